This is an optimization exercise on Yosys and OpenROAD, whose aim is small area and few clock cycles per item, not a production implementation. At most, simulation tests tie the RTL to the original design; equivalence was not proved. Runs are listed by start time; runs that overlapped did not see each other's results, and the first one shown may already differ from the original design. Some runs may be left out. An edit can pass the tests and still lose a function that they never use. Function not checked in runs 2 and 9: the RTL went through the layout flow alone.

<file path="config.mk">
export PLATFORM = sky130hd
export DESIGN_NAME = str_dot_top
export DESIGN_NICKNAME = str_dot_top
export VERILOG_FILES = /design/flow/design.v
export SDC_FILE = /design/flow/constraint.sdc
export NUM_CORES = 4
export LEC_CHECK = 0
export CAP_MARGIN = 20
export CORE_MARGIN = 2
export CORE_UTILIZATION = 40
export PLACE_DENSITY = 0.6
export SLEW_MARGIN = 20
</file>
<file path="constraint.sdc">
create_clock -name core_clock -period 6.0 [get_ports {clk}]
set_input_delay 1.2000 -clock core_clock [delete_from_list [all_inputs] [get_ports {clk}]]
set_output_delay 1.2000 -clock core_clock [all_outputs]
set_load 0.01 [all_outputs]
</file>
<file path="design.v">
package str_pkg;
    localparam int data_w = 8;
    localparam int frac_w = 7;
    localparam int prod_w      = 12;
    localparam int prod_frac_w = 10;
    localparam int prod_shift = 2 * frac_w - prod_frac_w;
    localparam int default_ch = 8;
endpackage
`timescale 1ns/100ps
module str_birs #(
    parameter int w = 1
) (
    input  logic         clk,
    input  logic         rst,
    input  logic [w-1:0] up_data,
    input  logic         up_last,
    input  logic         up_valid,
    output logic         up_ready,
    output logic [w-1:0] down_data,
    output logic         down_last,
    output logic         down_valid,
    input  logic         down_ready
);
    logic [w-1:0] mem_data0;
    logic [w-1:0] mem_data1;
    logic         mem_last0;
    logic         mem_last1;
    logic         wp;
    logic         rp;
    logic [1:0]   count;
    logic         up_hs;
    logic         down_hs;
    assign up_hs   = up_valid & up_ready;
    assign down_hs = down_valid & down_ready;
    assign up_ready   = count < 2'd2;
    assign down_valid = count != 2'd0;
    assign down_data  = rp ? mem_data1 : mem_data0;
    assign down_last  = rp ? mem_last1 : mem_last0;
    always_ff @(posedge clk) begin
        if (rst) begin
            wp    <= 1'b0;
            rp    <= 1'b0;
            count <= 2'd0;
        end else begin
            if (up_hs) begin
                wp <= ~wp;
            end
            if (down_hs) begin
                rp <= ~rp;
            end
            case ({up_hs, down_hs})
                2'b10:   count <= count + 2'd1;
                2'b01:   count <= count - 2'd1;
                default: count <= count;
            endcase
        end
    end
    always_ff @(posedge clk) begin
        if (up_hs && !wp) begin
            mem_data0 <= up_data;
            mem_last0 <= up_last;
        end
        if (up_hs && wp) begin
            mem_data1 <= up_data;
            mem_last1 <= up_last;
        end
    end
endmodule
`timescale 1ns/100ps
module str_fork #(
    parameter int w = 1
) (
    input  logic         clk,
    input  logic         rst,
    input  logic [w-1:0] up_data,
    input  logic         up_last,
    input  logic         up_valid,
    output logic         up_ready,
    output logic [w-1:0] left_data,
    output logic         left_last,
    output logic         left_valid,
    input  logic         left_ready,
    output logic [w-1:0] right_data,
    output logic         right_last,
    output logic         right_valid,
    input  logic         right_ready
);
    logic to_left_valid;
    logic to_left_ready;
    logic to_right_valid;
    logic to_right_ready;
    assign up_ready       = to_left_ready & to_right_ready;
    assign to_left_valid  = up_valid & to_right_ready;
    assign to_right_valid = up_valid & to_left_ready;
    str_birs #(
        .w(w)
    ) u_left_rs (
        .clk        (clk),
        .rst        (rst),
        .up_data    (up_data),
        .up_last    (up_last),
        .up_valid   (to_left_valid),
        .up_ready   (to_left_ready),
        .down_data  (left_data),
        .down_last  (left_last),
        .down_valid (left_valid),
        .down_ready (left_ready)
    );
    str_birs #(
        .w(w)
    ) u_right_rs (
        .clk        (clk),
        .rst        (rst),
        .up_data    (up_data),
        .up_last    (up_last),
        .up_valid   (to_right_valid),
        .up_ready   (to_right_ready),
        .down_data  (right_data),
        .down_last  (right_last),
        .down_valid (right_valid),
        .down_ready (right_ready)
    );
endmodule
`timescale 1ns/100ps
module str_add_tree #(
    parameter int ch    = 4,
    parameter int in_w  = 12,
    parameter int out_w = in_w + $clog2(ch)
) (
    input  logic                    clk,
    input  logic                    rst,
    input  logic [ch*in_w-1:0]      in_data,
    input  logic                    in_last,
    input  logic                    in_valid,
    output logic                    in_ready,
    output logic signed [out_w-1:0] out_data,
    output logic                    out_last,
    output logic                    out_valid,
    input  logic                    out_ready
);
    localparam int stg = $clog2(ch);
    localparam int ech = 1 << stg;
    wire [(stg+1)*ech*out_w-1:0] node;
    wire [stg:0]                 node_last;
    wire [stg:0]                 node_valid;
    wire [stg:0]                 node_ready;
    for (genvar i = 0; i < ech; i++) begin : g_pad
        if (i < ch) begin : g_in
            assign node[i*out_w +: out_w] = out_w'($signed(in_data[i*in_w +: in_w]));
        end else begin : g_zero
            assign node[i*out_w +: out_w] = '0;
        end
    end
    assign node_last[0]  = in_last;
    assign node_valid[0] = in_valid;
    assign in_ready      = node_ready[0];
    for (genvar s = 0; s < stg; s++) begin : g_stage
        localparam int iw = in_w + s;
        localparam int ow = iw + 1;
        localparam int n  = ech >> (s + 1);
        logic q_last;
        logic q_valid;
        logic hs;
        assign hs              = node_valid[s] & node_ready[s];
        assign node_ready[s]   = ~q_valid | node_ready[s+1];
        assign node_valid[s+1] = q_valid;
        assign node_last[s+1]  = q_last;
        always_ff @(posedge clk) begin
            if (rst) begin
                q_valid <= 1'b0;
            end else if (hs) begin
                q_valid <= 1'b1;
            end else if (node_ready[s+1]) begin
                q_valid <= 1'b0;
            end
        end
        always_ff @(posedge clk) begin
            if (hs) begin
                q_last <= node_last[s];
            end
        end
        for (genvar i = 0; i < n; i++) begin : g_lane
            logic signed [iw-1:0]    x0;
            logic signed [iw-1:0]    x1;
            logic signed [ow-1:0]    sum;
            logic signed [out_w-1:0] q;
            assign x0  = node[((s*ech)+2*i)*out_w +: iw];
            assign x1  = node[((s*ech)+2*i+1)*out_w +: iw];
            assign sum = ow'(x0) + ow'(x1);
            always_ff @(posedge clk) begin
                if (hs) begin
                    q <= out_w'(sum);
                end
            end
            assign node[(((s+1)*ech)+i)*out_w +: out_w] = q;
        end
        for (genvar i = n; i < ech; i++) begin : g_unused
            assign node[(((s+1)*ech)+i)*out_w +: out_w] = '0;
        end
    end
    assign out_data          = node[(stg*ech)*out_w +: out_w];
    assign out_last          = node_last[stg];
    assign out_valid         = node_valid[stg];
    assign node_ready[stg]   = out_ready;
endmodule
`timescale 1ns/100ps
module str_dot_branch #(
    parameter int ch    = str_pkg::default_ch,
    parameter int dot_w = str_pkg::prod_w + $clog2(ch)
) (
    input  logic                           clk,
    input  logic                           rst,
    input  logic [2*ch*str_pkg::data_w-1:0] up_data,
    input  logic                           up_last,
    input  logic                           up_valid,
    output logic                           up_ready,
    output logic signed [dot_w-1:0]        down_data,
    output logic                           down_last,
    output logic                           down_valid,
    input  logic                           down_ready
);
    localparam int data_w     = str_pkg::data_w;
    localparam int prod_w     = str_pkg::prod_w;
    localparam int prod_shift = str_pkg::prod_shift;
    logic [ch*prod_w-1:0] prod_d;
    logic [ch*prod_w-1:0] prod_q;
    logic                 prod_last;
    logic                 prod_valid;
    logic                 prod_ready;
    logic                 up_hs;
    assign up_hs    = up_valid & up_ready;
    assign up_ready = ~prod_valid | prod_ready;
    for (genvar i = 0; i < ch; i++) begin : g_mul
        logic signed [data_w-1:0]   a;
        logic signed [data_w-1:0]   b;
        logic signed [2*data_w-1:0] full;
        logic signed [2*data_w-1:0] shifted;
        assign a       = up_data[i*data_w +: data_w];
        assign b       = up_data[(ch+i)*data_w +: data_w];
        assign full    = a * b;
        assign shifted = full >>> prod_shift;
        assign prod_d[i*prod_w +: prod_w] = shifted[prod_w-1:0];
    end
    always_ff @(posedge clk) begin
        if (rst) begin
            prod_valid <= 1'b0;
        end else if (up_hs) begin
            prod_valid <= 1'b1;
        end else if (prod_ready) begin
            prod_valid <= 1'b0;
        end
    end
    always_ff @(posedge clk) begin
        if (up_hs) begin
            prod_q    <= prod_d;
            prod_last <= up_last;
        end
    end
    str_add_tree #(
        .ch    (ch),
        .in_w  (prod_w),
        .out_w (dot_w)
    ) u_tree (
        .clk       (clk),
        .rst       (rst),
        .in_data   (prod_q),
        .in_last   (prod_last),
        .in_valid  (prod_valid),
        .in_ready  (prod_ready),
        .out_data  (down_data),
        .out_last  (down_last),
        .out_valid (down_valid),
        .out_ready (down_ready)
    );
endmodule
`timescale 1ns/100ps
module str_join #(
    parameter int dot_w = 15,
    parameter int sum_w = 11
) (
    input  logic                   clk,
    input  logic                   rst,
    input  logic [dot_w-1:0]       dot_in_data,
    input  logic                   dot_in_last,
    input  logic                   dot_in_valid,
    output logic                   dot_in_ready,
    input  logic [sum_w-1:0]       sum_in_data,
    input  logic                   sum_in_valid,
    output logic                   sum_in_ready,
    output logic [dot_w+sum_w-1:0] down_data,
    output logic                   down_last,
    output logic                   down_valid,
    input  logic                   down_ready
);
    logic load_ok;
    logic take;
    assign load_ok = ~down_valid | down_ready;
    assign dot_in_ready = sum_in_valid & load_ok;
    assign sum_in_ready = dot_in_valid & load_ok;
    assign take         = dot_in_valid & sum_in_valid & load_ok;
    always_ff @(posedge clk) begin
        if (rst) begin
            down_valid <= 1'b0;
        end else if (take) begin
            down_valid <= 1'b1;
        end else if (down_ready) begin
            down_valid <= 1'b0;
        end
    end
    always_ff @(posedge clk) begin
        if (take) begin
            down_data <= {dot_in_data, sum_in_data};
            down_last <= dot_in_last;
        end
    end
endmodule
`timescale 1ns/100ps
module str_dot_top #(
    parameter int  ch    = str_pkg::default_ch,
    localparam int dot_w = str_pkg::prod_w + $clog2(ch),
    localparam int sum_w = str_pkg::data_w + $clog2(ch)
) (
    input  logic                    clk,
    input  logic                    rst,
    input  logic [ch*8-1:0]         in_a,
    input  logic [ch*8-1:0]         in_b,
    input  logic                    in_last,
    input  logic                    in_valid,
    output logic                    in_ready,
    output logic signed [dot_w-1:0] out_dot,
    output logic signed [sum_w-1:0] out_sum,
    output logic                    out_last,
    output logic                    out_valid,
    input  logic                    out_ready
);
    localparam int vec_w = 2 * ch * str_pkg::data_w;
    logic [vec_w-1:0]       prod_in_data;
    logic                   prod_in_last;
    logic                   prod_in_valid;
    logic                   prod_in_ready;
    logic [vec_w-1:0]       sum_in_data;
    logic                   sum_in_last;
    logic                   sum_in_valid;
    logic                   sum_in_ready;
    logic [dot_w-1:0]       prod_out_data;
    logic                   prod_out_last;
    logic                   prod_out_valid;
    logic                   prod_out_ready;
    logic [sum_w-1:0]       sum_out_data;
    logic                   sum_out_valid;
    logic                   sum_out_ready;
    logic [dot_w+sum_w-1:0] res_data;
    str_fork #(
        .w(vec_w)
    ) u_fork (
        .clk         (clk),
        .rst         (rst),
        .up_data     ({in_b, in_a}),
        .up_last     (in_last),
        .up_valid    (in_valid),
        .up_ready    (in_ready),
        .left_data   (prod_in_data),
        .left_last   (prod_in_last),
        .left_valid  (prod_in_valid),
        .left_ready  (prod_in_ready),
        .right_data  (sum_in_data),
        .right_last  (sum_in_last),
        .right_valid (sum_in_valid),
        .right_ready (sum_in_ready)
    );
    str_dot_branch #(
        .ch    (ch),
        .dot_w (dot_w)
    ) u_dot (
        .clk        (clk),
        .rst        (rst),
        .up_data    (prod_in_data),
        .up_last    (prod_in_last),
        .up_valid   (prod_in_valid),
        .up_ready   (prod_in_ready),
        .down_data  (prod_out_data),
        .down_last  (prod_out_last),
        .down_valid (prod_out_valid),
        .down_ready (prod_out_ready)
    );
    str_add_tree #(
        .ch    (ch),
        .in_w  (str_pkg::data_w),
        .out_w (sum_w)
    ) u_sum (
        .clk       (clk),
        .rst       (rst),
        .in_data   (sum_in_data[ch*str_pkg::data_w-1:0]),
        .in_last   (sum_in_last),
        .in_valid  (sum_in_valid),
        .in_ready  (sum_in_ready),
        .out_data  (sum_out_data),
        .out_last  (),
        .out_valid (sum_out_valid),
        .out_ready (sum_out_ready)
    );
    str_join #(
        .dot_w (dot_w),
        .sum_w (sum_w)
    ) u_join (
        .clk          (clk),
        .rst          (rst),
        .dot_in_data  (prod_out_data),
        .dot_in_last  (prod_out_last),
        .dot_in_valid (prod_out_valid),
        .dot_in_ready (prod_out_ready),
        .sum_in_data  (sum_out_data),
        .sum_in_valid (sum_out_valid),
        .sum_in_ready (sum_out_ready),
        .down_data    (res_data),
        .down_last    (out_last),
        .down_valid   (out_valid),
        .down_ready   (out_ready)
    );
    assign out_dot = res_data[dot_w+sum_w-1:sum_w];
    assign out_sum = res_data[sum_w-1:0];
endmodule
</file>
<file path="run.sh">
#!/bin/bash
# synth_recipe.tcl (not shown) runs the flow's synth.tcl, then flattens the netlist and writes it again
# the make line also repeats each setting of config.mk as NAME=value (left out here)
make -C /OpenROAD-flow-scripts/flow DESIGN_CONFIG=/design/flow/config.mk WORK_HOME=/design/flow/orfs CLKGATE_MAP_FILE= SYNTH_SCRIPT=/design/flow/synth_recipe.tcl finish
</file>
==> results of run 1 <==
==> area by class of cell <==
class                      count  share of cell area
timing repair buffer         294              0.0489
antenna                        1           0.0000450
multi-input combinational   2553               0.445
clock buffer                  93              0.0373
sequential                   691               0.370
clock inverter                56              0.0123
inverter                     743              0.0501
tap                         1612              0.0363
==> metal layers <==
layer	part of all wire	global-route usage	routed length, um	vias to the layer above
li1	-	-	-	14100
met1	0.48	0.240	48500	14400
met2	0.46	0.268	46400	502
met3	0.048	0.0286	4890	108
met4	0.016	0.0395	1620	8
met5	0.00052	0	53	-
==> kinds of logic after synthesis <==
logic type / count (synthesis) / synth area share
buffers and inverters: 768 / 0.0603
adders and majority gates: 820 / 0.283
AOI/OAI and AO/OA: 415 / 0.0554
xor gates and xnor gates: 234 / 0.0426
muxes: 210 / 0.0453
DFF: 691 / 0.428
and+or+nand+nor: 874 / 0.0862
==> sequential cells by signal, summed over array words and instances (netlist names), 2 cells and up <==
| signal | count |
|---|---|
| u_fork.u_left_rs.mem_data1 | 128 |
| u_join.down_data | 26 |
| u_fork.u_right_rs.mem_data1 | 64 |
| u_sum.g_stage.q_valid | 3 |
| u_fork.u_right_rs.count | 2 |
| u_fork.u_left_rs.count | 2 |
| u_dot.prod_q | 96 |
| u_fork.u_left_rs.mem_data0 | 128 |
| u_dot.u_tree.g_stage.q_valid | 3 |
| u_sum.g_stage.g_lane.q | 67 |
| u_fork.u_right_rs.mem_data0 | 64 |
| u_dot.u_tree.g_stage.q_last | 3 |
| u_dot.u_tree.g_stage.g_lane.q | 95 |
==> metrics by stage <==
step,hold WS [ns],cells
after floorplan,0.400,4012
after detailed placement,0.405,5893
after CTS,0.414,6042
after global placement,0.404,5892
final,0.416,6043
after global routing,0.426,6042
==> placed cells by master, fill, tap and decap left out, types with 13 or more instances in the layout <==
master,instances
clkinv_2,13
clkbuf_16,81
dfxtp_1,14
nand3_1,27
xor2_1,46
buf_4,125
nor3_1,29
a21boi_0,13
inv_1,743
nor2_1,443
xnor2_1,188
nand2_1,77
or2_2,97
a31oi_1,18
mux2_2,63
nand2b_1,40
o21a_1,27
ha_1,374
fa_1,446
mux2i_1,146
o21bai_1,14
clkdlybuf4s50_1,161
a21o_1,46
clkinv_1,14
edfxtp_1,675
a21oi_1,109
nor2b_1,89
o21ai_0,97
==> worst paths after layout <==
check,start,cells past startpoint,endpoint
setup / recovery,u_fork.u_left_rs.rp,19,u_dot.prod_q[95]
hold / removal,u_dot.u_tree.g_stage[2].g_lane[0].q[14],0,u_join.down_data[25]
setup reg to reg,u_fork.u_left_rs.rp,19,u_dot.prod_q[95]
hold reg to reg,u_dot.u_tree.g_stage[2].g_lane[0].q[14],0,u_join.down_data[25]
==> what timing repair did <==
item	CTS	global route
hold endpoints to repair	0	0
setup buffers	0	0
resized for setup	0	1
setup endpoints to repair	0	1
==> out/metrics.csv, run 1 <==
metric,value,unit
status,timing/DRC/antenna clean,
period utilisation layout,0.936,
Main synth FF type,edfxtp_1,
clk root buf,clkbuf_16,
RSZ-0062 raised after global routing,no,
pin count of the biggest net entering global routing,83,
Seq cells post-synth,691,
row count,127,
Worst setup SP type,register,
Max Slew Vio Count,0,
slowest CP cell,mux2i_1,
die width,351,um
setup TNS,0,ns
critical path required time,6.41,ns
Max Fclk,0.178,GHz
DR vias/cell,4.82,
area grow syn2layout,15.5,%
Syn Nets,4965,
Crit. End Element,register,
Multi-input gate area,24700,um2
Avg Inst Size Synth,12.0,um2
core area,120000,um2
Routed Antenna Nets,0,
"critical path fanouts, max",24,
worst setup margin,0.385,ns
post-route cell area,55600,um2
total track usage,0.168,
Starting DRT DRC Count,1716,
"Setup violations, final",0,
"Largest stage delay, worst path",0.57,ns
Worst Hold Class,reg -> reg,
Post-synth EDFFs,675,
most frequent cell after synthesis,inv_1,
WL final,101000,um
largest area contributor in the synthesized netlist,edfxtp_1,
Post-Synthesis Cells,4012,
crit path time final,5.61,ns
total grt overflow,0,
WL per Instance,16.8,um
synth top area cells,"edfxtp_1 (42%), fa_1 (19%), ha_1 (9.7%)",
Remaining DRCs,0,
Netlist cell types,63,
first-pass GRT wire length,162000,um
R2R setup slack,0.39,ns
max_cap viols,0,
classification of the worst setup path,reg -> reg,
Die Height,351,um
# IOs,162,
CTS buffer count,81,
Synth top cells by count,"inv_1 (743), edfxtp_1 (675), fa_1 (446), nor2_1 (445), ha_1 (374)",
share of cells above drive strength 1,0.0980,
clock sinks,691,
synthesized area,48200,um2
die area,123000,um2
DRT Pass-1 Iters,5,
crit path cell chain,buf_12 > buf_12 > mux2i_1 > nor2_1 > fa_1 > inv_1 > fa_1 > inv_1 > fa_1 > inv_1 > fa_1 > inv_1 > ha_1 > a21oi_1 > nor2b_1 > a311oi_1 > o2bb2ai_1 > o21ai_0 > xnor2_1,
Bufs and invs on worst path,6,
vias in the first global route,29900,
DP Wirelength,79700,um
Hold Buf Count CTS,0,
dpl ws,0.398,ns
Final GP Congestion,0.862,
fraction of registers with async set/reset,0,
clock latency (worst-skew pair),0.68,ns
initial core utilization,0.402,
Finished Core Util,0.465,
clock skew,0.0359,ns
initial antenna violation count,9,
post-synth top area share,0.421,
CTS H-tree lvls,3,
Slew headroom,0.294,
FILL cells,10800,
Vias,29100,
endpoint arrival time on the critical path,6.03,ns
Final Hold Viols,0,
storage element area,20600,um2
Clock Pin Slew Worst Setup and Hold Paths,0.06,ns
Max Root-Sink Buffers,3,
yosys warns,5,
CTS tree,built,
placed instance area,52800,um2
Top delay family on crit path,adder cells,
fin nets,5317,
"Seq/Total Area, Yosys",0.428,
measured slew at the worst slew-check pin,1.05,ns
port bufs,161,
Testbench counts, summed over its fixed seeds: cycles 2,504, items 2,048.
Power of run 1 is not shown: default switching activity piles up to over one toggle a cycle in this logic, so the estimate is an artifact.
==> inputs of run 2 (changes only) <==
==> design.v (replaced) <==
package str_pkg;
    localparam int data_w = 8;
    localparam int frac_w = 7;
    localparam int prod_w      = 12;
    localparam int prod_frac_w = 10;
    localparam int prod_shift = 2 * frac_w - prod_frac_w;
    localparam int default_ch = 8;
endpackage
`timescale 1ns/100ps
module str_dot_top (
    input  logic               clk,
    input  logic               rst,
    input  logic [63:0]        in_a,
    input  logic [63:0]        in_b,
    input  logic               in_last,
    input  logic               in_valid,
    output logic               in_ready,
    output logic signed [14:0] out_dot,
    output logic signed [10:0] out_sum,
    output logic               out_last,
    output logic               out_valid,
    input  logic               out_ready
);
    wire [63:0] a = in_a;
    wire [63:0] b = in_b;
    wire q1 = a[0] & b[0];
    wire q2 = a[0] & b[1];
    wire q3 = a[0] & b[2];
    wire q4 = a[0] & b[3];
    wire q5 = a[1] & b[0];
    wire q6 = a[1] & b[1];
    wire q7 = a[1] & b[2];
    wire q8 = a[2] & b[0];
    wire q9 = a[2] & b[1];
    wire q10 = a[3] & b[0];
    wire c11 = q2 & q5;
    wire s12, c13;
    str_fa u_s12 (.a(q3), .b(q6), .c(q8), .s(s12), .co(c13));
    wire c14 = c11 & s12;
    wire s15, c16;
    str_fa u_s15 (.a(q4), .b(q7), .c(q9), .s(s15), .co(c16));
    wire s17, c18;
    str_fa u_s17 (.a(q10), .b(c13), .c(s15), .s(s17), .co(c18));
    wire c19 = c14 & s17;
    wire q20 = a[0] & b[4];
    wire q21 = a[0] & b[5];
    wire q22 = a[0] & b[6];
    wire q23 = ~(a[0] & b[7]);
    wire q24 = a[1] & b[3];
    wire q25 = a[1] & b[4];
    wire q26 = a[1] & b[5];
    wire q27 = a[1] & b[6];
    wire q28 = ~(a[1] & b[7]);
    wire q29 = a[2] & b[2];
    wire q30 = a[2] & b[3];
    wire q31 = a[2] & b[4];
    wire q32 = a[2] & b[5];
    wire q33 = a[2] & b[6];
    wire q34 = ~(a[2] & b[7]);
    wire q35 = a[3] & b[1];
    wire q36 = a[3] & b[2];
    wire q37 = a[3] & b[3];
    wire q38 = a[3] & b[4];
    wire q39 = a[3] & b[5];
    wire q40 = a[3] & b[6];
    wire q41 = ~(a[3] & b[7]);
    wire q42 = a[4] & b[0];
    wire q43 = a[4] & b[1];
    wire q44 = a[4] & b[2];
    wire q45 = a[4] & b[3];
    wire q46 = a[4] & b[4];
    wire q47 = a[4] & b[5];
    wire q48 = a[4] & b[6];
    wire q49 = ~(a[4] & b[7]);
    wire q50 = a[5] & b[0];
    wire q51 = a[5] & b[1];
    wire q52 = a[5] & b[2];
    wire q53 = a[5] & b[3];
    wire q54 = a[5] & b[4];
    wire q55 = a[5] & b[5];
    wire q56 = a[5] & b[6];
    wire q57 = ~(a[5] & b[7]);
    wire q58 = a[6] & b[0];
    wire q59 = a[6] & b[1];
    wire q60 = a[6] & b[2];
    wire q61 = a[6] & b[3];
    wire q62 = a[6] & b[4];
    wire q63 = a[6] & b[5];
    wire q64 = a[6] & b[6];
    wire q65 = ~(a[6] & b[7]);
    wire q66 = ~(a[7] & b[0]);
    wire q67 = ~(a[7] & b[1]);
    wire q68 = ~(a[7] & b[2]);
    wire q69 = ~(a[7] & b[3]);
    wire q70 = ~(a[7] & b[4]);
    wire q71 = ~(a[7] & b[5]);
    wire q72 = ~(a[7] & b[6]);
    wire q73 = a[7] & b[7];
    wire q74 = a[8] & b[8];
    wire q75 = a[8] & b[9];
    wire q76 = a[8] & b[10];
    wire q77 = a[8] & b[11];
    wire q78 = a[9] & b[8];
    wire q79 = a[9] & b[9];
    wire q80 = a[9] & b[10];
    wire q81 = a[10] & b[8];
    wire q82 = a[10] & b[9];
    wire q83 = a[11] & b[8];
    wire c84 = q75 & q78;
    wire s85, c86;
    str_fa u_s85 (.a(q76), .b(q79), .c(q81), .s(s85), .co(c86));
    wire c87 = c84 & s85;
    wire s88, c89;
    str_fa u_s88 (.a(q77), .b(q80), .c(q82), .s(s88), .co(c89));
    wire s90, c91;
    str_fa u_s90 (.a(q83), .b(c86), .c(s88), .s(s90), .co(c91));
    wire c92 = c87 & s90;
    wire q93 = a[8] & b[12];
    wire q94 = a[8] & b[13];
    wire q95 = a[8] & b[14];
    wire q96 = ~(a[8] & b[15]);
    wire q97 = a[9] & b[11];
    wire q98 = a[9] & b[12];
    wire q99 = a[9] & b[13];
    wire q100 = a[9] & b[14];
    wire q101 = ~(a[9] & b[15]);
    wire q102 = a[10] & b[10];
    wire q103 = a[10] & b[11];
    wire q104 = a[10] & b[12];
    wire q105 = a[10] & b[13];
    wire q106 = a[10] & b[14];
    wire q107 = ~(a[10] & b[15]);
    wire q108 = a[11] & b[9];
    wire q109 = a[11] & b[10];
    wire q110 = a[11] & b[11];
    wire q111 = a[11] & b[12];
    wire q112 = a[11] & b[13];
    wire q113 = a[11] & b[14];
    wire q114 = ~(a[11] & b[15]);
    wire q115 = a[12] & b[8];
    wire q116 = a[12] & b[9];
    wire q117 = a[12] & b[10];
    wire q118 = a[12] & b[11];
    wire q119 = a[12] & b[12];
    wire q120 = a[12] & b[13];
    wire q121 = a[12] & b[14];
    wire q122 = ~(a[12] & b[15]);
    wire q123 = a[13] & b[8];
    wire q124 = a[13] & b[9];
    wire q125 = a[13] & b[10];
    wire q126 = a[13] & b[11];
    wire q127 = a[13] & b[12];
    wire q128 = a[13] & b[13];
    wire q129 = a[13] & b[14];
    wire q130 = ~(a[13] & b[15]);
    wire q131 = a[14] & b[8];
    wire q132 = a[14] & b[9];
    wire q133 = a[14] & b[10];
    wire q134 = a[14] & b[11];
    wire q135 = a[14] & b[12];
    wire q136 = a[14] & b[13];
    wire q137 = a[14] & b[14];
    wire q138 = ~(a[14] & b[15]);
    wire q139 = ~(a[15] & b[8]);
    wire q140 = ~(a[15] & b[9]);
    wire q141 = ~(a[15] & b[10]);
    wire q142 = ~(a[15] & b[11]);
    wire q143 = ~(a[15] & b[12]);
    wire q144 = ~(a[15] & b[13]);
    wire q145 = ~(a[15] & b[14]);
    wire q146 = a[15] & b[15];
    wire q147 = a[16] & b[16];
    wire q148 = a[16] & b[17];
    wire q149 = a[16] & b[18];
    wire q150 = a[16] & b[19];
    wire q151 = a[17] & b[16];
    wire q152 = a[17] & b[17];
    wire q153 = a[17] & b[18];
    wire q154 = a[18] & b[16];
    wire q155 = a[18] & b[17];
    wire q156 = a[19] & b[16];
    wire c157 = q148 & q151;
    wire s158, c159;
    str_fa u_s158 (.a(q149), .b(q152), .c(q154), .s(s158), .co(c159));
    wire c160 = c157 & s158;
    wire s161, c162;
    str_fa u_s161 (.a(q150), .b(q153), .c(q155), .s(s161), .co(c162));
    wire s163, c164;
    str_fa u_s163 (.a(q156), .b(c159), .c(s161), .s(s163), .co(c164));
    wire c165 = c160 & s163;
    wire q166 = a[16] & b[20];
    wire q167 = a[16] & b[21];
    wire q168 = a[16] & b[22];
    wire q169 = ~(a[16] & b[23]);
    wire q170 = a[17] & b[19];
    wire q171 = a[17] & b[20];
    wire q172 = a[17] & b[21];
    wire q173 = a[17] & b[22];
    wire q174 = ~(a[17] & b[23]);
    wire q175 = a[18] & b[18];
    wire q176 = a[18] & b[19];
    wire q177 = a[18] & b[20];
    wire q178 = a[18] & b[21];
    wire q179 = a[18] & b[22];
    wire q180 = ~(a[18] & b[23]);
    wire q181 = a[19] & b[17];
    wire q182 = a[19] & b[18];
    wire q183 = a[19] & b[19];
    wire q184 = a[19] & b[20];
    wire q185 = a[19] & b[21];
    wire q186 = a[19] & b[22];
    wire q187 = ~(a[19] & b[23]);
    wire q188 = a[20] & b[16];
    wire q189 = a[20] & b[17];
    wire q190 = a[20] & b[18];
    wire q191 = a[20] & b[19];
    wire q192 = a[20] & b[20];
    wire q193 = a[20] & b[21];
    wire q194 = a[20] & b[22];
    wire q195 = ~(a[20] & b[23]);
    wire q196 = a[21] & b[16];
    wire q197 = a[21] & b[17];
    wire q198 = a[21] & b[18];
    wire q199 = a[21] & b[19];
    wire q200 = a[21] & b[20];
    wire q201 = a[21] & b[21];
    wire q202 = a[21] & b[22];
    wire q203 = ~(a[21] & b[23]);
    wire q204 = a[22] & b[16];
    wire q205 = a[22] & b[17];
    wire q206 = a[22] & b[18];
    wire q207 = a[22] & b[19];
    wire q208 = a[22] & b[20];
    wire q209 = a[22] & b[21];
    wire q210 = a[22] & b[22];
    wire q211 = ~(a[22] & b[23]);
    wire q212 = ~(a[23] & b[16]);
    wire q213 = ~(a[23] & b[17]);
    wire q214 = ~(a[23] & b[18]);
    wire q215 = ~(a[23] & b[19]);
    wire q216 = ~(a[23] & b[20]);
    wire q217 = ~(a[23] & b[21]);
    wire q218 = ~(a[23] & b[22]);
    wire q219 = a[23] & b[23];
    wire q220 = a[24] & b[24];
    wire q221 = a[24] & b[25];
    wire q222 = a[24] & b[26];
    wire q223 = a[24] & b[27];
    wire q224 = a[25] & b[24];
    wire q225 = a[25] & b[25];
    wire q226 = a[25] & b[26];
    wire q227 = a[26] & b[24];
    wire q228 = a[26] & b[25];
    wire q229 = a[27] & b[24];
    wire c230 = q221 & q224;
    wire s231, c232;
    str_fa u_s231 (.a(q222), .b(q225), .c(q227), .s(s231), .co(c232));
    wire c233 = c230 & s231;
    wire s234, c235;
    str_fa u_s234 (.a(q223), .b(q226), .c(q228), .s(s234), .co(c235));
    wire s236, c237;
    str_fa u_s236 (.a(q229), .b(c232), .c(s234), .s(s236), .co(c237));
    wire c238 = c233 & s236;
    wire q239 = a[24] & b[28];
    wire q240 = a[24] & b[29];
    wire q241 = a[24] & b[30];
    wire q242 = ~(a[24] & b[31]);
    wire q243 = a[25] & b[27];
    wire q244 = a[25] & b[28];
    wire q245 = a[25] & b[29];
    wire q246 = a[25] & b[30];
    wire q247 = ~(a[25] & b[31]);
    wire q248 = a[26] & b[26];
    wire q249 = a[26] & b[27];
    wire q250 = a[26] & b[28];
    wire q251 = a[26] & b[29];
    wire q252 = a[26] & b[30];
    wire q253 = ~(a[26] & b[31]);
    wire q254 = a[27] & b[25];
    wire q255 = a[27] & b[26];
    wire q256 = a[27] & b[27];
    wire q257 = a[27] & b[28];
    wire q258 = a[27] & b[29];
    wire q259 = a[27] & b[30];
    wire q260 = ~(a[27] & b[31]);
    wire q261 = a[28] & b[24];
    wire q262 = a[28] & b[25];
    wire q263 = a[28] & b[26];
    wire q264 = a[28] & b[27];
    wire q265 = a[28] & b[28];
    wire q266 = a[28] & b[29];
    wire q267 = a[28] & b[30];
    wire q268 = ~(a[28] & b[31]);
    wire q269 = a[29] & b[24];
    wire q270 = a[29] & b[25];
    wire q271 = a[29] & b[26];
    wire q272 = a[29] & b[27];
    wire q273 = a[29] & b[28];
    wire q274 = a[29] & b[29];
    wire q275 = a[29] & b[30];
    wire q276 = ~(a[29] & b[31]);
    wire q277 = a[30] & b[24];
    wire q278 = a[30] & b[25];
    wire q279 = a[30] & b[26];
    wire q280 = a[30] & b[27];
    wire q281 = a[30] & b[28];
    wire q282 = a[30] & b[29];
    wire q283 = a[30] & b[30];
    wire q284 = ~(a[30] & b[31]);
    wire q285 = ~(a[31] & b[24]);
    wire q286 = ~(a[31] & b[25]);
    wire q287 = ~(a[31] & b[26]);
    wire q288 = ~(a[31] & b[27]);
    wire q289 = ~(a[31] & b[28]);
    wire q290 = ~(a[31] & b[29]);
    wire q291 = ~(a[31] & b[30]);
    wire q292 = a[31] & b[31];
    wire q293 = a[32] & b[32];
    wire q294 = a[32] & b[33];
    wire q295 = a[32] & b[34];
    wire q296 = a[32] & b[35];
    wire q297 = a[33] & b[32];
    wire q298 = a[33] & b[33];
    wire q299 = a[33] & b[34];
    wire q300 = a[34] & b[32];
    wire q301 = a[34] & b[33];
    wire q302 = a[35] & b[32];
    wire c303 = q294 & q297;
    wire s304, c305;
    str_fa u_s304 (.a(q295), .b(q298), .c(q300), .s(s304), .co(c305));
    wire c306 = c303 & s304;
    wire s307, c308;
    str_fa u_s307 (.a(q296), .b(q299), .c(q301), .s(s307), .co(c308));
    wire s309, c310;
    str_fa u_s309 (.a(q302), .b(c305), .c(s307), .s(s309), .co(c310));
    wire c311 = c306 & s309;
    wire q312 = a[32] & b[36];
    wire q313 = a[32] & b[37];
    wire q314 = a[32] & b[38];
    wire q315 = ~(a[32] & b[39]);
    wire q316 = a[33] & b[35];
    wire q317 = a[33] & b[36];
    wire q318 = a[33] & b[37];
    wire q319 = a[33] & b[38];
    wire q320 = ~(a[33] & b[39]);
    wire q321 = a[34] & b[34];
    wire q322 = a[34] & b[35];
    wire q323 = a[34] & b[36];
    wire q324 = a[34] & b[37];
    wire q325 = a[34] & b[38];
    wire q326 = ~(a[34] & b[39]);
    wire q327 = a[35] & b[33];
    wire q328 = a[35] & b[34];
    wire q329 = a[35] & b[35];
    wire q330 = a[35] & b[36];
    wire q331 = a[35] & b[37];
    wire q332 = a[35] & b[38];
    wire q333 = ~(a[35] & b[39]);
    wire q334 = a[36] & b[32];
    wire q335 = a[36] & b[33];
    wire q336 = a[36] & b[34];
    wire q337 = a[36] & b[35];
    wire q338 = a[36] & b[36];
    wire q339 = a[36] & b[37];
    wire q340 = a[36] & b[38];
    wire q341 = ~(a[36] & b[39]);
    wire q342 = a[37] & b[32];
    wire q343 = a[37] & b[33];
    wire q344 = a[37] & b[34];
    wire q345 = a[37] & b[35];
    wire q346 = a[37] & b[36];
    wire q347 = a[37] & b[37];
    wire q348 = a[37] & b[38];
    wire q349 = ~(a[37] & b[39]);
    wire q350 = a[38] & b[32];
    wire q351 = a[38] & b[33];
    wire q352 = a[38] & b[34];
    wire q353 = a[38] & b[35];
    wire q354 = a[38] & b[36];
    wire q355 = a[38] & b[37];
    wire q356 = a[38] & b[38];
    wire q357 = ~(a[38] & b[39]);
    wire q358 = ~(a[39] & b[32]);
    wire q359 = ~(a[39] & b[33]);
    wire q360 = ~(a[39] & b[34]);
    wire q361 = ~(a[39] & b[35]);
    wire q362 = ~(a[39] & b[36]);
    wire q363 = ~(a[39] & b[37]);
    wire q364 = ~(a[39] & b[38]);
    wire q365 = a[39] & b[39];
    wire q366 = a[40] & b[40];
    wire q367 = a[40] & b[41];
    wire q368 = a[40] & b[42];
    wire q369 = a[40] & b[43];
    wire q370 = a[41] & b[40];
    wire q371 = a[41] & b[41];
    wire q372 = a[41] & b[42];
    wire q373 = a[42] & b[40];
    wire q374 = a[42] & b[41];
    wire q375 = a[43] & b[40];
    wire c376 = q367 & q370;
    wire s377, c378;
    str_fa u_s377 (.a(q368), .b(q371), .c(q373), .s(s377), .co(c378));
    wire c379 = c376 & s377;
    wire s380, c381;
    str_fa u_s380 (.a(q369), .b(q372), .c(q374), .s(s380), .co(c381));
    wire s382, c383;
    str_fa u_s382 (.a(q375), .b(c378), .c(s380), .s(s382), .co(c383));
    wire c384 = c379 & s382;
    wire q385 = a[40] & b[44];
    wire q386 = a[40] & b[45];
    wire q387 = a[40] & b[46];
    wire q388 = ~(a[40] & b[47]);
    wire q389 = a[41] & b[43];
    wire q390 = a[41] & b[44];
    wire q391 = a[41] & b[45];
    wire q392 = a[41] & b[46];
    wire q393 = ~(a[41] & b[47]);
    wire q394 = a[42] & b[42];
    wire q395 = a[42] & b[43];
    wire q396 = a[42] & b[44];
    wire q397 = a[42] & b[45];
    wire q398 = a[42] & b[46];
    wire q399 = ~(a[42] & b[47]);
    wire q400 = a[43] & b[41];
    wire q401 = a[43] & b[42];
    wire q402 = a[43] & b[43];
    wire q403 = a[43] & b[44];
    wire q404 = a[43] & b[45];
    wire q405 = a[43] & b[46];
    wire q406 = ~(a[43] & b[47]);
    wire q407 = a[44] & b[40];
    wire q408 = a[44] & b[41];
    wire q409 = a[44] & b[42];
    wire q410 = a[44] & b[43];
    wire q411 = a[44] & b[44];
    wire q412 = a[44] & b[45];
    wire q413 = a[44] & b[46];
    wire q414 = ~(a[44] & b[47]);
    wire q415 = a[45] & b[40];
    wire q416 = a[45] & b[41];
    wire q417 = a[45] & b[42];
    wire q418 = a[45] & b[43];
    wire q419 = a[45] & b[44];
    wire q420 = a[45] & b[45];
    wire q421 = a[45] & b[46];
    wire q422 = ~(a[45] & b[47]);
    wire q423 = a[46] & b[40];
    wire q424 = a[46] & b[41];
    wire q425 = a[46] & b[42];
    wire q426 = a[46] & b[43];
    wire q427 = a[46] & b[44];
    wire q428 = a[46] & b[45];
    wire q429 = a[46] & b[46];
    wire q430 = ~(a[46] & b[47]);
    wire q431 = ~(a[47] & b[40]);
    wire q432 = ~(a[47] & b[41]);
    wire q433 = ~(a[47] & b[42]);
    wire q434 = ~(a[47] & b[43]);
    wire q435 = ~(a[47] & b[44]);
    wire q436 = ~(a[47] & b[45]);
    wire q437 = ~(a[47] & b[46]);
    wire q438 = a[47] & b[47];
    wire q439 = a[48] & b[48];
    wire q440 = a[48] & b[49];
    wire q441 = a[48] & b[50];
    wire q442 = a[48] & b[51];
    wire q443 = a[49] & b[48];
    wire q444 = a[49] & b[49];
    wire q445 = a[49] & b[50];
    wire q446 = a[50] & b[48];
    wire q447 = a[50] & b[49];
    wire q448 = a[51] & b[48];
    wire c449 = q440 & q443;
    wire s450, c451;
    str_fa u_s450 (.a(q441), .b(q444), .c(q446), .s(s450), .co(c451));
    wire c452 = c449 & s450;
    wire s453, c454;
    str_fa u_s453 (.a(q442), .b(q445), .c(q447), .s(s453), .co(c454));
    wire s455, c456;
    str_fa u_s455 (.a(q448), .b(c451), .c(s453), .s(s455), .co(c456));
    wire c457 = c452 & s455;
    wire q458 = a[48] & b[52];
    wire q459 = a[48] & b[53];
    wire q460 = a[48] & b[54];
    wire q461 = ~(a[48] & b[55]);
    wire q462 = a[49] & b[51];
    wire q463 = a[49] & b[52];
    wire q464 = a[49] & b[53];
    wire q465 = a[49] & b[54];
    wire q466 = ~(a[49] & b[55]);
    wire q467 = a[50] & b[50];
    wire q468 = a[50] & b[51];
    wire q469 = a[50] & b[52];
    wire q470 = a[50] & b[53];
    wire q471 = a[50] & b[54];
    wire q472 = ~(a[50] & b[55]);
    wire q473 = a[51] & b[49];
    wire q474 = a[51] & b[50];
    wire q475 = a[51] & b[51];
    wire q476 = a[51] & b[52];
    wire q477 = a[51] & b[53];
    wire q478 = a[51] & b[54];
    wire q479 = ~(a[51] & b[55]);
    wire q480 = a[52] & b[48];
    wire q481 = a[52] & b[49];
    wire q482 = a[52] & b[50];
    wire q483 = a[52] & b[51];
    wire q484 = a[52] & b[52];
    wire q485 = a[52] & b[53];
    wire q486 = a[52] & b[54];
    wire q487 = ~(a[52] & b[55]);
    wire q488 = a[53] & b[48];
    wire q489 = a[53] & b[49];
    wire q490 = a[53] & b[50];
    wire q491 = a[53] & b[51];
    wire q492 = a[53] & b[52];
    wire q493 = a[53] & b[53];
    wire q494 = a[53] & b[54];
    wire q495 = ~(a[53] & b[55]);
    wire q496 = a[54] & b[48];
    wire q497 = a[54] & b[49];
    wire q498 = a[54] & b[50];
    wire q499 = a[54] & b[51];
    wire q500 = a[54] & b[52];
    wire q501 = a[54] & b[53];
    wire q502 = a[54] & b[54];
    wire q503 = ~(a[54] & b[55]);
    wire q504 = ~(a[55] & b[48]);
    wire q505 = ~(a[55] & b[49]);
    wire q506 = ~(a[55] & b[50]);
    wire q507 = ~(a[55] & b[51]);
    wire q508 = ~(a[55] & b[52]);
    wire q509 = ~(a[55] & b[53]);
    wire q510 = ~(a[55] & b[54]);
    wire q511 = a[55] & b[55];
    wire q512 = a[56] & b[56];
    wire q513 = a[56] & b[57];
    wire q514 = a[56] & b[58];
    wire q515 = a[56] & b[59];
    wire q516 = a[57] & b[56];
    wire q517 = a[57] & b[57];
    wire q518 = a[57] & b[58];
    wire q519 = a[58] & b[56];
    wire q520 = a[58] & b[57];
    wire q521 = a[59] & b[56];
    wire c522 = q513 & q516;
    wire s523, c524;
    str_fa u_s523 (.a(q514), .b(q517), .c(q519), .s(s523), .co(c524));
    wire c525 = c522 & s523;
    wire s526, c527;
    str_fa u_s526 (.a(q515), .b(q518), .c(q520), .s(s526), .co(c527));
    wire s528, c529;
    str_fa u_s528 (.a(q521), .b(c524), .c(s526), .s(s528), .co(c529));
    wire c530 = c525 & s528;
    wire q531 = a[56] & b[60];
    wire q532 = a[56] & b[61];
    wire q533 = a[56] & b[62];
    wire q534 = ~(a[56] & b[63]);
    wire q535 = a[57] & b[59];
    wire q536 = a[57] & b[60];
    wire q537 = a[57] & b[61];
    wire q538 = a[57] & b[62];
    wire q539 = ~(a[57] & b[63]);
    wire q540 = a[58] & b[58];
    wire q541 = a[58] & b[59];
    wire q542 = a[58] & b[60];
    wire q543 = a[58] & b[61];
    wire q544 = a[58] & b[62];
    wire q545 = ~(a[58] & b[63]);
    wire q546 = a[59] & b[57];
    wire q547 = a[59] & b[58];
    wire q548 = a[59] & b[59];
    wire q549 = a[59] & b[60];
    wire q550 = a[59] & b[61];
    wire q551 = a[59] & b[62];
    wire q552 = ~(a[59] & b[63]);
    wire q553 = a[60] & b[56];
    wire q554 = a[60] & b[57];
    wire q555 = a[60] & b[58];
    wire q556 = a[60] & b[59];
    wire q557 = a[60] & b[60];
    wire q558 = a[60] & b[61];
    wire q559 = a[60] & b[62];
    wire q560 = ~(a[60] & b[63]);
    wire q561 = a[61] & b[56];
    wire q562 = a[61] & b[57];
    wire q563 = a[61] & b[58];
    wire q564 = a[61] & b[59];
    wire q565 = a[61] & b[60];
    wire q566 = a[61] & b[61];
    wire q567 = a[61] & b[62];
    wire q568 = ~(a[61] & b[63]);
    wire q569 = a[62] & b[56];
    wire q570 = a[62] & b[57];
    wire q571 = a[62] & b[58];
    wire q572 = a[62] & b[59];
    wire q573 = a[62] & b[60];
    wire q574 = a[62] & b[61];
    wire q575 = a[62] & b[62];
    wire q576 = ~(a[62] & b[63]);
    wire q577 = ~(a[63] & b[56]);
    wire q578 = ~(a[63] & b[57]);
    wire q579 = ~(a[63] & b[58]);
    wire q580 = ~(a[63] & b[59]);
    wire q581 = ~(a[63] & b[60]);
    wire q582 = ~(a[63] & b[61]);
    wire q583 = ~(a[63] & b[62]);
    wire q584 = a[63] & b[63];
    wire s585, c586;
    str_fa u_s585 (.a(q20), .b(q24), .c(q29), .s(s585), .co(c586));
    wire s587, c588;
    str_fa u_s587 (.a(q35), .b(q42), .c(q93), .s(s587), .co(c588));
    wire s589, c590;
    str_fa u_s589 (.a(q97), .b(q102), .c(q108), .s(s589), .co(c590));
    wire s591, c592;
    str_fa u_s591 (.a(q115), .b(q166), .c(q170), .s(s591), .co(c592));
    wire s593, c594;
    str_fa u_s593 (.a(q175), .b(q181), .c(q188), .s(s593), .co(c594));
    wire s595, c596;
    str_fa u_s595 (.a(q239), .b(q243), .c(q248), .s(s595), .co(c596));
    wire s597, c598;
    str_fa u_s597 (.a(q254), .b(q261), .c(q312), .s(s597), .co(c598));
    wire s599, c600;
    str_fa u_s599 (.a(q316), .b(q321), .c(q327), .s(s599), .co(c600));
    wire s601, c602;
    str_fa u_s601 (.a(q334), .b(q385), .c(q389), .s(s601), .co(c602));
    wire s603, c604;
    str_fa u_s603 (.a(q394), .b(q400), .c(q407), .s(s603), .co(c604));
    wire s605, c606;
    str_fa u_s605 (.a(q458), .b(q462), .c(q467), .s(s605), .co(c606));
    wire s607, c608;
    str_fa u_s607 (.a(q473), .b(q480), .c(q531), .s(s607), .co(c608));
    wire s609, c610;
    str_fa u_s609 (.a(q535), .b(q540), .c(q546), .s(s609), .co(c610));
    wire s611, c612;
    str_fa u_s611 (.a(q553), .b(c16), .c(c89), .s(s611), .co(c612));
    wire s613, c614;
    str_fa u_s613 (.a(c162), .b(c235), .c(c308), .s(s613), .co(c614));
    wire s615, c616;
    str_fa u_s615 (.a(c381), .b(c454), .c(c527), .s(s615), .co(c616));
    wire s617, c618;
    str_fa u_s617 (.a(s585), .b(s587), .c(s589), .s(s617), .co(c618));
    wire s619, c620;
    str_fa u_s619 (.a(s591), .b(s593), .c(s595), .s(s619), .co(c620));
    wire s621, c622;
    str_fa u_s621 (.a(s597), .b(s599), .c(s601), .s(s621), .co(c622));
    wire s623, c624;
    str_fa u_s623 (.a(s603), .b(s605), .c(s607), .s(s623), .co(c624));
    wire s625, c626;
    str_fa u_s625 (.a(s609), .b(s611), .c(s613), .s(s625), .co(c626));
    wire s627, c628;
    str_fa u_s627 (.a(s615), .b(c18), .c(c91), .s(s627), .co(c628));
    wire s629, c630;
    str_fa u_s629 (.a(c164), .b(c237), .c(c310), .s(s629), .co(c630));
    wire s631, c632;
    str_fa u_s631 (.a(c383), .b(c456), .c(c529), .s(s631), .co(c632));
    wire s633, c634;
    str_fa u_s633 (.a(s617), .b(s619), .c(s621), .s(s633), .co(c634));
    wire s635, c636;
    str_fa u_s635 (.a(s623), .b(c19), .c(c92), .s(s635), .co(c636));
    wire s637, c638;
    str_fa u_s637 (.a(c165), .b(c238), .c(c311), .s(s637), .co(c638));
    wire s639, c640;
    str_fa u_s639 (.a(c384), .b(c457), .c(c530), .s(s639), .co(c640));
    wire s641, c642;
    str_fa u_s641 (.a(s625), .b(s627), .c(s629), .s(s641), .co(c642));
    wire s643, c644;
    str_fa u_s643 (.a(s631), .b(s633), .c(s635), .s(s643), .co(c644));
    wire s645, c646;
    str_fa u_s645 (.a(s637), .b(s639), .c(s641), .s(s645), .co(c646));
    wire s647, c648;
    str_fa u_s647 (.a(q21), .b(q25), .c(q30), .s(s647), .co(c648));
    wire s649, c650;
    str_fa u_s649 (.a(q36), .b(q43), .c(q50), .s(s649), .co(c650));
    wire s651, c652;
    str_fa u_s651 (.a(q94), .b(q98), .c(q103), .s(s651), .co(c652));
    wire s653, c654;
    str_fa u_s653 (.a(q109), .b(q116), .c(q123), .s(s653), .co(c654));
    wire s655, c656;
    str_fa u_s655 (.a(q167), .b(q171), .c(q176), .s(s655), .co(c656));
    wire s657, c658;
    str_fa u_s657 (.a(q182), .b(q189), .c(q196), .s(s657), .co(c658));
    wire s659, c660;
    str_fa u_s659 (.a(q240), .b(q244), .c(q249), .s(s659), .co(c660));
    wire s661, c662;
    str_fa u_s661 (.a(q255), .b(q262), .c(q269), .s(s661), .co(c662));
    wire s663, c664;
    str_fa u_s663 (.a(q313), .b(q317), .c(q322), .s(s663), .co(c664));
    wire s665, c666;
    str_fa u_s665 (.a(q328), .b(q335), .c(q342), .s(s665), .co(c666));
    wire s667, c668;
    str_fa u_s667 (.a(q386), .b(q390), .c(q395), .s(s667), .co(c668));
    wire s669, c670;
    str_fa u_s669 (.a(q401), .b(q408), .c(q415), .s(s669), .co(c670));
    wire s671, c672;
    str_fa u_s671 (.a(q459), .b(q463), .c(q468), .s(s671), .co(c672));
    wire s673, c674;
    str_fa u_s673 (.a(q474), .b(q481), .c(q488), .s(s673), .co(c674));
    wire s675, c676;
    str_fa u_s675 (.a(q532), .b(q536), .c(q541), .s(s675), .co(c676));
    wire s677, c678;
    str_fa u_s677 (.a(q547), .b(q554), .c(q561), .s(s677), .co(c678));
    wire s679, c680;
    str_fa u_s679 (.a(c586), .b(c588), .c(c590), .s(s679), .co(c680));
    wire s681, c682;
    str_fa u_s681 (.a(c592), .b(c594), .c(c596), .s(s681), .co(c682));
    wire s683, c684;
    str_fa u_s683 (.a(c598), .b(c600), .c(c602), .s(s683), .co(c684));
    wire s685, c686;
    str_fa u_s685 (.a(c604), .b(c606), .c(c608), .s(s685), .co(c686));
    wire s687, c688;
    str_fa u_s687 (.a(c610), .b(s647), .c(s649), .s(s687), .co(c688));
    wire s689, c690;
    str_fa u_s689 (.a(s651), .b(s653), .c(s655), .s(s689), .co(c690));
    wire s691, c692;
    str_fa u_s691 (.a(s657), .b(s659), .c(s661), .s(s691), .co(c692));
    wire s693, c694;
    str_fa u_s693 (.a(s663), .b(s665), .c(s667), .s(s693), .co(c694));
    wire s695, c696;
    str_fa u_s695 (.a(s669), .b(s671), .c(s673), .s(s695), .co(c696));
    wire s697, c698;
    str_fa u_s697 (.a(s675), .b(s677), .c(c612), .s(s697), .co(c698));
    wire s699, c700;
    str_fa u_s699 (.a(c614), .b(c616), .c(s679), .s(s699), .co(c700));
    wire s701, c702;
    str_fa u_s701 (.a(s681), .b(s683), .c(s685), .s(s701), .co(c702));
    wire s703, c704;
    str_fa u_s703 (.a(c618), .b(c620), .c(c622), .s(s703), .co(c704));
    wire s705, c706;
    str_fa u_s705 (.a(c624), .b(s687), .c(s689), .s(s705), .co(c706));
    wire s707, c708;
    str_fa u_s707 (.a(s691), .b(s693), .c(s695), .s(s707), .co(c708));
    wire s709, c710;
    str_fa u_s709 (.a(c626), .b(c628), .c(c630), .s(s709), .co(c710));
    wire s711, c712;
    str_fa u_s711 (.a(c632), .b(s697), .c(c634), .s(s711), .co(c712));
    wire s713, c714;
    str_fa u_s713 (.a(s699), .b(s701), .c(s703), .s(s713), .co(c714));
    wire s715, c716;
    str_fa u_s715 (.a(s705), .b(s707), .c(c636), .s(s715), .co(c716));
    wire s717, c718;
    str_fa u_s717 (.a(c638), .b(c640), .c(s709), .s(s717), .co(c718));
    wire s719, c720;
    str_fa u_s719 (.a(c642), .b(s711), .c(s713), .s(s719), .co(c720));
    wire s721, c722;
    str_fa u_s721 (.a(c644), .b(s715), .c(c646), .s(s721), .co(c722));
    wire s723, c724;
    str_fa u_s723 (.a(s717), .b(s719), .c(s721), .s(s723), .co(c724));
    wire s725, c726;
    str_fa u_s725 (.a(q22), .b(q26), .c(q31), .s(s725), .co(c726));
    wire s727, c728;
    str_fa u_s727 (.a(q37), .b(q44), .c(q51), .s(s727), .co(c728));
    wire s729, c730;
    str_fa u_s729 (.a(q58), .b(q95), .c(q99), .s(s729), .co(c730));
    wire s731, c732;
    str_fa u_s731 (.a(q104), .b(q110), .c(q117), .s(s731), .co(c732));
    wire s733, c734;
    str_fa u_s733 (.a(q124), .b(q131), .c(q168), .s(s733), .co(c734));
    wire s735, c736;
    str_fa u_s735 (.a(q172), .b(q177), .c(q183), .s(s735), .co(c736));
    wire s737, c738;
    str_fa u_s737 (.a(q190), .b(q197), .c(q204), .s(s737), .co(c738));
    wire s739, c740;
    str_fa u_s739 (.a(q241), .b(q245), .c(q250), .s(s739), .co(c740));
    wire s741, c742;
    str_fa u_s741 (.a(q256), .b(q263), .c(q270), .s(s741), .co(c742));
    wire s743, c744;
    str_fa u_s743 (.a(q277), .b(q314), .c(q318), .s(s743), .co(c744));
    wire s745, c746;
    str_fa u_s745 (.a(q323), .b(q329), .c(q336), .s(s745), .co(c746));
    wire s747, c748;
    str_fa u_s747 (.a(q343), .b(q350), .c(q387), .s(s747), .co(c748));
    wire s749, c750;
    str_fa u_s749 (.a(q391), .b(q396), .c(q402), .s(s749), .co(c750));
    wire s751, c752;
    str_fa u_s751 (.a(q409), .b(q416), .c(q423), .s(s751), .co(c752));
    wire s753, c754;
    str_fa u_s753 (.a(q460), .b(q464), .c(q469), .s(s753), .co(c754));
    wire s755, c756;
    str_fa u_s755 (.a(q475), .b(q482), .c(q489), .s(s755), .co(c756));
    wire s757, c758;
    str_fa u_s757 (.a(q496), .b(q533), .c(q537), .s(s757), .co(c758));
    wire s759, c760;
    str_fa u_s759 (.a(q542), .b(q548), .c(q555), .s(s759), .co(c760));
    wire s761, c762;
    str_fa u_s761 (.a(q562), .b(q569), .c(c648), .s(s761), .co(c762));
    wire s763, c764;
    str_fa u_s763 (.a(c650), .b(c652), .c(c654), .s(s763), .co(c764));
    wire s765, c766;
    str_fa u_s765 (.a(c656), .b(c658), .c(c660), .s(s765), .co(c766));
    wire s767, c768;
    str_fa u_s767 (.a(c662), .b(c664), .c(c666), .s(s767), .co(c768));
    wire s769, c770;
    str_fa u_s769 (.a(c668), .b(c670), .c(c672), .s(s769), .co(c770));
    wire s771, c772;
    str_fa u_s771 (.a(c674), .b(c676), .c(c678), .s(s771), .co(c772));
    wire s773, c774;
    str_fa u_s773 (.a(s725), .b(s727), .c(s729), .s(s773), .co(c774));
    wire s775, c776;
    str_fa u_s775 (.a(s731), .b(s733), .c(s735), .s(s775), .co(c776));
    wire s777, c778;
    str_fa u_s777 (.a(s737), .b(s739), .c(s741), .s(s777), .co(c778));
    wire s779, c780;
    str_fa u_s779 (.a(s743), .b(s745), .c(s747), .s(s779), .co(c780));
    wire s781, c782;
    str_fa u_s781 (.a(s749), .b(s751), .c(s753), .s(s781), .co(c782));
    wire s783, c784;
    str_fa u_s783 (.a(s755), .b(s757), .c(s759), .s(s783), .co(c784));
    wire s785, c786;
    str_fa u_s785 (.a(c680), .b(c682), .c(c684), .s(s785), .co(c786));
    wire s787, c788;
    str_fa u_s787 (.a(c686), .b(s761), .c(s763), .s(s787), .co(c788));
    wire s789, c790;
    str_fa u_s789 (.a(s765), .b(s767), .c(s769), .s(s789), .co(c790));
    wire s791, c792;
    str_fa u_s791 (.a(s771), .b(c688), .c(c690), .s(s791), .co(c792));
    wire s793, c794;
    str_fa u_s793 (.a(c692), .b(c694), .c(c696), .s(s793), .co(c794));
    wire s795, c796;
    str_fa u_s795 (.a(s773), .b(s775), .c(s777), .s(s795), .co(c796));
    wire s797, c798;
    str_fa u_s797 (.a(s779), .b(s781), .c(s783), .s(s797), .co(c798));
    wire s799, c800;
    str_fa u_s799 (.a(c698), .b(c700), .c(c702), .s(s799), .co(c800));
    wire s801, c802;
    str_fa u_s801 (.a(c704), .b(s785), .c(c706), .s(s801), .co(c802));
    wire s803, c804;
    str_fa u_s803 (.a(c708), .b(s787), .c(s789), .s(s803), .co(c804));
    wire s805, c806;
    str_fa u_s805 (.a(s791), .b(s793), .c(s795), .s(s805), .co(c806));
    wire s807, c808;
    str_fa u_s807 (.a(s797), .b(c710), .c(c712), .s(s807), .co(c808));
    wire s809, c810;
    str_fa u_s809 (.a(s799), .b(c714), .c(s801), .s(s809), .co(c810));
    wire s811, c812;
    str_fa u_s811 (.a(s803), .b(s805), .c(c716), .s(s811), .co(c812));
    wire s813, c814;
    str_fa u_s813 (.a(c718), .b(s807), .c(c720), .s(s813), .co(c814));
    wire s815, c816;
    str_fa u_s815 (.a(s809), .b(s811), .c(c722), .s(s815), .co(c816));
    wire s817, c818;
    str_fa u_s817 (.a(s813), .b(c724), .c(s815), .s(s817), .co(c818));
    wire s819, c820;
    str_fa u_s819 (.a(q23), .b(q27), .c(q32), .s(s819), .co(c820));
    wire s821, c822;
    str_fa u_s821 (.a(q38), .b(q45), .c(q52), .s(s821), .co(c822));
    wire s823, c824;
    str_fa u_s823 (.a(q59), .b(q66), .c(q96), .s(s823), .co(c824));
    wire s825, c826;
    str_fa u_s825 (.a(q100), .b(q105), .c(q111), .s(s825), .co(c826));
    wire s827, c828;
    str_fa u_s827 (.a(q118), .b(q125), .c(q132), .s(s827), .co(c828));
    wire s829, c830;
    str_fa u_s829 (.a(q139), .b(q169), .c(q173), .s(s829), .co(c830));
    wire s831, c832;
    str_fa u_s831 (.a(q178), .b(q184), .c(q191), .s(s831), .co(c832));
    wire s833, c834;
    str_fa u_s833 (.a(q198), .b(q205), .c(q212), .s(s833), .co(c834));
    wire s835, c836;
    str_fa u_s835 (.a(q242), .b(q246), .c(q251), .s(s835), .co(c836));
    wire s837, c838;
    str_fa u_s837 (.a(q257), .b(q264), .c(q271), .s(s837), .co(c838));
    wire s839, c840;
    str_fa u_s839 (.a(q278), .b(q285), .c(q315), .s(s839), .co(c840));
    wire s841, c842;
    str_fa u_s841 (.a(q319), .b(q324), .c(q330), .s(s841), .co(c842));
    wire s843, c844;
    str_fa u_s843 (.a(q337), .b(q344), .c(q351), .s(s843), .co(c844));
    wire s845, c846;
    str_fa u_s845 (.a(q358), .b(q388), .c(q392), .s(s845), .co(c846));
    wire s847, c848;
    str_fa u_s847 (.a(q397), .b(q403), .c(q410), .s(s847), .co(c848));
    wire s849, c850;
    str_fa u_s849 (.a(q417), .b(q424), .c(q431), .s(s849), .co(c850));
    wire s851, c852;
    str_fa u_s851 (.a(q461), .b(q465), .c(q470), .s(s851), .co(c852));
    wire s853, c854;
    str_fa u_s853 (.a(q476), .b(q483), .c(q490), .s(s853), .co(c854));
    wire s855, c856;
    str_fa u_s855 (.a(q497), .b(q504), .c(q534), .s(s855), .co(c856));
    wire s857, c858;
    str_fa u_s857 (.a(q538), .b(q543), .c(q549), .s(s857), .co(c858));
    wire s859, c860;
    str_fa u_s859 (.a(q556), .b(q563), .c(q570), .s(s859), .co(c860));
    wire s861, c862;
    str_fa u_s861 (.a(q577), .b(c726), .c(c728), .s(s861), .co(c862));
    wire s863, c864;
    str_fa u_s863 (.a(c730), .b(c732), .c(c734), .s(s863), .co(c864));
    wire s865, c866;
    str_fa u_s865 (.a(c736), .b(c738), .c(c740), .s(s865), .co(c866));
    wire s867, c868;
    str_fa u_s867 (.a(c742), .b(c744), .c(c746), .s(s867), .co(c868));
    wire s869, c870;
    str_fa u_s869 (.a(c748), .b(c750), .c(c752), .s(s869), .co(c870));
    wire s871, c872;
    str_fa u_s871 (.a(c754), .b(c756), .c(c758), .s(s871), .co(c872));
    wire s873, c874;
    str_fa u_s873 (.a(c760), .b(s819), .c(s821), .s(s873), .co(c874));
    wire s875, c876;
    str_fa u_s875 (.a(s823), .b(s825), .c(s827), .s(s875), .co(c876));
    wire s877, c878;
    str_fa u_s877 (.a(s829), .b(s831), .c(s833), .s(s877), .co(c878));
    wire s879, c880;
    str_fa u_s879 (.a(s835), .b(s837), .c(s839), .s(s879), .co(c880));
    wire s881, c882;
    str_fa u_s881 (.a(s841), .b(s843), .c(s845), .s(s881), .co(c882));
    wire s883, c884;
    str_fa u_s883 (.a(s847), .b(s849), .c(s851), .s(s883), .co(c884));
    wire s885, c886;
    str_fa u_s885 (.a(s853), .b(s855), .c(s857), .s(s885), .co(c886));
    wire s887, c888;
    str_fa u_s887 (.a(s859), .b(c762), .c(c764), .s(s887), .co(c888));
    wire s889, c890;
    str_fa u_s889 (.a(c766), .b(c768), .c(c770), .s(s889), .co(c890));
    wire s891, c892;
    str_fa u_s891 (.a(c772), .b(s861), .c(s863), .s(s891), .co(c892));
    wire s893, c894;
    str_fa u_s893 (.a(s865), .b(s867), .c(s869), .s(s893), .co(c894));
    wire s895, c896;
    str_fa u_s895 (.a(s871), .b(c774), .c(c776), .s(s895), .co(c896));
    wire s897, c898;
    str_fa u_s897 (.a(c778), .b(c780), .c(c782), .s(s897), .co(c898));
    wire s899, c900;
    str_fa u_s899 (.a(c784), .b(s873), .c(s875), .s(s899), .co(c900));
    wire s901, c902;
    str_fa u_s901 (.a(s877), .b(s879), .c(s881), .s(s901), .co(c902));
    wire s903, c904;
    str_fa u_s903 (.a(s883), .b(s885), .c(c786), .s(s903), .co(c904));
    wire s905, c906;
    str_fa u_s905 (.a(c788), .b(c790), .c(c792), .s(s905), .co(c906));
    wire s907, c908;
    str_fa u_s907 (.a(c794), .b(s887), .c(s889), .s(s907), .co(c908));
    wire s909, c910;
    str_fa u_s909 (.a(c796), .b(c798), .c(s891), .s(s909), .co(c910));
    wire s911, c912;
    str_fa u_s911 (.a(s893), .b(s895), .c(s897), .s(s911), .co(c912));
    wire s913, c914;
    str_fa u_s913 (.a(s899), .b(s901), .c(c800), .s(s913), .co(c914));
    wire s915, c916;
    str_fa u_s915 (.a(s903), .b(c802), .c(c804), .s(s915), .co(c916));
    wire s917, c918;
    str_fa u_s917 (.a(s905), .b(s907), .c(c806), .s(s917), .co(c918));
    wire s919, c920;
    str_fa u_s919 (.a(s909), .b(s911), .c(c808), .s(s919), .co(c920));
    wire s921, c922;
    str_fa u_s921 (.a(s913), .b(c810), .c(s915), .s(s921), .co(c922));
    wire s923, c924;
    str_fa u_s923 (.a(s917), .b(c812), .c(s919), .s(s923), .co(c924));
    wire s925, c926;
    str_fa u_s925 (.a(c814), .b(s921), .c(c816), .s(s925), .co(c926));
    wire s927, c928;
    str_fa u_s927 (.a(s923), .b(c818), .c(s925), .s(s927), .co(c928));
    wire s929, c930;
    str_fa u_s929 (.a(q28), .b(q33), .c(q39), .s(s929), .co(c930));
    wire s931, c932;
    str_fa u_s931 (.a(q46), .b(q53), .c(q60), .s(s931), .co(c932));
    wire s933, c934;
    str_fa u_s933 (.a(q67), .b(q101), .c(q106), .s(s933), .co(c934));
    wire s935, c936;
    str_fa u_s935 (.a(q112), .b(q119), .c(q126), .s(s935), .co(c936));
    wire s937, c938;
    str_fa u_s937 (.a(q133), .b(q140), .c(q174), .s(s937), .co(c938));
    wire s939, c940;
    str_fa u_s939 (.a(q179), .b(q185), .c(q192), .s(s939), .co(c940));
    wire s941, c942;
    str_fa u_s941 (.a(q199), .b(q206), .c(q213), .s(s941), .co(c942));
    wire s943, c944;
    str_fa u_s943 (.a(q247), .b(q252), .c(q258), .s(s943), .co(c944));
    wire s945, c946;
    str_fa u_s945 (.a(q265), .b(q272), .c(q279), .s(s945), .co(c946));
    wire s947, c948;
    str_fa u_s947 (.a(q286), .b(q320), .c(q325), .s(s947), .co(c948));
    wire s949, c950;
    str_fa u_s949 (.a(q331), .b(q338), .c(q345), .s(s949), .co(c950));
    wire s951, c952;
    str_fa u_s951 (.a(q352), .b(q359), .c(q393), .s(s951), .co(c952));
    wire s953, c954;
    str_fa u_s953 (.a(q398), .b(q404), .c(q411), .s(s953), .co(c954));
    wire s955, c956;
    str_fa u_s955 (.a(q418), .b(q425), .c(q432), .s(s955), .co(c956));
    wire s957, c958;
    str_fa u_s957 (.a(q466), .b(q471), .c(q477), .s(s957), .co(c958));
    wire s959, c960;
    str_fa u_s959 (.a(q484), .b(q491), .c(q498), .s(s959), .co(c960));
    wire s961, c962;
    str_fa u_s961 (.a(q505), .b(q539), .c(q544), .s(s961), .co(c962));
    wire s963, c964;
    str_fa u_s963 (.a(q550), .b(q557), .c(q564), .s(s963), .co(c964));
    wire s965, c966;
    str_fa u_s965 (.a(q571), .b(q578), .c(c820), .s(s965), .co(c966));
    wire s967, c968;
    str_fa u_s967 (.a(c822), .b(c824), .c(c826), .s(s967), .co(c968));
    wire s969, c970;
    str_fa u_s969 (.a(c828), .b(c830), .c(c832), .s(s969), .co(c970));
    wire s971, c972;
    str_fa u_s971 (.a(c834), .b(c836), .c(c838), .s(s971), .co(c972));
    wire s973, c974;
    str_fa u_s973 (.a(c840), .b(c842), .c(c844), .s(s973), .co(c974));
    wire s975, c976;
    str_fa u_s975 (.a(c846), .b(c848), .c(c850), .s(s975), .co(c976));
    wire s977, c978;
    str_fa u_s977 (.a(c852), .b(c854), .c(c856), .s(s977), .co(c978));
    wire s979, c980;
    str_fa u_s979 (.a(c858), .b(c860), .c(s929), .s(s979), .co(c980));
    wire s981, c982;
    str_fa u_s981 (.a(s931), .b(s933), .c(s935), .s(s981), .co(c982));
    wire s983, c984;
    str_fa u_s983 (.a(s937), .b(s939), .c(s941), .s(s983), .co(c984));
    wire s985, c986;
    str_fa u_s985 (.a(s943), .b(s945), .c(s947), .s(s985), .co(c986));
    wire s987, c988;
    str_fa u_s987 (.a(s949), .b(s951), .c(s953), .s(s987), .co(c988));
    wire s989, c990;
    str_fa u_s989 (.a(s955), .b(s957), .c(s959), .s(s989), .co(c990));
    wire s991, c992;
    str_fa u_s991 (.a(s961), .b(s963), .c(c862), .s(s991), .co(c992));
    wire s993, c994;
    str_fa u_s993 (.a(c864), .b(c866), .c(c868), .s(s993), .co(c994));
    wire s995, c996;
    str_fa u_s995 (.a(c870), .b(c872), .c(s965), .s(s995), .co(c996));
    wire s997, c998;
    str_fa u_s997 (.a(s967), .b(s969), .c(s971), .s(s997), .co(c998));
    wire s999, c1000;
    str_fa u_s999 (.a(s973), .b(s975), .c(s977), .s(s999), .co(c1000));
    wire s1001, c1002;
    str_fa u_s1001 (.a(c874), .b(c876), .c(c878), .s(s1001), .co(c1002));
    wire s1003, c1004;
    str_fa u_s1003 (.a(c880), .b(c882), .c(c884), .s(s1003), .co(c1004));
    wire s1005, c1006;
    str_fa u_s1005 (.a(c886), .b(s979), .c(s981), .s(s1005), .co(c1006));
    wire s1007, c1008;
    str_fa u_s1007 (.a(s983), .b(s985), .c(s987), .s(s1007), .co(c1008));
    wire s1009, c1010;
    str_fa u_s1009 (.a(s989), .b(c888), .c(c890), .s(s1009), .co(c1010));
    wire s1011, c1012;
    str_fa u_s1011 (.a(c892), .b(c894), .c(c896), .s(s1011), .co(c1012));
    wire s1013, c1014;
    str_fa u_s1013 (.a(c898), .b(s991), .c(s993), .s(s1013), .co(c1014));
    wire s1015, c1016;
    str_fa u_s1015 (.a(c900), .b(c902), .c(s995), .s(s1015), .co(c1016));
    wire s1017, c1018;
    str_fa u_s1017 (.a(s997), .b(s999), .c(s1001), .s(s1017), .co(c1018));
    wire s1019, c1020;
    str_fa u_s1019 (.a(s1003), .b(s1005), .c(s1007), .s(s1019), .co(c1020));
    wire s1021, c1022;
    str_fa u_s1021 (.a(c904), .b(s1009), .c(c906), .s(s1021), .co(c1022));
    wire s1023, c1024;
    str_fa u_s1023 (.a(c908), .b(c910), .c(s1011), .s(s1023), .co(c1024));
    wire s1025, c1026;
    str_fa u_s1025 (.a(s1013), .b(c912), .c(s1015), .s(s1025), .co(c1026));
    wire s1027, c1028;
    str_fa u_s1027 (.a(s1017), .b(s1019), .c(c914), .s(s1027), .co(c1028));
    wire s1029, c1030;
    str_fa u_s1029 (.a(c916), .b(s1021), .c(c918), .s(s1029), .co(c1030));
    wire s1031, c1032;
    str_fa u_s1031 (.a(s1023), .b(s1025), .c(c920), .s(s1031), .co(c1032));
    wire s1033, c1034;
    str_fa u_s1033 (.a(s1027), .b(c922), .c(s1029), .s(s1033), .co(c1034));
    wire s1035, c1036;
    str_fa u_s1035 (.a(c924), .b(s1031), .c(s1033), .s(s1035), .co(c1036));
    wire s1037, c1038;
    str_fa u_s1037 (.a(c926), .b(s1035), .c(c928), .s(s1037), .co(c1038));
    wire s1039, c1040;
    str_fa u_s1039 (.a(q34), .b(q40), .c(q47), .s(s1039), .co(c1040));
    wire s1041, c1042;
    str_fa u_s1041 (.a(q54), .b(q61), .c(q68), .s(s1041), .co(c1042));
    wire s1043, c1044;
    str_fa u_s1043 (.a(q107), .b(q113), .c(q120), .s(s1043), .co(c1044));
    wire s1045, c1046;
    str_fa u_s1045 (.a(q127), .b(q134), .c(q141), .s(s1045), .co(c1046));
    wire s1047, c1048;
    str_fa u_s1047 (.a(q180), .b(q186), .c(q193), .s(s1047), .co(c1048));
    wire s1049, c1050;
    str_fa u_s1049 (.a(q200), .b(q207), .c(q214), .s(s1049), .co(c1050));
    wire s1051, c1052;
    str_fa u_s1051 (.a(q253), .b(q259), .c(q266), .s(s1051), .co(c1052));
    wire s1053, c1054;
    str_fa u_s1053 (.a(q273), .b(q280), .c(q287), .s(s1053), .co(c1054));
    wire s1055, c1056;
    str_fa u_s1055 (.a(q326), .b(q332), .c(q339), .s(s1055), .co(c1056));
    wire s1057, c1058;
    str_fa u_s1057 (.a(q346), .b(q353), .c(q360), .s(s1057), .co(c1058));
    wire s1059, c1060;
    str_fa u_s1059 (.a(q399), .b(q405), .c(q412), .s(s1059), .co(c1060));
    wire s1061, c1062;
    str_fa u_s1061 (.a(q419), .b(q426), .c(q433), .s(s1061), .co(c1062));
    wire s1063, c1064;
    str_fa u_s1063 (.a(q472), .b(q478), .c(q485), .s(s1063), .co(c1064));
    wire s1065, c1066;
    str_fa u_s1065 (.a(q492), .b(q499), .c(q506), .s(s1065), .co(c1066));
    wire s1067, c1068;
    str_fa u_s1067 (.a(q545), .b(q551), .c(q558), .s(s1067), .co(c1068));
    wire s1069, c1070;
    str_fa u_s1069 (.a(q565), .b(q572), .c(q579), .s(s1069), .co(c1070));
    wire s1071, c1072;
    str_fa u_s1071 (.a(c930), .b(c932), .c(c934), .s(s1071), .co(c1072));
    wire s1073, c1074;
    str_fa u_s1073 (.a(c936), .b(c938), .c(c940), .s(s1073), .co(c1074));
    wire s1075, c1076;
    str_fa u_s1075 (.a(c942), .b(c944), .c(c946), .s(s1075), .co(c1076));
    wire s1077, c1078;
    str_fa u_s1077 (.a(c948), .b(c950), .c(c952), .s(s1077), .co(c1078));
    wire s1079, c1080;
    str_fa u_s1079 (.a(c954), .b(c956), .c(c958), .s(s1079), .co(c1080));
    wire s1081, c1082;
    str_fa u_s1081 (.a(c960), .b(c962), .c(c964), .s(s1081), .co(c1082));
    wire s1083, c1084;
    str_fa u_s1083 (.a(s1039), .b(s1041), .c(s1043), .s(s1083), .co(c1084));
    wire s1085, c1086;
    str_fa u_s1085 (.a(s1045), .b(s1047), .c(s1049), .s(s1085), .co(c1086));
    wire s1087, c1088;
    str_fa u_s1087 (.a(s1051), .b(s1053), .c(s1055), .s(s1087), .co(c1088));
    wire s1089, c1090;
    str_fa u_s1089 (.a(s1057), .b(s1059), .c(s1061), .s(s1089), .co(c1090));
    wire s1091, c1092;
    str_fa u_s1091 (.a(s1063), .b(s1065), .c(s1067), .s(s1091), .co(c1092));
    wire s1093, c1094;
    str_fa u_s1093 (.a(s1069), .b(c966), .c(c968), .s(s1093), .co(c1094));
    wire s1095, c1096;
    str_fa u_s1095 (.a(c970), .b(c972), .c(c974), .s(s1095), .co(c1096));
    wire s1097, c1098;
    str_fa u_s1097 (.a(c976), .b(c978), .c(s1071), .s(s1097), .co(c1098));
    wire s1099, c1100;
    str_fa u_s1099 (.a(s1073), .b(s1075), .c(s1077), .s(s1099), .co(c1100));
    wire s1101, c1102;
    str_fa u_s1101 (.a(s1079), .b(s1081), .c(c980), .s(s1101), .co(c1102));
    wire s1103, c1104;
    str_fa u_s1103 (.a(c982), .b(c984), .c(c986), .s(s1103), .co(c1104));
    wire s1105, c1106;
    str_fa u_s1105 (.a(c988), .b(c990), .c(s1083), .s(s1105), .co(c1106));
    wire s1107, c1108;
    str_fa u_s1107 (.a(s1085), .b(s1087), .c(s1089), .s(s1107), .co(c1108));
    wire s1109, c1110;
    str_fa u_s1109 (.a(s1091), .b(c992), .c(c994), .s(s1109), .co(c1110));
    wire s1111, c1112;
    str_fa u_s1111 (.a(c996), .b(c998), .c(c1000), .s(s1111), .co(c1112));
    wire s1113, c1114;
    str_fa u_s1113 (.a(c1002), .b(c1004), .c(s1093), .s(s1113), .co(c1114));
    wire s1115, c1116;
    str_fa u_s1115 (.a(s1095), .b(c1006), .c(c1008), .s(s1115), .co(c1116));
    wire s1117, c1118;
    str_fa u_s1117 (.a(s1097), .b(s1099), .c(s1101), .s(s1117), .co(c1118));
    wire s1119, c1120;
    str_fa u_s1119 (.a(s1103), .b(s1105), .c(s1107), .s(s1119), .co(c1120));
    wire s1121, c1122;
    str_fa u_s1121 (.a(c1010), .b(s1109), .c(c1012), .s(s1121), .co(c1122));
    wire s1123, c1124;
    str_fa u_s1123 (.a(c1014), .b(c1016), .c(s1111), .s(s1123), .co(c1124));
    wire s1125, c1126;
    str_fa u_s1125 (.a(s1113), .b(c1018), .c(c1020), .s(s1125), .co(c1126));
    wire s1127, c1128;
    str_fa u_s1127 (.a(s1115), .b(s1117), .c(s1119), .s(s1127), .co(c1128));
    wire s1129, c1130;
    str_fa u_s1129 (.a(c1022), .b(c1024), .c(s1121), .s(s1129), .co(c1130));
    wire s1131, c1132;
    str_fa u_s1131 (.a(c1026), .b(s1123), .c(s1125), .s(s1131), .co(c1132));
    wire s1133, c1134;
    str_fa u_s1133 (.a(s1127), .b(c1028), .c(c1030), .s(s1133), .co(c1134));
    wire s1135, c1136;
    str_fa u_s1135 (.a(s1129), .b(s1131), .c(c1032), .s(s1135), .co(c1136));
    wire s1137, c1138;
    str_fa u_s1137 (.a(c1034), .b(s1133), .c(s1135), .s(s1137), .co(c1138));
    wire s1139, c1140;
    str_fa u_s1139 (.a(c1036), .b(s1137), .c(c1038), .s(s1139), .co(c1140));
    wire s1141, c1142;
    str_fa u_s1141 (.a(q41), .b(q48), .c(q55), .s(s1141), .co(c1142));
    wire s1143, c1144;
    str_fa u_s1143 (.a(q62), .b(q69), .c(q114), .s(s1143), .co(c1144));
    wire s1145, c1146;
    str_fa u_s1145 (.a(q121), .b(q128), .c(q135), .s(s1145), .co(c1146));
    wire s1147, c1148;
    str_fa u_s1147 (.a(q142), .b(q187), .c(q194), .s(s1147), .co(c1148));
    wire s1149, c1150;
    str_fa u_s1149 (.a(q201), .b(q208), .c(q215), .s(s1149), .co(c1150));
    wire s1151, c1152;
    str_fa u_s1151 (.a(q260), .b(q267), .c(q274), .s(s1151), .co(c1152));
    wire s1153, c1154;
    str_fa u_s1153 (.a(q281), .b(q288), .c(q333), .s(s1153), .co(c1154));
    wire s1155, c1156;
    str_fa u_s1155 (.a(q340), .b(q347), .c(q354), .s(s1155), .co(c1156));
    wire s1157, c1158;
    str_fa u_s1157 (.a(q361), .b(q406), .c(q413), .s(s1157), .co(c1158));
    wire s1159, c1160;
    str_fa u_s1159 (.a(q420), .b(q427), .c(q434), .s(s1159), .co(c1160));
    wire s1161, c1162;
    str_fa u_s1161 (.a(q479), .b(q486), .c(q493), .s(s1161), .co(c1162));
    wire s1163, c1164;
    str_fa u_s1163 (.a(q500), .b(q507), .c(q552), .s(s1163), .co(c1164));
    wire s1165, c1166;
    str_fa u_s1165 (.a(q559), .b(q566), .c(q573), .s(s1165), .co(c1166));
    wire s1167, c1168;
    str_fa u_s1167 (.a(q580), .b(c1040), .c(c1042), .s(s1167), .co(c1168));
    wire s1169, c1170;
    str_fa u_s1169 (.a(c1044), .b(c1046), .c(c1048), .s(s1169), .co(c1170));
    wire s1171, c1172;
    str_fa u_s1171 (.a(c1050), .b(c1052), .c(c1054), .s(s1171), .co(c1172));
    wire s1173, c1174;
    str_fa u_s1173 (.a(c1056), .b(c1058), .c(c1060), .s(s1173), .co(c1174));
    wire s1175, c1176;
    str_fa u_s1175 (.a(c1062), .b(c1064), .c(c1066), .s(s1175), .co(c1176));
    wire s1177, c1178;
    str_fa u_s1177 (.a(c1068), .b(c1070), .c(s1141), .s(s1177), .co(c1178));
    wire s1179, c1180;
    str_fa u_s1179 (.a(s1143), .b(s1145), .c(s1147), .s(s1179), .co(c1180));
    wire s1181, c1182;
    str_fa u_s1181 (.a(s1149), .b(s1151), .c(s1153), .s(s1181), .co(c1182));
    wire s1183, c1184;
    str_fa u_s1183 (.a(s1155), .b(s1157), .c(s1159), .s(s1183), .co(c1184));
    wire s1185, c1186;
    str_fa u_s1185 (.a(s1161), .b(s1163), .c(s1165), .s(s1185), .co(c1186));
    wire s1187, c1188;
    str_fa u_s1187 (.a(c1072), .b(c1074), .c(c1076), .s(s1187), .co(c1188));
    wire s1189, c1190;
    str_fa u_s1189 (.a(c1078), .b(c1080), .c(c1082), .s(s1189), .co(c1190));
    wire s1191, c1192;
    str_fa u_s1191 (.a(s1167), .b(s1169), .c(s1171), .s(s1191), .co(c1192));
    wire s1193, c1194;
    str_fa u_s1193 (.a(s1173), .b(s1175), .c(c1084), .s(s1193), .co(c1194));
    wire s1195, c1196;
    str_fa u_s1195 (.a(c1086), .b(c1088), .c(c1090), .s(s1195), .co(c1196));
    wire s1197, c1198;
    str_fa u_s1197 (.a(c1092), .b(s1177), .c(s1179), .s(s1197), .co(c1198));
    wire s1199, c1200;
    str_fa u_s1199 (.a(s1181), .b(s1183), .c(s1185), .s(s1199), .co(c1200));
    wire s1201, c1202;
    str_fa u_s1201 (.a(c1094), .b(c1096), .c(c1098), .s(s1201), .co(c1202));
    wire s1203, c1204;
    str_fa u_s1203 (.a(c1100), .b(c1102), .c(c1104), .s(s1203), .co(c1204));
    wire s1205, c1206;
    str_fa u_s1205 (.a(s1187), .b(s1189), .c(c1106), .s(s1205), .co(c1206));
    wire s1207, c1208;
    str_fa u_s1207 (.a(c1108), .b(s1191), .c(s1193), .s(s1207), .co(c1208));
    wire s1209, c1210;
    str_fa u_s1209 (.a(s1195), .b(s1197), .c(s1199), .s(s1209), .co(c1210));
    wire s1211, c1212;
    str_fa u_s1211 (.a(c1110), .b(c1112), .c(c1114), .s(s1211), .co(c1212));
    wire s1213, c1214;
    str_fa u_s1213 (.a(c1116), .b(s1201), .c(s1203), .s(s1213), .co(c1214));
    wire s1215, c1216;
    str_fa u_s1215 (.a(c1118), .b(c1120), .c(s1205), .s(s1215), .co(c1216));
    wire s1217, c1218;
    str_fa u_s1217 (.a(s1207), .b(s1209), .c(c1122), .s(s1217), .co(c1218));
    wire s1219, c1220;
    str_fa u_s1219 (.a(c1124), .b(s1211), .c(c1126), .s(s1219), .co(c1220));
    wire s1221, c1222;
    str_fa u_s1221 (.a(s1213), .b(c1128), .c(s1215), .s(s1221), .co(c1222));
    wire s1223, c1224;
    str_fa u_s1223 (.a(c1130), .b(s1217), .c(c1132), .s(s1223), .co(c1224));
    wire s1225, c1226;
    str_fa u_s1225 (.a(s1219), .b(s1221), .c(c1134), .s(s1225), .co(c1226));
    wire s1227, c1228;
    str_fa u_s1227 (.a(s1223), .b(c1136), .c(s1225), .s(s1227), .co(c1228));
    wire s1229, c1230;
    str_fa u_s1229 (.a(c1138), .b(s1227), .c(c1140), .s(s1229), .co(c1230));
    wire s1231, c1232;
    str_fa u_s1231 (.a(1'b1), .b(q49), .c(q56), .s(s1231), .co(c1232));
    wire s1233, c1234;
    str_fa u_s1233 (.a(q63), .b(q70), .c(q122), .s(s1233), .co(c1234));
    wire s1235, c1236;
    str_fa u_s1235 (.a(q129), .b(q136), .c(q143), .s(s1235), .co(c1236));
    wire s1237, c1238;
    str_fa u_s1237 (.a(q195), .b(q202), .c(q209), .s(s1237), .co(c1238));
    wire s1239, c1240;
    str_fa u_s1239 (.a(q216), .b(q268), .c(q275), .s(s1239), .co(c1240));
    wire s1241, c1242;
    str_fa u_s1241 (.a(q282), .b(q289), .c(q341), .s(s1241), .co(c1242));
    wire s1243, c1244;
    str_fa u_s1243 (.a(q348), .b(q355), .c(q362), .s(s1243), .co(c1244));
    wire s1245, c1246;
    str_fa u_s1245 (.a(q414), .b(q421), .c(q428), .s(s1245), .co(c1246));
    wire s1247, c1248;
    str_fa u_s1247 (.a(q435), .b(q487), .c(q494), .s(s1247), .co(c1248));
    wire s1249, c1250;
    str_fa u_s1249 (.a(q501), .b(q508), .c(q560), .s(s1249), .co(c1250));
    wire s1251, c1252;
    str_fa u_s1251 (.a(q567), .b(q574), .c(q581), .s(s1251), .co(c1252));
    wire s1253, c1254;
    str_fa u_s1253 (.a(c1142), .b(c1144), .c(c1146), .s(s1253), .co(c1254));
    wire s1255, c1256;
    str_fa u_s1255 (.a(c1148), .b(c1150), .c(c1152), .s(s1255), .co(c1256));
    wire s1257, c1258;
    str_fa u_s1257 (.a(c1154), .b(c1156), .c(c1158), .s(s1257), .co(c1258));
    wire s1259, c1260;
    str_fa u_s1259 (.a(c1160), .b(c1162), .c(c1164), .s(s1259), .co(c1260));
    wire s1261, c1262;
    str_fa u_s1261 (.a(c1166), .b(s1231), .c(s1233), .s(s1261), .co(c1262));
    wire s1263, c1264;
    str_fa u_s1263 (.a(s1235), .b(s1237), .c(s1239), .s(s1263), .co(c1264));
    wire s1265, c1266;
    str_fa u_s1265 (.a(s1241), .b(s1243), .c(s1245), .s(s1265), .co(c1266));
    wire s1267, c1268;
    str_fa u_s1267 (.a(s1247), .b(s1249), .c(s1251), .s(s1267), .co(c1268));
    wire s1269, c1270;
    str_fa u_s1269 (.a(c1168), .b(c1170), .c(c1172), .s(s1269), .co(c1270));
    wire s1271, c1272;
    str_fa u_s1271 (.a(c1174), .b(c1176), .c(s1253), .s(s1271), .co(c1272));
    wire s1273, c1274;
    str_fa u_s1273 (.a(s1255), .b(s1257), .c(s1259), .s(s1273), .co(c1274));
    wire s1275, c1276;
    str_fa u_s1275 (.a(c1178), .b(c1180), .c(c1182), .s(s1275), .co(c1276));
    wire s1277, c1278;
    str_fa u_s1277 (.a(c1184), .b(c1186), .c(s1261), .s(s1277), .co(c1278));
    wire s1279, c1280;
    str_fa u_s1279 (.a(s1263), .b(s1265), .c(s1267), .s(s1279), .co(c1280));
    wire s1281, c1282;
    str_fa u_s1281 (.a(c1188), .b(c1190), .c(c1192), .s(s1281), .co(c1282));
    wire s1283, c1284;
    str_fa u_s1283 (.a(c1194), .b(c1196), .c(s1269), .s(s1283), .co(c1284));
    wire s1285, c1286;
    str_fa u_s1285 (.a(c1198), .b(c1200), .c(s1271), .s(s1285), .co(c1286));
    wire s1287, c1288;
    str_fa u_s1287 (.a(s1273), .b(s1275), .c(s1277), .s(s1287), .co(c1288));
    wire s1289, c1290;
    str_fa u_s1289 (.a(s1279), .b(c1202), .c(c1204), .s(s1289), .co(c1290));
    wire s1291, c1292;
    str_fa u_s1291 (.a(c1206), .b(s1281), .c(s1283), .s(s1291), .co(c1292));
    wire s1293, c1294;
    str_fa u_s1293 (.a(c1208), .b(c1210), .c(s1285), .s(s1293), .co(c1294));
    wire s1295, c1296;
    str_fa u_s1295 (.a(s1287), .b(c1212), .c(c1214), .s(s1295), .co(c1296));
    wire s1297, c1298;
    str_fa u_s1297 (.a(s1289), .b(c1216), .c(s1291), .s(s1297), .co(c1298));
    wire s1299, c1300;
    str_fa u_s1299 (.a(s1293), .b(c1218), .c(c1220), .s(s1299), .co(c1300));
    wire s1301, c1302;
    str_fa u_s1301 (.a(s1295), .b(c1222), .c(s1297), .s(s1301), .co(c1302));
    wire s1303, c1304;
    str_fa u_s1303 (.a(c1224), .b(s1299), .c(s1301), .s(s1303), .co(c1304));
    wire s1305, c1306;
    str_fa u_s1305 (.a(c1226), .b(s1303), .c(c1228), .s(s1305), .co(c1306));
    wire s1307, c1308;
    str_fa u_s1307 (.a(q57), .b(q64), .c(q71), .s(s1307), .co(c1308));
    wire s1309, c1310;
    str_fa u_s1309 (.a(q130), .b(q137), .c(q144), .s(s1309), .co(c1310));
    wire s1311, c1312;
    str_fa u_s1311 (.a(q203), .b(q210), .c(q217), .s(s1311), .co(c1312));
    wire s1313, c1314;
    str_fa u_s1313 (.a(q276), .b(q283), .c(q290), .s(s1313), .co(c1314));
    wire s1315, c1316;
    str_fa u_s1315 (.a(q349), .b(q356), .c(q363), .s(s1315), .co(c1316));
    wire s1317, c1318;
    str_fa u_s1317 (.a(q422), .b(q429), .c(q436), .s(s1317), .co(c1318));
    wire s1319, c1320;
    str_fa u_s1319 (.a(q495), .b(q502), .c(q509), .s(s1319), .co(c1320));
    wire s1321, c1322;
    str_fa u_s1321 (.a(q568), .b(q575), .c(q582), .s(s1321), .co(c1322));
    wire s1323, c1324;
    str_fa u_s1323 (.a(c1232), .b(c1234), .c(c1236), .s(s1323), .co(c1324));
    wire s1325, c1326;
    str_fa u_s1325 (.a(c1238), .b(c1240), .c(c1242), .s(s1325), .co(c1326));
    wire s1327, c1328;
    str_fa u_s1327 (.a(c1244), .b(c1246), .c(c1248), .s(s1327), .co(c1328));
    wire s1329, c1330;
    str_fa u_s1329 (.a(c1250), .b(c1252), .c(s1307), .s(s1329), .co(c1330));
    wire s1331, c1332;
    str_fa u_s1331 (.a(s1309), .b(s1311), .c(s1313), .s(s1331), .co(c1332));
    wire s1333, c1334;
    str_fa u_s1333 (.a(s1315), .b(s1317), .c(s1319), .s(s1333), .co(c1334));
    wire s1335, c1336;
    str_fa u_s1335 (.a(s1321), .b(c1254), .c(c1256), .s(s1335), .co(c1336));
    wire s1337, c1338;
    str_fa u_s1337 (.a(c1258), .b(c1260), .c(s1323), .s(s1337), .co(c1338));
    wire s1339, c1340;
    str_fa u_s1339 (.a(s1325), .b(s1327), .c(c1262), .s(s1339), .co(c1340));
    wire s1341, c1342;
    str_fa u_s1341 (.a(c1264), .b(c1266), .c(c1268), .s(s1341), .co(c1342));
    wire s1343, c1344;
    str_fa u_s1343 (.a(s1329), .b(s1331), .c(s1333), .s(s1343), .co(c1344));
    wire s1345, c1346;
    str_fa u_s1345 (.a(c1270), .b(c1272), .c(c1274), .s(s1345), .co(c1346));
    wire s1347, c1348;
    str_fa u_s1347 (.a(c1276), .b(s1335), .c(c1278), .s(s1347), .co(c1348));
    wire s1349, c1350;
    str_fa u_s1349 (.a(c1280), .b(s1337), .c(s1339), .s(s1349), .co(c1350));
    wire s1351, c1352;
    str_fa u_s1351 (.a(s1341), .b(s1343), .c(c1282), .s(s1351), .co(c1352));
    wire s1353, c1354;
    str_fa u_s1353 (.a(c1284), .b(c1286), .c(s1345), .s(s1353), .co(c1354));
    wire s1355, c1356;
    str_fa u_s1355 (.a(c1288), .b(s1347), .c(s1349), .s(s1355), .co(c1356));
    wire s1357, c1358;
    str_fa u_s1357 (.a(c1290), .b(s1351), .c(c1292), .s(s1357), .co(c1358));
    wire s1359, c1360;
    str_fa u_s1359 (.a(c1294), .b(s1353), .c(s1355), .s(s1359), .co(c1360));
    wire s1361, c1362;
    str_fa u_s1361 (.a(c1296), .b(c1298), .c(s1357), .s(s1361), .co(c1362));
    wire s1363, c1364;
    str_fa u_s1363 (.a(s1359), .b(c1300), .c(c1302), .s(s1363), .co(c1364));
    wire s1365, c1366;
    str_fa u_s1365 (.a(s1361), .b(c1304), .c(s1363), .s(s1365), .co(c1366));
    wire s1367, c1368;
    str_fa u_s1367 (.a(q65), .b(q72), .c(q138), .s(s1367), .co(c1368));
    wire s1369, c1370;
    str_fa u_s1369 (.a(q145), .b(q211), .c(q218), .s(s1369), .co(c1370));
    wire s1371, c1372;
    str_fa u_s1371 (.a(q284), .b(q291), .c(q357), .s(s1371), .co(c1372));
    wire s1373, c1374;
    str_fa u_s1373 (.a(q364), .b(q430), .c(q437), .s(s1373), .co(c1374));
    wire s1375, c1376;
    str_fa u_s1375 (.a(q503), .b(q510), .c(q576), .s(s1375), .co(c1376));
    wire s1377, c1378;
    str_fa u_s1377 (.a(q583), .b(c1308), .c(c1310), .s(s1377), .co(c1378));
    wire s1379, c1380;
    str_fa u_s1379 (.a(c1312), .b(c1314), .c(c1316), .s(s1379), .co(c1380));
    wire s1381, c1382;
    str_fa u_s1381 (.a(c1318), .b(c1320), .c(c1322), .s(s1381), .co(c1382));
    wire s1383, c1384;
    str_fa u_s1383 (.a(s1367), .b(s1369), .c(s1371), .s(s1383), .co(c1384));
    wire s1385, c1386;
    str_fa u_s1385 (.a(s1373), .b(s1375), .c(c1324), .s(s1385), .co(c1386));
    wire s1387, c1388;
    str_fa u_s1387 (.a(c1326), .b(c1328), .c(s1377), .s(s1387), .co(c1388));
    wire s1389, c1390;
    str_fa u_s1389 (.a(s1379), .b(s1381), .c(c1330), .s(s1389), .co(c1390));
    wire s1391, c1392;
    str_fa u_s1391 (.a(c1332), .b(c1334), .c(s1383), .s(s1391), .co(c1392));
    wire s1393, c1394;
    str_fa u_s1393 (.a(c1336), .b(c1338), .c(c1340), .s(s1393), .co(c1394));
    wire s1395, c1396;
    str_fa u_s1395 (.a(c1342), .b(s1385), .c(c1344), .s(s1395), .co(c1396));
    wire s1397, c1398;
    str_fa u_s1397 (.a(s1387), .b(s1389), .c(s1391), .s(s1397), .co(c1398));
    wire s1399, c1400;
    str_fa u_s1399 (.a(c1346), .b(c1348), .c(s1393), .s(s1399), .co(c1400));
    wire s1401, c1402;
    str_fa u_s1401 (.a(c1350), .b(s1395), .c(s1397), .s(s1401), .co(c1402));
    wire s1403, c1404;
    str_fa u_s1403 (.a(c1352), .b(c1354), .c(c1356), .s(s1403), .co(c1404));
    wire s1405, c1406;
    str_fa u_s1405 (.a(s1399), .b(s1401), .c(c1358), .s(s1405), .co(c1406));
    wire s1407, c1408;
    str_fa u_s1407 (.a(c1360), .b(s1403), .c(c1362), .s(s1407), .co(c1408));
    wire s1409, c1410;
    str_fa u_s1409 (.a(s1405), .b(c1364), .c(s1407), .s(s1409), .co(c1410));
    wire s1411, c1412;
    str_fa u_s1411 (.a(q73), .b(q146), .c(q219), .s(s1411), .co(c1412));
    wire s1413, c1414;
    str_fa u_s1413 (.a(q292), .b(q365), .c(q438), .s(s1413), .co(c1414));
    wire s1415, c1416;
    str_fa u_s1415 (.a(q511), .b(q584), .c(c1368), .s(s1415), .co(c1416));
    wire s1417, c1418;
    str_fa u_s1417 (.a(c1370), .b(c1372), .c(c1374), .s(s1417), .co(c1418));
    wire s1419, c1420;
    str_fa u_s1419 (.a(c1376), .b(s1411), .c(s1413), .s(s1419), .co(c1420));
    wire s1421, c1422;
    str_fa u_s1421 (.a(c1378), .b(c1380), .c(c1382), .s(s1421), .co(c1422));
    wire s1423, c1424;
    str_fa u_s1423 (.a(s1415), .b(s1417), .c(c1384), .s(s1423), .co(c1424));
    wire s1425, c1426;
    str_fa u_s1425 (.a(s1419), .b(c1386), .c(c1388), .s(s1425), .co(c1426));
    wire s1427, c1428;
    str_fa u_s1427 (.a(c1390), .b(s1421), .c(c1392), .s(s1427), .co(c1428));
    wire s1429, c1430;
    str_fa u_s1429 (.a(s1423), .b(c1394), .c(c1396), .s(s1429), .co(c1430));
    wire s1431, c1432;
    str_fa u_s1431 (.a(s1425), .b(c1398), .c(s1427), .s(s1431), .co(c1432));
    wire s1433, c1434;
    str_fa u_s1433 (.a(c1400), .b(s1429), .c(c1402), .s(s1433), .co(c1434));
    wire s1435, c1436;
    str_fa u_s1435 (.a(s1431), .b(c1404), .c(s1433), .s(s1435), .co(c1436));
    wire s1437, c1438;
    str_fa u_s1437 (.a(c1406), .b(s1435), .c(c1408), .s(s1437), .co(c1438));
    wire s1439, c1440;
    str_fa u_s1439 (.a(c1412), .b(c1414), .c(c1416), .s(s1439), .co(c1440));
    wire s1441, c1442;
    str_fa u_s1441 (.a(c1418), .b(c1420), .c(c1422), .s(s1441), .co(c1442));
    wire s1443, c1444;
    str_fa u_s1443 (.a(c1424), .b(s1439), .c(c1426), .s(s1443), .co(c1444));
    wire s1445, c1446;
    str_fa u_s1445 (.a(s1441), .b(c1428), .c(c1430), .s(s1445), .co(c1446));
    wire s1447, c1448;
    str_fa u_s1447 (.a(s1443), .b(c1432), .c(s1445), .s(s1447), .co(c1448));
    wire s1449, c1450;
    str_fa u_s1449 (.a(c1434), .b(s1447), .c(c1436), .s(s1449), .co(c1450));
    wire s1451, c1452;
    str_fa u_s1451 (.a(c1440), .b(c1442), .c(c1444), .s(s1451), .co(c1452));
    wire s1453, c1454;
    str_fa u_s1453 (.a(c1446), .b(s1451), .c(c1448), .s(s1453), .co(c1454));
    wire [14:0] dot_f_ra = {1'b1, c1452, c1450, c1438, c1410, c1366, c1306, c1230, s1229, s1139, s1037, s927, s817, s723, s643};
    wire [14:0] dot_f_rb = {1'b0, c1454, s1453, s1449, s1437, s1409, s1365, s1305, 1'b0, 1'b0, 1'b0, 1'b0, 1'b0, 1'b0, s645};
    wire [14:0] dot_f = dot_f_ra + dot_f_rb;
    wire q1455 = ~a[7];
    wire q1456 = ~a[15];
    wire q1457 = ~a[23];
    wire q1458 = ~a[31];
    wire q1459 = ~a[39];
    wire q1460 = ~a[47];
    wire q1461 = ~a[55];
    wire q1462 = ~a[63];
    wire s1463, c1464;
    str_fa u_s1463 (.a(a[0]), .b(a[8]), .c(a[16]), .s(s1463), .co(c1464));
    wire s1465, c1466;
    str_fa u_s1465 (.a(a[24]), .b(a[32]), .c(a[40]), .s(s1465), .co(c1466));
    wire s1467, c1468;
    str_fa u_s1467 (.a(a[48]), .b(a[56]), .c(s1463), .s(s1467), .co(c1468));
    wire s1469, c1470;
    str_fa u_s1469 (.a(a[1]), .b(a[9]), .c(a[17]), .s(s1469), .co(c1470));
    wire s1471, c1472;
    str_fa u_s1471 (.a(a[25]), .b(a[33]), .c(a[41]), .s(s1471), .co(c1472));
    wire s1473, c1474;
    str_fa u_s1473 (.a(a[49]), .b(a[57]), .c(c1464), .s(s1473), .co(c1474));
    wire s1475, c1476;
    str_fa u_s1475 (.a(c1466), .b(s1469), .c(s1471), .s(s1475), .co(c1476));
    wire s1477, c1478;
    str_fa u_s1477 (.a(c1468), .b(s1473), .c(s1475), .s(s1477), .co(c1478));
    wire s1479, c1480;
    str_fa u_s1479 (.a(a[2]), .b(a[10]), .c(a[18]), .s(s1479), .co(c1480));
    wire s1481, c1482;
    str_fa u_s1481 (.a(a[26]), .b(a[34]), .c(a[42]), .s(s1481), .co(c1482));
    wire s1483, c1484;
    str_fa u_s1483 (.a(a[50]), .b(a[58]), .c(c1470), .s(s1483), .co(c1484));
    wire s1485, c1486;
    str_fa u_s1485 (.a(c1472), .b(s1479), .c(s1481), .s(s1485), .co(c1486));
    wire s1487, c1488;
    str_fa u_s1487 (.a(c1474), .b(c1476), .c(s1483), .s(s1487), .co(c1488));
    wire s1489, c1490;
    str_fa u_s1489 (.a(s1485), .b(c1478), .c(s1487), .s(s1489), .co(c1490));
    wire s1491, c1492;
    str_fa u_s1491 (.a(a[3]), .b(a[11]), .c(a[19]), .s(s1491), .co(c1492));
    wire s1493, c1494;
    str_fa u_s1493 (.a(a[27]), .b(a[35]), .c(a[43]), .s(s1493), .co(c1494));
    wire s1495, c1496;
    str_fa u_s1495 (.a(a[51]), .b(a[59]), .c(c1480), .s(s1495), .co(c1496));
    wire s1497, c1498;
    str_fa u_s1497 (.a(c1482), .b(s1491), .c(s1493), .s(s1497), .co(c1498));
    wire s1499, c1500;
    str_fa u_s1499 (.a(c1484), .b(c1486), .c(s1495), .s(s1499), .co(c1500));
    wire s1501, c1502;
    str_fa u_s1501 (.a(s1497), .b(c1488), .c(s1499), .s(s1501), .co(c1502));
    wire s1503, c1504;
    str_fa u_s1503 (.a(a[4]), .b(a[12]), .c(a[20]), .s(s1503), .co(c1504));
    wire s1505, c1506;
    str_fa u_s1505 (.a(a[28]), .b(a[36]), .c(a[44]), .s(s1505), .co(c1506));
    wire s1507, c1508;
    str_fa u_s1507 (.a(a[52]), .b(a[60]), .c(c1492), .s(s1507), .co(c1508));
    wire s1509, c1510;
    str_fa u_s1509 (.a(c1494), .b(s1503), .c(s1505), .s(s1509), .co(c1510));
    wire s1511, c1512;
    str_fa u_s1511 (.a(c1496), .b(c1498), .c(s1507), .s(s1511), .co(c1512));
    wire s1513, c1514;
    str_fa u_s1513 (.a(s1509), .b(c1500), .c(s1511), .s(s1513), .co(c1514));
    wire s1515, c1516;
    str_fa u_s1515 (.a(a[5]), .b(a[13]), .c(a[21]), .s(s1515), .co(c1516));
    wire s1517, c1518;
    str_fa u_s1517 (.a(a[29]), .b(a[37]), .c(a[45]), .s(s1517), .co(c1518));
    wire s1519, c1520;
    str_fa u_s1519 (.a(a[53]), .b(a[61]), .c(c1504), .s(s1519), .co(c1520));
    wire s1521, c1522;
    str_fa u_s1521 (.a(c1506), .b(s1515), .c(s1517), .s(s1521), .co(c1522));
    wire s1523, c1524;
    str_fa u_s1523 (.a(c1508), .b(c1510), .c(s1519), .s(s1523), .co(c1524));
    wire s1525, c1526;
    str_fa u_s1525 (.a(s1521), .b(c1512), .c(s1523), .s(s1525), .co(c1526));
    wire s1527, c1528;
    str_fa u_s1527 (.a(a[6]), .b(a[14]), .c(a[22]), .s(s1527), .co(c1528));
    wire s1529, c1530;
    str_fa u_s1529 (.a(a[30]), .b(a[38]), .c(a[46]), .s(s1529), .co(c1530));
    wire s1531, c1532;
    str_fa u_s1531 (.a(a[54]), .b(a[62]), .c(c1516), .s(s1531), .co(c1532));
    wire s1533, c1534;
    str_fa u_s1533 (.a(c1518), .b(s1527), .c(s1529), .s(s1533), .co(c1534));
    wire s1535, c1536;
    str_fa u_s1535 (.a(c1520), .b(c1522), .c(s1531), .s(s1535), .co(c1536));
    wire s1537, c1538;
    str_fa u_s1537 (.a(s1533), .b(c1524), .c(s1535), .s(s1537), .co(c1538));
    wire s1539, c1540;
    str_fa u_s1539 (.a(q1455), .b(q1456), .c(q1457), .s(s1539), .co(c1540));
    wire s1541, c1542;
    str_fa u_s1541 (.a(q1458), .b(q1459), .c(q1460), .s(s1541), .co(c1542));
    wire s1543, c1544;
    str_fa u_s1543 (.a(q1461), .b(q1462), .c(c1528), .s(s1543), .co(c1544));
    wire s1545, c1546;
    str_fa u_s1545 (.a(c1530), .b(s1539), .c(s1541), .s(s1545), .co(c1546));
    wire s1547, c1548;
    str_fa u_s1547 (.a(c1532), .b(c1534), .c(s1543), .s(s1547), .co(c1548));
    wire s1549, c1550;
    str_fa u_s1549 (.a(s1545), .b(c1536), .c(s1547), .s(s1549), .co(c1550));
    wire s1551, c1552;
    str_fa u_s1551 (.a(c1540), .b(c1542), .c(c1544), .s(s1551), .co(c1552));
    wire s1553, c1554;
    str_fa u_s1553 (.a(c1546), .b(s1551), .c(c1548), .s(s1553), .co(c1554));
    wire [10:0] sum_f_ra = {1'b1, c1552, c1550, c1538, c1526, c1514, c1502, c1490, s1489, s1477, s1465};
    wire [10:0] sum_f_rb = {1'b0, c1554, s1553, s1549, s1537, s1525, s1513, s1501, 1'b0, 1'b0, s1467};
    wire [10:0] sum_f = sum_f_ra + sum_f_rb;
    wire [14:0] dot_d = {dot_f[14], dot_f[13], dot_f[12], dot_f[11], dot_f[10], dot_f[9], dot_f[8], dot_f[7], dot_f[6], dot_f[5], dot_f[4], dot_f[3], dot_f[2], dot_f[1], dot_f[0]};
    wire [10:0] sum_d = {sum_f[10], sum_f[9], sum_f[8], sum_f[7], sum_f[6], sum_f[5], sum_f[4], sum_f[3], sum_f[2], sum_f[1], sum_f[0]};
    assign in_ready = ~out_valid | out_ready;
    always_ff @(posedge clk) begin
        if (rst) begin
            out_valid <= 1'b0;
        end else if (in_ready) begin
            out_valid <= in_valid;
        end
    end
    always_ff @(posedge clk) begin
        if (in_ready) begin
            out_dot  <= dot_d;
            out_sum  <= sum_d;
            out_last <= in_last;
        end
    end
endmodule
module str_fa (
    input  logic a,
    input  logic b,
    input  logic c,
    output logic s,
    output logic co
);
    assign s  = a ^ b ^ c;
    assign co = (a & b) | (a & c) | (b & c);
endmodule
--- a/config.mk
+++ b/config.mk
@@ -10,3 +10,4 @@
 export CORE_UTILIZATION = 40
 export PLACE_DENSITY = 0.6
 export SLEW_MARGIN = 20
+export SYNTH_HIERARCHICAL = 1
==> out/metrics.csv, run 2 <==
metric,value,unit
Final Hold Viols,0,
status,"complete, but fails checks",
# IOs,162,
"commonest non-fill, non-tap cell in the layout",fa_1,
Post-synth EDFFs,27,
largest area contributor in the synthesized netlist,fa_1,
"commonest cells after routing, fill and taps aside","fa_1 (398), and2_1 (299), buf_4 (220), nand2_1 (121), fa_2 (107)",
Worst Hold Class,reg -> reg,
Failing Checks,setup timing,
hold depth,2,
storage element area,831,um2
reg2reg path depth,2,
Final GP Congestion,0.956,
row count,70,
slowest CP cell,fa_1,
clock skew,0.00248,ns
Synth top cells by count,"fa_1 (505), and2_1 (369), nand2_1 (126), edfxtp_1 (27), inv_1 (23)",
clk root buf,clkbuf_16,
Routed Antenna Nets,0,
DR vias/cell,5.31,
synth top area cells,"fa_1 (68%), and2_1 (16%), edfxtp_1 (5.5%)",
Vias,10900,
Max Slew Vio Count,0,
pin count of the biggest net entering global routing,30,
"Most flops, register",out_dot,
DP Wirelength,48800,um
Starting DRT DRC Count,1055,
Worst setup SP type,input port,
dpl ws,-2.19,ns
die width,196,um
core area,36500,um2
FILL cells,3285,
RSZ-0062 raised after global routing,yes,
fin nets,2250,
number of flip-flops in the largest register,15,
fraction of registers with async set/reset,0,
Crit. End Element,register,
Hold Slack,0.846,ns
Netlist cell types,41,
worst setup margin,-1.36,ns
yosys warns,7,
initial core utilization,0.405,
Clock Pin Slew Worst Setup and Hold Paths,0.07,ns
"Setup violations, final",11,
first-pass GRT wire length,79600,um
Seq cells post-synth,28,
"Seq/Total Area, Yosys",0.0561,
Multi-input gate area,14400,um2
area grow syn2layout,29.7,%
Syn Nets,1851,
clock sinks,28,
CTS H-tree lvls,1,
crit path cell chain,buf_2 > and2_1 > fa_2 > fa_2 > fa_1 > fa_1 > fa_2 > fa_1 > fa_2 > fa_2 > fa_2 > fa_2 > fa_2 > fa_2 > ha_4 > buf_6 > nand4_1 > a22oi_2 > a31oi_1,
"critical path fanouts, max",6,
period utilisation layout,1.23,
WL final,53700,um
share of cells above drive strength 1,0.352,
Max Root-Sink Buffers,2,
"Largest stage delay, worst path",0.55,ns
biggest regs,"out_dot x15, out_sum x11",
Main synth FF type,edfxtp_1,
clock latency (worst-skew pair),0.27,ns
post-synth top area share,0.683,
initial antenna violation count,1,
CP dominant cell by count,fa_2,
critical path required time,6.02,ns
Avg Inst Size Synth,12.4,um2
Die Height,196,um
total track usage,0.290,
WL per Instance,26.0,um
Max Fclk,0.136,GHz
total grt overflow,0,
crit path time final,7.36,ns
DRT Pass-1 Iters,5,
CTS buffer count,3,
vias in the first global route,12500,
Post-Synthesis Cells,1195,
Finished Core Util,0.526,
Remaining DRCs,0,
classification of the worst setup path,in -> reg,
endpoint arrival time on the critical path,7.37,ns
port bufs,161,
synthesized area,14800,um2
max_cap viols,0,
most frequent cell after synthesis,fa_1,
CTS tree,built,
die area,38600,um2
run 2: cell types whose count changed after synthesis, moves of 94 or more:
cell	previous run	this run
a21oi_1	110	9
and2_1	3	369
edfxtp_1	675	27
ha_1	374	18
inv_1	743	23
mux2i_1	147	2
nor2_1	445	21
o21ai_0	97	3
or2_2	97	0
xnor2_1	188	10
run 2: kinds of logic after synthesis:
kind of cell,synth area share
muxes,0.00211
adders and majority gates,0.698
buffers and inverters,0.0101
AOI/OAI and AO/OA,0.0173
other,0.000253
DFF,0.0561
xor gates and xnor gates,0.00828
and+or+nand+nor,0.208
run 2: worst max-delay path: cells and delay by family:
family                   cells  cell delay (ns)
adder cells (fa/ha/maj)     13             5.24
AO/OA/AOI/OAI                2             0.34
AND/OR/NAND/NOR              2             0.30
buffers and inverters        2             0.28
run 2: what timing repair did:
| action | CTS | global route |
|---|---|---|
| setup buffers | 24 | 3 |
| setup endpoints to repair | 13 | 11 |
| gates cloned | 1 | 0 |
| gates resized for setup | 621 | 79 |
| pin swaps | 114 | 56 |
| hold buffers | 0 | 0 |
run 2: cell type report:
type / instances / share of cell area
tap: 468 / 0.0305
sequential: 28 / 0.0433
inverter: 23 / 0.00450
clock inverter: 1 / 0.00156
clock buffer: 3 / 0.00391
antenna: 1 / 0.000130
multi-input combinational: 1127 / 0.748
timing repair buffer: 411 / 0.168
run 2: metal layers:
metal / routed length (um) / part of all wire / GRT usage / up-vias
met4: 2310 / 0.043 / 0.0993 / 2
met5: 15 / 0.00028 / 0 / -
met2: 26300 / 0.49 / 0.482 / 533
li1: - / - / - / 4510
met1: 21000 / 0.39 / 0.388 / 5809
met3: 4080 / 0.076 / 0.0491 / 91
run 2: worst paths after layout:
kind,startpoint,endpoint,slack [ns]
worst min register to register,out_valid,out_last,0.85
worst min-delay path,out_valid,out_last,0.85
worst max-delay path,in_b[2],out_dot[14],-1.36
worst max register to register,out_valid,out_dot[7],4.93
run 2: Yosys stat by module (local to each module, per instance):
module	cells inside	copies in the design	flip-flops and latches
str_dot_top	690	1	28
str_fa	1	505	0
run 2: per-stage QoR:
step	area, um2	setup TNS, ns	std cells
finish	19200	-11.61	2062
global placement	18800	-22.07	2035
global route	19200	-12.56	2061
detailed placement	18800	-22.04	2035
floorplan	14900	-9.11	1195
CTS	19200	-11.49	2064
Power of run 2 is left out for the same reason.
--- run 3: outline of the changes from run 2 ---
design.v: 1613 -> 1551 lines; modules unchanged: 1
  str_dot_top: edited, 1594 -> 1532 lines, shown in part
==> module str_dot_top as of run 3, first 29 of 1532 lines <==
module str_dot_top (
    input  logic               clk,
    input  logic               rst,
    input  logic [63:0]        in_a,
    input  logic [63:0]        in_b,
    input  logic               in_last,
    input  logic               in_valid,
    output logic               in_ready,
    output logic signed [14:0] out_dot,
    output logic signed [10:0] out_sum,
    output logic               out_last,
    output logic               out_valid,
    input  logic               out_ready
);
    logic [36:0] dot_d_q;
    wire  [36:0] dot_d_n = {c1351, i1352, c1346, c1340, s1348, c1338, c1313, c1311, s1337, s1335, c1305, i1314, c1271, s1310, s1270, s1268, c1141, s1212, c1139, s1208, c1055, s1140, c1052, s1132, s1054, i954, c845, s932, c1359, c741, c738, s846, s844, s842, s1358, s1356, s1354};
    logic [10:0] sum_d_q;
    wire  [10:0] sum_d_n = {sum_d_f[10], sum_d_f[9], sum_d_f[8], sum_d_f[7], sum_d_f[6], sum_d_f[5], sum_d_f[4], sum_d_f[3], sum_d_f[2], sum_d_f[1], sum_d_f[0]};
    wire lc1 = (in_a[0] & in_b[1]) & (in_a[1] & in_b[0]);
    wire lc2 = ((in_a[0] & in_b[2]) & (in_a[1] & in_b[1])) | ((in_a[0] & in_b[2]) & (in_a[2] & in_b[0])) | ((in_a[1] & in_b[1]) & (in_a[2] & in_b[0]));
    wire ls3 = (in_a[0] & in_b[2]) ^ (in_a[1] & in_b[1]) ^ (in_a[2] & in_b[0]);
    wire lc4 = lc1 & ls3;
    wire lc5 = ((in_a[0] & in_b[3]) & (in_a[1] & in_b[2])) | ((in_a[0] & in_b[3]) & (in_a[2] & in_b[1])) | ((in_a[1] & in_b[2]) & (in_a[2] & in_b[1]));
    wire ls6 = (in_a[0] & in_b[3]) ^ (in_a[1] & in_b[2]) ^ (in_a[2] & in_b[1]);
    wire lc7 = ((in_a[3] & in_b[0]) & lc2) | ((in_a[3] & in_b[0]) & lc4) | (lc2 & lc4);
    wire ls8 = (in_a[3] & in_b[0]) ^ lc2 ^ lc4;
    wire lc9 = ls6 & ls8;
    wire q10 = ~(in_a[0] & in_b[4]);
    wire q11 = ~(in_a[0] & in_b[5]);
==> out/metrics.csv, run 3 <==
metric,value,unit
Hold Buf Count CTS,0,
Max Slew Vio Count,0,
yosys warns,7,
worst setup margin,-0.0674,ns
port bufs,161,
Clock Pin Slew Worst Setup and Hold Paths,0.07,ns
Vias,11600,
pin count of the biggest net entering global routing,51,
first-pass GRT wire length,86900,um
clock sinks,50,
die area,38900,um2
fraction of registers with async set/reset,0,
Worst Hold Class,reg -> reg,
largest area contributor in the synthesized netlist,fa_1,
Netlist cell types,42,
period utilisation layout,1.01,
Worst Min Path Start,out_valid,
fin nets,2283,
reg2reg path depth,2,
Slew headroom,0.555,
Max Fclk,0.165,GHz
Synth top cells by count,"fa_1 (504), nand2_1 (435), and2_1 (65), clkbuf_1 (64), edfxtp_1 (49)",
biggest regs,"dot_d_q x37, sum_d_q x11",
Post-synth EDFFs,49,
"commonest non-fill, non-tap cell in the layout",nand2_1,
Seq cells post-synth,50,
"critical path fanouts, max",4,
endpoint arrival time on the critical path,6.10,ns
row count,70,
"Seq/Total Area, Yosys",0.100,
Final Hold Viols,0,
Remaining DRCs,0,
Avg Inst Size Synth,11.8,um2
Crit. End Element,register,
status,"complete, but fails checks",
Failing Checks,setup timing,
most frequent cell after synthesis,fa_1,
DP Wirelength,53700,um
clk root buf,clkbuf_16,
Post-Synthesis Cells,1266,
Multi-input gate area,13500,um2
total track usage,0.325,
Die Height,197,um
Main synth FF type,edfxtp_1,
clock skew,0.00400,ns
post-synth top area share,0.676,
Max Root-Sink Buffers,2,
WL per Instance,28.8,um
max_cap viols,0,
Final GP Congestion,0.990,
share of cells above drive strength 1,0.294,
DRT Pass-1 Iters,8,
CTS buffer count,5,
WL final,60400,um
vias in the first global route,12900,
classification of the worst setup path,in -> reg,
FF-to-FF Start,out_valid,
worst hold endpoint,out_last,
core area,36700,um2
DR vias/cell,5.55,
CTS H-tree lvls,2,
synthesized area,14900,um2
Syn Nets,1925,
dpl cells,2060,
number of flip-flops in the largest register,37,
FILL cells,3186,
die width,197,um
"commonest cells after routing, fill and taps aside","nand2_1 (421), fa_1 (372), buf_4 (166), fa_2 (132), dlymetal6s2s_1 (63)",
initial antenna violation count,2,
Routed Antenna Nets,0,
initial core utilization,0.407,
"Setup violations, final",1,
area grow syn2layout,33.9,%
clock latency (worst-skew pair),0.29,ns
storage element area,1490,um2
CTS tree,built,
synth top area cells,"fa_1 (68%), nand2_1 (11%), edfxtp_1 (9.9%)",
R2R setup slack,4.66,ns
"non-filler cells, final",2094,
measured slew at the worst slew-check pin,0.668,ns
crit path time final,6.07,ns
hold depth,2,
# IOs,162,
terminus of the critical flop-to-flop path,sum_d_q[10],
Worst setup SP type,input port,
RSZ-0062 raised after global routing,yes,
Starting DRT DRC Count,1013,
"Most flops, register",dot_d_q,
total grt overflow,0,
critical path required time,6.04,ns
==> run 3: changes by cell type after synthesis, moves of 4 or more <==
cell | before | now
nand3_1 | 8 | 4
and4_1 | 1 | 8
inv_1 | 23 | 37
edfxtp_1 | 27 | 49
nand2_1 | 126 | 435
ha_1 | 18 | 22
clkbuf_1 | 17 | 64
nor2_1 | 21 | 6
and2_1 | 369 | 65
nand4_1 | 11 | 4
==> run 3: metrics by stage <==
stage / setup WS [ns] / hold WS, ns / area, um2 / utilization / setup TNS (ns)
after floorplan: 0.00500 / 1.27 / 14900 / - / 0
after global placement: -0.808 / 0.986 / 18900 / 0.515 / -10.85
after detailed placement: -0.854 / 1.00 / 18900 / 0.515 / -11.55
after CTS: -0.273 / 1.02 / 19400 / 0.529 / -1.13
after global routing: -0.0963 / 1.07 / 20000 / 0.544 / -0.0963
final: -0.0674 / 0.988 / 20000 / 0.544 / -0.0674
==> run 3: cells by family (layout without fill, tap and decap cells) <==
kind of cell / Yosys count / count (layout) / synth area share
xor+xnor: 11 / 11 / 0.00646
mux: 3 / 3 / 0.00201
simple gates: 538 / 538 / 0.152
buf+inv: 105 / 463 / 0.0273
other cells: 0 / 2 / 0
compound gates: 33 / 33 / 0.0172
flops: 50 / 50 / 0.100
fa+ha+maj: 526 / 526 / 0.695
==> run 3: what timing repair did <==
| item | 4_1_cts | 5_1_grt |
|---|---|---|
| pin swaps | 59 | 86 |
| setup buffers | 6 | 19 |
| resized for setup | 190 | 257 |
| setup endpoints to repair | 23 | 19 |
==> run 3: per-layer routing <==
metal / up-vias / track usage / wire [um]
li1: 4603 / - / -
met1: 6139 / 0.451 / 23400
met2: 751 / 0.509 / 27900
met3: 129 / 0.0531 / 5490
met4: 0 / 0.145 / 3640
met5: - / 0 / 0
==> run 3: critical path: stages <==
cell and delay, ns:
clkdlybuf4s15_1 0.37, buf_4 0.18, nand2_1 0.08, fa_1 0.51, fa_1 0.42, fa_2 0.62, fa_1 0.45, fa_1 0.42
fa_2 0.37, fa_1 0.41, fa_2 0.61, fa_2 0.44
==> run 3: worst max path at each step <==
stage / endpoint / start
floorplan: dot_d_q[12] / in_a[20]
global placement: dot_d_q[12] / in_b[24]
detailed placement: dot_d_q[12] / in_b[24]
CTS: dot_d_q[12] / in_a[9]
global route: dot_d_q[12] / in_b[11]
finish: dot_d_q[12] / in_b[24]
==> run 3: layout make-up <==
class / instances / share of cell area
tap: 468 / 0.0293
multi-input combinational: 1111 / 0.675
sequential: 50 / 0.0747
inverter: 37 / 0.00695
clock buffer: 5 / 0.00626
antenna: 2 / 0.000251
timing repair buffer: 419 / 0.205
clock inverter: 2 / 0.00169
==> run 3: per-module statistics from Yosys, one instance, submodules excluded <==
| module | cells | copies in the design | flip-flops and latches |
|---|---|---|---|
| str_fa | 1 | 480 | 0 |
| str_dot_top | 786 | 1 | 50 |
Testbench counts for the RTL of run 3, summed over its fixed seeds: cycles 2,056, items 2,048.
Power of run 3 is not shown: the default activity estimate is doubtful for this run.
## Run 4: large edit since run 3, in outline
design.v: 1551 -> 1550 lines; modules unchanged: 1
  str_dot_top: edited, 1532 -> 1531 lines, shown in part
==> module str_dot_top, changes in run 4, first 26 of 1406 lines <==
@@ -12,8 +12,8 @@
     output logic               out_valid,
     input  logic               out_ready
 );
-    logic [36:0] dot_d_q;
-    wire  [36:0] dot_d_n = {c1351, i1352, c1346, c1340, s1348, c1338, c1313, c1311, s1337, s1335, c1305, i1314, c1271, s1310, s1270, s1268, c1141, s1212, c1139, s1208, c1055, s1140, c1052, s1132, s1054, i954, c845, s932, c1359, c741, c738, s846, s844, s842, s1358, s1356, s1354};
+    logic [43:0] dot_d_q;
+    wire  [43:0] dot_d_n = {c1339, c1336, c1334, c1332, c1330, s1338, c1327, i1328, s1324, c1301, c1265, c1263, s1302, c1261, s1300, c1259, s1264, c1208, s1262, c1206, s1207, c1136, i1209, c1051, s1135, c1049, s1133, s1129, s1050, c952, i1052, i953, c843, s931, c738, s844, s842, i846, c1344, s737, c646, i739, s1343, s1341};
     logic [10:0] sum_d_q;
     wire  [10:0] sum_d_n = {sum_d_f[10], sum_d_f[9], sum_d_f[8], sum_d_f[7], sum_d_f[6], sum_d_f[5], sum_d_f[4], sum_d_f[3], sum_d_f[2], sum_d_f[1], sum_d_f[0]};
     wire lc1 = (in_a[0] & in_b[1]) & (in_a[1] & in_b[0]);
@@ -756,760 +756,759 @@
     str_fa u_s737 (.a(c641), .b(s733), .c(c643), .s(s737), .co(c738));
     wire i739 = ~s735;
     wire s740, c741;
-    str_fa u_s740 (.a(i739), .b(c646), .c(s737), .s(s740), .co(c741));
+    str_fa u_s740 (.a(q13), .b(q56), .c(q76), .s(s740), .co(c741));
     wire s742, c743;
-    str_fa u_s742 (.a(q13), .b(q56), .c(q76), .s(s742), .co(c743));
+    str_fa u_s742 (.a(q119), .b(q139), .c(q182), .s(s742), .co(c743));
     wire s744, c745;
-    str_fa u_s744 (.a(q119), .b(q139), .c(q182), .s(s744), .co(c745));
+    str_fa u_s744 (.a(q202), .b(q245), .c(q265), .s(s744), .co(c745));
     wire s746, c747;
-    str_fa u_s746 (.a(q202), .b(q245), .c(q265), .s(s746), .co(c747));
+    str_fa u_s746 (.a(q308), .b(q328), .c(q371), .s(s746), .co(c747));
--- a/config.mk
+++ b/config.mk
@@ -8,6 +8,7 @@
 export CAP_MARGIN = 20
 export CORE_MARGIN = 2
 export CORE_UTILIZATION = 40
+export GPL_TIMING_DRIVEN = 0
 export PLACE_DENSITY = 0.6
 export SLEW_MARGIN = 20
 export SYNTH_HIERARCHICAL = 1
==> out/metrics.csv, run 4 <==
metric,value,unit
status,timing/DRC/antenna clean,
measured slew at the worst slew-check pin,0.828,ns
Post-synth EDFFs,56,
RSZ-0062 raised after global routing,yes,
Clock Pin Slew Worst Setup and Hold Paths,0.06,ns
DRT Pass-1 Iters,5,
n_diodes,0,
WL per Instance,29.2,um
dpl ws,-0.944,ns
FF-to-FF Start,out_valid,
crit path time final,5.97,ns
Max Slew Vio Count,0,
"non-filler cells, final",1982,
number of flip-flops in the largest register,44,
worst setup margin,0.0304,ns
dpl cells,1923,
FILL cells,3458,
row count,71,
R2R setup slack,4.78,ns
fin nets,2125,
Avg Inst Size Synth,11.8,um2
synth top area cells,"fa_1 (66%), edfxtp_1 (11%), nand2_1 (11%)",
pin count of the biggest net entering global routing,45,
initial antenna violation count,0,
Remaining DRCs,0,
clk root buf,clkbuf_16,
biggest regs,"dot_d_q x44, sum_d_q x11",
die area,39500,um2
Slew headroom,0.448,
Max Fclk,0.168,GHz
CTS tree,built,
routing usage on met3,0.0668,
classification of the worst setup path,in -> reg,
core area,37500,um2
DR vias/cell,5.64,
Final Hold Viols,0,
port bufs,121,
initial core utilization,0.405,
worst hold endpoint,out_last,
Synth top cells by count,"fa_1 (504), nand2_1 (434), clkbuf_1 (82), and2_1 (65), edfxtp_1 (56)",
grt peak-use layer,met2,
Worst Hold Class,reg -> reg,
Starting DRT DRC Count,1153,
clock skew,0.0111,ns
share of cells above drive strength 1,0.106,
area grow syn2layout,19.0,%
Syn Nets,1949,
CTS buffer count,9,
met1 usage,0.417,
endpoint arrival time on the critical path,6.05,ns
first-pass GRT wire length,83600,um
met2 Track Usage GR,0.477,
Final GP Congestion,0.985,
Worst setup SP type,input port,
Die Height,199,um
# IOs,162,
"critical path fanouts, max",8,
synthesized area,15200,um2
Post-Synthesis Cells,1290,
"Seq/Total Area, Yosys",0.112,
clock latency (worst-skew pair),0.36,ns
CTS H-tree lvls,3,
WL final,57900,um
hold depth,1,
largest area contributor in the synthesized netlist,fa_1,
"commonest cells after routing, fill and taps aside","fa_1 (476), nand2_1 (434), and2_1 (65), edfxtp_1 (56), clkdlybuf4s50_1 (55)",
reg2reg path depth,2,
max_cap viols,0,
DP Wirelength,45900,um
Crit. End Element,register,
die width,199,um
total grt overflow,0,
post-synth top area share,0.664,
total track usage,0.307,
Max Root-Sink Buffers,2,
Netlist cell types,37,
critical path required time,6.08,ns
Routed Antenna Nets,0,
clock sinks,57,
"Setup violations, final",0,
Main synth FF type,edfxtp_1,
"commonest non-fill, non-tap cell in the layout",fa_1,
most frequent cell after synthesis,fa_1,
period utilisation layout,0.995,
"Most flops, register",dot_d_q,
Seq cells post-synth,57,
setup TNS,0,ns
terminus of the critical flop-to-flop path,dot_d_q[42],
Hold Slack,0.781,ns
fraction of registers with async set/reset,0,
yosys warns,7,
Worst Min Path Start,out_valid,
vias in the first global route,12800,
Vias,11200,
-- run 4: cell count changes after synthesis, sizes merged, moves of 3 or more --
cell / change
inv: -5
clkbuf: +18
edfxtp: +7
a21oi: +3
-- run 4: metrics by stage --
step	utilization	cell area, um2
floorplan	-	15200
global placement	0.454	17000
detailed placement	0.455	17100
CTS	0.469	17600
global route	0.482	18100
finish	0.482	18100
-- run 4: kinds of logic after synthesis --
family                   count (synthesis)  share of synthesized area
AO/OA/AOI/OAI                           32                     0.0148
XOR/XNOR                                12                    0.00692
adder cells (fa/ha/maj)                526                      0.683
buffers and inverters                  117                     0.0297
flip-flops                              57                      0.112
multiplexers                             3                    0.00206
AND/OR/NAND/NOR                        543                      0.152
-- run 4: Yosys stat by module (local to each module, per instance) --
module,flip-flops and latches,times used,cells inside,area [um2]
str_fa,0,480,1,20.0
str_dot_top,57,1,810,5580
-- run 4: worst max path at each step --
stage / from / to / slack, ns
2_1_floorplan: in_b[6] / dot_d_q[12] / 0.46
3_3_place_gp: in_a[51] / dot_d_q[15] / -0.90
3_5_place_dp: in_a[51] / dot_d_q[15] / -0.94
4_1_cts: in_b[17] / dot_d_q[15] / -0.01
5_1_grt: in_a[36] / dot_d_q[12] / -0.05
6_report: in_a[36] / dot_d_q[12] / 0.03
-- run 4: worst max-delay path, cell delays in order --
cell and delay, ns:
clkdlybuf4s50_1 0.56, buf_6 0.19, nand2_1 0.09, fa_1 0.53
fa_2 0.64, fa_1 0.43, fa_1 0.53, fa_1 0.44
fa_1 0.39, fa_1 0.40, fa_1 0.53, inv_1 0.10
-- run 4: layout make-up --
| cell class | instances | area, um2 | area share |
|---|---|---|---|
| multi-input combinational | 1116 | 13100 | 0.727 |
| clock buffer | 9 | 225 | 0.0125 |
| sequential | 57 | 1700 | 0.0942 |
| inverter | 32 | 120 | 0.00665 |
| clock inverter | 7 | 70.1 | 0.00388 |
| timing repair buffer | 165 | 1540 | 0.0852 |
| buffer | 85 | 639 | 0.0354 |
| tap | 511 | 639 | 0.0354 |
-- run 4: timing repair --
| item | in CTS | in global routing |
|---|---|---|
| resized for setup | 131 | 147 |
| setup buffers | 5 | 38 |
| hold buffers | 0 | 0 |
| setup endpoints to repair | 21 | 10 |
| pin swaps | 5 | 25 |
| hold endpoints to repair | 0 | 0 |
-- run 4: layer usage --
layer / routed length (um) / up-vias / share of wire
met5: 0 / - / 0
met4: 2820 / 0 / 0.049
met3: 5800 / 137 / 0.10
met2: 26600 / 757 / 0.46
met1: 22600 / 5984 / 0.39
li1: - / 4303 / -
Testbench counts for the RTL of run 4, summed over its fixed seeds: cycles 2,056, items 2,048.
Power of run 4 is not shown: the default activity estimate is doubtful for this run.
==> inputs of run 5 (changes only) <==
==> design.v: back to that of run 3 <==
==> out/metrics.csv, run 5 <==
metric,value,unit
largest area contributor in the synthesized netlist,fa_1,
Worst Hold Class,reg -> reg,
DRT Pass-1 Iters,5,
placed instance area,16800,um2
initial antenna violation count,1,
# IOs,162,
reg2reg path depth,1,
FILL cells,3322,
Vias,11000,
vias in the first global route,12500,
share of cells above drive strength 1,0.196,
period utilisation layout,0.992,
Main synth FF type,edfxtp_1,
terminus of the critical flop-to-flop path,sum_d_q[8],
yosys warns,7,
Final Hold Viols,0,
worst setup path endpoint,dot_d_q[12],
Final GP Congestion,0.973,
"commonest cells after routing, fill and taps aside","fa_1 (435), nand2_1 (429), fa_2 (69), and2_1 (65), buf_2 (56)",
"commonest non-fill, non-tap cell in the layout",fa_1,
measured slew at the worst slew-check pin,0.730,ns
met2 WL,24700,um
initial core utilization,0.407,
DR vias/cell,5.78,
"non-filler cells, final",1905,
Crit. End Element,register,
Max Fclk,0.168,GHz
area grow syn2layout,17.4,%
status,timing/DRC/antenna clean,
Hold Slack,1.05,ns
"Most flops, register",dot_d_q,
Max Slew Vio Count,0,
Max Root-Sink Buffers,2,
dpl cells,1863,
DP Wirelength,44300,um
Finished Core Util,0.477,
Top Metal Used,met5,
biggest regs,"dot_d_q x37, sum_d_q x11",
critical path required time,6.04,ns
classification of the worst setup path,in -> reg,
first-pass GRT wire length,82200,um
fraction of registers with async set/reset,0,
Worst setup SP type,input port,
Post-Synthesis Cells,1266,
Starting DRT DRC Count,868,
most frequent cell after synthesis,fa_1,
core area,36700,um2
row count,70,
clock skew,0.00400,ns
port bufs,129,
Avg Inst Size Synth,11.8,um2
Die Height,197,um
Synth top cells by count,"fa_1 (504), nand2_1 (435), and2_1 (65), clkbuf_1 (64), edfxtp_1 (49)",
Syn Nets,1925,
WL final,55900,um
WL per Instance,29.3,um
synthesized area,14900,um2
"Setup violations, final",0,
fin nets,2095,
crit path launch,in_a[35],
"Seq/Total Area, Yosys",0.100,
pin count of the biggest net entering global routing,52,
crit path time final,5.95,ns
Netlist cell types,42,
clock sinks,50,
Slew headroom,0.513,
CTS buffer count,5,
Clock Pin Slew Worst Setup and Hold Paths,0.07,ns
"critical path fanouts, max",9,
number of flip-flops in the largest register,37,
CTS H-tree lvls,2,
RSZ-0062 raised after global routing,yes,
post-route cell area,17500,um2
Remaining DRCs,0,
total grt overflow,0,
Routed Antenna Nets,0,
clk root buf,clkbuf_16,
FF-to-FF Start,out_valid,
max_cap viols,0,
metal1 wirelength,21600,um
total track usage,0.302,
die width,197,um
Seq cells post-synth,50,
R2R setup slack,4.72,ns
die area,38900,um2
post-synth top area share,0.676,
endpoint arrival time on the critical path,5.99,ns
synth top area cells,"fa_1 (68%), nand2_1 (11%), edfxtp_1 (9.9%)",
clock latency (worst-skew pair),0.29,ns
CTS tree,built,
Post-synth EDFFs,49,
metal3 WL,6480,um
run 5: cells by family (layout without fill, tap and decap cells):
family          count (synthesis)  count (layout)  synth area share
mux                             3               3           0.00201
xor+xnor                       11              11           0.00646
buf+inv                       105             275            0.0273
compound gates                 33              33            0.0172
flops                          50              50             0.100
other cells                     0               1                 0
fa+ha+maj                     526             526             0.695
simple gates                  538             538             0.152
run 5: critical path, cell delays in order:
cell     delay, ns
buf_2         0.28
nand2_1       0.12
fa_1          0.54
fa_2          0.47
fa_2          0.60
fa_2          0.46
fa_2          0.38
fa_2          0.38
fa_1          0.50
fa_2          0.61
fa_1          0.43
run 5: per-layer routing:
metal,GRT usage,vias up
met5,0,-
met4,0.130,2
met3,0.0966,145
met2,0.452,751
met1,0.409,5893
li1,-,4218
run 5: modules after synthesis, one instance, submodules excluded:
module | times used | cell area [um2]
str_dot_top | 1 | 5310
str_fa | 480 | 20.0
run 5: metrics by stage:
step           worst slack (ns)  TNS [ns]
3_3_place_gp              -1.34    -19.64
2_1_floorplan           0.00500         0
5_1_grt                 -0.0780    -0.235
6_report                 0.0490         0
3_5_place_dp              -1.36    -20.53
4_1_cts                 -0.0550   -0.0550
run 5: cell type report:
cell class                 count  area (um2)  share of cell area
antenna                        1        2.50            0.000143
inverter                      37         139             0.00793
timing repair buffer         167        1250              0.0715
clock buffer                   5         125             0.00714
sequential                    50        1490              0.0851
multi-input combinational   1111       13300               0.758
tap                          468         586              0.0334
clock inverter                 2        38.8             0.00221
buffer                        64         598              0.0341
run 5: worst min-delay path by stage:
stage	cells after the start	start	slack, ns	end
2_1_floorplan	1	rst	1.27	out_valid
3_3_place_gp	3	in_valid	1.75	out_valid
3_5_place_dp	2	out_valid	1.09	out_valid
4_1_cts	2	out_valid	1.11	out_valid
5_1_grt	2	out_valid	1.17	out_valid
6_report	2	out_valid	1.05	out_valid
run 5: what timing repair did:
action                                 in CTS  in global routing
setup buffers                              34                  4
pin swaps                                  47                 45
setup endpoints to repair                  31                 16
gates resized for setup                   531                161
endpoints found under the hold margin       0                  0
hold buffers                                0                  0
Testbench counts for the RTL of run 5, summed over its fixed seeds: cycles 2,056, items 2,048.
Power of run 5 is not shown: the default activity estimate is doubtful for this run.
==> inputs of run 6 (changes only) <==
==> flow/run.sh (new file) <==
#!/bin/bash
# Standard ORFS layout (standard.sh, unchanged synthesis), with the port
# buffers made from the smallest plain buffer instead of the default choice.
set -euo pipefail
bash standard.sh BUFFER_PORTS_ARGS="-buffer_cell sky130_fd_sc_hd__buf_2" finish > flow.log 2>&1
==> standard.sh (new file) <==
#!/bin/bash
# synth_recipe.tcl (not shown) runs the flow's synth.tcl, then flattens the netlist and writes it again
# the make line also repeats each setting of config.mk as NAME=value (left out here)
make -C /OpenROAD-flow-scripts/flow DESIGN_CONFIG=/design/flow/config.mk WORK_HOME=/design/flow/orfs CLKGATE_MAP_FILE= SYNTH_SCRIPT=/design/flow/synth_recipe.tcl "${@:-finish}"
--- a/config.mk
+++ b/config.mk
@@ -7,8 +7,10 @@
 export LEC_CHECK = 0
 export CAP_MARGIN = 20
 export CORE_MARGIN = 2
-export CORE_UTILIZATION = 40
+export CORE_UTILIZATION = 60
+export CTS_BUF_LIST = sky130_fd_sc_hd__clkbuf_8
 export GPL_TIMING_DRIVEN = 0
-export PLACE_DENSITY = 0.6
+export PLACE_DENSITY = 0.7
+export SETUP_SLACK_MARGIN = 0.1
 export SLEW_MARGIN = 20
 export SYNTH_HIERARCHICAL = 1
removed: run.sh
==> out/metrics.csv, run 6 <==
metric,value,unit
"Setup violations, final",0,
critical path required time,6.05,ns
post-route cell area,16900,um2
Max Root-Sink Buffers,2,
Syn Nets,1925,
largest area contributor in the synthesized netlist,fa_1,
first-pass GRT wire length,77200,um
core area,24400,um2
CTS buffer count,5,
Synth top cells by count,"fa_1 (504), nand2_1 (435), and2_1 (65), clkbuf_1 (64), edfxtp_1 (49)",
Top delay family on crit path,adder cells,
Starting DRT DRC Count,1382,
area grow syn2layout,13.3,%
Post-Synthesis Cells,1266,
total grt overflow,0,
crit path time final,5.88,ns
Final GP Congestion,1.03,
Final Hold Viols,0,
Crit. End Element,register,
WL final,52800,um
Multi-input gate area,13200,um2
yosys warns,7,
Hold Slack,1.03,ns
"commonest cells after routing, fill and taps aside","fa_1 (440), nand2_1 (432), buf_4 (77), buf_2 (66), and2_1 (65)",
fraction of registers with async set/reset,0,
FF-to-FF Start,out_valid,
"Largest stage delay, worst path",0.62,ns
classification of the worst setup path,in -> reg,
n_diodes,0,
CP dominant cell by count,fa_2,
Post-synth EDFFs,49,
dpl cells,1719,
CTS tree,built,
CTS H-tree lvls,2,
worst setup path endpoint,dot_d_q[12],
vias in the first global route,12300,
initial antenna violation count,0,
synth top area cells,"fa_1 (68%), nand2_1 (11%), edfxtp_1 (9.9%)",
max_cap viols,0,
# IOs,162,
FILL cells,1849,
CP Depth,12,
share of cells above drive strength 1,0.201,
DRT Pass-1 Iters,5,
period utilisation layout,0.980,
port bufs,129,
endpoint arrival time on the critical path,5.93,ns
fin nets,2061,
Worst Hold Class,reg -> reg,
row count,57,
"Seq/Total Area, Yosys",0.100,
measured slew at the worst slew-check pin,0.688,ns
initial core utilization,0.612,
status,timing/DRC/antenna clean,
clock sinks,50,
pin count of the biggest net entering global routing,52,
Routed Antenna Nets,0,
total track usage,0.426,
Remaining DRCs,0,
Netlist cell types,42,
storage element area,1490,um2
slowest CP cell,fa_2,
"non-filler cells, final",1727,
RSZ-0062 raised after global routing,yes,
WL per Instance,30.6,um
"commonest non-fill, non-tap cell in the layout",fa_1,
die area,26100,um2
placed instance area,16000,um2
terminus of the critical flop-to-flop path,dot_d_q[33],
Worst setup SP type,input port,
Seq cells post-synth,50,
die width,162,um
number of flip-flops in the largest register,37,
clock latency (worst-skew pair),0.31,ns
Die Height,162,um
Main synth FF type,edfxtp_1,
Vias,11100,
clock skew,0.00505,ns
post-synth top area share,0.676,
crit path cell chain,buf_2 > clkbuf_16 > nand2_1 > fa_2 > fa_2 > fa_2 > fa_2 > fa_2 > fa_1 > fa_1 > fa_2 > fa_1,
R2R setup slack,4.76,ns
"critical path fanouts, max",5,
Max Fclk,0.170,GHz
Max Slew Vio Count,0,
most frequent cell after synthesis,fa_1,
DP Wirelength,41900,um
clk root buf,clkbuf_8,
crit path launch,in_a[36],
biggest regs,"dot_d_q x37, sum_d_q x11",
DR vias/cell,6.45,
Bufs and invs on worst path,2,
Clock Pin Slew Worst Setup and Hold Paths,0.09,ns
Hold Buf Count CTS,0,
reg2reg path depth,1,
Slew headroom,0.541,
"Most flops, register",dot_d_q,
setup TNS,0,ns
synthesized area,14900,um2
Avg Inst Size Synth,11.8,um2
-- run 6: cell counts after synthesis --
Identical to the previous run, type by type.
-- run 6: per-layer routing --
metal | vias to the layer above | GRT usage | wire, um
li1 | 4144 | - | -
met1 | 5703 | 0.561 | 17600
met2 | 1080 | 0.614 | 22900
met3 | 220 | 0.155 | 8000
met4 | 0 | 0.260 | 4340
met5 | - | 0 | 0
-- run 6: worst min-delay path by stage --
stage / startpoint / to / slack [ns] / depth (start not counted)
floorplan: rst / out_valid / 1.27 / 1
global placement: rst / out_valid / 1.36 / 2
detailed placement: out_valid / out_valid / 1.05 / 2
CTS: rst / out_valid / 1.03 / 2
global route: rst / out_valid / 1.02 / 2
finish: out_valid / out_valid / 1.03 / 2
-- run 6: final cells by class --
cell class	count	area share
well taps	324	0.0240
repair buffers	145	0.0566
inverters	37	0.00822
flip-flops and latches	50	0.0883
clock inverters	3	0.000740
plain buffers	52	0.0346
clock buffers	5	0.00407
multi-input cells	1111	0.784
-- run 6: kinds of logic after synthesis --
logic type | synth area share
XOR/XNOR | 0.00646
multiplexers | 0.00201
adder cells (fa/ha/maj) | 0.695
buffers and inverters | 0.0273
AO/OA/AOI/OAI | 0.0172
AND/OR/NAND/NOR | 0.152
flip-flops | 0.100
-- run 6: Yosys stat by module (local to each module, per instance) --
| module | area, um2 | cells |
|---|---|---|
| str_fa | 20.0 | 1 |
| str_dot_top | 5310 | 786 |
-- run 6: metrics by stage --
stage	setup slack (ns)	utilization
after floorplan	0.104	-
after global placement	-0.640	0.657
after detailed placement	-0.662	0.657
after CTS	0.0703	0.687
after global routing	0.0769	0.693
final	0.118	0.693
-- run 6: timing repair --
action	in CTS	in global routing
setup buffers	15	1
pin swaps	28	29
gates resized for setup	174	64
setup endpoints to repair	15	10
-- run 6: worst min-delay path: cells and delay by family (launching register included) --
family	cells	cell delay, ns
AND/OR/NAND/NOR	1	0.50
flip-flops	1	0.34
AO/OA/AOI/OAI	1	0.15
Power of run 6 is not shown: the default activity estimate is doubtful for this run.
==> inputs of run 7 (changes only) <==
--- a/config.mk
+++ b/config.mk
@@ -7,10 +7,10 @@
 export LEC_CHECK = 0
 export CAP_MARGIN = 20
 export CORE_MARGIN = 2
-export CORE_UTILIZATION = 60
+export CORE_UTILIZATION = 70
 export CTS_BUF_LIST = sky130_fd_sc_hd__clkbuf_8
 export GPL_TIMING_DRIVEN = 0
-export PLACE_DENSITY = 0.7
-export SETUP_SLACK_MARGIN = 0.1
+export PLACE_DENSITY = 0.8
+export SETUP_SLACK_MARGIN = 0.05
 export SLEW_MARGIN = 20
 export SYNTH_HIERARCHICAL = 1
==> out/metrics.csv, run 7 <==
metric,value,unit
status,timing/DRC/antenna clean,
period utilisation layout,0.993,
Post-Synthesis Cells,1266,
DR vias/cell,6.94,
Max Root-Sink Buffers,2,
largest area contributor in the synthesized netlist,fa_1,
Final GP Congestion,1.04,
hold depth,2,
vias in the first global route,12900,
"Largest stage delay, worst path",0.60,ns
clock skew,0.00749,ns
Synth top cells by count,"fa_1 (504), nand2_1 (435), and2_1 (65), clkbuf_1 (64), edfxtp_1 (49)",
Seq cells post-synth,50,
initial core utilization,0.712,
crit path time final,5.96,ns
"commonest non-fill, non-tap cell in the layout",fa_1,
"Most flops, register",dot_d_q,
clk root buf,clkbuf_8,
Avg Inst Size Synth,11.8,um2
# IOs,162,
DRT Pass-1 Iters,11,
Routed Antenna Nets,0,
CTS buffer count,5,
core area,21000,um2
Clock Pin Slew Worst Setup and Hold Paths,0.10,ns
Remaining DRCs,0,
critical path required time,6.07,ns
"Setup violations, final",0,
"non-filler cells, final",1649,
post-synth top area share,0.676,
measured slew at the worst slew-check pin,0.725,ns
Worst setup SP type,input port,
port bufs,129,
Vias,11400,
Max Slew Vio Count,0,
"critical path fanouts, max",8,
Post-synth EDFFs,49,
Netlist cell types,42,
Worst Hold Class,in -> reg,
number of flip-flops in the largest register,37,
initial antenna violation count,2,
Starting DRT DRC Count,1495,
reg2reg path depth,1,
slowest CP cell,fa_2,
classification of the worst setup path,in -> reg,
Slew headroom,0.516,
pin count of the biggest net entering global routing,52,
CTS tree,built,
dpl cells,1670,
post-route cell area,16300,um2
total track usage,0.507,
FILL cells,1328,
biggest regs,"dot_d_q x37, sum_d_q x11",
most frequent cell after synthesis,fa_1,
first-pass GRT wire length,77800,um
synth top area cells,"fa_1 (68%), nand2_1 (11%), edfxtp_1 (9.9%)",
synthesized area,14900,um2
share of cells above drive strength 1,0.144,
Final Hold Viols,0,
endpoint arrival time on the critical path,6.03,ns
Crit. End Element,register,
die width,150,um
area grow syn2layout,8.99,%
row count,53,
Syn Nets,1925,
WL per Instance,32.1,um
clock latency (worst-skew pair),0.32,ns
CTS H-tree lvls,2,
max_cap viols,0,
Max Fclk,0.168,GHz
die area,22500,um2
RSZ-0062 raised after global routing,yes,
CP dominant cell by count,fa_1,
Die Height,150,um
total grt overflow,0,
fin nets,2031,
clock sinks,50,
placed instance area,15900,um2
yosys warns,7,
fraction of registers with async set/reset,0,
"commonest cells after routing, fill and taps aside","fa_1 (489), nand2_1 (435), buf_2 (67), and2_1 (65), clkbuf_4 (57)",
WL final,53000,um
crit path cell chain,buf_2 > nand2_1 > fa_1 > fa_1 > fa_1 > fa_1 > fa_1 > fa_1 > fa_1 > fa_2 > fa_1,
DP Wirelength,41700,um
Main synth FF type,edfxtp_1,
"Seq/Total Area, Yosys",0.100,
Hold Buf Count CTS,0,
run 7: cell counts after synthesis:
Identical to the previous run, type by type.
run 7: area by class of cell:
| cell class | count | area [um2] | share of cell area |
|---|---|---|---|
| clock inverters | 3 | 45.0 | 0.00277 |
| clock buffers | 5 | 68.8 | 0.00423 |
| repair buffers | 129 | 842 | 0.0518 |
| multi-input cells | 1111 | 13100 | 0.805 |
| flip-flops and latches | 50 | 1490 | 0.0917 |
| plain buffers | 38 | 233 | 0.0143 |
| well taps | 275 | 344 | 0.0212 |
| inverters | 37 | 139 | 0.00854 |
| diodes | 1 | 2.50 | 0.000154 |
run 7: worst max-delay path, delay by kind of cell:
kind	cells	cell delay (ns)
adder cells (fa/ha/maj)	9	4.39
AND/OR/NAND/NOR	1	0.14
buffers and inverters	1	0.27
run 7: routing by layer:
layer / global-route usage / vias to the layer above / part of all wire
met5: 0.0318 / - / 0.00051
met4: 0.356 / 4 / 0.095
met3: 0.245 / 322 / 0.16
met2: 0.711 / 1240 / 0.43
met1: 0.618 / 5777 / 0.31
li1: - / 4095 / -
run 7: modules after synthesis (local to each module, per instance):
module	copies in the design	flip-flops and latches	cells
str_dot_top	1	50	786
str_fa	480	0	1
run 7: final timing paths:
path | start | endpoint | slack (ns)
worst min register to register | out_valid | out_valid | 1.09
worst max register to register | out_valid | sum_d_q[9] | 4.71
worst max-delay path | in_b[52] | dot_d_q[12] | 0.04
worst min-delay path | rst | out_valid | 1.03
run 7: timing repair:
item                                    4_1_cts  5_1_grt
gates resized for setup                      42      131
endpoints found under the setup margin       21       10
setup buffers                                 0        0
pin swaps                                     1        1
endpoints found under the hold margin         0        0
run 7: per-stage QoR:
step / worst slack [ns] / TNS (ns) / util / hold slack, ns
finish: 0.0417 / 0 / 0.776 / 1.03
global route: -0.0000724 / -0.0000724 / 0.776 / 1.03
CTS: 0.00670 / 0 / 0.765 / 1.02
detailed placement: -0.884 / -8.46 / 0.760 / 1.08
global placement: -0.754 / -6.06 / 0.760 / 1.35
floorplan: 0.0528 / 0 / - / 1.27
run 7: cells by family (layout without fill, tap and decap cells):
| logic type | count (synthesis) | after routing | share of synthesized area |
|---|---|---|---|
| AOI/OAI and AO/OA | 33 | 33 | 0.0172 |
| buffers and inverters | 105 | 212 | 0.0273 |
| muxes | 3 | 3 | 0.00201 |
| xor gates and xnor gates | 11 | 11 | 0.00646 |
| and+or+nand+nor | 538 | 538 | 0.152 |
| adders and majority gates | 526 | 526 | 0.695 |
| other | 0 | 1 | 0 |
| DFF | 50 | 50 | 0.100 |
Power of run 7 is not shown: the default activity estimate is doubtful for this run.
==> inputs of run 8 (changes only) <==
--- a/config.mk
+++ b/config.mk
@@ -9,6 +9,8 @@
 export CORE_MARGIN = 2
 export CORE_UTILIZATION = 70
 export CTS_BUF_LIST = sky130_fd_sc_hd__clkbuf_8
+export CTS_CLUSTER_DIAMETER = 100
+export CTS_CLUSTER_SIZE = 30
 export GPL_TIMING_DRIVEN = 0
 export PLACE_DENSITY = 0.8
 export SETUP_SLACK_MARGIN = 0.05
==> out/metrics.csv, run 8 <==
metric,value,unit
# IOs,162,
most frequent cell after synthesis,fa_1,
WL final,53000,um
pin count of the biggest net entering global routing,52,
fraction of registers with async set/reset,0,
synthesized area,14900,um2
total track usage,0.507,
WL per Instance,32.1,um
biggest regs,"dot_d_q x37, sum_d_q x11",
Syn Nets,1925,
endpoint arrival time on the critical path,6.03,ns
R2R setup slack,4.71,ns
measured slew at the worst slew-check pin,0.725,ns
vias in the first global route,12900,
largest family of logic cells by synthesized area,adder cells,
clock sinks,50,
Crit. End Element,register,
post-synthesis compound-gate area fraction,0.0172,
clock skew,0.00749,ns
dpl cells,1670,
core area,21000,um2
Post-synth EDFFs,49,
initial antenna violation count,2,
Die Height,150,um
area grow syn2layout,8.99,%
port bufs,129,
Slew headroom,0.516,
"Seq/Total Area, Yosys",0.100,
row count,53,
share of cells above drive strength 1,0.144,
Vias,11400,
clk root buf,clkbuf_8,
Avg Inst Size Synth,11.8,um2
Hold Buf Count CTS,0,
Clock Pin Slew Worst Setup and Hold Paths,0.10,ns
Max Root-Sink Buffers,2,
die area,22500,um2
xor/xnor share of the synthesized area,0.00646,
Final GP Congestion,1.04,
Final Hold Viols,0,
fin nets,2031,
Max Fclk,0.168,GHz
Worst Hold Class,in -> reg,
CTS tree,built,
post-synth top area share,0.676,
initial core utilization,0.712,
synth top area cells,"fa_1 (68%), nand2_1 (11%), edfxtp_1 (9.9%)",
DR vias/cell,6.94,
"critical path fanouts, max",8,
Main synth FF type,edfxtp_1,
Hold Slack,1.03,ns
max_cap viols,0,
"commonest cells after routing, fill and taps aside","fa_1 (489), nand2_1 (435), buf_2 (67), and2_1 (65), clkbuf_4 (57)",
yosys warns,7,
Seq cells post-synth,50,
"non-filler cells, final",1649,
"Most flops, register",dot_d_q,
Remaining DRCs,0,
Routed Antenna Nets,0,
Starting DRT DRC Count,1495,
post-synthesis adder-cell area fraction,0.695,
clock latency (worst-skew pair),0.32,ns
DP Wirelength,41700,um
"Setup violations, final",0,
die width,150,um
classification of the worst setup path,in -> reg,
post-synthesis simple-gate area fraction,0.152,
crit path time final,5.96,ns
DRT Pass-1 Iters,11,
Max Slew Vio Count,0,
CTS buffer count,5,
critical path required time,6.07,ns
Netlist cell types,42,
status,timing/DRC/antenna clean,
setup TNS,0,ns
Finished Core Util,0.776,
Synth top cells by count,"fa_1 (504), nand2_1 (435), and2_1 (65), clkbuf_1 (64), edfxtp_1 (49)",
mux contribution to synthesized area,0.00201,
Post-Synthesis Cells,1266,
number of flip-flops in the largest register,37,
total grt overflow,0,
first-pass GRT wire length,77800,um
CTS H-tree lvls,2,
period utilisation layout,0.993,
post-CTS setup buffers,0,
Worst setup SP type,input port,
largest area contributor in the synthesized netlist,fa_1,
RSZ-0062 raised after global routing,yes,
"commonest non-fill, non-tap cell in the layout",fa_1,
run 8: what timing repair did:
action,4_1_cts,5_1_grt
gates resized for setup,42,131
pin swaps,1,1
endpoints found under the setup margin,21,10
run 8: final cells by class:
type,instances,area (um2)
Clock buffer,5,68.8
Timing Repair Buffer,129,842
Inverter,37,139
Antenna cell,1,2.50
Multi-Input combinational cell,1111,13100
Buffer,38,233
Sequential cell,50,1490
Fill cell,1328,4690
Tap cell,275,344
Clock inverter,3,45.0
run 8: critical path, stage by stage:
cell and delay, ns:
buf_2 0.27, nand2_1 0.14, fa_1 0.45, fa_1 0.47
fa_1 0.48, fa_1 0.44, fa_1 0.49, fa_1 0.50
fa_1 0.53, fa_2 0.60, fa_1 0.43
run 8: cell families after synthesis:
group	Yosys count
flops	50
fa+ha+maj	526
mux	3
buf+inv	105
compound gates	33
simple gates	538
xor+xnor	11
run 8: through the flow:
| stage | setup WS [ns] | instance area (um2) |
|---|---|---|
| 2_1_floorplan | 0.0528 | 14900 |
| 3_3_place_gp | -0.754 | 15900 |
| 3_5_place_dp | -0.884 | 15900 |
| 4_1_cts | 0.00670 | 16000 |
| 5_1_grt | -0.0000724 | 16300 |
| 6_report | 0.0417 | 16300 |
run 8: worst paths after layout:
kind | start | end | cells after the start
max reg2reg | out_valid | sum_d_q[9] | 1
min | rst | out_valid | 2
min reg2reg | out_valid | out_valid | 2
max | in_b[52] | dot_d_q[12] | 11
run 8: per-layer routing:
metal / wire, um / vias to the layer above / track usage
li1: - / 4095 / -
met1: 16400 / 5777 / 0.618
met2: 22900 / 1240 / 0.711
met3: 8630 / 322 / 0.245
met4: 5010 / 4 / 0.356
met5: 27 / - / 0.0318
run 8: modules after synthesis (local to each module, per instance):
module | cells inside | times used | flip-flops and latches | cell area [um2]
str_fa | 1 | 480 | 0 | 20.0
str_dot_top | 786 | 1 | 50 | 5310
Power of run 8 is not shown: the default activity estimate is doubtful for this run.
--- run 9: outline of the changes from run 8 ---
design.v: 1551 -> 1638 lines; modules unchanged: 1
  str_dot_top: edited, 1532 -> 1619 lines, shown in part
==> module str_dot_top as of run 9, first 39 of 1619 lines <==
module str_dot_top (
    input  logic               clk,
    input  logic               rst,
    input  logic [63:0]        in_a,
    input  logic [63:0]        in_b,
    input  logic               in_last,
    input  logic               in_valid,
    output logic               in_ready,
    output logic signed [14:0] out_dot,
    output logic signed [10:0] out_sum,
    output logic               out_last,
    output logic               out_valid,
    input  logic               out_ready
);
    logic [36:0] dot_d_q;
    wire  [36:0] dot_d_n = {c1439, i1440, c1434, c1428, s1436, c1426, c1401, c1399, s1425, s1423, c1393, i1402, c1359, s1398, s1358, s1356, c1228, s1300, c1226, s1296, s1227, c1142, i1229, c1044, s1141, c1041, s1129, s1043, c1447, c829, s934, c826, s886, s884, s1446, s1444, s1442};
    logic [10:0] sum_d_q;
    wire  [10:0] sum_d_n = {sum_d_f[10], sum_d_f[9], sum_d_f[8], sum_d_f[7], sum_d_f[6], sum_d_f[5], sum_d_f[4], sum_d_f[3], sum_d_f[2], sum_d_f[1], sum_d_f[0]};
    wire lq1 = ~(in_a[0] & in_b[1]);
    wire lq2 = ~(in_a[0] & in_b[2]);
    wire lq3 = ~(in_a[0] & in_b[3]);
    wire lq4 = ~(in_a[1] & in_b[0]);
    wire lq5 = ~(in_a[1] & in_b[1]);
    wire lq6 = ~(in_a[1] & in_b[2]);
    wire lq7 = ~(in_a[2] & in_b[0]);
    wire lq8 = ~(in_a[2] & in_b[1]);
    wire lq9 = ~(in_a[3] & in_b[0]);
    wire lc10 = ~(lq1 | lq4);
    wire lc11 = (lq2 & lq5) | (lq2 & lq7) | (lq5 & lq7);
    wire ls12 = lq2 ^ lq5 ^ lq7;
    wire i13 = ~lc10;
    wire lc14 = ~(i13 | ls12);
    wire lc15 = (lq3 & lq6) | (lq3 & lq8) | (lq6 & lq8);
    wire ls16 = lq3 ^ lq6 ^ lq8;
    wire lc17 = (lq9 & lc11) | (lq9 & ls16) | (lc11 & ls16);
    wire ls18 = lq9 ^ lc11 ^ ls16;
    wire i19 = ~lc14;
    wire lc20 = ~(i19 | ls18);
    wire q21 = ~(in_a[0] & in_b[4]);
--- a/config.mk
+++ b/config.mk
@@ -9,8 +9,6 @@
 export CORE_MARGIN = 2
 export CORE_UTILIZATION = 70
 export CTS_BUF_LIST = sky130_fd_sc_hd__clkbuf_8
-export CTS_CLUSTER_DIAMETER = 100
-export CTS_CLUSTER_SIZE = 30
 export GPL_TIMING_DRIVEN = 0
 export PLACE_DENSITY = 0.8
 export SETUP_SLACK_MARGIN = 0.05
==> out/metrics.csv, run 9 <==
metric,value,unit
clock sinks,50,
Main synth FF type,edfxtp_1,
RSZ-0062 raised after global routing,yes,
Remaining DRCs,0,
critical path required time,6.09,ns
row count,53,
Max Fclk,0.166,GHz
Hold Slack,0.985,ns
Clock Pin Slew Worst Setup and Hold Paths,0.11,ns
CTS tree,built,
core area,21000,um2
measured slew at the worst slew-check pin,0.705,ns
vias in the first global route,12800,
total grt overflow,0,
Starting DRT DRC Count,1510,
Post-Synthesis Cells,1298,
period utilisation layout,1.00,
R2R setup slack,4.74,ns
port bufs,129,
Worst Hold Class,in -> reg,
"commonest cells after routing, fill and taps aside","fa_1 (498), nand2_1 (476), buf_2 (98), inv_1 (50), edfxtp_1 (49)",
clock skew,0.0124,ns
Max Root-Sink Buffers,2,
share of cells above drive strength 1,0.130,
most frequent cell after synthesis,fa_1,
initial antenna violation count,3,
largest area contributor in the synthesized netlist,fa_1,
Crit. End Element,register,
reg2reg path depth,1,
crit path time final,6.01,ns
total track usage,0.503,
die width,150,um
Final Hold Viols,0,
Failing Checks,setup timing,
biggest regs,"dot_d_q x37, sum_d_q x11",
"critical path fanouts, max",8,
Netlist cell types,41,
FF-to-FF Start,out_valid,
Seq cells post-synth,50,
Max Slew Vio Count,0,
Avg Inst Size Synth,11.5,um2
yosys warns,7,
"Seq/Total Area, Yosys",0.0998,
first-pass GRT wire length,77100,um
CTS H-tree lvls,2,
DRT Pass-1 Iters,8,
area grow syn2layout,7.66,%
die area,22500,um2
synth top area cells,"fa_1 (68%), nand2_1 (12%), edfxtp_1 (9.8%)",
status,"complete, but fails checks",
endpoint arrival time on the critical path,6.10,ns
terminus of the critical flop-to-flop path,dot_d_q[12],
Vias,11400,
fin nets,2056,
post-synth top area share,0.675,
worst setup margin,-0.0102,ns
"Setup violations, final",1,
clk root buf,clkbuf_8,
hold depth,2,
fraction of registers with async set/reset,0,
max_cap viols,0,
CTS buffer count,5,
Routed Antenna Nets,0,
Slew headroom,0.530,
"Most flops, register",dot_d_q,
Syn Nets,1957,
synthesized area,14900,um2
initial core utilization,0.711,
Post-synth EDFFs,49,
Worst setup SP type,input port,
worst hold endpoint,out_valid,
Die Height,150,um
Hold Buf Count CTS,0,
pin count of the biggest net entering global routing,52,
WL final,52600,um
number of flip-flops in the largest register,37,
Synth top cells by count,"fa_1 (504), nand2_1 (476), clkbuf_1 (72), inv_1 (52), edfxtp_1 (49)",
# IOs,162,
Worst Min Path Start,rst,
WL per Instance,31.4,um
classification of the worst setup path,in -> reg,
"commonest non-fill, non-tap cell in the layout",fa_1,
clock latency (worst-skew pair),0.35,ns
dpl ws,-0.799,ns
DP Wirelength,41500,um
Final GP Congestion,1.06,
DR vias/cell,6.82,
-- run 9: cell types whose count changed in the layout (fill, tap and decap cells not counted), moves of 5 or more --
cell	previous run	this run
nand2_1	435	476
and2_1	65	27
fa_1	489	498
buf_4	23	5
a21oi_1	5	10
buf_6	7	0
clkbuf_4	57	43
and4_1	8	0
inv_1	37	50
nor4_1	0	9
buf_2	67	98
clkbuf_1	4	9
fa_2	15	6
-- run 9: worst max-delay path: stages --
cell and delay, ns:
buf_2 0.30, nand2_1 0.13, fa_1 0.50, fa_1 0.46
fa_1 0.55, fa_1 0.46, fa_1 0.45, fa_1 0.45
fa_1 0.52, fa_1 0.63, fa_1 0.45
-- run 9: cells by family (layout without fill, tap and decap cells) --
logic type	after synthesis	count (layout)	synth area share
simple gates	546	546	0.148
fa+ha+maj	526	526	0.694
buf+inv	127	227	0.0326
flops	50	50	0.0998
compound gates	35	35	0.0174
xor+xnor	12	12	0.00703
mux	2	2	0.00134
other cells	0	1	0
-- run 9: per-stage QoR --
step / setup TNS (ns) / area [um2] / instances / util
after floorplan: 0 / 14900 / 1298 / -
after global placement: -7.95 / 15900 / 1702 / 0.758
after global routing: -0.0314 / 16100 / 1674 / 0.765
after detailed placement: -9.40 / 15900 / 1702 / 0.758
after CTS: 0 / 16000 / 1679 / 0.760
final: -0.0102 / 16100 / 1674 / 0.765
-- run 9: how the worst max path moves through the flow --
| stage | from | end | slack [ns] |
|---|---|---|---|
| final | in_a[16] | dot_d_q[9] | -0.01 |
| after global routing | in_a[17] | dot_d_q[9] | -0.03 |
| after CTS | in_b[44] | dot_d_q[9] | 0.008 |
| after detailed placement | in_a[12] | dot_d_q[9] | -0.80 |
| after global placement | in_a[19] | dot_d_q[9] | -0.68 |
| after floorplan | in_a[19] | dot_d_q[9] | 0.08 |
-- run 9: metal layers --
layer | up-vias | GRT usage | wire [um]
met2 | 1209 | 0.698 | 22600
met3 | 317 | 0.250 | 9160
li1 | 4149 | - | -
met4 | 11 | 0.343 | 4720
met5 | - | 0.0682 | 235
met1 | 5731 | 0.617 | 15900
-- run 9: modules after synthesis (local to each module, per instance) --
module / cell area (um2) / copies in the design / cells inside / flip-flops and latches
str_fa: 20.0 / 480 / 1 / 0
str_dot_top: 5340 / 1 / 818 / 50
-- run 9: what timing repair did --
item,CTS,global route
setup endpoints to repair,16,11
pin swaps,3,1
gates resized for setup,27,71
cloned,0,0
setup buffers,1,0
-- run 9: final cells by class --
cell class | count | area [um2]
Clock buffer | 5 | 68.8
Sequential cell | 50 | 1490
Multi-Input combinational cell | 1121 | 13000
Buffer | 37 | 204
Tap cell | 275 | 344
Timing Repair Buffer | 130 | 741
Inverter | 52 | 195
Antenna cell | 1 | 2.50
Fill cell | 1352 | 4930
Clock inverter | 3 | 25.0
Power of run 9 is not shown: the default activity estimate is doubtful for this run.
==> inputs of run 10 (changes only) <==
==> design.v: back to that of run 3 <==
==> flow/run.sh (replaced) <==
#!/bin/bash
# Standard ORFS layout (standard.sh, unchanged synthesis), with the port
# buffers made from a small plain buffer instead of the default choice, and a
# clock tree without dummy loads.
set -euo pipefail
bash standard.sh BUFFER_PORTS_ARGS="-buffer_cell sky130_fd_sc_hd__buf_2" \
  CTS_ARGS="-sink_clustering_enable -repair_clock_nets -buf_list sky130_fd_sc_hd__clkbuf_8 -dont_use_dummy_load" \
  finish > flow.log 2>&1
==> out/metrics.csv, run 10 <==
metric,value,unit
status,timing/DRC/antenna clean,
RSZ-0062 raised after global routing,yes,
number of flip-flops in the largest register,37,
synthesized area,14900,um2
clock latency (worst-skew pair),0.33,ns
Main synth FF type,edfxtp_1,
initial antenna violation count,2,
vias in the first global route,12900,
Worst Min Path Start,rst,
Post-Synthesis Cells,1266,
classification of the worst setup path,in -> reg,
CTS H-tree lvls,2,
post-synth top area share,0.676,
Starting DRT DRC Count,1308,
"non-filler cells, final",1649,
Synth top cells by count,"fa_1 (504), nand2_1 (435), and2_1 (65), clkbuf_1 (64), edfxtp_1 (49)",
post-synthesis compound-gate area fraction,0.0172,
Vias,11400,
DRT Pass-1 Iters,5,
synth top area cells,"fa_1 (68%), nand2_1 (11%), edfxtp_1 (9.9%)",
crit path time final,5.97,ns
Hold Buf Count CTS,0,
Final GP Congestion,1.04,
endpoint arrival time on the critical path,6.03,ns
max_cap viols,0,
CTS buffer count,5,
die width,150,um
slowest CP cell,fa_2,
"critical path fanouts, max",8,
CP dominant cell by count,fa_1,
"Largest stage delay, worst path",0.70,ns
Finished Core Util,0.775,
crit path launch,in_a[9],
port bufs,129,
first-pass GRT wire length,77700,um
xor/xnor share of the synthesized area,0.00646,
"Seq/Total Area, Yosys",0.100,
"Setup violations, final",0,
fraction of registers with async set/reset,0,
Slew headroom,0.531,
Final Hold Viols,0,
setup TNS,0,ns
pin count of the biggest net entering global routing,52,
initial core utilization,0.712,
row count,53,
mux contribution to synthesized area,0.00201,
die area,22500,um2
Worst setup SP type,input port,
"Most flops, register",dot_d_q,
WL final,53000,um
fin nets,2031,
# IOs,162,
critical path required time,6.05,ns
post-CTS setup buffers,0,
most frequent cell after synthesis,fa_1,
period utilisation layout,0.995,
Worst Hold Class,in -> reg,
clock sinks,50,
largest family of logic cells by synthesized area,adder cells,
post-synthesis simple-gate area fraction,0.152,
Routed Antenna Nets,0,
Seq cells post-synth,50,
biggest regs,"dot_d_q x37, sum_d_q x11",
Syn Nets,1925,
Clock Pin Slew Worst Setup and Hold Paths,0.09,ns
clock skew,0.0161,ns
dpl cells,1670,
measured slew at the worst slew-check pin,0.703,ns
largest area contributor in the synthesized netlist,fa_1,
area grow syn2layout,8.83,%
Hold Slack,1.04,ns
Max Fclk,0.167,GHz
Avg Inst Size Synth,11.8,um2
R2R setup slack,4.72,ns
Max Slew Vio Count,0,
Die Height,150,um
total grt overflow,0,
WL per Instance,32.2,um
core area,21000,um2
"commonest non-fill, non-tap cell in the layout",fa_1,
post-synthesis adder-cell area fraction,0.695,
Crit. End Element,register,
DR vias/cell,6.89,
share of cells above drive strength 1,0.143,
yosys warns,7,
crit path cell chain,buf_4 > nand2_1 > fa_2 > fa_1 > fa_1 > fa_1 > fa_1 > fa_1 > fa_1 > fa_1 > fa_1,
clk root buf,clkbuf_8,
total track usage,0.506,
CTS tree,built,
Remaining DRCs,0,
DP Wirelength,41700,um
Post-synth EDFFs,49,
"commonest cells after routing, fill and taps aside","fa_1 (487), nand2_1 (435), buf_2 (66), and2_1 (65), clkbuf_4 (60)",
FF-to-FF Start,out_valid,
Netlist cell types,42,
Max Root-Sink Buffers,2,
[run 10: cell types whose count changed after synthesis, moves of 5 or more]
cell	previous run	this run
a21oi_1	11	6
clkbuf_1	72	64
nor4_1	9	0
and2_1	27	65
nand2_1	476	435
inv_1	52	37
and4_1	0	8
[run 10: kinds of logic (layout without fill, tap and decap cells)]
kind of cell | Yosys count | in the layout
multiplexers | 3 | 3
flip-flops | 50 | 50
other | 0 | 4
AND/OR/NAND/NOR | 538 | 538
AO/OA/AOI/OAI | 33 | 33
XOR/XNOR | 11 | 11
adder cells (fa/ha/maj) | 526 | 526
buffers and inverters | 105 | 209
[run 10: cell type report]
type	count	area (um2)
sequential	50	1490
buffer	38	240
clock buffer	5	68.8
timing repair buffer	129	850
fill	1331	4720
tap	275	344
antenna	4	10.0
inverter	37	139
multi-input combinational	1111	13100
[run 10: routing by layer]
| layer | GRT usage | share of wire |
|---|---|---|
| met1 | 0.619 | 0.31 |
| met2 | 0.713 | 0.43 |
| met3 | 0.243 | 0.16 |
| met4 | 0.347 | 0.094 |
| met5 | 0.0227 | 0.00025 |
[run 10: metrics by stage]
step / setup WS (ns) / instance area (um2)
3_5_place_dp: -0.884 / 15900
2_1_floorplan: 0.0528 / 14900
6_report: 0.0280 / 16200
5_1_grt: -0.0126 / 16200
3_3_place_gp: -0.754 / 15900
4_1_cts: 0.000222 / 16000
[run 10: worst paths after layout]
path	endpoint	cells past startpoint
max	dot_d_q[12]	11
min	out_valid	2
max reg2reg	dot_d_q[29]	1
min reg2reg	out_valid	2
[run 10: modules after synthesis, one instance, submodules excluded]
module,cells,times used
str_dot_top,786,1
str_fa,1,480
[run 10: what timing repair did]
item	CTS	global route
resized for setup	43	137
endpoints found under the setup margin	21	10
pin swaps	1	1
hold endpoints to repair	0	0
[run 10: critical path: cells and delay by family]
family                     cells  cell delay (ns)
and+or+nand+nor                1             0.12
adders and majority gates      9             4.49
buffers and inverters          1             0.21
Testbench counts for the RTL of run 10, summed over its fixed seeds: cycles 2,056, items 2,048.
Power of run 10 is not shown: the default activity estimate is doubtful for this run.
==> inputs of run 11 (changes only) <==
==> design.v (replaced) <==
package str_pkg;
    localparam int data_w = 8;
    localparam int frac_w = 7;
    localparam int prod_w      = 12;
    localparam int prod_frac_w = 10;
    localparam int prod_shift = 2 * frac_w - prod_frac_w;
    localparam int default_ch = 8;
endpackage
`timescale 1ns/100ps
module str_dot_top (
    input  logic               clk,
    input  logic               rst,
    input  logic [63:0]        in_a,
    input  logic [63:0]        in_b,
    input  logic               in_last,
    input  logic               in_valid,
    output logic               in_ready,
    output logic signed [14:0] out_dot,
    output logic signed [10:0] out_sum,
    output logic               out_last,
    output logic               out_valid,
    input  logic               out_ready
);
    logic [29:0] dot_d_q;
    wire  [29:0] dot_d_n = {c1363, c1361, s1362, c1359, s1358, c1347, s1346, c1276, s1318, c1274, s1275, c1217, i1277, s1216, c1143, i1218, s1142, c1055, s1054, c955, s954, c1370, c741, c738, s846, s844, c734, s1369, s1367, s1365};
    logic [10:0] sum_d_q;
    wire  [10:0] sum_d_n = {sum_d_f[10], sum_d_f[9], sum_d_f[8], sum_d_f[7], sum_d_f[6], sum_d_f[5], sum_d_f[4], sum_d_f[3], sum_d_f[2], sum_d_f[1], sum_d_f[0]};
    wire lc1 = (in_a[0] & in_b[1]) & (in_a[1] & in_b[0]);
    wire lc2 = ((in_a[0] & in_b[2]) & (in_a[1] & in_b[1])) | ((in_a[0] & in_b[2]) & (in_a[2] & in_b[0])) | ((in_a[1] & in_b[1]) & (in_a[2] & in_b[0]));
    wire ls3 = (in_a[0] & in_b[2]) ^ (in_a[1] & in_b[1]) ^ (in_a[2] & in_b[0]);
    wire lc4 = lc1 & ls3;
    wire lc5 = ((in_a[0] & in_b[3]) & (in_a[1] & in_b[2])) | ((in_a[0] & in_b[3]) & (in_a[2] & in_b[1])) | ((in_a[1] & in_b[2]) & (in_a[2] & in_b[1]));
    wire ls6 = (in_a[0] & in_b[3]) ^ (in_a[1] & in_b[2]) ^ (in_a[2] & in_b[1]);
    wire lc7 = ((in_a[3] & in_b[0]) & lc2) | ((in_a[3] & in_b[0]) & lc4) | (lc2 & lc4);
    wire ls8 = (in_a[3] & in_b[0]) ^ lc2 ^ lc4;
    wire lc9 = ls6 & ls8;
    wire q10 = ~(in_a[0] & in_b[4]);
    wire q11 = ~(in_a[0] & in_b[5]);
    wire q12 = ~(in_a[0] & in_b[6]);
    wire q13 = in_a[0] & in_b[7];
    wire q14 = ~(in_a[1] & in_b[3]);
    wire q15 = ~(in_a[1] & in_b[4]);
    wire q16 = ~(in_a[1] & in_b[5]);
    wire q17 = ~(in_a[1] & in_b[6]);
    wire q18 = in_a[1] & in_b[7];
    wire q19 = ~(in_a[2] & in_b[2]);
    wire q20 = ~(in_a[2] & in_b[3]);
    wire q21 = ~(in_a[2] & in_b[4]);
    wire q22 = ~(in_a[2] & in_b[5]);
    wire q23 = ~(in_a[2] & in_b[6]);
    wire q24 = in_a[2] & in_b[7];
    wire q25 = ~(in_a[3] & in_b[1]);
    wire q26 = ~(in_a[3] & in_b[2]);
    wire q27 = ~(in_a[3] & in_b[3]);
    wire q28 = ~(in_a[3] & in_b[4]);
    wire q29 = ~(in_a[3] & in_b[5]);
    wire q30 = ~(in_a[3] & in_b[6]);
    wire q31 = in_a[3] & in_b[7];
    wire q32 = ~(in_a[4] & in_b[0]);
    wire q33 = ~(in_a[4] & in_b[1]);
    wire q34 = ~(in_a[4] & in_b[2]);
    wire q35 = ~(in_a[4] & in_b[3]);
    wire q36 = ~(in_a[4] & in_b[4]);
    wire q37 = ~(in_a[4] & in_b[5]);
    wire q38 = ~(in_a[4] & in_b[6]);
    wire q39 = in_a[4] & in_b[7];
    wire q40 = ~(in_a[5] & in_b[0]);
    wire q41 = ~(in_a[5] & in_b[1]);
    wire q42 = ~(in_a[5] & in_b[2]);
    wire q43 = ~(in_a[5] & in_b[3]);
    wire q44 = ~(in_a[5] & in_b[4]);
    wire q45 = ~(in_a[5] & in_b[5]);
    wire q46 = ~(in_a[5] & in_b[6]);
    wire q47 = in_a[5] & in_b[7];
    wire q48 = ~(in_a[6] & in_b[0]);
    wire q49 = ~(in_a[6] & in_b[1]);
    wire q50 = ~(in_a[6] & in_b[2]);
    wire q51 = ~(in_a[6] & in_b[3]);
    wire q52 = ~(in_a[6] & in_b[4]);
    wire q53 = ~(in_a[6] & in_b[5]);
    wire q54 = ~(in_a[6] & in_b[6]);
    wire q55 = in_a[6] & in_b[7];
    wire q56 = in_a[7] & in_b[0];
    wire q57 = in_a[7] & in_b[1];
    wire q58 = in_a[7] & in_b[2];
    wire q59 = in_a[7] & in_b[3];
    wire q60 = in_a[7] & in_b[4];
    wire q61 = in_a[7] & in_b[5];
    wire q62 = in_a[7] & in_b[6];
    wire q63 = ~(in_a[7] & in_b[7]);
    wire lc64 = (in_a[8] & in_b[9]) & (in_a[9] & in_b[8]);
    wire lc65 = ((in_a[8] & in_b[10]) & (in_a[9] & in_b[9])) | ((in_a[8] & in_b[10]) & (in_a[10] & in_b[8])) | ((in_a[9] & in_b[9]) & (in_a[10] & in_b[8]));
    wire ls66 = (in_a[8] & in_b[10]) ^ (in_a[9] & in_b[9]) ^ (in_a[10] & in_b[8]);
    wire lc67 = lc64 & ls66;
    wire lc68 = ((in_a[8] & in_b[11]) & (in_a[9] & in_b[10])) | ((in_a[8] & in_b[11]) & (in_a[10] & in_b[9])) | ((in_a[9] & in_b[10]) & (in_a[10] & in_b[9]));
    wire ls69 = (in_a[8] & in_b[11]) ^ (in_a[9] & in_b[10]) ^ (in_a[10] & in_b[9]);
    wire lc70 = ((in_a[11] & in_b[8]) & lc65) | ((in_a[11] & in_b[8]) & lc67) | (lc65 & lc67);
    wire ls71 = (in_a[11] & in_b[8]) ^ lc65 ^ lc67;
    wire lc72 = ls69 & ls71;
    wire q73 = ~(in_a[8] & in_b[12]);
    wire q74 = ~(in_a[8] & in_b[13]);
    wire q75 = ~(in_a[8] & in_b[14]);
    wire q76 = in_a[8] & in_b[15];
    wire q77 = ~(in_a[9] & in_b[11]);
    wire q78 = ~(in_a[9] & in_b[12]);
    wire q79 = ~(in_a[9] & in_b[13]);
    wire q80 = ~(in_a[9] & in_b[14]);
    wire q81 = in_a[9] & in_b[15];
    wire q82 = ~(in_a[10] & in_b[10]);
    wire q83 = ~(in_a[10] & in_b[11]);
    wire q84 = ~(in_a[10] & in_b[12]);
    wire q85 = ~(in_a[10] & in_b[13]);
    wire q86 = ~(in_a[10] & in_b[14]);
    wire q87 = in_a[10] & in_b[15];
    wire q88 = ~(in_a[11] & in_b[9]);
    wire q89 = ~(in_a[11] & in_b[10]);
    wire q90 = ~(in_a[11] & in_b[11]);
    wire q91 = ~(in_a[11] & in_b[12]);
    wire q92 = ~(in_a[11] & in_b[13]);
    wire q93 = ~(in_a[11] & in_b[14]);
    wire q94 = in_a[11] & in_b[15];
    wire q95 = ~(in_a[12] & in_b[8]);
    wire q96 = ~(in_a[12] & in_b[9]);
    wire q97 = ~(in_a[12] & in_b[10]);
    wire q98 = ~(in_a[12] & in_b[11]);
    wire q99 = ~(in_a[12] & in_b[12]);
    wire q100 = ~(in_a[12] & in_b[13]);
    wire q101 = ~(in_a[12] & in_b[14]);
    wire q102 = in_a[12] & in_b[15];
    wire q103 = ~(in_a[13] & in_b[8]);
    wire q104 = ~(in_a[13] & in_b[9]);
    wire q105 = ~(in_a[13] & in_b[10]);
    wire q106 = ~(in_a[13] & in_b[11]);
    wire q107 = ~(in_a[13] & in_b[12]);
    wire q108 = ~(in_a[13] & in_b[13]);
    wire q109 = ~(in_a[13] & in_b[14]);
    wire q110 = in_a[13] & in_b[15];
    wire q111 = ~(in_a[14] & in_b[8]);
    wire q112 = ~(in_a[14] & in_b[9]);
    wire q113 = ~(in_a[14] & in_b[10]);
    wire q114 = ~(in_a[14] & in_b[11]);
    wire q115 = ~(in_a[14] & in_b[12]);
    wire q116 = ~(in_a[14] & in_b[13]);
    wire q117 = ~(in_a[14] & in_b[14]);
    wire q118 = in_a[14] & in_b[15];
    wire q119 = in_a[15] & in_b[8];
    wire q120 = in_a[15] & in_b[9];
    wire q121 = in_a[15] & in_b[10];
    wire q122 = in_a[15] & in_b[11];
    wire q123 = in_a[15] & in_b[12];
    wire q124 = in_a[15] & in_b[13];
    wire q125 = in_a[15] & in_b[14];
    wire q126 = ~(in_a[15] & in_b[15]);
    wire lc127 = (in_a[16] & in_b[17]) & (in_a[17] & in_b[16]);
    wire lc128 = ((in_a[16] & in_b[18]) & (in_a[17] & in_b[17])) | ((in_a[16] & in_b[18]) & (in_a[18] & in_b[16])) | ((in_a[17] & in_b[17]) & (in_a[18] & in_b[16]));
    wire ls129 = (in_a[16] & in_b[18]) ^ (in_a[17] & in_b[17]) ^ (in_a[18] & in_b[16]);
    wire lc130 = lc127 & ls129;
    wire lc131 = ((in_a[16] & in_b[19]) & (in_a[17] & in_b[18])) | ((in_a[16] & in_b[19]) & (in_a[18] & in_b[17])) | ((in_a[17] & in_b[18]) & (in_a[18] & in_b[17]));
    wire ls132 = (in_a[16] & in_b[19]) ^ (in_a[17] & in_b[18]) ^ (in_a[18] & in_b[17]);
    wire lc133 = ((in_a[19] & in_b[16]) & lc128) | ((in_a[19] & in_b[16]) & lc130) | (lc128 & lc130);
    wire ls134 = (in_a[19] & in_b[16]) ^ lc128 ^ lc130;
    wire lc135 = ls132 & ls134;
    wire q136 = ~(in_a[16] & in_b[20]);
    wire q137 = ~(in_a[16] & in_b[21]);
    wire q138 = ~(in_a[16] & in_b[22]);
    wire q139 = in_a[16] & in_b[23];
    wire q140 = ~(in_a[17] & in_b[19]);
    wire q141 = ~(in_a[17] & in_b[20]);
    wire q142 = ~(in_a[17] & in_b[21]);
    wire q143 = ~(in_a[17] & in_b[22]);
    wire q144 = in_a[17] & in_b[23];
    wire q145 = ~(in_a[18] & in_b[18]);
    wire q146 = ~(in_a[18] & in_b[19]);
    wire q147 = ~(in_a[18] & in_b[20]);
    wire q148 = ~(in_a[18] & in_b[21]);
    wire q149 = ~(in_a[18] & in_b[22]);
    wire q150 = in_a[18] & in_b[23];
    wire q151 = ~(in_a[19] & in_b[17]);
    wire q152 = ~(in_a[19] & in_b[18]);
    wire q153 = ~(in_a[19] & in_b[19]);
    wire q154 = ~(in_a[19] & in_b[20]);
    wire q155 = ~(in_a[19] & in_b[21]);
    wire q156 = ~(in_a[19] & in_b[22]);
    wire q157 = in_a[19] & in_b[23];
    wire q158 = ~(in_a[20] & in_b[16]);
    wire q159 = ~(in_a[20] & in_b[17]);
    wire q160 = ~(in_a[20] & in_b[18]);
    wire q161 = ~(in_a[20] & in_b[19]);
    wire q162 = ~(in_a[20] & in_b[20]);
    wire q163 = ~(in_a[20] & in_b[21]);
    wire q164 = ~(in_a[20] & in_b[22]);
    wire q165 = in_a[20] & in_b[23];
    wire q166 = ~(in_a[21] & in_b[16]);
    wire q167 = ~(in_a[21] & in_b[17]);
    wire q168 = ~(in_a[21] & in_b[18]);
    wire q169 = ~(in_a[21] & in_b[19]);
    wire q170 = ~(in_a[21] & in_b[20]);
    wire q171 = ~(in_a[21] & in_b[21]);
    wire q172 = ~(in_a[21] & in_b[22]);
    wire q173 = in_a[21] & in_b[23];
    wire q174 = ~(in_a[22] & in_b[16]);
    wire q175 = ~(in_a[22] & in_b[17]);
    wire q176 = ~(in_a[22] & in_b[18]);
    wire q177 = ~(in_a[22] & in_b[19]);
    wire q178 = ~(in_a[22] & in_b[20]);
    wire q179 = ~(in_a[22] & in_b[21]);
    wire q180 = ~(in_a[22] & in_b[22]);
    wire q181 = in_a[22] & in_b[23];
    wire q182 = in_a[23] & in_b[16];
    wire q183 = in_a[23] & in_b[17];
    wire q184 = in_a[23] & in_b[18];
    wire q185 = in_a[23] & in_b[19];
    wire q186 = in_a[23] & in_b[20];
    wire q187 = in_a[23] & in_b[21];
    wire q188 = in_a[23] & in_b[22];
    wire q189 = ~(in_a[23] & in_b[23]);
    wire lc190 = (in_a[24] & in_b[25]) & (in_a[25] & in_b[24]);
    wire lc191 = ((in_a[24] & in_b[26]) & (in_a[25] & in_b[25])) | ((in_a[24] & in_b[26]) & (in_a[26] & in_b[24])) | ((in_a[25] & in_b[25]) & (in_a[26] & in_b[24]));
    wire ls192 = (in_a[24] & in_b[26]) ^ (in_a[25] & in_b[25]) ^ (in_a[26] & in_b[24]);
    wire lc193 = lc190 & ls192;
    wire lc194 = ((in_a[24] & in_b[27]) & (in_a[25] & in_b[26])) | ((in_a[24] & in_b[27]) & (in_a[26] & in_b[25])) | ((in_a[25] & in_b[26]) & (in_a[26] & in_b[25]));
    wire ls195 = (in_a[24] & in_b[27]) ^ (in_a[25] & in_b[26]) ^ (in_a[26] & in_b[25]);
    wire lc196 = ((in_a[27] & in_b[24]) & lc191) | ((in_a[27] & in_b[24]) & lc193) | (lc191 & lc193);
    wire ls197 = (in_a[27] & in_b[24]) ^ lc191 ^ lc193;
    wire lc198 = ls195 & ls197;
    wire q199 = ~(in_a[24] & in_b[28]);
    wire q200 = ~(in_a[24] & in_b[29]);
    wire q201 = ~(in_a[24] & in_b[30]);
    wire q202 = in_a[24] & in_b[31];
    wire q203 = ~(in_a[25] & in_b[27]);
    wire q204 = ~(in_a[25] & in_b[28]);
    wire q205 = ~(in_a[25] & in_b[29]);
    wire q206 = ~(in_a[25] & in_b[30]);
    wire q207 = in_a[25] & in_b[31];
    wire q208 = ~(in_a[26] & in_b[26]);
    wire q209 = ~(in_a[26] & in_b[27]);
    wire q210 = ~(in_a[26] & in_b[28]);
    wire q211 = ~(in_a[26] & in_b[29]);
    wire q212 = ~(in_a[26] & in_b[30]);
    wire q213 = in_a[26] & in_b[31];
    wire q214 = ~(in_a[27] & in_b[25]);
    wire q215 = ~(in_a[27] & in_b[26]);
    wire q216 = ~(in_a[27] & in_b[27]);
    wire q217 = ~(in_a[27] & in_b[28]);
    wire q218 = ~(in_a[27] & in_b[29]);
    wire q219 = ~(in_a[27] & in_b[30]);
    wire q220 = in_a[27] & in_b[31];
    wire q221 = ~(in_a[28] & in_b[24]);
    wire q222 = ~(in_a[28] & in_b[25]);
    wire q223 = ~(in_a[28] & in_b[26]);
    wire q224 = ~(in_a[28] & in_b[27]);
    wire q225 = ~(in_a[28] & in_b[28]);
    wire q226 = ~(in_a[28] & in_b[29]);
    wire q227 = ~(in_a[28] & in_b[30]);
    wire q228 = in_a[28] & in_b[31];
    wire q229 = ~(in_a[29] & in_b[24]);
    wire q230 = ~(in_a[29] & in_b[25]);
    wire q231 = ~(in_a[29] & in_b[26]);
    wire q232 = ~(in_a[29] & in_b[27]);
    wire q233 = ~(in_a[29] & in_b[28]);
    wire q234 = ~(in_a[29] & in_b[29]);
    wire q235 = ~(in_a[29] & in_b[30]);
    wire q236 = in_a[29] & in_b[31];
    wire q237 = ~(in_a[30] & in_b[24]);
    wire q238 = ~(in_a[30] & in_b[25]);
    wire q239 = ~(in_a[30] & in_b[26]);
    wire q240 = ~(in_a[30] & in_b[27]);
    wire q241 = ~(in_a[30] & in_b[28]);
    wire q242 = ~(in_a[30] & in_b[29]);
    wire q243 = ~(in_a[30] & in_b[30]);
    wire q244 = in_a[30] & in_b[31];
    wire q245 = in_a[31] & in_b[24];
    wire q246 = in_a[31] & in_b[25];
    wire q247 = in_a[31] & in_b[26];
    wire q248 = in_a[31] & in_b[27];
    wire q249 = in_a[31] & in_b[28];
    wire q250 = in_a[31] & in_b[29];
    wire q251 = in_a[31] & in_b[30];
    wire q252 = ~(in_a[31] & in_b[31]);
    wire lc253 = (in_a[32] & in_b[33]) & (in_a[33] & in_b[32]);
    wire lc254 = ((in_a[32] & in_b[34]) & (in_a[33] & in_b[33])) | ((in_a[32] & in_b[34]) & (in_a[34] & in_b[32])) | ((in_a[33] & in_b[33]) & (in_a[34] & in_b[32]));
    wire ls255 = (in_a[32] & in_b[34]) ^ (in_a[33] & in_b[33]) ^ (in_a[34] & in_b[32]);
    wire lc256 = lc253 & ls255;
    wire lc257 = ((in_a[32] & in_b[35]) & (in_a[33] & in_b[34])) | ((in_a[32] & in_b[35]) & (in_a[34] & in_b[33])) | ((in_a[33] & in_b[34]) & (in_a[34] & in_b[33]));
    wire ls258 = (in_a[32] & in_b[35]) ^ (in_a[33] & in_b[34]) ^ (in_a[34] & in_b[33]);
    wire lc259 = ((in_a[35] & in_b[32]) & lc254) | ((in_a[35] & in_b[32]) & lc256) | (lc254 & lc256);
    wire ls260 = (in_a[35] & in_b[32]) ^ lc254 ^ lc256;
    wire lc261 = ls258 & ls260;
    wire q262 = ~(in_a[32] & in_b[36]);
    wire q263 = ~(in_a[32] & in_b[37]);
    wire q264 = ~(in_a[32] & in_b[38]);
    wire q265 = in_a[32] & in_b[39];
    wire q266 = ~(in_a[33] & in_b[35]);
    wire q267 = ~(in_a[33] & in_b[36]);
    wire q268 = ~(in_a[33] & in_b[37]);
    wire q269 = ~(in_a[33] & in_b[38]);
    wire q270 = in_a[33] & in_b[39];
    wire q271 = ~(in_a[34] & in_b[34]);
    wire q272 = ~(in_a[34] & in_b[35]);
    wire q273 = ~(in_a[34] & in_b[36]);
    wire q274 = ~(in_a[34] & in_b[37]);
    wire q275 = ~(in_a[34] & in_b[38]);
    wire q276 = in_a[34] & in_b[39];
    wire q277 = ~(in_a[35] & in_b[33]);
    wire q278 = ~(in_a[35] & in_b[34]);
    wire q279 = ~(in_a[35] & in_b[35]);
    wire q280 = ~(in_a[35] & in_b[36]);
    wire q281 = ~(in_a[35] & in_b[37]);
    wire q282 = ~(in_a[35] & in_b[38]);
    wire q283 = in_a[35] & in_b[39];
    wire q284 = ~(in_a[36] & in_b[32]);
    wire q285 = ~(in_a[36] & in_b[33]);
    wire q286 = ~(in_a[36] & in_b[34]);
    wire q287 = ~(in_a[36] & in_b[35]);
    wire q288 = ~(in_a[36] & in_b[36]);
    wire q289 = ~(in_a[36] & in_b[37]);
    wire q290 = ~(in_a[36] & in_b[38]);
    wire q291 = in_a[36] & in_b[39];
    wire q292 = ~(in_a[37] & in_b[32]);
    wire q293 = ~(in_a[37] & in_b[33]);
    wire q294 = ~(in_a[37] & in_b[34]);
    wire q295 = ~(in_a[37] & in_b[35]);
    wire q296 = ~(in_a[37] & in_b[36]);
    wire q297 = ~(in_a[37] & in_b[37]);
    wire q298 = ~(in_a[37] & in_b[38]);
    wire q299 = in_a[37] & in_b[39];
    wire q300 = ~(in_a[38] & in_b[32]);
    wire q301 = ~(in_a[38] & in_b[33]);
    wire q302 = ~(in_a[38] & in_b[34]);
    wire q303 = ~(in_a[38] & in_b[35]);
    wire q304 = ~(in_a[38] & in_b[36]);
    wire q305 = ~(in_a[38] & in_b[37]);
    wire q306 = ~(in_a[38] & in_b[38]);
    wire q307 = in_a[38] & in_b[39];
    wire q308 = in_a[39] & in_b[32];
    wire q309 = in_a[39] & in_b[33];
    wire q310 = in_a[39] & in_b[34];
    wire q311 = in_a[39] & in_b[35];
    wire q312 = in_a[39] & in_b[36];
    wire q313 = in_a[39] & in_b[37];
    wire q314 = in_a[39] & in_b[38];
    wire q315 = ~(in_a[39] & in_b[39]);
    wire lc316 = (in_a[40] & in_b[41]) & (in_a[41] & in_b[40]);
    wire lc317 = ((in_a[40] & in_b[42]) & (in_a[41] & in_b[41])) | ((in_a[40] & in_b[42]) & (in_a[42] & in_b[40])) | ((in_a[41] & in_b[41]) & (in_a[42] & in_b[40]));
    wire ls318 = (in_a[40] & in_b[42]) ^ (in_a[41] & in_b[41]) ^ (in_a[42] & in_b[40]);
    wire lc319 = lc316 & ls318;
    wire lc320 = ((in_a[40] & in_b[43]) & (in_a[41] & in_b[42])) | ((in_a[40] & in_b[43]) & (in_a[42] & in_b[41])) | ((in_a[41] & in_b[42]) & (in_a[42] & in_b[41]));
    wire ls321 = (in_a[40] & in_b[43]) ^ (in_a[41] & in_b[42]) ^ (in_a[42] & in_b[41]);
    wire lc322 = ((in_a[43] & in_b[40]) & lc317) | ((in_a[43] & in_b[40]) & lc319) | (lc317 & lc319);
    wire ls323 = (in_a[43] & in_b[40]) ^ lc317 ^ lc319;
    wire lc324 = ls321 & ls323;
    wire q325 = ~(in_a[40] & in_b[44]);
    wire q326 = ~(in_a[40] & in_b[45]);
    wire q327 = ~(in_a[40] & in_b[46]);
    wire q328 = in_a[40] & in_b[47];
    wire q329 = ~(in_a[41] & in_b[43]);
    wire q330 = ~(in_a[41] & in_b[44]);
    wire q331 = ~(in_a[41] & in_b[45]);
    wire q332 = ~(in_a[41] & in_b[46]);
    wire q333 = in_a[41] & in_b[47];
    wire q334 = ~(in_a[42] & in_b[42]);
    wire q335 = ~(in_a[42] & in_b[43]);
    wire q336 = ~(in_a[42] & in_b[44]);
    wire q337 = ~(in_a[42] & in_b[45]);
    wire q338 = ~(in_a[42] & in_b[46]);
    wire q339 = in_a[42] & in_b[47];
    wire q340 = ~(in_a[43] & in_b[41]);
    wire q341 = ~(in_a[43] & in_b[42]);
    wire q342 = ~(in_a[43] & in_b[43]);
    wire q343 = ~(in_a[43] & in_b[44]);
    wire q344 = ~(in_a[43] & in_b[45]);
    wire q345 = ~(in_a[43] & in_b[46]);
    wire q346 = in_a[43] & in_b[47];
    wire q347 = ~(in_a[44] & in_b[40]);
    wire q348 = ~(in_a[44] & in_b[41]);
    wire q349 = ~(in_a[44] & in_b[42]);
    wire q350 = ~(in_a[44] & in_b[43]);
    wire q351 = ~(in_a[44] & in_b[44]);
    wire q352 = ~(in_a[44] & in_b[45]);
    wire q353 = ~(in_a[44] & in_b[46]);
    wire q354 = in_a[44] & in_b[47];
    wire q355 = ~(in_a[45] & in_b[40]);
    wire q356 = ~(in_a[45] & in_b[41]);
    wire q357 = ~(in_a[45] & in_b[42]);
    wire q358 = ~(in_a[45] & in_b[43]);
    wire q359 = ~(in_a[45] & in_b[44]);
    wire q360 = ~(in_a[45] & in_b[45]);
    wire q361 = ~(in_a[45] & in_b[46]);
    wire q362 = in_a[45] & in_b[47];
    wire q363 = ~(in_a[46] & in_b[40]);
    wire q364 = ~(in_a[46] & in_b[41]);
    wire q365 = ~(in_a[46] & in_b[42]);
    wire q366 = ~(in_a[46] & in_b[43]);
    wire q367 = ~(in_a[46] & in_b[44]);
    wire q368 = ~(in_a[46] & in_b[45]);
    wire q369 = ~(in_a[46] & in_b[46]);
    wire q370 = in_a[46] & in_b[47];
    wire q371 = in_a[47] & in_b[40];
    wire q372 = in_a[47] & in_b[41];
    wire q373 = in_a[47] & in_b[42];
    wire q374 = in_a[47] & in_b[43];
    wire q375 = in_a[47] & in_b[44];
    wire q376 = in_a[47] & in_b[45];
    wire q377 = in_a[47] & in_b[46];
    wire q378 = ~(in_a[47] & in_b[47]);
    wire lc379 = (in_a[48] & in_b[49]) & (in_a[49] & in_b[48]);
    wire lc380 = ((in_a[48] & in_b[50]) & (in_a[49] & in_b[49])) | ((in_a[48] & in_b[50]) & (in_a[50] & in_b[48])) | ((in_a[49] & in_b[49]) & (in_a[50] & in_b[48]));
    wire ls381 = (in_a[48] & in_b[50]) ^ (in_a[49] & in_b[49]) ^ (in_a[50] & in_b[48]);
    wire lc382 = lc379 & ls381;
    wire lc383 = ((in_a[48] & in_b[51]) & (in_a[49] & in_b[50])) | ((in_a[48] & in_b[51]) & (in_a[50] & in_b[49])) | ((in_a[49] & in_b[50]) & (in_a[50] & in_b[49]));
    wire ls384 = (in_a[48] & in_b[51]) ^ (in_a[49] & in_b[50]) ^ (in_a[50] & in_b[49]);
    wire lc385 = ((in_a[51] & in_b[48]) & lc380) | ((in_a[51] & in_b[48]) & lc382) | (lc380 & lc382);
    wire ls386 = (in_a[51] & in_b[48]) ^ lc380 ^ lc382;
    wire lc387 = ls384 & ls386;
    wire q388 = ~(in_a[48] & in_b[52]);
    wire q389 = ~(in_a[48] & in_b[53]);
    wire q390 = ~(in_a[48] & in_b[54]);
    wire q391 = in_a[48] & in_b[55];
    wire q392 = ~(in_a[49] & in_b[51]);
    wire q393 = ~(in_a[49] & in_b[52]);
    wire q394 = ~(in_a[49] & in_b[53]);
    wire q395 = ~(in_a[49] & in_b[54]);
    wire q396 = in_a[49] & in_b[55];
    wire q397 = ~(in_a[50] & in_b[50]);
    wire q398 = ~(in_a[50] & in_b[51]);
    wire q399 = ~(in_a[50] & in_b[52]);
    wire q400 = ~(in_a[50] & in_b[53]);
    wire q401 = ~(in_a[50] & in_b[54]);
    wire q402 = in_a[50] & in_b[55];
    wire q403 = ~(in_a[51] & in_b[49]);
    wire q404 = ~(in_a[51] & in_b[50]);
    wire q405 = ~(in_a[51] & in_b[51]);
    wire q406 = ~(in_a[51] & in_b[52]);
    wire q407 = ~(in_a[51] & in_b[53]);
    wire q408 = ~(in_a[51] & in_b[54]);
    wire q409 = in_a[51] & in_b[55];
    wire q410 = ~(in_a[52] & in_b[48]);
    wire q411 = ~(in_a[52] & in_b[49]);
    wire q412 = ~(in_a[52] & in_b[50]);
    wire q413 = ~(in_a[52] & in_b[51]);
    wire q414 = ~(in_a[52] & in_b[52]);
    wire q415 = ~(in_a[52] & in_b[53]);
    wire q416 = ~(in_a[52] & in_b[54]);
    wire q417 = in_a[52] & in_b[55];
    wire q418 = ~(in_a[53] & in_b[48]);
    wire q419 = ~(in_a[53] & in_b[49]);
    wire q420 = ~(in_a[53] & in_b[50]);
    wire q421 = ~(in_a[53] & in_b[51]);
    wire q422 = ~(in_a[53] & in_b[52]);
    wire q423 = ~(in_a[53] & in_b[53]);
    wire q424 = ~(in_a[53] & in_b[54]);
    wire q425 = in_a[53] & in_b[55];
    wire q426 = ~(in_a[54] & in_b[48]);
    wire q427 = ~(in_a[54] & in_b[49]);
    wire q428 = ~(in_a[54] & in_b[50]);
    wire q429 = ~(in_a[54] & in_b[51]);
    wire q430 = ~(in_a[54] & in_b[52]);
    wire q431 = ~(in_a[54] & in_b[53]);
    wire q432 = ~(in_a[54] & in_b[54]);
    wire q433 = in_a[54] & in_b[55];
    wire q434 = in_a[55] & in_b[48];
    wire q435 = in_a[55] & in_b[49];
    wire q436 = in_a[55] & in_b[50];
    wire q437 = in_a[55] & in_b[51];
    wire q438 = in_a[55] & in_b[52];
    wire q439 = in_a[55] & in_b[53];
    wire q440 = in_a[55] & in_b[54];
    wire q441 = ~(in_a[55] & in_b[55]);
    wire lc442 = (in_a[56] & in_b[57]) & (in_a[57] & in_b[56]);
    wire lc443 = ((in_a[56] & in_b[58]) & (in_a[57] & in_b[57])) | ((in_a[56] & in_b[58]) & (in_a[58] & in_b[56])) | ((in_a[57] & in_b[57]) & (in_a[58] & in_b[56]));
    wire ls444 = (in_a[56] & in_b[58]) ^ (in_a[57] & in_b[57]) ^ (in_a[58] & in_b[56]);
    wire lc445 = lc442 & ls444;
    wire lc446 = ((in_a[56] & in_b[59]) & (in_a[57] & in_b[58])) | ((in_a[56] & in_b[59]) & (in_a[58] & in_b[57])) | ((in_a[57] & in_b[58]) & (in_a[58] & in_b[57]));
    wire ls447 = (in_a[56] & in_b[59]) ^ (in_a[57] & in_b[58]) ^ (in_a[58] & in_b[57]);
    wire lc448 = ((in_a[59] & in_b[56]) & lc443) | ((in_a[59] & in_b[56]) & lc445) | (lc443 & lc445);
    wire ls449 = (in_a[59] & in_b[56]) ^ lc443 ^ lc445;
    wire lc450 = ls447 & ls449;
    wire q451 = ~(in_a[56] & in_b[60]);
    wire q452 = ~(in_a[56] & in_b[61]);
    wire q453 = ~(in_a[56] & in_b[62]);
    wire q454 = in_a[56] & in_b[63];
    wire q455 = ~(in_a[57] & in_b[59]);
    wire q456 = ~(in_a[57] & in_b[60]);
    wire q457 = ~(in_a[57] & in_b[61]);
    wire q458 = ~(in_a[57] & in_b[62]);
    wire q459 = in_a[57] & in_b[63];
    wire q460 = ~(in_a[58] & in_b[58]);
    wire q461 = ~(in_a[58] & in_b[59]);
    wire q462 = ~(in_a[58] & in_b[60]);
    wire q463 = ~(in_a[58] & in_b[61]);
    wire q464 = ~(in_a[58] & in_b[62]);
    wire q465 = in_a[58] & in_b[63];
    wire q466 = ~(in_a[59] & in_b[57]);
    wire q467 = ~(in_a[59] & in_b[58]);
    wire q468 = ~(in_a[59] & in_b[59]);
    wire q469 = ~(in_a[59] & in_b[60]);
    wire q470 = ~(in_a[59] & in_b[61]);
    wire q471 = ~(in_a[59] & in_b[62]);
    wire q472 = in_a[59] & in_b[63];
    wire q473 = ~(in_a[60] & in_b[56]);
    wire q474 = ~(in_a[60] & in_b[57]);
    wire q475 = ~(in_a[60] & in_b[58]);
    wire q476 = ~(in_a[60] & in_b[59]);
    wire q477 = ~(in_a[60] & in_b[60]);
    wire q478 = ~(in_a[60] & in_b[61]);
    wire q479 = ~(in_a[60] & in_b[62]);
    wire q480 = in_a[60] & in_b[63];
    wire q481 = ~(in_a[61] & in_b[56]);
    wire q482 = ~(in_a[61] & in_b[57]);
    wire q483 = ~(in_a[61] & in_b[58]);
    wire q484 = ~(in_a[61] & in_b[59]);
    wire q485 = ~(in_a[61] & in_b[60]);
    wire q486 = ~(in_a[61] & in_b[61]);
    wire q487 = ~(in_a[61] & in_b[62]);
    wire q488 = in_a[61] & in_b[63];
    wire q489 = ~(in_a[62] & in_b[56]);
    wire q490 = ~(in_a[62] & in_b[57]);
    wire q491 = ~(in_a[62] & in_b[58]);
    wire q492 = ~(in_a[62] & in_b[59]);
    wire q493 = ~(in_a[62] & in_b[60]);
    wire q494 = ~(in_a[62] & in_b[61]);
    wire q495 = ~(in_a[62] & in_b[62]);
    wire q496 = in_a[62] & in_b[63];
    wire q497 = in_a[63] & in_b[56];
    wire q498 = in_a[63] & in_b[57];
    wire q499 = in_a[63] & in_b[58];
    wire q500 = in_a[63] & in_b[59];
    wire q501 = in_a[63] & in_b[60];
    wire q502 = in_a[63] & in_b[61];
    wire q503 = in_a[63] & in_b[62];
    wire q504 = ~(in_a[63] & in_b[63]);
    wire s505, c506;
    str_fa u_s505 (.a(q10), .b(q14), .c(q19), .s(s505), .co(c506));
    wire s507, c508;
    str_fa u_s507 (.a(q25), .b(q32), .c(q73), .s(s507), .co(c508));
    wire s509, c510;
    str_fa u_s509 (.a(q77), .b(q82), .c(q88), .s(s509), .co(c510));
    wire s511, c512;
    str_fa u_s511 (.a(q95), .b(q136), .c(q140), .s(s511), .co(c512));
    wire s513, c514;
    str_fa u_s513 (.a(q145), .b(q151), .c(q158), .s(s513), .co(c514));
    wire s515, c516;
    str_fa u_s515 (.a(q199), .b(q203), .c(q208), .s(s515), .co(c516));
    wire s517, c518;
    str_fa u_s517 (.a(q214), .b(q221), .c(q262), .s(s517), .co(c518));
    wire s519, c520;
    str_fa u_s519 (.a(q266), .b(q271), .c(q277), .s(s519), .co(c520));
    wire s521, c522;
    str_fa u_s521 (.a(q284), .b(q325), .c(q329), .s(s521), .co(c522));
    wire s523, c524;
    str_fa u_s523 (.a(q334), .b(q340), .c(q347), .s(s523), .co(c524));
    wire s525, c526;
    str_fa u_s525 (.a(q388), .b(q392), .c(q397), .s(s525), .co(c526));
    wire s527, c528;
    str_fa u_s527 (.a(q403), .b(q410), .c(q451), .s(s527), .co(c528));
    wire s529, c530;
    str_fa u_s529 (.a(q455), .b(q460), .c(q466), .s(s529), .co(c530));
    wire s531, c532;
    str_fa u_s531 (.a(lc5), .b(lc68), .c(lc131), .s(s531), .co(c532));
    wire s533, c534;
    str_fa u_s533 (.a(lc194), .b(lc257), .c(lc320), .s(s533), .co(c534));
    wire s535, c536;
    str_fa u_s535 (.a(q473), .b(s505), .c(s507), .s(s535), .co(c536));
    wire s537, c538;
    str_fa u_s537 (.a(s509), .b(s511), .c(s513), .s(s537), .co(c538));
    wire s539, c540;
    str_fa u_s539 (.a(s515), .b(s517), .c(s519), .s(s539), .co(c540));
    wire s541, c542;
    str_fa u_s541 (.a(s521), .b(s523), .c(s525), .s(s541), .co(c542));
    wire s543, c544;
    str_fa u_s543 (.a(lc383), .b(lc446), .c(s531), .s(s543), .co(c544));
    wire s545, c546;
    str_fa u_s545 (.a(s527), .b(s529), .c(s535), .s(s545), .co(c546));
    wire s547, c548;
    str_fa u_s547 (.a(s537), .b(s539), .c(s541), .s(s547), .co(c548));
    wire s549, c550;
    str_fa u_s549 (.a(s533), .b(lc7), .c(lc70), .s(s549), .co(c550));
    wire s551, c552;
    str_fa u_s551 (.a(lc133), .b(lc196), .c(lc259), .s(s551), .co(c552));
    wire s553, c554;
    str_fa u_s553 (.a(lc322), .b(lc385), .c(lc448), .s(s553), .co(c554));
    wire s555, c556;
    str_fa u_s555 (.a(s543), .b(lc9), .c(lc72), .s(s555), .co(c556));
    wire s557, c558;
    str_fa u_s557 (.a(lc135), .b(lc198), .c(lc261), .s(s557), .co(c558));
    wire s559, c560;
    str_fa u_s559 (.a(lc324), .b(lc387), .c(lc450), .s(s559), .co(c560));
    wire s561, c562;
    str_fa u_s561 (.a(s549), .b(s551), .c(s553), .s(s561), .co(c562));
    wire s563, c564;
    str_fa u_s563 (.a(s555), .b(s557), .c(s559), .s(s563), .co(c564));
    wire i565 = ~s545;
    wire s566, c567;
    str_fa u_s566 (.a(i565), .b(s561), .c(s563), .s(s566), .co(c567));
    wire s568, c569;
    str_fa u_s568 (.a(q11), .b(q15), .c(q20), .s(s568), .co(c569));
    wire s570, c571;
    str_fa u_s570 (.a(q26), .b(q33), .c(q40), .s(s570), .co(c571));
    wire s572, c573;
    str_fa u_s572 (.a(q74), .b(q78), .c(q83), .s(s572), .co(c573));
    wire s574, c575;
    str_fa u_s574 (.a(q89), .b(q96), .c(q103), .s(s574), .co(c575));
    wire s576, c577;
    str_fa u_s576 (.a(q137), .b(q141), .c(q146), .s(s576), .co(c577));
    wire s578, c579;
    str_fa u_s578 (.a(q152), .b(q159), .c(q166), .s(s578), .co(c579));
    wire s580, c581;
    str_fa u_s580 (.a(q200), .b(q204), .c(q209), .s(s580), .co(c581));
    wire s582, c583;
    str_fa u_s582 (.a(q215), .b(q222), .c(q229), .s(s582), .co(c583));
    wire s584, c585;
    str_fa u_s584 (.a(q263), .b(q267), .c(q272), .s(s584), .co(c585));
    wire s586, c587;
    str_fa u_s586 (.a(q278), .b(q285), .c(q292), .s(s586), .co(c587));
    wire s588, c589;
    str_fa u_s588 (.a(q326), .b(q330), .c(q335), .s(s588), .co(c589));
    wire s590, c591;
    str_fa u_s590 (.a(q341), .b(q348), .c(q355), .s(s590), .co(c591));
    wire s592, c593;
    str_fa u_s592 (.a(q389), .b(q393), .c(q398), .s(s592), .co(c593));
    wire s594, c595;
    str_fa u_s594 (.a(q404), .b(q411), .c(q418), .s(s594), .co(c595));
    wire s596, c597;
    str_fa u_s596 (.a(q452), .b(q456), .c(q461), .s(s596), .co(c597));
    wire s598, c599;
    str_fa u_s598 (.a(q467), .b(q474), .c(q481), .s(s598), .co(c599));
    wire s600, c601;
    str_fa u_s600 (.a(c506), .b(c508), .c(c510), .s(s600), .co(c601));
    wire s602, c603;
    str_fa u_s602 (.a(c512), .b(c514), .c(c516), .s(s602), .co(c603));
    wire s604, c605;
    str_fa u_s604 (.a(c518), .b(c520), .c(c522), .s(s604), .co(c605));
    wire s606, c607;
    str_fa u_s606 (.a(c524), .b(c526), .c(c528), .s(s606), .co(c607));
    wire s608, c609;
    str_fa u_s608 (.a(c530), .b(s568), .c(s570), .s(s608), .co(c609));
    wire s610, c611;
    str_fa u_s610 (.a(s572), .b(s574), .c(s576), .s(s610), .co(c611));
    wire s612, c613;
    str_fa u_s612 (.a(s578), .b(s580), .c(s582), .s(s612), .co(c613));
    wire s614, c615;
    str_fa u_s614 (.a(s584), .b(s586), .c(s588), .s(s614), .co(c615));
    wire s616, c617;
    str_fa u_s616 (.a(s590), .b(s592), .c(s594), .s(s616), .co(c617));
    wire s618, c619;
    str_fa u_s618 (.a(s596), .b(s598), .c(c536), .s(s618), .co(c619));
    wire s620, c621;
    str_fa u_s620 (.a(c538), .b(c540), .c(c542), .s(s620), .co(c621));
    wire s622, c623;
    str_fa u_s622 (.a(s600), .b(s602), .c(s604), .s(s622), .co(c623));
    wire s624, c625;
    str_fa u_s624 (.a(s606), .b(s608), .c(s610), .s(s624), .co(c625));
    wire s626, c627;
    str_fa u_s626 (.a(s612), .b(s614), .c(s616), .s(s626), .co(c627));
    wire s628, c629;
    str_fa u_s628 (.a(c532), .b(c534), .c(c544), .s(s628), .co(c629));
    wire s630, c631;
    str_fa u_s630 (.a(c546), .b(c548), .c(s618), .s(s630), .co(c631));
    wire s632, c633;
    str_fa u_s632 (.a(s620), .b(s622), .c(s624), .s(s632), .co(c633));
    wire s634, c635;
    str_fa u_s634 (.a(c550), .b(c552), .c(c554), .s(s634), .co(c635));
    wire s636, c637;
    str_fa u_s636 (.a(s628), .b(c556), .c(c558), .s(s636), .co(c637));
    wire s638, c639;
    str_fa u_s638 (.a(s626), .b(s630), .c(s632), .s(s638), .co(c639));
    wire s640, c641;
    str_fa u_s640 (.a(c560), .b(c562), .c(s634), .s(s640), .co(c641));
    wire s642, c643;
    str_fa u_s642 (.a(c564), .b(s636), .c(s640), .s(s642), .co(c643));
    wire i644 = ~s638;
    wire s645, c646;
    str_fa u_s645 (.a(i644), .b(c567), .c(s642), .s(s645), .co(c646));
    wire s647, c648;
    str_fa u_s647 (.a(q12), .b(q16), .c(q21), .s(s647), .co(c648));
    wire s649, c650;
    str_fa u_s649 (.a(q27), .b(q34), .c(q41), .s(s649), .co(c650));
    wire s651, c652;
    str_fa u_s651 (.a(q48), .b(q75), .c(q79), .s(s651), .co(c652));
    wire s653, c654;
    str_fa u_s653 (.a(q84), .b(q90), .c(q97), .s(s653), .co(c654));
    wire s655, c656;
    str_fa u_s655 (.a(q104), .b(q111), .c(q138), .s(s655), .co(c656));
    wire s657, c658;
    str_fa u_s657 (.a(q142), .b(q147), .c(q153), .s(s657), .co(c658));
    wire s659, c660;
    str_fa u_s659 (.a(q160), .b(q167), .c(q174), .s(s659), .co(c660));
    wire s661, c662;
    str_fa u_s661 (.a(q201), .b(q205), .c(q210), .s(s661), .co(c662));
    wire s663, c664;
    str_fa u_s663 (.a(q216), .b(q223), .c(q230), .s(s663), .co(c664));
    wire s665, c666;
    str_fa u_s665 (.a(q237), .b(q264), .c(q268), .s(s665), .co(c666));
    wire s667, c668;
    str_fa u_s667 (.a(q273), .b(q279), .c(q286), .s(s667), .co(c668));
    wire s669, c670;
    str_fa u_s669 (.a(q293), .b(q300), .c(q327), .s(s669), .co(c670));
    wire s671, c672;
    str_fa u_s671 (.a(q331), .b(q336), .c(q342), .s(s671), .co(c672));
    wire s673, c674;
    str_fa u_s673 (.a(q349), .b(q356), .c(q363), .s(s673), .co(c674));
    wire s675, c676;
    str_fa u_s675 (.a(q390), .b(q394), .c(q399), .s(s675), .co(c676));
    wire s677, c678;
    str_fa u_s677 (.a(q405), .b(q412), .c(q419), .s(s677), .co(c678));
    wire s679, c680;
    str_fa u_s679 (.a(q426), .b(q453), .c(q457), .s(s679), .co(c680));
    wire s681, c682;
    str_fa u_s681 (.a(q462), .b(q468), .c(q475), .s(s681), .co(c682));
    wire s683, c684;
    str_fa u_s683 (.a(q482), .b(q489), .c(c569), .s(s683), .co(c684));
    wire s685, c686;
    str_fa u_s685 (.a(c571), .b(c573), .c(c575), .s(s685), .co(c686));
    wire s687, c688;
    str_fa u_s687 (.a(c577), .b(c579), .c(c581), .s(s687), .co(c688));
    wire s689, c690;
    str_fa u_s689 (.a(c583), .b(c585), .c(c587), .s(s689), .co(c690));
    wire s691, c692;
    str_fa u_s691 (.a(c589), .b(c591), .c(c593), .s(s691), .co(c692));
    wire s693, c694;
    str_fa u_s693 (.a(c595), .b(c597), .c(c599), .s(s693), .co(c694));
    wire s695, c696;
    str_fa u_s695 (.a(s647), .b(s649), .c(s651), .s(s695), .co(c696));
    wire s697, c698;
    str_fa u_s697 (.a(s653), .b(s655), .c(s657), .s(s697), .co(c698));
    wire s699, c700;
    str_fa u_s699 (.a(s659), .b(s661), .c(s663), .s(s699), .co(c700));
    wire s701, c702;
    str_fa u_s701 (.a(s665), .b(s667), .c(s669), .s(s701), .co(c702));
    wire s703, c704;
    str_fa u_s703 (.a(s671), .b(s673), .c(s675), .s(s703), .co(c704));
    wire s705, c706;
    str_fa u_s705 (.a(s677), .b(s679), .c(s681), .s(s705), .co(c706));
    wire s707, c708;
    str_fa u_s707 (.a(c601), .b(c603), .c(c605), .s(s707), .co(c708));
    wire s709, c710;
    str_fa u_s709 (.a(c607), .b(c609), .c(c611), .s(s709), .co(c710));
    wire s711, c712;
    str_fa u_s711 (.a(c613), .b(c615), .c(c617), .s(s711), .co(c712));
    wire s713, c714;
    str_fa u_s713 (.a(s683), .b(s685), .c(s687), .s(s713), .co(c714));
    wire s715, c716;
    str_fa u_s715 (.a(s689), .b(s691), .c(s693), .s(s715), .co(c716));
    wire s717, c718;
    str_fa u_s717 (.a(s695), .b(s697), .c(s699), .s(s717), .co(c718));
    wire s719, c720;
    str_fa u_s719 (.a(s701), .b(s703), .c(s705), .s(s719), .co(c720));
    wire s721, c722;
    str_fa u_s721 (.a(c619), .b(c621), .c(c623), .s(s721), .co(c722));
    wire s723, c724;
    str_fa u_s723 (.a(s707), .b(c625), .c(c627), .s(s723), .co(c724));
    wire s725, c726;
    str_fa u_s725 (.a(s709), .b(s711), .c(s713), .s(s725), .co(c726));
    wire s727, c728;
    str_fa u_s727 (.a(s715), .b(s717), .c(s719), .s(s727), .co(c728));
    wire s729, c730;
    str_fa u_s729 (.a(c631), .b(s721), .c(c633), .s(s729), .co(c730));
    wire s731, c732;
    str_fa u_s731 (.a(s723), .b(s725), .c(s727), .s(s731), .co(c732));
    wire s733, c734;
    str_fa u_s733 (.a(c629), .b(c635), .c(c637), .s(s733), .co(c734));
    wire s735, c736;
    str_fa u_s735 (.a(c639), .b(s729), .c(s731), .s(s735), .co(c736));
    wire s737, c738;
    str_fa u_s737 (.a(c641), .b(s733), .c(c643), .s(s737), .co(c738));
    wire i739 = ~s735;
    wire s740, c741;
    str_fa u_s740 (.a(i739), .b(c646), .c(s737), .s(s740), .co(c741));
    wire s742, c743;
    str_fa u_s742 (.a(q13), .b(q17), .c(q22), .s(s742), .co(c743));
    wire s744, c745;
    str_fa u_s744 (.a(q28), .b(q35), .c(q42), .s(s744), .co(c745));
    wire s746, c747;
    str_fa u_s746 (.a(q49), .b(q56), .c(q76), .s(s746), .co(c747));
    wire s748, c749;
    str_fa u_s748 (.a(q80), .b(q85), .c(q91), .s(s748), .co(c749));
    wire s750, c751;
    str_fa u_s750 (.a(q98), .b(q105), .c(q112), .s(s750), .co(c751));
    wire s752, c753;
    str_fa u_s752 (.a(q119), .b(q139), .c(q143), .s(s752), .co(c753));
    wire s754, c755;
    str_fa u_s754 (.a(q148), .b(q154), .c(q161), .s(s754), .co(c755));
    wire s756, c757;
    str_fa u_s756 (.a(q168), .b(q175), .c(q182), .s(s756), .co(c757));
    wire s758, c759;
    str_fa u_s758 (.a(q202), .b(q206), .c(q211), .s(s758), .co(c759));
    wire s760, c761;
    str_fa u_s760 (.a(q217), .b(q224), .c(q231), .s(s760), .co(c761));
    wire s762, c763;
    str_fa u_s762 (.a(q238), .b(q245), .c(q265), .s(s762), .co(c763));
    wire s764, c765;
    str_fa u_s764 (.a(q269), .b(q274), .c(q280), .s(s764), .co(c765));
    wire s766, c767;
    str_fa u_s766 (.a(q287), .b(q294), .c(q301), .s(s766), .co(c767));
    wire s768, c769;
    str_fa u_s768 (.a(q308), .b(q328), .c(q332), .s(s768), .co(c769));
    wire s770, c771;
    str_fa u_s770 (.a(q337), .b(q343), .c(q350), .s(s770), .co(c771));
    wire s772, c773;
    str_fa u_s772 (.a(q357), .b(q364), .c(q371), .s(s772), .co(c773));
    wire s774, c775;
    str_fa u_s774 (.a(q391), .b(q395), .c(q400), .s(s774), .co(c775));
    wire s776, c777;
    str_fa u_s776 (.a(q406), .b(q413), .c(q420), .s(s776), .co(c777));
    wire s778, c779;
    str_fa u_s778 (.a(q427), .b(q434), .c(q454), .s(s778), .co(c779));
    wire s780, c781;
    str_fa u_s780 (.a(q458), .b(q463), .c(q469), .s(s780), .co(c781));
    wire s782, c783;
    str_fa u_s782 (.a(q476), .b(q483), .c(q490), .s(s782), .co(c783));
    wire s784, c785;
    str_fa u_s784 (.a(q497), .b(c648), .c(c650), .s(s784), .co(c785));
    wire s786, c787;
    str_fa u_s786 (.a(c652), .b(c654), .c(c656), .s(s786), .co(c787));
    wire s788, c789;
    str_fa u_s788 (.a(c658), .b(c660), .c(c662), .s(s788), .co(c789));
    wire s790, c791;
    str_fa u_s790 (.a(c664), .b(c666), .c(c668), .s(s790), .co(c791));
    wire s792, c793;
    str_fa u_s792 (.a(c670), .b(c672), .c(c674), .s(s792), .co(c793));
    wire s794, c795;
    str_fa u_s794 (.a(c676), .b(c678), .c(c680), .s(s794), .co(c795));
    wire s796, c797;
    str_fa u_s796 (.a(c682), .b(s742), .c(s744), .s(s796), .co(c797));
    wire s798, c799;
    str_fa u_s798 (.a(s746), .b(s748), .c(s750), .s(s798), .co(c799));
    wire s800, c801;
    str_fa u_s800 (.a(s752), .b(s754), .c(s756), .s(s800), .co(c801));
    wire s802, c803;
    str_fa u_s802 (.a(s758), .b(s760), .c(s762), .s(s802), .co(c803));
    wire s804, c805;
    str_fa u_s804 (.a(s764), .b(s766), .c(s768), .s(s804), .co(c805));
    wire s806, c807;
    str_fa u_s806 (.a(s770), .b(s772), .c(s774), .s(s806), .co(c807));
    wire s808, c809;
    str_fa u_s808 (.a(s776), .b(s778), .c(s780), .s(s808), .co(c809));
    wire s810, c811;
    str_fa u_s810 (.a(s782), .b(c684), .c(c686), .s(s810), .co(c811));
    wire s812, c813;
    str_fa u_s812 (.a(c688), .b(c690), .c(c692), .s(s812), .co(c813));
    wire s814, c815;
    str_fa u_s814 (.a(c694), .b(c696), .c(c698), .s(s814), .co(c815));
    wire s816, c817;
    str_fa u_s816 (.a(c700), .b(c702), .c(c704), .s(s816), .co(c817));
    wire s818, c819;
    str_fa u_s818 (.a(c706), .b(s784), .c(s786), .s(s818), .co(c819));
    wire s820, c821;
    str_fa u_s820 (.a(s788), .b(s790), .c(s792), .s(s820), .co(c821));
    wire s822, c823;
    str_fa u_s822 (.a(s794), .b(s796), .c(s798), .s(s822), .co(c823));
    wire s824, c825;
    str_fa u_s824 (.a(s800), .b(s802), .c(s804), .s(s824), .co(c825));
    wire s826, c827;
    str_fa u_s826 (.a(s806), .b(s808), .c(c708), .s(s826), .co(c827));
    wire s828, c829;
    str_fa u_s828 (.a(c710), .b(c712), .c(c714), .s(s828), .co(c829));
    wire s830, c831;
    str_fa u_s830 (.a(c716), .b(s810), .c(s812), .s(s830), .co(c831));
    wire s832, c833;
    str_fa u_s832 (.a(c718), .b(c720), .c(s814), .s(s832), .co(c833));
    wire s834, c835;
    str_fa u_s834 (.a(s816), .b(s818), .c(s820), .s(s834), .co(c835));
    wire s836, c837;
    str_fa u_s836 (.a(s822), .b(s824), .c(c722), .s(s836), .co(c837));
    wire s838, c839;
    str_fa u_s838 (.a(s826), .b(c724), .c(c726), .s(s838), .co(c839));
    wire s840, c841;
    str_fa u_s840 (.a(s828), .b(s830), .c(c728), .s(s840), .co(c841));
    wire s842, c843;
    str_fa u_s842 (.a(s832), .b(s834), .c(s836), .s(s842), .co(c843));
    wire s844, c845;
    str_fa u_s844 (.a(c730), .b(s838), .c(c732), .s(s844), .co(c845));
    wire s846, c847;
    str_fa u_s846 (.a(s840), .b(s842), .c(c736), .s(s846), .co(c847));
    wire s848, c849;
    str_fa u_s848 (.a(q18), .b(q23), .c(q29), .s(s848), .co(c849));
    wire s850, c851;
    str_fa u_s850 (.a(q36), .b(q43), .c(q50), .s(s850), .co(c851));
    wire s852, c853;
    str_fa u_s852 (.a(q57), .b(q81), .c(q86), .s(s852), .co(c853));
    wire s854, c855;
    str_fa u_s854 (.a(q92), .b(q99), .c(q106), .s(s854), .co(c855));
    wire s856, c857;
    str_fa u_s856 (.a(q113), .b(q120), .c(q144), .s(s856), .co(c857));
    wire s858, c859;
    str_fa u_s858 (.a(q149), .b(q155), .c(q162), .s(s858), .co(c859));
    wire s860, c861;
    str_fa u_s860 (.a(q169), .b(q176), .c(q183), .s(s860), .co(c861));
    wire s862, c863;
    str_fa u_s862 (.a(q207), .b(q212), .c(q218), .s(s862), .co(c863));
    wire s864, c865;
    str_fa u_s864 (.a(q225), .b(q232), .c(q239), .s(s864), .co(c865));
    wire s866, c867;
    str_fa u_s866 (.a(q246), .b(q270), .c(q275), .s(s866), .co(c867));
    wire s868, c869;
    str_fa u_s868 (.a(q281), .b(q288), .c(q295), .s(s868), .co(c869));
    wire s870, c871;
    str_fa u_s870 (.a(q302), .b(q309), .c(q333), .s(s870), .co(c871));
    wire s872, c873;
    str_fa u_s872 (.a(q338), .b(q344), .c(q351), .s(s872), .co(c873));
    wire s874, c875;
    str_fa u_s874 (.a(q358), .b(q365), .c(q372), .s(s874), .co(c875));
    wire s876, c877;
    str_fa u_s876 (.a(q396), .b(q401), .c(q407), .s(s876), .co(c877));
    wire s878, c879;
    str_fa u_s878 (.a(q414), .b(q421), .c(q428), .s(s878), .co(c879));
    wire s880, c881;
    str_fa u_s880 (.a(q435), .b(q459), .c(q464), .s(s880), .co(c881));
    wire s882, c883;
    str_fa u_s882 (.a(q470), .b(q477), .c(q484), .s(s882), .co(c883));
    wire s884, c885;
    str_fa u_s884 (.a(q491), .b(q498), .c(c743), .s(s884), .co(c885));
    wire s886, c887;
    str_fa u_s886 (.a(c745), .b(c747), .c(c749), .s(s886), .co(c887));
    wire s888, c889;
    str_fa u_s888 (.a(c751), .b(c753), .c(c755), .s(s888), .co(c889));
    wire s890, c891;
    str_fa u_s890 (.a(c757), .b(c759), .c(c761), .s(s890), .co(c891));
    wire s892, c893;
    str_fa u_s892 (.a(c763), .b(c765), .c(c767), .s(s892), .co(c893));
    wire s894, c895;
    str_fa u_s894 (.a(c769), .b(c771), .c(c773), .s(s894), .co(c895));
    wire s896, c897;
    str_fa u_s896 (.a(c775), .b(c777), .c(c779), .s(s896), .co(c897));
    wire s898, c899;
    str_fa u_s898 (.a(c781), .b(c783), .c(s848), .s(s898), .co(c899));
    wire s900, c901;
    str_fa u_s900 (.a(s850), .b(s852), .c(s854), .s(s900), .co(c901));
    wire s902, c903;
    str_fa u_s902 (.a(s856), .b(s858), .c(s860), .s(s902), .co(c903));
    wire s904, c905;
    str_fa u_s904 (.a(s862), .b(s864), .c(s866), .s(s904), .co(c905));
    wire s906, c907;
    str_fa u_s906 (.a(s868), .b(s870), .c(s872), .s(s906), .co(c907));
    wire s908, c909;
    str_fa u_s908 (.a(s874), .b(s876), .c(s878), .s(s908), .co(c909));
    wire s910, c911;
    str_fa u_s910 (.a(s880), .b(s882), .c(c785), .s(s910), .co(c911));
    wire s912, c913;
    str_fa u_s912 (.a(c787), .b(c789), .c(c791), .s(s912), .co(c913));
    wire s914, c915;
    str_fa u_s914 (.a(c793), .b(c795), .c(c797), .s(s914), .co(c915));
    wire s916, c917;
    str_fa u_s916 (.a(c799), .b(c801), .c(c803), .s(s916), .co(c917));
    wire s918, c919;
    str_fa u_s918 (.a(c805), .b(c807), .c(c809), .s(s918), .co(c919));
    wire s920, c921;
    str_fa u_s920 (.a(s884), .b(s886), .c(s888), .s(s920), .co(c921));
    wire s922, c923;
    str_fa u_s922 (.a(s890), .b(s892), .c(s894), .s(s922), .co(c923));
    wire s924, c925;
    str_fa u_s924 (.a(s896), .b(s898), .c(s900), .s(s924), .co(c925));
    wire s926, c927;
    str_fa u_s926 (.a(s902), .b(s904), .c(s906), .s(s926), .co(c927));
    wire s928, c929;
    str_fa u_s928 (.a(s908), .b(c811), .c(c813), .s(s928), .co(c929));
    wire s930, c931;
    str_fa u_s930 (.a(c815), .b(c817), .c(c819), .s(s930), .co(c931));
    wire s932, c933;
    str_fa u_s932 (.a(c821), .b(s910), .c(s912), .s(s932), .co(c933));
    wire s934, c935;
    str_fa u_s934 (.a(c823), .b(c825), .c(s914), .s(s934), .co(c935));
    wire s936, c937;
    str_fa u_s936 (.a(s916), .b(s918), .c(s920), .s(s936), .co(c937));
    wire s938, c939;
    str_fa u_s938 (.a(s922), .b(s924), .c(s926), .s(s938), .co(c939));
    wire s940, c941;
    str_fa u_s940 (.a(c827), .b(c829), .c(c831), .s(s940), .co(c941));
    wire s942, c943;
    str_fa u_s942 (.a(s928), .b(c833), .c(c835), .s(s942), .co(c943));
    wire s944, c945;
    str_fa u_s944 (.a(s930), .b(s932), .c(s934), .s(s944), .co(c945));
    wire s946, c947;
    str_fa u_s946 (.a(s936), .b(s938), .c(c837), .s(s946), .co(c947));
    wire s948, c949;
    str_fa u_s948 (.a(c839), .b(s940), .c(c841), .s(s948), .co(c949));
    wire s950, c951;
    str_fa u_s950 (.a(s942), .b(s944), .c(c843), .s(s950), .co(c951));
    wire s952, c953;
    str_fa u_s952 (.a(s946), .b(c845), .c(s948), .s(s952), .co(c953));
    wire s954, c955;
    str_fa u_s954 (.a(s950), .b(c847), .c(s952), .s(s954), .co(c955));
    wire s956, c957;
    str_fa u_s956 (.a(q24), .b(q30), .c(q37), .s(s956), .co(c957));
    wire s958, c959;
    str_fa u_s958 (.a(q44), .b(q51), .c(q58), .s(s958), .co(c959));
    wire s960, c961;
    str_fa u_s960 (.a(q87), .b(q93), .c(q100), .s(s960), .co(c961));
    wire s962, c963;
    str_fa u_s962 (.a(q107), .b(q114), .c(q121), .s(s962), .co(c963));
    wire s964, c965;
    str_fa u_s964 (.a(q150), .b(q156), .c(q163), .s(s964), .co(c965));
    wire s966, c967;
    str_fa u_s966 (.a(q170), .b(q177), .c(q184), .s(s966), .co(c967));
    wire s968, c969;
    str_fa u_s968 (.a(q213), .b(q219), .c(q226), .s(s968), .co(c969));
    wire s970, c971;
    str_fa u_s970 (.a(q233), .b(q240), .c(q247), .s(s970), .co(c971));
    wire s972, c973;
    str_fa u_s972 (.a(q276), .b(q282), .c(q289), .s(s972), .co(c973));
    wire s974, c975;
    str_fa u_s974 (.a(q296), .b(q303), .c(q310), .s(s974), .co(c975));
    wire s976, c977;
    str_fa u_s976 (.a(q339), .b(q345), .c(q352), .s(s976), .co(c977));
    wire s978, c979;
    str_fa u_s978 (.a(q359), .b(q366), .c(q373), .s(s978), .co(c979));
    wire s980, c981;
    str_fa u_s980 (.a(q402), .b(q408), .c(q415), .s(s980), .co(c981));
    wire s982, c983;
    str_fa u_s982 (.a(q422), .b(q429), .c(q436), .s(s982), .co(c983));
    wire s984, c985;
    str_fa u_s984 (.a(q465), .b(q471), .c(q478), .s(s984), .co(c985));
    wire s986, c987;
    str_fa u_s986 (.a(q485), .b(q492), .c(q499), .s(s986), .co(c987));
    wire s988, c989;
    str_fa u_s988 (.a(c849), .b(c851), .c(c853), .s(s988), .co(c989));
    wire s990, c991;
    str_fa u_s990 (.a(c855), .b(c857), .c(c859), .s(s990), .co(c991));
    wire s992, c993;
    str_fa u_s992 (.a(c861), .b(c863), .c(c865), .s(s992), .co(c993));
    wire s994, c995;
    str_fa u_s994 (.a(c867), .b(c869), .c(c871), .s(s994), .co(c995));
    wire s996, c997;
    str_fa u_s996 (.a(c873), .b(c875), .c(c877), .s(s996), .co(c997));
    wire s998, c999;
    str_fa u_s998 (.a(c879), .b(c881), .c(c883), .s(s998), .co(c999));
    wire s1000, c1001;
    str_fa u_s1000 (.a(s956), .b(s958), .c(s960), .s(s1000), .co(c1001));
    wire s1002, c1003;
    str_fa u_s1002 (.a(s962), .b(s964), .c(s966), .s(s1002), .co(c1003));
    wire s1004, c1005;
    str_fa u_s1004 (.a(s968), .b(s970), .c(s972), .s(s1004), .co(c1005));
    wire s1006, c1007;
    str_fa u_s1006 (.a(s974), .b(s976), .c(s978), .s(s1006), .co(c1007));
    wire s1008, c1009;
    str_fa u_s1008 (.a(s980), .b(s982), .c(s984), .s(s1008), .co(c1009));
    wire s1010, c1011;
    str_fa u_s1010 (.a(s986), .b(c885), .c(c887), .s(s1010), .co(c1011));
    wire s1012, c1013;
    str_fa u_s1012 (.a(c889), .b(c891), .c(c893), .s(s1012), .co(c1013));
    wire s1014, c1015;
    str_fa u_s1014 (.a(c895), .b(c897), .c(c899), .s(s1014), .co(c1015));
    wire s1016, c1017;
    str_fa u_s1016 (.a(c901), .b(c903), .c(c905), .s(s1016), .co(c1017));
    wire s1018, c1019;
    str_fa u_s1018 (.a(c907), .b(c909), .c(s988), .s(s1018), .co(c1019));
    wire s1020, c1021;
    str_fa u_s1020 (.a(s990), .b(s992), .c(s994), .s(s1020), .co(c1021));
    wire s1022, c1023;
    str_fa u_s1022 (.a(s996), .b(s998), .c(s1000), .s(s1022), .co(c1023));
    wire s1024, c1025;
    str_fa u_s1024 (.a(s1002), .b(s1004), .c(s1006), .s(s1024), .co(c1025));
    wire s1026, c1027;
    str_fa u_s1026 (.a(s1008), .b(c911), .c(c913), .s(s1026), .co(c1027));
    wire s1028, c1029;
    str_fa u_s1028 (.a(c915), .b(c917), .c(c919), .s(s1028), .co(c1029));
    wire s1030, c1031;
    str_fa u_s1030 (.a(c921), .b(c923), .c(s1010), .s(s1030), .co(c1031));
    wire s1032, c1033;
    str_fa u_s1032 (.a(s1012), .b(c925), .c(c927), .s(s1032), .co(c1033));
    wire s1034, c1035;
    str_fa u_s1034 (.a(s1014), .b(s1016), .c(s1018), .s(s1034), .co(c1035));
    wire s1036, c1037;
    str_fa u_s1036 (.a(s1020), .b(s1022), .c(s1024), .s(s1036), .co(c1037));
    wire s1038, c1039;
    str_fa u_s1038 (.a(c929), .b(c931), .c(c933), .s(s1038), .co(c1039));
    wire s1040, c1041;
    str_fa u_s1040 (.a(s1026), .b(c935), .c(c937), .s(s1040), .co(c1041));
    wire s1042, c1043;
    str_fa u_s1042 (.a(s1028), .b(s1030), .c(c939), .s(s1042), .co(c1043));
    wire s1044, c1045;
    str_fa u_s1044 (.a(s1032), .b(s1034), .c(s1036), .s(s1044), .co(c1045));
    wire s1046, c1047;
    str_fa u_s1046 (.a(c941), .b(c943), .c(s1038), .s(s1046), .co(c1047));
    wire s1048, c1049;
    str_fa u_s1048 (.a(c945), .b(s1040), .c(s1042), .s(s1048), .co(c1049));
    wire s1050, c1051;
    str_fa u_s1050 (.a(s1044), .b(c947), .c(c949), .s(s1050), .co(c1051));
    wire s1052, c1053;
    str_fa u_s1052 (.a(s1046), .b(s1048), .c(c951), .s(s1052), .co(c1053));
    wire s1054, c1055;
    str_fa u_s1054 (.a(c953), .b(s1050), .c(s1052), .s(s1054), .co(c1055));
    wire s1056, c1057;
    str_fa u_s1056 (.a(q31), .b(q38), .c(q45), .s(s1056), .co(c1057));
    wire s1058, c1059;
    str_fa u_s1058 (.a(q52), .b(q59), .c(q94), .s(s1058), .co(c1059));
    wire s1060, c1061;
    str_fa u_s1060 (.a(q101), .b(q108), .c(q115), .s(s1060), .co(c1061));
    wire s1062, c1063;
    str_fa u_s1062 (.a(q122), .b(q157), .c(q164), .s(s1062), .co(c1063));
    wire s1064, c1065;
    str_fa u_s1064 (.a(q171), .b(q178), .c(q185), .s(s1064), .co(c1065));
    wire s1066, c1067;
    str_fa u_s1066 (.a(q220), .b(q227), .c(q234), .s(s1066), .co(c1067));
    wire s1068, c1069;
    str_fa u_s1068 (.a(q241), .b(q248), .c(q283), .s(s1068), .co(c1069));
    wire s1070, c1071;
    str_fa u_s1070 (.a(q290), .b(q297), .c(q304), .s(s1070), .co(c1071));
    wire s1072, c1073;
    str_fa u_s1072 (.a(q311), .b(q346), .c(q353), .s(s1072), .co(c1073));
    wire s1074, c1075;
    str_fa u_s1074 (.a(q360), .b(q367), .c(q374), .s(s1074), .co(c1075));
    wire s1076, c1077;
    str_fa u_s1076 (.a(q409), .b(q416), .c(q423), .s(s1076), .co(c1077));
    wire s1078, c1079;
    str_fa u_s1078 (.a(q430), .b(q437), .c(q472), .s(s1078), .co(c1079));
    wire s1080, c1081;
    str_fa u_s1080 (.a(q479), .b(q486), .c(q493), .s(s1080), .co(c1081));
    wire s1082, c1083;
    str_fa u_s1082 (.a(q500), .b(c957), .c(c959), .s(s1082), .co(c1083));
    wire s1084, c1085;
    str_fa u_s1084 (.a(c961), .b(c963), .c(c965), .s(s1084), .co(c1085));
    wire s1086, c1087;
    str_fa u_s1086 (.a(c967), .b(c969), .c(c971), .s(s1086), .co(c1087));
    wire s1088, c1089;
    str_fa u_s1088 (.a(c973), .b(c975), .c(c977), .s(s1088), .co(c1089));
    wire s1090, c1091;
    str_fa u_s1090 (.a(c979), .b(c981), .c(c983), .s(s1090), .co(c1091));
    wire s1092, c1093;
    str_fa u_s1092 (.a(c985), .b(c987), .c(s1056), .s(s1092), .co(c1093));
    wire s1094, c1095;
    str_fa u_s1094 (.a(s1058), .b(s1060), .c(s1062), .s(s1094), .co(c1095));
    wire s1096, c1097;
    str_fa u_s1096 (.a(s1064), .b(s1066), .c(s1068), .s(s1096), .co(c1097));
    wire s1098, c1099;
    str_fa u_s1098 (.a(s1070), .b(s1072), .c(s1074), .s(s1098), .co(c1099));
    wire s1100, c1101;
    str_fa u_s1100 (.a(s1076), .b(s1078), .c(s1080), .s(s1100), .co(c1101));
    wire s1102, c1103;
    str_fa u_s1102 (.a(c989), .b(c991), .c(c993), .s(s1102), .co(c1103));
    wire s1104, c1105;
    str_fa u_s1104 (.a(c995), .b(c997), .c(c999), .s(s1104), .co(c1105));
    wire s1106, c1107;
    str_fa u_s1106 (.a(c1001), .b(c1003), .c(c1005), .s(s1106), .co(c1107));
    wire s1108, c1109;
    str_fa u_s1108 (.a(c1007), .b(c1009), .c(s1082), .s(s1108), .co(c1109));
    wire s1110, c1111;
    str_fa u_s1110 (.a(s1084), .b(s1086), .c(s1088), .s(s1110), .co(c1111));
    wire s1112, c1113;
    str_fa u_s1112 (.a(s1090), .b(s1092), .c(s1094), .s(s1112), .co(c1113));
    wire s1114, c1115;
    str_fa u_s1114 (.a(s1096), .b(s1098), .c(s1100), .s(s1114), .co(c1115));
    wire s1116, c1117;
    str_fa u_s1116 (.a(c1011), .b(c1013), .c(c1015), .s(s1116), .co(c1117));
    wire s1118, c1119;
    str_fa u_s1118 (.a(c1017), .b(c1019), .c(c1021), .s(s1118), .co(c1119));
    wire s1120, c1121;
    str_fa u_s1120 (.a(s1102), .b(s1104), .c(c1023), .s(s1120), .co(c1121));
    wire s1122, c1123;
    str_fa u_s1122 (.a(c1025), .b(s1106), .c(s1108), .s(s1122), .co(c1123));
    wire s1124, c1125;
    str_fa u_s1124 (.a(s1110), .b(s1112), .c(s1114), .s(s1124), .co(c1125));
    wire s1126, c1127;
    str_fa u_s1126 (.a(c1027), .b(c1029), .c(c1031), .s(s1126), .co(c1127));
    wire s1128, c1129;
    str_fa u_s1128 (.a(c1033), .b(c1035), .c(s1116), .s(s1128), .co(c1129));
    wire s1130, c1131;
    str_fa u_s1130 (.a(s1118), .b(c1037), .c(s1120), .s(s1130), .co(c1131));
    wire s1132, c1133;
    str_fa u_s1132 (.a(s1122), .b(s1124), .c(c1039), .s(s1132), .co(c1133));
    wire s1134, c1135;
    str_fa u_s1134 (.a(c1041), .b(s1126), .c(c1043), .s(s1134), .co(c1135));
    wire s1136, c1137;
    str_fa u_s1136 (.a(s1128), .b(c1045), .c(s1130), .s(s1136), .co(c1137));
    wire s1138, c1139;
    str_fa u_s1138 (.a(c1047), .b(s1132), .c(s1134), .s(s1138), .co(c1139));
    wire s1140, c1141;
    str_fa u_s1140 (.a(c1049), .b(s1136), .c(c1051), .s(s1140), .co(c1141));
    wire s1142, c1143;
    str_fa u_s1142 (.a(s1138), .b(c1053), .c(s1140), .s(s1142), .co(c1143));
    wire s1144, c1145;
    str_fa u_s1144 (.a(q39), .b(q46), .c(q53), .s(s1144), .co(c1145));
    wire s1146, c1147;
    str_fa u_s1146 (.a(q60), .b(q102), .c(q109), .s(s1146), .co(c1147));
    wire s1148, c1149;
    str_fa u_s1148 (.a(q116), .b(q123), .c(q165), .s(s1148), .co(c1149));
    wire s1150, c1151;
    str_fa u_s1150 (.a(q172), .b(q179), .c(q186), .s(s1150), .co(c1151));
    wire s1152, c1153;
    str_fa u_s1152 (.a(q228), .b(q235), .c(q242), .s(s1152), .co(c1153));
    wire s1154, c1155;
    str_fa u_s1154 (.a(q249), .b(q291), .c(q298), .s(s1154), .co(c1155));
    wire s1156, c1157;
    str_fa u_s1156 (.a(q305), .b(q312), .c(q354), .s(s1156), .co(c1157));
    wire s1158, c1159;
    str_fa u_s1158 (.a(q361), .b(q368), .c(q375), .s(s1158), .co(c1159));
    wire s1160, c1161;
    str_fa u_s1160 (.a(q417), .b(q424), .c(q431), .s(s1160), .co(c1161));
    wire s1162, c1163;
    str_fa u_s1162 (.a(q438), .b(q480), .c(q487), .s(s1162), .co(c1163));
    wire s1164 = ~(q494 ^ q501);
    wire c1165 = ~(q494 & q501);
    wire s1166, c1167;
    str_fa u_s1166 (.a(c1057), .b(c1059), .c(c1061), .s(s1166), .co(c1167));
    wire s1168, c1169;
    str_fa u_s1168 (.a(c1063), .b(c1065), .c(c1067), .s(s1168), .co(c1169));
    wire s1170, c1171;
    str_fa u_s1170 (.a(c1069), .b(c1071), .c(c1073), .s(s1170), .co(c1171));
    wire s1172, c1173;
    str_fa u_s1172 (.a(c1075), .b(c1077), .c(c1079), .s(s1172), .co(c1173));
    wire s1174, c1175;
    str_fa u_s1174 (.a(c1081), .b(s1144), .c(s1146), .s(s1174), .co(c1175));
    wire s1176, c1177;
    str_fa u_s1176 (.a(s1148), .b(s1150), .c(s1152), .s(s1176), .co(c1177));
    wire s1178, c1179;
    str_fa u_s1178 (.a(s1154), .b(s1156), .c(s1158), .s(s1178), .co(c1179));
    wire s1180, c1181;
    str_fa u_s1180 (.a(s1160), .b(s1162), .c(c1083), .s(s1180), .co(c1181));
    wire s1182, c1183;
    str_fa u_s1182 (.a(c1085), .b(c1087), .c(c1089), .s(s1182), .co(c1183));
    wire s1184, c1185;
    str_fa u_s1184 (.a(c1091), .b(c1093), .c(c1095), .s(s1184), .co(c1185));
    wire s1186, c1187;
    str_fa u_s1186 (.a(c1097), .b(c1099), .c(c1101), .s(s1186), .co(c1187));
    wire s1188, c1189;
    str_fa u_s1188 (.a(s1166), .b(s1168), .c(s1170), .s(s1188), .co(c1189));
    wire s1190, c1191;
    str_fa u_s1190 (.a(s1172), .b(s1174), .c(s1176), .s(s1190), .co(c1191));
    wire s1192, c1193;
    str_fa u_s1192 (.a(s1178), .b(c1103), .c(c1105), .s(s1192), .co(c1193));
    wire s1194, c1195;
    str_fa u_s1194 (.a(c1107), .b(c1109), .c(c1111), .s(s1194), .co(c1195));
    wire s1196, c1197;
    str_fa u_s1196 (.a(s1180), .b(s1182), .c(c1113), .s(s1196), .co(c1197));
    wire s1198, c1199;
    str_fa u_s1198 (.a(c1115), .b(s1184), .c(s1186), .s(s1198), .co(c1199));
    wire s1200, c1201;
    str_fa u_s1200 (.a(s1188), .b(s1190), .c(c1117), .s(s1200), .co(c1201));
    wire s1202, c1203;
    str_fa u_s1202 (.a(c1119), .b(s1192), .c(c1121), .s(s1202), .co(c1203));
    wire s1204, c1205;
    str_fa u_s1204 (.a(c1123), .b(s1194), .c(c1125), .s(s1204), .co(c1205));
    wire s1206, c1207;
    str_fa u_s1206 (.a(s1196), .b(s1198), .c(c1127), .s(s1206), .co(c1207));
    wire s1208, c1209;
    str_fa u_s1208 (.a(c1129), .b(s1200), .c(c1131), .s(s1208), .co(c1209));
    wire s1210, c1211;
    str_fa u_s1210 (.a(s1202), .b(s1204), .c(c1133), .s(s1210), .co(c1211));
    wire s1212, c1213;
    str_fa u_s1212 (.a(s1206), .b(c1135), .c(s1208), .s(s1212), .co(c1213));
    wire s1214, c1215;
    str_fa u_s1214 (.a(c1137), .b(s1210), .c(c1139), .s(s1214), .co(c1215));
    wire s1216, c1217;
    str_fa u_s1216 (.a(s1212), .b(c1141), .c(s1214), .s(s1216), .co(c1217));
    wire i1218 = ~s1164;
    wire s1219, c1220;
    str_fa u_s1219 (.a(q47), .b(q54), .c(q61), .s(s1219), .co(c1220));
    wire s1221, c1222;
    str_fa u_s1221 (.a(q110), .b(q117), .c(q124), .s(s1221), .co(c1222));
    wire s1223, c1224;
    str_fa u_s1223 (.a(q173), .b(q180), .c(q187), .s(s1223), .co(c1224));
    wire s1225, c1226;
    str_fa u_s1225 (.a(q236), .b(q243), .c(q250), .s(s1225), .co(c1226));
    wire s1227, c1228;
    str_fa u_s1227 (.a(q299), .b(q306), .c(q313), .s(s1227), .co(c1228));
    wire s1229, c1230;
    str_fa u_s1229 (.a(q362), .b(q369), .c(q376), .s(s1229), .co(c1230));
    wire s1231, c1232;
    str_fa u_s1231 (.a(q425), .b(q432), .c(q439), .s(s1231), .co(c1232));
    wire s1233, c1234;
    str_fa u_s1233 (.a(q488), .b(q495), .c(q502), .s(s1233), .co(c1234));
    wire s1235, c1236;
    str_fa u_s1235 (.a(c1145), .b(c1147), .c(c1149), .s(s1235), .co(c1236));
    wire s1237, c1238;
    str_fa u_s1237 (.a(c1151), .b(c1153), .c(c1155), .s(s1237), .co(c1238));
    wire s1239, c1240;
    str_fa u_s1239 (.a(c1157), .b(c1159), .c(c1161), .s(s1239), .co(c1240));
    wire s1241, c1242;
    str_fa u_s1241 (.a(c1163), .b(s1219), .c(s1221), .s(s1241), .co(c1242));
    wire s1243, c1244;
    str_fa u_s1243 (.a(s1223), .b(s1225), .c(s1227), .s(s1243), .co(c1244));
    wire s1245, c1246;
    str_fa u_s1245 (.a(s1229), .b(s1231), .c(s1233), .s(s1245), .co(c1246));
    wire s1247, c1248;
    str_fa u_s1247 (.a(c1167), .b(c1169), .c(c1171), .s(s1247), .co(c1248));
    wire s1249, c1250;
    str_fa u_s1249 (.a(c1173), .b(c1175), .c(c1177), .s(s1249), .co(c1250));
    wire s1251, c1252;
    str_fa u_s1251 (.a(c1179), .b(s1235), .c(s1237), .s(s1251), .co(c1252));
    wire s1253, c1254;
    str_fa u_s1253 (.a(s1239), .b(s1241), .c(s1243), .s(s1253), .co(c1254));
    wire s1255, c1256;
    str_fa u_s1255 (.a(s1245), .b(c1181), .c(c1183), .s(s1255), .co(c1256));
    wire s1257, c1258;
    str_fa u_s1257 (.a(c1185), .b(c1187), .c(c1189), .s(s1257), .co(c1258));
    wire s1259, c1260;
    str_fa u_s1259 (.a(s1247), .b(c1191), .c(s1249), .s(s1259), .co(c1260));
    wire s1261, c1262;
    str_fa u_s1261 (.a(s1251), .b(s1253), .c(c1193), .s(s1261), .co(c1262));
    wire s1263, c1264;
    str_fa u_s1263 (.a(c1195), .b(s1255), .c(c1197), .s(s1263), .co(c1264));
    wire s1265, c1266;
    str_fa u_s1265 (.a(c1199), .b(s1257), .c(s1259), .s(s1265), .co(c1266));
    wire s1267, c1268;
    str_fa u_s1267 (.a(c1201), .b(s1261), .c(c1203), .s(s1267), .co(c1268));
    wire s1269, c1270;
    str_fa u_s1269 (.a(c1205), .b(s1263), .c(s1265), .s(s1269), .co(c1270));
    wire s1271, c1272;
    str_fa u_s1271 (.a(c1207), .b(c1209), .c(s1267), .s(s1271), .co(c1272));
    wire s1273, c1274;
    str_fa u_s1273 (.a(s1269), .b(c1211), .c(c1213), .s(s1273), .co(c1274));
    wire s1275, c1276;
    str_fa u_s1275 (.a(s1271), .b(c1215), .c(s1273), .s(s1275), .co(c1276));
    wire i1277 = ~c1165;
    wire s1278, c1279;
    str_fa u_s1278 (.a(q55), .b(q62), .c(q118), .s(s1278), .co(c1279));
    wire s1280, c1281;
    str_fa u_s1280 (.a(q125), .b(q181), .c(q188), .s(s1280), .co(c1281));
    wire s1282, c1283;
    str_fa u_s1282 (.a(q244), .b(q251), .c(q307), .s(s1282), .co(c1283));
    wire s1284, c1285;
    str_fa u_s1284 (.a(q314), .b(q370), .c(q377), .s(s1284), .co(c1285));
    wire s1286, c1287;
    str_fa u_s1286 (.a(q433), .b(q440), .c(q496), .s(s1286), .co(c1287));
    wire s1288, c1289;
    str_fa u_s1288 (.a(q503), .b(c1220), .c(c1222), .s(s1288), .co(c1289));
    wire s1290, c1291;
    str_fa u_s1290 (.a(c1224), .b(c1226), .c(c1228), .s(s1290), .co(c1291));
    wire s1292, c1293;
    str_fa u_s1292 (.a(c1230), .b(c1232), .c(c1234), .s(s1292), .co(c1293));
    wire s1294, c1295;
    str_fa u_s1294 (.a(s1278), .b(s1280), .c(s1282), .s(s1294), .co(c1295));
    wire s1296, c1297;
    str_fa u_s1296 (.a(s1284), .b(s1286), .c(c1236), .s(s1296), .co(c1297));
    wire s1298, c1299;
    str_fa u_s1298 (.a(c1238), .b(c1240), .c(c1242), .s(s1298), .co(c1299));
    wire s1300, c1301;
    str_fa u_s1300 (.a(c1244), .b(c1246), .c(s1288), .s(s1300), .co(c1301));
    wire s1302, c1303;
    str_fa u_s1302 (.a(s1290), .b(s1292), .c(s1294), .s(s1302), .co(c1303));
    wire s1304, c1305;
    str_fa u_s1304 (.a(c1248), .b(c1250), .c(c1252), .s(s1304), .co(c1305));
    wire s1306, c1307;
    str_fa u_s1306 (.a(s1296), .b(c1254), .c(s1298), .s(s1306), .co(c1307));
    wire s1308, c1309;
    str_fa u_s1308 (.a(s1300), .b(s1302), .c(c1256), .s(s1308), .co(c1309));
    wire s1310, c1311;
    str_fa u_s1310 (.a(c1258), .b(c1260), .c(s1304), .s(s1310), .co(c1311));
    wire s1312, c1313;
    str_fa u_s1312 (.a(s1306), .b(c1262), .c(s1308), .s(s1312), .co(c1313));
    wire s1314, c1315;
    str_fa u_s1314 (.a(c1264), .b(c1266), .c(s1310), .s(s1314), .co(c1315));
    wire s1316, c1317;
    str_fa u_s1316 (.a(c1268), .b(s1312), .c(s1314), .s(s1316), .co(c1317));
    wire s1318, c1319;
    str_fa u_s1318 (.a(c1270), .b(c1272), .c(s1316), .s(s1318), .co(c1319));
    wire s1320, c1321;
    str_fa u_s1320 (.a(q63), .b(q126), .c(q189), .s(s1320), .co(c1321));
    wire s1322, c1323;
    str_fa u_s1322 (.a(q252), .b(q315), .c(q378), .s(s1322), .co(c1323));
    wire s1324, c1325;
    str_fa u_s1324 (.a(q441), .b(q504), .c(c1279), .s(s1324), .co(c1325));
    wire s1326, c1327;
    str_fa u_s1326 (.a(c1281), .b(c1283), .c(c1285), .s(s1326), .co(c1327));
    wire s1328, c1329;
    str_fa u_s1328 (.a(c1287), .b(s1320), .c(s1322), .s(s1328), .co(c1329));
    wire s1330, c1331;
    str_fa u_s1330 (.a(c1289), .b(c1291), .c(c1293), .s(s1330), .co(c1331));
    wire s1332, c1333;
    str_fa u_s1332 (.a(c1295), .b(s1324), .c(s1326), .s(s1332), .co(c1333));
    wire s1334, c1335;
    str_fa u_s1334 (.a(s1328), .b(c1297), .c(c1299), .s(s1334), .co(c1335));
    wire s1336, c1337;
    str_fa u_s1336 (.a(c1301), .b(s1330), .c(c1303), .s(s1336), .co(c1337));
    wire s1338, c1339;
    str_fa u_s1338 (.a(s1332), .b(c1305), .c(c1307), .s(s1338), .co(c1339));
    wire s1340, c1341;
    str_fa u_s1340 (.a(s1334), .b(s1336), .c(c1309), .s(s1340), .co(c1341));
    wire s1342, c1343;
    str_fa u_s1342 (.a(c1311), .b(s1338), .c(c1313), .s(s1342), .co(c1343));
    wire s1344, c1345;
    str_fa u_s1344 (.a(s1340), .b(c1315), .c(s1342), .s(s1344), .co(c1345));
    wire s1346, c1347;
    str_fa u_s1346 (.a(c1317), .b(s1344), .c(c1319), .s(s1346), .co(c1347));
    wire s1348, c1349;
    str_fa u_s1348 (.a(c1321), .b(c1323), .c(c1325), .s(s1348), .co(c1349));
    wire s1350, c1351;
    str_fa u_s1350 (.a(c1327), .b(c1329), .c(c1331), .s(s1350), .co(c1351));
    wire s1352, c1353;
    str_fa u_s1352 (.a(c1333), .b(s1348), .c(c1335), .s(s1352), .co(c1353));
    wire s1354, c1355;
    str_fa u_s1354 (.a(s1350), .b(c1337), .c(c1339), .s(s1354), .co(c1355));
    wire s1356, c1357;
    str_fa u_s1356 (.a(s1352), .b(c1341), .c(s1354), .s(s1356), .co(c1357));
    wire s1358, c1359;
    str_fa u_s1358 (.a(c1343), .b(s1356), .c(c1345), .s(s1358), .co(c1359));
    wire s1360, c1361;
    str_fa u_s1360 (.a(c1349), .b(c1351), .c(c1353), .s(s1360), .co(c1361));
    wire s1362, c1363;
    str_fa u_s1362 (.a(c1355), .b(s1360), .c(c1357), .s(s1362), .co(c1363));
    wire i1364 = ~s547;
    wire s1365 = i1364 ^ s566;
    wire c1366 = i1364 & s566;
    wire s1367 = c1366 ^ s645;
    wire c1368 = c1366 & s645;
    wire s1369 = c1368 ^ s740;
    wire c1370 = c1368 & s740;
    wire s1371, c1372;
    str_fa u_s1371 (.a(dot_d_q[3]), .b(dot_d_q[6]), .c(dot_d_q[7]), .s(s1371), .co(c1372));
    wire i1373 = ~dot_d_q[4];
    wire s1374, c1375;
    str_fa u_s1374 (.a(dot_d_q[8]), .b(i1373), .c(s1371), .s(s1374), .co(c1375));
    wire i1376 = ~dot_d_q[9];
    wire s1377, c1378;
    str_fa u_s1377 (.a(i1376), .b(c1372), .c(c1375), .s(s1377), .co(c1378));
    wire i1379 = ~c1378;
    wire s1380, c1381;
    str_fa u_s1380 (.a(dot_d_q[10]), .b(dot_d_q[11]), .c(i1379), .s(s1380), .co(c1381));
    wire s1382, c1383;
    str_fa u_s1382 (.a(dot_d_q[12]), .b(dot_d_q[13]), .c(c1381), .s(s1382), .co(c1383));
    wire s1384, c1385;
    str_fa u_s1384 (.a(dot_d_q[14]), .b(dot_d_q[15]), .c(dot_d_q[16]), .s(s1384), .co(c1385));
    wire s1386, c1387;
    str_fa u_s1386 (.a(dot_d_q[17]), .b(dot_d_q[18]), .c(dot_d_q[19]), .s(s1386), .co(c1387));
    wire s1388, c1389;
    str_fa u_s1388 (.a(dot_d_q[20]), .b(dot_d_q[21]), .c(dot_d_q[22]), .s(s1388), .co(c1389));
    wire i1390 = ~dot_d_q[5];
    wire [14:0] dot_d_ra = {1'b1, ~dot_d_q[28], ~dot_d_q[26], ~dot_d_q[24], ~dot_d_q[23], ~c1387, ~c1385, ~c1383, ~s1382, ~s1380, s1377, ~dot_d_q[5], dot_d_q[2], dot_d_q[1], dot_d_q[0]};
    wire [14:0] dot_d_rb = {1'b0, ~dot_d_q[29], ~dot_d_q[27], ~dot_d_q[25], ~c1389, ~s1388, ~s1386, ~s1384, 1'b0, 1'b0, 1'b0, s1374, 1'b0, 1'b0, 1'b0};
    wire [14:0] dot_d = {dot_d_ra[14:3] + dot_d_rb[14:3], dot_d_ra[2:0]};
    wire s1391, c1392;
    str_fa u_s1391 (.a(in_a[0]), .b(in_a[8]), .c(in_a[16]), .s(s1391), .co(c1392));
    wire s1393, c1394;
    str_fa u_s1393 (.a(in_a[24]), .b(in_a[32]), .c(in_a[40]), .s(s1393), .co(c1394));
    wire s1395, c1396;
    str_fa u_s1395 (.a(in_a[48]), .b(in_a[56]), .c(s1391), .s(s1395), .co(c1396));
    wire s1397, c1398;
    str_fa u_s1397 (.a(in_a[1]), .b(in_a[9]), .c(in_a[17]), .s(s1397), .co(c1398));
    wire s1399, c1400;
    str_fa u_s1399 (.a(in_a[25]), .b(in_a[33]), .c(in_a[41]), .s(s1399), .co(c1400));
    wire s1401, c1402;
    str_fa u_s1401 (.a(in_a[49]), .b(in_a[57]), .c(c1392), .s(s1401), .co(c1402));
    wire s1403, c1404;
    str_fa u_s1403 (.a(c1394), .b(s1397), .c(s1399), .s(s1403), .co(c1404));
    wire s1405, c1406;
    str_fa u_s1405 (.a(c1396), .b(s1401), .c(s1403), .s(s1405), .co(c1406));
    wire s1407, c1408;
    str_fa u_s1407 (.a(in_a[2]), .b(in_a[10]), .c(in_a[18]), .s(s1407), .co(c1408));
    wire s1409, c1410;
    str_fa u_s1409 (.a(in_a[26]), .b(in_a[34]), .c(in_a[42]), .s(s1409), .co(c1410));
    wire s1411, c1412;
    str_fa u_s1411 (.a(in_a[50]), .b(in_a[58]), .c(c1398), .s(s1411), .co(c1412));
    wire s1413, c1414;
    str_fa u_s1413 (.a(c1400), .b(s1407), .c(s1409), .s(s1413), .co(c1414));
    wire s1415, c1416;
    str_fa u_s1415 (.a(c1402), .b(c1404), .c(s1411), .s(s1415), .co(c1416));
    wire s1417, c1418;
    str_fa u_s1417 (.a(s1413), .b(c1406), .c(s1415), .s(s1417), .co(c1418));
    wire s1419, c1420;
    str_fa u_s1419 (.a(in_a[3]), .b(in_a[11]), .c(in_a[19]), .s(s1419), .co(c1420));
    wire s1421, c1422;
    str_fa u_s1421 (.a(in_a[27]), .b(in_a[35]), .c(in_a[43]), .s(s1421), .co(c1422));
    wire s1423, c1424;
    str_fa u_s1423 (.a(in_a[51]), .b(in_a[59]), .c(c1408), .s(s1423), .co(c1424));
    wire s1425, c1426;
    str_fa u_s1425 (.a(c1410), .b(s1419), .c(s1421), .s(s1425), .co(c1426));
    wire s1427, c1428;
    str_fa u_s1427 (.a(c1412), .b(c1414), .c(s1423), .s(s1427), .co(c1428));
    wire s1429, c1430;
    str_fa u_s1429 (.a(s1425), .b(c1416), .c(s1427), .s(s1429), .co(c1430));
    wire s1431, c1432;
    str_fa u_s1431 (.a(in_a[4]), .b(in_a[12]), .c(in_a[20]), .s(s1431), .co(c1432));
    wire s1433, c1434;
    str_fa u_s1433 (.a(in_a[28]), .b(in_a[36]), .c(in_a[44]), .s(s1433), .co(c1434));
    wire s1435, c1436;
    str_fa u_s1435 (.a(in_a[52]), .b(in_a[60]), .c(c1420), .s(s1435), .co(c1436));
    wire s1437, c1438;
    str_fa u_s1437 (.a(c1422), .b(s1431), .c(s1433), .s(s1437), .co(c1438));
    wire s1439, c1440;
    str_fa u_s1439 (.a(c1424), .b(c1426), .c(s1435), .s(s1439), .co(c1440));
    wire s1441, c1442;
    str_fa u_s1441 (.a(s1437), .b(c1428), .c(s1439), .s(s1441), .co(c1442));
    wire s1443, c1444;
    str_fa u_s1443 (.a(in_a[5]), .b(in_a[13]), .c(in_a[21]), .s(s1443), .co(c1444));
    wire s1445, c1446;
    str_fa u_s1445 (.a(in_a[29]), .b(in_a[37]), .c(in_a[45]), .s(s1445), .co(c1446));
    wire s1447, c1448;
    str_fa u_s1447 (.a(in_a[53]), .b(in_a[61]), .c(c1432), .s(s1447), .co(c1448));
    wire s1449, c1450;
    str_fa u_s1449 (.a(c1434), .b(s1443), .c(s1445), .s(s1449), .co(c1450));
    wire s1451, c1452;
    str_fa u_s1451 (.a(c1436), .b(c1438), .c(s1447), .s(s1451), .co(c1452));
    wire s1453, c1454;
    str_fa u_s1453 (.a(s1449), .b(c1440), .c(s1451), .s(s1453), .co(c1454));
    wire s1455, c1456;
    str_fa u_s1455 (.a(in_a[6]), .b(in_a[14]), .c(in_a[22]), .s(s1455), .co(c1456));
    wire s1457, c1458;
    str_fa u_s1457 (.a(in_a[30]), .b(in_a[38]), .c(in_a[46]), .s(s1457), .co(c1458));
    wire s1459, c1460;
    str_fa u_s1459 (.a(in_a[54]), .b(in_a[62]), .c(c1444), .s(s1459), .co(c1460));
    wire s1461, c1462;
    str_fa u_s1461 (.a(c1446), .b(s1455), .c(s1457), .s(s1461), .co(c1462));
    wire s1463, c1464;
    str_fa u_s1463 (.a(c1448), .b(c1450), .c(s1459), .s(s1463), .co(c1464));
    wire s1465, c1466;
    str_fa u_s1465 (.a(s1461), .b(c1452), .c(s1463), .s(s1465), .co(c1466));
    wire s1467, c1468;
    str_fa u_s1467 (.a(in_a[7]), .b(in_a[15]), .c(in_a[23]), .s(s1467), .co(c1468));
    wire s1469, c1470;
    str_fa u_s1469 (.a(in_a[31]), .b(in_a[39]), .c(in_a[47]), .s(s1469), .co(c1470));
    wire s1471, c1472;
    str_fa u_s1471 (.a(in_a[55]), .b(in_a[63]), .c(s1467), .s(s1471), .co(c1472));
    wire s1473, c1474;
    str_fa u_s1473 (.a(c1456), .b(c1458), .c(c1460), .s(s1473), .co(c1474));
    wire s1475, c1476;
    str_fa u_s1475 (.a(c1462), .b(s1473), .c(c1464), .s(s1475), .co(c1476));
    wire i1477 = ~s1469;
    wire s1478, c1479;
    str_fa u_s1478 (.a(i1477), .b(c1466), .c(s1475), .s(s1478), .co(c1479));
    wire s1480, c1481;
    str_fa u_s1480 (.a(c1468), .b(c1470), .c(c1472), .s(s1480), .co(c1481));
    wire s1482, c1483;
    str_fa u_s1482 (.a(c1474), .b(c1476), .c(c1479), .s(s1482), .co(c1483));
    wire [10:0] sum_d_ra = {1'b1, ~c1481, ~s1480, ~s1471, c1454, c1442, c1430, c1418, s1417, s1405, s1393};
    wire [10:0] sum_d_rb = {1'b0, c1483, s1482, s1478, s1465, s1453, s1441, s1429, 1'b0, 1'b0, s1395};
    wire [10:0] sum_d_f = sum_d_ra + sum_d_rb;
    wire [10:0] sum_d = sum_d_q;
    assign in_ready = ~out_valid | out_ready;
    always_ff @(posedge clk) begin
        if (rst) begin
            out_valid <= 1'b0;
        end else if (in_ready) begin
            out_valid <= in_valid;
        end
    end
    always_ff @(posedge clk) begin
        if (in_ready) begin
            dot_d_q  <= dot_d_n;
            sum_d_q  <= sum_d_n;
            out_last <= in_last;
        end
    end
    assign out_dot = dot_d;
    assign out_sum = sum_d;
endmodule
module str_fa (
    input  logic a,
    input  logic b,
    input  logic c,
    output logic s,
    output logic co
);
    assign s  = a ^ b ^ c;
    assign co = (a & b) | (a & c) | (b & c);
endmodule
==> flow/run.sh (replaced) <==
#!/bin/bash
# Standard ORFS layout (standard.sh, unchanged synthesis), with the port
# buffers made from the smallest plain buffer instead of the default choice.
set -euo pipefail
bash standard.sh BUFFER_PORTS_ARGS="-buffer_cell sky130_fd_sc_hd__buf_2" finish > flow.log 2>&1
==> out/metrics.csv, run 11 <==
metric,value,unit
status,timing/DRC/antenna clean,
Avg Inst Size Synth,12.1,um2
clk root buf,clkbuf_8,
WL per Instance,26.7,um
period utilisation layout,0.977,
Routed Antenna Nets,0,
"non-filler cells, final",1631,
Worst Hold Class,reg -> reg,
Clock Pin Slew Worst Setup and Hold Paths,0.09,ns
"Seq/Total Area, Yosys",0.0860,
Main synth FF type,edfxtp_1,
row count,53,
post-synth top area share,0.677,
CTS tree,built,
"critical path fanouts, max",8,
initial core utilization,0.711,
Remaining DRCs,0,
DR vias/cell,6.44,
Vias,10500,
worst setup margin,0.136,ns
dpl ws,-0.457,ns
Slew headroom,0.614,
Starting DRT DRC Count,1097,
Netlist cell types,35,
initial antenna violation count,0,
Seq cells post-synth,43,
Synth top cells by count,"fa_1 (504), nand2_1 (324), and2_1 (176), clkbuf_1 (50), edfxtp_1 (42)",
Worst setup SP type,input port,
Finished Core Util,0.764,
Max Slew Vio Count,0,
critical path required time,6.05,ns
"Setup violations, final",0,
"Most flops, register",dot_d_q,
n_diodes,0,
Hold Buf Count CTS,0,
biggest regs,"dot_d_q x30, sum_d_q x11",
most frequent cell after synthesis,fa_1,
share of cells above drive strength 1,0.131,
CTS buffer count,5,
post-CTS setup buffers,0,
clock skew,0.00700,ns
Syn Nets,1894,
Max Fclk,0.171,GHz
dpl cells,1648,
RSZ-0062 raised after global routing,yes,
die width,150,um
number of flip-flops in the largest register,30,
first-pass GRT wire length,66000,um
fraction of registers with async set/reset,0,
vias in the first global route,11800,
"commonest cells after routing, fill and taps aside","fa_1 (504), nand2_1 (324), and2_1 (176), buf_2 (136), edfxtp_1 (42)",
DRT Pass-1 Iters,5,
largest area contributor in the synthesized netlist,fa_1,
Die Height,150,um
# IOs,162,
reg2reg path depth,2,
total grt overflow,0,
endpoint arrival time on the critical path,5.91,ns
yosys warns,7,
Max Root-Sink Buffers,2,
area grow syn2layout,7.39,%
placed instance area,16000,um2
"commonest non-fill, non-tap cell in the layout",fa_1,
Crit. End Element,register,
max_cap viols,0,
post-route cell area,16000,um2
synthesized area,14900,um2
WL final,43600,um
synth top area cells,"fa_1 (68%), edfxtp_1 (8.5%), nand2_1 (8.2%)",
clock latency (worst-skew pair),0.31,ns
total track usage,0.416,
CTS H-tree lvls,2,
FILL cells,1414,
measured slew at the worst slew-check pin,0.576,ns
clock sinks,43,
crit path time final,5.86,ns
fin nets,2015,
classification of the worst setup path,in -> reg,
Post-Synthesis Cells,1235,
DP Wirelength,39100,um
pin count of the biggest net entering global routing,33,
port bufs,137,
core area,21000,um2
Final GP Congestion,0.961,
Post-synth EDFFs,42,
hold depth,2,
die area,22500,um2
Final Hold Viols,0,
## run 11: cells by family (layout without fill, tap and decap cells)
family | after synthesis | after routing | synth area share
and+or+nand+nor | 540 | 540 | 0.173
adders and majority gates | 526 | 526 | 0.695
buffers and inverters | 81 | 202 | 0.0212
DFF | 43 | 43 | 0.0860
AOI/OAI and AO/OA | 31 | 31 | 0.0157
xor gates and xnor gates | 14 | 14 | 0.00873
## run 11: through the flow
step / setup TNS, ns / hold slack, ns
global route: 0 / 0.800
CTS: 0 / 0.738
detailed placement: -3.74 / 0.728
floorplan: 0 / 1.27
finish: 0 / 0.734
global placement: -2.77 / 1.35
## run 11: cell type report
cell class | count | area, um2 | share of cell area
clock inverters | 2 | 37.5 | 0.00235
plain buffers | 29 | 150 | 0.00938
inverters | 28 | 105 | 0.00657
well taps | 275 | 344 | 0.0215
clock buffers | 5 | 68.8 | 0.00430
repair buffers | 138 | 708 | 0.0442
multi-input cells | 1111 | 13300 | 0.832
flip-flops and latches | 43 | 1280 | 0.0800
## run 11: final timing paths
| check | from | end | slack [ns] |
|---|---|---|---|
| setup / recovery | in_b[54] | dot_d_q[16] | 0.14 |
| hold / removal | out_valid | out_valid | 0.73 |
| setup reg to reg | out_valid | dot_d_q[26] | 4.83 |
| hold reg to reg | out_valid | out_valid | 0.73 |
## run 11: per-module statistics from Yosys (local to each module, per instance)
| module | cells inside | cell area (um2) | copies in the design | flops+latches |
|---|---|---|---|---|
| str_dot_top | 755 | 5300 | 1 | 43 |
| str_fa | 1 | 20.0 | 480 | 0 |
## run 11: routing by layer
layer	track usage	routed length, um	vias to the layer above
met2	0.662	21500	810
li1	-	-	4042
met3	0.0753	4180	175
met5	0	0	-
met4	0.258	3640	0
met1	0.539	14300	5470
## run 11: critical path, cell delays in order
cell and delay [ns]:
clkbuf_2 0.22, nand2_1 0.12, fa_1 0.68, fa_1 0.51, fa_1 0.43, fa_1 0.44, fa_1 0.43, fa_1 0.45
fa_1 0.45, fa_1 0.53, fa_1 0.44
## run 11: repair_timing
item,CTS,global route
endpoints found under the setup margin,7,7
cloned,0,0
gates resized for setup,12,25
pin swaps,0,0
Testbench counts for the RTL of run 11, summed over its fixed seeds: cycles 2,056, items 2,048.
Power of run 11 is not shown: the default activity estimate is doubtful for this run.
==> inputs of run 12 (changes only) <==
==> flow/run.sh (replaced) <==
#!/bin/bash
# Standard ORFS layout (standard.sh, unchanged synthesis), with the port
# buffers made from a small plain buffer instead of the default choice, and a
# clock tree without dummy loads.
set -euo pipefail
bash standard.sh BUFFER_PORTS_ARGS="-buffer_cell sky130_fd_sc_hd__buf_2" \
  CTS_ARGS="-sink_clustering_enable -repair_clock_nets -buf_list sky130_fd_sc_hd__clkbuf_8 -dont_use_dummy_load" \
  finish > flow.log 2>&1
==> out/metrics.csv, run 12 <==
metric,value,unit
mux contribution to synthesized area,0,
Worst setup SP type,input port,
met1 usage,0.537,
Routed Antenna Nets,0,
CTS buffer count,5,
CTS H-tree lvls,2,
"critical path fanouts, max",9,
classification of the worst setup path,in -> reg,
largest area contributor in the synthesized netlist,fa_1,
fin nets,2015,
critical path required time,6.04,ns
post-synthesis simple-gate area fraction,0.173,
post-synth top area share,0.677,
Max Root-Sink Buffers,2,
Max Fclk,0.170,GHz
Avg Inst Size Synth,12.1,um2
n_diodes,0,
"commonest non-fill, non-tap cell in the layout",fa_1,
WL per Instance,26.6,um
Slew headroom,0.589,
Max Slew Vio Count,0,
total grt overflow,0,
CTS tree,built,
fraction of registers with async set/reset,0,
Post-synth EDFFs,42,
Hold Buf Count CTS,0,
post-route cell area,16000,um2
Starting DRT DRC Count,988,
die width,150,um
endpoint arrival time on the critical path,5.91,ns
clock skew,0.0118,ns
share of cells above drive strength 1,0.130,
synthesized area,14900,um2
routing usage on met3,0.0753,
status,timing/DRC/antenna clean,
Final GP Congestion,0.961,
xor/xnor share of the synthesized area,0.00873,
Multi-input gate area,13300,um2
placed instance area,16000,um2
dpl ws,-0.457,ns
"Seq/Total Area, Yosys",0.0860,
post-synthesis compound-gate area fraction,0.0157,
clk root buf,clkbuf_8,
Seq cells post-synth,43,
measured slew at the worst slew-check pin,0.612,ns
Post-Synthesis Cells,1235,
port bufs,137,
row count,53,
Final Hold Viols,0,
Crit. End Element,register,
initial antenna violation count,0,
# IOs,162,
first-pass GRT wire length,65700,um
met2 Track Usage GR,0.661,
Main synth FF type,edfxtp_1,
number of flip-flops in the largest register,30,
most frequent cell after synthesis,fa_1,
post-synthesis adder-cell area fraction,0.695,
WL final,43400,um
post-CTS setup buffers,0,
area grow syn2layout,7.14,%
clock latency (worst-skew pair),0.30,ns
die area,22500,um2
Vias,10500,
initial core utilization,0.711,
total track usage,0.414,
"non-filler cells, final",1629,
crit path time final,5.88,ns
Syn Nets,1894,
vias in the first global route,11800,
"Setup violations, final",0,
period utilisation layout,0.980,
Netlist cell types,35,
biggest regs,"dot_d_q x30, sum_d_q x11",
dpl cells,1648,
"Most flops, register",dot_d_q,
"commonest cells after routing, fill and taps aside","fa_1 (504), nand2_1 (324), and2_1 (176), buf_2 (136), edfxtp_1 (42)",
RSZ-0062 raised after global routing,yes,
Remaining DRCs,0,
DRT Pass-1 Iters,6,
Worst Hold Class,reg -> reg,
FILL cells,1419,
clock sinks,43,
Die Height,150,um
grt peak-use layer,met2,
yosys warns,7,
largest family of logic cells by synthesized area,adder cells,
DR vias/cell,6.42,
Finished Core Util,0.762,
worst setup margin,0.123,ns
Clock Pin Slew Worst Setup and Hold Paths,0.08,ns
DP Wirelength,39100,um
core area,21000,um2
max_cap viols,0,
pin count of the biggest net entering global routing,33,
synth top area cells,"fa_1 (68%), edfxtp_1 (8.5%), nand2_1 (8.2%)",
storage element area,1280,um2
Synth top cells by count,"fa_1 (504), nand2_1 (324), and2_1 (176), clkbuf_1 (50), edfxtp_1 (42)",
run 12: path summary, 6_finish.rpt:
kind	cells past startpoint	end	start	slack (ns)
max	11	dot_d_q[19]	in_a[12]	0.12
min	2	out_valid	out_valid	0.73
max reg2reg	2	dot_d_q[26]	out_valid	4.84
min reg2reg	2	out_valid	out_valid	0.73
run 12: area by class of cell:
cell class / instances / share of cell area
repair buffers: 138 / 0.0444
inverters: 28 / 0.00658
clock buffers: 5 / 0.00431
flip-flops and latches: 43 / 0.0802
multi-input cells: 1111 / 0.834
plain buffers: 29 / 0.00940
well taps: 275 / 0.0215
run 12: stage by stage:
stage | hold WS (ns) | setup TNS [ns]
6_report | 0.729 | 0
5_1_grt | 0.798 | 0
4_1_cts | 0.737 | 0
3_5_place_dp | 0.728 | -3.74
3_3_place_gp | 1.35 | -2.77
2_1_floorplan | 1.27 | 0
run 12: layer usage:
layer  up-vias  share of wire
met5         -              0
li1       4047              -
met4         0          0.084
met1      5433           0.33
met2       814           0.49
met3       168           0.10
run 12: cells by family (layout without fill, tap and decap cells):
| logic type | Yosys count | count (layout) |
|---|---|---|
| buffers and inverters | 81 | 200 |
| XOR/XNOR | 14 | 14 |
| adder cells (fa/ha/maj) | 526 | 526 |
| AND/OR/NAND/NOR | 540 | 540 |
| flip-flops | 43 | 43 |
| AO/OA/AOI/OAI | 31 | 31 |
run 12: critical path, stage by stage:
cell and delay (ns):
buf_2 0.25, nand2_1 0.13, fa_1 0.46, fa_1 0.47, fa_1 0.57, fa_1 0.48, fa_1 0.47, fa_1 0.52
fa_1 0.40, fa_1 0.51, fa_1 0.45
run 12: what timing repair did:
item                       4_1_cts  5_1_grt
gates resized for setup         16       17
setup endpoints to repair        7        7
gates cloned                     0        0
pin swaps                        0        0
run 12: modules after synthesis (local to each module, per instance):
module | times used | cell area [um2] | cells inside | flops+latches
str_fa | 480 | 20.0 | 1 | 0
str_dot_top | 1 | 5300 | 755 | 43
Power of run 12 is not shown: the default activity estimate is doubtful for this run.
==> inputs of run 13 (changes only) <==
==> design.v (replaced) <==
package str_pkg;
    localparam int data_w = 8;
    localparam int frac_w = 7;
    localparam int prod_w      = 12;
    localparam int prod_frac_w = 10;
    localparam int prod_shift = 2 * frac_w - prod_frac_w;
    localparam int default_ch = 8;
endpackage
`timescale 1ns/100ps
module str_dot_top (
    input  logic               clk,
    input  logic               rst,
    input  logic [63:0]        in_a,
    input  logic [63:0]        in_b,
    input  logic               in_last,
    input  logic               in_valid,
    output logic               in_ready,
    output logic signed [14:0] out_dot,
    output logic signed [10:0] out_sum,
    output logic               out_last,
    output logic               out_valid,
    input  logic               out_ready
);
    logic [27:0] dot_d_q;
    wire  [27:0] dot_d_n = {c1436, c1434, s1435, c1432, s1431, c1420, s1419, c1349, s1391, c1347, s1348, c1290, i1350, s1289, c1216, i1291, s1215, c1128, s1127, c1028, c920, s1027, c918, s919, c1444, s1443, s1440, s1437};
    logic [10:0] sum_d_q;
    wire  [10:0] sum_d_n = {sum_d_f[10], sum_d_f[9], sum_d_f[8], sum_d_f[7], sum_d_f[6], sum_d_f[5], sum_d_f[4], sum_d_f[3], sum_d_f[2], sum_d_f[1], sum_d_f[0]};
    wire lq1 = ~(in_a[0] & in_b[1]);
    wire lq2 = ~(in_a[0] & in_b[2]);
    wire lq3 = ~(in_a[0] & in_b[3]);
    wire lq4 = ~(in_a[1] & in_b[0]);
    wire lq5 = ~(in_a[1] & in_b[1]);
    wire lq6 = ~(in_a[1] & in_b[2]);
    wire lq7 = ~(in_a[2] & in_b[0]);
    wire lq8 = ~(in_a[2] & in_b[1]);
    wire lq9 = ~(in_a[3] & in_b[0]);
    wire lc10 = lq1 | lq4;
    wire lc11 = (lq2 & lq5) | (lq2 & lq7) | (lq5 & lq7);
    wire ls12 = lq2 ^ lq5 ^ lq7;
    wire lc13 = lc10 | ls12;
    wire lc14 = (lq3 & lq6) | (lq3 & lq8) | (lq6 & lq8);
    wire ls15 = lq3 ^ lq6 ^ lq8;
    wire lc16 = (lq9 & lc11) | (lq9 & ls15) | (lc11 & ls15);
    wire ls17 = lq9 ^ lc11 ^ ls15;
    wire lc18 = lc13 | ls17;
    wire q19 = ~(in_a[0] & in_b[4]);
    wire q20 = ~(in_a[0] & in_b[5]);
    wire q21 = ~(in_a[0] & in_b[6]);
    wire q22 = in_a[0] & in_b[7];
    wire q23 = ~(in_a[1] & in_b[3]);
    wire q24 = ~(in_a[1] & in_b[4]);
    wire q25 = ~(in_a[1] & in_b[5]);
    wire q26 = ~(in_a[1] & in_b[6]);
    wire q27 = in_a[1] & in_b[7];
    wire q28 = ~(in_a[2] & in_b[2]);
    wire q29 = ~(in_a[2] & in_b[3]);
    wire q30 = ~(in_a[2] & in_b[4]);
    wire q31 = ~(in_a[2] & in_b[5]);
    wire q32 = ~(in_a[2] & in_b[6]);
    wire q33 = in_a[2] & in_b[7];
    wire q34 = ~(in_a[3] & in_b[1]);
    wire q35 = ~(in_a[3] & in_b[2]);
    wire q36 = ~(in_a[3] & in_b[3]);
    wire q37 = ~(in_a[3] & in_b[4]);
    wire q38 = ~(in_a[3] & in_b[5]);
    wire q39 = ~(in_a[3] & in_b[6]);
    wire q40 = in_a[3] & in_b[7];
    wire q41 = ~(in_a[4] & in_b[0]);
    wire q42 = ~(in_a[4] & in_b[1]);
    wire q43 = ~(in_a[4] & in_b[2]);
    wire q44 = ~(in_a[4] & in_b[3]);
    wire q45 = ~(in_a[4] & in_b[4]);
    wire q46 = ~(in_a[4] & in_b[5]);
    wire q47 = ~(in_a[4] & in_b[6]);
    wire q48 = in_a[4] & in_b[7];
    wire q49 = ~(in_a[5] & in_b[0]);
    wire q50 = ~(in_a[5] & in_b[1]);
    wire q51 = ~(in_a[5] & in_b[2]);
    wire q52 = ~(in_a[5] & in_b[3]);
    wire q53 = ~(in_a[5] & in_b[4]);
    wire q54 = ~(in_a[5] & in_b[5]);
    wire q55 = ~(in_a[5] & in_b[6]);
    wire q56 = in_a[5] & in_b[7];
    wire q57 = ~(in_a[6] & in_b[0]);
    wire q58 = ~(in_a[6] & in_b[1]);
    wire q59 = ~(in_a[6] & in_b[2]);
    wire q60 = ~(in_a[6] & in_b[3]);
    wire q61 = ~(in_a[6] & in_b[4]);
    wire q62 = ~(in_a[6] & in_b[5]);
    wire q63 = ~(in_a[6] & in_b[6]);
    wire q64 = in_a[6] & in_b[7];
    wire q65 = in_a[7] & in_b[0];
    wire q66 = in_a[7] & in_b[1];
    wire q67 = in_a[7] & in_b[2];
    wire q68 = in_a[7] & in_b[3];
    wire q69 = in_a[7] & in_b[4];
    wire q70 = in_a[7] & in_b[5];
    wire q71 = in_a[7] & in_b[6];
    wire q72 = ~(in_a[7] & in_b[7]);
    wire lq73 = ~(in_a[8] & in_b[9]);
    wire lq74 = ~(in_a[8] & in_b[10]);
    wire lq75 = ~(in_a[8] & in_b[11]);
    wire lq76 = ~(in_a[9] & in_b[8]);
    wire lq77 = ~(in_a[9] & in_b[9]);
    wire lq78 = ~(in_a[9] & in_b[10]);
    wire lq79 = ~(in_a[10] & in_b[8]);
    wire lq80 = ~(in_a[10] & in_b[9]);
    wire lq81 = ~(in_a[11] & in_b[8]);
    wire lc82 = lq73 | lq76;
    wire lc83 = (lq74 & lq77) | (lq74 & lq79) | (lq77 & lq79);
    wire ls84 = lq74 ^ lq77 ^ lq79;
    wire lc85 = lc82 | ls84;
    wire lc86 = (lq75 & lq78) | (lq75 & lq80) | (lq78 & lq80);
    wire ls87 = lq75 ^ lq78 ^ lq80;
    wire lc88 = (lq81 & lc83) | (lq81 & ls87) | (lc83 & ls87);
    wire ls89 = lq81 ^ lc83 ^ ls87;
    wire lc90 = lc85 | ls89;
    wire q91 = ~(in_a[8] & in_b[12]);
    wire q92 = ~(in_a[8] & in_b[13]);
    wire q93 = ~(in_a[8] & in_b[14]);
    wire q94 = in_a[8] & in_b[15];
    wire q95 = ~(in_a[9] & in_b[11]);
    wire q96 = ~(in_a[9] & in_b[12]);
    wire q97 = ~(in_a[9] & in_b[13]);
    wire q98 = ~(in_a[9] & in_b[14]);
    wire q99 = in_a[9] & in_b[15];
    wire q100 = ~(in_a[10] & in_b[10]);
    wire q101 = ~(in_a[10] & in_b[11]);
    wire q102 = ~(in_a[10] & in_b[12]);
    wire q103 = ~(in_a[10] & in_b[13]);
    wire q104 = ~(in_a[10] & in_b[14]);
    wire q105 = in_a[10] & in_b[15];
    wire q106 = ~(in_a[11] & in_b[9]);
    wire q107 = ~(in_a[11] & in_b[10]);
    wire q108 = ~(in_a[11] & in_b[11]);
    wire q109 = ~(in_a[11] & in_b[12]);
    wire q110 = ~(in_a[11] & in_b[13]);
    wire q111 = ~(in_a[11] & in_b[14]);
    wire q112 = in_a[11] & in_b[15];
    wire q113 = ~(in_a[12] & in_b[8]);
    wire q114 = ~(in_a[12] & in_b[9]);
    wire q115 = ~(in_a[12] & in_b[10]);
    wire q116 = ~(in_a[12] & in_b[11]);
    wire q117 = ~(in_a[12] & in_b[12]);
    wire q118 = ~(in_a[12] & in_b[13]);
    wire q119 = ~(in_a[12] & in_b[14]);
    wire q120 = in_a[12] & in_b[15];
    wire q121 = ~(in_a[13] & in_b[8]);
    wire q122 = ~(in_a[13] & in_b[9]);
    wire q123 = ~(in_a[13] & in_b[10]);
    wire q124 = ~(in_a[13] & in_b[11]);
    wire q125 = ~(in_a[13] & in_b[12]);
    wire q126 = ~(in_a[13] & in_b[13]);
    wire q127 = ~(in_a[13] & in_b[14]);
    wire q128 = in_a[13] & in_b[15];
    wire q129 = ~(in_a[14] & in_b[8]);
    wire q130 = ~(in_a[14] & in_b[9]);
    wire q131 = ~(in_a[14] & in_b[10]);
    wire q132 = ~(in_a[14] & in_b[11]);
    wire q133 = ~(in_a[14] & in_b[12]);
    wire q134 = ~(in_a[14] & in_b[13]);
    wire q135 = ~(in_a[14] & in_b[14]);
    wire q136 = in_a[14] & in_b[15];
    wire q137 = in_a[15] & in_b[8];
    wire q138 = in_a[15] & in_b[9];
    wire q139 = in_a[15] & in_b[10];
    wire q140 = in_a[15] & in_b[11];
    wire q141 = in_a[15] & in_b[12];
    wire q142 = in_a[15] & in_b[13];
    wire q143 = in_a[15] & in_b[14];
    wire q144 = ~(in_a[15] & in_b[15]);
    wire lq145 = ~(in_a[16] & in_b[17]);
    wire lq146 = ~(in_a[16] & in_b[18]);
    wire lq147 = ~(in_a[16] & in_b[19]);
    wire lq148 = ~(in_a[17] & in_b[16]);
    wire lq149 = ~(in_a[17] & in_b[17]);
    wire lq150 = ~(in_a[17] & in_b[18]);
    wire lq151 = ~(in_a[18] & in_b[16]);
    wire lq152 = ~(in_a[18] & in_b[17]);
    wire lq153 = ~(in_a[19] & in_b[16]);
    wire lc154 = lq145 | lq148;
    wire lc155 = (lq146 & lq149) | (lq146 & lq151) | (lq149 & lq151);
    wire ls156 = lq146 ^ lq149 ^ lq151;
    wire lc157 = lc154 | ls156;
    wire lc158 = (lq147 & lq150) | (lq147 & lq152) | (lq150 & lq152);
    wire ls159 = lq147 ^ lq150 ^ lq152;
    wire lc160 = (lq153 & lc155) | (lq153 & ls159) | (lc155 & ls159);
    wire ls161 = lq153 ^ lc155 ^ ls159;
    wire lc162 = lc157 | ls161;
    wire q163 = ~(in_a[16] & in_b[20]);
    wire q164 = ~(in_a[16] & in_b[21]);
    wire q165 = ~(in_a[16] & in_b[22]);
    wire q166 = in_a[16] & in_b[23];
    wire q167 = ~(in_a[17] & in_b[19]);
    wire q168 = ~(in_a[17] & in_b[20]);
    wire q169 = ~(in_a[17] & in_b[21]);
    wire q170 = ~(in_a[17] & in_b[22]);
    wire q171 = in_a[17] & in_b[23];
    wire q172 = ~(in_a[18] & in_b[18]);
    wire q173 = ~(in_a[18] & in_b[19]);
    wire q174 = ~(in_a[18] & in_b[20]);
    wire q175 = ~(in_a[18] & in_b[21]);
    wire q176 = ~(in_a[18] & in_b[22]);
    wire q177 = in_a[18] & in_b[23];
    wire q178 = ~(in_a[19] & in_b[17]);
    wire q179 = ~(in_a[19] & in_b[18]);
    wire q180 = ~(in_a[19] & in_b[19]);
    wire q181 = ~(in_a[19] & in_b[20]);
    wire q182 = ~(in_a[19] & in_b[21]);
    wire q183 = ~(in_a[19] & in_b[22]);
    wire q184 = in_a[19] & in_b[23];
    wire q185 = ~(in_a[20] & in_b[16]);
    wire q186 = ~(in_a[20] & in_b[17]);
    wire q187 = ~(in_a[20] & in_b[18]);
    wire q188 = ~(in_a[20] & in_b[19]);
    wire q189 = ~(in_a[20] & in_b[20]);
    wire q190 = ~(in_a[20] & in_b[21]);
    wire q191 = ~(in_a[20] & in_b[22]);
    wire q192 = in_a[20] & in_b[23];
    wire q193 = ~(in_a[21] & in_b[16]);
    wire q194 = ~(in_a[21] & in_b[17]);
    wire q195 = ~(in_a[21] & in_b[18]);
    wire q196 = ~(in_a[21] & in_b[19]);
    wire q197 = ~(in_a[21] & in_b[20]);
    wire q198 = ~(in_a[21] & in_b[21]);
    wire q199 = ~(in_a[21] & in_b[22]);
    wire q200 = in_a[21] & in_b[23];
    wire q201 = ~(in_a[22] & in_b[16]);
    wire q202 = ~(in_a[22] & in_b[17]);
    wire q203 = ~(in_a[22] & in_b[18]);
    wire q204 = ~(in_a[22] & in_b[19]);
    wire q205 = ~(in_a[22] & in_b[20]);
    wire q206 = ~(in_a[22] & in_b[21]);
    wire q207 = ~(in_a[22] & in_b[22]);
    wire q208 = in_a[22] & in_b[23];
    wire q209 = in_a[23] & in_b[16];
    wire q210 = in_a[23] & in_b[17];
    wire q211 = in_a[23] & in_b[18];
    wire q212 = in_a[23] & in_b[19];
    wire q213 = in_a[23] & in_b[20];
    wire q214 = in_a[23] & in_b[21];
    wire q215 = in_a[23] & in_b[22];
    wire q216 = ~(in_a[23] & in_b[23]);
    wire lq217 = ~(in_a[24] & in_b[25]);
    wire lq218 = ~(in_a[24] & in_b[26]);
    wire lq219 = ~(in_a[24] & in_b[27]);
    wire lq220 = ~(in_a[25] & in_b[24]);
    wire lq221 = ~(in_a[25] & in_b[25]);
    wire lq222 = ~(in_a[25] & in_b[26]);
    wire lq223 = ~(in_a[26] & in_b[24]);
    wire lq224 = ~(in_a[26] & in_b[25]);
    wire lq225 = ~(in_a[27] & in_b[24]);
    wire lc226 = lq217 | lq220;
    wire lc227 = (lq218 & lq221) | (lq218 & lq223) | (lq221 & lq223);
    wire ls228 = lq218 ^ lq221 ^ lq223;
    wire lc229 = lc226 | ls228;
    wire lc230 = (lq219 & lq222) | (lq219 & lq224) | (lq222 & lq224);
    wire ls231 = lq219 ^ lq222 ^ lq224;
    wire lc232 = (lq225 & lc227) | (lq225 & ls231) | (lc227 & ls231);
    wire ls233 = lq225 ^ lc227 ^ ls231;
    wire lc234 = lc229 | ls233;
    wire q235 = ~(in_a[24] & in_b[28]);
    wire q236 = ~(in_a[24] & in_b[29]);
    wire q237 = ~(in_a[24] & in_b[30]);
    wire q238 = in_a[24] & in_b[31];
    wire q239 = ~(in_a[25] & in_b[27]);
    wire q240 = ~(in_a[25] & in_b[28]);
    wire q241 = ~(in_a[25] & in_b[29]);
    wire q242 = ~(in_a[25] & in_b[30]);
    wire q243 = in_a[25] & in_b[31];
    wire q244 = ~(in_a[26] & in_b[26]);
    wire q245 = ~(in_a[26] & in_b[27]);
    wire q246 = ~(in_a[26] & in_b[28]);
    wire q247 = ~(in_a[26] & in_b[29]);
    wire q248 = ~(in_a[26] & in_b[30]);
    wire q249 = in_a[26] & in_b[31];
    wire q250 = ~(in_a[27] & in_b[25]);
    wire q251 = ~(in_a[27] & in_b[26]);
    wire q252 = ~(in_a[27] & in_b[27]);
    wire q253 = ~(in_a[27] & in_b[28]);
    wire q254 = ~(in_a[27] & in_b[29]);
    wire q255 = ~(in_a[27] & in_b[30]);
    wire q256 = in_a[27] & in_b[31];
    wire q257 = ~(in_a[28] & in_b[24]);
    wire q258 = ~(in_a[28] & in_b[25]);
    wire q259 = ~(in_a[28] & in_b[26]);
    wire q260 = ~(in_a[28] & in_b[27]);
    wire q261 = ~(in_a[28] & in_b[28]);
    wire q262 = ~(in_a[28] & in_b[29]);
    wire q263 = ~(in_a[28] & in_b[30]);
    wire q264 = in_a[28] & in_b[31];
    wire q265 = ~(in_a[29] & in_b[24]);
    wire q266 = ~(in_a[29] & in_b[25]);
    wire q267 = ~(in_a[29] & in_b[26]);
    wire q268 = ~(in_a[29] & in_b[27]);
    wire q269 = ~(in_a[29] & in_b[28]);
    wire q270 = ~(in_a[29] & in_b[29]);
    wire q271 = ~(in_a[29] & in_b[30]);
    wire q272 = in_a[29] & in_b[31];
    wire q273 = ~(in_a[30] & in_b[24]);
    wire q274 = ~(in_a[30] & in_b[25]);
    wire q275 = ~(in_a[30] & in_b[26]);
    wire q276 = ~(in_a[30] & in_b[27]);
    wire q277 = ~(in_a[30] & in_b[28]);
    wire q278 = ~(in_a[30] & in_b[29]);
    wire q279 = ~(in_a[30] & in_b[30]);
    wire q280 = in_a[30] & in_b[31];
    wire q281 = in_a[31] & in_b[24];
    wire q282 = in_a[31] & in_b[25];
    wire q283 = in_a[31] & in_b[26];
    wire q284 = in_a[31] & in_b[27];
    wire q285 = in_a[31] & in_b[28];
    wire q286 = in_a[31] & in_b[29];
    wire q287 = in_a[31] & in_b[30];
    wire q288 = ~(in_a[31] & in_b[31]);
    wire lq289 = ~(in_a[32] & in_b[33]);
    wire lq290 = ~(in_a[32] & in_b[34]);
    wire lq291 = ~(in_a[32] & in_b[35]);
    wire lq292 = ~(in_a[33] & in_b[32]);
    wire lq293 = ~(in_a[33] & in_b[33]);
    wire lq294 = ~(in_a[33] & in_b[34]);
    wire lq295 = ~(in_a[34] & in_b[32]);
    wire lq296 = ~(in_a[34] & in_b[33]);
    wire lq297 = ~(in_a[35] & in_b[32]);
    wire lc298 = lq289 | lq292;
    wire lc299 = (lq290 & lq293) | (lq290 & lq295) | (lq293 & lq295);
    wire ls300 = lq290 ^ lq293 ^ lq295;
    wire lc301 = lc298 | ls300;
    wire lc302 = (lq291 & lq294) | (lq291 & lq296) | (lq294 & lq296);
    wire ls303 = lq291 ^ lq294 ^ lq296;
    wire lc304 = (lq297 & lc299) | (lq297 & ls303) | (lc299 & ls303);
    wire ls305 = lq297 ^ lc299 ^ ls303;
    wire lc306 = lc301 | ls305;
    wire q307 = ~(in_a[32] & in_b[36]);
    wire q308 = ~(in_a[32] & in_b[37]);
    wire q309 = ~(in_a[32] & in_b[38]);
    wire q310 = in_a[32] & in_b[39];
    wire q311 = ~(in_a[33] & in_b[35]);
    wire q312 = ~(in_a[33] & in_b[36]);
    wire q313 = ~(in_a[33] & in_b[37]);
    wire q314 = ~(in_a[33] & in_b[38]);
    wire q315 = in_a[33] & in_b[39];
    wire q316 = ~(in_a[34] & in_b[34]);
    wire q317 = ~(in_a[34] & in_b[35]);
    wire q318 = ~(in_a[34] & in_b[36]);
    wire q319 = ~(in_a[34] & in_b[37]);
    wire q320 = ~(in_a[34] & in_b[38]);
    wire q321 = in_a[34] & in_b[39];
    wire q322 = ~(in_a[35] & in_b[33]);
    wire q323 = ~(in_a[35] & in_b[34]);
    wire q324 = ~(in_a[35] & in_b[35]);
    wire q325 = ~(in_a[35] & in_b[36]);
    wire q326 = ~(in_a[35] & in_b[37]);
    wire q327 = ~(in_a[35] & in_b[38]);
    wire q328 = in_a[35] & in_b[39];
    wire q329 = ~(in_a[36] & in_b[32]);
    wire q330 = ~(in_a[36] & in_b[33]);
    wire q331 = ~(in_a[36] & in_b[34]);
    wire q332 = ~(in_a[36] & in_b[35]);
    wire q333 = ~(in_a[36] & in_b[36]);
    wire q334 = ~(in_a[36] & in_b[37]);
    wire q335 = ~(in_a[36] & in_b[38]);
    wire q336 = in_a[36] & in_b[39];
    wire q337 = ~(in_a[37] & in_b[32]);
    wire q338 = ~(in_a[37] & in_b[33]);
    wire q339 = ~(in_a[37] & in_b[34]);
    wire q340 = ~(in_a[37] & in_b[35]);
    wire q341 = ~(in_a[37] & in_b[36]);
    wire q342 = ~(in_a[37] & in_b[37]);
    wire q343 = ~(in_a[37] & in_b[38]);
    wire q344 = in_a[37] & in_b[39];
    wire q345 = ~(in_a[38] & in_b[32]);
    wire q346 = ~(in_a[38] & in_b[33]);
    wire q347 = ~(in_a[38] & in_b[34]);
    wire q348 = ~(in_a[38] & in_b[35]);
    wire q349 = ~(in_a[38] & in_b[36]);
    wire q350 = ~(in_a[38] & in_b[37]);
    wire q351 = ~(in_a[38] & in_b[38]);
    wire q352 = in_a[38] & in_b[39];
    wire q353 = in_a[39] & in_b[32];
    wire q354 = in_a[39] & in_b[33];
    wire q355 = in_a[39] & in_b[34];
    wire q356 = in_a[39] & in_b[35];
    wire q357 = in_a[39] & in_b[36];
    wire q358 = in_a[39] & in_b[37];
    wire q359 = in_a[39] & in_b[38];
    wire q360 = ~(in_a[39] & in_b[39]);
    wire lq361 = ~(in_a[40] & in_b[41]);
    wire lq362 = ~(in_a[40] & in_b[42]);
    wire lq363 = ~(in_a[40] & in_b[43]);
    wire lq364 = ~(in_a[41] & in_b[40]);
    wire lq365 = ~(in_a[41] & in_b[41]);
    wire lq366 = ~(in_a[41] & in_b[42]);
    wire lq367 = ~(in_a[42] & in_b[40]);
    wire lq368 = ~(in_a[42] & in_b[41]);
    wire lq369 = ~(in_a[43] & in_b[40]);
    wire lc370 = lq361 | lq364;
    wire lc371 = (lq362 & lq365) | (lq362 & lq367) | (lq365 & lq367);
    wire ls372 = lq362 ^ lq365 ^ lq367;
    wire lc373 = lc370 | ls372;
    wire lc374 = (lq363 & lq366) | (lq363 & lq368) | (lq366 & lq368);
    wire ls375 = lq363 ^ lq366 ^ lq368;
    wire lc376 = (lq369 & lc371) | (lq369 & ls375) | (lc371 & ls375);
    wire ls377 = lq369 ^ lc371 ^ ls375;
    wire lc378 = lc373 | ls377;
    wire q379 = ~(in_a[40] & in_b[44]);
    wire q380 = ~(in_a[40] & in_b[45]);
    wire q381 = ~(in_a[40] & in_b[46]);
    wire q382 = in_a[40] & in_b[47];
    wire q383 = ~(in_a[41] & in_b[43]);
    wire q384 = ~(in_a[41] & in_b[44]);
    wire q385 = ~(in_a[41] & in_b[45]);
    wire q386 = ~(in_a[41] & in_b[46]);
    wire q387 = in_a[41] & in_b[47];
    wire q388 = ~(in_a[42] & in_b[42]);
    wire q389 = ~(in_a[42] & in_b[43]);
    wire q390 = ~(in_a[42] & in_b[44]);
    wire q391 = ~(in_a[42] & in_b[45]);
    wire q392 = ~(in_a[42] & in_b[46]);
    wire q393 = in_a[42] & in_b[47];
    wire q394 = ~(in_a[43] & in_b[41]);
    wire q395 = ~(in_a[43] & in_b[42]);
    wire q396 = ~(in_a[43] & in_b[43]);
    wire q397 = ~(in_a[43] & in_b[44]);
    wire q398 = ~(in_a[43] & in_b[45]);
    wire q399 = ~(in_a[43] & in_b[46]);
    wire q400 = in_a[43] & in_b[47];
    wire q401 = ~(in_a[44] & in_b[40]);
    wire q402 = ~(in_a[44] & in_b[41]);
    wire q403 = ~(in_a[44] & in_b[42]);
    wire q404 = ~(in_a[44] & in_b[43]);
    wire q405 = ~(in_a[44] & in_b[44]);
    wire q406 = ~(in_a[44] & in_b[45]);
    wire q407 = ~(in_a[44] & in_b[46]);
    wire q408 = in_a[44] & in_b[47];
    wire q409 = ~(in_a[45] & in_b[40]);
    wire q410 = ~(in_a[45] & in_b[41]);
    wire q411 = ~(in_a[45] & in_b[42]);
    wire q412 = ~(in_a[45] & in_b[43]);
    wire q413 = ~(in_a[45] & in_b[44]);
    wire q414 = ~(in_a[45] & in_b[45]);
    wire q415 = ~(in_a[45] & in_b[46]);
    wire q416 = in_a[45] & in_b[47];
    wire q417 = ~(in_a[46] & in_b[40]);
    wire q418 = ~(in_a[46] & in_b[41]);
    wire q419 = ~(in_a[46] & in_b[42]);
    wire q420 = ~(in_a[46] & in_b[43]);
    wire q421 = ~(in_a[46] & in_b[44]);
    wire q422 = ~(in_a[46] & in_b[45]);
    wire q423 = ~(in_a[46] & in_b[46]);
    wire q424 = in_a[46] & in_b[47];
    wire q425 = in_a[47] & in_b[40];
    wire q426 = in_a[47] & in_b[41];
    wire q427 = in_a[47] & in_b[42];
    wire q428 = in_a[47] & in_b[43];
    wire q429 = in_a[47] & in_b[44];
    wire q430 = in_a[47] & in_b[45];
    wire q431 = in_a[47] & in_b[46];
    wire q432 = ~(in_a[47] & in_b[47]);
    wire lq433 = ~(in_a[48] & in_b[49]);
    wire lq434 = ~(in_a[48] & in_b[50]);
    wire lq435 = ~(in_a[48] & in_b[51]);
    wire lq436 = ~(in_a[49] & in_b[48]);
    wire lq437 = ~(in_a[49] & in_b[49]);
    wire lq438 = ~(in_a[49] & in_b[50]);
    wire lq439 = ~(in_a[50] & in_b[48]);
    wire lq440 = ~(in_a[50] & in_b[49]);
    wire lq441 = ~(in_a[51] & in_b[48]);
    wire lc442 = lq433 | lq436;
    wire lc443 = (lq434 & lq437) | (lq434 & lq439) | (lq437 & lq439);
    wire ls444 = lq434 ^ lq437 ^ lq439;
    wire lc445 = lc442 | ls444;
    wire lc446 = (lq435 & lq438) | (lq435 & lq440) | (lq438 & lq440);
    wire ls447 = lq435 ^ lq438 ^ lq440;
    wire lc448 = (lq441 & lc443) | (lq441 & ls447) | (lc443 & ls447);
    wire ls449 = lq441 ^ lc443 ^ ls447;
    wire lc450 = lc445 | ls449;
    wire q451 = ~(in_a[48] & in_b[52]);
    wire q452 = ~(in_a[48] & in_b[53]);
    wire q453 = ~(in_a[48] & in_b[54]);
    wire q454 = in_a[48] & in_b[55];
    wire q455 = ~(in_a[49] & in_b[51]);
    wire q456 = ~(in_a[49] & in_b[52]);
    wire q457 = ~(in_a[49] & in_b[53]);
    wire q458 = ~(in_a[49] & in_b[54]);
    wire q459 = in_a[49] & in_b[55];
    wire q460 = ~(in_a[50] & in_b[50]);
    wire q461 = ~(in_a[50] & in_b[51]);
    wire q462 = ~(in_a[50] & in_b[52]);
    wire q463 = ~(in_a[50] & in_b[53]);
    wire q464 = ~(in_a[50] & in_b[54]);
    wire q465 = in_a[50] & in_b[55];
    wire q466 = ~(in_a[51] & in_b[49]);
    wire q467 = ~(in_a[51] & in_b[50]);
    wire q468 = ~(in_a[51] & in_b[51]);
    wire q469 = ~(in_a[51] & in_b[52]);
    wire q470 = ~(in_a[51] & in_b[53]);
    wire q471 = ~(in_a[51] & in_b[54]);
    wire q472 = in_a[51] & in_b[55];
    wire q473 = ~(in_a[52] & in_b[48]);
    wire q474 = ~(in_a[52] & in_b[49]);
    wire q475 = ~(in_a[52] & in_b[50]);
    wire q476 = ~(in_a[52] & in_b[51]);
    wire q477 = ~(in_a[52] & in_b[52]);
    wire q478 = ~(in_a[52] & in_b[53]);
    wire q479 = ~(in_a[52] & in_b[54]);
    wire q480 = in_a[52] & in_b[55];
    wire q481 = ~(in_a[53] & in_b[48]);
    wire q482 = ~(in_a[53] & in_b[49]);
    wire q483 = ~(in_a[53] & in_b[50]);
    wire q484 = ~(in_a[53] & in_b[51]);
    wire q485 = ~(in_a[53] & in_b[52]);
    wire q486 = ~(in_a[53] & in_b[53]);
    wire q487 = ~(in_a[53] & in_b[54]);
    wire q488 = in_a[53] & in_b[55];
    wire q489 = ~(in_a[54] & in_b[48]);
    wire q490 = ~(in_a[54] & in_b[49]);
    wire q491 = ~(in_a[54] & in_b[50]);
    wire q492 = ~(in_a[54] & in_b[51]);
    wire q493 = ~(in_a[54] & in_b[52]);
    wire q494 = ~(in_a[54] & in_b[53]);
    wire q495 = ~(in_a[54] & in_b[54]);
    wire q496 = in_a[54] & in_b[55];
    wire q497 = in_a[55] & in_b[48];
    wire q498 = in_a[55] & in_b[49];
    wire q499 = in_a[55] & in_b[50];
    wire q500 = in_a[55] & in_b[51];
    wire q501 = in_a[55] & in_b[52];
    wire q502 = in_a[55] & in_b[53];
    wire q503 = in_a[55] & in_b[54];
    wire q504 = ~(in_a[55] & in_b[55]);
    wire lq505 = ~(in_a[56] & in_b[57]);
    wire lq506 = ~(in_a[56] & in_b[58]);
    wire lq507 = ~(in_a[56] & in_b[59]);
    wire lq508 = ~(in_a[57] & in_b[56]);
    wire lq509 = ~(in_a[57] & in_b[57]);
    wire lq510 = ~(in_a[57] & in_b[58]);
    wire lq511 = ~(in_a[58] & in_b[56]);
    wire lq512 = ~(in_a[58] & in_b[57]);
    wire lq513 = ~(in_a[59] & in_b[56]);
    wire lc514 = lq505 | lq508;
    wire lc515 = (lq506 & lq509) | (lq506 & lq511) | (lq509 & lq511);
    wire ls516 = lq506 ^ lq509 ^ lq511;
    wire lc517 = lc514 | ls516;
    wire lc518 = (lq507 & lq510) | (lq507 & lq512) | (lq510 & lq512);
    wire ls519 = lq507 ^ lq510 ^ lq512;
    wire lc520 = (lq513 & lc515) | (lq513 & ls519) | (lc515 & ls519);
    wire ls521 = lq513 ^ lc515 ^ ls519;
    wire lc522 = lc517 | ls521;
    wire q523 = ~(in_a[56] & in_b[60]);
    wire q524 = ~(in_a[56] & in_b[61]);
    wire q525 = ~(in_a[56] & in_b[62]);
    wire q526 = in_a[56] & in_b[63];
    wire q527 = ~(in_a[57] & in_b[59]);
    wire q528 = ~(in_a[57] & in_b[60]);
    wire q529 = ~(in_a[57] & in_b[61]);
    wire q530 = ~(in_a[57] & in_b[62]);
    wire q531 = in_a[57] & in_b[63];
    wire q532 = ~(in_a[58] & in_b[58]);
    wire q533 = ~(in_a[58] & in_b[59]);
    wire q534 = ~(in_a[58] & in_b[60]);
    wire q535 = ~(in_a[58] & in_b[61]);
    wire q536 = ~(in_a[58] & in_b[62]);
    wire q537 = in_a[58] & in_b[63];
    wire q538 = ~(in_a[59] & in_b[57]);
    wire q539 = ~(in_a[59] & in_b[58]);
    wire q540 = ~(in_a[59] & in_b[59]);
    wire q541 = ~(in_a[59] & in_b[60]);
    wire q542 = ~(in_a[59] & in_b[61]);
    wire q543 = ~(in_a[59] & in_b[62]);
    wire q544 = in_a[59] & in_b[63];
    wire q545 = ~(in_a[60] & in_b[56]);
    wire q546 = ~(in_a[60] & in_b[57]);
    wire q547 = ~(in_a[60] & in_b[58]);
    wire q548 = ~(in_a[60] & in_b[59]);
    wire q549 = ~(in_a[60] & in_b[60]);
    wire q550 = ~(in_a[60] & in_b[61]);
    wire q551 = ~(in_a[60] & in_b[62]);
    wire q552 = in_a[60] & in_b[63];
    wire q553 = ~(in_a[61] & in_b[56]);
    wire q554 = ~(in_a[61] & in_b[57]);
    wire q555 = ~(in_a[61] & in_b[58]);
    wire q556 = ~(in_a[61] & in_b[59]);
    wire q557 = ~(in_a[61] & in_b[60]);
    wire q558 = ~(in_a[61] & in_b[61]);
    wire q559 = ~(in_a[61] & in_b[62]);
    wire q560 = in_a[61] & in_b[63];
    wire q561 = ~(in_a[62] & in_b[56]);
    wire q562 = ~(in_a[62] & in_b[57]);
    wire q563 = ~(in_a[62] & in_b[58]);
    wire q564 = ~(in_a[62] & in_b[59]);
    wire q565 = ~(in_a[62] & in_b[60]);
    wire q566 = ~(in_a[62] & in_b[61]);
    wire q567 = ~(in_a[62] & in_b[62]);
    wire q568 = in_a[62] & in_b[63];
    wire q569 = in_a[63] & in_b[56];
    wire q570 = in_a[63] & in_b[57];
    wire q571 = in_a[63] & in_b[58];
    wire q572 = in_a[63] & in_b[59];
    wire q573 = in_a[63] & in_b[60];
    wire q574 = in_a[63] & in_b[61];
    wire q575 = in_a[63] & in_b[62];
    wire q576 = ~(in_a[63] & in_b[63]);
    wire s577, c578;
    str_fa u_s577 (.a(q19), .b(q23), .c(q28), .s(s577), .co(c578));
    wire s579, c580;
    str_fa u_s579 (.a(q34), .b(q41), .c(q91), .s(s579), .co(c580));
    wire s581, c582;
    str_fa u_s581 (.a(q95), .b(q100), .c(q106), .s(s581), .co(c582));
    wire s583, c584;
    str_fa u_s583 (.a(q113), .b(q163), .c(q167), .s(s583), .co(c584));
    wire s585, c586;
    str_fa u_s585 (.a(q172), .b(q178), .c(q185), .s(s585), .co(c586));
    wire s587, c588;
    str_fa u_s587 (.a(q235), .b(q239), .c(q244), .s(s587), .co(c588));
    wire s589, c590;
    str_fa u_s589 (.a(q250), .b(q257), .c(q307), .s(s589), .co(c590));
    wire s591, c592;
    str_fa u_s591 (.a(q311), .b(q316), .c(q322), .s(s591), .co(c592));
    wire s593, c594;
    str_fa u_s593 (.a(q329), .b(q379), .c(q383), .s(s593), .co(c594));
    wire s595, c596;
    str_fa u_s595 (.a(q388), .b(q394), .c(q401), .s(s595), .co(c596));
    wire s597, c598;
    str_fa u_s597 (.a(q451), .b(q455), .c(q460), .s(s597), .co(c598));
    wire s599, c600;
    str_fa u_s599 (.a(q466), .b(q473), .c(q523), .s(s599), .co(c600));
    wire s601, c602;
    str_fa u_s601 (.a(q527), .b(q532), .c(q538), .s(s601), .co(c602));
    wire s603, c604;
    str_fa u_s603 (.a(q545), .b(lc14), .c(lc86), .s(s603), .co(c604));
    wire s605, c606;
    str_fa u_s605 (.a(lc158), .b(lc230), .c(lc302), .s(s605), .co(c606));
    wire s607, c608;
    str_fa u_s607 (.a(lc374), .b(lc446), .c(lc518), .s(s607), .co(c608));
    wire s609, c610;
    str_fa u_s609 (.a(s577), .b(s579), .c(s581), .s(s609), .co(c610));
    wire s611, c612;
    str_fa u_s611 (.a(s583), .b(s585), .c(s587), .s(s611), .co(c612));
    wire s613, c614;
    str_fa u_s613 (.a(s589), .b(s591), .c(s593), .s(s613), .co(c614));
    wire s615, c616;
    str_fa u_s615 (.a(s595), .b(s597), .c(s599), .s(s615), .co(c616));
    wire s617, c618;
    str_fa u_s617 (.a(s601), .b(lc16), .c(lc88), .s(s617), .co(c618));
    wire s619, c620;
    str_fa u_s619 (.a(lc160), .b(lc232), .c(lc304), .s(s619), .co(c620));
    wire s621, c622;
    str_fa u_s621 (.a(lc376), .b(lc448), .c(lc520), .s(s621), .co(c622));
    wire s623, c624;
    str_fa u_s623 (.a(s603), .b(s605), .c(s607), .s(s623), .co(c624));
    wire s625, c626;
    str_fa u_s625 (.a(s609), .b(s611), .c(s613), .s(s625), .co(c626));
    wire s627, c628;
    str_fa u_s627 (.a(s615), .b(lc18), .c(lc90), .s(s627), .co(c628));
    wire s629, c630;
    str_fa u_s629 (.a(lc162), .b(lc234), .c(lc306), .s(s629), .co(c630));
    wire s631, c632;
    str_fa u_s631 (.a(lc378), .b(lc450), .c(lc522), .s(s631), .co(c632));
    wire s633, c634;
    str_fa u_s633 (.a(s617), .b(s619), .c(s621), .s(s633), .co(c634));
    wire s635, c636;
    str_fa u_s635 (.a(s623), .b(s625), .c(s627), .s(s635), .co(c636));
    wire s637, c638;
    str_fa u_s637 (.a(s629), .b(s631), .c(s633), .s(s637), .co(c638));
    wire s639, c640;
    str_fa u_s639 (.a(q20), .b(q24), .c(q29), .s(s639), .co(c640));
    wire s641, c642;
    str_fa u_s641 (.a(q35), .b(q42), .c(q49), .s(s641), .co(c642));
    wire s643, c644;
    str_fa u_s643 (.a(q92), .b(q96), .c(q101), .s(s643), .co(c644));
    wire s645, c646;
    str_fa u_s645 (.a(q107), .b(q114), .c(q121), .s(s645), .co(c646));
    wire s647, c648;
    str_fa u_s647 (.a(q164), .b(q168), .c(q173), .s(s647), .co(c648));
    wire s649, c650;
    str_fa u_s649 (.a(q179), .b(q186), .c(q193), .s(s649), .co(c650));
    wire s651, c652;
    str_fa u_s651 (.a(q236), .b(q240), .c(q245), .s(s651), .co(c652));
    wire s653, c654;
    str_fa u_s653 (.a(q251), .b(q258), .c(q265), .s(s653), .co(c654));
    wire s655, c656;
    str_fa u_s655 (.a(q308), .b(q312), .c(q317), .s(s655), .co(c656));
    wire s657, c658;
    str_fa u_s657 (.a(q323), .b(q330), .c(q337), .s(s657), .co(c658));
    wire s659, c660;
    str_fa u_s659 (.a(q380), .b(q384), .c(q389), .s(s659), .co(c660));
    wire s661, c662;
    str_fa u_s661 (.a(q395), .b(q402), .c(q409), .s(s661), .co(c662));
    wire s663, c664;
    str_fa u_s663 (.a(q452), .b(q456), .c(q461), .s(s663), .co(c664));
    wire s665, c666;
    str_fa u_s665 (.a(q467), .b(q474), .c(q481), .s(s665), .co(c666));
    wire s667, c668;
    str_fa u_s667 (.a(q524), .b(q528), .c(q533), .s(s667), .co(c668));
    wire s669, c670;
    str_fa u_s669 (.a(q539), .b(q546), .c(q553), .s(s669), .co(c670));
    wire s671, c672;
    str_fa u_s671 (.a(c578), .b(c580), .c(c582), .s(s671), .co(c672));
    wire s673, c674;
    str_fa u_s673 (.a(c584), .b(c586), .c(c588), .s(s673), .co(c674));
    wire s675, c676;
    str_fa u_s675 (.a(c590), .b(c592), .c(c594), .s(s675), .co(c676));
    wire s677, c678;
    str_fa u_s677 (.a(c596), .b(c598), .c(c600), .s(s677), .co(c678));
    wire s679, c680;
    str_fa u_s679 (.a(c602), .b(s639), .c(s641), .s(s679), .co(c680));
    wire s681, c682;
    str_fa u_s681 (.a(s643), .b(s645), .c(s647), .s(s681), .co(c682));
    wire s683, c684;
    str_fa u_s683 (.a(s649), .b(s651), .c(s653), .s(s683), .co(c684));
    wire s685, c686;
    str_fa u_s685 (.a(s655), .b(s657), .c(s659), .s(s685), .co(c686));
    wire s687, c688;
    str_fa u_s687 (.a(s661), .b(s663), .c(s665), .s(s687), .co(c688));
    wire s689, c690;
    str_fa u_s689 (.a(s667), .b(s669), .c(c604), .s(s689), .co(c690));
    wire s691, c692;
    str_fa u_s691 (.a(c606), .b(c608), .c(c610), .s(s691), .co(c692));
    wire s693, c694;
    str_fa u_s693 (.a(c612), .b(c614), .c(c616), .s(s693), .co(c694));
    wire s695, c696;
    str_fa u_s695 (.a(s671), .b(s673), .c(s675), .s(s695), .co(c696));
    wire s697, c698;
    str_fa u_s697 (.a(s677), .b(s679), .c(s681), .s(s697), .co(c698));
    wire s699, c700;
    str_fa u_s699 (.a(s683), .b(s685), .c(s687), .s(s699), .co(c700));
    wire s701, c702;
    str_fa u_s701 (.a(c618), .b(c620), .c(c622), .s(s701), .co(c702));
    wire s703, c704;
    str_fa u_s703 (.a(c624), .b(s689), .c(c626), .s(s703), .co(c704));
    wire s705, c706;
    str_fa u_s705 (.a(s691), .b(s693), .c(s695), .s(s705), .co(c706));
    wire s707, c708;
    str_fa u_s707 (.a(s697), .b(s699), .c(c628), .s(s707), .co(c708));
    wire s709, c710;
    str_fa u_s709 (.a(c630), .b(c632), .c(c634), .s(s709), .co(c710));
    wire s711, c712;
    str_fa u_s711 (.a(s701), .b(s703), .c(s705), .s(s711), .co(c712));
    wire s713, c714;
    str_fa u_s713 (.a(c636), .b(s707), .c(c638), .s(s713), .co(c714));
    wire s715, c716;
    str_fa u_s715 (.a(s709), .b(s711), .c(s713), .s(s715), .co(c716));
    wire s717, c718;
    str_fa u_s717 (.a(q21), .b(q25), .c(q30), .s(s717), .co(c718));
    wire s719, c720;
    str_fa u_s719 (.a(q36), .b(q43), .c(q50), .s(s719), .co(c720));
    wire s721, c722;
    str_fa u_s721 (.a(q57), .b(q93), .c(q97), .s(s721), .co(c722));
    wire s723, c724;
    str_fa u_s723 (.a(q102), .b(q108), .c(q115), .s(s723), .co(c724));
    wire s725, c726;
    str_fa u_s725 (.a(q122), .b(q129), .c(q165), .s(s725), .co(c726));
    wire s727, c728;
    str_fa u_s727 (.a(q169), .b(q174), .c(q180), .s(s727), .co(c728));
    wire s729, c730;
    str_fa u_s729 (.a(q187), .b(q194), .c(q201), .s(s729), .co(c730));
    wire s731, c732;
    str_fa u_s731 (.a(q237), .b(q241), .c(q246), .s(s731), .co(c732));
    wire s733, c734;
    str_fa u_s733 (.a(q252), .b(q259), .c(q266), .s(s733), .co(c734));
    wire s735, c736;
    str_fa u_s735 (.a(q273), .b(q309), .c(q313), .s(s735), .co(c736));
    wire s737, c738;
    str_fa u_s737 (.a(q318), .b(q324), .c(q331), .s(s737), .co(c738));
    wire s739, c740;
    str_fa u_s739 (.a(q338), .b(q345), .c(q381), .s(s739), .co(c740));
    wire s741, c742;
    str_fa u_s741 (.a(q385), .b(q390), .c(q396), .s(s741), .co(c742));
    wire s743, c744;
    str_fa u_s743 (.a(q403), .b(q410), .c(q417), .s(s743), .co(c744));
    wire s745, c746;
    str_fa u_s745 (.a(q453), .b(q457), .c(q462), .s(s745), .co(c746));
    wire s747, c748;
    str_fa u_s747 (.a(q468), .b(q475), .c(q482), .s(s747), .co(c748));
    wire s749, c750;
    str_fa u_s749 (.a(q489), .b(q525), .c(q529), .s(s749), .co(c750));
    wire s751, c752;
    str_fa u_s751 (.a(q534), .b(q540), .c(q547), .s(s751), .co(c752));
    wire s753, c754;
    str_fa u_s753 (.a(q554), .b(q561), .c(c640), .s(s753), .co(c754));
    wire s755, c756;
    str_fa u_s755 (.a(c642), .b(c644), .c(c646), .s(s755), .co(c756));
    wire s757, c758;
    str_fa u_s757 (.a(c648), .b(c650), .c(c652), .s(s757), .co(c758));
    wire s759, c760;
    str_fa u_s759 (.a(c654), .b(c656), .c(c658), .s(s759), .co(c760));
    wire s761, c762;
    str_fa u_s761 (.a(c660), .b(c662), .c(c664), .s(s761), .co(c762));
    wire s763, c764;
    str_fa u_s763 (.a(c666), .b(c668), .c(c670), .s(s763), .co(c764));
    wire s765, c766;
    str_fa u_s765 (.a(s717), .b(s719), .c(s721), .s(s765), .co(c766));
    wire s767, c768;
    str_fa u_s767 (.a(s723), .b(s725), .c(s727), .s(s767), .co(c768));
    wire s769, c770;
    str_fa u_s769 (.a(s729), .b(s731), .c(s733), .s(s769), .co(c770));
    wire s771, c772;
    str_fa u_s771 (.a(s735), .b(s737), .c(s739), .s(s771), .co(c772));
    wire s773, c774;
    str_fa u_s773 (.a(s741), .b(s743), .c(s745), .s(s773), .co(c774));
    wire s775, c776;
    str_fa u_s775 (.a(s747), .b(s749), .c(s751), .s(s775), .co(c776));
    wire s777, c778;
    str_fa u_s777 (.a(c672), .b(c674), .c(c676), .s(s777), .co(c778));
    wire s779, c780;
    str_fa u_s779 (.a(c678), .b(c680), .c(c682), .s(s779), .co(c780));
    wire s781, c782;
    str_fa u_s781 (.a(c684), .b(c686), .c(c688), .s(s781), .co(c782));
    wire s783, c784;
    str_fa u_s783 (.a(s753), .b(s755), .c(s757), .s(s783), .co(c784));
    wire s785, c786;
    str_fa u_s785 (.a(s759), .b(s761), .c(s763), .s(s785), .co(c786));
    wire s787, c788;
    str_fa u_s787 (.a(s765), .b(s767), .c(s769), .s(s787), .co(c788));
    wire s789, c790;
    str_fa u_s789 (.a(s771), .b(s773), .c(s775), .s(s789), .co(c790));
    wire s791, c792;
    str_fa u_s791 (.a(c690), .b(c692), .c(c694), .s(s791), .co(c792));
    wire s793, c794;
    str_fa u_s793 (.a(c696), .b(s777), .c(c698), .s(s793), .co(c794));
    wire s795, c796;
    str_fa u_s795 (.a(c700), .b(s779), .c(s781), .s(s795), .co(c796));
    wire s797, c798;
    str_fa u_s797 (.a(s783), .b(s785), .c(s787), .s(s797), .co(c798));
    wire s799, c800;
    str_fa u_s799 (.a(s789), .b(c702), .c(c704), .s(s799), .co(c800));
    wire s801, c802;
    str_fa u_s801 (.a(c706), .b(s791), .c(s793), .s(s801), .co(c802));
    wire s803, c804;
    str_fa u_s803 (.a(s795), .b(s797), .c(c708), .s(s803), .co(c804));
    wire s805, c806;
    str_fa u_s805 (.a(c710), .b(c712), .c(s799), .s(s805), .co(c806));
    wire s807, c808;
    str_fa u_s807 (.a(s801), .b(s803), .c(c714), .s(s807), .co(c808));
    wire s809, c810;
    str_fa u_s809 (.a(s805), .b(c716), .c(s807), .s(s809), .co(c810));
    wire s811, c812;
    str_fa u_s811 (.a(q22), .b(q26), .c(q31), .s(s811), .co(c812));
    wire s813, c814;
    str_fa u_s813 (.a(q37), .b(q44), .c(q51), .s(s813), .co(c814));
    wire s815, c816;
    str_fa u_s815 (.a(q58), .b(q65), .c(q94), .s(s815), .co(c816));
    wire s817, c818;
    str_fa u_s817 (.a(q98), .b(q103), .c(q109), .s(s817), .co(c818));
    wire s819, c820;
    str_fa u_s819 (.a(q116), .b(q123), .c(q130), .s(s819), .co(c820));
    wire s821, c822;
    str_fa u_s821 (.a(q137), .b(q166), .c(q170), .s(s821), .co(c822));
    wire s823, c824;
    str_fa u_s823 (.a(q175), .b(q181), .c(q188), .s(s823), .co(c824));
    wire s825, c826;
    str_fa u_s825 (.a(q195), .b(q202), .c(q209), .s(s825), .co(c826));
    wire s827, c828;
    str_fa u_s827 (.a(q238), .b(q242), .c(q247), .s(s827), .co(c828));
    wire s829, c830;
    str_fa u_s829 (.a(q253), .b(q260), .c(q267), .s(s829), .co(c830));
    wire s831, c832;
    str_fa u_s831 (.a(q274), .b(q281), .c(q310), .s(s831), .co(c832));
    wire s833, c834;
    str_fa u_s833 (.a(q314), .b(q319), .c(q325), .s(s833), .co(c834));
    wire s835, c836;
    str_fa u_s835 (.a(q332), .b(q339), .c(q346), .s(s835), .co(c836));
    wire s837, c838;
    str_fa u_s837 (.a(q353), .b(q382), .c(q386), .s(s837), .co(c838));
    wire s839, c840;
    str_fa u_s839 (.a(q391), .b(q397), .c(q404), .s(s839), .co(c840));
    wire s841, c842;
    str_fa u_s841 (.a(q411), .b(q418), .c(q425), .s(s841), .co(c842));
    wire s843, c844;
    str_fa u_s843 (.a(q454), .b(q458), .c(q463), .s(s843), .co(c844));
    wire s845, c846;
    str_fa u_s845 (.a(q469), .b(q476), .c(q483), .s(s845), .co(c846));
    wire s847, c848;
    str_fa u_s847 (.a(q490), .b(q497), .c(q526), .s(s847), .co(c848));
    wire s849, c850;
    str_fa u_s849 (.a(q530), .b(q535), .c(q541), .s(s849), .co(c850));
    wire s851, c852;
    str_fa u_s851 (.a(q548), .b(q555), .c(q562), .s(s851), .co(c852));
    wire s853, c854;
    str_fa u_s853 (.a(q569), .b(c718), .c(c720), .s(s853), .co(c854));
    wire s855, c856;
    str_fa u_s855 (.a(c722), .b(c724), .c(c726), .s(s855), .co(c856));
    wire s857, c858;
    str_fa u_s857 (.a(c728), .b(c730), .c(c732), .s(s857), .co(c858));
    wire s859, c860;
    str_fa u_s859 (.a(c734), .b(c736), .c(c738), .s(s859), .co(c860));
    wire s861, c862;
    str_fa u_s861 (.a(c740), .b(c742), .c(c744), .s(s861), .co(c862));
    wire s863, c864;
    str_fa u_s863 (.a(c746), .b(c748), .c(c750), .s(s863), .co(c864));
    wire s865, c866;
    str_fa u_s865 (.a(c752), .b(s811), .c(s813), .s(s865), .co(c866));
    wire s867, c868;
    str_fa u_s867 (.a(s815), .b(s817), .c(s819), .s(s867), .co(c868));
    wire s869, c870;
    str_fa u_s869 (.a(s821), .b(s823), .c(s825), .s(s869), .co(c870));
    wire s871, c872;
    str_fa u_s871 (.a(s827), .b(s829), .c(s831), .s(s871), .co(c872));
    wire s873, c874;
    str_fa u_s873 (.a(s833), .b(s835), .c(s837), .s(s873), .co(c874));
    wire s875, c876;
    str_fa u_s875 (.a(s839), .b(s841), .c(s843), .s(s875), .co(c876));
    wire s877, c878;
    str_fa u_s877 (.a(s845), .b(s847), .c(s849), .s(s877), .co(c878));
    wire s879, c880;
    str_fa u_s879 (.a(s851), .b(c754), .c(c756), .s(s879), .co(c880));
    wire s881, c882;
    str_fa u_s881 (.a(c758), .b(c760), .c(c762), .s(s881), .co(c882));
    wire s883, c884;
    str_fa u_s883 (.a(c764), .b(c766), .c(c768), .s(s883), .co(c884));
    wire s885, c886;
    str_fa u_s885 (.a(c770), .b(c772), .c(c774), .s(s885), .co(c886));
    wire s887, c888;
    str_fa u_s887 (.a(c776), .b(s853), .c(s855), .s(s887), .co(c888));
    wire s889, c890;
    str_fa u_s889 (.a(s857), .b(s859), .c(s861), .s(s889), .co(c890));
    wire s891, c892;
    str_fa u_s891 (.a(s863), .b(s865), .c(s867), .s(s891), .co(c892));
    wire s893, c894;
    str_fa u_s893 (.a(s869), .b(s871), .c(s873), .s(s893), .co(c894));
    wire s895, c896;
    str_fa u_s895 (.a(s875), .b(s877), .c(c778), .s(s895), .co(c896));
    wire s897, c898;
    str_fa u_s897 (.a(c780), .b(c782), .c(c784), .s(s897), .co(c898));
    wire s899, c900;
    str_fa u_s899 (.a(c786), .b(s879), .c(s881), .s(s899), .co(c900));
    wire s901, c902;
    str_fa u_s901 (.a(c788), .b(c790), .c(s883), .s(s901), .co(c902));
    wire s903, c904;
    str_fa u_s903 (.a(s885), .b(s887), .c(s889), .s(s903), .co(c904));
    wire s905, c906;
    str_fa u_s905 (.a(s891), .b(s893), .c(c792), .s(s905), .co(c906));
    wire s907, c908;
    str_fa u_s907 (.a(s895), .b(c794), .c(c796), .s(s907), .co(c908));
    wire s909, c910;
    str_fa u_s909 (.a(s897), .b(s899), .c(c798), .s(s909), .co(c910));
    wire s911, c912;
    str_fa u_s911 (.a(s901), .b(s903), .c(c800), .s(s911), .co(c912));
    wire s913, c914;
    str_fa u_s913 (.a(s905), .b(c802), .c(s907), .s(s913), .co(c914));
    wire s915, c916;
    str_fa u_s915 (.a(s909), .b(c804), .c(c806), .s(s915), .co(c916));
    wire s917, c918;
    str_fa u_s917 (.a(s911), .b(s913), .c(c808), .s(s917), .co(c918));
    wire s919, c920;
    str_fa u_s919 (.a(s915), .b(c810), .c(s917), .s(s919), .co(c920));
    wire s921, c922;
    str_fa u_s921 (.a(q27), .b(q32), .c(q38), .s(s921), .co(c922));
    wire s923, c924;
    str_fa u_s923 (.a(q45), .b(q52), .c(q59), .s(s923), .co(c924));
    wire s925, c926;
    str_fa u_s925 (.a(q66), .b(q99), .c(q104), .s(s925), .co(c926));
    wire s927, c928;
    str_fa u_s927 (.a(q110), .b(q117), .c(q124), .s(s927), .co(c928));
    wire s929, c930;
    str_fa u_s929 (.a(q131), .b(q138), .c(q171), .s(s929), .co(c930));
    wire s931, c932;
    str_fa u_s931 (.a(q176), .b(q182), .c(q189), .s(s931), .co(c932));
    wire s933, c934;
    str_fa u_s933 (.a(q196), .b(q203), .c(q210), .s(s933), .co(c934));
    wire s935, c936;
    str_fa u_s935 (.a(q243), .b(q248), .c(q254), .s(s935), .co(c936));
    wire s937, c938;
    str_fa u_s937 (.a(q261), .b(q268), .c(q275), .s(s937), .co(c938));
    wire s939, c940;
    str_fa u_s939 (.a(q282), .b(q315), .c(q320), .s(s939), .co(c940));
    wire s941, c942;
    str_fa u_s941 (.a(q326), .b(q333), .c(q340), .s(s941), .co(c942));
    wire s943, c944;
    str_fa u_s943 (.a(q347), .b(q354), .c(q387), .s(s943), .co(c944));
    wire s945, c946;
    str_fa u_s945 (.a(q392), .b(q398), .c(q405), .s(s945), .co(c946));
    wire s947, c948;
    str_fa u_s947 (.a(q412), .b(q419), .c(q426), .s(s947), .co(c948));
    wire s949, c950;
    str_fa u_s949 (.a(q459), .b(q464), .c(q470), .s(s949), .co(c950));
    wire s951, c952;
    str_fa u_s951 (.a(q477), .b(q484), .c(q491), .s(s951), .co(c952));
    wire s953, c954;
    str_fa u_s953 (.a(q498), .b(q531), .c(q536), .s(s953), .co(c954));
    wire s955, c956;
    str_fa u_s955 (.a(q542), .b(q549), .c(q556), .s(s955), .co(c956));
    wire s957, c958;
    str_fa u_s957 (.a(q563), .b(q570), .c(c812), .s(s957), .co(c958));
    wire s959, c960;
    str_fa u_s959 (.a(c814), .b(c816), .c(c818), .s(s959), .co(c960));
    wire s961, c962;
    str_fa u_s961 (.a(c820), .b(c822), .c(c824), .s(s961), .co(c962));
    wire s963, c964;
    str_fa u_s963 (.a(c826), .b(c828), .c(c830), .s(s963), .co(c964));
    wire s965, c966;
    str_fa u_s965 (.a(c832), .b(c834), .c(c836), .s(s965), .co(c966));
    wire s967, c968;
    str_fa u_s967 (.a(c838), .b(c840), .c(c842), .s(s967), .co(c968));
    wire s969, c970;
    str_fa u_s969 (.a(c844), .b(c846), .c(c848), .s(s969), .co(c970));
    wire s971, c972;
    str_fa u_s971 (.a(c850), .b(c852), .c(s921), .s(s971), .co(c972));
    wire s973, c974;
    str_fa u_s973 (.a(s923), .b(s925), .c(s927), .s(s973), .co(c974));
    wire s975, c976;
    str_fa u_s975 (.a(s929), .b(s931), .c(s933), .s(s975), .co(c976));
    wire s977, c978;
    str_fa u_s977 (.a(s935), .b(s937), .c(s939), .s(s977), .co(c978));
    wire s979, c980;
    str_fa u_s979 (.a(s941), .b(s943), .c(s945), .s(s979), .co(c980));
    wire s981, c982;
    str_fa u_s981 (.a(s947), .b(s949), .c(s951), .s(s981), .co(c982));
    wire s983, c984;
    str_fa u_s983 (.a(s953), .b(s955), .c(c854), .s(s983), .co(c984));
    wire s985, c986;
    str_fa u_s985 (.a(c856), .b(c858), .c(c860), .s(s985), .co(c986));
    wire s987, c988;
    str_fa u_s987 (.a(c862), .b(c864), .c(c866), .s(s987), .co(c988));
    wire s989, c990;
    str_fa u_s989 (.a(c868), .b(c870), .c(c872), .s(s989), .co(c990));
    wire s991, c992;
    str_fa u_s991 (.a(c874), .b(c876), .c(c878), .s(s991), .co(c992));
    wire s993, c994;
    str_fa u_s993 (.a(s957), .b(s959), .c(s961), .s(s993), .co(c994));
    wire s995, c996;
    str_fa u_s995 (.a(s963), .b(s965), .c(s967), .s(s995), .co(c996));
    wire s997, c998;
    str_fa u_s997 (.a(s969), .b(s971), .c(s973), .s(s997), .co(c998));
    wire s999, c1000;
    str_fa u_s999 (.a(s975), .b(s977), .c(s979), .s(s999), .co(c1000));
    wire s1001, c1002;
    str_fa u_s1001 (.a(s981), .b(c880), .c(c882), .s(s1001), .co(c1002));
    wire s1003, c1004;
    str_fa u_s1003 (.a(c884), .b(c886), .c(c888), .s(s1003), .co(c1004));
    wire s1005, c1006;
    str_fa u_s1005 (.a(c890), .b(s983), .c(s985), .s(s1005), .co(c1006));
    wire s1007, c1008;
    str_fa u_s1007 (.a(c892), .b(c894), .c(s987), .s(s1007), .co(c1008));
    wire s1009, c1010;
    str_fa u_s1009 (.a(s989), .b(s991), .c(s993), .s(s1009), .co(c1010));
    wire s1011, c1012;
    str_fa u_s1011 (.a(s995), .b(s997), .c(s999), .s(s1011), .co(c1012));
    wire s1013, c1014;
    str_fa u_s1013 (.a(c896), .b(c898), .c(c900), .s(s1013), .co(c1014));
    wire s1015, c1016;
    str_fa u_s1015 (.a(s1001), .b(c902), .c(c904), .s(s1015), .co(c1016));
    wire s1017, c1018;
    str_fa u_s1017 (.a(s1003), .b(s1005), .c(s1007), .s(s1017), .co(c1018));
    wire s1019, c1020;
    str_fa u_s1019 (.a(s1009), .b(s1011), .c(c906), .s(s1019), .co(c1020));
    wire s1021, c1022;
    str_fa u_s1021 (.a(c908), .b(s1013), .c(c910), .s(s1021), .co(c1022));
    wire s1023, c1024;
    str_fa u_s1023 (.a(s1015), .b(s1017), .c(c912), .s(s1023), .co(c1024));
    wire s1025, c1026;
    str_fa u_s1025 (.a(s1019), .b(c914), .c(s1021), .s(s1025), .co(c1026));
    wire s1027, c1028;
    str_fa u_s1027 (.a(c916), .b(s1023), .c(s1025), .s(s1027), .co(c1028));
    wire s1029, c1030;
    str_fa u_s1029 (.a(q33), .b(q39), .c(q46), .s(s1029), .co(c1030));
    wire s1031, c1032;
    str_fa u_s1031 (.a(q53), .b(q60), .c(q67), .s(s1031), .co(c1032));
    wire s1033, c1034;
    str_fa u_s1033 (.a(q105), .b(q111), .c(q118), .s(s1033), .co(c1034));
    wire s1035, c1036;
    str_fa u_s1035 (.a(q125), .b(q132), .c(q139), .s(s1035), .co(c1036));
    wire s1037, c1038;
    str_fa u_s1037 (.a(q177), .b(q183), .c(q190), .s(s1037), .co(c1038));
    wire s1039, c1040;
    str_fa u_s1039 (.a(q197), .b(q204), .c(q211), .s(s1039), .co(c1040));
    wire s1041, c1042;
    str_fa u_s1041 (.a(q249), .b(q255), .c(q262), .s(s1041), .co(c1042));
    wire s1043, c1044;
    str_fa u_s1043 (.a(q269), .b(q276), .c(q283), .s(s1043), .co(c1044));
    wire s1045, c1046;
    str_fa u_s1045 (.a(q321), .b(q327), .c(q334), .s(s1045), .co(c1046));
    wire s1047, c1048;
    str_fa u_s1047 (.a(q341), .b(q348), .c(q355), .s(s1047), .co(c1048));
    wire s1049, c1050;
    str_fa u_s1049 (.a(q393), .b(q399), .c(q406), .s(s1049), .co(c1050));
    wire s1051, c1052;
    str_fa u_s1051 (.a(q413), .b(q420), .c(q427), .s(s1051), .co(c1052));
    wire s1053, c1054;
    str_fa u_s1053 (.a(q465), .b(q471), .c(q478), .s(s1053), .co(c1054));
    wire s1055, c1056;
    str_fa u_s1055 (.a(q485), .b(q492), .c(q499), .s(s1055), .co(c1056));
    wire s1057, c1058;
    str_fa u_s1057 (.a(q537), .b(q543), .c(q550), .s(s1057), .co(c1058));
    wire s1059, c1060;
    str_fa u_s1059 (.a(q557), .b(q564), .c(q571), .s(s1059), .co(c1060));
    wire s1061, c1062;
    str_fa u_s1061 (.a(c922), .b(c924), .c(c926), .s(s1061), .co(c1062));
    wire s1063, c1064;
    str_fa u_s1063 (.a(c928), .b(c930), .c(c932), .s(s1063), .co(c1064));
    wire s1065, c1066;
    str_fa u_s1065 (.a(c934), .b(c936), .c(c938), .s(s1065), .co(c1066));
    wire s1067, c1068;
    str_fa u_s1067 (.a(c940), .b(c942), .c(c944), .s(s1067), .co(c1068));
    wire s1069, c1070;
    str_fa u_s1069 (.a(c946), .b(c948), .c(c950), .s(s1069), .co(c1070));
    wire s1071, c1072;
    str_fa u_s1071 (.a(c952), .b(c954), .c(c956), .s(s1071), .co(c1072));
    wire s1073, c1074;
    str_fa u_s1073 (.a(s1029), .b(s1031), .c(s1033), .s(s1073), .co(c1074));
    wire s1075, c1076;
    str_fa u_s1075 (.a(s1035), .b(s1037), .c(s1039), .s(s1075), .co(c1076));
    wire s1077, c1078;
    str_fa u_s1077 (.a(s1041), .b(s1043), .c(s1045), .s(s1077), .co(c1078));
    wire s1079, c1080;
    str_fa u_s1079 (.a(s1047), .b(s1049), .c(s1051), .s(s1079), .co(c1080));
    wire s1081, c1082;
    str_fa u_s1081 (.a(s1053), .b(s1055), .c(s1057), .s(s1081), .co(c1082));
    wire s1083, c1084;
    str_fa u_s1083 (.a(s1059), .b(c958), .c(c960), .s(s1083), .co(c1084));
    wire s1085, c1086;
    str_fa u_s1085 (.a(c962), .b(c964), .c(c966), .s(s1085), .co(c1086));
    wire s1087, c1088;
    str_fa u_s1087 (.a(c968), .b(c970), .c(c972), .s(s1087), .co(c1088));
    wire s1089, c1090;
    str_fa u_s1089 (.a(c974), .b(c976), .c(c978), .s(s1089), .co(c1090));
    wire s1091, c1092;
    str_fa u_s1091 (.a(c980), .b(c982), .c(s1061), .s(s1091), .co(c1092));
    wire s1093, c1094;
    str_fa u_s1093 (.a(s1063), .b(s1065), .c(s1067), .s(s1093), .co(c1094));
    wire s1095, c1096;
    str_fa u_s1095 (.a(s1069), .b(s1071), .c(s1073), .s(s1095), .co(c1096));
    wire s1097, c1098;
    str_fa u_s1097 (.a(s1075), .b(s1077), .c(s1079), .s(s1097), .co(c1098));
    wire s1099, c1100;
    str_fa u_s1099 (.a(s1081), .b(c984), .c(c986), .s(s1099), .co(c1100));
    wire s1101, c1102;
    str_fa u_s1101 (.a(c988), .b(c990), .c(c992), .s(s1101), .co(c1102));
    wire s1103, c1104;
    str_fa u_s1103 (.a(c994), .b(c996), .c(s1083), .s(s1103), .co(c1104));
    wire s1105, c1106;
    str_fa u_s1105 (.a(s1085), .b(c998), .c(c1000), .s(s1105), .co(c1106));
    wire s1107, c1108;
    str_fa u_s1107 (.a(s1087), .b(s1089), .c(s1091), .s(s1107), .co(c1108));
    wire s1109, c1110;
    str_fa u_s1109 (.a(s1093), .b(s1095), .c(s1097), .s(s1109), .co(c1110));
    wire s1111, c1112;
    str_fa u_s1111 (.a(c1002), .b(c1004), .c(c1006), .s(s1111), .co(c1112));
    wire s1113, c1114;
    str_fa u_s1113 (.a(s1099), .b(c1008), .c(c1010), .s(s1113), .co(c1114));
    wire s1115, c1116;
    str_fa u_s1115 (.a(s1101), .b(s1103), .c(c1012), .s(s1115), .co(c1116));
    wire s1117, c1118;
    str_fa u_s1117 (.a(s1105), .b(s1107), .c(s1109), .s(s1117), .co(c1118));
    wire s1119, c1120;
    str_fa u_s1119 (.a(c1014), .b(c1016), .c(s1111), .s(s1119), .co(c1120));
    wire s1121, c1122;
    str_fa u_s1121 (.a(c1018), .b(s1113), .c(s1115), .s(s1121), .co(c1122));
    wire s1123, c1124;
    str_fa u_s1123 (.a(s1117), .b(c1020), .c(c1022), .s(s1123), .co(c1124));
    wire s1125, c1126;
    str_fa u_s1125 (.a(s1119), .b(s1121), .c(c1024), .s(s1125), .co(c1126));
    wire s1127, c1128;
    str_fa u_s1127 (.a(c1026), .b(s1123), .c(s1125), .s(s1127), .co(c1128));
    wire s1129, c1130;
    str_fa u_s1129 (.a(q40), .b(q47), .c(q54), .s(s1129), .co(c1130));
    wire s1131, c1132;
    str_fa u_s1131 (.a(q61), .b(q68), .c(q112), .s(s1131), .co(c1132));
    wire s1133, c1134;
    str_fa u_s1133 (.a(q119), .b(q126), .c(q133), .s(s1133), .co(c1134));
    wire s1135, c1136;
    str_fa u_s1135 (.a(q140), .b(q184), .c(q191), .s(s1135), .co(c1136));
    wire s1137, c1138;
    str_fa u_s1137 (.a(q198), .b(q205), .c(q212), .s(s1137), .co(c1138));
    wire s1139, c1140;
    str_fa u_s1139 (.a(q256), .b(q263), .c(q270), .s(s1139), .co(c1140));
    wire s1141, c1142;
    str_fa u_s1141 (.a(q277), .b(q284), .c(q328), .s(s1141), .co(c1142));
    wire s1143, c1144;
    str_fa u_s1143 (.a(q335), .b(q342), .c(q349), .s(s1143), .co(c1144));
    wire s1145, c1146;
    str_fa u_s1145 (.a(q356), .b(q400), .c(q407), .s(s1145), .co(c1146));
    wire s1147, c1148;
    str_fa u_s1147 (.a(q414), .b(q421), .c(q428), .s(s1147), .co(c1148));
    wire s1149, c1150;
    str_fa u_s1149 (.a(q472), .b(q479), .c(q486), .s(s1149), .co(c1150));
    wire s1151, c1152;
    str_fa u_s1151 (.a(q493), .b(q500), .c(q544), .s(s1151), .co(c1152));
    wire s1153, c1154;
    str_fa u_s1153 (.a(q551), .b(q558), .c(q565), .s(s1153), .co(c1154));
    wire s1155, c1156;
    str_fa u_s1155 (.a(q572), .b(c1030), .c(c1032), .s(s1155), .co(c1156));
    wire s1157, c1158;
    str_fa u_s1157 (.a(c1034), .b(c1036), .c(c1038), .s(s1157), .co(c1158));
    wire s1159, c1160;
    str_fa u_s1159 (.a(c1040), .b(c1042), .c(c1044), .s(s1159), .co(c1160));
    wire s1161, c1162;
    str_fa u_s1161 (.a(c1046), .b(c1048), .c(c1050), .s(s1161), .co(c1162));
    wire s1163, c1164;
    str_fa u_s1163 (.a(c1052), .b(c1054), .c(c1056), .s(s1163), .co(c1164));
    wire s1165, c1166;
    str_fa u_s1165 (.a(c1058), .b(c1060), .c(s1129), .s(s1165), .co(c1166));
    wire s1167, c1168;
    str_fa u_s1167 (.a(s1131), .b(s1133), .c(s1135), .s(s1167), .co(c1168));
    wire s1169, c1170;
    str_fa u_s1169 (.a(s1137), .b(s1139), .c(s1141), .s(s1169), .co(c1170));
    wire s1171, c1172;
    str_fa u_s1171 (.a(s1143), .b(s1145), .c(s1147), .s(s1171), .co(c1172));
    wire s1173, c1174;
    str_fa u_s1173 (.a(s1149), .b(s1151), .c(s1153), .s(s1173), .co(c1174));
    wire s1175, c1176;
    str_fa u_s1175 (.a(c1062), .b(c1064), .c(c1066), .s(s1175), .co(c1176));
    wire s1177, c1178;
    str_fa u_s1177 (.a(c1068), .b(c1070), .c(c1072), .s(s1177), .co(c1178));
    wire s1179, c1180;
    str_fa u_s1179 (.a(c1074), .b(c1076), .c(c1078), .s(s1179), .co(c1180));
    wire s1181, c1182;
    str_fa u_s1181 (.a(c1080), .b(c1082), .c(s1155), .s(s1181), .co(c1182));
    wire s1183, c1184;
    str_fa u_s1183 (.a(s1157), .b(s1159), .c(s1161), .s(s1183), .co(c1184));
    wire s1185, c1186;
    str_fa u_s1185 (.a(s1163), .b(s1165), .c(s1167), .s(s1185), .co(c1186));
    wire s1187, c1188;
    str_fa u_s1187 (.a(s1169), .b(s1171), .c(s1173), .s(s1187), .co(c1188));
    wire s1189, c1190;
    str_fa u_s1189 (.a(c1084), .b(c1086), .c(c1088), .s(s1189), .co(c1190));
    wire s1191, c1192;
    str_fa u_s1191 (.a(c1090), .b(c1092), .c(c1094), .s(s1191), .co(c1192));
    wire s1193, c1194;
    str_fa u_s1193 (.a(s1175), .b(s1177), .c(c1096), .s(s1193), .co(c1194));
    wire s1195, c1196;
    str_fa u_s1195 (.a(c1098), .b(s1179), .c(s1181), .s(s1195), .co(c1196));
    wire s1197, c1198;
    str_fa u_s1197 (.a(s1183), .b(s1185), .c(s1187), .s(s1197), .co(c1198));
    wire s1199, c1200;
    str_fa u_s1199 (.a(c1100), .b(c1102), .c(c1104), .s(s1199), .co(c1200));
    wire s1201, c1202;
    str_fa u_s1201 (.a(c1106), .b(c1108), .c(s1189), .s(s1201), .co(c1202));
    wire s1203, c1204;
    str_fa u_s1203 (.a(s1191), .b(c1110), .c(s1193), .s(s1203), .co(c1204));
    wire s1205, c1206;
    str_fa u_s1205 (.a(s1195), .b(s1197), .c(c1112), .s(s1205), .co(c1206));
    wire s1207, c1208;
    str_fa u_s1207 (.a(c1114), .b(s1199), .c(c1116), .s(s1207), .co(c1208));
    wire s1209, c1210;
    str_fa u_s1209 (.a(s1201), .b(c1118), .c(s1203), .s(s1209), .co(c1210));
    wire s1211, c1212;
    str_fa u_s1211 (.a(c1120), .b(s1205), .c(s1207), .s(s1211), .co(c1212));
    wire s1213, c1214;
    str_fa u_s1213 (.a(c1122), .b(s1209), .c(c1124), .s(s1213), .co(c1214));
    wire s1215, c1216;
    str_fa u_s1215 (.a(s1211), .b(c1126), .c(s1213), .s(s1215), .co(c1216));
    wire s1217, c1218;
    str_fa u_s1217 (.a(q48), .b(q55), .c(q62), .s(s1217), .co(c1218));
    wire s1219, c1220;
    str_fa u_s1219 (.a(q69), .b(q120), .c(q127), .s(s1219), .co(c1220));
    wire s1221, c1222;
    str_fa u_s1221 (.a(q134), .b(q141), .c(q192), .s(s1221), .co(c1222));
    wire s1223, c1224;
    str_fa u_s1223 (.a(q199), .b(q206), .c(q213), .s(s1223), .co(c1224));
    wire s1225, c1226;
    str_fa u_s1225 (.a(q264), .b(q271), .c(q278), .s(s1225), .co(c1226));
    wire s1227, c1228;
    str_fa u_s1227 (.a(q285), .b(q336), .c(q343), .s(s1227), .co(c1228));
    wire s1229, c1230;
    str_fa u_s1229 (.a(q350), .b(q357), .c(q408), .s(s1229), .co(c1230));
    wire s1231, c1232;
    str_fa u_s1231 (.a(q415), .b(q422), .c(q429), .s(s1231), .co(c1232));
    wire s1233, c1234;
    str_fa u_s1233 (.a(q480), .b(q487), .c(q494), .s(s1233), .co(c1234));
    wire s1235, c1236;
    str_fa u_s1235 (.a(q501), .b(q552), .c(q559), .s(s1235), .co(c1236));
    wire s1237 = ~(q566 ^ q573);
    wire c1238 = ~(q566 & q573);
    wire s1239, c1240;
    str_fa u_s1239 (.a(c1130), .b(c1132), .c(c1134), .s(s1239), .co(c1240));
    wire s1241, c1242;
    str_fa u_s1241 (.a(c1136), .b(c1138), .c(c1140), .s(s1241), .co(c1242));
    wire s1243, c1244;
    str_fa u_s1243 (.a(c1142), .b(c1144), .c(c1146), .s(s1243), .co(c1244));
    wire s1245, c1246;
    str_fa u_s1245 (.a(c1148), .b(c1150), .c(c1152), .s(s1245), .co(c1246));
    wire s1247, c1248;
    str_fa u_s1247 (.a(c1154), .b(s1217), .c(s1219), .s(s1247), .co(c1248));
    wire s1249, c1250;
    str_fa u_s1249 (.a(s1221), .b(s1223), .c(s1225), .s(s1249), .co(c1250));
    wire s1251, c1252;
    str_fa u_s1251 (.a(s1227), .b(s1229), .c(s1231), .s(s1251), .co(c1252));
    wire s1253, c1254;
    str_fa u_s1253 (.a(s1233), .b(s1235), .c(c1156), .s(s1253), .co(c1254));
    wire s1255, c1256;
    str_fa u_s1255 (.a(c1158), .b(c1160), .c(c1162), .s(s1255), .co(c1256));
    wire s1257, c1258;
    str_fa u_s1257 (.a(c1164), .b(c1166), .c(c1168), .s(s1257), .co(c1258));
    wire s1259, c1260;
    str_fa u_s1259 (.a(c1170), .b(c1172), .c(c1174), .s(s1259), .co(c1260));
    wire s1261, c1262;
    str_fa u_s1261 (.a(s1239), .b(s1241), .c(s1243), .s(s1261), .co(c1262));
    wire s1263, c1264;
    str_fa u_s1263 (.a(s1245), .b(s1247), .c(s1249), .s(s1263), .co(c1264));
    wire s1265, c1266;
    str_fa u_s1265 (.a(s1251), .b(c1176), .c(c1178), .s(s1265), .co(c1266));
    wire s1267, c1268;
    str_fa u_s1267 (.a(c1180), .b(c1182), .c(c1184), .s(s1267), .co(c1268));
    wire s1269, c1270;
    str_fa u_s1269 (.a(s1253), .b(s1255), .c(c1186), .s(s1269), .co(c1270));
    wire s1271, c1272;
    str_fa u_s1271 (.a(c1188), .b(s1257), .c(s1259), .s(s1271), .co(c1272));
    wire s1273, c1274;
    str_fa u_s1273 (.a(s1261), .b(s1263), .c(c1190), .s(s1273), .co(c1274));
    wire s1275, c1276;
    str_fa u_s1275 (.a(c1192), .b(s1265), .c(c1194), .s(s1275), .co(c1276));
    wire s1277, c1278;
    str_fa u_s1277 (.a(c1196), .b(s1267), .c(c1198), .s(s1277), .co(c1278));
    wire s1279, c1280;
    str_fa u_s1279 (.a(s1269), .b(s1271), .c(c1200), .s(s1279), .co(c1280));
    wire s1281, c1282;
    str_fa u_s1281 (.a(c1202), .b(s1273), .c(c1204), .s(s1281), .co(c1282));
    wire s1283, c1284;
    str_fa u_s1283 (.a(s1275), .b(s1277), .c(c1206), .s(s1283), .co(c1284));
    wire s1285, c1286;
    str_fa u_s1285 (.a(s1279), .b(c1208), .c(s1281), .s(s1285), .co(c1286));
    wire s1287, c1288;
    str_fa u_s1287 (.a(c1210), .b(s1283), .c(c1212), .s(s1287), .co(c1288));
    wire s1289, c1290;
    str_fa u_s1289 (.a(s1285), .b(c1214), .c(s1287), .s(s1289), .co(c1290));
    wire i1291 = ~s1237;
    wire s1292, c1293;
    str_fa u_s1292 (.a(q56), .b(q63), .c(q70), .s(s1292), .co(c1293));
    wire s1294, c1295;
    str_fa u_s1294 (.a(q128), .b(q135), .c(q142), .s(s1294), .co(c1295));
    wire s1296, c1297;
    str_fa u_s1296 (.a(q200), .b(q207), .c(q214), .s(s1296), .co(c1297));
    wire s1298, c1299;
    str_fa u_s1298 (.a(q272), .b(q279), .c(q286), .s(s1298), .co(c1299));
    wire s1300, c1301;
    str_fa u_s1300 (.a(q344), .b(q351), .c(q358), .s(s1300), .co(c1301));
    wire s1302, c1303;
    str_fa u_s1302 (.a(q416), .b(q423), .c(q430), .s(s1302), .co(c1303));
    wire s1304, c1305;
    str_fa u_s1304 (.a(q488), .b(q495), .c(q502), .s(s1304), .co(c1305));
    wire s1306, c1307;
    str_fa u_s1306 (.a(q560), .b(q567), .c(q574), .s(s1306), .co(c1307));
    wire s1308, c1309;
    str_fa u_s1308 (.a(c1218), .b(c1220), .c(c1222), .s(s1308), .co(c1309));
    wire s1310, c1311;
    str_fa u_s1310 (.a(c1224), .b(c1226), .c(c1228), .s(s1310), .co(c1311));
    wire s1312, c1313;
    str_fa u_s1312 (.a(c1230), .b(c1232), .c(c1234), .s(s1312), .co(c1313));
    wire s1314, c1315;
    str_fa u_s1314 (.a(c1236), .b(s1292), .c(s1294), .s(s1314), .co(c1315));
    wire s1316, c1317;
    str_fa u_s1316 (.a(s1296), .b(s1298), .c(s1300), .s(s1316), .co(c1317));
    wire s1318, c1319;
    str_fa u_s1318 (.a(s1302), .b(s1304), .c(s1306), .s(s1318), .co(c1319));
    wire s1320, c1321;
    str_fa u_s1320 (.a(c1240), .b(c1242), .c(c1244), .s(s1320), .co(c1321));
    wire s1322, c1323;
    str_fa u_s1322 (.a(c1246), .b(c1248), .c(c1250), .s(s1322), .co(c1323));
    wire s1324, c1325;
    str_fa u_s1324 (.a(c1252), .b(s1308), .c(s1310), .s(s1324), .co(c1325));
    wire s1326, c1327;
    str_fa u_s1326 (.a(s1312), .b(s1314), .c(s1316), .s(s1326), .co(c1327));
    wire s1328, c1329;
    str_fa u_s1328 (.a(s1318), .b(c1254), .c(c1256), .s(s1328), .co(c1329));
    wire s1330, c1331;
    str_fa u_s1330 (.a(c1258), .b(c1260), .c(c1262), .s(s1330), .co(c1331));
    wire s1332, c1333;
    str_fa u_s1332 (.a(s1320), .b(c1264), .c(s1322), .s(s1332), .co(c1333));
    wire s1334, c1335;
    str_fa u_s1334 (.a(s1324), .b(s1326), .c(c1266), .s(s1334), .co(c1335));
    wire s1336, c1337;
    str_fa u_s1336 (.a(c1268), .b(s1328), .c(c1270), .s(s1336), .co(c1337));
    wire s1338, c1339;
    str_fa u_s1338 (.a(c1272), .b(s1330), .c(s1332), .s(s1338), .co(c1339));
    wire s1340, c1341;
    str_fa u_s1340 (.a(c1274), .b(s1334), .c(c1276), .s(s1340), .co(c1341));
    wire s1342, c1343;
    str_fa u_s1342 (.a(c1278), .b(s1336), .c(s1338), .s(s1342), .co(c1343));
    wire s1344, c1345;
    str_fa u_s1344 (.a(c1280), .b(c1282), .c(s1340), .s(s1344), .co(c1345));
    wire s1346, c1347;
    str_fa u_s1346 (.a(s1342), .b(c1284), .c(c1286), .s(s1346), .co(c1347));
    wire s1348, c1349;
    str_fa u_s1348 (.a(s1344), .b(c1288), .c(s1346), .s(s1348), .co(c1349));
    wire i1350 = ~c1238;
    wire s1351, c1352;
    str_fa u_s1351 (.a(q64), .b(q71), .c(q136), .s(s1351), .co(c1352));
    wire s1353, c1354;
    str_fa u_s1353 (.a(q143), .b(q208), .c(q215), .s(s1353), .co(c1354));
    wire s1355, c1356;
    str_fa u_s1355 (.a(q280), .b(q287), .c(q352), .s(s1355), .co(c1356));
    wire s1357, c1358;
    str_fa u_s1357 (.a(q359), .b(q424), .c(q431), .s(s1357), .co(c1358));
    wire s1359, c1360;
    str_fa u_s1359 (.a(q496), .b(q503), .c(q568), .s(s1359), .co(c1360));
    wire s1361, c1362;
    str_fa u_s1361 (.a(q575), .b(c1293), .c(c1295), .s(s1361), .co(c1362));
    wire s1363, c1364;
    str_fa u_s1363 (.a(c1297), .b(c1299), .c(c1301), .s(s1363), .co(c1364));
    wire s1365, c1366;
    str_fa u_s1365 (.a(c1303), .b(c1305), .c(c1307), .s(s1365), .co(c1366));
    wire s1367, c1368;
    str_fa u_s1367 (.a(s1351), .b(s1353), .c(s1355), .s(s1367), .co(c1368));
    wire s1369, c1370;
    str_fa u_s1369 (.a(s1357), .b(s1359), .c(c1309), .s(s1369), .co(c1370));
    wire s1371, c1372;
    str_fa u_s1371 (.a(c1311), .b(c1313), .c(c1315), .s(s1371), .co(c1372));
    wire s1373, c1374;
    str_fa u_s1373 (.a(c1317), .b(c1319), .c(s1361), .s(s1373), .co(c1374));
    wire s1375, c1376;
    str_fa u_s1375 (.a(s1363), .b(s1365), .c(s1367), .s(s1375), .co(c1376));
    wire s1377, c1378;
    str_fa u_s1377 (.a(c1321), .b(c1323), .c(c1325), .s(s1377), .co(c1378));
    wire s1379, c1380;
    str_fa u_s1379 (.a(s1369), .b(c1327), .c(s1371), .s(s1379), .co(c1380));
    wire s1381, c1382;
    str_fa u_s1381 (.a(s1373), .b(s1375), .c(c1329), .s(s1381), .co(c1382));
    wire s1383, c1384;
    str_fa u_s1383 (.a(c1331), .b(c1333), .c(s1377), .s(s1383), .co(c1384));
    wire s1385, c1386;
    str_fa u_s1385 (.a(s1379), .b(c1335), .c(s1381), .s(s1385), .co(c1386));
    wire s1387, c1388;
    str_fa u_s1387 (.a(c1337), .b(c1339), .c(s1383), .s(s1387), .co(c1388));
    wire s1389, c1390;
    str_fa u_s1389 (.a(c1341), .b(s1385), .c(s1387), .s(s1389), .co(c1390));
    wire s1391, c1392;
    str_fa u_s1391 (.a(c1343), .b(c1345), .c(s1389), .s(s1391), .co(c1392));
    wire s1393, c1394;
    str_fa u_s1393 (.a(q72), .b(q144), .c(q216), .s(s1393), .co(c1394));
    wire s1395, c1396;
    str_fa u_s1395 (.a(q288), .b(q360), .c(q432), .s(s1395), .co(c1396));
    wire s1397, c1398;
    str_fa u_s1397 (.a(q504), .b(q576), .c(c1352), .s(s1397), .co(c1398));
    wire s1399, c1400;
    str_fa u_s1399 (.a(c1354), .b(c1356), .c(c1358), .s(s1399), .co(c1400));
    wire s1401, c1402;
    str_fa u_s1401 (.a(c1360), .b(s1393), .c(s1395), .s(s1401), .co(c1402));
    wire s1403, c1404;
    str_fa u_s1403 (.a(c1362), .b(c1364), .c(c1366), .s(s1403), .co(c1404));
    wire s1405, c1406;
    str_fa u_s1405 (.a(c1368), .b(s1397), .c(s1399), .s(s1405), .co(c1406));
    wire s1407, c1408;
    str_fa u_s1407 (.a(s1401), .b(c1370), .c(c1372), .s(s1407), .co(c1408));
    wire s1409, c1410;
    str_fa u_s1409 (.a(c1374), .b(s1403), .c(c1376), .s(s1409), .co(c1410));
    wire s1411, c1412;
    str_fa u_s1411 (.a(s1405), .b(c1378), .c(c1380), .s(s1411), .co(c1412));
    wire s1413, c1414;
    str_fa u_s1413 (.a(s1407), .b(s1409), .c(c1382), .s(s1413), .co(c1414));
    wire s1415, c1416;
    str_fa u_s1415 (.a(c1384), .b(s1411), .c(c1386), .s(s1415), .co(c1416));
    wire s1417, c1418;
    str_fa u_s1417 (.a(s1413), .b(c1388), .c(s1415), .s(s1417), .co(c1418));
    wire s1419, c1420;
    str_fa u_s1419 (.a(c1390), .b(s1417), .c(c1392), .s(s1419), .co(c1420));
    wire s1421, c1422;
    str_fa u_s1421 (.a(c1394), .b(c1396), .c(c1398), .s(s1421), .co(c1422));
    wire s1423, c1424;
    str_fa u_s1423 (.a(c1400), .b(c1402), .c(c1404), .s(s1423), .co(c1424));
    wire s1425, c1426;
    str_fa u_s1425 (.a(c1406), .b(s1421), .c(c1408), .s(s1425), .co(c1426));
    wire s1427, c1428;
    str_fa u_s1427 (.a(s1423), .b(c1410), .c(c1412), .s(s1427), .co(c1428));
    wire s1429, c1430;
    str_fa u_s1429 (.a(s1425), .b(c1414), .c(s1427), .s(s1429), .co(c1430));
    wire s1431, c1432;
    str_fa u_s1431 (.a(c1416), .b(s1429), .c(c1418), .s(s1431), .co(c1432));
    wire s1433, c1434;
    str_fa u_s1433 (.a(c1422), .b(c1424), .c(c1426), .s(s1433), .co(c1434));
    wire s1435, c1436;
    str_fa u_s1435 (.a(c1428), .b(s1433), .c(c1430), .s(s1435), .co(c1436));
    wire s1437 = s635 ^ s637;
    wire c1438 = ~(s635 | s637);
    wire i1439 = ~c1438;
    wire s1440 = i1439 ^ s715;
    wire c1441 = ~(i1439 | s715);
    wire i1442 = ~c1441;
    wire s1443 = i1442 ^ s809;
    wire c1444 = ~(i1442 | s809);
    wire i1445 = ~c1444;
    wire s1446, c1447;
    str_fa u_s1446 (.a(dot_d_q[5]), .b(dot_d_q[6]), .c(dot_d_q[7]), .s(s1446), .co(c1447));
    wire s1448, c1449;
    str_fa u_s1448 (.a(dot_d_q[8]), .b(dot_d_q[9]), .c(c1447), .s(s1448), .co(c1449));
    wire s1450, c1451;
    str_fa u_s1450 (.a(dot_d_q[10]), .b(dot_d_q[11]), .c(c1449), .s(s1450), .co(c1451));
    wire s1452, c1453;
    str_fa u_s1452 (.a(dot_d_q[12]), .b(dot_d_q[13]), .c(dot_d_q[14]), .s(s1452), .co(c1453));
    wire s1454, c1455;
    str_fa u_s1454 (.a(dot_d_q[15]), .b(dot_d_q[16]), .c(dot_d_q[17]), .s(s1454), .co(c1455));
    wire s1456, c1457;
    str_fa u_s1456 (.a(dot_d_q[18]), .b(dot_d_q[19]), .c(dot_d_q[20]), .s(s1456), .co(c1457));
    wire i1458 = ~dot_d_q[3];
    wire s1459 = i1458 ^ dot_d_q[4];
    wire c1460 = ~(i1458 | dot_d_q[4]);
    wire i1461 = ~c1460;
    wire s1462 = i1461 ^ s1446;
    wire c1463 = ~(i1461 | s1446);
    wire i1464 = ~c1463;
    wire [14:0] dot_d_ra = {1'b1, ~dot_d_q[26], ~dot_d_q[24], ~dot_d_q[22], ~dot_d_q[21], ~c1455, ~c1453, ~c1451, ~s1450, c1463, s1462, s1459, dot_d_q[2], dot_d_q[1], dot_d_q[0]};
    wire [14:0] dot_d_rb = {1'b0, ~dot_d_q[27], ~dot_d_q[25], ~dot_d_q[23], ~c1457, ~s1456, ~s1454, ~s1452, 1'b0, ~s1448, 1'b0, 1'b0, 1'b0, 1'b0, 1'b0};
    wire [14:0] dot_d = {dot_d_ra[14:5] + dot_d_rb[14:5], dot_d_ra[4:0]};
    wire s1465, c1466;
    str_fa u_s1465 (.a(in_a[0]), .b(in_a[8]), .c(in_a[16]), .s(s1465), .co(c1466));
    wire s1467, c1468;
    str_fa u_s1467 (.a(in_a[24]), .b(in_a[32]), .c(in_a[40]), .s(s1467), .co(c1468));
    wire s1469, c1470;
    str_fa u_s1469 (.a(in_a[48]), .b(in_a[56]), .c(s1465), .s(s1469), .co(c1470));
    wire s1471, c1472;
    str_fa u_s1471 (.a(in_a[1]), .b(in_a[9]), .c(in_a[17]), .s(s1471), .co(c1472));
    wire s1473, c1474;
    str_fa u_s1473 (.a(in_a[25]), .b(in_a[33]), .c(in_a[41]), .s(s1473), .co(c1474));
    wire s1475, c1476;
    str_fa u_s1475 (.a(in_a[49]), .b(in_a[57]), .c(c1466), .s(s1475), .co(c1476));
    wire s1477, c1478;
    str_fa u_s1477 (.a(c1468), .b(s1471), .c(s1473), .s(s1477), .co(c1478));
    wire s1479, c1480;
    str_fa u_s1479 (.a(c1470), .b(s1475), .c(s1477), .s(s1479), .co(c1480));
    wire s1481, c1482;
    str_fa u_s1481 (.a(in_a[2]), .b(in_a[10]), .c(in_a[18]), .s(s1481), .co(c1482));
    wire s1483, c1484;
    str_fa u_s1483 (.a(in_a[26]), .b(in_a[34]), .c(in_a[42]), .s(s1483), .co(c1484));
    wire s1485, c1486;
    str_fa u_s1485 (.a(in_a[50]), .b(in_a[58]), .c(c1472), .s(s1485), .co(c1486));
    wire s1487, c1488;
    str_fa u_s1487 (.a(c1474), .b(s1481), .c(s1483), .s(s1487), .co(c1488));
    wire s1489, c1490;
    str_fa u_s1489 (.a(c1476), .b(c1478), .c(s1485), .s(s1489), .co(c1490));
    wire s1491, c1492;
    str_fa u_s1491 (.a(s1487), .b(c1480), .c(s1489), .s(s1491), .co(c1492));
    wire s1493, c1494;
    str_fa u_s1493 (.a(in_a[3]), .b(in_a[11]), .c(in_a[19]), .s(s1493), .co(c1494));
    wire s1495, c1496;
    str_fa u_s1495 (.a(in_a[27]), .b(in_a[35]), .c(in_a[43]), .s(s1495), .co(c1496));
    wire s1497, c1498;
    str_fa u_s1497 (.a(in_a[51]), .b(in_a[59]), .c(c1482), .s(s1497), .co(c1498));
    wire s1499, c1500;
    str_fa u_s1499 (.a(c1484), .b(s1493), .c(s1495), .s(s1499), .co(c1500));
    wire s1501, c1502;
    str_fa u_s1501 (.a(c1486), .b(c1488), .c(s1497), .s(s1501), .co(c1502));
    wire s1503, c1504;
    str_fa u_s1503 (.a(s1499), .b(c1490), .c(s1501), .s(s1503), .co(c1504));
    wire s1505, c1506;
    str_fa u_s1505 (.a(in_a[4]), .b(in_a[12]), .c(in_a[20]), .s(s1505), .co(c1506));
    wire s1507, c1508;
    str_fa u_s1507 (.a(in_a[28]), .b(in_a[36]), .c(in_a[44]), .s(s1507), .co(c1508));
    wire s1509, c1510;
    str_fa u_s1509 (.a(in_a[52]), .b(in_a[60]), .c(c1494), .s(s1509), .co(c1510));
    wire s1511, c1512;
    str_fa u_s1511 (.a(c1496), .b(s1505), .c(s1507), .s(s1511), .co(c1512));
    wire s1513, c1514;
    str_fa u_s1513 (.a(c1498), .b(c1500), .c(s1509), .s(s1513), .co(c1514));
    wire s1515, c1516;
    str_fa u_s1515 (.a(s1511), .b(c1502), .c(s1513), .s(s1515), .co(c1516));
    wire s1517, c1518;
    str_fa u_s1517 (.a(in_a[5]), .b(in_a[13]), .c(in_a[21]), .s(s1517), .co(c1518));
    wire s1519, c1520;
    str_fa u_s1519 (.a(in_a[29]), .b(in_a[37]), .c(in_a[45]), .s(s1519), .co(c1520));
    wire s1521, c1522;
    str_fa u_s1521 (.a(in_a[53]), .b(in_a[61]), .c(c1506), .s(s1521), .co(c1522));
    wire s1523, c1524;
    str_fa u_s1523 (.a(c1508), .b(s1517), .c(s1519), .s(s1523), .co(c1524));
    wire s1525, c1526;
    str_fa u_s1525 (.a(c1510), .b(c1512), .c(s1521), .s(s1525), .co(c1526));
    wire s1527, c1528;
    str_fa u_s1527 (.a(s1523), .b(c1514), .c(s1525), .s(s1527), .co(c1528));
    wire s1529, c1530;
    str_fa u_s1529 (.a(in_a[6]), .b(in_a[14]), .c(in_a[22]), .s(s1529), .co(c1530));
    wire s1531, c1532;
    str_fa u_s1531 (.a(in_a[30]), .b(in_a[38]), .c(in_a[46]), .s(s1531), .co(c1532));
    wire s1533, c1534;
    str_fa u_s1533 (.a(in_a[54]), .b(in_a[62]), .c(c1518), .s(s1533), .co(c1534));
    wire s1535, c1536;
    str_fa u_s1535 (.a(c1520), .b(s1529), .c(s1531), .s(s1535), .co(c1536));
    wire s1537, c1538;
    str_fa u_s1537 (.a(c1522), .b(c1524), .c(s1533), .s(s1537), .co(c1538));
    wire s1539, c1540;
    str_fa u_s1539 (.a(s1535), .b(c1526), .c(s1537), .s(s1539), .co(c1540));
    wire s1541, c1542;
    str_fa u_s1541 (.a(in_a[7]), .b(in_a[15]), .c(in_a[23]), .s(s1541), .co(c1542));
    wire s1543, c1544;
    str_fa u_s1543 (.a(in_a[31]), .b(in_a[39]), .c(in_a[47]), .s(s1543), .co(c1544));
    wire s1545, c1546;
    str_fa u_s1545 (.a(in_a[55]), .b(in_a[63]), .c(s1541), .s(s1545), .co(c1546));
    wire s1547, c1548;
    str_fa u_s1547 (.a(c1530), .b(c1532), .c(c1534), .s(s1547), .co(c1548));
    wire s1549, c1550;
    str_fa u_s1549 (.a(c1536), .b(s1547), .c(c1538), .s(s1549), .co(c1550));
    wire i1551 = ~s1543;
    wire s1552, c1553;
    str_fa u_s1552 (.a(i1551), .b(c1540), .c(s1549), .s(s1552), .co(c1553));
    wire s1554, c1555;
    str_fa u_s1554 (.a(c1542), .b(c1544), .c(c1546), .s(s1554), .co(c1555));
    wire s1556, c1557;
    str_fa u_s1556 (.a(c1548), .b(c1550), .c(c1553), .s(s1556), .co(c1557));
    wire [10:0] sum_d_ra = {1'b1, ~c1555, ~s1554, ~s1545, c1528, c1516, c1504, c1492, s1491, s1479, s1467};
    wire [10:0] sum_d_rb = {1'b0, c1557, s1556, s1552, s1539, s1527, s1515, s1503, 1'b0, 1'b0, s1469};
    wire [10:0] sum_d_f = sum_d_ra + sum_d_rb;
    wire [10:0] sum_d = sum_d_q;
    assign in_ready = ~out_valid | out_ready;
    always_ff @(posedge clk) begin
        if (rst) begin
            out_valid <= 1'b0;
        end else if (in_ready) begin
            out_valid <= in_valid;
        end
    end
    always_ff @(posedge clk) begin
        if (in_ready) begin
            dot_d_q  <= dot_d_n;
            sum_d_q  <= sum_d_n;
            out_last <= in_last;
        end
    end
    assign out_dot = dot_d;
    assign out_sum = sum_d;
endmodule
module str_fa (
    input  logic a,
    input  logic b,
    input  logic c,
    output logic s,
    output logic co
);
    assign s  = a ^ b ^ c;
    assign co = (a & b) | (a & c) | (b & c);
endmodule
==> out/metrics.csv, run 13 <==
metric,value,unit
critical path required time,6.05,ns
fin nets,2005,
most frequent cell after synthesis,fa_1,
Worst setup SP type,input port,
DP Wirelength,38800,um
CTS buffer count,5,
clock skew,0.0274,ns
vias in the first global route,11500,
period utilisation layout,0.984,
Max Slew Vio Count,0,
Synth top cells by count,"fa_1 (504), nand2_1 (376), and2_1 (113), edfxtp_1 (40), clkbuf_1 (38)",
worst setup margin,0.0933,ns
CTS tree,built,
number of flip-flops in the largest register,28,
# IOs,162,
Die Height,148,um
"critical path fanouts, max",8,
Max Root-Sink Buffers,2,
synthesized area,14600,um2
Remaining DRCs,0,
Crit. End Element,register,
Post-Synthesis Cells,1213,
status,timing/DRC/antenna clean,
DR vias/cell,6.49,
"Most flops, register",dot_d_q,
first-pass GRT wire length,66200,um
Final GP Congestion,1.04,
measured slew at the worst slew-check pin,0.363,ns
"commonest non-fill, non-tap cell in the layout",fa_1,
initial core utilization,0.718,
storage element area,1220,um2
Routed Antenna Nets,0,
DRT Pass-1 Iters,6,
fraction of registers with async set/reset,0,
Worst Hold Class,reg -> reg,
FILL cells,1352,
biggest regs,"dot_d_q x28, sum_d_q x11",
post-synth top area share,0.693,
R2R setup slack,4.79,ns
CP dominant cell by count,fa_1,
Starting DRT DRC Count,1186,
Main synth FF type,edfxtp_1,
port bufs,123,
WL final,43400,um
yosys warns,7,
classification of the worst setup path,in -> reg,
CTS H-tree lvls,2,
Post-synth EDFFs,40,
slowest CP cell,fa_1,
clock latency (worst-skew pair),0.32,ns
share of cells above drive strength 1,0.133,
synth top area cells,"fa_1 (69%), nand2_1 (9.7%), edfxtp_1 (8.2%)",
clock sinks,41,
max_cap viols,0,
"Largest stage delay, worst path",0.68,ns
dpl ws,-0.427,ns
row count,52,
total grt overflow,0,
Clock Pin Slew Worst Setup and Hold Paths,0.09,ns
Max Fclk,0.169,GHz
crit path time final,5.91,ns
total track usage,0.426,
"Seq/Total Area, Yosys",0.0838,
largest area contributor in the synthesized netlist,fa_1,
Multi-input gate area,13100,um2
Vias,10500,
Seq cells post-synth,41,
Slew headroom,0.758,
crit path cell chain,buf_2 > nand2_1 > fa_1 > fa_1 > fa_1 > fa_1 > fa_1 > fa_1 > fa_1 > fa_1 > fa_1,
post-CTS setup buffers,0,
Syn Nets,1874,
n_diodes,0,
Netlist cell types,36,
initial antenna violation count,0,
die width,148,um
clk root buf,clkbuf_8,
endpoint arrival time on the critical path,5.95,ns
Avg Inst Size Synth,12.0,um2
pin count of the biggest net entering global routing,31,
RSZ-0062 raised after global routing,yes,
WL per Instance,26.9,um
Final Hold Viols,0,
area grow syn2layout,7.62,%
"commonest cells after routing, fill and taps aside","fa_1 (501), nand2_1 (376), buf_2 (122), and2_1 (113), edfxtp_1 (40)",
"Setup violations, final",0,
core area,20300,um2
die area,22000,um2
==> run 13: cell families (layout without fill, tap and decap cells) <==
kind of cell	count (synthesis)	in the layout	synth area share
AND/OR/NAND/NOR	526	526	0.159
adder cells (fa/ha/maj)	528	528	0.713
XOR/XNOR	13	13	0.00782
multiplexers	1	1	0.000687
buffers and inverters	76	205	0.0209
AO/OA/AOI/OAI	28	28	0.0145
flip-flops	41	41	0.0838
==> run 13: through the flow <==
step / utilization / area, um2 / TNS [ns] / std cells / hold WS [ns]
final: 0.772 / 15700 / 0 / 1612 / 0.810
after global routing: 0.772 / 15700 / 0 / 1612 / 0.850
after CTS: 0.771 / 15600 / 0 / 1612 / 0.814
after detailed placement: 0.766 / 15500 / -3.34 / 1607 / 0.790
after global placement: 0.765 / 15500 / -2.60 / 1606 / 1.35
after floorplan: - / 14600 / 0 / 1213 / 1.27
==> run 13: what timing repair did <==
action                                  4_1_cts  5_1_grt
gates resized for setup                      25       36
hold buffers                                  0        0
hold endpoints to repair                      0        0
pin swaps                                     0        1
endpoints found under the setup margin        5        9
==> run 13: critical path, delay by kind of cell <==
kind,cells,cell delay (ns)
adders and majority gates,9,4.39
and+or+nand+nor,1,0.14
buffers and inverters,1,0.23
==> run 13: worst paths after layout <==
path | start | end | depth (start not counted)
setup / recovery | in_a[48] | dot_d_q[14] | 11
hold / removal | out_valid | dot_d_q[4] | 1
setup reg to reg | out_valid | dot_d_q[23] | 2
hold reg to reg | out_valid | dot_d_q[4] | 1
==> run 13: routing by layer <==
layer / vias to the layer above / share of wire / track usage
met4: 0 / 0.089 / 0.271
li1: 3975 / - / -
met2: 887 / 0.49 / 0.671
met5: - / 0 / 0
met3: 194 / 0.11 / 0.0822
met1: 5398 / 0.32 / 0.557
==> run 13: modules after synthesis (local to each module, per instance) <==
module       flops+latches  area [um2]
str_dot_top             41        4960
str_fa                   0        20.0
==> run 13: final cells by class <==
cell class	count	area share
well taps	270	0.0215
clock buffers	5	0.00439
repair buffers	124	0.0412
plain buffers	43	0.0145
inverters	33	0.00790
flip-flops and latches	41	0.0779
multi-input cells	1096	0.833
Testbench counts for the RTL of run 13, summed over its fixed seeds: cycles 2,056, items 2,048.
Power of run 13 is not shown: the default activity estimate is doubtful for this run.
==> inputs of run 14 (changes only) <==
--- a/config.mk
+++ b/config.mk
@@ -11,6 +11,5 @@
 export CTS_BUF_LIST = sky130_fd_sc_hd__clkbuf_8
 export GPL_TIMING_DRIVEN = 0
 export PLACE_DENSITY = 0.8
-export SETUP_SLACK_MARGIN = 0.05
 export SLEW_MARGIN = 20
 export SYNTH_HIERARCHICAL = 1
==> out/metrics.csv, run 14 <==
metric,value,unit
status,timing/DRC/antenna clean,
Die Height,148,um
mux contribution to synthesized area,0.000687,
measured slew at the worst slew-check pin,0.457,ns
hold depth,1,
RSZ-0062 raised after global routing,no,
Synth top cells by count,"fa_1 (504), nand2_1 (376), and2_1 (113), edfxtp_1 (40), clkbuf_1 (38)",
initial antenna violation count,0,
max_cap viols,0,
DP Wirelength,38800,um
synth top area cells,"fa_1 (69%), nand2_1 (9.7%), edfxtp_1 (8.2%)",
Starting DRT DRC Count,1280,
Vias,10400,
WL per Instance,26.9,um
DR vias/cell,6.47,
dpl cells,1607,
synthesized area,14600,um2
dpl ws,-0.427,ns
clk root buf,clkbuf_8,
share of cells above drive strength 1,0.132,
fin nets,2005,
first-pass GRT wire length,66200,um
"non-filler cells, final",1612,
fraction of registers with async set/reset,0,
Routed Antenna Nets,0,
clock latency (worst-skew pair),0.32,ns
port bufs,123,
CP dominant cell by count,fa_1,
# IOs,162,
Worst setup SP type,input port,
Finished Core Util,0.772,
Max Fclk,0.169,GHz
biggest regs,"dot_d_q x28, sum_d_q x11",
Syn Nets,1874,
initial core utilization,0.718,
Seq cells post-synth,41,
largest family of logic cells by synthesized area,adder cells,
crit path time final,5.91,ns
Post-synth EDFFs,40,
Final Hold Viols,0,
Crit. End Element,register,
classification of the worst setup path,in -> reg,
crit path cell chain,clkbuf_2 > and2_1 > fa_1 > fa_1 > fa_1 > fa_1 > fa_1 > fa_1 > fa_1 > fa_1 > fa_1,
reg2reg path depth,2,
"Largest stage delay, worst path",0.54,ns
CTS tree,built,
DRT Pass-1 Iters,6,
"commonest cells after routing, fill and taps aside","fa_1 (502), nand2_1 (376), buf_2 (122), and2_1 (113), edfxtp_1 (40)",
Netlist cell types,36,
"critical path fanouts, max",8,
endpoint arrival time on the critical path,5.94,ns
"commonest non-fill, non-tap cell in the layout",fa_1,
most frequent cell after synthesis,fa_1,
Clock Pin Slew Worst Setup and Hold Paths,0.09,ns
Post-Synthesis Cells,1213,
post-synthesis simple-gate area fraction,0.159,
CTS buffer count,5,
clock skew,0.0278,ns
total track usage,0.426,
yosys warns,7,
period utilisation layout,0.985,
post-CTS setup buffers,0,
CTS H-tree lvls,2,
area grow syn2layout,7.54,%
die width,148,um
Slew headroom,0.695,
Final GP Congestion,1.04,
slowest CP cell,fa_1,
core area,20300,um2
xor/xnor share of the synthesized area,0.00782,
Max Slew Vio Count,0,
Bufs and invs on worst path,1,
Avg Inst Size Synth,12.0,um2
Worst Hold Class,reg -> reg,
pin count of the biggest net entering global routing,31,
die area,22000,um2
post-synthesis compound-gate area fraction,0.0145,
total grt overflow,0,
worst setup margin,0.0881,ns
vias in the first global route,11500,
Main synth FF type,edfxtp_1,
Top delay family on crit path,adder cells,
critical path required time,6.03,ns
"Seq/Total Area, Yosys",0.0838,
Remaining DRCs,0,
CP Depth,11,
n_diodes,0,
post-synthesis adder-cell area fraction,0.713,
"Most flops, register",dot_d_q,
row count,52,
Hold Slack,0.810,ns
"Setup violations, final",0,
clock sinks,41,
post-synth top area share,0.693,
Hold Buf Count CTS,0,
largest area contributor in the synthesized netlist,fa_1,
WL final,43400,um
Max Root-Sink Buffers,2,
number of flip-flops in the largest register,28,
-- run 14: kinds of logic (layout without fill, tap and decap cells) --
logic type,after synthesis,after routing
AOI/OAI and AO/OA,28,28
muxes,1,1
buffers and inverters,76,205
xor gates and xnor gates,13,13
and+or+nand+nor,526,526
adders and majority gates,528,528
DFF,41,41
-- run 14: final cells by class --
cell class,instances,area (um2)
clock buffers,5,68.8
multi-input cells,1096,13100
well taps,270,338
fillers,1354,4630
inverters,33,124
repair buffers,124,638
plain buffers,43,226
flip-flops and latches,41,1220
-- run 14: timing repair --
item | 4_1_cts | 5_1_grt
endpoints found under the setup margin | 3 | 8
resized for setup | 18 | 41
gates cloned | 0 | 0
pin swaps | 0 | 1
-- run 14: worst reg2reg max path: stages, from the launching register on --
cell	delay [ns]
dfxtp_1	0.33
nand2b_2	0.28
buf_12	0.25
-- run 14: path summary, 6_finish.rpt --
| check | slack, ns | endpoint | start |
|---|---|---|---|
| max | 0.09 | dot_d_q[21] | in_b[27] |
| min | 0.81 | dot_d_q[4] | out_valid |
| max reg2reg | 4.79 | dot_d_q[23] | out_valid |
| min reg2reg | 0.81 | dot_d_q[4] | out_valid |
-- run 14: stage by stage --
step,TNS [ns],instance area (um2)
final,0,15700
after global routing,0,15700
after CTS,0,15600
after detailed placement,-3.34,15500
after global placement,-2.60,15500
after floorplan,0,14600
-- run 14: Yosys stat by module (local to each module, per instance) --
module | times used | cell area, um2 | flops+latches
str_dot_top | 1 | 4960 | 41
str_fa | 480 | 20.0 | 0
-- run 14: per-layer routing --
metal,up-vias,track usage,wire [um]
met5,-,0,0
met4,0,0.271,3930
met3,204,0.0822,4800
met2,895,0.671,21000
met1,5362,0.557,13700
li1,3975,-,-
Power of run 14 is not shown: the default activity estimate is doubtful for this run.
==> inputs of run 15 (changes only) <==
--- a/config.mk
+++ b/config.mk
@@ -7,9 +7,10 @@
 export LEC_CHECK = 0
 export CAP_MARGIN = 20
 export CORE_MARGIN = 2
-export CORE_UTILIZATION = 70
+export CORE_UTILIZATION = 80
 export CTS_BUF_LIST = sky130_fd_sc_hd__clkbuf_8
 export GPL_TIMING_DRIVEN = 0
-export PLACE_DENSITY = 0.8
+export PLACE_DENSITY = 0.88
+export SETUP_SLACK_MARGIN = 0.05
 export SLEW_MARGIN = 20
 export SYNTH_HIERARCHICAL = 1
==> out/metrics.csv, run 15 <==
metric,value,unit
max_cap viols,0,
n_diodes,0,
clock sinks,41,
fraction of registers with async set/reset,0,
Seq cells post-synth,41,
"Seq/Total Area, Yosys",0.0838,
Clock Pin Slew Worst Setup and Hold Paths,0.07,ns
post-route cell area,15700,um2
critical path required time,6.02,ns
initial antenna violation count,0,
fin nets,2005,
pin count of the biggest net entering global routing,32,
Top delay family on crit path,adder cells,
CP Depth,11,
"commonest non-fill, non-tap cell in the layout",fa_1,
Routed Antenna Nets,0,
post-cts sizing count,30,
Worst Hold Class,reg -> reg,
classification of the worst setup path,in -> reg,
total track usage,0.510,
Avg Inst Size Synth,12.0,um2
endpoint arrival time on the critical path,5.93,ns
Netlist cell types,36,
Starting DRT DRC Count,1521,
RSZ-0062 raised after global routing,yes,
largest area contributor in the synthesized netlist,fa_1,
slowest CP cell,fa_1,
Remaining DRCs,0,
reg2reg path depth,2,
Post-synth EDFFs,40,
FILL cells,840,
vias in the first global route,12600,
Final GP Congestion,1.01,
"Setup violations, final",0,
Synth top cells by count,"fa_1 (504), nand2_1 (376), and2_1 (113), edfxtp_1 (40), clkbuf_1 (38)",
clk root buf,clkbuf_8,
DRT Pass-1 Iters,7,
WL per Instance,29.2,um
Bufs and invs on worst path,1,
area grow syn2layout,7.47,%
"commonest cells after routing, fill and taps aside","fa_1 (493), nand2_1 (376), buf_2 (123), and2_1 (113), edfxtp_1 (40)",
Main synth FF type,edfxtp_1,
placed instance area,15500,um2
first-pass GRT wire length,70500,um
Worst setup SP type,input port,
terminus of the critical flop-to-flop path,dot_d_q[17],
Max Root-Sink Buffers,2,
total grt overflow,0,
Crit. End Element,register,
setup TNS,0,ns
"Largest stage delay, worst path",0.53,ns
Vias,10900,
"critical path fanouts, max",9,
Slew headroom,0.746,
die area,19300,um2
port bufs,123,
Max Slew Vio Count,0,
WL final,45800,um
initial core utilization,0.814,
post-CTS setup buffers,0,
synth top area cells,"fa_1 (69%), nand2_1 (9.7%), edfxtp_1 (8.2%)",
"Most flops, register",dot_d_q,
Final Hold Viols,0,
synthesized area,14600,um2
status,timing/DRC/antenna clean,
crit path launch,in_a[35],
clock latency (worst-skew pair),0.29,ns
most frequent cell after synthesis,fa_1,
crit path cell chain,buf_2 > nand2_1 > fa_1 > fa_1 > fa_1 > fa_1 > fa_1 > fa_1 > fa_1 > fa_1 > fa_1,
Hold Buf Count CTS,0,
share of cells above drive strength 1,0.139,
number of flip-flops in the largest register,28,
Syn Nets,1874,
# IOs,162,
Post-Synthesis Cells,1213,
yosys warns,7,
clock skew,0.00816,ns
dpl ws,-0.426,ns
Die Height,139,um
worst setup margin,0.0931,ns
CTS tree,built,
period utilisation layout,0.984,
FF-to-FF Start,out_valid,
crit path time final,5.91,ns
post-synth top area share,0.693,
Hold Slack,0.790,ns
CP dominant cell by count,fa_1,
biggest regs,"dot_d_q x28, sum_d_q x11",
die width,139,um
worst setup path endpoint,dot_d_q[17],
row count,49,
core area,17900,um2
measured slew at the worst slew-check pin,0.376,ns
CTS H-tree lvls,2,
Max Fclk,0.169,GHz
DP Wirelength,39600,um
R2R setup slack,4.83,ns
CTS buffer count,5,
DR vias/cell,6.96,
[run 15: cell counts after synthesis]
No cell type changed its count.
[run 15: area by class of cell]
cell class              instances  area (um2)  area share
multi-input cells            1096       13100       0.835
flip-flops and latches         41        1220      0.0780
repair buffers                124         656      0.0419
well taps                     229         287      0.0183
plain buffers                  43         228      0.0145
inverters                      33         124     0.00791
clock buffers                   5        68.8     0.00440
[run 15: per-stage QoR]
step / instances / utilization
CTS: 1571 / 0.871
detailed placement: 1566 / 0.865
finish: 1571 / 0.875
floorplan: 1213 / -
global route: 1571 / 0.875
global placement: 1565 / 0.864
[run 15: metal layers]
metal | up-vias | global-route usage | share of wire
li1 | 3980 | - | -
met1 | 5470 | 0.640 | 0.29
met2 | 1156 | 0.771 | 0.47
met3 | 324 | 0.118 | 0.12
met4 | 0 | 0.427 | 0.12
met5 | - | 0 | 0
[run 15: modules after synthesis, one instance, submodules excluded]
| module | flops+latches | cell area (um2) | cells |
|---|---|---|---|
| str_dot_top | 41 | 4960 | 733 |
| str_fa | 0 | 20.0 | 1 |
[run 15: cell families (layout without fill, tap and decap cells)]
| logic type | after synthesis | in the layout | share of synthesized area |
|---|---|---|---|
| AO/OA/AOI/OAI | 28 | 28 | 0.0145 |
| flip-flops | 41 | 41 | 0.0838 |
| XOR/XNOR | 13 | 13 | 0.00782 |
| AND/OR/NAND/NOR | 526 | 526 | 0.159 |
| adder cells (fa/ha/maj) | 528 | 528 | 0.713 |
| multiplexers | 1 | 1 | 0.000687 |
| buffers and inverters | 76 | 205 | 0.0209 |
[run 15: worst min path at each step]
stage                     slack [ns]      start          to  depth (start not counted)
final                           0.79  out_valid  dot_d_q[2]                          1
after global routing            0.83  out_valid    out_last                          1
after CTS                       0.78  out_valid  dot_d_q[5]                          1
after detailed placement        0.77  out_valid  dot_d_q[9]                          1
after global placement          1.35        rst   out_valid                          2
after floorplan                 1.27        rst   out_valid                          1
Power of run 15 is not shown: the default activity estimate is doubtful for this run.
==> inputs of run 16 (changes only) <==
==> flow/run.sh (replaced) <==
#!/bin/bash
# Standard ORFS layout (standard.sh, unchanged synthesis), with the port
# buffers made from a small plain buffer instead of the default choice, and a
# clock tree without dummy loads.
set -euo pipefail
bash standard.sh BUFFER_PORTS_ARGS="-buffer_cell sky130_fd_sc_hd__buf_1" \
  CTS_ARGS="-sink_clustering_enable -repair_clock_nets -buf_list sky130_fd_sc_hd__clkbuf_8 -dont_use_dummy_load" \
  finish > flow.log 2>&1
--- a/config.mk
+++ b/config.mk
@@ -7,10 +7,10 @@
 export LEC_CHECK = 0
 export CAP_MARGIN = 20
 export CORE_MARGIN = 2
-export CORE_UTILIZATION = 80
+export CORE_UTILIZATION = 70
 export CTS_BUF_LIST = sky130_fd_sc_hd__clkbuf_8
 export GPL_TIMING_DRIVEN = 0
-export PLACE_DENSITY = 0.88
+export PLACE_DENSITY = 0.8
 export SETUP_SLACK_MARGIN = 0.05
 export SLEW_MARGIN = 20
 export SYNTH_HIERARCHICAL = 1
==> out/metrics.csv, run 16 <==
metric,value,unit
classification of the worst setup path,in -> reg,
period utilisation layout,0.985,
synthesized area,14600,um2
CTS H-tree lvls,2,
Avg Inst Size Synth,12.0,um2
share of cells above drive strength 1,0.107,
Post-synth EDFFs,40,
area grow syn2layout,7.36,%
synth top area cells,"fa_1 (69%), nand2_1 (9.7%), edfxtp_1 (8.2%)",
dpl ws,-0.535,ns
measured slew at the worst slew-check pin,0.657,ns
Final Hold Viols,0,
CTS tree,built,
largest area contributor in the synthesized netlist,fa_1,
"Most flops, register",dot_d_q,
Vias,10600,
DRT Pass-1 Iters,8,
total track usage,0.437,
post-route cell area,15600,um2
placed instance area,15400,um2
"Seq/Total Area, Yosys",0.0838,
DP Wirelength,39600,um
number of flip-flops in the largest register,28,
row count,52,
Remaining DRCs,0,
initial core utilization,0.718,
endpoint arrival time on the critical path,5.94,ns
max_cap viols,0,
post-synth top area share,0.693,
"critical path fanouts, max",8,
Post-Synthesis Cells,1213,
"Largest stage delay, worst path",0.56,ns
Main synth FF type,edfxtp_1,
status,timing/DRC/antenna clean,
Multi-input gate area,13100,um2
Hold Buf Count CTS,0,
"Setup violations, final",0,
vias in the first global route,11900,
clock latency (worst-skew pair),0.30,ns
post-CTS setup buffers,0,
Netlist cell types,36,
Syn Nets,1874,
Worst setup SP type,input port,
DR vias/cell,6.55,
"commonest non-fill, non-tap cell in the layout",fa_1,
storage element area,1220,um2
n_diodes,0,
first-pass GRT wire length,67900,um
CP dominant cell by count,fa_1,
critical path required time,6.03,ns
Max Slew Vio Count,0,
crit path cell chain,clkbuf_2 > nand2_1 > fa_1 > fa_1 > fa_1 > fa_1 > fa_1 > fa_1 > fa_1 > fa_2 > fa_1,
core area,20300,um2
setup TNS,0,ns
RSZ-0062 raised after global routing,yes,
slowest CP cell,fa_1,
biggest regs,"dot_d_q x28, sum_d_q x11",
port bufs,123,
die area,22000,um2
clock sinks,41,
crit path time final,5.91,ns
initial antenna violation count,0,
worst setup margin,0.0882,ns
Starting DRT DRC Count,1071,
yosys warns,7,
WL final,45000,um
Routed Antenna Nets,0,
total grt overflow,0,
pin count of the biggest net entering global routing,32,
Max Fclk,0.169,GHz
WL per Instance,27.9,um
Worst Hold Class,reg -> reg,
fraction of registers with async set/reset,0,
fin nets,2005,
Slew headroom,0.562,
Clock Pin Slew Worst Setup and Hold Paths,0.09,ns
CTS buffer count,5,
Synth top cells by count,"fa_1 (504), nand2_1 (376), and2_1 (113), edfxtp_1 (40), clkbuf_1 (38)",
Max Root-Sink Buffers,2,
# IOs,162,
Die Height,148,um
Bufs and invs on worst path,1,
Crit. End Element,register,
most frequent cell after synthesis,fa_1,
clk root buf,clkbuf_8,
Top delay family on crit path,adder cells,
die width,148,um
"commonest cells after routing, fill and taps aside","fa_1 (498), nand2_1 (376), and2_1 (113), clkbuf_2 (59), buf_2 (59)",
FILL cells,1343,
Final GP Congestion,0.990,
clock skew,0.0180,ns
Seq cells post-synth,41,
-- run 16: cell counts after synthesis --
Identical to the previous run, type by type.
-- run 16: worst register-to-register path, stage by stage, from the launching register on --
cell,delay (ns)
dfxtp_1,0.32
nand2b_2,0.25
buf_12,0.25
-- run 16: metrics by stage --
step / cells / utilization / hold WS (ns)
after floorplan: 1213 / - / 1.27
after global placement: 1606 / 0.757 / 1.35
after detailed placement: 1607 / 0.758 / 0.710
after CTS: 1612 / 0.767 / 0.722
after global routing: 1612 / 0.770 / 0.777
final: 1612 / 0.770 / 0.720
-- run 16: cells by family after synthesis --
group	count (synthesis)	share of synthesized area
buffers and inverters	76	0.0209
AOI/OAI and AO/OA	28	0.0145
DFF	41	0.0838
adders and majority gates	528	0.713
and+or+nand+nor	526	0.159
xor gates and xnor gates	13	0.00782
muxes	1	0.000687
-- run 16: final timing paths --
path | startpoint | end | slack [ns] | depth (start not counted)
max | in_b[44] | dot_d_q[21] | 0.09 | 11
min | out_valid | out_valid | 0.72 | 2
max reg2reg | out_valid | dot_d_q[18] | 4.84 | 2
min reg2reg | out_valid | out_valid | 0.72 | 2
-- run 16: repair_timing --
item | 4_1_cts | 5_1_grt
setup endpoints to repair | 9 | 9
pin swaps | 0 | 0
resized for setup | 91 | 54
cloned | 0 | 0
-- run 16: cell type report --
class	instances	share of cell area
well taps	270	0.0216
multi-input cells	1096	0.835
plain buffers	43	0.0146
flip-flops and latches	41	0.0781
repair buffers	124	0.0384
inverters	33	0.00792
clock buffers	5	0.00440
-- run 16: routing by layer --
| layer | GRT usage | vias up | share of wire |
|---|---|---|---|
| met2 | 0.682 | 921 | 0.48 |
| li1 | - | 3982 | - |
| met4 | 0.295 | 0 | 0.098 |
| met5 | 0.0136 | - | 0 |
| met1 | 0.569 | 5440 | 0.31 |
| met3 | 0.0856 | 210 | 0.11 |
-- run 16: per-module statistics from Yosys, one instance, submodules excluded --
module       flip-flops and latches  cells inside  times used
str_dot_top                      41           733           1
str_fa                            0             1         480
Power of run 16 is not shown: the default activity estimate is doubtful for this run.
==> inputs of run 17 (changes only) <==
==> run.sh (new file) <==
#!/bin/bash
# synth_recipe.tcl (not shown) runs the flow's synth.tcl, then flattens the netlist and writes it again
# the make line also repeats each setting of config.mk as NAME=value (left out here)
make -C /OpenROAD-flow-scripts/flow DESIGN_CONFIG=/design/flow/config.mk WORK_HOME=/design/flow/orfs CLKGATE_MAP_FILE= SYNTH_SCRIPT=/design/flow/synth_recipe.tcl finish
removed: flow/run.sh
removed: standard.sh
==> out/metrics.csv, run 17 <==
metric,value,unit
status,timing/DRC/antenna clean,
period utilisation layout,0.987,
share of cells above drive strength 1,0.124,
Remaining DRCs,0,
Clock Pin Slew Worst Setup and Hold Paths,0.09,ns
post-synthesis adder-cell area fraction,0.713,
Syn Nets,1874,
Avg Inst Size Synth,12.0,um2
# IOs,162,
DP Wirelength,40700,um
Synth top cells by count,"fa_1 (504), nand2_1 (376), and2_1 (113), edfxtp_1 (40), clkbuf_1 (38)",
Slew headroom,0.665,
"Seq/Total Area, Yosys",0.0838,
fraction of registers with async set/reset,0,
"commonest non-fill, non-tap cell in the layout",fa_1,
Max Slew Vio Count,0,
Starting DRT DRC Count,1134,
Multi-input gate area,13100,um2
storage element area,1220,um2
Max Root-Sink Buffers,2,
Max Fclk,0.169,GHz
max_cap viols,0,
vias in the first global route,12600,
DR vias/cell,6.66,
area grow syn2layout,10.1,%
classification of the worst setup path,in -> reg,
Post-synth EDFFs,40,
initial antenna violation count,0,
Worst Min Path Start,out_valid,
measured slew at the worst slew-check pin,0.501,ns
Netlist cell types,36,
most frequent cell after synthesis,fa_1,
total track usage,0.462,
Post-Synthesis Cells,1213,
Main synth FF type,edfxtp_1,
WL final,47000,um
"critical path fanouts, max",9,
endpoint arrival time on the critical path,5.96,ns
FF-to-FF Start,out_valid,
Final Hold Viols,0,
setup TNS,0,ns
Crit. End Element,register,
number of flip-flops in the largest register,28,
post-synthesis simple-gate area fraction,0.159,
WL per Instance,29.1,um
Worst setup SP type,input port,
crit path launch,in_a[22],
"Setup violations, final",0,
Hold Slack,0.710,ns
initial core utilization,0.718,
CTS buffer count,5,
n_diodes,0,
post-synthesis compound-gate area fraction,0.0145,
clock skew,0.0127,ns
yosys warns,7,
Die Height,148,um
largest family of logic cells by synthesized area,adder cells,
clk root buf,clkbuf_8,
biggest regs,"dot_d_q x28, sum_d_q x11",
die area,22000,um2
xor/xnor share of the synthesized area,0.00782,
post-synth top area share,0.693,
pin count of the biggest net entering global routing,33,
FILL cells,1284,
synthesized area,14600,um2
DRT Pass-1 Iters,8,
CTS H-tree lvls,2,
total grt overflow,0,
Seq cells post-synth,41,
critical path required time,6.04,ns
RSZ-0062 raised after global routing,yes,
clock sinks,41,
"commonest cells after routing, fill and taps aside","fa_1 (482), nand2_1 (376), and2_1 (112), clkbuf_2 (59), buf_2 (47)",
mux contribution to synthesized area,0.000687,
CTS tree,built,
synth top area cells,"fa_1 (69%), nand2_1 (9.7%), edfxtp_1 (8.2%)",
largest area contributor in the synthesized netlist,fa_1,
Vias,10800,
Worst Hold Class,reg -> reg,
port bufs,123,
Final GP Congestion,1.03,
row count,52,
"Most flops, register",dot_d_q,
crit path time final,5.92,ns
clock latency (worst-skew pair),0.31,ns
Routed Antenna Nets,0,
core area,20300,um2
fin nets,2005,
first-pass GRT wire length,71500,um
die width,148,um
-- run 17: cell counts after synthesis --
No cell type changed its count.
-- run 17: modules after synthesis, one instance, submodules excluded --
module	copies in the design	flops+latches	area, um2
str_dot_top	1	41	4960
str_fa	480	0	20.0
-- run 17: cell type report --
cell class / count / share of cell area
clock inverter: 3 / 0.00289
clock buffer: 5 / 0.00429
buffer: 43 / 0.0142
multi-input combinational: 1096 / 0.817
tap: 270 / 0.0211
inverter: 33 / 0.00772
timing repair buffer: 124 / 0.0572
sequential: 41 / 0.0761
-- run 17: per-stage QoR --
step                cell area, um2  instances   util  setup WS [ns]
detailed placement           16200       1607  0.796         -0.787
finish                       16000       1615  0.790         0.0803
CTS                          16300       1615  0.805         0.0208
floorplan                    14600       1213      -          0.111
global placement             16100       1606  0.795         -0.737
global route                 16000       1615  0.790         0.0473
-- run 17: final timing paths --
check / end / slack, ns / cells past startpoint
max: dot_d_q[14] / 0.08 / 11
min: out_valid / 0.71 / 2
max reg2reg: dot_d_q[17] / 4.85 / 2
min reg2reg: out_valid / 0.71 / 2
-- run 17: metal layers --
layer / track usage / wire length, um
met1: 0.571 / 14000
met2: 0.695 / 22000
met3: 0.126 / 5980
met4: 0.371 / 5000
met5: 0.00909 / 0
-- run 17: kinds of logic after synthesis --
group	after synthesis
fa+ha+maj	528
xor+xnor	13
compound gates	28
flops	41
buf+inv	76
simple gates	526
mux	1
-- run 17: worst max-delay path, cell delays in order --
cell	delay [ns]
clkdlybuf4s18_2	0.32
nand2_1	0.13
fa_1	0.48
fa_1	0.47
fa_1	0.58
fa_1	0.48
fa_1	0.41
fa_1	0.47
fa_1	0.45
fa_1	0.52
fa_1	0.43
-- run 17: timing repair --
action	4_1_cts	5_1_grt
resized for setup	258	194
hold buffers	0	0
gates cloned	0	0
pin swaps	0	4
setup endpoints to repair	18	12
setup buffers	0	0
Power of run 17 is not shown: the default activity estimate is doubtful for this run.

what the ideal ports hide:
In the flow no input, the clock included, has a driving cell. The finished layouts below were timed again as built, in two steps. Step 1, drivers: a clkbuf_16 drives clk and a buf_2 each remaining input, both assumed. Step 2 moves the port delays by t, midway between the first and last clock arrival at a register: inputs arrive t later, outputs are due t later. That takes back most of the time a late clock gives input paths. Three values: ideal, step 1, step 2; two values: the first two.
run | shift t [ns] | setup slack, ns | worst hold slack (ns) | slew at the worst register clock pin (ns) | cell pins on the clock port's net
run 1 | 0.730 | 0.385 / 0.385 / 0.385 | 0.416 / 0.416 / 0.416 | 0.07 / 0.07 | 1
run 2 | 0.309 | -1.355 / -1.341 / -1.650 | 0.846 / 0.846 / 0.846 | 0.07 / 0.07 | 1
run 3 | 0.334 | -0.067 / -0.080 / -0.414 | 0.988 / 0.988 / 0.988 | 0.07 / 0.07 | 1
run 4 | 0.400 | 0.030 / 0.044 / -0.356 | 0.781 / 0.781 / 0.781 | 0.07 / 0.07 | 1
run 5 | 0.329 | 0.049 / 0.049 / -0.266 | 1.047 / 1.047 / 1.047 | 0.07 / 0.07 | 1
run 6 | 0.335 | 0.118 / 0.113 / -0.222 | 1.034 / 1.031 / 1.034 | 0.09 / 0.09 | 1
run 7 | 0.354 | 0.042 / 0.047 / -0.307 | 1.028 / 1.021 / 1.088 | 0.11 / 0.11 | 1
run 8 | 0.354 | 0.042 / 0.047 / -0.307 | 1.028 / 1.021 / 1.088 | 0.11 / 0.11 | 1
run 9 | 0.386 | -0.010 / 0.001 / -0.384 | 0.985 / 0.967 / 1.033 | 0.11 / 0.11 | 1
run 10 | 0.348 | 0.028 / 0.025 / -0.323 | 1.042 / 1.035 / 1.083 | 0.11 / 0.11 | 1
run 11 | 0.332 | 0.136 / 0.129 / -0.202 | 0.734 / 0.734 / 0.734 | 0.09 / 0.09 | 1
run 12 | 0.320 | 0.123 / 0.118 / -0.202 | 0.729 / 0.729 / 0.729 | 0.09 / 0.09 | 1
run 13 | 0.344 | 0.093 / 0.100 / -0.244 | 0.810 / 0.810 / 0.810 | 0.09 / 0.09 | 1
run 14 | 0.343 | 0.088 / 0.100 / -0.243 | 0.810 / 0.810 / 0.810 | 0.09 / 0.09 | 1
run 15 | 0.321 | 0.093 / 0.099 / -0.221 | 0.790 / 0.790 / 0.790 | 0.08 / 0.08 | 1
run 16 | 0.321 | 0.088 / 0.090 / -0.231 | 0.720 / 0.720 / 0.720 | 0.09 / 0.09 | 1
run 17 | 0.333 | 0.080 / 0.066 / -0.267 | 0.710 / 0.710 / 0.710 | 0.09 / 0.09 | 1
With both steps, setup timing fails in 13 of these runs, where it was met with ideal ports. The setup slack of run 4, which loses most, moves by +0.014 ns with the drivers and by -0.386 ns with both steps.
